Context: an optimization exercise on an open-source flow, tuned for small area, a short achievable clock period and few clock cycles per item. The choices shown serve that exercise and are no tape-out recipe.
RTL that was checked went through simulation tests only; none was proved equivalent to the original.
Runs are listed by start time; runs that overlapped did not see each other's results, and the first one shown may already differ from the original design.
The series may have gaps, and a smaller design here may also do less where the tests do not look.
Only the layout flow was run in runs 3 to 13, 22 to 27 and 29; the RTL was not checked for function there.
Power figures rest on the tool's default switching activity, not on a simulated workload. The clock port is modelled as an ideal driver; clocking choices that lean on that would not hold on a real chip.

==> flow/design.v <==
module mx_block_sequencer #(
  parameter int BLOCK_SIZE = 32,
  parameter int DATA_W     = 32,
  parameter int EXP_W      = 8
) (
  input  logic                          clk,
  input  logic                          rst,
  input  logic                          in_valid,
  output logic                          in_ready,
  input  logic [DATA_W-1:0]             in_data,
  input  logic                          flush,
  output logic                          out_valid,
  input  logic                          out_ready,
  output logic [DATA_W-1:0]             out_data,
  output logic [EXP_W-1:0]              out_scale,
  output logic                          out_last,
  output logic [$clog2(BLOCK_SIZE)-1:0] out_idx
);
  localparam int IDX_W = $clog2(BLOCK_SIZE);
  localparam int NS    = BLOCK_SIZE + 1;
  localparam int SW    = $clog2(NS);
  localparam int LEN_W = IDX_W + 1;
  function automatic logic [SW-1:0] sinc(input logic [SW-1:0] x);
    if (x == SW'(NS - 1)) sinc = '0;
    else sinc = x + SW'(1);
  endfunction
  function automatic logic [SW-1:0] sdec(input logic [SW-1:0] x);
    if (x == '0) sdec = SW'(NS - 1);
    else sdec = x - SW'(1);
  endfunction
  logic [NS-1:0][DATA_W-1:0] ring_q;
  logic [NS-1:0]             occ_q, occ_d;
  logic [SW-1:0]             ph_q, ph_d, ph1;
  logic [IDX_W-1:0] c_cnt_q, c_cnt_d;
  logic [EXP_W-1:0] c_max_q, c_max_d;
  logic [SW-1:0]    c_ws_q, c_ws_d, c_base_q, c_base_d;
  logic             p_vld_q, p_vld_d, p2_vld_q, p2_vld_d;
  logic [LEN_W-1:0] p_len_q, p_len_d;
  logic [EXP_W-1:0] p_scale_q, p_scale_d, p2_scale_q, p2_scale_d;
  logic [LEN_W-1:0] e_len_q, e_len_d;
  logic [SW-1:0]    e_base_q, e_base_d, e_rs_q, e_rs_d;
  logic              ov_q, ov_d, olast_q, olast_d;
  logic [DATA_W-1:0] od_q, od_d;
  logic [EXP_W-1:0]  os_q, os_d;
  logic [IDX_W-1:0]  oi_q, oi_d, nb;
  logic              ir_q, ir_d;
  logic             acc, ftk, close, hfree, real_b, load, rd, start;
  logic [EXP_W-1:0] e_in, new_max;
  logic [LEN_W-1:0] close_len;
  assign in_ready  = ir_q;
  assign out_valid = ov_q;
  assign out_data  = od_q;
  assign out_scale = os_q;
  assign out_last  = olast_q;
  assign out_idx   = oi_q;
  assign ph1 = sinc(ph_q);
  assign ph_d = sinc(ph_q);
  assign acc       = in_valid & ir_q;
  assign ftk       = flush & ir_q;
  assign e_in      = in_data[DATA_W-2 -: EXP_W];
  assign new_max   = (acc && e_in > c_max_q) ? e_in : c_max_q;
  assign close_len = {1'b0, c_cnt_q} + LEN_W'(acc);
  assign close     = (acc && c_cnt_q == IDX_W'(BLOCK_SIZE - 1)) || (ftk && close_len != '0);
  assign hfree  = ~ov_q | out_ready;
  assign nb     = oi_q + IDX_W'(1);
  assign real_b = {1'b0, nb} < e_len_q;
  always_comb begin
    if (oi_q == IDX_W'(BLOCK_SIZE - 1)) begin
      load  = hfree & p_vld_q & (sdec(e_base_q) == ph1);
      rd    = load;
      start = load;
    end else begin
      load  = hfree & (~real_b | (e_rs_q == ph1));
      rd    = load & real_b;
      start = 1'b0;
    end
  end
  always_comb begin
    c_cnt_d  = c_cnt_q;
    c_max_d  = c_max_q;
    c_ws_d   = c_ws_q;
    c_base_d = c_base_q;
    if (close) begin
      c_cnt_d  = '0;
      c_max_d  = EXP_W'(1);
      c_base_d = sdec(c_base_q);
      c_ws_d   = sdec(c_base_q);
    end else if (acc) begin
      c_cnt_d = c_cnt_q + IDX_W'(1);
      c_max_d = new_max;
      c_ws_d  = sinc(c_ws_q);
    end
    p_vld_d    = p_vld_q;
    p_len_d    = p_len_q;
    p_scale_d  = p_scale_q;
    p2_vld_d   = p2_vld_q;
    p2_scale_d = p2_scale_q;
    if (start) begin
      if (p2_vld_q) begin
        p_vld_d   = 1'b1;
        p_len_d   = LEN_W'(1);
        p_scale_d = p2_scale_q;
        p2_vld_d  = 1'b0;
      end else if (close) begin
        p_vld_d   = 1'b1;
        p_len_d   = close_len;
        p_scale_d = new_max;
      end else begin
        p_vld_d = 1'b0;
      end
    end else if (close) begin
      if (p_vld_q) begin
        p2_vld_d   = 1'b1;
        p2_scale_d = new_max;
      end else begin
        p_vld_d   = 1'b1;
        p_len_d   = close_len;
        p_scale_d = new_max;
      end
    end
    e_len_d  = e_len_q;
    e_base_d = e_base_q;
    e_rs_d   = e_rs_q;
    ov_d     = ov_q & ~out_ready;
    od_d     = od_q;
    os_d     = os_q;
    oi_d     = oi_q;
    olast_d  = olast_q;
    if (load) begin
      ov_d    = 1'b1;
      od_d    = rd ? ring_q[1] : '0;
      oi_d    = nb;
      olast_d = nb == IDX_W'(BLOCK_SIZE - 1);
    end
    if (start) begin
      os_d     = p_scale_q;
      e_len_d  = p_len_q;
      e_base_d = sdec(e_base_q);
      e_rs_d   = e_base_q;
    end else if (rd) begin
      e_rs_d = sinc(e_rs_q);
    end
    occ_d = {occ_q[0] | acc, occ_q[NS-1:2], occ_q[1] & ~rd};
    ir_d = ~p2_vld_d & (c_ws_d == ph_d) & ~(occ_q[1] & ~rd);
  end
  always_ff @(posedge clk) begin
    for (int i = 0; i < NS - 1; i++)
      ring_q[i] <= ring_q[i+1];
    ring_q[NS-1] <= ir_q ? in_data : ring_q[0];
    if (rst) begin
      occ_q      <= '0;
      ph_q       <= SW'(NS - 1);
      c_cnt_q    <= '0;
      c_max_q    <= EXP_W'(1);
      c_ws_q     <= '0;
      c_base_q   <= '0;
      p_vld_q    <= 1'b0;
      p_len_q    <= '0;
      p_scale_q  <= '0;
      p2_vld_q   <= 1'b0;
      p2_scale_q <= '0;
      e_len_q    <= '0;
      e_base_q   <= SW'(1);
      e_rs_q     <= '0;
      ov_q       <= 1'b0;
      od_q       <= '0;
      os_q       <= '0;
      oi_q       <= IDX_W'(BLOCK_SIZE - 1);
      olast_q    <= 1'b0;
      ir_q       <= 1'b0;
    end else begin
      occ_q      <= occ_d;
      ph_q       <= ph_d;
      c_cnt_q    <= c_cnt_d;
      c_max_q    <= c_max_d;
      c_ws_q     <= c_ws_d;
      c_base_q   <= c_base_d;
      p_vld_q    <= p_vld_d;
      p_len_q    <= p_len_d;
      p_scale_q  <= p_scale_d;
      p2_vld_q   <= p2_vld_d;
      p2_scale_q <= p2_scale_d;
      e_len_q    <= e_len_d;
      e_base_q   <= e_base_d;
      e_rs_q     <= e_rs_d;
      ov_q       <= ov_d;
      od_q       <= od_d;
      os_q       <= os_d;
      oi_q       <= oi_d;
      olast_q    <= olast_d;
      ir_q       <= ir_d;
    end
  end
endmodule
==> flow/run.sh <==
#!/bin/bash
# synth_recipe.tcl (not shown) runs the flow's synth.tcl, then flattens the netlist and writes it again
# the make line also repeats each setting of config.mk as NAME=value (left out here)
make -C /OpenROAD-flow-scripts/flow DESIGN_CONFIG=/design/flow/config.mk WORK_HOME=/design/flow/orfs CLKGATE_MAP_FILE= SYNTH_SCRIPT=/design/flow/synth_recipe.tcl finish
==> flow/config.mk <==
export PLATFORM = sky130hd
export DESIGN_NAME = mx_block_sequencer
export DESIGN_NICKNAME = mx_block_sequencer
export VERILOG_FILES = /design/flow/design.v
export SDC_FILE = /design/flow/constraint.sdc
export NUM_CORES = 4
export LEC_CHECK = 0
export CAP_MARGIN = 20
export CORE_MARGIN = 2
export CORE_UTILIZATION = 30
export PLACE_DENSITY = 0.5
export SLEW_MARGIN = 20
==> flow/constraint.sdc <==
create_clock -name core_clock -period 5.0 [get_ports {clk}]
set_input_delay 1.0000 -clock core_clock [delete_from_list [all_inputs] [get_ports {clk}]]
set_output_delay 1.0000 -clock core_clock [all_outputs]
set_load 0.01 [all_outputs]
==> flow_summary_export.csv, run 1 <==
group,metric,value,unit
drt,viasPerCell,3.77,
setup_path,cp-end-kind,"flop",
synthesis,yosys_warnings,1,
synthesis,ys_types,64,
drt,routed_wirelength,42400,microns
drt,drtPass1Iterations,4,
clocking,path_clk_slew,60,ps
power_and_ir_drop,powerDensity,659,mW/mm^2
setup_path,crit_slowest_cell,"or4_4",
clocking,clkSinkCount,1210,
timing,fin_worst_skew,37.9,ps
setup_path,reg2reg_to,"p_scale_q[4]",
clocking,cts_max_level,3,
timing,hold_ws,299,ps
layout,regArea,0.0242,sq mm
setup_path,cpPeakStageDelay,680,ps
setup_path,reg2reg_from,"e_base_q[0]",
setup_path,critPathMaxFanout,32,
layout,fin_nets,2072,
timing,tightest_slew,870,ps
drt,wl_per_cell,12.6,microns
power_and_ir_drop,p_leak,13.6,nW
synthesis,synth_edf_count,0,
clocking,clk_path_buf_depth,3,
drt,drc,0,
placement,pre_cts_ws,666,ps
setup_path,crit_chain,"inv_1, ha_1, or4b_4, o22ai_1, xnor2_1, nand3_1, or4_4, a21oi_4, mux2_2, o32ai_1",
job,maxCapViolations,0,
layout,multi_input_area,0.00375,sq mm
synthesis,syn_inst,1845,
global_routing,grt_pass1_vias,13043,
synthesis,synthSimpleGateAreaFrac,0.0466,
setup_path,rr_worst_depth,10,
clocking,cts-root-buf,"clkbuf_16",
setup_path,cp_data_required_time,5580,ps
timing,slew_headroom,0.420,
layout,area_delta_synth_final,22.4,%
power_and_ir_drop,ir_drop,343,uV
setup_path,reg2reg_setup_slack,1010,ps
synthesis,yosysSeqAreaShare,0.854,
placement,io_buffers,84,
synthesis,yosys.area_share.xor_xnor,0.0133,
clocking,cts_buffers,116,
synthesis,synth-compound-area-share,0.0360,
placement,hpwl,23200,microns
min_path,min_from,"ring_q[161]",
synthesis,synth_fp_nets,1910,
global_routing,antenna_found_initial,2,
layout,drive_above_1_share,0.129,
drt,drt_iter0_drc,583,
timing,max_freq,0.251,GHz
clocking,post_cts_resized,0,
global_routing,grt_usage,0.0889,
global_routing,grt_max_degree,73,
drt,vias,12679,
timing,hold_viol_final,0,
global_routing,grt_pass1_wl,69600,microns
layout,diodes,0,
setup_path,critPathKind,"flop to flop",
floorplan,die_h,311,microns
synthesis,synthMuxAreaShare,0.0233,
placement,globalplace.congestion,0.737,
synthesis,ys_async_sr_fraction,0,
floorplan,floorplan.rows,112,
floorplan,core-area,0.0935,sq mm
floorplan,floorplan.initialDensity,0.303,
timing,post-route-period-util,0.798,
synthesis,ys_seq_elements,1210,
floorplan,die_w,311,microns
floorplan,pin_count,85,
floorplan,dieArea,0.0970,sq mm
global_routing,grt-ovfl-total,0,
drt,postRouteAntennaNets,0,
timing,fin_crit,3990,ps
min_path,min_path_cells,0,
synthesis,synth.cell_area,0.0284,sq mm
clocking,cts_tree,"done",
clocking,postCtsSetupBuffers,0,
setup_path,worstPathArrival,4570,ps
synthesis,syn_avg_cell_area,15.4,sq um
synthesis,ys.flop_type,"dfxtp_1",
layout,final_cells,3359,
synthesis,synth-adder-area-share,0.0124,
timing,grt_setup_unrepaired,"false",
timing,fin_tns_setup,0,ps
timing,drv_slew,0,
layout,fillers,8862,
power_and_ir_drop,totalPowerFinal,22.9,mW
min_path,hold_path.class,"flop to flop",
min_path,holdPathEnd,"ring_q[129]",
clocking,clk_latency,690,ps
synthesis,synth_comb_area_leader,"simple AND/OR/NAND/NOR gates",
clocking,cts_hold_buffers,0,
timing,setup_violations,0,
outcome,status,"finished clean",
setup_path,startpoint_type,"flop",
placement,dp.cells,3143,
timing,fin_ws,1010,ps
-- how the worst max path moves through the flow --
| stage | cells after the start | startpoint | slack, ps | end |
|---|---|---|---|---|
| finish | 10 | e_base_q[0] | 1010 | p_scale_q[4] |
| global route | 10 | e_base_q[0] | 680 | p_scale_q[4] |
| CTS | 10 | e_base_q[0] | 980 | p_scale_q[4] |
| detailed placement | 12 | in_valid | 670 | p_scale_q[4] |
| global placement | 12 | in_valid | 820 | ir_q |
| floorplan | 10 | in_valid | 1250 | ir_q |
-- kinds of logic (layout without fill, tap and decap cells) --
group,Yosys count,in the layout
AND/OR/NAND/NOR,269,269
XOR/XNOR,43,43
multiplexers,61,61
adder cells (fa/ha/maj),28,28
flip-flops,1210,1210
AO/OA/AOI/OAI,136,136
buffers and inverters,98,358
-- sequential cells by signal, indices dropped and copies added, names as in the netlist, 8 cells and up --
name	count
p_scale_q	8
ring_q	1056
os_q	8
occ_q	33
od_q	32
p2_scale_q	8
c_max_q	8
-- power by group --
group          internal [mW]  total (mW)  leakage, nW  switching (mW)
combinational          0.479        1.26         1.70           0.782
clock                   5.34        8.96         2.00            3.61
sequential              12.1        12.7         9.88           0.600
-- metrics by stage --
step                      area (sq um)  utilization
after floorplan                  28400            -
after global placement           30600        0.328
after detailed placement         30600        0.328
after CTS                        34700        0.372
after global routing             34700        0.372
final                            34700        0.372
-- per-layer routing --
layer | routed length (microns) | track usage
met3 | 2310 | 0.0278
met2 | 17300 | 0.126
met1 | 21300 | 0.121
met4 | 1500 | 0.0467
met5 | 13 | 0
-- layout by cell type (no fill, tap or decap), drive strengths merged, types with 3 or more instances in the layout --
master / synthesis / routed
o32ai: 8 / 8
nor3: 18 / 18
o21ai: 7 / 7
xnor2: 26 / 26
xor2: 17 / 17
nand4: 8 / 8
a211oi: 17 / 17
clkbuf: 28 / 165
o21a: 3 / 3
nor2: 100 / 100
and3: 7 / 7
nand2: 53 / 53
nand2b: 11 / 11
a2111oi: 6 / 6
a21o: 3 / 3
or4: 3 / 3
a311oi: 4 / 4
nor4: 5 / 5
mux2i: 21 / 21
clkdlybuf4s50: 0 / 83
or2: 3 / 3
dfxtp: 1210 / 1210
clkinvlp: 0 / 4
nor2b: 37 / 37
a21oi: 35 / 35
nand3: 9 / 9
ha: 28 / 28
nor3b: 3 / 3
buf: 21 / 10
a22oi: 32 / 32
bufinv: 0 / 12
mux2: 40 / 40
clkinv: 0 / 29
inv: 49 / 55
a211o: 3 / 3
-- final cells by class --
type                       instances  share of cell area
clock buffer                     165              0.0969
clock inverter                    51              0.0207
inverter                          49             0.00530
multi-input combinational        537               0.108
sequential                      1210               0.697
tap                             1254              0.0452
timing repair buffer              93              0.0264
-- critical path, delay by kind of cell, from the launching register on --
kind | cells | cell delay (ps)
xor+xnor | 1 | 180
flops | 1 | 370
compound gates | 3 | 1130
buf+inv | 1 | 130
mux | 1 | 420
simple gates | 3 | 1390
fa+ha+maj | 1 | 270
-- Yosys cell counts, drive strengths merged (8+ instances only) --
library cell | instances | share of area
a211oi | 17 | 0.0049
nand4 | 8 | 0.0018
xor2 | 17 | 0.0052
a22oi | 32 | 0.0085
mux2i | 21 | 0.0074
inv | 49 | 0.0065
nor3 | 18 | 0.0034
clkbuf | 28 | 0.0037
buf | 21 | 0.0043
o32ai | 8 | 0.0025
nand2b | 11 | 0.0024
nand3 | 9 | 0.0016
ha | 28 | 0.012
xnor2 | 26 | 0.0080
mux2 | 40 | 0.016
nor2 | 100 | 0.013
nor2b | 37 | 0.0082
dfxtp | 1210 | 0.85
nand2 | 53 | 0.0070
a21oi | 35 | 0.0066
Testbench counts, summed over its fixed seeds: cycles 16,656, items 16,384.
==> run 2: changes to the inputs <==
==> flow/design.v (replaced) <==
module mx_block_sequencer #(
  parameter int BLOCK_SIZE = 32,
  parameter int DATA_W     = 32,
  parameter int EXP_W      = 8
) (
  input  logic                          clk,
  input  logic                          rst,
  input  logic                          in_valid,
  output logic                          in_ready,
  input  logic [DATA_W-1:0]             in_data,
  input  logic                          flush,
  output logic                          out_valid,
  input  logic                          out_ready,
  output logic [DATA_W-1:0]             out_data,
  output logic [EXP_W-1:0]              out_scale,
  output logic                          out_last,
  output logic [$clog2(BLOCK_SIZE)-1:0] out_idx
);
  localparam int IDX_W = $clog2(BLOCK_SIZE);
  localparam int NS    = BLOCK_SIZE + 1;
  localparam int SW    = $clog2(NS);
  logic [NS-1:0][DATA_W-1:0] ring_q;
  logic [NS-1:0]             occ_q;
  logic [IDX_W-1:0] c_cnt_q, c_cnt_d;
  logic [EXP_W-1:0] c_max_q, c_max_d;
  logic [SW-1:0]    wdist_q, wdist_d;
  logic             p_vld_q, p_vld_d, p2_vld_q, p2_vld_d;
  logic [IDX_W-1:0] p_rem_q, p_rem_d;      
  logic [EXP_W-1:0] p_scale_q, p_scale_d, p2_scale_q, p2_scale_d;
  logic [IDX_W-1:0] rem_q, rem_d;          
  logic [SW-1:0]    rdist_q, rdist_d;
  logic              ov_q, olast_q;
  logic [DATA_W-1:0] od_q;
  logic [EXP_W-1:0]  os_q;
  logic [IDX_W-1:0]  oi_q, nb;
  logic              ir_q, ir_d;
  logic              nx_ok_q, nx_ok_d;     
  logic              nx_rd_q, nx_rd_d;     
  logic             acc, ftk, close, load, rd, start, last_rd;
  logic             ok_l, rd_l, ok_n, rd_n;
  logic [EXP_W-1:0] e_in, new_max;
  logic [IDX_W-1:0] rem_now;
  assign in_ready  = ir_q;
  assign out_valid = ov_q;
  assign out_data  = od_q;
  assign out_scale = os_q;
  assign out_last  = olast_q;
  assign out_idx   = oi_q;
  assign acc     = in_valid & ir_q;
  assign ftk     = flush & ir_q;
  assign e_in    = in_data[DATA_W-2 -: EXP_W];
  assign new_max = (acc && e_in > c_max_q) ? e_in : c_max_q;
  assign close   = (acc && c_cnt_q == IDX_W'(BLOCK_SIZE - 1)) || (ftk && (acc || c_cnt_q != '0));
  assign load    = nx_ok_q & (~ov_q | out_ready);
  assign rd      = load & nx_rd_q;
  assign start   = load & olast_q;
  assign nb      = oi_q + IDX_W'(1);
  assign rem_now = olast_q ? p_rem_q : rem_q - IDX_W'(1);
  assign last_rd = rd & (rem_now == '0);
  always_comb begin
    c_cnt_d = c_cnt_q;
    c_max_d = c_max_q;
    wdist_d = (wdist_q == '0) ? SW'(NS - 1) : wdist_q - SW'(1);
    if (close) begin
      c_cnt_d = '0;
      c_max_d = EXP_W'(1);
      wdist_d = {1'b0, ~c_cnt_q};
    end else if (acc) begin
      c_cnt_d = c_cnt_q + IDX_W'(1);
      c_max_d = new_max;
      wdist_d = '0;
    end
    p_vld_d    = p_vld_q;
    p_rem_d    = p_rem_q;
    p_scale_d  = p_scale_q;
    p2_vld_d   = p2_vld_q;
    p2_scale_d = p2_scale_q;
    if (start) begin
      if (p2_vld_q) begin
        p_rem_d   = '0;
        p_scale_d = p2_scale_q;
        p2_vld_d  = 1'b0;
      end else if (close) begin
        p_rem_d   = c_cnt_q + IDX_W'(acc) - IDX_W'(1);
        p_scale_d = new_max;
      end else begin
        p_vld_d = 1'b0;
      end
    end else if (close) begin
      if (p_vld_q) begin
        p2_vld_d   = 1'b1;
        p2_scale_d = new_max;
      end else begin
        p_vld_d   = 1'b1;
        p_rem_d   = c_cnt_q + IDX_W'(acc) - IDX_W'(1);
        p_scale_d = new_max;
      end
    end
    rem_d   = rem_q;
    rdist_d = (rdist_q == '0) ? SW'(NS - 1) : rdist_q - SW'(1);
    if (rd) begin
      rem_d   = rem_now;
      rdist_d = last_rd ? {1'b0, ~nb} : '0;
    end
    if (olast_q) begin
      ok_l = 1'b1;                             
      rd_l = p_rem_q != '0;
    end else if (nb == IDX_W'(BLOCK_SIZE - 1)) begin
      ok_l = p_vld_d & (nx_rd_q | (rdist_q == SW'(1)));
      rd_l = 1'b1;
    end else begin
      ok_l = 1'b1;                             
      rd_l = nx_rd_q & (rem_q != IDX_W'(1));
    end
    if (olast_q) begin
      ok_n = p_vld_d & (rdist_q == SW'(1));
      rd_n = 1'b1;
    end else begin
      ok_n = ~nx_rd_q | (rdist_q == SW'(1));
      rd_n = nx_rd_q;
    end
    nx_ok_d = load ? ok_l : ok_n;
    nx_rd_d = load ? rd_l : rd_n;
    ir_d = ~p2_vld_d & (close ? (c_cnt_q == IDX_W'(BLOCK_SIZE - 1)) : (acc | (wdist_q == SW'(1))))
         & (~occ_q[1] | rd);
  end
  always_ff @(posedge clk) begin
    for (int i = 0; i < NS - 1; i++)
      ring_q[i] <= ring_q[i+1];
    ring_q[NS-1] <= ir_q ? in_data : ring_q[0];
    if (load) begin
      od_q    <= ring_q[1] & {DATA_W{nx_rd_q}};
      olast_q <= nb == IDX_W'(BLOCK_SIZE - 1);
      oi_q    <= nb;
    end
    if (start)
      os_q <= p_scale_q;
    c_max_q    <= c_max_d;
    p_rem_q    <= p_rem_d;
    p_scale_q  <= p_scale_d;
    p2_scale_q <= p2_scale_d;
    rem_q      <= rem_d;
    if (rst) begin
      occ_q    <= '0;
      c_cnt_q  <= '0;
      c_max_q  <= EXP_W'(1);
      wdist_q  <= SW'(1);
      p_vld_q  <= 1'b0;
      p2_vld_q <= 1'b0;
      rdist_q  <= '0;
      ov_q     <= 1'b0;
      oi_q     <= IDX_W'(BLOCK_SIZE - 1);
      olast_q  <= 1'b1;
      ir_q     <= 1'b0;
      nx_ok_q  <= 1'b0;
      nx_rd_q  <= 1'b1;
    end else begin
      occ_q    <= {occ_q[0] | acc, occ_q[NS-1:2], occ_q[1] & ~rd};
      c_cnt_q  <= c_cnt_d;
      wdist_q  <= wdist_d;
      p_vld_q  <= p_vld_d;
      p2_vld_q <= p2_vld_d;
      rdist_q  <= rdist_d;
      ov_q     <= load | (ov_q & ~out_ready);
      ir_q     <= ir_d;
      nx_ok_q  <= nx_ok_d;
      nx_rd_q  <= nx_rd_d;
    end
  end
endmodule
==> run 2 against run 1 <==
Net effect:
- hold slack worse by 24 ps
- first-iteration DRC count is 33% lower
- cell count is 10% lower
- still clean on timing, DRC and antenna
- die area is 4.5% lower
- largest cell class unchanged
- clock power is 3.1% lower
==> flow_summary_export.csv, run 2 <==
group,metric,value,unit
outcome,status,"finished clean",
drt,drt_iter0_drc,390,
layout,largest_reg_flops,1056,
power_and_ir_drop,p_leak,13.2,nW
setup_path,crit_chain,"clkdlybuf4s50_1",
timing,slew_headroom,0.347,
synthesis,synthDominantCellAreaShare,0.833,
synthesis,synth_edf_count,66,
power_and_ir_drop,seq_power_share,0.575,
timing,hold_viol_final,0,
setup_path,startpoint_type,"flop",
drt,postRouteAntennaNets,0,
floorplan,die_w,304,microns
job,maxCapViolations,0,
synthesis,syn_avg_cell_area,17.3,sq um
timing,max_freq,0.314,GHz
layout,final_common_cell,"dfxtp_1",
setup_path,crit_slowest_cell,"dfxtp_2",
clocking,postCtsSetupBuffers,0,
clocking,clkSinkCount,1192,
placement,post_dp_cell_area,0.0293,sq mm
floorplan,pin_count,85,
placement,dp.cells,2812,
layout,top_register,"ring_q",
power_and_ir_drop,pwr-share-clk,0.389,
clocking,path_clk_slew,60,ps
setup_path,cpPeakStageDelay,840,ps
global_routing,antenna_found_initial,2,
synthesis,synth_commonest_cells,"1,126 x dfxtp_1, 66 x edfxtp_1, 35 x and2_1",
clocking,cts_hold_buffers,0,
layout,final_cells,3020,
power_and_ir_drop,ir_drop,317,uV
drt,routed_wirelength,36300,microns
clocking,cts_tree,"done",
global_routing,grt_pass1_vias,11322,
drt,drc,0,
setup_path,cp_data_required_time,4000,ps
setup_path,reg2reg_setup_slack,2100,ps
timing,setup_violations,0,
timing,fin_worst_skew,57.1,ps
setup_path,critPathMaxFanout,21,
synthesis,yosys_warnings,1,
synthesis,syn_inst,1565,
global_routing,grt_pass1_wl,60400,microns
setup_path,crit_family,"flip-flops",
layout,layout_common_cells,"1,124 x dfxtp_1, 113 x clkbuf_16, 83 x clkdlybuf4s50_1",
clocking,cts-root-buf,"clkbuf_16",
placement,io_buffers,84,
power_and_ir_drop,switching_share,0.204,
clocking,clk_latency,670,ps
min_path,min_from,"ring_q[909]",
timing,fin_crit,3180,ps
synthesis,synth.cell_area,0.0271,sq mm
drt,vias,10851,
synthesis,ys_seq_elements,1192,
timing,drv_slew,0,
global_routing,grt_usage,0.0810,
clocking,cts_buffers,110,
placement,globalplace.congestion,0.747,
synthesis,ys.flop_type,"dfxtp_1",
drt,drtPass1Iterations,4,
setup_path,rr_worst_depth,7,
layout,fin_nets,1807,
power_and_ir_drop,intPower,17.7,mW
min_path,hold_path.class,"flop to flop",
floorplan,core-area,0.0897,sq mm
drt,wl_met2,15100,microns
setup_path,worstPathArrival,2180,ps
clocking,post_cts_resized,0,
drt,route.met3.wl,2210,microns
layout,fillers,8300,
layout,diodes,0,
layout,drive_above_1_share,0.132,
global_routing,grt_max_degree,37,
global_routing,grt-ovfl-total,0,
clocking,clk_path_buf_depth,3,
layout,design_area,0.0333,sq mm
timing,grt_setup_unrepaired,"false",
synthesis,yosysSeqAreaShare,0.906,
floorplan,die_h,304,microns
drt,viasPerCell,3.59,
setup_path,reg2reg_to,"p_rem_q[4]",
min_path,min_path_cells,0,
placement,hpwl,19800,microns
synthesis,ys_async_sr_fraction,0,
min_path,holdPathEnd,"ring_q[877]",
floorplan,dieArea,0.0927,sq mm
drt,drt-met1-wl,17700,microns
synthesis,yosysMostFrequentCell,"dfxtp_1",
clocking,cts_max_level,3,
power_and_ir_drop,p_sw,4.54,mW
power_and_ir_drop,pwr-share-comb,0.035,
floorplan,floorplan.initialDensity,0.302,
floorplan,floorplan.rows,110,
setup_path,reg2reg_from,"ir_q",
synthesis,ys_types,57,
power_and_ir_drop,powerDensity,670,mW/mm^2
timing,post-route-period-util,0.636,
timing,tightest_slew,979,ps
drt,wl_per_cell,12.0,microns
synthesis,yosysTopAreaCell,"dfxtp_1",
setup_path,crit_buf_inv,1,
setup_path,cp-end-kind,"primary output",
setup_path,critPathKind,"flop to primary output",
layout,area_delta_synth_final,22.9,%
synthesis,synthTopCellsByArea,"dfxtp_1 83%, edfxtp_1 7.3%, mux2_2 1.4%",
layout,top_regs,"ring_q: 1056 flops, occ_q: 33 flops, od_q: 32 flops",
timing,fin_tns_setup,0,ps
synthesis,synth_fp_nets,1624,
drt,top_layer,"met4",
==> run 2: changes by cell type in the layout (fill, tap and decap cells not counted), sizes merged, moves of 10 or more <==
| cell | change |
|---|---|
| a31oi | +10 |
| and2 | +33 |
| inv | -28 |
| xnor2 | -17 |
| dfxtp | -84 |
| a22oi | -31 |
| nor2 | -69 |
| a21oi | -16 |
| edfxtp | +66 |
| a211oi | -14 |
| mux2i | -20 |
| nand2 | -20 |
==> run 2: power by group through the flow <==
stage | Combinational [mW] | Clock (mW) | Sequential [mW]
2_1_floorplan | 0.592 | 0 | 12.7
3_3_place_gp | 0.774 | 0 | 13.0
3_5_place_dp | 0.797 | 0 | 13.0
4_1_cts | 0.801 | 8.98 | 12.9
5_1_grt | 0.880 | 9.36 | 13.1
6_report | 0.787 | 8.68 | 12.8
==> run 2: routing by layer <==
metal,vias to the layer above,global-route usage
met4,0,0.0449
met5,-,0
li1,5426,-
met2,211,0.117
met3,88,0.0233
met1,5126,0.109
==> run 2: cell families after synthesis <==
logic type	synth area share
compound gates	0.0195
xor+xnor	0.00647
fa+ha+maj	0.0102
buf+inv	0.00707
flops	0.906
mux	0.0145
simple gates	0.0365
==> run 2: metrics by stage <==
stage,power [mW],utilization,hold WS [ps],setup WS [ps]
after floorplan,13.3,-,310,2140
after global placement,13.8,0.327,310,1520
after detailed placement,13.8,0.327,312,1490
after CTS,22.7,0.371,273,1650
after global routing,23.3,0.371,287,1640
final,22.3,0.371,275,1820
==> run 2: how the worst max path moves through the flow <==
stage | depth (start not counted) | from | to
finish | 1 | ir_q | in_ready
global route | 1 | ir_q | in_ready
CTS | 1 | ir_q | in_ready
detailed placement | 8 | in_valid | p_rem_q[4]
global placement | 8 | in_valid | p_rem_q[4]
floorplan | 6 | out_ready | nx_ok_q
==> run 2: final cells by class <==
| cell class | instances | area, sq um | share of cell area |
|---|---|---|---|
| clock buffers | 164 | 3290 | 0.0989 |
| clock inverters | 44 | 662 | 0.0199 |
| inverters | 25 | 93.8 | 0.00282 |
| multi-input cells | 330 | 2360 | 0.0709 |
| flip-flops and latches | 1192 | 24500 | 0.737 |
| well taps | 1176 | 1470 | 0.0442 |
| repair buffers | 89 | 873 | 0.0262 |
Testbench counts for the RTL of run 2, summed over its fixed seeds: cycles 16,656, items 16,384.
==> run 3: changes to the inputs <==
--- a/flow/design.v
+++ b/flow/design.v
@@ -34,6 +34,7 @@
   logic [EXP_W-1:0]  os_q;
   logic [IDX_W-1:0]  oi_q, nb;
   logic              ir_q, ir_d;
+  logic              wsel_q;               
   logic              nx_ok_q, nx_ok_d;     
   logic              nx_rd_q, nx_rd_d;     
   logic             acc, ftk, close, load, rd, start, last_rd;
@@ -127,7 +128,8 @@
   always_ff @(posedge clk) begin
     for (int i = 0; i < NS - 1; i++)
       ring_q[i] <= ring_q[i+1];
-    ring_q[NS-1] <= ir_q ? in_data : ring_q[0];
+    ring_q[NS-1] <= wsel_q ? in_data : ring_q[0];
+    wsel_q       <= ir_d;
     if (load) begin
       od_q    <= ring_q[1] & {DATA_W{nx_rd_q}};
       olast_q <= nb == IDX_W'(BLOCK_SIZE - 1);
--- a/flow/config.mk
+++ b/flow/config.mk
@@ -9,4 +9,5 @@
 export CORE_MARGIN = 2
 export CORE_UTILIZATION = 30
 export PLACE_DENSITY = 0.5
+export SETUP_SLACK_MARGIN = 3.0
 export SLEW_MARGIN = 20
==> run 3 against run 2 <==
Net effect:
- clock skew is 5.0 ps lower
- final area is 1.3% higher
- critical path type unchanged
- critical path depth stayed put
- clock-buffer cell count is 17 lower
- global-route usage is 0.074 points higher
- largest cell class unchanged
- cell count is 1.0% higher
- clock power is 3.7% lower
==> flow_summary_export.csv, run 3 <==
group,metric,value,unit
outcome,status,"finished clean",
layout,area_delta_synth_final,24.7,%
floorplan,dieArea,0.0925,sq mm
timing,slew_headroom,0.558,
layout,drive_above_1_share,0.205,
timing,fin_crit,2340,ps
synthesis,ys.flop_type,"dfxtp_1",
timing,hold_viol_final,0,
setup_path,reg2reg_setup_slack,2960,ps
synthesis,synth-adder-area-share,0.0102,
job,maxCapViolations,0,
synthesis,synthSimpleGateAreaFrac,0.0349,
synthesis,synth_comb_area_leader,"simple AND/OR/NAND/NOR gates",
synthesis,yosys.area_share.xor_xnor,0.00681,
synthesis,yosysMostFrequentCell,"dfxtp_1",
clocking,path_clk_slew,60,ps
floorplan,die_w,304,microns
clocking,cts_max_level,3,
synthesis,ys_async_sr_fraction,0,
setup_path,critPathKind,"flop to primary output",
layout,top_regs,"ring_q: 1056 flops, occ_q: 33 flops, od_q: 32 flops",
layout,top_register,"ring_q",
setup_path,cpPeakStageDelay,500,ps
clocking,cts_tree,"done",
timing,max_freq,0.428,GHz
synthesis,ys_types,50,
drt,drt_iter0_drc,470,
synthesis,synth_fp_nets,1630,
layout,fin_nets,1841,
global_routing,grt-ovfl-total,0,
clocking,cts_buffers,108,
clocking,clk_path_buf_depth,3,
setup_path,crit_start,"os_q[4]",
drt,viasPerCell,3.63,
synthesis,synthMuxAreaShare,0.0143,
timing,tightest_slew,664,ps
floorplan,die_h,304,microns
clocking,cts-root-buf,"clkbuf_16",
layout,final_core_util,0.376,
layout,final_common_cell,"dfxtp_1",
min_path,hold_path.class,"flop to flop",
drt,routed_wirelength,36800,microns
timing,fin_tns_setup,0,ps
timing,fin_ws,2660,ps
floorplan,floorplan.rows,110,
timing,fin_worst_skew,52.1,ps
setup_path,crit_slowest_cell,"edfxtp_1",
layout,largest_reg_flops,1056,
floorplan,core-area,0.0896,sq mm
global_routing,antenna_found_initial,1,
synthesis,yosysTopAreaCell,"dfxtp_1",
power_and_ir_drop,p_leak,13.5,nW
synthesis,synth-compound-area-share,0.0186,
power_and_ir_drop,powerDensity,663,mW/mm^2
setup_path,cp-end-kind,"primary output",
synthesis,syn_avg_cell_area,17.2,sq um
synthesis,synth_edf_count,66,
synthesis,synthTopCellsByArea,"dfxtp_1 83%, edfxtp_1 7.3%, mux2_2 1.3%",
clocking,clkSinkCount,1193,
drt,drc,0,
synthesis,synth_commonest_cells,"1,127 x dfxtp_1, 66 x edfxtp_1, 36 x and2_1, 36 x nand2_1, 34 x nor2b_1",
placement,globalplace.congestion,0.743,
drt,vias,11060,
timing,grt_setup_unrepaired,"true",
floorplan,pin_count,85,
layout,layout_common_cells,"1,112 x dfxtp_1, 110 x clkbuf_16, 66 x edfxtp_1",
global_routing,grt_usage,0.0817,
drt,wl_per_cell,12.0,microns
timing,drv_slew,0,
synthesis,yosysSeqAreaShare,0.908,
drt,drtPass1Iterations,4,
setup_path,crit_family,"flip-flops",
setup_path,startpoint_type,"flop",
setup_path,critPathMaxFanout,1,
timing,post-route-period-util,0.467,
floorplan,floorplan.initialDensity,0.302,
synthesis,yosys_warnings,1,
placement,pre_cts_ws,1650,ps
timing,setup_violations,0,
layout,fillers,8204,
clocking,clk_latency,690,ps
setup_path,crit_chain,"buf_2",
global_routing,grt_pass1_vias,11448,
setup_path,crit_buf_inv,1,
power_and_ir_drop,ir_drop,365,uV
placement,io_buffers,84,
clocking,cts_hold_buffers,0,
synthesis,syn_inst,1571,
setup_path,reg2reg_from,"c_max_q[1]",
global_routing,grt_max_degree,43,
synthesis,synth.cell_area,0.0270,sq mm
setup_path,worstPathArrival,1340,ps
global_routing,grt_pass1_wl,60500,microns
placement,hpwl,19400,microns
setup_path,cp_data_required_time,4000,ps
synthesis,synthDominantCellAreaShare,0.835,
min_path,min_from,"ring_q[730]",
synthesis,ys_seq_elements,1193,
drt,postRouteAntennaNets,0,
-- run 3: per-stage QoR --
step	power, mW	cells	hold slack [ps]	area, sq um
CTS	22.7	3039	281	33500
detailed placement	14.1	2814	312	29500
global placement	14.1	2814	309	29500
global route	23.4	3050	303	33700
finish	22.3	3051	286	33700
floorplan	13.6	1571	310	27300
-- run 3: path summary, 6_finish.rpt --
kind / to / cells past startpoint
worst max-delay path: out_scale[4] / 1
worst min-delay path: ring_q[698] / 0
worst max register to register: p_scale_q[6] / 7
worst min register to register: ring_q[698] / 0
-- run 3: area by class of cell --
cell class	instances	area (sq um)	area share
inverters	28	133	0.00394
clock buffers	147	3120	0.0926
diodes	1	2.50	0.0000743
repair buffers	118	980	0.0291
flip-flops and latches	1193	24600	0.729
repair inverters	1	7.51	0.000223
clock inverters	55	676	0.0201
multi-input cells	332	2730	0.0809
well taps	1176	1470	0.0437
-- run 3: cell families after synthesis --
| group | after synthesis |
|---|---|
| xor gates and xnor gates | 21 |
| DFF | 1193 |
| buffers and inverters | 47 |
| adders and majority gates | 22 |
| AOI/OAI and AO/OA | 74 |
| muxes | 34 |
| and+or+nand+nor | 180 |
-- run 3: timing repair --
| action | CTS | global route |
|---|---|---|
| endpoints found under the hold margin | 0 | 0 |
| setup buffers | 21 | 11 |
| gates resized for setup | 290 | 43 |
| pin swaps | 22 | 14 |
| setup endpoints to repair | 129 | 108 |
| cloned | 2 | 0 |
-- run 3: per-layer routing --
layer	global-route usage	wire, microns
met1	0.112	18600
met2	0.113	15100
met3	0.0266	1830
met4	0.0442	1170
met5	0	0
-- run 3: report_power, final --
part,internal (mW),switching (mW)
sequential,12.5,0.696
combinational,0.419,0.410
clock,4.90,3.47
total,17.8,4.57
==> run 4: changes to the inputs <==
--- a/flow/config.mk
+++ b/flow/config.mk
@@ -9,5 +9,5 @@
 export CORE_MARGIN = 2
 export CORE_UTILIZATION = 30
 export PLACE_DENSITY = 0.5
-export SETUP_SLACK_MARGIN = 3.0
+export SETUP_SLACK_MARGIN = 2.5
 export SLEW_MARGIN = 20
==> run 4 against run 3 <==
Net effect:
- routed wire length down 0.92%
- synthesized cell count stayed put
- still clean on timing, DRC and antenna
- first-iteration DRC count increased by 5.5%
- sequential share of layout area up 0.47 points
- maximum frequency shrank 3.8%
- sequential cell count stayed put
- register-to-register slack got worse by 100 ps
- via count is 0.15% higher
- final area is 0.74% lower
- critical path type unchanged
- critical path depth unchanged
- core utilization is 0.28 points lower
- cell count is 0.59% lower
==> flow_summary_export.csv, run 4 <==
group,metric,value,unit
job,maxCapViolations,0,
clocking,cts_max_level,3,
synthesis,synth_edf_count,66,
synthesis,yosys_warnings,1,
synthesis,synth.cell_area,0.0270,sq mm
synthesis,synth_commonest_cells,"1,127 x dfxtp_1, 66 x edfxtp_1, 36 x and2_1, 36 x nand2_1, 34 x nor2b_1",
synthesis,ys.flop_type,"dfxtp_1",
setup_path,startpoint_type,"flop",
synthesis,synthDominantCellAreaShare,0.835,
clocking,cts_hold_buffers,0,
synthesis,synth_fp_nets,1630,
global_routing,top_usage_layer,"met1",
timing,drv_slew,0,
layout,top_regs,"ring_q: 1056 flops, occ_q: 33 flops, od_q: 32 flops",
global_routing,antenna_found_initial,1,
setup_path,critPathKind,"flop to primary output",
outcome,status,"finished clean",
drt,viasPerCell,3.65,
floorplan,dieArea,0.0925,sq mm
drt,vias,11077,
synthesis,yosysSeqAreaShare,0.908,
setup_path,cp-end-kind,"primary output",
synthesis,ys_async_sr_fraction,0,
layout,layout_common_cells,"1,121 x dfxtp_1, 117 x clkbuf_16, 66 x edfxtp_1",
layout,fin_nets,1823,
floorplan,die_w,304,microns
setup_path,crit_family,"flip-flops",
layout,largest_reg_flops,1056,
synthesis,synthTopCellsByArea,"dfxtp_1 83%, edfxtp_1 7.3%, mux2_2 1.3%",
clocking,clkSinkCount,1193,
setup_path,crit_buf_inv,1,
setup_path,worstPathArrival,1430,ps
drt,wl_per_cell,12.0,microns
timing,fin_worst_skew,25.7,ps
clocking,cts-root-buf,"clkbuf_16",
timing,hold_ws,314,ps
timing,tightest_slew,642,ps
floorplan,floorplan.rows,110,
synthesis,syn_avg_cell_area,17.2,sq um
power_and_ir_drop,p_leak,13.5,nW
clocking,path_clk_slew,60,ps
setup_path,crit_chain,"clkdlybuf4s15_1",
timing,hold_viol_final,0,
synthesis,yosysMostFrequentCell,"dfxtp_1",
timing,fin_tns_setup,0,ps
timing,fin_crit,2430,ps
clocking,clk_path_buf_depth,3,
floorplan,pin_count,85,
floorplan,core-area,0.0896,sq mm
global_routing,grt_pass1_vias,11491,
layout,multi_input_area,0.00243,sq mm
power_and_ir_drop,powerDensity,675,mW/mm^2
clocking,cts_tree,"done",
timing,post-route-period-util,0.486,
min_path,hold_path.class,"flop to flop",
global_routing,grt_max_degree,43,
global_routing,met3_usage,0.0240,
global_routing,grt_pass1_wl,60300,microns
drt,drtPass1Iterations,5,
timing,slew_headroom,0.572,
global_routing,grt_usage,0.0809,
synthesis,syn_inst,1571,
timing,grt_setup_unrepaired,"false",
drt,routed_wirelength,36400,microns
layout,final_common_cell,"dfxtp_1",
synthesis,ys_seq_elements,1193,
clocking,cts_buffers,112,
drt,postRouteAntennaNets,0,
global_routing,grt-ovfl-total,0,
clocking,clk_latency,660,ps
layout,area_delta_synth_final,23.8,%
floorplan,die_h,304,microns
power_and_ir_drop,ir_drop,328,uV
synthesis,ys_types,50,
placement,io_buffers,84,
synthesis,yosysTopAreaCell,"dfxtp_1",
placement,post_dp_cell_area,0.0293,sq mm
timing,max_freq,0.412,GHz
global_routing,use_met1,0.114,
placement,hpwl,19200,microns
layout,regArea,0.0246,sq mm
drt,drc,0,
floorplan,floorplan.initialDensity,0.302,
layout,design_area,0.0334,sq mm
setup_path,critPathMaxFanout,1,
layout,fillers,8255,
timing,setup_violations,0,
layout,drive_above_1_share,0.144,
setup_path,crit_slowest_cell,"edfxtp_1",
placement,globalplace.congestion,0.745,
drt,drt_iter0_drc,496,
global_routing,grt_util_met2,0.112,
setup_path,cpPeakStageDelay,510,ps
layout,top_register,"ring_q",
setup_path,cp_data_required_time,4000,ps
run 4: report_power, final:
group	total (mW)	internal [mW]	leakage (nW)	switching [mW]
combinational	0.740	0.366	1.56	0.374
sequential	13.2	12.5	9.96	0.695
clock	8.68	5.21	1.95	3.46
run 4: timing repair:
item / 4_1_cts / 5_1_grt
gates cloned: 2 / 0
setup endpoints to repair: 131 / 46
gates resized for setup: 73 / 11
pin swaps: 5 / 1
setup buffers: 10 / 0
hold endpoints to repair: 0 / 0
run 4: worst paths after layout:
check / start / to / slack [ps] / depth (start not counted)
worst max-delay path: os_q[3] / out_scale[3] / 2570 / 1
worst min-delay path: ring_q[934] / ring_q[902] / 310 / 0
worst max register to register: c_max_q[1] / p_scale_q[2] / 2860 / 7
worst min register to register: ring_q[934] / ring_q[902] / 310 / 0
run 4: metrics by stage:
stage | power [mW] | worst slack [ps] | cells | utilization
3_3_place_gp | 14.0 | 1530 | 2814 | 0.327
6_report | 22.6 | 2570 | 3033 | 0.373
3_5_place_dp | 14.1 | 1450 | 2814 | 0.327
2_1_floorplan | 13.6 | 2440 | 1571 | -
5_1_grt | 23.7 | 2500 | 3032 | 0.373
4_1_cts | 23.0 | 2290 | 3032 | 0.373
run 4: layer usage:
layer | wire (microns) | share of wire
met5 | 0 | 0
met4 | 1260 | 0.035
met1 | 18700 | 0.51
met3 | 1840 | 0.050
met2 | 14600 | 0.40
run 4: layout make-up:
type	count	area share
Clock buffer	164	0.100
Multi-Input combinational cell	332	0.0727
Timing Repair Buffer	96	0.0272
Antenna cell	1	0.0000748
Sequential cell	1193	0.734
Clock inverter	42	0.0181
Timing Repair inverter	1	0.000224
Inverter	28	0.00325
Tap cell	1176	0.0440
run 4: logic make-up after synthesis:
| logic type | count (synthesis) | share of synthesized area |
|---|---|---|
| xor gates and xnor gates | 21 | 0.00681 |
| buffers and inverters | 47 | 0.00708 |
| DFF | 1193 | 0.908 |
| and+or+nand+nor | 180 | 0.0349 |
| adders and majority gates | 22 | 0.0102 |
| AOI/OAI and AO/OA | 74 | 0.0186 |
| muxes | 34 | 0.0143 |
==> run 5: changes to the inputs <==
--- a/flow/design.v
+++ b/flow/design.v
@@ -130,13 +130,8 @@
       ring_q[i] <= ring_q[i+1];
     ring_q[NS-1] <= wsel_q ? in_data : ring_q[0];
     wsel_q       <= ir_d;
-    if (load) begin
-      od_q    <= ring_q[1] & {DATA_W{nx_rd_q}};
-      olast_q <= nb == IDX_W'(BLOCK_SIZE - 1);
-      oi_q    <= nb;
-    end
-    if (start)
-      os_q <= p_scale_q;
+    od_q <= od_q ^ ({DATA_W{load}} & ((ring_q[1] & {DATA_W{nx_rd_q}}) ^ od_q));
+    os_q <= os_q ^ ({EXP_W{start}} & (p_scale_q ^ os_q));
     c_max_q    <= c_max_d;
     p_rem_q    <= p_rem_d;
     p_scale_q  <= p_scale_d;
@@ -164,6 +159,8 @@
       p2_vld_q <= p2_vld_d;
       rdist_q  <= rdist_d;
       ov_q     <= load | (ov_q & ~out_ready);
+      oi_q     <= oi_q ^ ({IDX_W{load}} & (nb ^ oi_q));
+      olast_q  <= olast_q ^ (load & ((nb == IDX_W'(BLOCK_SIZE - 1)) ^ olast_q));
       ir_q     <= ir_d;
       nx_ok_q  <= nx_ok_d;
       nx_rd_q  <= nx_rd_d;
--- a/flow/config.mk
+++ b/flow/config.mk
@@ -9,5 +9,5 @@
 export CORE_MARGIN = 2
 export CORE_UTILIZATION = 30
 export PLACE_DENSITY = 0.5
-export SETUP_SLACK_MARGIN = 2.5
+export SETUP_SLACK_MARGIN = 3.0
 export SLEW_MARGIN = 20
==> run 5 against run 4 <==
Net effect:
- still clean
- global-route usage is 0.11 points higher
- sequential cell count unchanged
- critical path depth did not move
- hold slack lost 36 ps
- combinational power increased by 7.3%
- largest power group unchanged
- highest routed layer unchanged
==> flow_summary_export.csv, run 5 <==
group,metric,value,unit
outcome,status,"finished clean",
layout,final_common_cell,"dfxtp_1",
global_routing,grt_max_degree,46,
drt,drt_iter0_drc,401,
setup_path,cp-end-kind,"primary output",
drt,routed_wirelength,37100,microns
setup_path,crit_chain,"buf_2",
layout,final_core_util,0.376,
placement,globalplace.congestion,0.733,
clocking,clk_path_buf_depth,3,
drt,postRouteAntennaNets,0,
timing,hold_viol_final,0,
clocking,clkSinkCount,1193,
synthesis,synth.cell_area,0.0270,sq mm
synthesis,ys_async_sr_fraction,0,
layout,largest_reg_flops,1056,
floorplan,pin_count,85,
setup_path,critPathKind,"flop to primary output",
floorplan,core-area,0.0896,sq mm
setup_path,crit_slowest_cell,"edfxtp_1",
timing,fin_worst_skew,65.4,ps
min_path,min_path_cells,0,
power_and_ir_drop,totalPowerFinal,22.3,mW
global_routing,grt-ovfl-total,0,
drt,vias,11137,
timing,post-route-period-util,0.466,
synthesis,synthDominantCellAreaShare,0.835,
timing,fin_crit,2330,ps
floorplan,die_w,304,microns
synthesis,yosysTopAreaCell,"dfxtp_1",
power_and_ir_drop,powerDensity,663,mW/mm^2
floorplan,die_h,304,microns
placement,hpwl,19800,microns
power_and_ir_drop,ir_drop,344,uV
synthesis,yosysMostFrequentCell,"dfxtp_1",
clocking,cts-root-buf,"clkbuf_16",
timing,tightest_slew,601,ps
layout,top_register,"ring_q",
synthesis,syn_inst,1577,
setup_path,critPathMaxFanout,1,
clocking,cts_tree,"done",
clocking,cts_max_level,3,
synthesis,ys.flop_type,"dfxtp_1",
setup_path,cpPeakStageDelay,470,ps
setup_path,worstPathArrival,1330,ps
drt,drc,0,
timing,hold_ws,278,ps
setup_path,cp.depth,1,
synthesis,ys_seq_elements,1193,
min_path,hold_path.class,"flop to flop",
setup_path,crit_family,"flip-flops",
synthesis,synth_fp_nets,1636,
placement,dp.cells,2817,
layout,area_delta_synth_final,24.5,%
placement,io_buffers,84,
setup_path,startpoint_type,"flop",
setup_path,rr_worst_depth,8,
drt,drtPass1Iterations,5,
setup_path,cp_data_required_time,4000,ps
clocking,path_clk_slew,60,ps
timing,setup_violations,0,
job,maxCapViolations,0,
layout,drive_above_1_share,0.206,
clocking,clk_latency,690,ps
floorplan,dieArea,0.0925,sq mm
floorplan,floorplan.rows,110,
timing,max_freq,0.429,GHz
timing,slew_headroom,0.594,
synthesis,ys_types,54,
timing,drv_slew,0,
layout,final_cells,3051,
drt,wl_per_cell,12.2,microns
layout,layout_common_cells,"1,107 x dfxtp_1, 110 x clkbuf_16, 66 x edfxtp_1",
clocking,cts_hold_buffers,0,
setup_path,crit_buf_inv,1,
timing,fin_tns_setup,0,ps
clocking,cts_buffers,110,
global_routing,grt_pass1_wl,61300,microns
global_routing,antenna_found_initial,1,
drt,viasPerCell,3.65,
synthesis,yosysSeqAreaShare,0.908,
global_routing,grt_usage,0.0821,
global_routing,grt_pass1_vias,11698,
floorplan,floorplan.initialDensity,0.302,
synthesis,synthTopCellsByArea,"dfxtp_1 83%, edfxtp_1 7.3%, mux2_2 1.3%",
synthesis,synth_commonest_cells,"1,127 x dfxtp_1, 66 x edfxtp_1, 36 x and2_1",
timing,grt_setup_unrepaired,"true",
layout,fin_nets,1842,
power_and_ir_drop,p_leak,13.5,nW
synthesis,synth_edf_count,66,
synthesis,syn_avg_cell_area,17.1,sq um
layout,top_regs,"ring_q: 1056 flops, occ_q: 33 flops",
synthesis,yosys_warnings,1,
-- run 5: cell count changes after synthesis, moves of 3 or more --
cell / previous run / this run
clkbuf_1: 11 / 15
nand2_1: 36 / 32
nand3_1: 18 / 13
nor3_1: 6 / 9
nor4b_1: 0 / 3
o21a_1: 3 / 0
o21ai_0: 15 / 10
o21ai_1: 0 / 7
-- run 5: cell families after synthesis --
| kind of cell | Yosys count | share of synthesized area |
|---|---|---|
| flip-flops | 1193 | 0.908 |
| AND/OR/NAND/NOR | 184 | 0.0362 |
| AO/OA/AOI/OAI | 74 | 0.0180 |
| buffers and inverters | 51 | 0.00764 |
| multiplexers | 33 | 0.0137 |
| adder cells (fa/ha/maj) | 22 | 0.0102 |
| XOR/XNOR | 20 | 0.00648 |
-- run 5: final timing paths --
kind / start / to / slack, ps
setup / recovery: flop / out_data[19] / 2670
hold / removal: ring_q[826] / ring_q[794] / 280
setup reg to reg: c_max_q[4] / p2_scale_q[0] / 2950
hold reg to reg: ring_q[826] / ring_q[794] / 280
-- run 5: layout make-up --
cell class / count / area [sq um]
antenna: 3 / 7.51
clock buffer: 156 / 3160
clock inverter: 45 / 597
fill: 8193 / 55900
inverter: 28 / 123
multi-input combinational: 334 / 2730
sequential: 1193 / 24600
tap: 1176 / 1470
timing repair buffer: 116 / 973
-- run 5: power by group --
| part | leakage [nW] | total (mW) | internal [mW] | switching [mW] |
|---|---|---|---|---|
| registers | 9.96 | 13.2 | 12.5 | 0.742 |
| logic | 1.69 | 0.794 | 0.421 | 0.373 |
| clock network | 1.84 | 8.31 | 4.85 | 3.46 |
-- run 5: per-stage QoR --
| step | setup WS (ps) | cell area (sq um) |
|---|---|---|
| 2_1_floorplan | 2430 | 27300 |
| 3_3_place_gp | 1710 | 29600 |
| 3_5_place_dp | 1650 | 29600 |
| 4_1_cts | 2600 | 33500 |
| 5_1_grt | 2590 | 33600 |
| 6_report | 2670 | 33600 |
-- run 5: timing repair --
item                                    CTS  global route
gates resized for setup                 291            32
cloned                                    1             0
endpoints found under the setup margin  159            95
pin swaps                                19            12
setup buffers                            22             7
-- run 5: metal layers --
layer,up-vias,track usage,routed length [microns]
li1,5504,-,-
met1,5327,0.113,18500
met2,212,0.116,15300
met3,94,0.0250,2070
met4,0,0.0428,1210
met5,-,0,0
==> run 6: changes to the inputs <==
--- a/flow/design.v
+++ b/flow/design.v
@@ -31,8 +31,8 @@
   logic [SW-1:0]    rdist_q, rdist_d;
   logic              ov_q, olast_q;
   logic [DATA_W-1:0] od_q;
-  logic [EXP_W-1:0]  os_q;
-  logic [IDX_W-1:0]  oi_q, nb;
+  logic [EXP_W-1:0]  os_q, e_scale_q;
+  logic [IDX_W-1:0]  oi_q, oi_d, nb;
   logic              ir_q, ir_d;
   logic              wsel_q;               
   logic              nx_ok_q, nx_ok_d;     
@@ -56,6 +56,7 @@
   assign rd      = load & nx_rd_q;
   assign start   = load & olast_q;
   assign nb      = oi_q + IDX_W'(1);
+  assign oi_d    = (oi_q & ~{IDX_W{load}}) | (nb & {IDX_W{load}});
   assign rem_now = olast_q ? p_rem_q : rem_q - IDX_W'(1);
   assign last_rd = rd & (rem_now == '0);
   always_comb begin
@@ -130,8 +131,9 @@
       ring_q[i] <= ring_q[i+1];
     ring_q[NS-1] <= wsel_q ? in_data : ring_q[0];
     wsel_q       <= ir_d;
-    od_q <= od_q ^ ({DATA_W{load}} & ((ring_q[1] & {DATA_W{nx_rd_q}}) ^ od_q));
-    os_q <= os_q ^ ({EXP_W{start}} & (p_scale_q ^ os_q));
+    od_q <= (od_q & ~{DATA_W{load}}) | (ring_q[1] & {DATA_W{nx_rd_q & load}});
+    e_scale_q <= start ? p_scale_q : e_scale_q;
+    os_q      <= rst ? '0 : start ? p_scale_q : e_scale_q;
     c_max_q    <= c_max_d;
     p_rem_q    <= p_rem_d;
     p_scale_q  <= p_scale_d;
@@ -159,8 +161,8 @@
       p2_vld_q <= p2_vld_d;
       rdist_q  <= rdist_d;
       ov_q     <= load | (ov_q & ~out_ready);
-      oi_q     <= oi_q ^ ({IDX_W{load}} & (nb ^ oi_q));
-      olast_q  <= olast_q ^ (load & ((nb == IDX_W'(BLOCK_SIZE - 1)) ^ olast_q));
+      oi_q     <= oi_d;
+      olast_q  <= oi_d == IDX_W'(BLOCK_SIZE - 1);
       ir_q     <= ir_d;
       nx_ok_q  <= nx_ok_d;
       nx_rd_q  <= nx_rd_d;
==> run 6 against run 5 <==
Net effect:
- still clean
- via count increased by 4.0%
- cell count increased by 2.0%
- critical path depth increased by 6
- final area increased by 1.5%
- non-clock buffer count increased by 14
- global-route usage increased by 0.19 points
- maximum frequency increased by 5.7%
- sequential cell count increased by 8
- hold slack improved by 30 ps
- critical path type is now input pin to flop
- highest routed layer unchanged
==> flow_summary_export.csv, run 6 <==
group,metric,value,unit
floorplan,floorplan.initialDensity,0.302,
timing,fin_worst_skew,35.3,ps
global_routing,grt_max_degree,39,
synthesis,synth_commonest_cells,"1,175 x dfxtp_1, 61 x nand2_1, 35 x nor2_1, 35 x nor2b_1, 33 x mux2_2",
placement,pre_cts_ws,1650,ps
placement,hpwl,20200,microns
min_path,hold_path.class,"flop to flop",
synthesis,yosysMostFrequentCell,"dfxtp_1",
timing,slew_headroom,0.524,
clocking,clkSinkCount,1201,
power_and_ir_drop,totalPowerFinal,24.0,mW
drt,postRouteAntennaNets,0,
placement,globalplace.congestion,0.750,
placement,io_buffers,84,
power_and_ir_drop,intPower,18.7,mW
drt,viasPerCell,3.72,
power_and_ir_drop,switching_share,0.221,
timing,fin_ws,2790,ps
setup_path,cpPeakStageDelay,580,ps
power_and_ir_drop,pwr-share-comb,0.081,
layout,final_common_cell,"dfxtp_1",
drt,routed_wirelength,38800,microns
drt,vias,11588,
setup_path,startpoint_type,"input pin",
synthesis,synth.cell_area,0.0271,sq mm
timing,tightest_slew,714,ps
setup_path,critPathMaxFanout,8,
layout,regArea,0.0244,sq mm
clocking,path_clk_slew,70,ps
floorplan,core-area,0.0897,sq mm
floorplan,dieArea,0.0928,sq mm
clocking,cts_max_level,3,
power_and_ir_drop,powerDensity,704,mW/mm^2
drt,drc,0,
clocking,clk_latency,670,ps
setup_path,crit_slowest_cell,"a2111o_2",
layout,diodes,0,
floorplan,pin_count,85,
power_and_ir_drop,pg_seq,13.5,mW
outcome,status,"finished clean",
clocking,cts_buffers,110,
global_routing,grt-ovfl-total,0,
clocking,cts-root-buf,"clkbuf_16",
drt,drt_iter0_drc,497,
power_and_ir_drop,ir_drop,272,uV
power_and_ir_drop,seq_power_share,0.563,
synthesis,ys.flop_type,"dfxtp_1",
layout,layout_common_cells,"1,128 x dfxtp_1, 114 x clkbuf_16, 56 x nand2_1",
power_and_ir_drop,powerClk,8.56,mW
timing,drv_slew,0,
floorplan,floorplan.rows,110,
synthesis,syn_avg_cell_area,16.6,sq um
global_routing,grt_pass1_vias,11995,
synthesis,yosys_warnings,1,
timing,post-route-period-util,0.441,
timing,fin_tns_setup,0,ps
layout,largest_reg_flops,1056,
timing,max_freq,0.453,GHz
floorplan,die_w,305,microns
clocking,cts_hold_buffers,0,
global_routing,grt_pass1_wl,62900,microns
synthesis,synth_edf_count,26,
setup_path,crit_chain,"clkdlybuf4s15_2, ha_4, buf_4, and4_4, a2111o_2, nand3_4, a31oi_4",
global_routing,antenna_found_initial,2,
timing,grt_setup_unrepaired,"true",
synthesis,ys_types,55,
job,maxCapViolations,0,
clocking,clk_path_buf_depth,3,
synthesis,synthTopCellsByArea,"dfxtp_1 87%, edfxtp_1 2.9%, mux2_2 1.4%",
setup_path,crit_family,"compound AO/OA/AOI/OAI gates",
layout,final_core_util,0.380,
power_and_ir_drop,p_comb,1.95,mW
setup_path,worstPathArrival,2610,ps
power_and_ir_drop,pwr-share-clk,0.356,
timing,fin_crit,2210,ps
synthesis,synth_fp_nets,1688,
drt,wl_per_cell,12.5,microns
synthesis,syn_inst,1629,
timing,setup_violations,0,
synthesis,synthDominantCellAreaShare,0.868,
synthesis,yosysTopAreaCell,"dfxtp_1",
timing,hold_viol_final,0,
power_and_ir_drop,p_sw,5.31,mW
global_routing,grt_usage,0.0839,
synthesis,yosysSeqAreaShare,0.897,
power_and_ir_drop,p_leak,13.8,nW
setup_path,crit_buf_inv,2,
drt,drtPass1Iterations,4,
setup_path,critPathKind,"input pin to flop",
layout,area_delta_synth_final,26.0,%
layout,fin_nets,1902,
floorplan,die_h,305,microns
layout,top_register,"ring_q",
power_and_ir_drop,power_leader,"sequential cells",
layout,drive_above_1_share,0.229,
setup_path,cp-end-kind,"flop",
clocking,cts_tree,"done",
layout,fillers,8325,
synthesis,ys_seq_elements,1201,
synthesis,ys_async_sr_fraction,0,
layout,multi_input_area,0.00302,sq mm
setup_path,cp_data_required_time,5400,ps
layout,top_regs,"ring_q: 1056 flops, occ_q: 33 flops, od_q: 32 flops",
[run 6: changes by cell type after synthesis, moves of 5 or more]
cell      change
a22o_1       +32
and2_1       -22
clkbuf_1      +6
dfxtp_1      +48
edfxtp_1     -40
nand2_1      +29
o21ai_0       +5
o21ai_1       -7
[run 6: cell type report]
type | instances | area share
Inverter | 24 | 0.00337
Clock inverter | 42 | 0.0159
Timing Repair inverter | 1 | 0.000220
Clock buffer | 164 | 0.0976
Timing Repair Buffer | 130 | 0.0373
Multi-Input combinational cell | 375 | 0.0884
Tap cell | 1176 | 0.0431
Sequential cell | 1201 | 0.714
[run 6: per-layer routing]
| metal | vias to the layer above | global-route usage | wire [microns] |
|---|---|---|---|
| li1 | 5716 | - | - |
| met1 | 5585 | 0.112 | 19000 |
| met2 | 206 | 0.122 | 16600 |
| met3 | 81 | 0.0249 | 1980 |
| met4 | 0 | 0.0458 | 1190 |
| met5 | - | 0 | 0 |
[run 6: metrics by stage]
stage	instance area (sq um)	cells	hold slack (ps)
final	34100	3113	308
after detailed placement	29500	2864	312
after global routing	34100	3113	316
after global placement	29500	2864	311
after CTS	33900	3103	312
after floorplan	27300	1629	310
[run 6: worst paths after layout]
kind | startpoint | endpoint | slack (ps) | cells past startpoint
hold reg to reg | ring_q[173] | ring_q[141] | 310 | 0
setup / recovery | in_data[26] | p_scale_q[5] | 2790 | 7
hold / removal | ring_q[173] | ring_q[141] | 310 | 0
setup reg to reg | c_max_q[3] | p_scale_q[5] | 2840 | 7
[run 6: cell families (layout without fill, tap and decap cells)]
| group | Yosys count | in the layout | share of synthesized area |
|---|---|---|---|
| AOI/OAI and AO/OA | 103 | 103 | 0.0279 |
| xor gates and xnor gates | 24 | 24 | 0.00776 |
| adders and majority gates | 22 | 22 | 0.0102 |
| buffers and inverters | 53 | 361 | 0.00776 |
| DFF | 1201 | 1201 | 0.897 |
| muxes | 34 | 34 | 0.0141 |
| and+or+nand+nor | 192 | 192 | 0.0356 |
[run 6: timing repair]
action / 4_1_cts / 5_1_grt
endpoints found under the setup margin: 162 / 104
setup buffers: 31 / 10
cloned: 2 / 0
pin swaps: 22 / 15
gates resized for setup: 358 / 49
hold endpoints to repair: 0 / 0
==> run 7: changes to the inputs <==
--- a/flow/config.mk
+++ b/flow/config.mk
@@ -9,5 +9,5 @@
 export CORE_MARGIN = 2
 export CORE_UTILIZATION = 30
 export PLACE_DENSITY = 0.5
-export SETUP_SLACK_MARGIN = 3.0
+export SETUP_SLACK_MARGIN = 3.5
 export SLEW_MARGIN = 20
==> run 7 against run 6 <==
Net effect:
- critical endpoint unchanged
- clock power decreased by 2%
- still clean
- non-clock buffer count grew 34
- combinational power is 18% higher
- setup slack gained 31 ps
- largest power group unchanged
==> flow_summary_export.csv, run 7 <==
group,metric,value,unit
timing,setup_violations,0,
global_routing,grt-ovfl-total,0,
setup_path,cp-end-kind,"flop",
clocking,clk_path_buf_depth,3,
drt,drc,0,
layout,final_cells,3148,
setup_path,crit_buf_inv,3,
min_path,hold_path.class,"flop to flop",
layout,drive_above_1_share,0.271,
synthesis,ys_async_sr_fraction,0,
global_routing,grt_pass1_wl,64600,microns
setup_path,cp_data_required_time,5490,ps
clocking,cts_buffers,111,
layout,fin_nets,1937,
power_and_ir_drop,pwr-share-comb,0.095,
timing,fin_ws,2820,ps
layout,layout_common_cells,"1,119 x dfxtp_1, 111 x clkbuf_16, 74 x buf_6",
clocking,clk_latency,650,ps
layout,final_common_cell,"dfxtp_1",
synthesis,yosys_warnings,1,
synthesis,synthDominantCellAreaShare,0.868,
setup_path,cp.depth,9,
power_and_ir_drop,intPower,18.8,mW
floorplan,floorplan.rows,110,
min_path,min_path_cells,0,
synthesis,ys_types,55,
layout,area_delta_synth_final,29.1,%
synthesis,synth_edf_count,26,
placement,pre_cts_ws,1440,ps
timing,grt_setup_unrepaired,"true",
floorplan,die_h,305,microns
placement,dp.cells,2863,
job,maxCapViolations,0,
timing,tightest_slew,509,ps
setup_path,cpPeakStageDelay,370,ps
synthesis,synth.cell_area,0.0271,sq mm
setup_path,critPathMaxFanout,4,
timing,max_freq,0.460,GHz
placement,hpwl,19800,microns
synthesis,yosysSeqAreaShare,0.897,
power_and_ir_drop,p_leak,14.1,nW
drt,drt_iter0_drc,399,
floorplan,die_w,305,microns
global_routing,grt_usage,0.0866,
setup_path,worstPathArrival,2660,ps
power_and_ir_drop,ir_drop,333,uV
floorplan,core-area,0.0897,sq mm
global_routing,grt_max_degree,39,
synthesis,syn_avg_cell_area,16.6,sq um
synthesis,synthTopCellsByArea,"dfxtp_1 87%, edfxtp_1 2.9%, mux2_2 1.4%",
power_and_ir_drop,p_sw,5.42,mW
clocking,cts_hold_buffers,0,
drt,routed_wirelength,39700,microns
setup_path,rr_worst_depth,9,
setup_path,crit_family,"compound AO/OA/AOI/OAI gates",
setup_path,critPathKind,"input pin to flop",
placement,io_buffers,84,
setup_path,crit_slowest_cell,"a2111oi_4",
floorplan,floorplan.initialDensity,0.302,
clocking,path_clk_slew,60,ps
setup_path,crit_chain,"buf_8, ha_4, nor2b_4, o211ai_1, buf_4, a2111oi_4, buf_6, o21ai_2, a31oi_1",
power_and_ir_drop,seq_power_share,0.558,
synthesis,synth_commonest_cells,"1,175 x dfxtp_1, 61 x nand2_1, 35 x nor2_1, 35 x nor2b_1, 33 x mux2_2",
global_routing,antenna_found_initial,3,
clocking,clkSinkCount,1201,
clocking,cts_tree,"done",
placement,post_dp_cell_area,0.0295,sq mm
timing,drv_slew,0,
timing,fin_crit,2180,ps
outcome,status,"finished clean",
placement,globalplace.congestion,0.723,
synthesis,synth_fp_nets,1688,
power_and_ir_drop,switching_share,0.223,
synthesis,yosysTopAreaCell,"dfxtp_1",
synthesis,syn_inst,1629,
layout,top_regs,"ring_q: 1056 flops, occ_q: 33 flops, od_q: 32 flops",
floorplan,dieArea,0.0928,sq mm
drt,postRouteAntennaNets,0,
clocking,cts_max_level,3,
global_routing,grt_pass1_vias,12177,
power_and_ir_drop,pwr-share-clk,0.347,
timing,fin_tns_setup,0,ps
layout,top_register,"ring_q",
power_and_ir_drop,powerDensity,693,mW/mm^2
synthesis,ys_seq_elements,1201,
timing,fin_worst_skew,14.8,ps
clocking,cts-root-buf,"clkbuf_16",
floorplan,pin_count,85,
timing,hold_viol_final,0,
drt,wl_per_cell,12.6,microns
timing,hold_ws,312,ps
timing,post-route-period-util,0.435,
setup_path,startpoint_type,"input pin",
drt,drtPass1Iterations,4,
layout,largest_reg_flops,1056,
drt,viasPerCell,3.73,
timing,slew_headroom,0.660,
layout,design_area,0.0350,sq mm
synthesis,ys.flop_type,"dfxtp_1",
drt,vias,11729,
synthesis,yosysMostFrequentCell,"dfxtp_1",
## run 7: cell counts after synthesis
No cell type changed its count.
## run 7: worst reg2reg max path: stages (launching register included)
cell       delay (ps)
dfxtp_4           350
inv_2              50
ha_4              270
nor2b_4           120
o211ai_1          130
buf_4             170
a2111oi_4         370
buf_6             200
o21ai_2           110
a31oi_1           190
## run 7: path summary, 6_finish.rpt
check                                 start  slack, ps      endpoint
worst min-delay path            ring_q[566]        310   ring_q[534]
worst max register to register   c_max_q[1]       2870  p_scale_q[5]
worst min register to register  ring_q[566]        310   ring_q[534]
worst max-delay path            in_data[24]       2820  p_scale_q[5]
## run 7: metal layers
metal,part of all wire,track usage,vias to the layer above
met4,0.038,0.0455,2
met2,0.42,0.125,228
met5,0.00020,0,-
met3,0.055,0.0266,116
li1,-,-,5788
met1,0.49,0.116,5595
## run 7: layout make-up
class                           instances  area, sq um
Antenna cell                            1         2.50
Clock buffer                          156         3190
Clock inverter                         50          599
Fill cell                            8301        54800
Inverter                               24          130
Multi-Input combinational cell        376         3390
Sequential cell                      1201        24400
Tap cell                             1176         1470
Timing Repair Buffer                  164         1800
## run 7: power groups by stage
stage	Combinational, mW	Sequential, mW	Clock [mW]
6_report	2.30	13.5	8.42
5_1_grt	2.50	13.9	9.12
4_1_cts	2.18	13.6	8.73
3_5_place_dp	1.72	13.7	0
3_3_place_gp	1.69	13.7	0
2_1_floorplan	1.08	13.4	0
## run 7: timing repair
action / 4_1_cts / 5_1_grt
setup buffers: 59 / 14
pin swaps: 46 / 32
gates resized for setup: 458 / 64
cloned: 5 / 0
setup endpoints to repair: 183 / 153
## run 7: cells by family (layout without fill, tap and decap cells)
logic type / after synthesis / in the layout / share of synthesized area
flip-flops: 1201 / 1201 / 0.897
AND/OR/NAND/NOR: 192 / 193 / 0.0356
AO/OA/AOI/OAI: 103 / 103 / 0.0279
buffers and inverters: 53 / 394 / 0.00776
multiplexers: 34 / 34 / 0.0141
XOR/XNOR: 24 / 24 / 0.00776
adder cells (fa/ha/maj): 22 / 22 / 0.0102
other: 0 / 1 / 0
## run 7: metrics by stage
step | total power, mW | utilization
floorplan | 14.5 | -
finish | 24.3 | 0.390
CTS | 24.5 | 0.386
global route | 25.5 | 0.390
detailed placement | 15.4 | 0.329
global placement | 15.3 | 0.329
==> run 8: changes to the inputs <==
--- a/flow/design.v
+++ b/flow/design.v
@@ -22,11 +22,12 @@
   logic [NS-1:0][DATA_W-1:0] ring_q;
   logic [NS-1:0]             occ_q;
   logic [IDX_W-1:0] c_cnt_q, c_cnt_d;
-  logic [EXP_W-1:0] c_max_q, c_max_d;
+  logic [EXP_W-1:0] c_max_q, c_max_d;      
+  logic [EXP_W-1:0] ex_q;                  
   logic [SW-1:0]    wdist_q, wdist_d;
   logic             p_vld_q, p_vld_d, p2_vld_q, p2_vld_d;
   logic [IDX_W-1:0] p_rem_q, p_rem_d;      
-  logic [EXP_W-1:0] p_scale_q, p_scale_d, p2_scale_q, p2_scale_d;
+  logic [EXP_W-1:0] p_maxa_q, p_maxa_d, p_ex_q, p_ex_d, p2_scale_q, p2_scale_d;
   logic [IDX_W-1:0] rem_q, rem_d;          
   logic [SW-1:0]    rdist_q, rdist_d;
   logic              ov_q, olast_q;
@@ -39,7 +40,7 @@
   logic              nx_rd_q, nx_rd_d;     
   logic             acc, ftk, close, load, rd, start, last_rd;
   logic             ok_l, rd_l, ok_n, rd_n;
-  logic [EXP_W-1:0] e_in, new_max;
+  logic [EXP_W-1:0] e_in, m1, p_max;
   logic [IDX_W-1:0] rem_now;
   assign in_ready  = ir_q;
   assign out_valid = ov_q;
@@ -50,7 +51,8 @@
   assign acc     = in_valid & ir_q;
   assign ftk     = flush & ir_q;
   assign e_in    = in_data[DATA_W-2 -: EXP_W];
-  assign new_max = (acc && e_in > c_max_q) ? e_in : c_max_q;
+  assign m1      = (ex_q > c_max_q) ? ex_q : c_max_q;
+  assign p_max   = (p_ex_q > p_maxa_q) ? p_ex_q : p_maxa_q;
   assign close   = (acc && c_cnt_q == IDX_W'(BLOCK_SIZE - 1)) || (ftk && (acc || c_cnt_q != '0));
   assign load    = nx_ok_q & (~ov_q | out_ready);
   assign rd      = load & nx_rd_q;
@@ -61,7 +63,7 @@
   assign last_rd = rd & (rem_now == '0);
   always_comb begin
     c_cnt_d = c_cnt_q;
-    c_max_d = c_max_q;
+    c_max_d = m1;
     wdist_d = (wdist_q == '0) ? SW'(NS - 1) : wdist_q - SW'(1);
     if (close) begin
       c_cnt_d = '0;
@@ -69,33 +71,36 @@
       wdist_d = {1'b0, ~c_cnt_q};
     end else if (acc) begin
       c_cnt_d = c_cnt_q + IDX_W'(1);
-      c_max_d = new_max;
       wdist_d = '0;
     end
     p_vld_d    = p_vld_q;
     p_rem_d    = p_rem_q;
-    p_scale_d  = p_scale_q;
+    p_maxa_d   = p_maxa_q;
+    p_ex_d     = p_ex_q;
     p2_vld_d   = p2_vld_q;
     p2_scale_d = p2_scale_q;
     if (start) begin
       if (p2_vld_q) begin
         p_rem_d   = '0;
-        p_scale_d = p2_scale_q;
+        p_maxa_d  = EXP_W'(1);
+        p_ex_d    = p2_scale_q;
         p2_vld_d  = 1'b0;
       end else if (close) begin
         p_rem_d   = c_cnt_q + IDX_W'(acc) - IDX_W'(1);
-        p_scale_d = new_max;
+        p_maxa_d  = m1;
+        p_ex_d    = e_in & {EXP_W{acc}};
       end else begin
         p_vld_d = 1'b0;
       end
     end else if (close) begin
       if (p_vld_q) begin
         p2_vld_d   = 1'b1;
-        p2_scale_d = new_max;
+        p2_scale_d = acc ? e_in : m1;        
       end else begin
         p_vld_d   = 1'b1;
         p_rem_d   = c_cnt_q + IDX_W'(acc) - IDX_W'(1);
-        p_scale_d = new_max;
+        p_maxa_d  = m1;
+        p_ex_d    = e_in & {EXP_W{acc}};
       end
     end
     rem_d   = rem_q;
@@ -132,11 +137,13 @@
     ring_q[NS-1] <= wsel_q ? in_data : ring_q[0];
     wsel_q       <= ir_d;
     od_q <= (od_q & ~{DATA_W{load}}) | (ring_q[1] & {DATA_W{nx_rd_q & load}});
-    e_scale_q <= start ? p_scale_q : e_scale_q;
-    os_q      <= rst ? '0 : start ? p_scale_q : e_scale_q;
+    e_scale_q <= start ? p_max : e_scale_q;
+    os_q      <= rst ? '0 : start ? p_max : e_scale_q;
     c_max_q    <= c_max_d;
     p_rem_q    <= p_rem_d;
-    p_scale_q  <= p_scale_d;
+    p_maxa_q   <= p_maxa_d;
+    p_ex_q     <= p_ex_d;
+    ex_q       <= e_in & {EXP_W{acc & ~close}};
     p2_scale_q <= p2_scale_d;
     rem_q      <= rem_d;
     if (rst) begin
--- a/flow/config.mk
+++ b/flow/config.mk
@@ -9,5 +9,5 @@
 export CORE_MARGIN = 2
 export CORE_UTILIZATION = 30
 export PLACE_DENSITY = 0.5
-export SETUP_SLACK_MARGIN = 3.5
+export SETUP_SLACK_MARGIN = 3.0
 export SLEW_MARGIN = 20
==> run 8 against run 7 <==
Net effect:
- clock skew is 20 ps higher
- cell count increased by 6.0%
- critical path type is now flop to primary output
- non-clock buffer count grew 7
- first-iteration DRC count is 53% higher
- critical endpoint is now out_data[25]
- global-route usage is 0.30 points higher
==> flow_summary_export.csv, run 8 <==
group,metric,value,unit
clocking,cts-root-buf,"clkbuf_16",
clocking,clk_path_buf_depth,3,
layout,top_regs,"ring_q: 1056 flops, occ_q: 33 flops, od_q: 32 flops",
clocking,cts_hold_buffers,0,
setup_path,crit_slowest_cell,"dfxtp_4",
synthesis,syn_avg_cell_area,16.2,sq um
synthesis,yosys_warnings,1,
clocking,path_clk_slew,60,ps
layout,area_delta_synth_final,29.2,%
power_and_ir_drop,pwr-share-comb,0.067,
timing,slew_headroom,0.581,
global_routing,grt-ovfl-total,0,
timing,fin_tns_setup,0,ps
timing,hold_viol_final,0,
layout,fin_nets,2056,
drt,drtPass1Iterations,5,
job,maxCapViolations,0,
setup_path,critPathKind,"flop to primary output",
layout,largest_reg_flops,1056,
drt,drt_iter0_drc,612,
setup_path,crit_chain,"buf_6",
synthesis,ys_seq_elements,1217,
power_and_ir_drop,p_sw,5.14,mW
synthesis,synth_commonest_cells,"1,183 x dfxtp_1, 52 x a21oi_1, 41 x nor2_1",
power_and_ir_drop,powerDensity,656,mW/mm^2
global_routing,grt_pass1_vias,12838,
drt,postRouteAntennaNets,0,
placement,globalplace.congestion,0.719,
timing,fin_ws,2850,ps
setup_path,cp_data_required_time,4000,ps
synthesis,ys_async_sr_fraction,0,
power_and_ir_drop,pwr-share-clk,0.372,
power_and_ir_drop,ir_drop,388,uV
timing,fin_worst_skew,35.2,ps
synthesis,synthTopCellsByArea,"dfxtp_1 84%, edfxtp_1 3.6%, ha_1 1.3%",
timing,setup_violations,0,
synthesis,yosysSeqAreaShare,0.876,
placement,pre_cts_ws,1670,ps
layout,final_common_cell,"dfxtp_1",
outcome,status,"finished clean",
synthesis,yosysTopAreaCell,"dfxtp_1",
synthesis,synth.cell_area,0.0282,sq mm
clocking,clkSinkCount,1217,
global_routing,grt_usage,0.0895,
drt,drc,0,
setup_path,startpoint_type,"flop",
floorplan,core-area,0.0932,sq mm
timing,max_freq,0.465,GHz
synthesis,ys_types,62,
synthesis,synth_fp_nets,1806,
power_and_ir_drop,switching_share,0.215,
synthesis,yosysMostFrequentCell,"dfxtp_1",
setup_path,crit_family,"flip-flops",
placement,post_dp_cell_area,0.0306,sq mm
clocking,cts_tree,"done",
synthesis,ys.flop_type,"dfxtp_1",
global_routing,antenna_found_initial,1,
setup_path,crit_buf_inv,1,
synthesis,synth_edf_count,34,
power_and_ir_drop,intPower,18.8,mW
clocking,cts_buffers,111,
timing,post-route-period-util,0.430,
synthesis,synthDominantCellAreaShare,0.840,
timing,grt_setup_unrepaired,"true",
power_and_ir_drop,p_leak,14.5,nW
setup_path,cp-end-kind,"primary output",
drt,viasPerCell,3.81,
global_routing,grt_max_degree,42,
floorplan,die_h,311,microns
floorplan,dieArea,0.0965,sq mm
layout,drive_above_1_share,0.259,
setup_path,critPathMaxFanout,2,
floorplan,die_w,311,microns
layout,design_area,0.0364,sq mm
drt,wl_per_cell,13.2,microns
setup_path,cpPeakStageDelay,360,ps
placement,hpwl,23500,microns
global_routing,grt_pass1_wl,69800,microns
timing,fin_crit,2150,ps
drt,vias,12709,
timing,drv_slew,0,
min_path,hold_path.class,"flop to flop",
floorplan,floorplan.rows,112,
placement,io_buffers,84,
layout,top_register,"ring_q",
clocking,clk_latency,660,ps
floorplan,pin_count,85,
layout,layout_common_cells,"1,127 x dfxtp_1, 112 x clkbuf_16, 67 x buf_4",
timing,tightest_slew,629,ps
power_and_ir_drop,seq_power_share,0.560,
clocking,cts_max_level,3,
setup_path,worstPathArrival,1150,ps
floorplan,floorplan.initialDensity,0.303,
drt,routed_wirelength,44200,microns
synthesis,syn_inst,1739,
run 8: changes by cell type after synthesis, moves of 8 or more:
cell	previous run	this run
buf_1	4	14
nand2_1	61	38
edfxtp_1	26	34
ha_1	22	30
a211oi_1	3	11
a21oi_1	15	52
inv_1	23	35
dfxtp_1	1175	1183
a32oi_1	0	17
clkbuf_1	21	13
run 8: metal layers:
metal  GRT usage  share of wire
met1       0.120           0.48
met2       0.132           0.43
met3      0.0280          0.056
met4      0.0419          0.036
met5           0              0
run 8: worst paths after layout:
kind          startpoint            end  slack [ps]  depth (start not counted)
max reg2reg      ex_q[1]  p2_scale_q[5]        2910                          7
min reg2reg  ring_q[434]    ring_q[402]         300                          0
min          ring_q[434]    ring_q[402]         300                          0
max             od_q[25]   out_data[25]        2850                          1
run 8: kinds of logic after synthesis:
logic type	count (synthesis)	synth area share
adders and majority gates	30	0.0133
DFF	1217	0.876
and+or+nand+nor	178	0.0326
AOI/OAI and AO/OA	183	0.0466
buffers and inverters	75	0.0110
muxes	36	0.0144
xor gates and xnor gates	20	0.00621
run 8: metrics by stage:
step	hold slack, ps	instances	power [mW]	utilization
2_1_floorplan	310	1739	14.1	-
3_3_place_gp	310	3041	14.7	0.328
3_5_place_dp	312	3041	14.7	0.328
4_1_cts	291	3291	24.1	0.381
5_1_grt	303	3335	25.1	0.391
6_report	298	3336	23.9	0.391
run 8: final cells by class:
type                       count  area, sq um
antenna                        1         2.50
clock buffer                 159         3240
clock inverter                46          791
fill                        8531        56700
inverter                      36          154
multi-input combinational    452         4220
sequential                  1217        24800
tap                         1254         1570
timing repair buffer         171         1670
run 8: what timing repair did:
action                                 4_1_cts  5_1_grt
gates resized for setup                    378      105
setup endpoints to repair                  188      149
setup buffers                               41       42
cloned                                       4        2
pin swaps                                   25       36
endpoints found under the hold margin        0        0
run 8: power groups by stage:
stage | Sequential, mW | Clock, mW | Combinational, mW
after CTS | 13.5 | 9.21 | 1.41
after detailed placement | 13.6 | 0 | 1.16
after global placement | 13.6 | 0 | 1.14
final | 13.4 | 8.90 | 1.61
after floorplan | 13.3 | 0 | 0.786
after global routing | 13.7 | 9.60 | 1.75
==> run 9: changes to the inputs <==
--- a/flow/config.mk
+++ b/flow/config.mk
@@ -7,7 +7,7 @@
 export LEC_CHECK = 0
 export CAP_MARGIN = 20
 export CORE_MARGIN = 2
-export CORE_UTILIZATION = 30
-export PLACE_DENSITY = 0.5
+export CORE_UTILIZATION = 50
+export PLACE_DENSITY = 0.6
 export SETUP_SLACK_MARGIN = 3.0
 export SLEW_MARGIN = 20
==> run 9 against run 8 <==
Net effect:
- total power is 2.7% lower
- sequential share of layout area is 2.5 points higher
- sequential power hardly changed
- clock skew is 4.0 ps lower
- cell count is 16% lower
- hold slack better by 4.0 ps
- synthesized cell count stayed put
- largest cell class unchanged
- maximum frequency is 1.5% higher
- clock-buffer cell count is 13 lower
==> flow_summary_export.csv, run 9 <==
group,metric,value,unit
outcome,status,"finished clean",
clocking,cts_buffers,107,
setup_path,critPathKind,"flop to primary output",
timing,fin_worst_skew,31.1,ps
timing,hold_viol_final,0,
timing,fin_tns_setup,0,ps
clocking,cts-root-buf,"clkbuf_16",
setup_path,cp_data_required_time,4000,ps
drt,postRouteAntennaNets,0,
global_routing,grt_max_degree,52,
setup_path,crit_family,"flip-flops",
floorplan,floorplan.rows,87,
timing,grt_setup_unrepaired,"true",
layout,design_area,0.0352,sq mm
synthesis,syn_inst,1739,
timing,fin_ws,2880,ps
floorplan,dieArea,0.0583,sq mm
layout,fin_nets,2042,
layout,top_register,"ring_q",
timing,post-route-period-util,0.424,
synthesis,synth_commonest_cells,"1,183 x dfxtp_1, 52 x a21oi_1, 41 x nor2_1",
setup_path,cp-end-kind,"primary output",
synthesis,ys_types,62,
timing,drv_slew,0,
synthesis,yosysTopAreaCell,"dfxtp_1",
clocking,path_clk_slew,60,ps
layout,drive_above_1_share,0.246,
drt,drc,0,
synthesis,synth.cell_area,0.0282,sq mm
setup_path,reg2reg_from,"p_maxa_q[5]",
global_routing,grt-ovfl-total,0,
drt,wl_per_cell,15.0,microns
floorplan,core-area,0.0561,sq mm
min_path,hold_path.class,"flop to flop",
synthesis,synthTopCellsByArea,"dfxtp_1 84%, edfxtp_1 3.6%, ha_1 1.3%",
min_path,min_from,"ring_q[955]",
timing,setup_violations,0,
setup_path,worstPathArrival,1120,ps
timing,tightest_slew,642,ps
clocking,clkSinkCount,1217,
drt,drtPass1Iterations,4,
power_and_ir_drop,ir_drop,353,uV
setup_path,critPathMaxFanout,2,
layout,area_delta_synth_final,24.7,%
power_and_ir_drop,p_leak,14.2,nW
synthesis,yosysSeqAreaShare,0.876,
layout,final_cells,2814,
drt,drt_iter0_drc,503,
synthesis,synthDominantCellAreaShare,0.840,
global_routing,antenna_found_initial,0,
global_routing,grt_pass1_wl,67200,microns
layout,largest_reg_flops,1056,
floorplan,die_h,242,microns
floorplan,floorplan.initialDensity,0.503,
clocking,clk_path_buf_depth,3,
setup_path,crit_chain,"buf_6",
drt,vias,12583,
placement,io_buffers,84,
layout,final_common_cell,"dfxtp_1",
min_path,holdPathEnd,"ring_q[923]",
clocking,clk_latency,640,ps
drt,viasPerCell,4.47,
timing,fin_crit,2120,ps
setup_path,crit_buf_inv,1,
clocking,cts_max_level,3,
power_and_ir_drop,powerDensity,662,mW/mm^2
synthesis,yosysMostFrequentCell,"dfxtp_1",
setup_path,reg2reg_to,"os_q[5]",
layout,top_regs,"ring_q: 1056 flops, occ_q: 33 flops, od_q: 32 flops",
setup_path,crit_slowest_cell,"dfxtp_2",
placement,post_dp_cell_area,0.0299,sq mm
power_and_ir_drop,totalPowerFinal,23.3,mW
placement,pre_cts_ws,1700,ps
synthesis,synth_edf_count,34,
floorplan,die_w,242,microns
synthesis,yosys_warnings,1,
min_path,min_path_cells,0,
setup_path,rr_worst_depth,8,
synthesis,ys.flop_type,"dfxtp_1",
global_routing,grt_pass1_vias,12692,
job,maxCapViolations,0,
layout,final_core_util,0.628,
floorplan,pin_count,85,
synthesis,ys_seq_elements,1217,
placement,globalplace.congestion,0.786,
setup_path,cpPeakStageDelay,360,ps
setup_path,startpoint_type,"flop",
timing,max_freq,0.472,GHz
global_routing,grt_usage,0.143,
clocking,cts_tree,"done",
drt,routed_wirelength,42200,microns
synthesis,ys_async_sr_fraction,0,
layout,diodes,0,
synthesis,synth_fp_nets,1806,
timing,slew_headroom,0.572,
placement,dp.cells,2543,
synthesis,syn_avg_cell_area,16.2,sq um
layout,layout_common_cells,"1,122 x dfxtp_1, 109 x clkbuf_16, 65 x buf_4",
setup_path,reg2reg_setup_slack,2930,ps
timing,hold_ws,302,ps
placement,hpwl,21300,microns
run 9: cells by family (layout without fill, tap and decap cells):
logic type               after synthesis  after routing  synth area share
AO/OA/AOI/OAI                        183            185            0.0466
buffers and inverters                 75            386            0.0110
flip-flops                          1217           1217             0.876
multiplexers                          36             36            0.0144
XOR/XNOR                              20             20           0.00621
AND/OR/NAND/NOR                      178            184            0.0326
adder cells (fa/ha/maj)               30             30            0.0133
run 9: routing by layer:
layer / vias up / share of wire / GRT usage
met4: 0 / 0.025 / 0.0632
met3: 82 / 0.046 / 0.0334
met2: 234 / 0.42 / 0.207
met1: 6035 / 0.50 / 0.204
li1: 6232 / - / -
met5: - / 0 / 0
run 9: timing repair:
action / CTS / global route
setup buffers: 39 / 32
gates resized for setup: 367 / 84
hold buffers: 0 / 0
setup endpoints to repair: 188 / 149
cloned: 4 / 4
hold endpoints to repair: 0 / 0
pin swaps: 24 / 31
run 9: cell type report:
| cell class | instances | area [sq um] |
|---|---|---|
| Inverter | 36 | 156 |
| Clock buffer | 146 | 3070 |
| Clock inverter | 46 | 597 |
| Timing Repair Buffer | 158 | 1540 |
| Multi-Input combinational cell | 455 | 4060 |
| Tap cell | 756 | 946 |
| Fill cell | 4057 | 20900 |
| Sequential cell | 1217 | 24800 |
run 9: worst max-delay path by stage:
stage               startpoint           to  slack [ps]  depth (start not counted)
global route           od_q[3]  out_data[3]        2820                          1
floorplan            out_ready    p_ex_q[0]        2610                          6
detailed placement   out_ready    p_ex_q[7]        1700                          5
global placement     out_ready    p_ex_q[0]        1820                          5
CTS                    od_q[9]  out_data[9]        2820                          1
finish                 od_q[7]  out_data[7]        2880                          1
run 9: report_power, final:
group / total [mW] / leakage [nW] / internal [mW] / switching [mW]
Clock: 8.23 / 1.80 / 4.83 / 3.40
Sequential: 13.4 / 10.1 / 12.7 / 0.787
Combinational: 1.62 / 2.29 / 0.763 / 0.854
Total: 23.3 / 14.2 / 18.2 / 5.04
==> run 10: changes to the inputs <==
==> flow/design.v: back to that of run 6 <==
--- a/flow/config.mk
+++ b/flow/config.mk
@@ -9,5 +9,5 @@
 export CORE_MARGIN = 2
 export CORE_UTILIZATION = 50
 export PLACE_DENSITY = 0.6
-export SETUP_SLACK_MARGIN = 3.0
+export SETUP_SLACK_MARGIN = 2.8
 export SLEW_MARGIN = 20
==> run 10 against run 9 <==
Net effect:
- still clean on timing, DRC and antenna
- combinational power barely moved
- routed wire length is 15% lower
- global-route usage fell by 0.96 points
- largest power group unchanged
- highest routed layer unchanged
==> flow_summary_export.csv, run 10 <==
group,metric,value,unit
layout,fin_nets,1877,
timing,fin_crit,2190,ps
timing,fin_ws,2810,ps
timing,max_freq,0.457,GHz
synthesis,syn_avg_cell_area,16.6,sq um
synthesis,syn_inst,1629,
placement,pre_cts_ws,1610,ps
layout,area_delta_synth_final,20.0,%
layout,layout_common_cells,"1,153 x dfxtp_1, 106 x clkbuf_16, 58 x nand2_1",
drt,vias,11286,
min_path,min_from,"ring_q[565]",
setup_path,crit_start,"in_data[23]",
synthesis,synth_fp_nets,1688,
drt,drc,0,
drt,drt-met1-wl,18200,microns
setup_path,critPathKind,"input pin to flop",
clocking,clkSinkCount,1201,
layout,top_regs,"ring_q: 1056 flops, occ_q: 33 flops, od_q: 32 flops",
timing,post-route-period-util,0.438,
setup_path,reg2reg_from,"c_max_q[1]",
power_and_ir_drop,pwr-share-comb,0.071,
timing,hold_ws,317,ps
timing,fin_tns_setup,0,ps
floorplan,core-area,0.0537,sq mm
floorplan,floorplan.initialDensity,0.505,
clocking,cts_max_level,3,
outcome,status,"finished clean",
synthesis,synth.cell_area,0.0271,sq mm
min_path,hold_path.class,"flop to flop",
power_and_ir_drop,p_leak,13.5,nW
layout,top_register,"ring_q",
setup_path,worstPathArrival,2660,ps
setup_path,reg2reg_to,"p_scale_q[6]",
clocking,cts-root-buf,"clkbuf_16",
power_and_ir_drop,powerDensity,712,mW/mm^2
timing,drv_slew,0,
timing,grt_setup_unrepaired,"true",
drt,drtPass1Iterations,4,
power_and_ir_drop,pwr-share-clk,0.347,
clocking,clk_latency,640,ps
min_path,min_path_cells,0,
global_routing,met3_usage,0.0339,
setup_path,cp_data_required_time,5470,ps
timing,slew_headroom,0.545,
synthesis,yosys_warnings,1,
floorplan,pin_count,85,
drt,route.met3.wl,1640,microns
timing,fin_worst_skew,15.9,ps
synthesis,yosysMostFrequentCell,"dfxtp_1",
layout,largest_reg_flops,1056,
setup_path,critPathCapture,"p_scale_q[6]",
floorplan,dieArea,0.0561,sq mm
synthesis,synth_edf_count,26,
global_routing,antenna_found_initial,0,
global_routing,use_met1,0.190,
setup_path,critPathMaxFanout,4,
setup_path,startpoint_type,"input pin",
setup_path,rr_worst_depth,9,
global_routing,top_usage_layer,"met1",
synthesis,yosysSeqAreaShare,0.897,
global_routing,grt_max_degree,39,
timing,setup_violations,0,
synthesis,ys_types,55,
global_routing,grt-ovfl-total,0,
clocking,cts_hold_buffers,0,
synthesis,synthDominantCellAreaShare,0.868,
power_and_ir_drop,switching_share,0.214,
synthesis,ys_async_sr_fraction,0,
drt,routed_wirelength,35700,microns
drt,top_layer,"met4",
layout,drive_above_1_share,0.188,
timing,tightest_slew,682,ps
synthesis,yosysTopAreaCell,"dfxtp_1",
timing,hold_viol_final,0,
drt,wl_per_cell,13.7,microns
synthesis,ys_seq_elements,1201,
layout,final_common_cell,"dfxtp_1",
floorplan,die_h,237,microns
setup_path,cp-end-kind,"flop",
clocking,cts_tree,"done",
clocking,cts_buffers,105,
power_and_ir_drop,ir_drop,328,uV
power_and_ir_drop,p_sw,4.96,mW
placement,globalplace.congestion,0.776,
floorplan,die_w,237,microns
drt,wl_met2,14800,microns
setup_path,reg2reg_setup_slack,2890,ps
power_and_ir_drop,seq_power_share,0.583,
global_routing,grt_util_met2,0.189,
global_routing,grt_pass1_wl,59600,microns
synthesis,synthTopCellsByArea,"dfxtp_1 87%, edfxtp_1 2.9%, mux2_2 1.4%",
synthesis,synth_commonest_cells,"1,175 x dfxtp_1, 61 x nand2_1, 35 x nor2_1, 35 x nor2b_1, 33 x mux2_2",
placement,io_buffers,84,
clocking,clk_path_buf_depth,3,
placement,hpwl,18400,microns
layout,diodes,0,
global_routing,grt_pass1_vias,11611,
power_and_ir_drop,intPower,18.2,mW
drt,drt_iter0_drc,452,
clocking,path_clk_slew,60,ps
drt,postRouteAntennaNets,0,
drt,viasPerCell,4.34,
floorplan,floorplan.rows,85,
job,maxCapViolations,0,
power_and_ir_drop,totalPowerFinal,23.2,mW
global_routing,grt_usage,0.133,
synthesis,ys.flop_type,"dfxtp_1",
==> run 10: changes by cell type after synthesis, moves of 6 or more <==
cell      previous run  this run
a211oi_1            11         3
a21oi_1             52        15
a32oi_1             17         0
buf_1               14         4
clkbuf_1            13        21
dfxtp_1           1183      1175
edfxtp_1            34        26
ha_1                30        22
inv_1               35        23
nand2_1             38        61
nor2_1              41        35
o221ai_1             8         1
o41ai_1              6         0
==> run 10: worst min path at each step <==
| stage | slack [ps] | to |
|---|---|---|
| after CTS | 320 | ring_q[533] |
| final | 320 | ring_q[533] |
| after global placement | 310 | ring_q[126] |
| after global routing | 320 | ring_q[698] |
| after detailed placement | 310 | ring_q[1005] |
| after floorplan | 310 | ring_q[1000] |
==> run 10: repair_timing <==
action,CTS,global route
gates cloned,1,0
setup endpoints to repair,141,46
pin swaps,12,15
setup buffers,19,4
gates resized for setup,246,35
==> run 10: power groups by stage <==
stage / registers [mW] / logic (mW) / clock network (mW)
after floorplan: 13.4 / 0.991 / 0
after global placement: 13.7 / 1.61 / 0
after detailed placement: 13.7 / 1.64 / 0
after CTS: 13.6 / 1.63 / 8.27
after global routing: 13.8 / 1.79 / 8.68
final: 13.5 / 1.64 / 8.03
==> run 10: metrics by stage <==
step / instance area, sq um / util / instances
6_report: 32500 / 0.605 / 2600
5_1_grt: 32500 / 0.605 / 2600
4_1_cts: 32500 / 0.605 / 2596
3_5_place_dp: 28900 / 0.537 / 2383
3_3_place_gp: 28900 / 0.537 / 2383
2_1_floorplan: 27300 / - / 1629
==> run 10: cells by family after synthesis <==
logic type      synth area share
compound gates            0.0279
xor+xnor                 0.00776
fa+ha+maj                 0.0102
buf+inv                  0.00776
flops                      0.897
mux                       0.0141
simple gates              0.0356
==> run 10: worst max-delay path: stages <==
cell and delay, ps:
clkbuf_4 150, inv_1 60, ha_1 220, nor2b_4 120, o211ai_1 160, buf_4 180
a2111oi_4 320, buf_4 220, o21ai_2 80, a31oi_1 150
==> run 10: final cells by class <==
type	instances	area (sq um)
fillers	3970	21200
multi-input cells	375	2850
well taps	696	871
clock inverters	40	483
inverters	24	100
repair inverters	1	5.00
flip-flops and latches	1201	24300
repair buffers	110	787
clock buffers	153	3070
==> run 11: changes to the inputs <==
==> flow/design.v: back to that of run 8 <==
==> run 11 against run 10 <==
Net effect:
- critical path depth down 3
- via count increased by 9.0%
- synthesized cell count up 6.8%
- global-route usage shrank 0.14 points
- highest routed layer unchanged
- clock power up 1%
- largest power group unchanged
- die area is 4.0% higher
- critical endpoint is now p2_scale_q[4]
==> flow_summary_export.csv, run 11 <==
group,metric,value,unit
setup_path,reg2reg_setup_slack,2830,ps
power_and_ir_drop,intPower,18.0,mW
timing,max_freq,0.462,GHz
layout,regArea,0.0248,sq mm
floorplan,core-area,0.0561,sq mm
drt,vias,12300,
power_and_ir_drop,ir_drop,328,uV
placement,post_dp_cell_area,0.0299,sq mm
power_and_ir_drop,p_sw,4.83,mW
clocking,cts_max_level,3,
drt,routed_wirelength,38300,microns
setup_path,worstPathArrival,2540,ps
layout,diodes,0,
timing,fin_worst_skew,29.8,ps
synthesis,ys_async_sr_fraction,0,
layout,area_delta_synth_final,19.9,%
setup_path,cp-end-kind,"flop",
synthesis,synth_edf_count,34,
setup_path,reg2reg_to,"p2_scale_q[4]",
timing,grt_setup_unrepaired,"true",
timing,post-route-period-util,0.433,
global_routing,grt_pass1_vias,12157,
synthesis,ys.flop_type,"dfxtp_1",
setup_path,startpoint_type,"flop",
min_path,hold_path.class,"flop to flop",
drt,postRouteAntennaNets,0,
clocking,cts_buffers,106,
layout,multi_input_area,0.00349,sq mm
drt,wl_per_cell,13.8,microns
synthesis,syn_avg_cell_area,16.2,sq um
layout,top_register,"ring_q",
floorplan,dieArea,0.0583,sq mm
min_path,min_from,"ring_q[783]",
timing,tightest_slew,675,ps
global_routing,grt_pass1_wl,62500,microns
clocking,path_clk_slew,70,ps
min_path,min_path_cells,0,
clocking,cts_hold_buffers,0,
layout,largest_reg_flops,1056,
job,maxCapViolations,0,
synthesis,yosys.area_share.xor_xnor,0.00621,
setup_path,reg2reg_from,"c_max_q[7]",
synthesis,yosys_warnings,1,
power_and_ir_drop,powerDensity,674,mW/mm^2
synthesis,synth-adder-area-share,0.0133,
layout,final_common_cell,"dfxtp_1",
global_routing,grt-ovfl-total,0,
placement,dp.cells,2543,
placement,pre_cts_ws,1730,ps
clocking,clk_path_buf_depth,3,
clocking,clkSinkCount,1217,
floorplan,die_h,242,microns
placement,globalplace.congestion,0.782,
timing,fin_tns_setup,0,ps
drt,drt_iter0_drc,489,
setup_path,rr_worst_depth,7,
synthesis,synthMuxAreaShare,0.0144,
drt,viasPerCell,4.45,
synthesis,synth_fp_nets,1806,
synthesis,yosysSeqAreaShare,0.876,
synthesis,synthSimpleGateAreaFrac,0.0326,
layout,final_cells,2765,
floorplan,pin_count,85,
power_and_ir_drop,p_leak,13.8,nW
global_routing,grt_max_degree,42,
placement,hpwl,20600,microns
setup_path,critPathKind,"flop to flop",
floorplan,die_w,242,microns
drt,drc,0,
power_and_ir_drop,seq_power_share,0.588,
timing,fin_crit,2170,ps
timing,fin_ws,2830,ps
setup_path,crit_start,"c_max_q[7]",
layout,drive_above_1_share,0.185,
synthesis,synth_comb_area_leader,"compound AO/OA/AOI/OAI gates",
power_and_ir_drop,switching_share,0.212,
layout,top_regs,"ring_q: 1056 flops, occ_q: 33 flops, od_q: 32 flops",
synthesis,yosysTopAreaCell,"dfxtp_1",
global_routing,antenna_found_initial,0,
setup_path,critPathMaxFanout,8,
synthesis,syn_inst,1739,
timing,setup_violations,0,
floorplan,floorplan.initialDensity,0.503,
placement,io_buffers,84,
clocking,cts-root-buf,"clkbuf_16",
floorplan,floorplan.rows,87,
layout,fillers,4199,
drt,drtPass1Iterations,4,
timing,slew_headroom,0.550,
synthesis,yosysMostFrequentCell,"dfxtp_1",
synthesis,synthDominantCellAreaShare,0.840,
synthesis,synth.cell_area,0.0282,sq mm
outcome,status,"finished clean",
clocking,clk_latency,660,ps
clocking,cts_tree,"done",
layout,layout_common_cells,"1,147 x dfxtp_1, 109 x clkbuf_16, 50 x a21oi_1",
synthesis,synth-compound-area-share,0.0466,
synthesis,ys_types,62,
power_and_ir_drop,pwr-share-clk,0.358,
synthesis,ys_seq_elements,1217,
power_and_ir_drop,pwr-share-comb,0.055,
timing,hold_viol_final,0,
global_routing,grt_usage,0.132,
timing,hold_ws,307,ps
layout,fin_nets,1992,
synthesis,synth_commonest_cells,"1,183 x dfxtp_1, 52 x a21oi_1, 41 x nor2_1",
synthesis,synthTopCellsByArea,"dfxtp_1 84%, edfxtp_1 3.6%, ha_1 1.3%",
setup_path,cp_data_required_time,5380,ps
timing,drv_slew,0,
min_path,holdPathEnd,"ring_q[751]",
layout,design_area,0.0338,sq mm
[run 11: layout make-up]
cell class	instances	share of cell area
clock buffers	150	0.0908
clock inverters	42	0.0164
inverters	36	0.00448
multi-input cells	450	0.103
flip-flops and latches	1217	0.733
well taps	756	0.0280
repair buffers	114	0.0247
[run 11: cell families (layout without fill, tap and decap cells)]
family,count (synthesis),after routing
buffers and inverters,75,342
AND/OR/NAND/NOR,178,179
AO/OA/AOI/OAI,183,185
flip-flops,1217,1217
XOR/XNOR,20,20
adder cells (fa/ha/maj),30,30
multiplexers,36,36
[run 11: what timing repair did]
item                                    in CTS  in global routing
cloned                                       1                  2
endpoints found under the setup margin     166                 79
resized for setup                          240                 34
setup buffers                                8                 19
pin swaps                                    1                 12
[run 11: worst max path at each step]
stage | depth (start not counted) | slack (ps) | endpoint
after floorplan | 6 | 2610 | p_ex_q[0]
after global placement | 5 | 1840 | p_ex_q[6]
after detailed placement | 5 | 1730 | p_ex_q[4]
after CTS | 1 | 2710 | out_last
after global routing | 7 | 2730 | p_maxa_q[0]
final | 7 | 2830 | p2_scale_q[4]
[run 11: critical path: stages, from the launching register on]
cell and delay [ps]:
dfxtp_1 400, inv_1 60, ha_1 310, nand4_1 220, nor2_4 280, nor2_2 150
a32oi_1 330, a31oi_1 150
[run 11: layer usage]
layer,global-route usage,share of wire,up-vias
met5,0,0,-
met2,0.186,0.42,235
met1,0.191,0.51,5855
met4,0.0588,0.026,0
li1,-,-,6128
met3,0.0335,0.047,82
[run 11: stage by stage]
| stage | power, mW | utilization |
|---|---|---|
| 5_1_grt | 23.9 | 0.603 |
| 2_1_floorplan | 14.1 | - |
| 4_1_cts | 23.0 | 0.598 |
| 6_report | 22.8 | 0.603 |
| 3_3_place_gp | 14.7 | 0.534 |
| 3_5_place_dp | 14.7 | 0.534 |
[run 11: power by group through the flow]
stage          registers [mW]  logic (mW)  clock network, mW
2_1_floorplan            13.3       0.784                  0
3_3_place_gp             13.6        1.12                  0
3_5_place_dp             13.6        1.14                  0
4_1_cts                  13.5        1.14               8.40
5_1_grt                  13.7        1.37               8.81
6_report                 13.4        1.25               8.15
==> run 12: changes to the inputs <==
==> flow/design.v: back to that of run 6 <==
--- a/flow/config.mk
+++ b/flow/config.mk
@@ -8,6 +8,8 @@
 export CAP_MARGIN = 20
 export CORE_MARGIN = 2
 export CORE_UTILIZATION = 50
+export CTS_CLUSTER_DIAMETER = 100
+export CTS_CLUSTER_SIZE = 30
 export PLACE_DENSITY = 0.6
 export SETUP_SLACK_MARGIN = 2.8
 export SLEW_MARGIN = 20
==> run 12 against run 11 <==
Net effect:
- global-route usage down 0.60 points
- via count down 12%
- highest routed layer unchanged
- clock skew up 4.2 ps
- largest cell class unchanged
- clock-buffer cell count down 95
- synthesized cell count down 6.3%
==> flow_summary_export.csv, run 12 <==
group,metric,value,unit
power_and_ir_drop,pwr-share-comb,0.085,
global_routing,grt_pass1_vias,10986,
synthesis,yosys_warnings,1,
drt,wl_met2,14200,microns
timing,fin_ws,2750,ps
global_routing,grt-ovfl-total,0,
layout,top_regs,"ring_q: 1056 flops, occ_q: 33 flops, od_q: 32 flops",
floorplan,floorplan.initialDensity,0.505,
power_and_ir_drop,powerDensity,643,mW/mm^2
setup_path,startpoint_type,"input pin",
floorplan,core-area,0.0537,sq mm
clocking,path_clk_slew,110,ps
placement,io_buffers,84,
synthesis,yosysSeqAreaShare,0.897,
outcome,status,"finished clean",
layout,largest_reg_flops,1056,
job,maxCapViolations,0,
clocking,cts_max_level,2,
synthesis,ys_seq_elements,1201,
synthesis,synthDominantCellAreaShare,0.868,
global_routing,grt_pass1_wl,57000,microns
synthesis,syn_avg_cell_area,16.6,sq um
timing,slew_headroom,0.554,
floorplan,floorplan.rows,85,
min_path,hold_path.class,"flop to flop",
timing,fin_crit,2250,ps
timing,hold_viol_final,0,
global_routing,antenna_found_initial,0,
setup_path,crit_slowest_cell,"a2111o_2",
drt,routed_wirelength,34300,microns
placement,hpwl,18400,microns
power_and_ir_drop,intPower,15.2,mW
clocking,cts_tree,"done",
setup_path,crit_chain,"clkbuf_4, inv_1, ha_1, and4_4, a2111o_2, nand3_4, a31oi_1",
floorplan,die_h,237,microns
synthesis,ys_async_sr_fraction,0,
setup_path,critPathKind,"input pin to flop",
drt,drt-met1-wl,17800,microns
synthesis,synthTopCellsByArea,"dfxtp_1 87%, edfxtp_1 2.9%, mux2_2 1.4%",
layout,drive_above_1_share,0.145,
drt,wl_per_cell,13.9,microns
layout,fin_nets,1819,
setup_path,worstPathArrival,2600,ps
drt,route.met3.wl,1430,microns
setup_path,cp_data_required_time,5350,ps
placement,dp.cells,2383,
clocking,clk_path_buf_depth,3,
timing,fin_tns_setup,0,ps
power_and_ir_drop,totalPowerFinal,19.5,mW
floorplan,pin_count,85,
synthesis,yosysMostFrequentCell,"dfxtp_1",
synthesis,ys.flop_type,"dfxtp_1",
placement,pre_cts_ws,1610,ps
synthesis,synth_commonest_cells,"1,175 x dfxtp_1, 61 x nand2_1, 35 x nor2_1, 35 x nor2b_1, 33 x mux2_2",
layout,diodes,0,
layout,layout_common_cells,"1,133 x dfxtp_1, 58 x nand2_1, 49 x clkbuf_16, 49 x buf_2, 36 x dfxtp_2",
drt,postRouteAntennaNets,0,
layout,final_core_util,0.564,
clocking,cts_buffers,46,
timing,max_freq,0.445,GHz
synthesis,yosysTopAreaCell,"dfxtp_1",
layout,design_area,0.0303,sq mm
timing,setup_violations,0,
setup_path,cp-end-kind,"flop",
drt,drt_iter0_drc,542,
global_routing,grt_max_degree,39,
synthesis,ys_types,55,
setup_path,crit_buf_inv,2,
power_and_ir_drop,pwr-share-clk,0.225,
synthesis,synth.cell_area,0.0271,sq mm
global_routing,grt_usage,0.126,
power_and_ir_drop,ir_drop,318,uV
synthesis,syn_inst,1629,
timing,tightest_slew,669,ps
clocking,cts-root-buf,"clkbuf_16",
synthesis,synth_fp_nets,1688,
drt,viasPerCell,4.40,
setup_path,crit_family,"compound AO/OA/AOI/OAI gates",
synthesis,synth_edf_count,26,
placement,globalplace.congestion,0.776,
setup_path,critPathMaxFanout,8,
clocking,clk_latency,620,ps
power_and_ir_drop,p_leak,12.4,nW
clocking,clkSinkCount,1201,
drt,drtPass1Iterations,4,
floorplan,die_w,237,microns
setup_path,cpPeakStageDelay,600,ps
timing,post-route-period-util,0.450,
layout,final_common_cell,"dfxtp_1",
power_and_ir_drop,switching_share,0.220,
timing,fin_worst_skew,33.9,ps
layout,final_cells,2464,
timing,hold_ws,303,ps
floorplan,dieArea,0.0561,sq mm
power_and_ir_drop,seq_power_share,0.691,
timing,grt_setup_unrepaired,"true",
layout,area_delta_synth_final,11.8,%
power_and_ir_drop,p_sw,4.29,mW
layout,fillers,4187,
drt,drc,0,
drt,top_layer,"met4",
drt,vias,10847,
layout,multi_input_area,0.00289,sq mm
layout,top_register,"ring_q",
placement,post_dp_cell_area,0.0289,sq mm
layout,regArea,0.0244,sq mm
timing,drv_slew,0,
-- run 12: cell types whose count changed in the layout (fill, tap and decap cells not counted), sizes merged, moves of 10 or more --
cell,previous run,this run
a32oi,17,0
clkbuf,151,61
inv,39,22
nand2,38,63
a21oi,53,15
a211oi,13,3
clkinv,22,1
bufinv,10,0
-- run 12: cell families (layout without fill, tap and decap cells) --
kind of cell / count (synthesis) / after routing / synth area share
AND/OR/NAND/NOR: 192 / 192 / 0.0356
multiplexers: 34 / 34 / 0.0141
adder cells (fa/ha/maj): 22 / 22 / 0.0102
XOR/XNOR: 24 / 24 / 0.00776
buffers and inverters: 53 / 192 / 0.00776
AO/OA/AOI/OAI: 103 / 103 / 0.0279
flip-flops: 1201 / 1201 / 0.897
-- run 12: metal layers --
| metal | GRT usage | up-vias |
|---|---|---|
| met1 | 0.185 | 5173 |
| met5 | 0 | - |
| met4 | 0.0409 | 0 |
| met3 | 0.0265 | 65 |
| li1 | - | 5444 |
| met2 | 0.185 | 165 |
-- run 12: power groups by stage --
stage	sequential [mW]	combinational (mW)	clock (mW)
global route	13.8	1.81	4.91
finish	13.5	1.66	4.38
global placement	13.7	1.61	0
CTS	13.5	1.67	4.57
detailed placement	13.7	1.64	0
floorplan	13.4	0.991	0
-- run 12: cell type report --
type                    count  area share
clock inverters             1    0.000991
multi-input cells         375      0.0954
flip-flops and latches   1201       0.804
inverters                  24     0.00330
repair inverters            1    0.000165
clock buffers              55      0.0412
well taps                 696      0.0287
repair buffers            111      0.0261
-- run 12: timing repair --
| item | in CTS | in global routing |
|---|---|---|
| endpoints found under the setup margin | 142 | 52 |
| setup buffers | 22 | 2 |
| hold buffers | 0 | 0 |
| pin swaps | 14 | 18 |
| gates cloned | 1 | 0 |
| resized for setup | 260 | 44 |
-- run 12: final timing paths --
check | start | endpoint | slack (ps) | depth (start not counted)
min reg2reg | ring_q[132] | ring_q[100] | 300 | 0
max reg2reg | c_max_q[1] | p_scale_q[6] | 2860 | 7
max | in_data[23] | p_scale_q[6] | 2750 | 7
min | ring_q[132] | ring_q[100] | 300 | 0
==> run 13: changes to the inputs <==
--- a/flow/config.mk
+++ b/flow/config.mk
@@ -8,8 +8,9 @@
 export CAP_MARGIN = 20
 export CORE_MARGIN = 2
 export CORE_UTILIZATION = 50
-export CTS_CLUSTER_DIAMETER = 100
-export CTS_CLUSTER_SIZE = 30
+export CTS_BUF_LIST = sky130_fd_sc_hd__clkbuf_8
+export CTS_CLUSTER_DIAMETER = 60
+export CTS_CLUSTER_SIZE = 20
 export PLACE_DENSITY = 0.6
 export SETUP_SLACK_MARGIN = 2.8
 export SLEW_MARGIN = 20
==> run 13 against run 12 <==
Net effect:
- clock skew decreased by 15 ps
- critical endpoint is now p_scale_q[4]
- still clean on timing, DRC and antenna
- largest cell class unchanged
- synthesized cell count unchanged
- non-clock buffer count increased by 5
==> flow_summary_export.csv, run 13 <==
group,metric,value,unit
outcome,status,"finished clean",
synthesis,ys_seq_elements,1201,
timing,fin_ws,2810,ps
layout,top_regs,"ring_q: 1056 flops, occ_q: 33 flops, od_q: 32 flops",
layout,design_area,0.0305,sq mm
setup_path,critPathMaxFanout,8,
synthesis,yosysTopAreaCell,"dfxtp_1",
setup_path,crit_chain,"buf_2, ha_4, nor2b_4, o211ai_1, a2111o_2, nand3_1, a31oi_1",
setup_path,startpoint_type,"input pin",
layout,top_register,"ring_q",
drt,viasPerCell,4.39,
timing,post-route-period-util,0.439,
synthesis,yosysSeqAreaShare,0.897,
clocking,clk_latency,670,ps
timing,hold_viol_final,0,
job,maxCapViolations,0,
floorplan,pin_count,85,
synthesis,synth_fp_nets,1688,
global_routing,grt-ovfl-total,0,
clocking,clk_path_buf_depth,3,
synthesis,synthTopCellsByArea,"dfxtp_1 87%, edfxtp_1 2.9%, mux2_2 1.4%",
setup_path,cp-end-kind,"flop",
min_path,hold_path.class,"flop to flop",
drt,routed_wirelength,34600,microns
timing,fin_worst_skew,18.8,ps
setup_path,critPathKind,"input pin to flop",
layout,drive_above_1_share,0.165,
layout,fillers,4195,
clocking,cts_buffers,72,
timing,max_freq,0.456,GHz
clocking,cts_hold_buffers,0,
timing,setup_violations,0,
synthesis,ys_async_sr_fraction,0,
timing,tightest_slew,685,ps
clocking,cts_tree,"done",
global_routing,grt_pass1_vias,11178,
power_and_ir_drop,p_leak,12.5,nW
synthesis,ys.flop_type,"dfxtp_1",
power_and_ir_drop,powerDensity,639,mW/mm^2
layout,largest_reg_flops,1056,
drt,postRouteAntennaNets,0,
timing,fin_tns_setup,0,ps
clocking,cts_max_level,3,
power_and_ir_drop,ir_drop,254,uV
drt,drt_iter0_drc,482,
synthesis,synth_edf_count,26,
layout,fin_nets,1850,
floorplan,dieArea,0.0561,sq mm
floorplan,die_w,237,microns
clocking,cts-root-buf,"clkbuf_8",
drt,wl_per_cell,13.8,microns
floorplan,floorplan.rows,85,
layout,layout_common_cells,"1,132 x dfxtp_1, 77 x clkbuf_8, 58 x nand2_1",
clocking,path_clk_slew,110,ps
drt,drc,0,
timing,fin_crit,2190,ps
placement,globalplace.congestion,0.776,
placement,dp.cells,2383,
setup_path,worstPathArrival,2620,ps
clocking,clkSinkCount,1201,
floorplan,core-area,0.0537,sq mm
synthesis,synthDominantCellAreaShare,0.868,
placement,io_buffers,84,
setup_path,cp_data_required_time,5430,ps
layout,area_delta_synth_final,12.4,%
layout,final_cells,2504,
synthesis,syn_inst,1629,
timing,drv_slew,0,
timing,slew_headroom,0.543,
synthesis,synth_commonest_cells,"1,175 x dfxtp_1, 61 x nand2_1, 35 x nor2_1, 35 x nor2b_1, 33 x mux2_2",
layout,diodes,0,
global_routing,antenna_found_initial,0,
synthesis,ys_types,55,
floorplan,floorplan.initialDensity,0.505,
setup_path,crit_slowest_cell,"a2111o_2",
placement,hpwl,18400,microns
floorplan,die_h,237,microns
setup_path,cpPeakStageDelay,640,ps
synthesis,syn_avg_cell_area,16.6,sq um
drt,vias,10987,
placement,post_dp_cell_area,0.0289,sq mm
placement,pre_cts_ws,1610,ps
global_routing,grt_pass1_wl,57500,microns
timing,grt_setup_unrepaired,"true",
synthesis,yosys_warnings,1,
synthesis,yosysMostFrequentCell,"dfxtp_1",
global_routing,grt_max_degree,39,
global_routing,grt_usage,0.129,
synthesis,synth.cell_area,0.0271,sq mm
layout,final_common_cell,"dfxtp_1",
drt,drtPass1Iterations,4,
-- run 13: cell counts after synthesis --
Identical to the previous run, type by type.
-- run 13: per-stage QoR --
stage	utilization	hold WS (ps)	total power, mW
after floorplan	-	310	14.4
after global placement	0.537	310	15.3
after detailed placement	0.537	312	15.3
after CTS	0.565	318	19.7
after global routing	0.567	312	20.5
final	0.567	314	19.5
-- run 13: logic make-up after synthesis --
logic type | share of synthesized area
muxes | 0.0141
and+or+nand+nor | 0.0356
AOI/OAI and AO/OA | 0.0279
xor gates and xnor gates | 0.00776
DFF | 0.897
buffers and inverters | 0.00776
adders and majority gates | 0.0102
-- run 13: final cells by class --
type,instances,area (sq um),area share
clock buffer,77,1060,0.0348
clock inverter,14,156,0.00513
inverter,24,100,0.00329
multi-input combinational,375,2820,0.0926
sequential,1201,24400,0.800
tap,696,871,0.0286
timing repair buffer,116,1080,0.0353
timing repair inverter,1,5.00,0.000164
-- run 13: where the power goes --
| group | switching [mW] | internal (mW) | total (mW) |
|---|---|---|---|
| combinational | 0.897 | 0.894 | 1.79 |
| clock | 2.65 | 1.54 | 4.19 |
| sequential | 0.826 | 12.7 | 13.5 |
| total | 4.38 | 15.1 | 19.5 |
-- run 13: path summary, 6_finish.rpt --
| path | from | end | slack (ps) | cells past startpoint |
|---|---|---|---|---|
| worst max-delay path | in_data[24] | p_scale_q[4] | 2810 | 7 |
| worst min-delay path | ring_q[737] | ring_q[705] | 310 | 0 |
| worst max register to register | c_max_q[1] | p_scale_q[4] | 2890 | 7 |
| worst min register to register | ring_q[737] | ring_q[705] | 310 | 0 |
-- run 13: routing by layer --
metal | share of wire | GRT usage | vias up
li1 | - | - | 5509
met3 | 0.046 | 0.0305 | 82
met5 | 0 | 0 | -
met1 | 0.51 | 0.187 | 5205
met4 | 0.032 | 0.0650 | 0
met2 | 0.41 | 0.181 | 191
-- run 13: worst max-delay path, delay by kind of cell --
family	cells	cell delay [ps]
AO/OA/AOI/OAI	3	880
AND/OR/NAND/NOR	2	310
adder cells (fa/ha/maj)	1	280
buffers and inverters	1	140
-- run 13: repair_timing --
action,4_1_cts,5_1_grt
gates cloned,1,0
setup buffers,22,7
pin swaps,6,11
gates resized for setup,301,34
endpoints found under the hold margin,0,0
setup endpoints to repair,106,69
==> run 14: changes to the inputs <==
--- a/flow/design.v
+++ b/flow/design.v
@@ -23,6 +23,7 @@
   logic [NS-1:0]             occ_q;
   logic [IDX_W-1:0] c_cnt_q, c_cnt_d;
   logic [EXP_W-1:0] c_max_q, c_max_d;
+  logic             first_q;               
   logic [SW-1:0]    wdist_q, wdist_d;
   logic             p_vld_q, p_vld_d, p2_vld_q, p2_vld_d;
   logic [IDX_W-1:0] p_rem_q, p_rem_d;      
@@ -39,7 +40,7 @@
   logic              nx_rd_q, nx_rd_d;     
   logic             acc, ftk, close, load, rd, start, last_rd;
   logic             ok_l, rd_l, ok_n, rd_n;
-  logic [EXP_W-1:0] e_in, new_max;
+  logic [EXP_W-1:0] e_in, e_eff, new_max, p_scale_e, p2_scale_e;
   logic [IDX_W-1:0] rem_now;
   assign in_ready  = ir_q;
   assign out_valid = ov_q;
@@ -51,6 +52,9 @@
   assign ftk     = flush & ir_q;
   assign e_in    = in_data[DATA_W-2 -: EXP_W];
   assign new_max = (acc && e_in > c_max_q) ? e_in : c_max_q;
+  assign e_eff   = (e_in == '0) ? EXP_W'(1) : e_in;
+  assign p_scale_e  = (first_q & ~p2_vld_q) ? c_max_q : p_scale_q;
+  assign p2_scale_e = first_q ? c_max_q : p2_scale_q;
   assign close   = (acc && c_cnt_q == IDX_W'(BLOCK_SIZE - 1)) || (ftk && (acc || c_cnt_q != '0));
   assign load    = nx_ok_q & (~ov_q | out_ready);
   assign rd      = load & nx_rd_q;
@@ -61,41 +65,36 @@
   assign last_rd = rd & (rem_now == '0);
   always_comb begin
     c_cnt_d = c_cnt_q;
-    c_max_d = c_max_q;
+    c_max_d = first_q ? (acc ? e_eff : EXP_W'(1)) : new_max;
     wdist_d = (wdist_q == '0) ? SW'(NS - 1) : wdist_q - SW'(1);
     if (close) begin
       c_cnt_d = '0;
-      c_max_d = EXP_W'(1);
       wdist_d = {1'b0, ~c_cnt_q};
     end else if (acc) begin
       c_cnt_d = c_cnt_q + IDX_W'(1);
-      c_max_d = new_max;
       wdist_d = '0;
     end
     p_vld_d    = p_vld_q;
     p_rem_d    = p_rem_q;
-    p_scale_d  = p_scale_q;
+    p_scale_d  = p_scale_e;
     p2_vld_d   = p2_vld_q;
-    p2_scale_d = p2_scale_q;
+    p2_scale_d = p2_scale_e;
     if (start) begin
       if (p2_vld_q) begin
         p_rem_d   = '0;
-        p_scale_d = p2_scale_q;
+        p_scale_d = p2_scale_e;
         p2_vld_d  = 1'b0;
       end else if (close) begin
         p_rem_d   = c_cnt_q + IDX_W'(acc) - IDX_W'(1);
-        p_scale_d = new_max;
       end else begin
         p_vld_d = 1'b0;
       end
     end else if (close) begin
       if (p_vld_q) begin
         p2_vld_d   = 1'b1;
-        p2_scale_d = new_max;
       end else begin
         p_vld_d   = 1'b1;
         p_rem_d   = c_cnt_q + IDX_W'(acc) - IDX_W'(1);
-        p_scale_d = new_max;
       end
     end
     rem_d   = rem_q;
@@ -132,8 +131,8 @@
     ring_q[NS-1] <= wsel_q ? in_data : ring_q[0];
     wsel_q       <= ir_d;
     od_q <= (od_q & ~{DATA_W{load}}) | (ring_q[1] & {DATA_W{nx_rd_q & load}});
-    e_scale_q <= start ? p_scale_q : e_scale_q;
-    os_q      <= rst ? '0 : start ? p_scale_q : e_scale_q;
+    e_scale_q <= start ? p_scale_e : e_scale_q;
+    os_q      <= rst ? '0 : start ? p_scale_e : e_scale_q;
     c_max_q    <= c_max_d;
     p_rem_q    <= p_rem_d;
     p_scale_q  <= p_scale_d;
@@ -143,6 +142,7 @@
       occ_q    <= '0;
       c_cnt_q  <= '0;
       c_max_q  <= EXP_W'(1);
+      first_q  <= 1'b0;
       wdist_q  <= SW'(1);
       p_vld_q  <= 1'b0;
       p2_vld_q <= 1'b0;
@@ -156,6 +156,7 @@
     end else begin
       occ_q    <= {occ_q[0] | acc, occ_q[NS-1:2], occ_q[1] & ~rd};
       c_cnt_q  <= c_cnt_d;
+      first_q  <= close;
       wdist_q  <= wdist_d;
       p_vld_q  <= p_vld_d;
       p2_vld_q <= p2_vld_d;
==> run 14 against run 13 <==
Net effect:
- sequential power hardly changed
- total power down 5.4%
- hold slack got worse by 2.3 ps
- synthesized cell count up 2.1%
- routed wire length up 1.5%
- clock-buffer cell count is 3 lower
- clock power fell by 2%
- core utilization is 0.31 points lower
- cell count increased by 0.84%
- sequential cell count grew 1
- highest routed layer unchanged
==> flow_summary_export.csv, run 14 <==
group,metric,value,unit
floorplan,die_h,238,microns
timing,fin_tns_setup,0,ps
setup_path,critPathMaxFanout,5,
synthesis,synth.cell_area,0.0273,sq mm
placement,dp.cells,2409,
synthesis,ys_types,56,
setup_path,critPathCapture,"c_max_q[5]",
floorplan,die_w,238,microns
clocking,cts-root-buf,"clkbuf_8",
setup_path,cp_data_required_time,5560,ps
min_path,hold_path.class,"flop to flop",
power_and_ir_drop,powerDensity,605,mW/mm^2
placement,io_buffers,84,
synthesis,syn_inst,1663,
timing,tightest_slew,690,ps
placement,hpwl,19500,microns
setup_path,worstPathArrival,2780,ps
timing,slew_headroom,0.540,
drt,wl_per_cell,13.9,microns
setup_path,reg2reg_from,"c_max_q[1]",
timing,setup_violations,0,
global_routing,grt_pass1_vias,11335,
timing,hold_ws,312,ps
placement,post_dp_cell_area,0.0289,sq mm
drt,vias,11216,
timing,fin_ws,2780,ps
synthesis,yosysTopAreaCell,"dfxtp_1",
clocking,cts_tree,"done",
timing,fin_worst_skew,26.4,ps
synthesis,ys_async_sr_fraction,0,
floorplan,pin_count,85,
setup_path,cpPeakStageDelay,470,ps
synthesis,synthTopCellsByArea,"dfxtp_1 88%, mux2_2 1.7%, edfxtp_1 1.1%",
setup_path,reg2reg_to,"c_max_q[5]",
setup_path,crit_slowest_cell,"or4_1",
clocking,clkSinkCount,1202,
global_routing,grt_max_degree,66,
global_routing,antenna_found_initial,0,
floorplan,dieArea,0.0564,sq mm
power_and_ir_drop,ir_drop,321,uV
clocking,clk_path_buf_depth,3,
clocking,clk_latency,650,ps
drt,drc,0,
drt,viasPerCell,4.44,
layout,largest_reg_flops,1056,
layout,final_core_util,0.564,
setup_path,startpoint_type,"input pin",
setup_path,cp-end-kind,"flop",
synthesis,yosys_warnings,1,
synthesis,yosysMostFrequentCell,"dfxtp_1",
clocking,cts_max_level,3,
layout,design_area,0.0304,sq mm
power_and_ir_drop,totalPowerFinal,18.4,mW
layout,top_regs,"ring_q: 1056 flops, occ_q: 33 flops, od_q: 32 flops",
synthesis,yosysSeqAreaShare,0.886,
global_routing,grt_pass1_wl,58000,microns
layout,top_register,"ring_q",
drt,routed_wirelength,35200,microns
drt,drt_iter0_drc,506,
timing,max_freq,0.450,GHz
synthesis,synth_commonest_cells,"1,192 x dfxtp_1, 41 x mux2_2, 40 x nor2b_1",
layout,area_delta_synth_final,11.6,%
timing,drv_slew,0,
floorplan,core-area,0.0539,sq mm
setup_path,crit_chain,"dlygate4sd2_1, ha_4, nand4_1, o221a_4, buf_4, or4_1, a21boi_1",
clocking,cts_buffers,73,
setup_path,rr_worst_depth,8,
global_routing,grt-ovfl-total,0,
setup_path,critPathKind,"input pin to flop",
synthesis,ys_seq_elements,1202,
power_and_ir_drop,p_leak,12.4,nW
drt,drtPass1Iterations,4,
floorplan,floorplan.rows,85,
layout,final_common_cell,"dfxtp_1",
synthesis,synthDominantCellAreaShare,0.875,
clocking,path_clk_slew,110,ps
timing,fin_crit,2220,ps
layout,layout_common_cells,"1,145 x dfxtp_1, 74 x clkbuf_8, 41 x mux2_2",
setup_path,reg2reg_setup_slack,2890,ps
synthesis,synth_edf_count,10,
job,maxCapViolations,0,
timing,post-route-period-util,0.444,
timing,grt_setup_unrepaired,"true",
drt,postRouteAntennaNets,0,
synthesis,ys.flop_type,"dfxtp_1",
placement,globalplace.congestion,0.750,
floorplan,floorplan.initialDensity,0.506,
synthesis,synth_fp_nets,1722,
outcome,status,"finished clean",
global_routing,grt_usage,0.129,
timing,hold_viol_final,0,
layout,fin_nets,1874,
setup_path,crit_start,"in_data[25]",
layout,drive_above_1_share,0.156,
layout,final_cells,2525,
placement,pre_cts_ws,1580,ps
synthesis,syn_avg_cell_area,16.4,sq um
run 14: changes by cell type in the layout (fill, tap and decap cells not counted), sizes merged, moves of 10 or more:
| cell | delta |
|---|---|
| a21oi | +22 |
| nor3 | +10 |
| and2 | -14 |
| dfxtp | +17 |
| edfxtp | -16 |
| nand2 | -31 |
run 14: critical path, delay by kind of cell:
kind | cells | cell delay (ps)
and+or+nand+nor | 2 | 590
buffers and inverters | 2 | 450
adders and majority gates | 1 | 300
AOI/OAI and AO/OA | 2 | 430
run 14: cells by family after synthesis:
group | Yosys count | synth area share
buffers and inverters | 65 | 0.00968
and+or+nand+nor | 167 | 0.0333
adders and majority gates | 22 | 0.0101
xor gates and xnor gates | 20 | 0.00642
muxes | 46 | 0.0188
AOI/OAI and AO/OA | 141 | 0.0356
DFF | 1202 | 0.886
run 14: how the worst min path moves through the flow:
stage	start	endpoint	slack [ps]	depth (start not counted)
after global routing	ring_q[719]	ring_q[687]	310	0
after floorplan	ring_q[1032]	ring_q[1000]	310	0
after CTS	ring_q[719]	ring_q[687]	310	0
after global placement	ring_q[633]	ring_q[601]	310	0
after detailed placement	ring_q[144]	ring_q[112]	310	0
final	ring_q[719]	ring_q[687]	310	0
run 14: what timing repair did:
| item | in CTS | in global routing |
|---|---|---|
| endpoints found under the setup margin | 117 | 51 |
| setup buffers | 22 | 5 |
| hold buffers | 0 | 0 |
| resized for setup | 302 | 27 |
| pin swaps | 10 | 9 |
run 14: cell type report:
cell class	count	area, sq um
tap	696	871
inverter	27	101
sequential	1202	24200
multi-input combinational	396	3000
clock inverter	14	155
fill	4289	23500
timing repair buffer	115	1030
antenna	1	2.50
clock buffer	74	1020
run 14: layer usage:
metal | part of all wire | track usage | vias up
li1 | - | - | 5652
met1 | 0.52 | 0.189 | 5321
met2 | 0.41 | 0.184 | 149
met3 | 0.034 | 0.0314 | 94
met4 | 0.030 | 0.0505 | 0
met5 | 0 | 0 | -
run 14: power by group:
group          internal [mW]  switching (mW)
logic                  0.534           0.464
registers               12.5           0.828
clock network           1.45            2.64
total                   14.5            3.93
Testbench counts for the RTL of run 14, summed over its fixed seeds: cycles 16,656, items 16,384.
==> run 15: changes to the inputs <==
--- a/flow/config.mk
+++ b/flow/config.mk
@@ -12,5 +12,5 @@
 export CTS_CLUSTER_DIAMETER = 60
 export CTS_CLUSTER_SIZE = 20
 export PLACE_DENSITY = 0.6
-export SETUP_SLACK_MARGIN = 2.8
+export SETUP_SLACK_MARGIN = 3.0
 export SLEW_MARGIN = 20
==> run 15 against run 14 <==
Net effect:
- still clean on timing, DRC and antenna
- combinational power increased by 9%
- sequential cell count did not move
- hold slack better by 1.2 ps
- largest power group unchanged
==> flow_summary_export.csv, run 15 <==
group,metric,value,unit
synthesis,yosys_warnings,1,
layout,layout_common_cells,"1,137 x dfxtp_1, 75 x clkbuf_8, 46 x dfxtp_2, 46 x buf_6",
drt,drc,0,
synthesis,ys.flop_type,"dfxtp_1",
power_and_ir_drop,p_leak,12.5,nW
synthesis,ys_types,56,
layout,area_delta_synth_final,13.0,%
layout,top_regs,"ring_q: 1056 flops, occ_q: 33 flops, od_q: 32 flops",
timing,setup_violations,0,
floorplan,pin_count,85,
drt,drtPass1Iterations,4,
floorplan,core-area,0.0539,sq mm
clocking,cts-root-buf,"clkbuf_8",
floorplan,floorplan.initialDensity,0.506,
drt,drt_iter0_drc,570,
drt,viasPerCell,4.48,
layout,final_common_cell,"dfxtp_1",
clocking,cts_tree,"done",
drt,vias,11405,
floorplan,dieArea,0.0564,sq mm
synthesis,synthTopCellsByArea,"dfxtp_1 88%, mux2_2 1.7%, edfxtp_1 1.1%",
setup_path,critPathKind,"flop to primary output",
global_routing,grt_max_degree,54,
global_routing,grt_usage,0.135,
setup_path,crit_buf_inv,1,
setup_path,cp-end-kind,"primary output",
clocking,clkSinkCount,1202,
drt,routed_wirelength,37400,microns
synthesis,synth_edf_count,10,
setup_path,crit_chain,"buf_6",
clocking,clk_latency,660,ps
global_routing,grt_pass1_vias,11555,
setup_path,startpoint_type,"flop",
power_and_ir_drop,ir_drop,302,uV
clocking,cts_buffers,72,
placement,pre_cts_ws,1550,ps
drt,postRouteAntennaNets,0,
clocking,cts_hold_buffers,0,
setup_path,critPathMaxFanout,2,
timing,hold_viol_final,0,
setup_path,crit_slowest_cell,"dfxtp_4",
layout,fin_nets,1893,
drt,wl_per_cell,14.7,microns
outcome,status,"finished clean",
timing,max_freq,0.458,GHz
floorplan,die_w,238,microns
synthesis,synth_fp_nets,1722,
power_and_ir_drop,powerDensity,600,mW/mm^2
clocking,cts_max_level,3,
timing,tightest_slew,613,ps
placement,globalplace.congestion,0.775,
synthesis,syn_inst,1663,
global_routing,grt-ovfl-total,0,
setup_path,worstPathArrival,1190,ps
setup_path,crit_family,"flip-flops",
global_routing,antenna_found_initial,1,
synthesis,yosysSeqAreaShare,0.886,
timing,post-route-period-util,0.437,
synthesis,syn_avg_cell_area,16.4,sq um
clocking,path_clk_slew,120,ps
clocking,clk_path_buf_depth,3,
synthesis,synth_commonest_cells,"1,192 x dfxtp_1, 41 x mux2_2, 40 x nor2b_1",
synthesis,ys_async_sr_fraction,0,
timing,grt_setup_unrepaired,"true",
setup_path,cpPeakStageDelay,400,ps
placement,io_buffers,84,
placement,hpwl,19300,microns
floorplan,die_h,238,microns
synthesis,synth.cell_area,0.0273,sq mm
synthesis,yosysMostFrequentCell,"dfxtp_1",
setup_path,cp_data_required_time,4000,ps
global_routing,grt_pass1_wl,60300,microns
timing,fin_worst_skew,24.6,ps
layout,top_register,"ring_q",
job,maxCapViolations,0,
timing,drv_slew,0,
timing,fin_crit,2190,ps
timing,fin_ws,2810,ps
timing,fin_tns_setup,0,ps
layout,drive_above_1_share,0.182,
synthesis,yosysTopAreaCell,"dfxtp_1",
synthesis,synthDominantCellAreaShare,0.875,
layout,largest_reg_flops,1056,
synthesis,ys_seq_elements,1202,
min_path,hold_path.class,"flop to flop",
timing,slew_headroom,0.591,
floorplan,floorplan.rows,85,
==> run 15: changes by cell type in the layout (fill, tap and decap cells not counted), sizes merged <==
cell and delta:
a211oi +1, clkbuf -3, and3 +2, nand2 +2, dlymetal6s2s +1, buf +22, clkinvlp -1, clkdlybuf4s50 -1
dlygate4sd2 -3
==> run 15: power by group <==
part,internal (mW),total (mW),switching [mW]
Combinational,0.580,1.09,0.514
Clock,1.45,4.10,2.65
Sequential,12.5,13.3,0.804
Total,14.5,18.5,3.96
==> run 15: metal layers <==
metal / vias to the layer above / track usage / wire [microns]
li1: 5690 / - / -
met1: 5436 / 0.197 / 19100
met2: 198 / 0.187 / 15100
met3: 81 / 0.0391 / 2000
met4: 0 / 0.0598 / 1130
met5: - / 0 / 0
==> run 15: worst paths after layout <==
kind | depth (start not counted) | endpoint | slack (ps) | startpoint
worst max register to register | 7 | c_max_q[1] | 3070 | c_max_q[4]
worst max-delay path | 1 | out_idx[2] | 2810 | oi_q[2]
worst min-delay path | 0 | ring_q[952] | 310 | ring_q[984]
worst min register to register | 0 | ring_q[952] | 310 | ring_q[984]
==> run 15: kinds of logic after synthesis <==
family                     synth area share
buffers and inverters               0.00968
xor gates and xnor gates            0.00642
and+or+nand+nor                      0.0333
muxes                                0.0188
adders and majority gates            0.0101
AOI/OAI and AO/OA                    0.0356
DFF                                   0.886
==> run 15: layout make-up <==
type	count	area (sq um)
clock inverter	13	124
multi-input combinational	401	3220
tap	696	871
fill	4229	23100
sequential	1202	24300
antenna	1	2.50
clock buffer	75	1030
inverter	27	106
timing repair buffer	130	1200
==> run 15: stage by stage <==
step,instance area [sq um],util,power (mW),cells,hold WS [ps]
after detailed placement,28900,0.537,14.5,2407,312
after global placement,28900,0.537,14.5,2407,310
after floorplan,27400,-,13.9,1663,310
final,30800,0.571,18.5,2545,313
after global routing,30800,0.571,19.5,2545,333
after CTS,30500,0.565,18.7,2522,325
==> run 15: timing repair <==
item / CTS / global route
endpoints found under the setup margin: 96 / 112
resized for setup: 341 / 52
pin swaps: 17 / 23
setup buffers: 23 / 21
cloned: 4 / 1
==> run 16: changes to the inputs <==
--- a/flow/config.mk
+++ b/flow/config.mk
@@ -12,5 +12,5 @@
 export CTS_CLUSTER_DIAMETER = 60
 export CTS_CLUSTER_SIZE = 20
 export PLACE_DENSITY = 0.6
-export SETUP_SLACK_MARGIN = 3.0
+export SETUP_SLACK_MARGIN = 3.2
 export SLEW_MARGIN = 20
==> run 16 against run 15 <==
Net effect:
- still clean
- via count increased by 0.63%
- register-to-register slack about the same
- area after synthesis unchanged
- critical path depth unchanged
- synthesized cell count unchanged
- combinational power increased by 5%
- core utilization increased by 0.49 points
- maximum frequency increased by 0.50%
- setup slack improved by 11 ps
- critical path type unchanged
- highest routed layer unchanged
==> flow_summary_export.csv, run 16 <==
group,metric,value,unit
job,maxCapViolations,0,
synthesis,synth_edf_count,10,
setup_path,cp_data_required_time,4000,ps
layout,top_regs,"ring_q: 1056 flops, occ_q: 33 flops, od_q: 32 flops",
setup_path,crit_chain,"buf_6",
power_and_ir_drop,powerDensity,599,mW/mm^2
timing,setup_violations,0,
placement,hpwl,19700,microns
setup_path,crit_slowest_cell,"dfxtp_4",
clocking,clkSinkCount,1202,
timing,fin_tns_setup,0,ps
global_routing,grt_usage,0.136,
synthesis,ys.flop_type,"dfxtp_1",
setup_path,cp.depth,1,
clocking,cts_tree,"done",
setup_path,rr_worst_depth,6,
power_and_ir_drop,ir_drop,322,uV
global_routing,grt_pass1_wl,60500,microns
clocking,cts_buffers,72,
setup_path,crit_family,"flip-flops",
placement,globalplace.congestion,0.836,
synthesis,yosys_warnings,1,
layout,area_delta_synth_final,13.9,%
synthesis,yosysMostFrequentCell,"dfxtp_1",
global_routing,antenna_found_initial,2,
floorplan,floorplan.initialDensity,0.506,
min_path,holdPathEnd,"ring_q[251]",
timing,fin_worst_skew,38.8,ps
floorplan,pin_count,85,
global_routing,grt_max_degree,51,
clocking,path_clk_slew,110,ps
layout,top_register,"ring_q",
floorplan,floorplan.rows,85,
clocking,cts_max_level,3,
synthesis,synthTopCellsByArea,"dfxtp_1 88%, mux2_2 1.7%, edfxtp_1 1.1%",
min_path,min_path_cells,0,
drt,postRouteAntennaNets,0,
timing,post-route-period-util,0.435,
setup_path,critPathKind,"flop to primary output",
setup_path,cpPeakStageDelay,400,ps
drt,viasPerCell,4.50,
drt,drtPass1Iterations,5,
power_and_ir_drop,totalPowerFinal,18.6,mW
timing,slew_headroom,0.561,
min_path,min_from,"ring_q[283]",
synthesis,synth.cell_area,0.0273,sq mm
timing,tightest_slew,659,ps
floorplan,die_w,238,microns
layout,fin_nets,1896,
drt,routed_wirelength,37700,microns
placement,io_buffers,84,
drt,wl_per_cell,14.8,microns
layout,layout_common_cells,"1,133 x dfxtp_1, 75 x clkbuf_8, 47 x buf_6",
synthesis,ys_async_sr_fraction,0,
drt,vias,11477,
setup_path,worstPathArrival,1170,ps
setup_path,crit_buf_inv,1,
synthesis,synth_fp_nets,1722,
floorplan,core-area,0.0539,sq mm
layout,final_common_cell,"dfxtp_1",
setup_path,reg2reg_from,"c_max_q[2]",
synthesis,syn_avg_cell_area,16.4,sq um
synthesis,synthDominantCellAreaShare,0.875,
synthesis,syn_inst,1663,
setup_path,startpoint_type,"flop",
synthesis,yosysSeqAreaShare,0.886,
global_routing,grt-ovfl-total,0,
layout,largest_reg_flops,1056,
outcome,status,"finished clean",
setup_path,cp-end-kind,"primary output",
clocking,clk_latency,680,ps
power_and_ir_drop,p_leak,12.6,nW
synthesis,ys_types,56,
drt,drt_iter0_drc,566,
global_routing,grt_pass1_vias,11421,
timing,hold_viol_final,0,
timing,fin_crit,2170,ps
floorplan,dieArea,0.0564,sq mm
min_path,hold_path.class,"flop to flop",
layout,drive_above_1_share,0.207,
drt,drc,0,
synthesis,ys_seq_elements,1202,
timing,grt_setup_unrepaired,"true",
timing,max_freq,0.460,GHz
floorplan,die_h,238,microns
synthesis,synth_commonest_cells,"1,192 x dfxtp_1, 41 x mux2_2, 40 x nor2b_1",
setup_path,reg2reg_setup_slack,3080,ps
clocking,clk_path_buf_depth,3,
clocking,cts_hold_buffers,0,
clocking,cts-root-buf,"clkbuf_8",
setup_path,reg2reg_to,"c_max_q[4]",
setup_path,critPathMaxFanout,2,
timing,drv_slew,0,
synthesis,yosysTopAreaCell,"dfxtp_1",
## run 16: worst max-delay path by stage
stage	endpoint	startpoint
2_1_floorplan	c_max_q[2]	in_data[28]
3_3_place_gp	c_max_q[3]	in_data[23]
3_5_place_dp	c_max_q[0]	in_data[23]
4_1_cts	out_idx[3]	oi_q[3]
5_1_grt	out_idx[4]	oi_q[4]
6_report	out_last	olast_q
## run 16: what timing repair did
item / 4_1_cts / 5_1_grt
gates cloned: 3 / 1
endpoints found under the setup margin: 153 / 103
pin swaps: 29 / 22
gates resized for setup: 401 / 34
endpoints found under the hold margin: 0 / 0
setup buffers: 45 / 4
## run 16: where the power goes
part / leakage [nW] / switching, mW / total [mW] / internal [mW]
registers: 9.99 / 0.841 / 13.3 / 12.5
logic: 1.97 / 0.524 / 1.14 / 0.620
clock network: 0.598 / 2.66 / 4.10 / 1.45
total: 12.6 / 4.02 / 18.6 / 14.6
## run 16: area by class of cell
class	count	area [sq um]
repair buffers	134	1260
flip-flops and latches	1202	24300
inverters	27	106
fillers	4172	22800
multi-input cells	400	3400
clock inverters	14	125
well taps	696	871
clock buffers	75	1030
diodes	1	2.50
## run 16: cell families after synthesis
| kind of cell | after synthesis | synth area share |
|---|---|---|
| xor+xnor | 20 | 0.00642 |
| fa+ha+maj | 22 | 0.0101 |
| compound gates | 141 | 0.0356 |
| flops | 1202 | 0.886 |
| buf+inv | 65 | 0.00968 |
| mux | 46 | 0.0188 |
| simple gates | 167 | 0.0333 |
## run 16: through the flow
step / utilization / std cells / worst slack [ps] / hold slack, ps / cell area (sq um)
3_5_place_dp: 0.538 / 2406 / 1600 / 312 / 29000
5_1_grt: 0.576 / 2549 / 2730 / 326 / 31100
2_1_floorplan: - / 1663 / 2520 / 310 / 27500
4_1_cts: 0.573 / 2543 / 2740 / 315 / 30900
3_3_place_gp: 0.538 / 2406 / 1680 / 311 / 29000
6_report: 0.576 / 2549 / 2830 / 318 / 31100
## run 16: routing by layer
metal / vias to the layer above / track usage / wire length [microns]
met1: 5497 / 0.195 / 18900
met5: - / 0 / 0
li1: 5697 / - / -
met2: 188 / 0.191 / 15400
met3: 95 / 0.0404 / 2070
met4: 0 / 0.0585 / 1350
==> run 17: changes to the inputs <==
--- a/flow/config.mk
+++ b/flow/config.mk
@@ -7,10 +7,10 @@
 export LEC_CHECK = 0
 export CAP_MARGIN = 20
 export CORE_MARGIN = 2
-export CORE_UTILIZATION = 50
+export CORE_UTILIZATION = 65
 export CTS_BUF_LIST = sky130_fd_sc_hd__clkbuf_8
 export CTS_CLUSTER_DIAMETER = 60
 export CTS_CLUSTER_SIZE = 20
-export PLACE_DENSITY = 0.6
-export SETUP_SLACK_MARGIN = 3.2
+export PLACE_DENSITY = 0.75
+export SETUP_SLACK_MARGIN = 3.0
 export SLEW_MARGIN = 20
==> run 17 against run 16 <==
Net effect:
- still clean on timing, DRC and antenna
- sequential share of layout area up 1.8 points
- setup slack better by 20 ps
- sequential cell count unchanged
- area after synthesis unchanged
- final area down 2.3%
- clock-buffer cell count down 2
- core utilization up 15 points
- routed wire length down 2.5%
- cell count down 6.9%
- clock skew down 7.9 ps
- critical path type unchanged
==> flow_summary_export.csv, run 17 <==
group,metric,value,unit
floorplan,floorplan.rows,75,
layout,fin_nets,1881,
clocking,cts_hold_buffers,0,
setup_path,crit_buf_inv,1,
floorplan,dieArea,0.0436,sq mm
drt,wl_met2,15100,microns
timing,hold_viol_final,0,
placement,hpwl,19700,microns
drt,postRouteAntennaNets,0,
power_and_ir_drop,intPower,14.4,mW
floorplan,pin_count,85,
synthesis,synth.cell_area,0.0273,sq mm
layout,largest_reg_flops,1056,
placement,globalplace.congestion,0.791,
drt,drc,0,
setup_path,cp_data_required_time,4000,ps
timing,grt_setup_unrepaired,"true",
global_routing,antenna_found_initial,0,
timing,tightest_slew,1070,ps
setup_path,crit_slowest_cell,"dfxtp_4",
timing,drv_slew,0,
setup_path,critPathMaxFanout,2,
drt,drt-met1-wl,18700,microns
setup_path,crit_family,"flip-flops",
power_and_ir_drop,powerDensity,605,mW/mm^2
clocking,cts-root-buf,"clkbuf_8",
synthesis,yosysMostFrequentCell,"dfxtp_1",
floorplan,floorplan.initialDensity,0.654,
timing,setup_violations,0,
drt,drtPass1Iterations,4,
power_and_ir_drop,p_sw,3.95,mW
floorplan,die_w,209,microns
synthesis,syn_avg_cell_area,16.4,sq um
synthesis,yosysTopAreaCell,"dfxtp_1",
drt,top_layer,"met4",
setup_path,crit_chain,"buf_6",
synthesis,synth_fp_nets,1722,
clocking,cts_buffers,70,
setup_path,cpPeakStageDelay,380,ps
clocking,cts_tree,"done",
timing,fin_tns_setup,0,ps
layout,layout_common_cells,"1,138 x dfxtp_1, 73 x clkbuf_8, 46 x dfxtp_2, 46 x buf_6, 41 x mux2_2",
outcome,status,"finished clean",
synthesis,synthTopCellsByArea,"dfxtp_1 88%, mux2_2 1.7%, edfxtp_1 1.1%",
drt,route.met3.wl,1910,microns
job,maxCapViolations,0,
timing,post-route-period-util,0.431,
power_and_ir_drop,p_leak,12.4,nW
clocking,cts_max_level,3,
synthesis,yosysSeqAreaShare,0.886,
global_routing,grt_max_degree,66,
layout,top_register,"ring_q",
drt,drt_iter0_drc,577,
global_routing,grt_usage,0.173,
drt,viasPerCell,4.70,
global_routing,grt-ovfl-total,0,
synthesis,synthDominantCellAreaShare,0.875,
power_and_ir_drop,pwr-share-comb,0.057,
setup_path,critPathKind,"flop to primary output",
layout,drive_above_1_share,0.174,
power_and_ir_drop,switching_share,0.215,
timing,max_freq,0.464,GHz
min_path,hold_path.class,"flop to flop",
setup_path,reg2reg_from,"c_max_q[1]",
placement,pre_cts_ws,1530,ps
clocking,clk_path_buf_depth,3,
timing,fin_ws,2850,ps
global_routing,grt_pass1_vias,11282,
layout,final_common_cell,"dfxtp_1",
setup_path,cp-end-kind,"primary output",
min_path,min_from,"ring_q[467]",
synthesis,synth_commonest_cells,"1,192 x dfxtp_1, 41 x mux2_2, 40 x nor2b_1",
power_and_ir_drop,ir_drop,357,uV
setup_path,worstPathArrival,1150,ps
synthesis,ys_async_sr_fraction,0,
placement,io_buffers,84,
power_and_ir_drop,pwr-share-clk,0.215,
floorplan,core-area,0.0417,sq mm
synthesis,synth_edf_count,10,
power_and_ir_drop,seq_power_share,0.728,
layout,area_delta_synth_final,11.3,%
clocking,path_clk_slew,110,ps
synthesis,ys_seq_elements,1202,
setup_path,crit_start,"olast_q",
floorplan,die_h,209,microns
setup_path,startpoint_type,"flop",
synthesis,ys_types,56,
drt,wl_per_cell,15.5,microns
drt,vias,11156,
layout,top_regs,"ring_q: 1056 flops, occ_q: 33 flops, od_q: 32 flops",
clocking,clkSinkCount,1202,
synthesis,yosys_warnings,1,
synthesis,ys.flop_type,"dfxtp_1",
timing,slew_headroom,0.287,
timing,fin_crit,2150,ps
synthesis,syn_inst,1663,
timing,fin_worst_skew,30.9,ps
drt,routed_wirelength,36800,microns
global_routing,grt_pass1_wl,59400,microns
clocking,clk_latency,660,ps
run 17: repair_timing:
| action | CTS | global route |
|---|---|---|
| endpoints found under the setup margin | 104 | 124 |
| setup buffers | 24 | 12 |
| pin swaps | 12 | 11 |
| gates cloned | 3 | 0 |
| resized for setup | 341 | 36 |
run 17: cell families after synthesis:
group,Yosys count,share of synthesized area
compound gates,141,0.0356
xor+xnor,20,0.00642
fa+ha+maj,22,0.0101
buf+inv,65,0.00968
flops,1202,0.886
mux,46,0.0188
simple gates,167,0.0333
run 17: routing by layer:
layer / vias up / GRT usage
li1: 5651 / -
met1: 5236 / 0.256
met2: 190 / 0.244
met3: 79 / 0.0421
met4: 0 / 0.0744
met5: - / 0
run 17: final timing paths:
check,end,slack [ps],depth (start not counted)
setup / recovery,out_last,2850,1
setup reg to reg,c_max_q[2],3020,8
hold / removal,ring_q[435],300,0
hold reg to reg,ring_q[435],300,0
run 17: final cells by class:
type | count | area [sq um]
Tap cell | 539 | 674
Inverter | 27 | 104
Antenna cell | 1 | 2.50
Fill cell | 2555 | 11300
Clock inverter | 9 | 60.1
Multi-Input combinational cell | 399 | 3140
Sequential cell | 1202 | 24300
Clock buffer | 73 | 1000
Timing Repair Buffer | 122 | 1130
run 17: through the flow:
step	hold WS [ps]	power [mW]	instance area, sq um	std cells	util
after floorplan	310	13.9	27400	1663	-
after global placement	310	14.4	28700	2250	0.690
after detailed placement	312	14.5	28700	2250	0.690
after CTS	300	18.5	30200	2359	0.725
after global routing	317	19.2	30400	2371	0.729
final	304	18.4	30400	2372	0.729
run 17: power groups by stage:
stage / Sequential, mW / Clock [mW] / Combinational (mW)
detailed placement: 13.6 / 0 / 0.962
global placement: 13.5 / 0 / 0.927
finish: 13.4 / 3.96 / 1.04
floorplan: 13.2 / 0 / 0.693
CTS: 13.4 / 4.08 / 1.02
global route: 13.7 / 4.40 / 1.15
==> run 18: changes to the inputs <==
--- a/flow/config.mk
+++ b/flow/config.mk
@@ -7,10 +7,10 @@
 export LEC_CHECK = 0
 export CAP_MARGIN = 20
 export CORE_MARGIN = 2
-export CORE_UTILIZATION = 65
+export CORE_UTILIZATION = 80
 export CTS_BUF_LIST = sky130_fd_sc_hd__clkbuf_8
 export CTS_CLUSTER_DIAMETER = 60
 export CTS_CLUSTER_SIZE = 20
-export PLACE_DENSITY = 0.75
+export PLACE_DENSITY = 0.88
 export SETUP_SLACK_MARGIN = 3.0
 export SLEW_MARGIN = 20
==> run 18 against run 17 <==
Net effect:
- the flow now stops in clock tree synthesis
- area after synthesis unchanged
- synthesized cell count is the same
==> flow_summary_export.csv, run 18 <==
group,metric,value,unit
outcome,haltStage,"clock tree synthesis",
clocking,clk_path_buf_depth,3,
synthesis,synth_commonest_cells,"1,192 x dfxtp_1, 41 x mux2_2, 40 x nor2b_1",
clocking,clkSinkCount,1202,
synthesis,ys.flop_type,"dfxtp_1",
synthesis,yosys_warnings,1,
floorplan,floorplan.rows,67,
synthesis,synth_edf_count,10,
synthesis,synth_fp_nets,1722,
synthesis,ys_types,56,
clocking,cts-root-buf,"clkbuf_8",
synthesis,yosysMostFrequentCell,"dfxtp_1",
placement,dp.cells,2160,
clocking,cts_max_level,3,
clocking,cts_hold_buffers,0,
outcome,status,"stopped before the end",
clocking,post_cts_resized,395,
floorplan,floorplan.initialDensity,0.813,
synthesis,syn_avg_cell_area,16.4,sq um
placement,pre_cts_ws,1530,ps
synthesis,yosysSeqAreaShare,0.886,
placement,io_buffers,84,
placement,hpwl,31200,microns
placement,globalplace.congestion,0.821,
floorplan,pin_count,85,
clocking,postCtsSetupBuffers,53,
clocking,cts_buffers,70,
synthesis,synthTopCellsByArea,"dfxtp_1 88%, mux2_2 1.7%, edfxtp_1 1.1%",
synthesis,ys_async_sr_fraction,0,
floorplan,die_h,189,microns
floorplan,die_w,189,microns
synthesis,synthDominantCellAreaShare,0.875,
synthesis,synth.cell_area,0.0273,sq mm
synthesis,syn_inst,1663,
outcome,tool.error,"[ERROR DPL-0033] detailed placement checks failed during check placement.",
synthesis,yosysTopAreaCell,"dfxtp_1",
synthesis,ys_seq_elements,1202,
==> run 18: power groups by stage <==
stage | Clock (mW) | Combinational [mW] | Sequential (mW)
floorplan | 0 | 0.693 | 13.2
global placement | 0 | 0.933 | 13.5
detailed placement | 0 | 1.07 | 13.8
==> run 18: cell families after synthesis <==
family / after synthesis / share of synthesized area
xor gates and xnor gates: 20 / 0.00642
muxes: 46 / 0.0188
AOI/OAI and AO/OA: 141 / 0.0356
adders and majority gates: 22 / 0.0101
DFF: 1202 / 0.886
and+or+nand+nor: 167 / 0.0333
buffers and inverters: 65 / 0.00968
==> run 18: through the flow <==
stage / area (sq um) / utilization
after global placement: 28600 / 0.854
after detailed placement: 28600 / 0.854
after floorplan: 27400 / -
==> run 18: worst min path at each step <==
stage / startpoint / to
detailed placement: ring_q[251] / ring_q[219]
global placement: ring_q[1027] / ring_q[995]
floorplan: ring_q[1032] / ring_q[1000]
==> run 19: changes to the inputs <==
--- a/flow/config.mk
+++ b/flow/config.mk
@@ -7,10 +7,10 @@
 export LEC_CHECK = 0
 export CAP_MARGIN = 20
 export CORE_MARGIN = 2
-export CORE_UTILIZATION = 80
+export CORE_UTILIZATION = 72
 export CTS_BUF_LIST = sky130_fd_sc_hd__clkbuf_8
 export CTS_CLUSTER_DIAMETER = 60
 export CTS_CLUSTER_SIZE = 20
-export PLACE_DENSITY = 0.88
+export PLACE_DENSITY = 0.82
 export SETUP_SLACK_MARGIN = 3.0
 export SLEW_MARGIN = 20
==> run 19 against run 18 <==
Net effect:
- now clean on timing, DRC and antenna
- area after synthesis stayed put
- synthesized cell count stayed put
==> flow_summary_export.csv, run 19 <==
group,metric,value,unit
placement,hpwl,22300,microns
power_and_ir_drop,p_sw,4.21,mW
synthesis,ys_types,56,
layout,top_regs,"ring_q: 1056 flops, occ_q: 33 flops, od_q: 32 flops",
setup_path,crit_chain,"buf_6",
global_routing,grt_pass1_vias,12290,
global_routing,antenna_found_initial,0,
timing,drv_slew,0,
setup_path,crit_family,"flip-flops",
placement,pre_cts_ws,1530,ps
timing,grt_setup_unrepaired,"true",
setup_path,cp-end-kind,"primary output",
clocking,cts-root-buf,"clkbuf_8",
drt,drt_iter0_drc,426,
synthesis,ys_seq_elements,1202,
synthesis,synth_commonest_cells,"1,192 x dfxtp_1, 41 x mux2_2, 40 x nor2b_1",
timing,fin_tns_setup,0,ps
layout,layout_common_cells,"1,142 x dfxtp_1, 71 x clkbuf_8, 48 x buf_4",
drt,routed_wirelength,43500,microns
setup_path,reg2reg_setup_slack,2960,ps
setup_path,crit_slowest_cell,"dfxtp_4",
timing,slew_headroom,0.251,
power_and_ir_drop,ir_drop,574,uV
timing,fin_worst_skew,30.6,ps
timing,hold_viol_final,0,
drt,vias,11721,
power_and_ir_drop,switching_share,0.225,
drt,wl_per_cell,18.4,microns
synthesis,synth.cell_area,0.0273,sq mm
floorplan,die_w,199,microns
clocking,cts_buffers,70,
synthesis,synthTopCellsByArea,"dfxtp_1 88%, mux2_2 1.7%, edfxtp_1 1.1%",
layout,largest_reg_flops,1056,
power_and_ir_drop,powerDensity,611,mW/mm^2
clocking,clk_latency,670,ps
job,maxCapViolations,0,
min_path,holdPathEnd,"ring_q[308]",
drt,viasPerCell,4.96,
layout,area_delta_synth_final,12.2,%
setup_path,cpPeakStageDelay,380,ps
synthesis,synth_edf_count,10,
synthesis,synthDominantCellAreaShare,0.875,
layout,fillers,1806,
clocking,cts_max_level,3,
clocking,cts_hold_buffers,0,
power_and_ir_drop,seq_power_share,0.722,
min_path,hold_path.class,"flop to flop",
synthesis,syn_avg_cell_area,16.4,sq um
timing,setup_violations,0,
outcome,status,"finished clean",
timing,max_freq,0.462,GHz
setup_path,reg2reg_from,"c_cnt_q[0]",
min_path,min_path_cells,0,
synthesis,yosysTopAreaCell,"dfxtp_1",
power_and_ir_drop,pwr-share-comb,0.061,
setup_path,crit_buf_inv,1,
setup_path,reg2reg_to,"p_rem_q[1]",
power_and_ir_drop,pwr-share-clk,0.216,
layout,top_register,"ring_q",
setup_path,worstPathArrival,1160,ps
synthesis,ys_async_sr_fraction,0,
floorplan,dieArea,0.0394,sq mm
drt,drc,0,
clocking,path_clk_slew,110,ps
clocking,clkSinkCount,1202,
drt,postRouteAntennaNets,0,
floorplan,die_h,199,microns
setup_path,critPathKind,"flop to primary output",
placement,post_dp_cell_area,0.0287,sq mm
global_routing,grt_usage,0.225,
global_routing,grt_pass1_wl,67100,microns
drt,drtPass1Iterations,5,
layout,diodes,0,
synthesis,synth_fp_nets,1722,
power_and_ir_drop,p_leak,12.5,nW
setup_path,cp.depth,1,
setup_path,startpoint_type,"flop",
timing,fin_ws,2840,ps
setup_path,rr_worst_depth,7,
synthesis,yosysMostFrequentCell,"dfxtp_1",
floorplan,floorplan.rows,71,
synthesis,yosysSeqAreaShare,0.886,
timing,post-route-period-util,0.433,
floorplan,floorplan.initialDensity,0.727,
setup_path,cp_data_required_time,4000,ps
layout,fin_nets,1899,
min_path,min_from,"ring_q[340]",
global_routing,grt-ovfl-total,0,
synthesis,ys.flop_type,"dfxtp_1",
floorplan,core-area,0.0375,sq mm
placement,io_buffers,84,
timing,tightest_slew,1120,ps
placement,globalplace.congestion,0.820,
clocking,clk_path_buf_depth,3,
layout,final_core_util,0.816,
global_routing,grt_max_degree,46,
layout,drive_above_1_share,0.182,
power_and_ir_drop,intPower,14.5,mW
layout,design_area,0.0306,sq mm
synthesis,yosys_warnings,1,
layout,final_common_cell,"dfxtp_1",
setup_path,critPathMaxFanout,2,
synthesis,syn_inst,1663,
floorplan,pin_count,85,
clocking,cts_tree,"done",
timing,fin_crit,2160,ps
[run 19: cell type report]
cell class,instances,area (sq um),share of cell area
sequential,1202,24200,0.792
multi-input combinational,401,3230,0.106
timing repair buffer,138,1280,0.0419
clock buffer,71,977,0.0319
tap,511,639,0.0209
clock inverter,11,116,0.00380
inverter,27,104,0.00339
[run 19: logic make-up after synthesis]
logic type,count (synthesis),share of synthesized area
muxes,46,0.0188
and+or+nand+nor,167,0.0333
AOI/OAI and AO/OA,141,0.0356
buffers and inverters,65,0.00968
xor gates and xnor gates,20,0.00642
DFF,1202,0.886
adders and majority gates,22,0.0101
[run 19: how the worst max path moves through the flow]
| stage | startpoint | end | slack, ps |
|---|---|---|---|
| 2_1_floorplan | in_data[28] | c_max_q[2] | 2520 |
| 3_3_place_gp | in_data[23] | c_max_q[7] | 1650 |
| 3_5_place_dp | in_data[23] | c_max_q[7] | 1530 |
| 4_1_cts | olast_q | out_last | 2790 |
| 5_1_grt | olast_q | out_last | 2790 |
| 6_report | olast_q | out_last | 2840 |
[run 19: timing repair]
item,in CTS,in global routing
gates cloned,4,1
endpoints found under the hold margin,0,0
endpoints found under the setup margin,81,108
gates resized for setup,342,44
setup buffers,32,19
pin swaps,13,20
[run 19: stage by stage]
step | hold slack (ps) | power (mW) | cells
after floorplan | 310 | 13.9 | 1663
after global placement | 310 | 14.4 | 2223
after detailed placement | 312 | 14.6 | 2223
after CTS | 310 | 18.7 | 2341
after global routing | 323 | 19.5 | 2361
final | 317 | 18.7 | 2361
[run 19: metal layers]
layer  vias to the layer above  wire length, microns  global-route usage
met5                         -                     0                   0
met4                         0                  1090              0.0774
met3                        82                  1840              0.0505
met2                       231                 21400               0.374
met1                      5713                 19200               0.294
li1                       5695                     -                   -
[run 19: power groups by stage]
stage / Combinational [mW] / Sequential (mW) / Clock [mW]
global placement: 0.926 / 13.5 / 0
floorplan: 0.693 / 13.2 / 0
detailed placement: 0.972 / 13.6 / 0
finish: 1.14 / 13.5 / 4.05
global route: 1.24 / 13.8 / 4.46
CTS: 1.06 / 13.5 / 4.13
==> run 20: changes to the inputs <==
==> flow/flow/run.sh (new file) <==
#!/bin/bash
# Standard layout (standard.sh, unchanged synthesis) with clock tree synthesis told not
# to add dummy loads. Each tool's output goes to a log of its own here and under orfs/logs.
set -euo pipefail
export CTS_ARGS="-sink_clustering_enable -repair_clock_nets -sink_clustering_size 20 -sink_clustering_max_diameter 60 -buf_list sky130_fd_sc_hd__clkbuf_8 -dont_use_dummy_load"
bash standard.sh > standard_flow.log 2>&1
==> flow/standard.sh (new file) <==
#!/bin/bash
# synth_recipe.tcl (not shown) runs the flow's synth.tcl, then flattens the netlist and writes it again
# the make line also repeats each setting of config.mk as NAME=value (left out here)
make -C /OpenROAD-flow-scripts/flow DESIGN_CONFIG=/design/flow/config.mk WORK_HOME=/design/flow/orfs CLKGATE_MAP_FILE= SYNTH_SCRIPT=/design/flow/synth_recipe.tcl "${@:-finish}"
--- a/flow/config.mk
+++ b/flow/config.mk
@@ -7,10 +7,10 @@
 export LEC_CHECK = 0
 export CAP_MARGIN = 20
 export CORE_MARGIN = 2
-export CORE_UTILIZATION = 72
+export CORE_UTILIZATION = 65
 export CTS_BUF_LIST = sky130_fd_sc_hd__clkbuf_8
 export CTS_CLUSTER_DIAMETER = 60
 export CTS_CLUSTER_SIZE = 20
-export PLACE_DENSITY = 0.82
+export PLACE_DENSITY = 0.75
 export SETUP_SLACK_MARGIN = 3.0
 export SLEW_MARGIN = 20
removed: flow/run.sh
==> run 20 against run 19 <==
Net effect:
- sequential cell count did not move
- die area increased by 11%
- synthesized cell count did not move
- still clean
- sequential share of layout area up 0.58 points
- clock skew rose by 9.8 ps
- routed wire length down 14%
- via count shrank 4.6%
- combinational power shrank 7%
- total power shrank 2.3%
- global-route usage fell by 5.1 points
- clock power down 5.4%
- clock-buffer cell count fell by 1
==> flow_summary_export.csv, run 20 <==
group,metric,value,unit
synthesis,ys_seq_elements,1202,
outcome,status,"finished clean",
floorplan,die_w,209,microns
setup_path,startpoint_type,"flop",
clocking,cts_buffers,70,
floorplan,floorplan.initialDensity,0.654,
synthesis,synthSimpleGateAreaFrac,0.0333,
synthesis,synth_commonest_cells,"1,192 x dfxtp_1, 41 x mux2_2, 40 x nor2b_1",
synthesis,synthDominantCellAreaShare,0.875,
global_routing,grt_pass1_vias,11264,
clocking,cts_tree,"done",
floorplan,die_h,209,microns
floorplan,core-area,0.0417,sq mm
timing,post-route-period-util,0.427,
setup_path,crit_family,"flip-flops",
layout,diodes,0,
placement,globalplace.congestion,0.791,
layout,fillers,2552,
min_path,hold_path.class,"flop to flop",
layout,top_regs,"ring_q: 1056 flops, occ_q: 33 flops, od_q: 32 flops",
timing,fin_ws,2860,ps
placement,dp.cells,2250,
power_and_ir_drop,p_leak,12.4,nW
clocking,clk_latency,640,ps
timing,fin_tns_setup,0,ps
synthesis,synth-compound-area-share,0.0356,
placement,hpwl,19700,microns
setup_path,crit_buf_inv,1,
timing,setup_violations,0,
layout,layout_common_cells,"1,136 x dfxtp_1, 70 x clkbuf_8, 47 x buf_6",
synthesis,syn_inst,1663,
timing,fin_worst_skew,40.4,ps
power_and_ir_drop,powerDensity,601,mW/mm^2
synthesis,synth_edf_count,10,
global_routing,antenna_found_initial,0,
synthesis,yosys.area_share.xor_xnor,0.00642,
drt,viasPerCell,4.72,
timing,grt_setup_unrepaired,"true",
floorplan,pin_count,85,
timing,slew_headroom,0.275,
timing,fin_crit,2140,ps
setup_path,reg2reg_from,"c_max_q[3]",
placement,pre_cts_ws,1530,ps
clocking,cts-root-buf,"clkbuf_8",
setup_path,worstPathArrival,1140,ps
synthesis,ys.flop_type,"dfxtp_1",
layout,top_register,"ring_q",
synthesis,synthMuxAreaShare,0.0188,
synthesis,yosys_warnings,1,
timing,drv_slew,0,
layout,final_common_cell,"dfxtp_1",
layout,design_area,0.0304,sq mm
layout,final_cells,2366,
global_routing,grt_usage,0.174,
setup_path,critPathKind,"flop to primary output",
clocking,cts_max_level,3,
synthesis,syn_avg_cell_area,16.4,sq um
clocking,path_clk_slew,110,ps
synthesis,synthTopCellsByArea,"dfxtp_1 88%, mux2_2 1.7%, edfxtp_1 1.1%",
setup_path,cp-end-kind,"primary output",
min_path,min_from,"ring_q[467]",
setup_path,crit_start,"olast_q",
clocking,clkSinkCount,1202,
timing,max_freq,0.468,GHz
synthesis,synth-adder-area-share,0.0101,
power_and_ir_drop,ir_drop,358,uV
timing,tightest_slew,1090,ps
global_routing,grt_pass1_wl,60000,microns
placement,io_buffers,84,
synthesis,ys_types,56,
timing,hold_ws,297,ps
layout,final_core_util,0.729,
floorplan,dieArea,0.0436,sq mm
synthesis,synth_comb_area_leader,"compound AO/OA/AOI/OAI gates",
placement,post_dp_cell_area,0.0287,sq mm
drt,drtPass1Iterations,4,
setup_path,cpPeakStageDelay,380,ps
drt,drc,0,
synthesis,yosysMostFrequentCell,"dfxtp_1",
synthesis,synth_fp_nets,1722,
job,maxCapViolations,0,
drt,wl_per_cell,15.7,microns
global_routing,grt_max_degree,66,
synthesis,yosysTopAreaCell,"dfxtp_1",
drt,postRouteAntennaNets,0,
drt,routed_wirelength,37200,microns
clocking,cts_hold_buffers,0,
drt,vias,11178,
layout,drive_above_1_share,0.175,
synthesis,ys_async_sr_fraction,0,
global_routing,grt-ovfl-total,0,
layout,area_delta_synth_final,11.4,%
setup_path,cp_data_required_time,4000,ps
synthesis,yosysSeqAreaShare,0.886,
floorplan,floorplan.rows,75,
clocking,clk_path_buf_depth,3,
timing,hold_viol_final,0,
power_and_ir_drop,totalPowerFinal,18.3,mW
setup_path,crit_slowest_cell,"dfxtp_4",
synthesis,synth.cell_area,0.0273,sq mm
setup_path,reg2reg_setup_slack,2980,ps
setup_path,crit_chain,"buf_6",
drt,drt_iter0_drc,557,
layout,largest_reg_flops,1056,
setup_path,critPathMaxFanout,2,
layout,fin_nets,1888,
[run 20: where the power goes]
group | switching, mW | leakage [nW] | internal (mW)
Sequential | 0.868 | 9.99 | 12.5
Clock | 2.55 | 0.503 | 1.27
Combinational | 0.480 | 1.90 | 0.579
[run 20: layout make-up]
| type | count | area (sq um) | share of cell area |
|---|---|---|---|
| clock buffers | 70 | 963 | 0.0317 |
| inverters | 27 | 109 | 0.00358 |
| well taps | 539 | 674 | 0.0222 |
| repair buffers | 128 | 1210 | 0.0397 |
| multi-input cells | 400 | 3170 | 0.104 |
| flip-flops and latches | 1202 | 24300 | 0.798 |
[run 20: final timing paths]
path,end,depth (start not counted)
worst max-delay path,out_last,1
worst min-delay path,ring_q[435],0
worst min register to register,ring_q[435],0
worst max register to register,c_max_q[4],7
[run 20: repair_timing]
item | 4_1_cts | 5_1_grt
pin swaps | 19 | 19
resized for setup | 359 | 44
endpoints found under the setup margin | 120 | 100
cloned | 4 | 0
setup buffers | 31 | 11
[run 20: logic make-up after synthesis]
group	Yosys count
adder cells (fa/ha/maj)	22
buffers and inverters	65
AND/OR/NAND/NOR	167
flip-flops	1202
XOR/XNOR	20
multiplexers	46
AO/OA/AOI/OAI	141
[run 20: layer usage]
layer	routed length, microns	vias to the layer above	global-route usage
met2	15600	172	0.253
li1	-	5655	-
met4	813	0	0.0608
met1	18800	5284	0.259
met3	1990	67	0.0398
met5	0	-	0
==> run 21: changes to the inputs <==
--- a/flow/flow/run.sh
+++ b/flow/flow/run.sh
@@ -3,4 +3,5 @@
 # to add dummy loads. Each tool's output goes to a log of its own here and under orfs/logs.
 set -euo pipefail
 export CTS_ARGS="-sink_clustering_enable -repair_clock_nets -sink_clustering_size 20 -sink_clustering_max_diameter 60 -buf_list sky130_fd_sc_hd__clkbuf_8 -dont_use_dummy_load"
+export BUFFER_PORTS_ARGS="-buffer_cell sky130_fd_sc_hd__buf_2"
 bash standard.sh > standard_flow.log 2>&1
==> run 21 against run 20 <==
Net effect:
- setup slack improved by 17 ps
- non-clock buffer count shrank 12
- clock skew decreased by 1.1 ps
- area after synthesis stayed put
==> flow_summary_export.csv, run 21 <==
group,metric,value,unit
global_routing,grt_pass1_vias,11479,
layout,final_common_cell,"dfxtp_1",
layout,drive_above_1_share,0.183,
setup_path,crit_family,"flip-flops",
clocking,cts_tree,"done",
layout,layout_common_cells,"1,139 x dfxtp_1, 71 x clkbuf_8, 45 x buf_6",
clocking,cts_max_level,3,
setup_path,critPathKind,"flop to primary output",
setup_path,startpoint_type,"flop",
synthesis,yosysTopAreaCell,"dfxtp_1",
setup_path,reg2reg_to,"c_max_q[4]",
drt,routed_wirelength,36700,microns
timing,tightest_slew,1100,ps
floorplan,floorplan.initialDensity,0.654,
drt,drtPass1Iterations,5,
synthesis,ys_seq_elements,1202,
synthesis,ys_async_sr_fraction,0,
setup_path,cp-end-kind,"primary output",
placement,io_buffers,84,
outcome,status,"finished clean",
drt,wl_per_cell,15.6,microns
synthesis,syn_avg_cell_area,16.4,sq um
placement,pre_cts_ws,1920,ps
drt,vias,11217,
layout,largest_reg_flops,1056,
global_routing,grt_max_degree,66,
timing,hold_viol_final,0,
timing,max_freq,0.472,GHz
synthesis,synthTopCellsByArea,"dfxtp_1 88%, mux2_2 1.7%, edfxtp_1 1.1%",
floorplan,pin_count,85,
floorplan,die_h,209,microns
layout,final_cells,2355,
power_and_ir_drop,ir_drop,344,uV
synthesis,ys_types,56,
global_routing,antenna_found_initial,2,
timing,fin_crit,2120,ps
min_path,min_from,"ring_q[660]",
floorplan,dieArea,0.0436,sq mm
setup_path,cp_data_required_time,4000,ps
synthesis,ys.flop_type,"dfxtp_1",
clocking,path_clk_slew,110,ps
clocking,clkSinkCount,1202,
timing,slew_headroom,0.267,
timing,setup_violations,0,
synthesis,syn_inst,1663,
min_path,hold_path.class,"flop to flop",
floorplan,core-area,0.0417,sq mm
setup_path,reg2reg_setup_slack,3030,ps
floorplan,die_w,209,microns
layout,area_delta_synth_final,10.6,%
min_path,holdPathEnd,"ring_q[628]",
placement,hpwl,19700,microns
layout,fillers,2599,
synthesis,yosysSeqAreaShare,0.886,
setup_path,cpPeakStageDelay,370,ps
layout,top_regs,"ring_q: 1056 flops, occ_q: 33 flops, od_q: 32 flops",
timing,post-route-period-util,0.424,
layout,final_core_util,0.724,
drt,drt_iter0_drc,483,
synthesis,yosys_warnings,1,
setup_path,crit_chain,"buf_6",
placement,globalplace.congestion,0.763,
clocking,clk_latency,640,ps
min_path,min_path_cells,0,
power_and_ir_drop,p_leak,12.3,nW
timing,fin_tns_setup,0,ps
timing,fin_ws,2880,ps
synthesis,synth_edf_count,10,
clocking,cts-root-buf,"clkbuf_8",
synthesis,synth.cell_area,0.0273,sq mm
power_and_ir_drop,powerDensity,606,mW/mm^2
setup_path,worstPathArrival,1120,ps
synthesis,synth_fp_nets,1722,
drt,drc,0,
global_routing,grt-ovfl-total,0,
layout,top_register,"ring_q",
setup_path,reg2reg_from,"c_max_q[1]",
floorplan,floorplan.rows,75,
setup_path,critPathMaxFanout,2,
synthesis,synth_commonest_cells,"1,192 x dfxtp_1, 41 x mux2_2, 40 x nor2b_1",
timing,fin_worst_skew,39.3,ps
synthesis,yosysMostFrequentCell,"dfxtp_1",
placement,dp.cells,2249,
job,maxCapViolations,0,
timing,grt_setup_unrepaired,"true",
setup_path,rr_worst_depth,10,
synthesis,synthDominantCellAreaShare,0.875,
clocking,clk_path_buf_depth,3,
setup_path,crit_buf_inv,1,
drt,viasPerCell,4.76,
clocking,cts_hold_buffers,0,
setup_path,crit_slowest_cell,"dfxtp_4",
layout,fin_nets,1876,
global_routing,grt_pass1_wl,59100,microns
global_routing,grt_usage,0.171,
timing,drv_slew,0,
drt,postRouteAntennaNets,0,
clocking,cts_buffers,71,
==> run 21: worst reg2reg max path, cell delays in order, from the launching register on <==
cell      delay [ps]
dfxtp_4          380
inv_4             50
ha_4             260
nor2b_4          130
o211ai_1          90
buf_4            160
buf_6            110
a211oi_4         320
buf_4            170
o31ai_2           50
a21boi_1         140
==> run 21: worst max path at each step <==
stage                start         end  slack, ps  cells past startpoint
3_5_place_dp   in_data[26]  c_max_q[7]       1920                      7
3_3_place_gp   in_data[24]  c_max_q[7]       2020                      7
4_1_cts            olast_q    out_last       2790                      1
5_1_grt            oi_q[1]  out_idx[1]       2820                      1
2_1_floorplan  in_data[28]  c_max_q[2]       2520                      7
6_report           oi_q[1]  out_idx[1]       2880                      1
==> run 21: kinds of logic after synthesis <==
group,after synthesis,share of synthesized area
flops,1202,0.886
fa+ha+maj,22,0.0101
mux,46,0.0188
xor+xnor,20,0.00642
simple gates,167,0.0333
buf+inv,65,0.00968
compound gates,141,0.0356
==> run 21: layout make-up <==
type                    count  area (sq um)  share of cell area
inverters                  27           106             0.00353
clock buffers              71           977              0.0324
multi-input cells         399          3180               0.106
diodes                      1          2.50           0.0000830
repair buffers            116           950              0.0315
flip-flops and latches   1202         24300               0.804
well taps                 539           674              0.0224
==> run 21: what timing repair did <==
item                       CTS  global route
pin swaps                    7            17
setup endpoints to repair   79            88
gates cloned                 2             1
setup buffers               24             7
gates resized for setup    110            51
==> run 21: power by group <==
group          leakage [nW]  switching, mW  internal, mW
logic                  1.82          0.482         0.564
registers              9.99          0.877          12.5
clock network         0.510           2.55          1.29
total                  12.3           3.91          14.4
==> run 21: through the flow <==
stage | area [sq um] | power, mW | hold slack [ps]
3_5_place_dp | 28300 | 14.5 | 312
5_1_grt | 30100 | 19.1 | 298
6_report | 30100 | 18.3 | 296
3_3_place_gp | 28300 | 14.4 | 310
4_1_cts | 29900 | 18.4 | 299
2_1_floorplan | 27400 | 13.9 | 310
==> run 21: per-layer routing <==
| layer | vias to the layer above | GRT usage | share of wire |
|---|---|---|---|
| met5 | - | 0 | 0 |
| met3 | 65 | 0.0386 | 0.047 |
| met4 | 0 | 0.0680 | 0.022 |
| li1 | 5642 | - | - |
| met2 | 191 | 0.251 | 0.42 |
| met1 | 5319 | 0.250 | 0.51 |
==> run 22: changes to the inputs <==
--- a/flow/design.v
+++ b/flow/design.v
@@ -20,15 +20,15 @@
   localparam int NS    = BLOCK_SIZE + 1;
   localparam int SW    = $clog2(NS);
   logic [NS-1:0][DATA_W-1:0] ring_q;
-  logic [NS-1:0]             occ_q;
   logic [IDX_W-1:0] c_cnt_q, c_cnt_d;
   logic [EXP_W-1:0] c_max_q, c_max_d;
   logic             first_q;               
   logic [SW-1:0]    wdist_q, wdist_d;
   logic             p_vld_q, p_vld_d, p2_vld_q, p2_vld_d;
   logic [IDX_W-1:0] p_rem_q, p_rem_d;      
-  logic [EXP_W-1:0] p_scale_q, p_scale_d, p2_scale_q, p2_scale_d;
+  logic [EXP_W-1:0] p_scale_q, p_scale_d;
   logic [IDX_W-1:0] rem_q, rem_d;          
+  logic             efull_q, efull_d;      
   logic [SW-1:0]    rdist_q, rdist_d;
   logic              ov_q, olast_q;
   logic [DATA_W-1:0] od_q;
@@ -39,8 +39,8 @@
   logic              nx_ok_q, nx_ok_d;     
   logic              nx_rd_q, nx_rd_d;     
   logic             acc, ftk, close, load, rd, start, last_rd;
-  logic             ok_l, rd_l, ok_n, rd_n;
-  logic [EXP_W-1:0] e_in, e_eff, new_max, p_scale_e, p2_scale_e;
+  logic             ok_l, rd_l, ok_n, rd_n, occ_n;
+  logic [EXP_W-1:0] e_in, e_eff, new_max, p_scale_e;
   logic [IDX_W-1:0] rem_now;
   assign in_ready  = ir_q;
   assign out_valid = ov_q;
@@ -54,7 +54,6 @@
   assign new_max = (acc && e_in > c_max_q) ? e_in : c_max_q;
   assign e_eff   = (e_in == '0) ? EXP_W'(1) : e_in;
   assign p_scale_e  = (first_q & ~p2_vld_q) ? c_max_q : p_scale_q;
-  assign p2_scale_e = first_q ? c_max_q : p2_scale_q;
   assign close   = (acc && c_cnt_q == IDX_W'(BLOCK_SIZE - 1)) || (ftk && (acc || c_cnt_q != '0));
   assign load    = nx_ok_q & (~ov_q | out_ready);
   assign rd      = load & nx_rd_q;
@@ -65,7 +64,12 @@
   assign last_rd = rd & (rem_now == '0);
   always_comb begin
     c_cnt_d = c_cnt_q;
-    c_max_d = first_q ? (acc ? e_eff : EXP_W'(1)) : new_max;
+    if (p2_vld_q)
+      c_max_d = start ? EXP_W'(1) : c_max_q;
+    else if (first_q)
+      c_max_d = acc ? e_eff : EXP_W'(1);
+    else
+      c_max_d = new_max;
     wdist_d = (wdist_q == '0) ? SW'(NS - 1) : wdist_q - SW'(1);
     if (close) begin
       c_cnt_d = '0;
@@ -78,11 +82,10 @@
     p_rem_d    = p_rem_q;
     p_scale_d  = p_scale_e;
     p2_vld_d   = p2_vld_q;
-    p2_scale_d = p2_scale_e;
     if (start) begin
       if (p2_vld_q) begin
         p_rem_d   = '0;
-        p_scale_d = p2_scale_e;
+        p_scale_d = c_max_q;
         p2_vld_d  = 1'b0;
       end else if (close) begin
         p_rem_d   = c_cnt_q + IDX_W'(acc) - IDX_W'(1);
@@ -122,8 +125,13 @@
     end
     nx_ok_d = load ? ok_l : ok_n;
     nx_rd_d = load ? rd_l : rd_n;
+    efull_d = start ? (p_rem_q == IDX_W'(BLOCK_SIZE - 1)) : efull_q;
+    if (p_vld_d)
+      occ_n = (c_cnt_d == IDX_W'(1)) | ((c_cnt_d == '0) & efull_d & (rem_d != '0));
+    else
+      occ_n = (rem_d != '0) & (c_cnt_d != '0) & (c_cnt_d == oi_d + IDX_W'(2));
     ir_d = ~p2_vld_d & (close ? (c_cnt_q == IDX_W'(BLOCK_SIZE - 1)) : (acc | (wdist_q == SW'(1))))
-         & (~occ_q[1] | rd);
+         & ~occ_n;
   end
   always_ff @(posedge clk) begin
     for (int i = 0; i < NS - 1; i++)
@@ -136,10 +144,8 @@
     c_max_q    <= c_max_d;
     p_rem_q    <= p_rem_d;
     p_scale_q  <= p_scale_d;
-    p2_scale_q <= p2_scale_d;
-    rem_q      <= rem_d;
+    efull_q    <= efull_d;
     if (rst) begin
-      occ_q    <= '0;
       c_cnt_q  <= '0;
       c_max_q  <= EXP_W'(1);
       first_q  <= 1'b0;
@@ -151,10 +157,10 @@
       oi_q     <= IDX_W'(BLOCK_SIZE - 1);
       olast_q  <= 1'b1;
       ir_q     <= 1'b0;
+      rem_q    <= '0;
       nx_ok_q  <= 1'b0;
       nx_rd_q  <= 1'b1;
     end else begin
-      occ_q    <= {occ_q[0] | acc, occ_q[NS-1:2], occ_q[1] & ~rd};
       c_cnt_q  <= c_cnt_d;
       first_q  <= close;
       wdist_q  <= wdist_d;
@@ -165,6 +171,7 @@
       oi_q     <= oi_d;
       olast_q  <= oi_d == IDX_W'(BLOCK_SIZE - 1);
       ir_q     <= ir_d;
+      rem_q    <= rem_d;
       nx_ok_q  <= nx_ok_d;
       nx_rd_q  <= nx_rd_d;
     end
==> run 22 against run 21 <==
Net effect:
- first-iteration DRC count grew 15%
- synthesized cell count rose by 2.0%
- sequential share of layout area shrank 1.1 points
- critical endpoint is now ir_q
- highest routed layer is now met5
==> flow_summary_export.csv, run 22 <==
group,metric,value,unit
outcome,status,"finished clean",
layout,layout_common_cells,"1,104 x dfxtp_1, 101 x nand2_1, 69 x clkbuf_8",
power_and_ir_drop,p_leak,12.2,nW
timing,hold_viol_final,0,
placement,io_buffers,84,
layout,final_common_cell,"dfxtp_1",
power_and_ir_drop,switching_share,0.222,
synthesis,ys_seq_elements,1162,
layout,drive_above_1_share,0.184,
layout,fin_nets,1915,
synthesis,synth.cell_area,0.0266,sq mm
drt,drtPass1Iterations,5,
placement,pre_cts_ws,1050,ps
synthesis,synth_edf_count,5,
placement,hpwl,19400,microns
drt,wl_per_cell,15.1,microns
setup_path,crit_slowest_cell,"or3_4",
clocking,cts_max_level,3,
timing,fin_tns_setup,0,ps
floorplan,core-area,0.0406,sq mm
timing,tightest_slew,1010,ps
setup_path,critPathKind,"input pin to flop",
synthesis,synth-adder-area-share,0.0113,
setup_path,reg2reg_setup_slack,2550,ps
timing,post-route-period-util,0.497,
global_routing,antenna_found_initial,1,
drt,postRouteAntennaNets,0,
global_routing,grt_usage,0.174,
synthesis,synthSimpleGateAreaFrac,0.0492,
synthesis,ys.flop_type,"dfxtp_1",
layout,final_core_util,0.727,
floorplan,pin_count,85,
power_and_ir_drop,p_sw,4.07,mW
layout,diodes,0,
setup_path,cpPeakStageDelay,410,ps
power_and_ir_drop,pwr-share-clk,0.202,
layout,largest_reg_flops,1056,
setup_path,cp-end-kind,"flop",
drt,routed_wirelength,35900,microns
power_and_ir_drop,powerDensity,623,mW/mm^2
timing,hold_ws,304,ps
clocking,cts_tree,"done",
timing,fin_ws,2520,ps
setup_path,crit_buf_inv,1,
setup_path,worstPathArrival,2910,ps
synthesis,yosysTopAreaCell,"dfxtp_1",
setup_path,crit_family,"simple AND/OR/NAND/NOR gates",
setup_path,startpoint_type,"input pin",
global_routing,grt_pass1_wl,57500,microns
placement,dp.cells,2275,
min_path,hold_path.class,"flop to flop",
clocking,cts_buffers,69,
clocking,clk_latency,640,ps
synthesis,synthDominantCellAreaShare,0.872,
synthesis,yosysSeqAreaShare,0.878,
timing,drv_slew,0,
synthesis,yosysMostFrequentCell,"dfxtp_1",
drt,drc,0,
power_and_ir_drop,seq_power_share,0.717,
synthesis,yosys_warnings,1,
layout,final_cells,2384,
floorplan,floorplan.initialDensity,0.655,
synthesis,synth_comb_area_leader,"simple AND/OR/NAND/NOR gates",
synthesis,yosys.area_share.xor_xnor,0.00744,
timing,setup_violations,0,
global_routing,grt_max_degree,54,
job,maxCapViolations,0,
synthesis,syn_avg_cell_area,15.6,sq um
setup_path,crit_start,"out_ready",
layout,top_regs,"ring_q: 1056 flops, od_q: 32 flops",
layout,design_area,0.0295,sq mm
clocking,clk_path_buf_depth,3,
synthesis,synth_commonest_cells,"1,157 x dfxtp_1, 105 x nand2_1, 44 x nand3_1, 44 x nor2_1, 37 x a21oi_1",
global_routing,grt-ovfl-total,0,
drt,drt_iter0_drc,556,
setup_path,reg2reg_from,"c_cnt_q[1]",
floorplan,die_w,206,microns
synthesis,synth_fp_nets,1758,
power_and_ir_drop,ir_drop,408,uV
synthesis,synthTopCellsByArea,"dfxtp_1 87%, nand2_1 1.5%, mux2_2 1.4%",
floorplan,die_h,206,microns
clocking,clkSinkCount,1162,
setup_path,cp_data_required_time,5420,ps
power_and_ir_drop,intPower,14.3,mW
timing,slew_headroom,0.327,
timing,grt_setup_unrepaired,"true",
placement,post_dp_cell_area,0.0276,sq mm
setup_path,critPathMaxFanout,6,
setup_path,crit_chain,"buf_2, nor2b_4, nor2_4, nand2_1, xnor2_2, ha_4, xor2_1, nand3_1, or3_4, o31ai_4, a211oi_2",
timing,max_freq,0.402,GHz
global_routing,grt_pass1_vias,11291,
synthesis,synth-compound-area-share,0.0246,
power_and_ir_drop,totalPowerFinal,18.4,mW
floorplan,dieArea,0.0425,sq mm
timing,fin_crit,2480,ps
clocking,cts-root-buf,"clkbuf_8",
timing,fin_worst_skew,61.9,ps
placement,globalplace.congestion,0.795,
layout,area_delta_synth_final,11.0,%
synthesis,ys_types,64,
synthesis,syn_inst,1697,
clocking,path_clk_slew,110,ps
drt,vias,11249,
min_path,min_from,"ring_q[689]",
synthesis,ys_async_sr_fraction,0,
layout,top_register,"ring_q",
synthesis,synthMuxAreaShare,0.0185,
power_and_ir_drop,pwr-share-comb,0.081,
floorplan,floorplan.rows,74,
drt,viasPerCell,4.72,
-- run 22: changes by cell type after synthesis, moves of 7 or more --
cell,delta
nor2_1,+16
o21ai_0,+11
o22ai_1,-12
dfxtp_1,-35
nand2_1,+73
mux2_2,-8
mux2i_1,+7
nand3_1,+40
a22o_1,-31
nor2b_1,-26
-- run 22: worst paths after layout --
kind / to / depth (start not counted)
worst min register to register: ring_q[657] / 0
worst min-delay path: ring_q[657] / 0
worst max register to register: ir_q / 10
worst max-delay path: ir_q / 11
-- run 22: power by group through the flow --
stage / clock, mW / combinational [mW] / sequential (mW)
after floorplan: 0 / 0.854 / 13.0
after global routing: 4.17 / 1.65 / 13.5
after CTS: 3.84 / 1.40 / 13.2
after detailed placement: 0 / 1.19 / 13.3
after global placement: 0 / 1.16 / 13.3
final: 3.71 / 1.48 / 13.2
-- run 22: logic make-up (layout without fill, tap and decap cells) --
| logic type | after synthesis | count (layout) |
|---|---|---|
| buffers and inverters | 65 | 219 |
| AOI/OAI and AO/OA | 106 | 106 |
| and+or+nand+nor | 274 | 275 |
| xor gates and xnor gates | 21 | 21 |
| DFF | 1162 | 1162 |
| adders and majority gates | 24 | 24 |
| muxes | 45 | 45 |
-- run 22: cell type report --
type                            count  area [sq um]
Inverter                           25           104
Fill cell                        2512         11100
Timing Repair Buffer              125          1060
Tap cell                          532           666
Multi-Input combinational cell    471          3310
Sequential cell                  1162         23400
Clock buffer                       69           950
-- run 22: worst register-to-register path, cell delays in order (launching register included) --
cell and delay, ps:
dfxtp_4 360, ha_4 150, and3_4 180, ha_4 240, nor2_2 80, mux2i_1 70
or3_4 350, or4_4 420, a22o_1 280, o31ai_4 70, a211oi_2 90
-- run 22: per-layer routing --
metal  wire [microns]  global-route usage  vias to the layer above
met5               10                   0                        -
met4             1230              0.0768                        2
met3             1760              0.0421                       78
met2            15000               0.253                      203
met1            17900               0.250                     5268
li1                 -                   -                     5698
-- run 22: timing repair --
item,4_1_cts,5_1_grt
endpoints found under the hold margin,0,0
pin swaps,10,15
hold buffers,0,0
setup endpoints to repair,80,76
setup buffers,22,16
gates resized for setup,122,45
cloned,2,0
==> run 23: changes to the inputs <==
==> flow/run.sh (new file) <==
#!/bin/bash
# synth_recipe.tcl (not shown) runs the flow's synth.tcl, then flattens the netlist and writes it again
# the make line also repeats each setting of config.mk as NAME=value (left out here)
make -C /OpenROAD-flow-scripts/flow DESIGN_CONFIG=/design/flow/config.mk WORK_HOME=/design/flow/orfs CLKGATE_MAP_FILE= SYNTH_SCRIPT=/design/flow/synth_recipe.tcl finish
removed: flow/flow/run.sh
removed: flow/standard.sh
==> run 23 against run 22 <==
Net effect:
- still clean
- global-route usage decreased by 0.25 points
- synthesized cell count unchanged
- cell count increased by 1.1%
- die area unchanged
- sequential cell count unchanged
- setup slack improved by 49 ps
- non-clock buffer count increased by 16
- register-to-register slack improved by 40 ps
- final area increased by 1.8%
- clock skew decreased by 29 ps
- via count increased by 0.77%
- sequential share of layout area decreased by 1.4 points
- largest cell class unchanged
- largest power group unchanged
==> flow_summary_export.csv, run 23 <==
group,metric,value,unit
clocking,cts_max_level,3,
floorplan,floorplan.initialDensity,0.655,
power_and_ir_drop,seq_power_share,0.709,
clocking,clk_latency,650,ps
synthesis,synth.cell_area,0.0266,sq mm
synthesis,synth-adder-area-share,0.0113,
timing,fin_worst_skew,32.4,ps
setup_path,reg2reg_setup_slack,2590,ps
layout,top_regs,"ring_q: 1056 flops, od_q: 32 flops",
timing,slew_headroom,0.549,
synthesis,ys_types,64,
floorplan,core-area,0.0406,sq mm
clocking,cts_tree,"done",
timing,max_freq,0.411,GHz
global_routing,antenna_found_initial,1,
synthesis,yosysSeqAreaShare,0.878,
power_and_ir_drop,p_leak,12.4,nW
drt,postRouteAntennaNets,0,
floorplan,die_w,206,microns
timing,grt_setup_unrepaired,"true",
clocking,clkSinkCount,1162,
power_and_ir_drop,p_comb,1.57,mW
power_and_ir_drop,ir_drop,434,uV
synthesis,synth_comb_area_leader,"simple AND/OR/NAND/NOR gates",
power_and_ir_drop,switching_share,0.223,
synthesis,synthSimpleGateAreaFrac,0.0492,
synthesis,yosys.area_share.xor_xnor,0.00744,
global_routing,grt_pass1_wl,57100,microns
timing,post-route-period-util,0.487,
clocking,path_clk_slew,110,ps
floorplan,pin_count,85,
setup_path,cp_data_required_time,5510,ps
power_and_ir_drop,intPower,14.4,mW
floorplan,dieArea,0.0425,sq mm
global_routing,grt_pass1_vias,11332,
synthesis,syn_inst,1697,
drt,routed_wirelength,36000,microns
layout,largest_reg_flops,1056,
synthesis,synth_commonest_cells,"1,157 x dfxtp_1, 105 x nand2_1, 44 x nand3_1, 44 x nor2_1, 37 x a21oi_1",
drt,viasPerCell,4.70,
layout,top_register,"ring_q",
synthesis,yosysMostFrequentCell,"dfxtp_1",
setup_path,cp-end-kind,"flop",
drt,wl_per_cell,14.9,microns
drt,vias,11336,
synthesis,ys_seq_elements,1162,
placement,hpwl,20000,microns
clocking,cts-root-buf,"clkbuf_8",
min_path,min_path_cells,0,
timing,hold_viol_final,0,
synthesis,syn_avg_cell_area,15.6,sq um
synthesis,synthDominantCellAreaShare,0.872,
job,maxCapViolations,0,
power_and_ir_drop,pg_seq,13.2,mW
outcome,status,"finished clean",
setup_path,startpoint_type,"input pin",
setup_path,worstPathArrival,2940,ps
synthesis,yosysTopAreaCell,"dfxtp_1",
power_and_ir_drop,p_sw,4.15,mW
floorplan,die_h,206,microns
placement,io_buffers,84,
placement,globalplace.congestion,0.817,
power_and_ir_drop,powerDensity,619,mW/mm^2
setup_path,rr_worst_depth,10,
timing,setup_violations,0,
global_routing,grt_max_degree,54,
global_routing,grt_usage,0.172,
timing,fin_tns_setup,0,ps
clocking,cts_buffers,69,
synthesis,yosys_warnings,1,
min_path,min_from,"ring_q[210]",
setup_path,reg2reg_from,"c_cnt_q[1]",
power_and_ir_drop,pwr-share-comb,0.084,
setup_path,reg2reg_to,"ir_q",
power_and_ir_drop,pwr-share-clk,0.206,
global_routing,grt-ovfl-total,0,
clocking,cts_hold_buffers,0,
timing,fin_crit,2440,ps
synthesis,ys_async_sr_fraction,0,
synthesis,synth_fp_nets,1758,
layout,final_common_cell,"dfxtp_1",
power_and_ir_drop,powerClk,3.84,mW
layout,layout_common_cells,"1,104 x dfxtp_1, 99 x nand2_1, 73 x clkbuf_8",
min_path,holdPathEnd,"ring_q[178]",
setup_path,critPathMaxFanout,4,
synthesis,ys.flop_type,"dfxtp_1",
power_and_ir_drop,power_leader,"sequential cells",
drt,drt_iter0_drc,551,
setup_path,critPathKind,"input pin to flop",
timing,tightest_slew,676,ps
drt,drtPass1Iterations,4,
layout,area_delta_synth_final,13.1,%
synthesis,synth-compound-area-share,0.0246,
synthesis,synthMuxAreaShare,0.0185,
layout,drive_above_1_share,0.186,
floorplan,floorplan.rows,74,
min_path,hold_path.class,"flop to flop",
clocking,clk_path_buf_depth,3,
layout,fin_nets,1930,
drt,drc,0,
timing,drv_slew,0,
timing,hold_ws,310,ps
synthesis,synthTopCellsByArea,"dfxtp_1 87%, nand2_1 1.5%, mux2_2 1.4%",
synthesis,synth_edf_count,5,
## run 23: layout make-up
class / instances / area [sq um]
Clock buffer: 73 / 1000
Antenna cell: 1 / 2.50
Timing Repair Buffer: 141 / 1350
Inverter: 25 / 96.3
Fill cell: 2450 / 10500
Clock inverter: 7 / 53.8
Tap cell: 532 / 666
Sequential cell: 1162 / 23400
Multi-Input combinational cell: 470 / 3440
## run 23: worst max-delay path by stage
stage,startpoint,to,slack [ps],cells past startpoint
after global placement,out_ready,ir_q,1250,11
final,out_ready,ir_q,2560,10
after detailed placement,out_ready,ir_q,1200,11
after CTS,c_cnt_q[1],ir_q,2610,10
after floorplan,out_ready,ir_q,2120,11
after global routing,oi_q[1],ir_q,2480,9
## run 23: per-layer routing
metal	part of all wire	up-vias	routed length, microns	track usage
met3	0.041	69	1480	0.0385
met5	0	-	0	0
met2	0.44	177	15700	0.258
met1	0.50	5355	17800	0.243
met4	0.027	0	968	0.0702
li1	-	5735	-	-
## run 23: kinds of logic (layout without fill, tap and decap cells)
kind of cell | count (synthesis) | count (layout)
multiplexers | 45 | 45
adder cells (fa/ha/maj) | 24 | 24
AND/OR/NAND/NOR | 274 | 274
AO/OA/AOI/OAI | 106 | 106
XOR/XNOR | 21 | 21
buffers and inverters | 65 | 246
other | 0 | 1
flip-flops | 1162 | 1162
## run 23: worst max-delay path: stages
cell and delay (ps):
buf_6 100, nor2b_4 200, buf_6 130, buf_6 90, nor3_4 40, xor2_1 170, xnor3_1 420, or3_4 400
o31ai_4 290, a211oi_2 100
## run 23: timing repair
| action | in CTS | in global routing |
|---|---|---|
| gates cloned | 0 | 0 |
| endpoints found under the setup margin | 87 | 78 |
| setup buffers | 33 | 19 |
| pin swaps | 22 | 24 |
| gates resized for setup | 360 | 65 |
## run 23: stage by stage
stage	instances	power [mW]	instance area (sq um)	util	worst slack, ps
2_1_floorplan	1697	13.8	26700	-	2120
3_3_place_gp	2278	14.6	28000	0.691	1250
3_5_place_dp	2278	14.7	28000	0.691	1200
4_1_cts	2391	18.7	29700	0.731	2610
5_1_grt	2410	19.5	30000	0.740	2480
6_report	2411	18.6	30000	0.740	2560
==> run 24: changes to the inputs <==
--- a/flow/design.v
+++ b/flow/design.v
@@ -39,7 +39,8 @@
   logic              nx_ok_q, nx_ok_d;     
   logic              nx_rd_q, nx_rd_d;     
   logic             acc, ftk, close, load, rd, start, last_rd;
-  logic             ok_l, rd_l, ok_n, rd_n, occ_n;
+  logic             ok_l, rd_l, ok_n, rd_n, occ_n, hit_np, rem_nz, cnt1, cnt0;
+  logic [IDX_W-1:0] gap;
   logic [EXP_W-1:0] e_in, e_eff, new_max, p_scale_e;
   logic [IDX_W-1:0] rem_now;
   assign in_ready  = ir_q;
@@ -62,6 +63,7 @@
   assign oi_d    = (oi_q & ~{IDX_W{load}}) | (nb & {IDX_W{load}});
   assign rem_now = olast_q ? p_rem_q : rem_q - IDX_W'(1);
   assign last_rd = rd & (rem_now == '0);
+  assign gap     = c_cnt_q - oi_q - IDX_W'(2);
   always_comb begin
     c_cnt_d = c_cnt_q;
     if (p2_vld_q)
@@ -126,10 +128,19 @@
     nx_ok_d = load ? ok_l : ok_n;
     nx_rd_d = load ? rd_l : rd_n;
     efull_d = start ? (p_rem_q == IDX_W'(BLOCK_SIZE - 1)) : efull_q;
+    case ({acc, load})
+      2'b00:   hit_np = (gap == '0) & (c_cnt_q != '0);
+      2'b01:   hit_np = (gap == IDX_W'(1)) & (c_cnt_q != '0);
+      2'b10:   hit_np = (gap == '1);
+      default: hit_np = (gap == '0);
+    endcase
+    rem_nz = rd ? (olast_q ? (p_rem_q != '0) : (rem_q != IDX_W'(1))) : (rem_q != '0);
+    cnt1   = ~close & (acc ? (c_cnt_q == '0) : (c_cnt_q == IDX_W'(1)));
+    cnt0   = close | (~acc & (c_cnt_q == '0));
     if (p_vld_d)
-      occ_n = (c_cnt_d == IDX_W'(1)) | ((c_cnt_d == '0) & efull_d & (rem_d != '0));
+      occ_n = cnt1 | (cnt0 & efull_d & rem_nz);
     else
-      occ_n = (rem_d != '0) & (c_cnt_d != '0) & (c_cnt_d == oi_d + IDX_W'(2));
+      occ_n = rem_nz & hit_np & ~close;
     ir_d = ~p2_vld_d & (close ? (c_cnt_q == IDX_W'(BLOCK_SIZE - 1)) : (acc | (wdist_q == SW'(1))))
          & ~occ_n;
   end
==> run 24 against run 23 <==
Net effect:
- still clean
- non-clock buffer count did not move
- hold slack worse by 5.0 ps
- clock-buffer cell count up 1
- sequential power is essentially flat
- first-iteration DRC count is 9.3% lower
- via count decreased by 3.6%
- area after synthesis fell by 0.84%
- largest power group unchanged
==> flow_summary_export.csv, run 24 <==
group,metric,value,unit
synthesis,synth_comb_area_leader,"compound AO/OA/AOI/OAI gates",
synthesis,synth.cell_area,0.0263,sq mm
setup_path,startpoint_type,"flop",
global_routing,grt_pass1_vias,10907,
timing,fin_ws,2600,ps
synthesis,ys_seq_elements,1162,
power_and_ir_drop,totalPowerFinal,18.1,mW
power_and_ir_drop,intPower,14.2,mW
clocking,clk_latency,660,ps
timing,tightest_slew,837,ps
clocking,path_clk_slew,110,ps
drt,wl_per_cell,15.8,microns
setup_path,crit_slowest_cell,"fa_1",
setup_path,crit_chain,"inv_6, ha_4, inv_2, ha_4, fa_1, nand4_1, or4b_4, a211oi_2, nor4_1",
global_routing,antenna_found_initial,0,
power_and_ir_drop,powerDensity,605,mW/mm^2
synthesis,ys_types,61,
synthesis,synthMuxAreaShare,0.0165,
layout,layout_common_cells,"1,101 x dfxtp_1, 74 x clkbuf_8, 55 x buf_6",
min_path,holdPathEnd,"ring_q[83]",
setup_path,cp_common_cell,"ha_4",
synthesis,syn_avg_cell_area,16.4,sq um
placement,globalplace.congestion,0.787,
power_and_ir_drop,switching_share,0.217,
synthesis,yosysSeqAreaShare,0.885,
layout,area_delta_synth_final,13.5,%
timing,slew_headroom,0.441,
synthesis,synth_edf_count,5,
synthesis,yosys.area_share.xor_xnor,0.00798,
synthesis,synth_fp_nets,1676,
drt,drc,0,
layout,top_register,"ring_q",
drt,drtPass1Iterations,4,
timing,max_freq,0.416,GHz
setup_path,critPathKind,"flop to flop",
power_and_ir_drop,p_leak,12.2,nW
layout,top_regs,"ring_q: 1056 flops, od_q: 32 flops",
synthesis,synthSimpleGateAreaFrac,0.0278,
floorplan,dieArea,0.0421,sq mm
synthesis,synth-adder-area-share,0.0155,
clocking,clk_path_buf_depth,3,
clocking,cts_hold_buffers,0,
global_routing,grt_pass1_wl,58700,microns
layout,largest_reg_flops,1056,
setup_path,reg2reg_setup_slack,2600,ps
setup_path,reg2reg_to,"ir_q",
synthesis,yosys_warnings,1,
drt,drt_iter0_drc,500,
outcome,status,"finished clean",
setup_path,crit_family,"adder cells",
setup_path,worstPathArrival,2950,ps
timing,drv_slew,0,
synthesis,yosysTopAreaCell,"dfxtp_1",
floorplan,die_h,205,microns
floorplan,floorplan.rows,73,
setup_path,reg2reg_from,"c_cnt_q[1]",
drt,vias,10929,
power_and_ir_drop,seq_power_share,0.722,
timing,fin_crit,2400,ps
clocking,cts_buffers,70,
min_path,min_path_cells,0,
setup_path,critPathMaxFanout,2,
synthesis,syn_inst,1607,
power_and_ir_drop,pwr-share-comb,0.060,
clocking,cts-root-buf,"clkbuf_8",
layout,fillers,2401,
timing,post-route-period-util,0.480,
synthesis,ys.flop_type,"dfxtp_1",
setup_path,cp-end-kind,"flop",
power_and_ir_drop,ir_drop,426,uV
setup_path,rr_worst_depth,9,
synthesis,ys_async_sr_fraction,0,
min_path,min_from,"ring_q[115]",
global_routing,grt_usage,0.181,
global_routing,grt_max_degree,32,
timing,fin_tns_setup,0,ps
power_and_ir_drop,p_sw,3.93,mW
placement,hpwl,20400,microns
clocking,clkSinkCount,1162,
global_routing,grt-ovfl-total,0,
clocking,cts_tree,"done",
synthesis,synth-compound-area-share,0.0375,
synthesis,synth_commonest_cells,"1,157 x dfxtp_1, 41 x nor2_1, 36 x a21oi_1",
floorplan,pin_count,85,
timing,setup_violations,0,
setup_path,cpPeakStageDelay,570,ps
job,maxCapViolations,0,
timing,hold_viol_final,0,
clocking,cts_max_level,3,
floorplan,floorplan.initialDensity,0.661,
synthesis,synthDominantCellAreaShare,0.880,
timing,fin_worst_skew,33.3,ps
layout,drive_above_1_share,0.199,
drt,viasPerCell,4.69,
layout,fin_nets,1861,
drt,postRouteAntennaNets,0,
timing,grt_setup_unrepaired,"true",
setup_path,crit_buf_inv,2,
layout,final_common_cell,"dfxtp_1",
floorplan,die_w,205,microns
power_and_ir_drop,pwr-share-clk,0.218,
setup_path,cp.depth,9,
run 24: changes by cell type after synthesis, sizes merged, moves of 7 or more:
| cell | change |
|---|---|
| nand2 | -77 |
| a22o | +31 |
| nand3 | -27 |
| nor2b | -13 |
| inv | +10 |
| o21ai | -9 |
| mux2i | -8 |
| nand2b | -8 |
| and2 | +7 |
| buf | -7 |
| ha | +7 |
run 24: through the flow:
step,instances,cell area (sq um),util,hold WS (ps)
2_1_floorplan,1607,26600,-,310
3_3_place_gp,2191,28000,0.703,310
3_5_place_dp,2191,28000,0.703,312
4_1_cts,2313,29600,0.744,316
5_1_grt,2329,29900,0.751,326
6_report,2330,29900,0.751,305
run 24: power groups by stage:
stage          combinational (mW)  sequential [mW]  clock [mW]
6_report                     1.08             13.1        3.94
5_1_grt                      1.20             13.4        4.42
4_1_cts                      1.04             13.1        4.08
3_5_place_dp                0.960             13.2           0
3_3_place_gp                0.936             13.2           0
2_1_floorplan               0.682             12.9           0
run 24: final cells by class:
type                    count  area, sq um  share of cell area
flip-flops and latches   1162        23400               0.783
multi-input cells         382         3190               0.107
repair buffers            141         1360              0.0455
clock buffers              74         1020              0.0341
well taps                 525          657              0.0220
inverters                  35          154             0.00515
clock inverters            10          101             0.00339
diodes                      1         2.50           0.0000837
run 24: worst max path at each step:
stage / slack [ps] / end / startpoint
finish: 2600 / ir_q / c_cnt_q[1]
global placement: 1490 / c_max_q[5] / in_data[30]
floorplan: 2430 / c_max_q[5] / in_data[25]
detailed placement: 1510 / c_max_q[5] / in_data[30]
global route: 2550 / ir_q / c_cnt_q[0]
CTS: 2600 / ir_q / c_cnt_q[1]
run 24: what timing repair did:
item                                    in CTS  in global routing
cloned                                       2                  0
endpoints found under the hold margin        0                  0
setup buffers                               36                 16
pin swaps                                   16                 12
resized for setup                          361                 43
endpoints found under the setup margin     119                118
run 24: per-layer routing:
| metal | GRT usage | vias to the layer above | wire length, microns | share of wire |
|---|---|---|---|---|
| li1 | - | 5555 | - | - |
| met1 | 0.267 | 5155 | 18600 | 0.51 |
| met2 | 0.264 | 161 | 15800 | 0.43 |
| met3 | 0.0448 | 58 | 1670 | 0.045 |
| met4 | 0.0565 | 0 | 734 | 0.020 |
| met5 | 0 | - | 0 | 0 |
==> run 25: changes to the inputs <==
==> flow/flow/run.sh (new file) <==
#!/bin/bash
# Standard layout (standard.sh, unchanged synthesis) with clock tree synthesis told not
# to add dummy loads. Each tool's output goes to a log of its own here and under orfs/logs.
set -euo pipefail
export CTS_ARGS="-sink_clustering_enable -repair_clock_nets -sink_clustering_size 20 -sink_clustering_max_diameter 60 -buf_list sky130_fd_sc_hd__clkbuf_8 -dont_use_dummy_load"
export BUFFER_PORTS_ARGS="-buffer_cell sky130_fd_sc_hd__buf_2"
bash standard.sh > standard_flow.log 2>&1
==> flow/standard.sh (new file) <==
#!/bin/bash
# synth_recipe.tcl (not shown) runs the flow's synth.tcl, then flattens the netlist and writes it again
# the make line also repeats each setting of config.mk as NAME=value (left out here)
make -C /OpenROAD-flow-scripts/flow DESIGN_CONFIG=/design/flow/config.mk WORK_HOME=/design/flow/orfs CLKGATE_MAP_FILE= SYNTH_SCRIPT=/design/flow/synth_recipe.tcl "${@:-finish}"
removed: flow/run.sh
==> run 25 against run 24 <==
Net effect:
- critical path depth stayed put
- clock skew grew 42 ps
- hold slack got worse by 18 ps
- sequential share of layout area is 1.2 points higher
- maximum frequency is 3.2% lower
- register-to-register slack got worse by 80 ps
- sequential power about the same
- critical path type unchanged
- total power shrank 1.4%
- routed wire length is 1.6% lower
- final area fell by 1.5%
==> flow_summary_export.csv, run 25 <==
group,metric,value,unit
outcome,status,"finished clean",
timing,hold_viol_final,0,
power_and_ir_drop,ir_drop,376,uV
timing,fin_tns_setup,0,ps
placement,io_buffers,84,
setup_path,startpoint_type,"flop",
floorplan,dieArea,0.0421,sq mm
placement,post_dp_cell_area,0.0275,sq mm
setup_path,crit_slowest_cell,"or4b_4",
setup_path,worstPathArrival,2930,ps
synthesis,synthDominantCellAreaShare,0.880,
drt,drc,0,
timing,fin_worst_skew,75.3,ps
timing,setup_violations,0,
clocking,clkSinkCount,1162,
synthesis,synth.cell_area,0.0263,sq mm
timing,fin_crit,2480,ps
setup_path,cp_data_required_time,5440,ps
synthesis,ys.flop_type,"dfxtp_1",
synthesis,synth_fp_nets,1676,
drt,wl_per_cell,15.7,microns
synthesis,ys_seq_elements,1162,
global_routing,grt_pass1_wl,58600,microns
clocking,cts_max_level,3,
timing,slew_headroom,0.472,
timing,tightest_slew,791,ps
layout,largest_reg_flops,1056,
layout,top_register,"ring_q",
setup_path,critPathMaxFanout,3,
drt,postRouteAntennaNets,0,
timing,drv_slew,0,
clocking,cts_tree,"done",
floorplan,die_h,205,microns
timing,max_freq,0.403,GHz
synthesis,synth_commonest_cells,"1,157 x dfxtp_1, 41 x nor2_1, 36 x a21oi_1",
min_path,hold_path.class,"flop to flop",
timing,post-route-period-util,0.496,
layout,fin_nets,1848,
floorplan,floorplan.rows,73,
clocking,cts-root-buf,"clkbuf_8",
global_routing,grt_max_degree,47,
layout,final_common_cell,"dfxtp_1",
floorplan,floorplan.initialDensity,0.661,
clocking,cts_buffers,69,
clocking,path_clk_slew,110,ps
drt,drtPass1Iterations,5,
synthesis,synth_edf_count,5,
job,maxCapViolations,0,
floorplan,die_w,205,microns
synthesis,yosysSeqAreaShare,0.885,
synthesis,yosys_warnings,1,
drt,viasPerCell,4.78,
floorplan,core-area,0.0398,sq mm
layout,area_delta_synth_final,11.9,%
placement,hpwl,19400,microns
setup_path,cpPeakStageDelay,570,ps
drt,drt_iter0_drc,563,
layout,design_area,0.0295,sq mm
layout,layout_common_cells,"1,102 x dfxtp_1, 69 x clkbuf_8, 57 x buf_6",
global_routing,grt-ovfl-total,0,
setup_path,cp-end-kind,"flop",
layout,drive_above_1_share,0.203,
synthesis,syn_inst,1607,
synthesis,ys_async_sr_fraction,0,
setup_path,critPathKind,"flop to flop",
clocking,cts_hold_buffers,0,
clocking,clk_path_buf_depth,3,
synthesis,syn_avg_cell_area,16.4,sq um
timing,grt_setup_unrepaired,"true",
global_routing,antenna_found_initial,0,
global_routing,grt_pass1_vias,11300,
placement,globalplace.congestion,0.809,
layout,diodes,0,
floorplan,pin_count,85,
synthesis,synthTopCellsByArea,"dfxtp_1 88%, mux2_2 1.5%, ha_1 1.5%",
layout,top_regs,"ring_q: 1056 flops, od_q: 32 flops",
power_and_ir_drop,powerDensity,606,mW/mm^2
setup_path,cp_common_cell,"ha_4",
synthesis,yosysTopAreaCell,"dfxtp_1",
setup_path,crit_chain,"inv_6, ha_4, inv_2, ha_4, fa_1, nand4_1, or4b_4, a211oi_4, nor4_1",
synthesis,yosysMostFrequentCell,"dfxtp_1",
setup_path,crit_buf_inv,2,
synthesis,ys_types,61,
clocking,clk_latency,660,ps
drt,vias,10994,
global_routing,grt_usage,0.179,
setup_path,crit_family,"adder cells",
power_and_ir_drop,p_leak,12.1,nW
drt,routed_wirelength,36200,microns
run 25: cell counts after synthesis:
Identical to the previous run, type by type.
run 25: cell families after synthesis:
| group | Yosys count | synth area share |
|---|---|---|
| AOI/OAI and AO/OA | 140 | 0.0375 |
| xor gates and xnor gates | 24 | 0.00798 |
| adders and majority gates | 32 | 0.0155 |
| buffers and inverters | 65 | 0.00946 |
| DFF | 1162 | 0.885 |
| muxes | 39 | 0.0165 |
| and+or+nand+nor | 145 | 0.0278 |
run 25: power breakdown:
group          internal, mW  switching [mW]  total [mW]  leakage [nW]
registers              12.2           0.888        13.1          9.67
logic                 0.540           0.489        1.03          1.93
clock network          1.25            2.44        3.70         0.496
run 25: metrics by stage:
| stage | cells | utilization | total power, mW | hold WS (ps) | worst slack (ps) |
|---|---|---|---|---|---|
| after floorplan | 1607 | - | 13.6 | 310 | 2430 |
| after global placement | 2188 | 0.691 | 14.1 | 310 | 1990 |
| after detailed placement | 2188 | 0.691 | 14.1 | 312 | 1940 |
| after CTS | 2297 | 0.736 | 18.0 | 299 | 2540 |
| after global routing | 2302 | 0.740 | 18.7 | 308 | 2460 |
| final | 2302 | 0.740 | 17.8 | 286 | 2520 |
run 25: repair_timing:
item                                    CTS  global route
setup buffers                            38             5
resized for setup                       150            24
endpoints found under the setup margin  113            98
pin swaps                                19             7
cloned                                    2             0
run 25: final timing paths:
path,from,endpoint,slack [ps],cells past startpoint
setup reg to reg,c_cnt_q[1],ir_q,2520,9
setup / recovery,c_cnt_q[1],ir_q,2520,9
hold / removal,ring_q[849],ring_q[817],290,0
hold reg to reg,ring_q[849],ring_q[817],290,0
run 25: area by class of cell:
type / count / area [sq um]
clock buffer: 69 / 950
fill: 2451 / 10400
inverter: 35 / 149
multi-input combinational: 382 / 3180
sequential: 1162 / 23400
tap: 525 / 657
timing repair buffer: 129 / 1110
run 25: metal layers:
layer,global-route usage,wire [microns],vias up,share of wire
li1,-,-,5486,-
met1,0.260,18000,5249,0.50
met2,0.263,15500,200,0.43
met3,0.0429,1930,59,0.053
met4,0.0653,792,0,0.022
met5,0,0,-,0
==> run 26: changes to the inputs <==
--- a/flow/design.v
+++ b/flow/design.v
@@ -40,7 +40,7 @@
   logic              nx_rd_q, nx_rd_d;     
   logic             acc, ftk, close, load, rd, start, last_rd;
   logic             ok_l, rd_l, ok_n, rd_n, occ_n, hit_np, rem_nz, cnt1, cnt0;
-  logic [IDX_W-1:0] gap;
+  logic [IDX_W-1:0] gap_q, gap_d;          
   logic [EXP_W-1:0] e_in, e_eff, new_max, p_scale_e;
   logic [IDX_W-1:0] rem_now;
   assign in_ready  = ir_q;
@@ -63,7 +63,6 @@
   assign oi_d    = (oi_q & ~{IDX_W{load}}) | (nb & {IDX_W{load}});
   assign rem_now = olast_q ? p_rem_q : rem_q - IDX_W'(1);
   assign last_rd = rd & (rem_now == '0);
-  assign gap     = c_cnt_q - oi_q - IDX_W'(2);
   always_comb begin
     c_cnt_d = c_cnt_q;
     if (p2_vld_q)
@@ -127,12 +126,20 @@
     end
     nx_ok_d = load ? ok_l : ok_n;
     nx_rd_d = load ? rd_l : rd_n;
+    if (close)
+      gap_d = load ? ~oi_q - IDX_W'(2) : ~oi_q - IDX_W'(1);
+    else if (acc & ~load)
+      gap_d = gap_q + IDX_W'(1);
+    else if (load & ~acc)
+      gap_d = gap_q - IDX_W'(1);
+    else
+      gap_d = gap_q;
     efull_d = start ? (p_rem_q == IDX_W'(BLOCK_SIZE - 1)) : efull_q;
     case ({acc, load})
-      2'b00:   hit_np = (gap == '0) & (c_cnt_q != '0);
-      2'b01:   hit_np = (gap == IDX_W'(1)) & (c_cnt_q != '0);
-      2'b10:   hit_np = (gap == '1);
-      default: hit_np = (gap == '0);
+      2'b00:   hit_np = (gap_q == '0) & (c_cnt_q != '0);
+      2'b01:   hit_np = (gap_q == IDX_W'(1)) & (c_cnt_q != '0);
+      2'b10:   hit_np = (gap_q == '1);
+      default: hit_np = (gap_q == '0);
     endcase
     rem_nz = rd ? (olast_q ? (p_rem_q != '0) : (rem_q != IDX_W'(1))) : (rem_q != '0);
     cnt1   = ~close & (acc ? (c_cnt_q == '0) : (c_cnt_q == IDX_W'(1)));
@@ -169,6 +176,7 @@
       olast_q  <= 1'b1;
       ir_q     <= 1'b0;
       rem_q    <= '0;
+      gap_q    <= '1;
       nx_ok_q  <= 1'b0;
       nx_rd_q  <= 1'b1;
     end else begin
@@ -183,6 +191,7 @@
       olast_q  <= oi_d == IDX_W'(BLOCK_SIZE - 1);
       ir_q     <= ir_d;
       rem_q    <= rem_d;
+      gap_q    <= gap_d;
       nx_ok_q  <= nx_ok_d;
       nx_rd_q  <= nx_rd_d;
     end
==> run 26 against run 25 <==
Net effect:
- cell count rose by 1.8%
- clock skew fell by 3.6 ps
- sequential cell count rose by 5
- via count rose by 1.6%
- clock-buffer cell count did not move
- maximum frequency rose by 11%
- routed wire length rose by 1.4%
- combinational power fell by 6%
- total power fell by 0.80%
- area after synthesis rose by 0.78%
- largest power group unchanged
- highest routed layer unchanged
==> flow_summary_export.csv, run 26 <==
group,metric,value,unit
timing,post-route-period-util,0.446,
clocking,cts_max_level,3,
setup_path,crit_chain,"ha_4, and3_4, ha_4, a21o_1, and2_4, o31ai_2, a31oi_1, o311a_1, nor2b_1",
placement,dp.cells,2219,
placement,pre_cts_ws,1900,ps
drt,drc,0,
timing,tightest_slew,857,ps
drt,drt_iter0_drc,582,
synthesis,yosys_warnings,1,
timing,fin_ws,2770,ps
synthesis,ys_async_sr_fraction,0,
clocking,clk_latency,630,ps
setup_path,cp_common_cell,"ha_4",
setup_path,cp_data_required_time,5470,ps
power_and_ir_drop,p_leak,12.2,nW
layout,design_area,0.0297,sq mm
outcome,status,"finished clean",
power_and_ir_drop,ir_drop,359,uV
timing,hold_ws,311,ps
placement,globalplace.congestion,0.791,
timing,drv_slew,0,
power_and_ir_drop,switching_share,0.213,
layout,multi_input_area,0.00334,sq mm
timing,slew_headroom,0.429,
floorplan,floorplan.rows,74,
layout,final_cells,2343,
drt,drtPass1Iterations,5,
timing,fin_tns_setup,0,ps
global_routing,grt_util_met2,0.247,
power_and_ir_drop,p_sw,3.76,mW
floorplan,core-area,0.0406,sq mm
synthesis,ys_seq_elements,1167,
clocking,cts_buffers,69,
global_routing,grt_usage,0.169,
floorplan,dieArea,0.0425,sq mm
floorplan,die_h,206,microns
setup_path,worstPathArrival,2700,ps
global_routing,antenna_found_initial,0,
drt,routed_wirelength,36700,microns
floorplan,pin_count,85,
global_routing,grt_pass1_wl,56200,microns
timing,fin_crit,2230,ps
power_and_ir_drop,totalPowerFinal,17.7,mW
placement,post_dp_cell_area,0.0276,sq mm
synthesis,yosysMostFrequentCell,"dfxtp_1",
synthesis,ys.flop_type,"dfxtp_1",
synthesis,syn_inst,1633,
layout,final_common_cell,"dfxtp_1",
floorplan,die_w,206,microns
synthesis,ys_types,62,
job,maxCapViolations,0,
global_routing,grt_pass1_vias,10965,
setup_path,cpPeakStageDelay,370,ps
min_path,hold_path.class,"flop to flop",
drt,postRouteAntennaNets,0,
setup_path,critPathMaxFanout,4,
synthesis,synth.cell_area,0.0265,sq mm
setup_path,crit_slowest_cell,"dfxtp_4",
global_routing,grt-ovfl-total,0,
drt,viasPerCell,4.77,
synthesis,synth_fp_nets,1700,
setup_path,startpoint_type,"flop",
layout,regArea,0.0235,sq mm
synthesis,synthTopCellsByArea,"dfxtp_1 88%, mux2_2 1.4%, ha_1 1.4%",
power_and_ir_drop,intPower,13.9,mW
clocking,cts_tree,"done",
layout,fin_nets,1880,
layout,diodes,0,
layout,final_core_util,0.733,
synthesis,synth_edf_count,5,
layout,area_delta_synth_final,12.0,%
layout,top_regs,"ring_q: 1056 flops, od_q: 32 flops",
layout,drive_above_1_share,0.198,
clocking,clk_path_buf_depth,3,
clocking,cts-root-buf,"clkbuf_8",
layout,layout_common_cells,"1,112 x dfxtp_1, 69 x clkbuf_8, 49 x buf_6",
timing,max_freq,0.448,GHz
synthesis,synthDominantCellAreaShare,0.877,
global_routing,grt_max_degree,44,
power_and_ir_drop,powerDensity,596,mW/mm^2
synthesis,yosysTopAreaCell,"dfxtp_1",
global_routing,use_met1,0.244,
setup_path,cp-end-kind,"flop",
timing,fin_worst_skew,71.7,ps
timing,setup_violations,0,
layout,fillers,2446,
floorplan,floorplan.initialDensity,0.654,
clocking,clkSinkCount,1167,
drt,vias,11166,
layout,top_register,"ring_q",
layout,largest_reg_flops,1056,
power_and_ir_drop,pwr-share-comb,0.055,
clocking,cts_hold_buffers,0,
clocking,path_clk_slew,110,ps
timing,grt_setup_unrepaired,"true",
synthesis,synth_commonest_cells,"1,162 x dfxtp_1, 52 x nand2_1, 45 x nor2_1",
power_and_ir_drop,seq_power_share,0.735,
placement,io_buffers,84,
setup_path,critPathKind,"flop to flop",
timing,hold_viol_final,0,
placement,hpwl,19000,microns
global_routing,met3_usage,0.0432,
global_routing,top_usage_layer,"met2",
drt,wl_per_cell,15.7,microns
synthesis,syn_avg_cell_area,16.3,sq um
power_and_ir_drop,pwr-share-clk,0.210,
synthesis,yosysSeqAreaShare,0.882,
run 26: cell families (layout without fill, tap and decap cells):
logic type,Yosys count,count (layout),share of synthesized area
simple gates,173,175,0.0318
buf+inv,56,231,0.00849
mux,39,39,0.0163
compound gates,141,142,0.0381
flops,1167,1167,0.882
fa+ha+maj,30,30,0.0141
xor+xnor,27,27,0.00891
run 26: timing repair:
action,4_1_cts,5_1_grt
pin swaps,12,19
gates resized for setup,148,34
endpoints found under the setup margin,85,76
setup buffers,35,15
gates cloned,1,4
run 26: per-layer routing:
layer  up-vias  part of all wire
met5         -                 0
met4         0             0.023
met3        66             0.050
met2       201              0.42
met1      5296              0.51
li1       5603                 -
run 26: cell type report:
| type | count | share of cell area |
|---|---|---|
| flip-flops and latches | 1167 | 0.791 |
| multi-input cells | 413 | 0.112 |
| repair buffers | 138 | 0.0391 |
| clock buffers | 69 | 0.0320 |
| well taps | 532 | 0.0224 |
| inverters | 24 | 0.00337 |
run 26: path summary, 6_finish.rpt:
| check | start | endpoint | slack, ps | cells after the start |
|---|---|---|---|---|
| max | c_cnt_q[1] | ir_q | 2770 | 9 |
| min | ring_q[659] | ring_q[627] | 310 | 0 |
| max reg2reg | c_cnt_q[1] | ir_q | 2770 | 9 |
| min reg2reg | ring_q[659] | ring_q[627] | 310 | 0 |
run 26: worst max-delay path, delay by kind of cell (launching register included):
kind            cells  cell delay, ps
fa+ha+maj           2             310
compound gates      4             910
flops               1             370
simple gates        3             490
run 26: power by group through the flow:
stage,Sequential (mW),Combinational [mW],Clock (mW)
floorplan,12.8,0.663,0
finish,13.0,0.967,3.72
global route,13.3,1.06,4.16
global placement,13.1,0.787,0
CTS,13.1,0.923,3.85
detailed placement,13.2,0.828,0
==> run 27: changes to the inputs <==
==> flow/run.sh (new file) <==
#!/bin/bash
# synth_recipe.tcl (not shown) runs the flow's synth.tcl, then flattens the netlist and writes it again
# the make line also repeats each setting of config.mk as NAME=value (left out here)
make -C /OpenROAD-flow-scripts/flow DESIGN_CONFIG=/design/flow/config.mk WORK_HOME=/design/flow/orfs CLKGATE_MAP_FILE= SYNTH_SCRIPT=/design/flow/synth_recipe.tcl finish
removed: flow/flow/run.sh
removed: flow/standard.sh
==> run 27 against run 26 <==
Net effect:
- first-iteration DRC count increased by 0.86%
- clock-buffer cell count is 1 higher
- register-to-register slack improved by 80 ps
- via count barely moved
- cell count shrank 0.26%
- non-clock buffer count down 12
- sequential share of layout area is 0.12 points lower
- routed wire length shrank 1.5%
- still clean
- final area is 0.18% higher
- highest routed layer unchanged
- die area is the same
==> flow_summary_export.csv, run 27 <==
group,metric,value,unit
synthesis,synth-adder-area-share,0.0141,
layout,largest_reg_flops,1056,
synthesis,yosys.area_share.xor_xnor,0.00891,
synthesis,yosysMostFrequentCell,"dfxtp_1",
clocking,cts-root-buf,"clkbuf_8",
clocking,clk_path_buf_depth,3,
drt,postRouteAntennaNets,0,
drt,vias,11164,
layout,drive_above_1_share,0.176,
drt,top_layer,"met4",
layout,layout_common_cells,"1,108 x dfxtp_1, 70 x clkbuf_8, 50 x buf_6",
setup_path,cp-end-kind,"primary output",
setup_path,startpoint_type,"flop",
synthesis,synthTopCellsByArea,"dfxtp_1 88%, mux2_2 1.4%, ha_1 1.4%",
drt,route.met3.wl,1760,microns
clocking,cts_buffers,69,
clocking,path_clk_slew,120,ps
drt,drt-met1-wl,18100,microns
layout,fin_nets,1866,
drt,wl_met2,15200,microns
global_routing,antenna_found_initial,1,
timing,max_freq,0.461,GHz
timing,tightest_slew,676,ps
synthesis,ys_types,62,
placement,globalplace.congestion,0.775,
floorplan,die_h,206,microns
synthesis,synth.cell_area,0.0265,sq mm
timing,fin_crit,2170,ps
drt,drtPass1Iterations,4,
layout,top_regs,"ring_q: 1056 flops, od_q: 32 flops",
power_and_ir_drop,p_leak,12.1,nW
timing,slew_headroom,0.549,
synthesis,syn_avg_cell_area,16.3,sq um
global_routing,grt_pass1_vias,10989,
layout,final_core_util,0.734,
setup_path,crit_family,"flip-flops",
drt,viasPerCell,4.78,
setup_path,critPathMaxFanout,3,
placement,io_buffers,84,
floorplan,core-area,0.0406,sq mm
synthesis,synth_fp_nets,1700,
drt,wl_per_cell,15.5,microns
setup_path,critPathKind,"flop to primary output",
floorplan,die_w,206,microns
floorplan,floorplan.initialDensity,0.654,
synthesis,synthMuxAreaShare,0.0163,
synthesis,ys.flop_type,"dfxtp_1",
floorplan,dieArea,0.0425,sq mm
synthesis,synthSimpleGateAreaFrac,0.0318,
placement,dp.cells,2221,
synthesis,ys_async_sr_fraction,0,
layout,final_common_cell,"dfxtp_1",
synthesis,yosysTopAreaCell,"dfxtp_1",
setup_path,cp_data_required_time,4000,ps
min_path,hold_path.class,"flop to flop",
global_routing,use_met1,0.250,
outcome,status,"finished clean",
power_and_ir_drop,ir_drop,397,uV
setup_path,crit_chain,"buf_6",
timing,grt_setup_unrepaired,"true",
global_routing,grt-ovfl-total,0,
floorplan,floorplan.rows,74,
global_routing,grt_max_degree,44,
layout,regArea,0.0235,sq mm
global_routing,top_usage_layer,"met1",
synthesis,synthDominantCellAreaShare,0.877,
synthesis,ys_seq_elements,1167,
synthesis,syn_inst,1633,
clocking,cts_tree,"done",
layout,fillers,2458,
placement,hpwl,20200,microns
synthesis,synth_commonest_cells,"1,162 x dfxtp_1, 52 x nand2_1, 45 x nor2_1",
setup_path,crit_slowest_cell,"dfxtp_4",
drt,routed_wirelength,36200,microns
synthesis,yosys_warnings,1,
timing,post-route-period-util,0.433,
synthesis,synth_edf_count,5,
clocking,cts_max_level,3,
global_routing,met3_usage,0.0429,
clocking,clkSinkCount,1167,
global_routing,grt_usage,0.171,
global_routing,grt_pass1_wl,56600,microns
setup_path,crit_buf_inv,1,
clocking,clk_latency,650,ps
setup_path,cpPeakStageDelay,380,ps
layout,top_register,"ring_q",
job,maxCapViolations,0,
global_routing,grt_util_met2,0.247,
drt,drt_iter0_drc,587,
timing,hold_viol_final,0,
layout,multi_input_area,0.00326,sq mm
synthesis,synth-compound-area-share,0.0381,
power_and_ir_drop,powerDensity,598,mW/mm^2
timing,drv_slew,0,
floorplan,pin_count,85,
timing,fin_tns_setup,0,ps
drt,drc,0,
layout,final_cells,2337,
timing,fin_worst_skew,30.8,ps
layout,area_delta_synth_final,12.2,%
setup_path,worstPathArrival,1170,ps
synthesis,synth_comb_area_leader,"compound AO/OA/AOI/OAI gates",
timing,setup_violations,0,
synthesis,yosysSeqAreaShare,0.882,
## run 27: changes by cell type in the layout (fill, tap and decap cells not counted), sizes merged
cell	before	now
clkdlybuf4s50	0	25
clkbuf	71	75
inv	24	28
clkinvlp	0	2
dlygate4sd2	0	6
diode	0	1
nand2	53	52
buf	136	90
o211a	2	1
## run 27: final timing paths
path / start / end / slack [ps] / depth (start not counted)
min: ring_q[628] / ring_q[596] / 310 / 0
min reg2reg: ring_q[628] / ring_q[596] / 310 / 0
max: oi_q[0] / out_idx[0] / 2830 / 1
max reg2reg: rem_q[1] / ir_q / 2850 / 8
## run 27: report_power, final
part           total [mW]  leakage (nW)  switching [mW]  internal [mW]
Sequential           13.0          9.70           0.850           12.2
Clock                3.81         0.527            2.51           1.30
Combinational       0.981          1.89           0.450          0.531
Total                17.8          12.1            3.81           14.0
## run 27: final cells by class
class,count,share of cell area
Sequential cell,1167,0.790
Multi-Input combinational cell,411,0.109
Timing Repair Buffer,126,0.0411
Clock buffer,70,0.0324
Tap cell,532,0.0224
Inverter,24,0.00319
Clock inverter,6,0.00185
Antenna cell,1,0.0000840
## run 27: cells by family (layout without fill, tap and decap cells)
kind of cell	Yosys count	after routing
other	0	1
adder cells (fa/ha/maj)	30	30
XOR/XNOR	27	27
AO/OA/AOI/OAI	141	141
AND/OR/NAND/NOR	173	174
buffers and inverters	56	226
flip-flops	1167	1167
multiplexers	39	39
## run 27: metrics by stage
| step | hold slack [ps] | instance area (sq um) | worst slack [ps] | total power [mW] |
|---|---|---|---|---|
| 2_1_floorplan | 310 | 26700 | 2610 | 13.5 |
| 3_3_place_gp | 310 | 28100 | 1890 | 14.0 |
| 3_5_place_dp | 312 | 28100 | 1820 | 14.1 |
| 4_1_cts | 320 | 29600 | 2770 | 18.0 |
| 5_1_grt | 320 | 29800 | 2760 | 18.6 |
| 6_report | 309 | 29800 | 2830 | 17.8 |
## run 27: repair_timing
action                                  4_1_cts  5_1_grt
endpoints found under the setup margin      110       80
resized for setup                           357       33
setup buffers                                30        7
gates cloned                                  1        1
hold buffers                                  0        0
pin swaps                                    18       14
==> run 28: changes to the inputs <==
==> flow/design.v: back to that of run 14 <==
==> flow/flow/run.sh (new file) <==
#!/bin/bash
# Standard layout (standard.sh, unchanged synthesis) with clock tree synthesis told not
# to add dummy loads. Each tool's output goes to a log of its own here and under orfs/logs.
set -euo pipefail
export CTS_ARGS="-sink_clustering_enable -repair_clock_nets -sink_clustering_size 20 -sink_clustering_max_diameter 60 -buf_list sky130_fd_sc_hd__clkbuf_8 -dont_use_dummy_load"
export BUFFER_PORTS_ARGS="-buffer_cell sky130_fd_sc_hd__buf_2"
bash standard.sh > standard_flow.log 2>&1
==> flow/standard.sh (new file) <==
#!/bin/bash
# synth_recipe.tcl (not shown) runs the flow's synth.tcl, then flattens the netlist and writes it again
# the make line also repeats each setting of config.mk as NAME=value (left out here)
make -C /OpenROAD-flow-scripts/flow DESIGN_CONFIG=/design/flow/config.mk WORK_HOME=/design/flow/orfs CLKGATE_MAP_FILE= SYNTH_SCRIPT=/design/flow/synth_recipe.tcl "${@:-finish}"
--- a/flow/config.mk
+++ b/flow/config.mk
@@ -12,5 +12,5 @@
 export CTS_CLUSTER_DIAMETER = 60
 export CTS_CLUSTER_SIZE = 20
 export PLACE_DENSITY = 0.75
-export SETUP_SLACK_MARGIN = 3.0
+export SETUP_SLACK_MARGIN = 3.2
 export SLEW_MARGIN = 20
removed: flow/run.sh
==> run 28 against run 27 <==
Net effect:
- highest routed layer unchanged
- hold slack got worse by 30 ps
- largest cell class unchanged
- synthesized cell count rose by 1.8%
- combinational power rose by 11%
- critical path depth did not move
- largest power group unchanged
- critical path type unchanged
- core utilization fell by 0.56 points
- clock skew rose by 45 ps
- total power rose by 2.7%
- maximum frequency rose by 0.97%
- area after synthesis rose by 2.7%
- sequential cell count rose by 35
- sequential share of layout area rose by 0.98 points
==> flow_summary_export.csv, run 28 <==
group,metric,value,unit
outcome,status,"finished clean",
floorplan,dieArea,0.0436,sq mm
clocking,cts_buffers,70,
floorplan,die_h,209,microns
global_routing,grt_pass1_vias,11534,
global_routing,grt_max_degree,47,
synthesis,synthTopCellsByArea,"dfxtp_1 88%, mux2_2 1.7%, edfxtp_1 1.1%",
setup_path,cp.depth,1,
power_and_ir_drop,pwr-share-comb,0.059,
synthesis,synth_fp_nets,1722,
synthesis,synthDominantCellAreaShare,0.875,
synthesis,yosys_warnings,1,
layout,largest_reg_flops,1056,
setup_path,cp_data_required_time,4000,ps
drt,drtPass1Iterations,4,
global_routing,grt-ovfl-total,0,
timing,tightest_slew,746,ps
drt,routed_wirelength,37200,microns
timing,max_freq,0.466,GHz
power_and_ir_drop,powerDensity,603,mW/mm^2
synthesis,syn_inst,1663,
synthesis,yosysTopAreaCell,"dfxtp_1",
timing,drv_slew,0,
power_and_ir_drop,p_leak,12.4,nW
timing,hold_viol_final,0,
floorplan,floorplan.rows,75,
placement,hpwl,20000,microns
synthesis,ys_async_sr_fraction,0,
global_routing,grt_pass1_wl,59800,microns
layout,fin_nets,1883,
clocking,cts_max_level,3,
setup_path,crit_slowest_cell,"dfxtp_4",
setup_path,rr_worst_depth,7,
power_and_ir_drop,switching_share,0.214,
global_routing,grt_usage,0.173,
layout,top_regs,"ring_q: 1056 flops, occ_q: 33 flops, od_q: 32 flops",
floorplan,pin_count,85,
synthesis,synth_commonest_cells,"1,192 x dfxtp_1, 41 x mux2_2, 40 x nor2b_1",
job,maxCapViolations,0,
timing,slew_headroom,0.503,
clocking,clk_latency,650,ps
setup_path,crit_family,"flip-flops",
drt,viasPerCell,4.78,
setup_path,crit_chain,"buf_6",
synthesis,ys_types,56,
layout,drive_above_1_share,0.198,
setup_path,cp-end-kind,"primary output",
drt,wl_per_cell,15.7,microns
synthesis,synth.cell_area,0.0273,sq mm
setup_path,worstPathArrival,1150,ps
layout,layout_common_cells,"1,136 x dfxtp_1, 70 x clkbuf_8, 46 x buf_6",
synthesis,yosysSeqAreaShare,0.886,
layout,final_core_util,0.729,
setup_path,startpoint_type,"flop",
synthesis,yosysMostFrequentCell,"dfxtp_1",
global_routing,antenna_found_initial,0,
placement,io_buffers,84,
synthesis,ys.flop_type,"dfxtp_1",
setup_path,cpPeakStageDelay,370,ps
power_and_ir_drop,ir_drop,495,uV
floorplan,floorplan.initialDensity,0.654,
timing,fin_worst_skew,75.7,ps
timing,fin_crit,2150,ps
setup_path,critPathMaxFanout,2,
synthesis,synth_edf_count,10,
floorplan,core-area,0.0417,sq mm
drt,drc,0,
drt,drt_iter0_drc,629,
timing,post-route-period-util,0.429,
floorplan,die_w,209,microns
timing,fin_tns_setup,0,ps
power_and_ir_drop,p_sw,3.92,mW
min_path,hold_path.class,"flop to flop",
layout,final_common_cell,"dfxtp_1",
timing,grt_setup_unrepaired,"true",
timing,setup_violations,0,
power_and_ir_drop,pwr-share-clk,0.208,
setup_path,crit_buf_inv,1,
drt,vias,11293,
synthesis,syn_avg_cell_area,16.4,sq um
placement,globalplace.congestion,0.776,
power_and_ir_drop,intPower,14.4,mW
layout,area_delta_synth_final,11.3,%
setup_path,critPathKind,"flop to primary output",
clocking,path_clk_slew,120,ps
drt,postRouteAntennaNets,0,
power_and_ir_drop,seq_power_share,0.732,
synthesis,ys_seq_elements,1202,
clocking,cts_tree,"done",
clocking,clkSinkCount,1202,
clocking,clk_path_buf_depth,3,
layout,top_register,"ring_q",
clocking,cts-root-buf,"clkbuf_8",
layout,fillers,2533,
min_path,min_path_cells,0,
[run 28: final timing paths]
check / from / to / slack, ps
worst max-delay path: olast_q / out_last / 2850
worst min register to register: ring_q[220] / ring_q[188] / 280
worst min-delay path: ring_q[220] / ring_q[188] / 280
worst max register to register: c_max_q[5] / c_max_q[6] / 3040
[run 28: layout make-up]
class                   instances  area (sq um)  area share
diodes                          1          2.50   0.0000824
repair buffers                123          1020      0.0336
multi-input cells             400          3320       0.110
inverters                      27           106     0.00350
well taps                     539           674      0.0222
clock buffers                  70           963      0.0317
flip-flops and latches       1202         24300       0.799
[run 28: timing repair]
item,in CTS,in global routing
setup endpoints to repair,106,87
gates cloned,4,0
resized for setup,137,47
hold buffers,0,0
setup buffers,23,14
pin swaps,22,15
[run 28: kinds of logic (layout without fill, tap and decap cells)]
kind of cell / count (synthesis) / after routing / share of synthesized area
AO/OA/AOI/OAI: 141 / 143 / 0.0356
XOR/XNOR: 20 / 20 / 0.00642
adder cells (fa/ha/maj): 22 / 22 / 0.0101
buffers and inverters: 65 / 220 / 0.00968
flip-flops: 1202 / 1202 / 0.886
multiplexers: 46 / 46 / 0.0188
other: 0 / 1 / 0
AND/OR/NAND/NOR: 167 / 169 / 0.0333
[run 28: metrics by stage]
| step | hold WS (ps) | cell area (sq um) | setup WS, ps | cells | total power, mW |
|---|---|---|---|---|---|
| CTS | 273 | 30100 | 2800 | 2347 | 18.4 |
| global route | 280 | 30400 | 2800 | 2361 | 19.1 |
| detailed placement | 312 | 28400 | 1930 | 2250 | 14.5 |
| finish | 279 | 30400 | 2850 | 2362 | 18.3 |
| floorplan | 310 | 27500 | 2520 | 1663 | 13.9 |
| global placement | 310 | 28400 | 1950 | 2250 | 14.4 |
[run 28: routing by layer]
layer	track usage	routed length, microns
met4	0.0690	926
met2	0.253	15900
met1	0.256	18900
met5	0	0
met3	0.0364	1430
[run 28: power groups by stage]
stage          clock network (mW)  logic, mW  registers, mW
3_3_place_gp                    0      0.888           13.5
5_1_grt                      4.27       1.20           13.7
6_report                     3.81       1.09           13.4
4_1_cts                      3.94       1.03           13.4
2_1_floorplan                   0      0.720           13.2
3_5_place_dp                    0      0.913           13.6
Testbench counts for the RTL of run 28, summed over its fixed seeds: cycles 16,656, items 16,384.
==> run 29: changes to the inputs <==
==> flow/design.v: back to that of run 26 <==
==> flow/run.sh (new file) <==
#!/bin/bash
# synth_recipe.tcl (not shown) runs the flow's synth.tcl, then flattens the netlist and writes it again
# the make line also repeats each setting of config.mk as NAME=value (left out here)
make -C /OpenROAD-flow-scripts/flow DESIGN_CONFIG=/design/flow/config.mk WORK_HOME=/design/flow/orfs CLKGATE_MAP_FILE= SYNTH_SCRIPT=/design/flow/synth_recipe.tcl finish
removed: flow/flow/run.sh
removed: flow/standard.sh
==> run 29 against run 28 <==
Net effect:
- routed wire length is 5.8% higher
- clock power is 6.6% higher
- combinational power hardly changed
- highest routed layer unchanged
- core utilization is 2.6 points higher
- still clean on timing, DRC and antenna
- non-clock buffer count is 36 higher
- clock-buffer cell count is 3 higher
- die area is 2.6% lower
- area after synthesis is 2.7% lower
- total power is 0.62% lower
- critical path depth is 9 higher
==> flow_summary_export.csv, run 29 <==
group,metric,value,unit
synthesis,yosysSeqAreaShare,0.882,
synthesis,ys.flop_type,"dfxtp_1",
layout,regArea,0.0235,sq mm
drt,routed_wirelength,39300,microns
timing,post-route-period-util,0.438,
layout,top_register,"ring_q",
drt,drt_iter0_drc,588,
setup_path,crit_slowest_cell,"dfxtp_4",
power_and_ir_drop,p_leak,12.4,nW
timing,fin_tns_setup,0,ps
global_routing,antenna_found_initial,0,
synthesis,syn_avg_cell_area,16.3,sq um
placement,post_dp_cell_area,0.0282,sq mm
layout,top_regs,"ring_q: 1056 flops, od_q: 32 flops",
synthesis,yosysTopAreaCell,"dfxtp_1",
global_routing,grt_pass1_wl,60000,microns
global_routing,grt_usage,0.183,
layout,multi_input_area,0.00360,sq mm
power_and_ir_drop,pwr-share-comb,0.060,
placement,hpwl,20700,microns
drt,route.met3.wl,1830,microns
drt,vias,11351,
min_path,min_path_cells,0,
job,maxCapViolations,0,
drt,postRouteAntennaNets,0,
setup_path,critPathKind,"flop to flop",
global_routing,grt_util_met2,0.273,
clocking,cts-root-buf,"clkbuf_8",
floorplan,die_w,206,microns
global_routing,grt_pass1_vias,11323,
clocking,path_clk_slew,120,ps
timing,fin_worst_skew,35.5,ps
floorplan,floorplan.initialDensity,0.654,
power_and_ir_drop,powerDensity,594,mW/mm^2
timing,tightest_slew,1120,ps
synthesis,yosys_warnings,1,
layout,design_area,0.0306,sq mm
min_path,hold_path.class,"flop to flop",
clocking,cts_buffers,70,
power_and_ir_drop,p_sw,3.96,mW
drt,top_layer,"met4",
layout,layout_common_cells,"1,104 x dfxtp_1, 73 x clkbuf_8, 56 x buf_4",
drt,drc,0,
layout,diodes,0,
synthesis,syn_inst,1633,
global_routing,grt-ovfl-total,0,
clocking,cts_tree,"done",
clocking,clk_latency,660,ps
setup_path,worstPathArrival,2720,ps
synthesis,synth.cell_area,0.0265,sq mm
placement,io_buffers,84,
layout,largest_reg_flops,1056,
synthesis,synthDominantCellAreaShare,0.877,
synthesis,ys_seq_elements,1167,
layout,fillers,2374,
global_routing,met3_usage,0.0402,
outcome,status,"finished clean",
synthesis,ys_async_sr_fraction,0,
drt,drt-met1-wl,19200,microns
floorplan,pin_count,85,
setup_path,reg2reg_to,"ir_q",
timing,hold_viol_final,0,
power_and_ir_drop,intPower,14.2,mW
global_routing,use_met1,0.266,
setup_path,startpoint_type,"flop",
drt,wl_met2,17300,microns
placement,globalplace.congestion,0.793,
global_routing,top_usage_layer,"met2",
setup_path,rr_worst_depth,10,
power_and_ir_drop,pwr-share-clk,0.224,
synthesis,yosysMostFrequentCell,"dfxtp_1",
timing,fin_ws,2810,ps
setup_path,reg2reg_from,"c_cnt_q[0]",
power_and_ir_drop,ir_drop,400,uV
timing,max_freq,0.456,GHz
clocking,cts_max_level,3,
setup_path,cp_data_required_time,5530,ps
setup_path,cpPeakStageDelay,380,ps
synthesis,synth_fp_nets,1700,
synthesis,synth_edf_count,5,
clocking,clkSinkCount,1167,
global_routing,grt_max_degree,33,
drt,wl_per_cell,16.5,microns
timing,grt_setup_unrepaired,"true",
min_path,holdPathEnd,"ring_q[1022]",
drt,viasPerCell,4.77,
setup_path,critPathMaxFanout,6,
setup_path,crit_chain,"ha_4, and3_4, ha_4, a21o_1, o211a_4, buf_6, a311o_1, o221a_2, o311a_1, nor2b_1",
setup_path,reg2reg_setup_slack,2810,ps
setup_path,cp-end-kind,"flop",
timing,drv_slew,0,
layout,final_common_cell,"dfxtp_1",
timing,setup_violations,0,
placement,pre_cts_ws,1940,ps
floorplan,core-area,0.0406,sq mm
layout,fin_nets,1903,
floorplan,floorplan.rows,74,
min_path,min_from,"ring_q[1054]",
power_and_ir_drop,switching_share,0.218,
timing,fin_crit,2190,ps
clocking,clk_path_buf_depth,3,
synthesis,ys_types,62,
-- run 29: changes by cell type after synthesis, sizes merged, moves of 7 or more --
cell	previous run	this run
a31oi	2	11
mux2	41	34
nand2	32	52
ha	22	30
o22ai	13	5
nor2	28	45
dfxtp	1192	1162
nor2b	40	13
o21a	9	1
-- run 29: per-stage QoR --
| stage | cells | hold slack, ps | power (mW) |
|---|---|---|---|
| after detailed placement | 2219 | 312 | 14.1 |
| after floorplan | 1633 | 310 | 13.5 |
| after global placement | 2219 | 311 | 14.0 |
| final | 2381 | 307 | 18.2 |
| after global routing | 2381 | 305 | 19.0 |
| after CTS | 2357 | 311 | 18.3 |
-- run 29: cell families after synthesis --
group	synth area share
flops	0.882
simple gates	0.0318
compound gates	0.0381
buf+inv	0.00849
mux	0.0163
fa+ha+maj	0.0141
xor+xnor	0.00891
-- run 29: what timing repair did --
item | CTS | global route
hold endpoints to repair | 0 | 0
setup buffers | 49 | 22
gates cloned | 4 | 2
resized for setup | 404 | 39
endpoints found under the setup margin | 163 | 95
pin swaps | 31 | 22
-- run 29: how the worst max path moves through the flow --
stage                     cells past startpoint  slack [ps]         end   startpoint
final                                        10        2810        ir_q   c_cnt_q[0]
after detailed placement                      8        1940  c_max_q[2]  in_data[24]
after global routing                         10        2770        ir_q   c_cnt_q[0]
after CTS                                     1        2790    out_last      olast_q
after global placement                        8        1960  c_max_q[3]  in_data[24]
after floorplan                               8        2610  c_max_q[3]  in_data[24]
-- run 29: power by group through the flow --
stage / Combinational, mW / Clock, mW / Sequential [mW]
5_1_grt: 1.18 / 4.49 / 13.3
6_report: 1.09 / 4.06 / 13.0
4_1_cts: 1.03 / 4.17 / 13.1
2_1_floorplan: 0.691 / 0 / 12.8
3_5_place_dp: 0.922 / 0 / 13.2
3_3_place_gp: 0.897 / 0 / 13.2
-- run 29: final cells by class --
cell class,instances,area share
repair buffers,159,0.0511
clock inverters,12,0.00495
inverters,24,0.00323
well taps,532,0.0218
multi-input cells,414,0.118
clock buffers,73,0.0328
flip-flops and latches,1167,0.769
-- run 29: worst max-delay path, delay by kind of cell, from the launching register on --
family	cells	cell delay (ps)
AOI/OAI and AO/OA	5	900
buffers and inverters	1	130
adders and majority gates	2	330
and+or+nand+nor	2	320
DFF	1	380
==> run 30: changes to the inputs <==
--- a/flow/design.v
+++ b/flow/design.v
@@ -28,6 +28,7 @@
   logic [IDX_W-1:0] p_rem_q, p_rem_d;      
   logic [EXP_W-1:0] p_scale_q, p_scale_d;
   logic [IDX_W-1:0] rem_q, rem_d;          
+  logic             rnz_q, rnz_d, rn1_q, rn1_d;  
   logic             efull_q, efull_d;      
   logic [SW-1:0]    rdist_q, rdist_d;
   logic              ov_q, olast_q;
@@ -62,7 +63,7 @@
   assign nb      = oi_q + IDX_W'(1);
   assign oi_d    = (oi_q & ~{IDX_W{load}}) | (nb & {IDX_W{load}});
   assign rem_now = olast_q ? p_rem_q : rem_q - IDX_W'(1);
-  assign last_rd = rd & (rem_now == '0);
+  assign last_rd = rd & (olast_q ? (p_rem_q == '0) : ~rn1_q);
   always_comb begin
     c_cnt_d = c_cnt_q;
     if (p2_vld_q)
@@ -102,9 +103,13 @@
       end
     end
     rem_d   = rem_q;
+    rnz_d   = rnz_q;
+    rn1_d   = rn1_q;
     rdist_d = (rdist_q == '0) ? SW'(NS - 1) : rdist_q - SW'(1);
     if (rd) begin
       rem_d   = rem_now;
+      rnz_d   = olast_q ? (p_rem_q != '0) : rn1_q;
+      rn1_d   = olast_q ? (p_rem_q != IDX_W'(1)) : (rem_q != IDX_W'(2));
       rdist_d = last_rd ? {1'b0, ~nb} : '0;
     end
     if (olast_q) begin
@@ -115,7 +120,7 @@
       rd_l = 1'b1;
     end else begin
       ok_l = 1'b1;                             
-      rd_l = nx_rd_q & (rem_q != IDX_W'(1));
+      rd_l = nx_rd_q & rn1_q;
     end
     if (olast_q) begin
       ok_n = p_vld_d & (rdist_q == SW'(1));
@@ -141,7 +146,7 @@
       2'b10:   hit_np = (gap_q == '1);
       default: hit_np = (gap_q == '0);
     endcase
-    rem_nz = rd ? (olast_q ? (p_rem_q != '0) : (rem_q != IDX_W'(1))) : (rem_q != '0);
+    rem_nz = rnz_d;
     cnt1   = ~close & (acc ? (c_cnt_q == '0) : (c_cnt_q == IDX_W'(1)));
     cnt0   = close | (~acc & (c_cnt_q == '0));
     if (p_vld_d)
@@ -176,6 +181,8 @@
       olast_q  <= 1'b1;
       ir_q     <= 1'b0;
       rem_q    <= '0;
+      rnz_q    <= 1'b0;
+      rn1_q    <= 1'b1;
       gap_q    <= '1;
       nx_ok_q  <= 1'b0;
       nx_rd_q  <= 1'b1;
@@ -191,6 +198,8 @@
       olast_q  <= oi_d == IDX_W'(BLOCK_SIZE - 1);
       ir_q     <= ir_d;
       rem_q    <= rem_d;
+      rnz_q    <= rnz_d;
+      rn1_q    <= rn1_d;
       gap_q    <= gap_d;
       nx_ok_q  <= nx_ok_d;
       nx_rd_q  <= nx_rd_d;
==> flow/flow/run.sh (new file) <==
#!/bin/bash
# Standard layout (standard.sh, unchanged synthesis) with clock tree synthesis told not
# to add dummy loads. Each tool's output goes to a log of its own here and under orfs/logs.
set -euo pipefail
export CTS_ARGS="-sink_clustering_enable -repair_clock_nets -sink_clustering_size 20 -sink_clustering_max_diameter 60 -buf_list sky130_fd_sc_hd__clkbuf_8 -dont_use_dummy_load"
export BUFFER_PORTS_ARGS="-buffer_cell sky130_fd_sc_hd__buf_2"
bash standard.sh > standard_flow.log 2>&1
==> flow/standard.sh (new file) <==
#!/bin/bash
# synth_recipe.tcl (not shown) runs the flow's synth.tcl, then flattens the netlist and writes it again
# the make line also repeats each setting of config.mk as NAME=value (left out here)
make -C /OpenROAD-flow-scripts/flow DESIGN_CONFIG=/design/flow/config.mk WORK_HOME=/design/flow/orfs CLKGATE_MAP_FILE= SYNTH_SCRIPT=/design/flow/synth_recipe.tcl "${@:-finish}"
--- a/flow/config.mk
+++ b/flow/config.mk
@@ -12,5 +12,5 @@
 export CTS_CLUSTER_DIAMETER = 60
 export CTS_CLUSTER_SIZE = 20
 export PLACE_DENSITY = 0.75
-export SETUP_SLACK_MARGIN = 3.2
+export SETUP_SLACK_MARGIN = 3.0
 export SLEW_MARGIN = 20
removed: flow/run.sh
==> run 30 against run 29 <==
Net effect:
- sequential power hardly changed
- combinational power barely moved
- sequential cell count grew 2
- area after synthesis up 0.71%
- critical path type is now flop to primary output
- die area rose by 0.70%
- hold slack worse by 16 ps
- core utilization decreased by 2.6 points
==> flow_summary_export.csv, run 30 <==
group,metric,value,unit
outcome,status,"finished clean",
synthesis,yosysMostFrequentCell,"dfxtp_1",
layout,fillers,2532,
global_routing,grt_usage,0.173,
layout,design_area,0.0297,sq mm
timing,fin_worst_skew,54.4,ps
placement,globalplace.congestion,0.802,
layout,diodes,0,
layout,final_cells,2358,
synthesis,yosys_warnings,1,
global_routing,grt_pass1_wl,57600,microns
synthesis,synth_edf_count,5,
setup_path,critPathMaxFanout,2,
drt,wl_per_cell,15.5,microns
layout,drive_above_1_share,0.185,
synthesis,synthTopCellsByArea,"dfxtp_1 87%, mux2_2 1.4%, ha_1 1.4%",
layout,largest_reg_flops,1056,
synthesis,yosysTopAreaCell,"dfxtp_1",
layout,regArea,0.0235,sq mm
drt,vias,11365,
timing,drv_slew,0,
power_and_ir_drop,p_leak,12.2,nW
synthesis,ys_types,60,
floorplan,die_w,207,microns
synthesis,ys_async_sr_fraction,0,
setup_path,crit_chain,"buf_6",
clocking,clkSinkCount,1169,
setup_path,critPathKind,"flop to primary output",
clocking,clk_path_buf_depth,3,
floorplan,core-area,0.0407,sq mm
floorplan,pin_count,85,
power_and_ir_drop,ir_drop,437,uV
layout,fin_nets,1895,
layout,top_regs,"ring_q: 1056 flops, od_q: 32 flops",
global_routing,grt_max_degree,47,
placement,io_buffers,84,
synthesis,syn_avg_cell_area,16.0,sq um
min_path,hold_path.class,"flop to flop",
synthesis,yosysSeqAreaShare,0.877,
clocking,cts_tree,"done",
setup_path,crit_slowest_cell,"dfxtp_4",
global_routing,grt_pass1_vias,11154,
global_routing,antenna_found_initial,0,
clocking,cts_hold_buffers,0,
timing,setup_violations,0,
clocking,path_clk_slew,120,ps
setup_path,worstPathArrival,1150,ps
drt,viasPerCell,4.82,
drt,drc,0,
timing,grt_setup_unrepaired,"true",
synthesis,synth_commonest_cells,"1,164 x dfxtp_1, 63 x nand2_1, 55 x nor2_1",
timing,post-route-period-util,0.430,
floorplan,die_h,207,microns
setup_path,crit_buf_inv,1,
drt,postRouteAntennaNets,0,
layout,top_register,"ring_q",
timing,hold_viol_final,0,
synthesis,synth_fp_nets,1735,
job,maxCapViolations,0,
synthesis,ys_seq_elements,1169,
timing,max_freq,0.465,GHz
synthesis,synth.cell_area,0.0267,sq mm
clocking,clk_latency,670,ps
floorplan,dieArea,0.0428,sq mm
timing,fin_tns_setup,0,ps
timing,slew_headroom,0.292,
drt,drtPass1Iterations,5,
floorplan,floorplan.initialDensity,0.656,
placement,post_dp_cell_area,0.0279,sq mm
drt,drt_iter0_drc,623,
layout,multi_input_area,0.00341,sq mm
floorplan,floorplan.rows,74,
setup_path,cpPeakStageDelay,380,ps
power_and_ir_drop,powerDensity,607,mW/mm^2
timing,tightest_slew,1060,ps
setup_path,crit_family,"flip-flops",
layout,final_common_cell,"dfxtp_1",
layout,area_delta_synth_final,11.0,%
clocking,cts_buffers,69,
clocking,cts_max_level,3,
synthesis,syn_inst,1668,
layout,layout_common_cells,"1,112 x dfxtp_1, 69 x clkbuf_8, 57 x nand2_1",
global_routing,grt-ovfl-total,0,
clocking,cts-root-buf,"clkbuf_8",
setup_path,cp-end-kind,"primary output",
synthesis,synthDominantCellAreaShare,0.872,
drt,routed_wirelength,36500,microns
timing,fin_crit,2150,ps
setup_path,cp_data_required_time,4000,ps
placement,dp.cells,2248,
synthesis,ys.flop_type,"dfxtp_1",
setup_path,startpoint_type,"flop",
placement,hpwl,20200,microns
==> run 30: final timing paths <==
kind	start	to	slack, ps	cells after the start
hold / removal	ring_q[701]	ring_q[669]	290	0
setup reg to reg	c_cnt_q[1]	ir_q	2990	8
setup / recovery	oi_q[1]	out_idx[1]	2850	1
hold reg to reg	ring_q[701]	ring_q[669]	290	0
==> run 30: report_power, final <==
part | switching, mW | total [mW] | internal [mW]
sequential | 0.877 | 13.2 | 12.3
clock | 2.47 | 3.72 | 1.25
combinational | 0.511 | 1.07 | 0.563
total | 3.86 | 18.0 | 14.1
==> run 30: timing repair <==
item / in CTS / in global routing
gates cloned: 3 / 1
setup endpoints to repair: 125 / 64
pin swaps: 9 / 11
setup buffers: 26 / 11
hold endpoints to repair: 0 / 0
gates resized for setup: 128 / 26
==> run 30: kinds of logic after synthesis <==
logic type	share of synthesized area
DFF	0.877
AOI/OAI and AO/OA	0.0397
buffers and inverters	0.0102
muxes	0.0193
xor gates and xnor gates	0.00852
and+or+nand+nor	0.0308
adders and majority gates	0.0140
==> run 30: stage by stage <==
stage	total power, mW	hold slack [ps]	util	setup WS (ps)
finish	18.0	291	0.728	2850
global placement	14.2	311	0.684	2040
floorplan	13.7	310	-	2770
CTS	18.1	294	0.723	2790
detailed placement	14.3	312	0.684	1970
global route	18.8	302	0.728	2800
==> run 30: area by class of cell <==
cell class | count | area share
Sequential cell | 1169 | 0.793
Clock buffer | 69 | 0.0320
Timing Repair Buffer | 121 | 0.0332
Multi-Input combinational cell | 436 | 0.115
Inverter | 31 | 0.00405
Tap cell | 532 | 0.0224
==> run 30: per-layer routing <==
metal,share of wire,global-route usage,vias to the layer above
li1,-,-,5662
met1,0.50,0.252,5413
met2,0.42,0.255,227
met3,0.054,0.0410,63
met4,0.022,0.0643,0
met5,0,0,-
Testbench counts for the RTL of run 30, summed over its fixed seeds: cycles 16,656, items 16,384.
==> run 31: changes to the inputs <==
==> flow/run.sh (new file) <==
#!/bin/bash
# synth_recipe.tcl (not shown) runs the flow's synth.tcl, then flattens the netlist and writes it again
# the make line also repeats each setting of config.mk as NAME=value (left out here)
make -C /OpenROAD-flow-scripts/flow DESIGN_CONFIG=/design/flow/config.mk WORK_HOME=/design/flow/orfs CLKGATE_MAP_FILE= SYNTH_SCRIPT=/design/flow/synth_recipe.tcl finish
removed: flow/flow/run.sh
removed: flow/standard.sh
==> run 31 against run 30 <==
Net effect:
- non-clock buffer count up 12
- maximum frequency about the same
- largest power group unchanged
- sequential power is essentially flat
- sequential share of layout area down 0.93 points
- die area did not move
- clock power increased by 5%
- critical path type unchanged
- total power increased by 0.98%
- global-route usage rose by 0.18 points
- via count grew 0.43%
- hold slack better by 25 ps
- cell count grew 1.1%
==> flow_summary_export.csv, run 31 <==
group,metric,value,unit
floorplan,dieArea,0.0428,sq mm
synthesis,ys.flop_type,"dfxtp_1",
drt,vias,11414,
synthesis,synth.cell_area,0.0267,sq mm
layout,top_register,"ring_q",
synthesis,syn_inst,1668,
timing,hold_viol_final,0,
synthesis,ys_types,60,
job,maxCapViolations,0,
layout,multi_input_area,0.00337,sq mm
setup_path,critPathCapture,"out_data[30]",
placement,pre_cts_ws,1690,ps
synthesis,yosysTopAreaCell,"dfxtp_1",
clocking,cts_tree,"done",
synthesis,synth_fp_nets,1735,
power_and_ir_drop,powerDensity,605,mW/mm^2
setup_path,reg2reg_setup_slack,3020,ps
setup_path,cp-end-kind,"primary output",
layout,regArea,0.0235,sq mm
clocking,postCtsSetupBuffers,42,
global_routing,grt_pass1_wl,58300,microns
setup_path,worstPathArrival,1150,ps
timing,drv_slew,0,
setup_path,startpoint_type,"flop",
global_routing,grt_max_degree,36,
min_path,min_from,"ring_q[922]",
drt,routed_wirelength,36400,microns
global_routing,grt_usage,0.175,
power_and_ir_drop,p_leak,12.3,nW
layout,largest_reg_flops,1056,
drt,wl_per_cell,15.3,microns
synthesis,ys_async_sr_fraction,0,
global_routing,antenna_found_initial,0,
placement,io_buffers,84,
floorplan,die_w,207,microns
setup_path,critPathMaxFanout,2,
min_path,holdPathEnd,"ring_q[890]",
setup_path,cpPeakStageDelay,390,ps
placement,hpwl,20300,microns
clocking,clk_path_buf_depth,3,
setup_path,crit_start,"od_q[30]",
synthesis,ys_seq_elements,1169,
clocking,cts_max_level,3,
synthesis,yosysSeqAreaShare,0.877,
layout,fin_nets,1905,
drt,drtPass1Iterations,5,
clocking,post_cts_resized,338,
power_and_ir_drop,totalPowerFinal,18.2,mW
setup_path,cp.depth,1,
timing,fin_worst_skew,22.2,ps
power_and_ir_drop,ir_drop,495,uV
timing,slew_headroom,0.575,
drt,drc,0,
timing,fin_crit,2150,ps
clocking,clkSinkCount,1169,
floorplan,die_h,207,microns
clocking,cts-root-buf,"clkbuf_8",
layout,top_regs,"ring_q: 1056 flops, od_q: 32 flops",
placement,globalplace.congestion,0.821,
timing,setup_violations,0,
synthesis,synthDominantCellAreaShare,0.872,
setup_path,crit_chain,"buf_6",
layout,area_delta_synth_final,12.3,%
setup_path,cp_data_required_time,4000,ps
timing,tightest_slew,638,ps
timing,max_freq,0.465,GHz
synthesis,syn_avg_cell_area,16.0,sq um
outcome,status,"finished clean",
setup_path,rr_worst_depth,9,
drt,postRouteAntennaNets,0,
layout,final_common_cell,"dfxtp_1",
synthesis,yosys_warnings,1,
layout,layout_common_cells,"1,114 x dfxtp_1, 73 x clkbuf_8, 58 x nand2_1",
layout,drive_above_1_share,0.176,
synthesis,yosysMostFrequentCell,"dfxtp_1",
synthesis,synth_edf_count,5,
layout,fillers,2556,
layout,final_cells,2383,
timing,post-route-period-util,0.430,
min_path,min_path_cells,0,
timing,fin_ws,2850,ps
clocking,path_clk_slew,120,ps
setup_path,crit_slowest_cell,"dfxtp_2",
floorplan,floorplan.initialDensity,0.656,
drt,viasPerCell,4.79,
min_path,hold_path.class,"flop to flop",
floorplan,core-area,0.0407,sq mm
global_routing,grt_pass1_vias,11523,
setup_path,crit_family,"flip-flops",
floorplan,floorplan.rows,74,
synthesis,synthTopCellsByArea,"dfxtp_1 87%, mux2_2 1.4%, ha_1 1.4%",
setup_path,reg2reg_from,"c_cnt_q[1]",
global_routing,grt-ovfl-total,0,
floorplan,pin_count,85,
timing,fin_tns_setup,0,ps
drt,drt_iter0_drc,701,
clocking,clk_latency,650,ps
setup_path,reg2reg_to,"gap_q[0]",
synthesis,synth_commonest_cells,"1,164 x dfxtp_1, 63 x nand2_1, 55 x nor2_1",
clocking,cts_buffers,69,
timing,grt_setup_unrepaired,"true",
clocking,cts_hold_buffers,0,
setup_path,critPathKind,"flop to primary output",
placement,dp.cells,2251,
setup_path,crit_buf_inv,1,
==> run 31: cell count changes in the layout (fill, tap and decap cells not counted), moves of 3 or more <==
cell,before,now
buf_12,0,3
dfxtp_2,42,39
clkdlybuf4s50_1,0,26
buf_4,34,44
clkbuf_8,69,73
buf_2,40,6
clkinvlp_4,0,4
clkbuf_2,0,6
==> run 31: cell families after synthesis <==
kind of cell | count (synthesis) | synth area share
flip-flops | 1169 | 0.877
AND/OR/NAND/NOR | 180 | 0.0308
AO/OA/AOI/OAI | 150 | 0.0397
buffers and inverters | 67 | 0.0102
multiplexers | 46 | 0.0193
adder cells (fa/ha/maj) | 30 | 0.0140
XOR/XNOR | 26 | 0.00852
==> run 31: per-layer routing <==
metal  GRT usage  wire (microns)  part of all wire  vias to the layer above
met1       0.254           18400              0.50                     5379
met4      0.0740             918             0.025                        0
met5           0               0                 0                        -
met3      0.0438            1940             0.053                       74
li1            -               -                 -                     5705
met2       0.252           15200              0.42                      256
==> run 31: worst register-to-register path: stages, from the launching register on <==
cell,delay [ps]
dfxtp_4,390
ha_4,160
and3_4,190
ha_4,170
a21oi_4,240
a211o_4,200
buf_12,130
mux2i_4,210
xnor2_1,130
nand2_1,60
==> run 31: area by class of cell <==
class                           count  area share
Tap cell                          532      0.0222
Timing Repair Buffer              133      0.0415
Antenna cell                        1   0.0000834
Sequential cell                  1169       0.784
Clock buffer                       73      0.0335
Inverter                           31     0.00400
Clock inverter                     10     0.00246
Multi-Input combinational cell    434       0.112
==> run 31: power breakdown <==
| part | switching, mW | internal [mW] | total [mW] |
|---|---|---|---|
| Combinational | 0.513 | 0.569 | 1.08 |
| Clock | 2.54 | 1.35 | 3.89 |
| Sequential | 0.877 | 12.3 | 13.2 |
| Total | 3.93 | 14.2 | 18.2 |
==> run 31: stage by stage <==
| step | instance area (sq um) | hold WS, ps | utilization |
|---|---|---|---|
| 4_1_cts | 30000 | 317 | 0.735 |
| 5_1_grt | 30000 | 322 | 0.737 |
| 3_3_place_gp | 28300 | 310 | 0.695 |
| 6_report | 30000 | 317 | 0.737 |
| 3_5_place_dp | 28300 | 312 | 0.695 |
| 2_1_floorplan | 27000 | 310 | - |
==> run 32: changes to the inputs <==
==> flow/flow/run.sh (new file) <==
#!/bin/bash
# Standard layout (standard.sh, unchanged synthesis) with clock tree synthesis told not
# to add dummy loads. Each tool's output goes to a log of its own here and under orfs/logs.
set -euo pipefail
export CTS_ARGS="-sink_clustering_enable -repair_clock_nets -sink_clustering_size 20 -sink_clustering_max_diameter 60 -buf_list sky130_fd_sc_hd__clkbuf_8 -dont_use_dummy_load"
export BUFFER_PORTS_ARGS="-buffer_cell sky130_fd_sc_hd__buf_2"
bash standard.sh > standard_flow.log 2>&1
==> flow/standard.sh (new file) <==
#!/bin/bash
# synth_recipe.tcl (not shown) runs the flow's synth.tcl, then flattens the netlist and writes it again
# the make line also repeats each setting of config.mk as NAME=value (left out here)
make -C /OpenROAD-flow-scripts/flow DESIGN_CONFIG=/design/flow/config.mk WORK_HOME=/design/flow/orfs CLKGATE_MAP_FILE= SYNTH_SCRIPT=/design/flow/synth_recipe.tcl "${@:-finish}"
--- a/flow/config.mk
+++ b/flow/config.mk
@@ -5,7 +5,7 @@
 export SDC_FILE = /design/flow/constraint.sdc
 export NUM_CORES = 4
 export LEC_CHECK = 0
-export CAP_MARGIN = 20
+export CAP_MARGIN = 0
 export CORE_MARGIN = 2
 export CORE_UTILIZATION = 65
 export CTS_BUF_LIST = sky130_fd_sc_hd__clkbuf_8
@@ -13,4 +13,4 @@
 export CTS_CLUSTER_SIZE = 20
 export PLACE_DENSITY = 0.75
 export SETUP_SLACK_MARGIN = 3.0
-export SLEW_MARGIN = 20
+export SLEW_MARGIN = 0
removed: flow/run.sh
==> run 32 against run 31 <==
Net effect:
- combinational power is essentially flat
- critical path type unchanged
- area after synthesis is the same
- sequential share of layout area grew 0.93 points
- via count shrank 0.43%
- hold slack lost 25 ps
- register-to-register slack lost 30 ps
- largest power group unchanged
- critical path depth is the same
- highest routed layer unchanged
- final area shrank 1.2%
- clock-buffer cell count shrank 4
==> flow_summary_export.csv, run 32 <==
group,metric,value,unit
clocking,clk_path_buf_depth,3,
timing,fin_worst_skew,54.4,ps
clocking,cts_buffers,69,
synthesis,synth.cell_area,0.0267,sq mm
timing,slew_headroom,0.292,
drt,wl_per_cell,15.5,microns
synthesis,ys_seq_elements,1169,
setup_path,crit_buf_inv,1,
floorplan,pin_count,85,
setup_path,critPathKind,"flop to primary output",
layout,drive_above_1_share,0.185,
timing,setup_violations,0,
drt,drc,0,
timing,grt_setup_unrepaired,"true",
power_and_ir_drop,intPower,14.1,mW
synthesis,syn_avg_cell_area,16.0,sq um
clocking,cts_max_level,3,
placement,hpwl,20200,microns
drt,viasPerCell,4.82,
power_and_ir_drop,powerClk,3.72,mW
placement,io_buffers,84,
power_and_ir_drop,power_leader,"sequential cells",
timing,tightest_slew,1060,ps
drt,drt_iter0_drc,623,
floorplan,dieArea,0.0428,sq mm
floorplan,die_h,207,microns
synthesis,synthTopCellsByArea,"dfxtp_1 87%, mux2_2 1.4%, ha_1 1.4%",
timing,fin_crit,2150,ps
global_routing,grt_pass1_vias,11154,
power_and_ir_drop,seq_power_share,0.733,
job,maxCapViolations,0,
layout,top_register,"ring_q",
layout,final_cells,2358,
layout,final_common_cell,"dfxtp_1",
global_routing,grt_usage,0.173,
clocking,clkSinkCount,1169,
power_and_ir_drop,switching_share,0.214,
power_and_ir_drop,pwr-share-clk,0.207,
setup_path,cp-end-kind,"primary output",
setup_path,crit_chain,"buf_6",
power_and_ir_drop,p_comb,1.07,mW
layout,top_regs,"ring_q: 1056 flops, od_q: 32 flops",
synthesis,syn_inst,1668,
layout,fillers,2532,
setup_path,crit_slowest_cell,"dfxtp_4",
drt,vias,11365,
power_and_ir_drop,pg_seq,13.2,mW
placement,dp.cells,2248,
power_and_ir_drop,p_sw,3.86,mW
power_and_ir_drop,ir_drop,437,uV
synthesis,yosys_warnings,1,
global_routing,antenna_found_initial,0,
synthesis,yosysMostFrequentCell,"dfxtp_1",
power_and_ir_drop,powerDensity,607,mW/mm^2
synthesis,synthDominantCellAreaShare,0.872,
drt,drtPass1Iterations,5,
global_routing,grt-ovfl-total,0,
timing,max_freq,0.465,GHz
clocking,cts-root-buf,"clkbuf_8",
setup_path,worstPathArrival,1150,ps
layout,largest_reg_flops,1056,
global_routing,grt_pass1_wl,57600,microns
clocking,path_clk_slew,120,ps
synthesis,synth_edf_count,5,
setup_path,critPathMaxFanout,2,
clocking,clk_latency,670,ps
placement,globalplace.congestion,0.802,
floorplan,floorplan.rows,74,
layout,diodes,0,
power_and_ir_drop,pwr-share-comb,0.060,
floorplan,die_w,207,microns
synthesis,yosysSeqAreaShare,0.877,
setup_path,crit_family,"flip-flops",
floorplan,core-area,0.0407,sq mm
setup_path,startpoint_type,"flop",
setup_path,cp_data_required_time,4000,ps
drt,routed_wirelength,36500,microns
drt,postRouteAntennaNets,0,
power_and_ir_drop,p_leak,12.2,nW
timing,hold_viol_final,0,
synthesis,synth_fp_nets,1735,
timing,drv_slew,0,
layout,area_delta_synth_final,11.0,%
clocking,cts_tree,"done",
setup_path,cpPeakStageDelay,380,ps
global_routing,grt_max_degree,47,
synthesis,ys.flop_type,"dfxtp_1",
outcome,status,"finished clean",
layout,fin_nets,1895,
synthesis,ys_types,60,
timing,fin_tns_setup,0,ps
synthesis,yosysTopAreaCell,"dfxtp_1",
min_path,hold_path.class,"flop to flop",
floorplan,floorplan.initialDensity,0.656,
timing,post-route-period-util,0.430,
layout,layout_common_cells,"1,112 x dfxtp_1, 69 x clkbuf_8, 57 x nand2_1",
synthesis,ys_async_sr_fraction,0,
synthesis,synth_commonest_cells,"1,164 x dfxtp_1, 63 x nand2_1, 55 x nor2_1",
## run 32: changes by cell type in the layout (fill, tap and decap cells not counted), sizes merged
cell,previous run,this run
dlygate4sd2,2,0
diode,1,0
inv,34,30
clkinvlp,4,0
clkdlybuf4s50,26,0
a211o,3,4
clkdlybuf4s18,1,0
clkinv,3,1
buf,98,121
clkbuf,79,69
nand2,64,63
and2,12,14
## run 32: metrics by stage
stage                     cell area [sq um]  power, mW  setup WS (ps)  hold slack, ps  utilization
after floorplan                       27000       13.7           2770             310            -
after global placement                27900       14.2           2040             311        0.684
after detailed placement              27900       14.3           1970             312        0.684
after CTS                             29500       18.1           2790             294        0.723
after global routing                  29700       18.8           2800             302        0.728
final                                 29700       18.0           2850             291        0.728
## run 32: worst register-to-register path, cell delays in order, from the launching register on
cell,delay (ps)
dfxtp_4,380
ha_4,160
and3_4,180
ha_4,160
a21oi_4,300
a2bb2oi_4,200
o221ai_2,120
nor3_2,300
a211oi_1,90
## run 32: repair_timing
action | 4_1_cts | 5_1_grt
setup buffers | 26 | 11
endpoints found under the setup margin | 125 | 64
resized for setup | 128 | 26
pin swaps | 9 | 11
cloned | 3 | 1
hold buffers | 0 | 0
## run 32: routing by layer
metal	global-route usage	routed length, microns	share of wire
met1	0.252	18300	0.50
met4	0.0643	787	0.022
met5	0	0	0
met3	0.0410	1970	0.054
met2	0.255	15500	0.42
## run 32: logic make-up after synthesis
kind of cell,Yosys count,synth area share
mux,46,0.0193
flops,1169,0.877
buf+inv,67,0.0102
xor+xnor,26,0.00852
compound gates,150,0.0397
simple gates,180,0.0308
fa+ha+maj,30,0.0140
## run 32: final timing paths
kind / startpoint / to / slack, ps / cells past startpoint
setup / recovery: oi_q[1] / out_idx[1] / 2850 / 1
hold reg to reg: ring_q[701] / ring_q[669] / 290 / 0
setup reg to reg: c_cnt_q[1] / ir_q / 2990 / 8
hold / removal: ring_q[701] / ring_q[669] / 290 / 0
## run 32: layout make-up
type / instances / area (sq um) / area share
flip-flops and latches: 1169 / 23500 / 0.793
multi-input cells: 436 / 3410 / 0.115
repair buffers: 121 / 985 / 0.0332
inverters: 31 / 120 / 0.00405
clock buffers: 69 / 950 / 0.0320
well taps: 532 / 666 / 0.0224
==> run 33: changes to the inputs <==
--- a/flow/config.mk
+++ b/flow/config.mk
@@ -5,12 +5,13 @@
 export SDC_FILE = /design/flow/constraint.sdc
 export NUM_CORES = 4
 export LEC_CHECK = 0
-export CAP_MARGIN = 0
+export CAP_MARGIN = 20
 export CORE_MARGIN = 2
 export CORE_UTILIZATION = 65
 export CTS_BUF_LIST = sky130_fd_sc_hd__clkbuf_8
 export CTS_CLUSTER_DIAMETER = 60
 export CTS_CLUSTER_SIZE = 20
+export GPL_ROUTABILITY_DRIVEN = 0
 export PLACE_DENSITY = 0.75
 export SETUP_SLACK_MARGIN = 3.0
-export SLEW_MARGIN = 0
+export SLEW_MARGIN = 20
==> run 33 against run 32 <==
Net effect:
- area after synthesis stayed put
- synthesized cell count stayed put
- total power hardly changed
- non-clock buffer count is 6 higher
- routed wire length is 2.2% lower
- combinational power hardly changed
- sequential power hardly changed
- maximum frequency is 1.4% higher
- critical endpoint unchanged
- largest cell class unchanged
==> flow_summary_export.csv, run 33 <==
group,metric,value,unit
synthesis,syn_inst,1668,
timing,max_freq,0.472,GHz
global_routing,grt_pass1_vias,11157,
synthesis,synthMuxAreaShare,0.0193,
setup_path,crit_buf_inv,1,
drt,routed_wirelength,35700,microns
layout,fin_nets,1899,
layout,final_common_cell,"dfxtp_1",
timing,tightest_slew,1090,ps
setup_path,worstPathArrival,1120,ps
layout,area_delta_synth_final,11.4,%
timing,hold_ws,299,ps
setup_path,crit_family,"flip-flops",
synthesis,ys_async_sr_fraction,0,
layout,top_regs,"ring_q: 1056 flops, od_q: 32 flops",
synthesis,yosysTopAreaCell,"dfxtp_1",
floorplan,floorplan.initialDensity,0.656,
timing,hold_viol_final,0,
setup_path,critPathMaxFanout,2,
power_and_ir_drop,totalPowerFinal,18.0,mW
synthesis,synth_commonest_cells,"1,164 x dfxtp_1, 63 x nand2_1, 55 x nor2_1",
setup_path,crit_slowest_cell,"dfxtp_4",
drt,wl_per_cell,15.1,microns
layout,final_cells,2363,
clocking,cts_tree,"done",
timing,drv_slew,0,
timing,slew_headroom,0.274,
synthesis,ys_seq_elements,1169,
floorplan,die_h,207,microns
timing,fin_worst_skew,52.8,ps
power_and_ir_drop,ir_drop,352,uV
drt,viasPerCell,4.80,
synthesis,yosysSeqAreaShare,0.877,
power_and_ir_drop,p_sw,3.84,mW
layout,drive_above_1_share,0.191,
clocking,clk_latency,640,ps
power_and_ir_drop,seq_power_share,0.734,
synthesis,synthSimpleGateAreaFrac,0.0308,
clocking,path_clk_slew,110,ps
setup_path,crit_chain,"buf_6",
synthesis,yosys.area_share.xor_xnor,0.00852,
floorplan,dieArea,0.0428,sq mm
layout,final_core_util,0.731,
timing,post-route-period-util,0.424,
drt,postRouteAntennaNets,0,
placement,hpwl,19900,microns
clocking,cts-root-buf,"clkbuf_8",
timing,fin_ws,2880,ps
power_and_ir_drop,switching_share,0.213,
clocking,cts_buffers,69,
synthesis,synthTopCellsByArea,"dfxtp_1 87%, mux2_2 1.4%, ha_1 1.4%",
floorplan,core-area,0.0407,sq mm
global_routing,grt_max_degree,47,
timing,fin_crit,2120,ps
global_routing,grt_pass1_wl,56500,microns
synthesis,synth_comb_area_leader,"compound AO/OA/AOI/OAI gates",
drt,vias,11336,
setup_path,cpPeakStageDelay,380,ps
floorplan,floorplan.rows,74,
setup_path,cp_data_required_time,4000,ps
setup_path,critPathKind,"flop to primary output",
global_routing,antenna_found_initial,0,
placement,pre_cts_ws,2030,ps
layout,top_register,"ring_q",
global_routing,grt-ovfl-total,0,
timing,grt_setup_unrepaired,"true",
power_and_ir_drop,pwr-share-clk,0.205,
placement,io_buffers,84,
timing,fin_tns_setup,0,ps
synthesis,synth_fp_nets,1735,
clocking,clkSinkCount,1169,
setup_path,cp-end-kind,"primary output",
synthesis,synth.cell_area,0.0267,sq mm
timing,setup_violations,0,
power_and_ir_drop,p_leak,12.2,nW
layout,layout_common_cells,"1,111 x dfxtp_1, 69 x clkbuf_8, 55 x nand2_1",
synthesis,synth_edf_count,5,
synthesis,yosysMostFrequentCell,"dfxtp_1",
clocking,clk_path_buf_depth,3,
min_path,hold_path.class,"flop to flop",
floorplan,die_w,207,microns
layout,largest_reg_flops,1056,
clocking,cts_max_level,3,
floorplan,pin_count,85,
power_and_ir_drop,powerDensity,604,mW/mm^2
synthesis,yosys_warnings,1,
synthesis,ys_types,60,
global_routing,grt_usage,0.169,
job,maxCapViolations,0,
min_path,min_from,"ring_q[638]",
setup_path,crit_start,"oi_q[1]",
layout,design_area,0.0298,sq mm
outcome,status,"finished clean",
power_and_ir_drop,pwr-share-comb,0.061,
power_and_ir_drop,intPower,14.2,mW
setup_path,startpoint_type,"flop",
synthesis,synthDominantCellAreaShare,0.872,
drt,drc,0,
drt,drtPass1Iterations,5,
synthesis,ys.flop_type,"dfxtp_1",
placement,post_dp_cell_area,0.0279,sq mm
setup_path,reg2reg_from,"c_cnt_q[1]",
synthesis,synth-adder-area-share,0.0140,
layout,fillers,2483,
synthesis,syn_avg_cell_area,16.0,sq um
drt,drt_iter0_drc,540,
placement,dp.cells,2249,
synthesis,synth-compound-area-share,0.0397,
-- run 33: layout make-up --
class / count / area (sq um) / area share
Timing Repair Buffer: 127 / 1080 / 0.0361
Inverter: 31 / 121 / 0.00407
Clock buffer: 69 / 950 / 0.0319
Sequential cell: 1169 / 23500 / 0.791
Tap cell: 532 / 666 / 0.0223
Antenna cell: 1 / 2.50 / 0.0000840
Multi-Input combinational cell: 434 / 3420 / 0.115
-- run 33: cells by family (layout without fill, tap and decap cells) --
logic type / Yosys count / in the layout
and+or+nand+nor: 180 / 181
adders and majority gates: 30 / 30
AOI/OAI and AO/OA: 150 / 151
buffers and inverters: 67 / 227
muxes: 46 / 46
DFF: 1169 / 1169
other: 0 / 1
xor gates and xnor gates: 26 / 26
-- run 33: metal layers --
metal  track usage  up-vias  wire length (microns)  share of wire
met5             0        -                      0              0
met4        0.0623        0                    877          0.025
met3        0.0358       74                   1700          0.047
met2         0.251      214                  15200           0.43
met1         0.247     5375                  17900           0.50
li1              -     5673                      -              -
-- run 33: power groups by stage --
stage | Sequential (mW) | Clock [mW] | Combinational (mW)
final | 13.2 | 3.70 | 1.10
after global routing | 13.5 | 4.15 | 1.20
after CTS | 13.3 | 3.85 | 1.01
after detailed placement | 13.4 | 0 | 0.917
after global placement | 13.3 | 0 | 0.876
after floorplan | 13.0 | 0 | 0.735
-- run 33: final timing paths --
kind,to,slack [ps],cells past startpoint
worst min register to register,ring_q[606],300,0
worst max-delay path,out_idx[1],2880,1
worst max register to register,ir_q,3010,8
worst min-delay path,ring_q[606],300,0
-- run 33: repair_timing --
action,in CTS,in global routing
hold buffers,0,0
setup endpoints to repair,122,85
pin swaps,8,17
cloned,2,0
setup buffers,28,14
gates resized for setup,133,39
==> run 34: changes to the inputs <==
--- a/flow/config.mk
+++ b/flow/config.mk
@@ -11,7 +11,6 @@
 export CTS_BUF_LIST = sky130_fd_sc_hd__clkbuf_8
 export CTS_CLUSTER_DIAMETER = 60
 export CTS_CLUSTER_SIZE = 20
-export GPL_ROUTABILITY_DRIVEN = 0
 export PLACE_DENSITY = 0.75
-export SETUP_SLACK_MARGIN = 3.0
+export SETUP_SLACK_MARGIN = 2.85
 export SLEW_MARGIN = 20
==> run 34 against run 33 <==
Net effect:
- still clean
- clock-buffer cell count unchanged
- combinational power down about 10%
- area after synthesis unchanged
- register-to-register slack worse by 70 ps
- via count down 0.28%
- synthesized cell count unchanged
- critical path type unchanged
- largest cell class unchanged
==> flow_summary_export.csv, run 34 <==
group,metric,value,unit
outcome,status,"finished clean",
setup_path,critPathKind,"flop to primary output",
global_routing,antenna_found_initial,1,
layout,regArea,0.0235,sq mm
timing,grt_setup_unrepaired,"true",
layout,final_core_util,0.722,
placement,io_buffers,84,
drt,postRouteAntennaNets,0,
setup_path,reg2reg_to,"p_rem_q[0]",
power_and_ir_drop,powerDensity,609,mW/mm^2
synthesis,yosys_warnings,1,
layout,area_delta_synth_final,10.0,%
min_path,hold_path.class,"flop to flop",
drt,drc,0,
setup_path,cp_data_required_time,4000,ps
drt,viasPerCell,4.81,
layout,final_common_cell,"dfxtp_1",
clocking,cts_tree,"done",
power_and_ir_drop,ir_drop,431,uV
timing,slew_headroom,0.273,
floorplan,floorplan.initialDensity,0.656,
timing,post-route-period-util,0.433,
layout,multi_input_area,0.00326,sq mm
synthesis,ys_seq_elements,1169,
synthesis,ys_async_sr_fraction,0,
setup_path,rr_worst_depth,7,
synthesis,synth_edf_count,5,
job,maxCapViolations,0,
setup_path,crit_family,"flip-flops",
placement,globalplace.congestion,0.790,
layout,fin_nets,1887,
synthesis,synth_commonest_cells,"1,164 x dfxtp_1, 63 x nand2_1, 55 x nor2_1",
placement,hpwl,20100,microns
min_path,holdPathEnd,"ring_q[902]",
setup_path,startpoint_type,"flop",
drt,vias,11304,
timing,drv_slew,0,
layout,layout_common_cells,"1,118 x dfxtp_1, 69 x clkbuf_8, 59 x nand2_1",
timing,tightest_slew,1090,ps
timing,fin_tns_setup,0,ps
global_routing,grt-ovfl-total,0,
setup_path,crit_start,"olast_q",
drt,drt_iter0_drc,606,
setup_path,crit_chain,"buf_6",
layout,fillers,2595,
clocking,clkSinkCount,1169,
clocking,clk_path_buf_depth,3,
synthesis,synthDominantCellAreaShare,0.872,
drt,drtPass1Iterations,5,
clocking,path_clk_slew,120,ps
synthesis,ys_types,60,
synthesis,synth.cell_area,0.0267,sq mm
power_and_ir_drop,p_leak,12.1,nW
timing,setup_violations,0,
global_routing,grt_pass1_vias,11368,
layout,top_regs,"ring_q: 1056 flops, od_q: 32 flops",
drt,wl_per_cell,15.3,microns
floorplan,die_w,207,microns
global_routing,grt_usage,0.172,
layout,drive_above_1_share,0.169,
layout,top_register,"ring_q",
setup_path,critPathMaxFanout,5,
clocking,cts_max_level,3,
synthesis,ys.flop_type,"dfxtp_1",
clocking,post_cts_resized,104,
global_routing,grt_max_degree,47,
clocking,cts_hold_buffers,0,
setup_path,cp-end-kind,"primary output",
floorplan,pin_count,85,
setup_path,reg2reg_setup_slack,2940,ps
setup_path,worstPathArrival,1170,ps
clocking,cts-root-buf,"clkbuf_8",
clocking,clk_latency,640,ps
setup_path,reg2reg_from,"c_cnt_q[1]",
power_and_ir_drop,totalPowerFinal,17.9,mW
floorplan,floorplan.rows,74,
setup_path,crit_buf_inv,1,
drt,routed_wirelength,35900,microns
min_path,min_path_cells,0,
synthesis,yosysSeqAreaShare,0.877,
clocking,cts_buffers,69,
layout,largest_reg_flops,1056,
synthesis,synth_fp_nets,1735,
synthesis,syn_avg_cell_area,16.0,sq um
min_path,min_from,"ring_q[934]",
global_routing,grt_pass1_wl,57800,microns
floorplan,dieArea,0.0428,sq mm
floorplan,core-area,0.0407,sq mm
floorplan,die_h,207,microns
timing,max_freq,0.462,GHz
setup_path,cpPeakStageDelay,410,ps
timing,fin_worst_skew,44.4,ps
synthesis,yosysTopAreaCell,"dfxtp_1",
setup_path,crit_slowest_cell,"dfxtp_4",
clocking,postCtsSetupBuffers,20,
synthesis,synthTopCellsByArea,"dfxtp_1 87%, mux2_2 1.4%, ha_1 1.4%",
synthesis,syn_inst,1668,
synthesis,yosysMostFrequentCell,"dfxtp_1",
timing,hold_viol_final,0,
timing,fin_crit,2170,ps
[run 34: cell count changes in the layout (fill, tap and decap cells not counted), moves of 4 or more]
cell     before   now
buf_6        50    37
dfxtp_1    1111  1118
buf_4        35    30
nand2_1      55    59
dfxtp_4      12     8
buf_2        39    46
[run 34: area by class of cell]
type                            instances  share of cell area
Multi-Input combinational cell        434               0.111
Timing Repair Buffer                  115              0.0301
Inverter                               31             0.00408
Clock buffer                           69              0.0323
Sequential cell                      1169               0.800
Tap cell                              532              0.0226
Antenna cell                            1           0.0000851
[run 34: power breakdown]
| group | switching [mW] | internal (mW) | leakage, nW | total, mW |
|---|---|---|---|---|
| clock network | 2.47 | 1.26 | 0.496 | 3.72 |
| registers | 0.882 | 12.3 | 9.73 | 13.2 |
| logic | 0.482 | 0.507 | 1.87 | 0.990 |
| total | 3.83 | 14.1 | 12.1 | 17.9 |
[run 34: kinds of logic (layout without fill, tap and decap cells)]
kind of cell | count (synthesis) | count (layout) | synth area share
adders and majority gates | 30 | 30 | 0.0140
buffers and inverters | 67 | 215 | 0.0102
and+or+nand+nor | 180 | 181 | 0.0308
AOI/OAI and AO/OA | 150 | 151 | 0.0397
DFF | 1169 | 1169 | 0.877
muxes | 46 | 46 | 0.0193
other | 0 | 1 | 0
xor gates and xnor gates | 26 | 26 | 0.00852
[run 34: worst max path at each step]
stage                       endpoint  cells past startpoint  slack (ps)
after floorplan           c_max_q[0]                      6        2770
after global placement        wsel_q                      6        1880
after detailed placement        ir_q                      6        1840
after CTS                   out_last                      1        2620
after global routing        out_last                      1        2770
final                       out_last                      1        2830
[run 34: per-layer routing]
metal	vias up	track usage	wire, microns
met3	61	0.0419	1920
li1	5653	-	-
met5	-	0	0
met2	213	0.253	15100
met1	5377	0.251	18100
met4	0	0.0641	797
[run 34: per-stage QoR]
| stage | instance area (sq um) | hold WS, ps | worst slack (ps) | instances |
|---|---|---|---|---|
| after CTS | 29300 | 289 | 2620 | 2340 |
| after global placement | 27800 | 311 | 1880 | 2249 |
| after global routing | 29400 | 285 | 2770 | 2351 |
| after floorplan | 26900 | 310 | 2770 | 1668 |
| final | 29400 | 291 | 2830 | 2351 |
| after detailed placement | 27800 | 312 | 1840 | 2249 |
==> run 35: changes to the inputs <==
--- a/flow/config.mk
+++ b/flow/config.mk
@@ -12,5 +12,5 @@
 export CTS_CLUSTER_DIAMETER = 60
 export CTS_CLUSTER_SIZE = 20
 export PLACE_DENSITY = 0.75
-export SETUP_SLACK_MARGIN = 2.85
+export SETUP_SLACK_MARGIN = 2.9
 export SLEW_MARGIN = 20
==> run 35 against run 34 <==
Net effect:
- still clean on timing, DRC and antenna
- area after synthesis is the same
- die area is the same
- setup slack gained 45 ps
- core utilization grew 0.20 points
- largest cell class unchanged
==> flow_summary_export.csv, run 35 <==
group,metric,value,unit
global_routing,grt_pass1_wl,56700,microns
synthesis,ys_seq_elements,1169,
power_and_ir_drop,ir_drop,413,uV
power_and_ir_drop,intPower,14.1,mW
outcome,status,"finished clean",
drt,drtPass1Iterations,5,
setup_path,critPathMaxFanout,2,
global_routing,grt_pass1_vias,11195,
floorplan,pin_count,85,
clocking,clk_latency,650,ps
timing,post-route-period-util,0.424,
timing,grt_setup_unrepaired,"true",
layout,multi_input_area,0.00329,sq mm
placement,globalplace.congestion,0.819,
synthesis,syn_inst,1668,
placement,io_buffers,84,
job,maxCapViolations,0,
synthesis,ys_async_sr_fraction,0,
power_and_ir_drop,p_comb,1.06,mW
synthesis,yosysMostFrequentCell,"dfxtp_1",
timing,tightest_slew,624,ps
clocking,clk_path_buf_depth,3,
placement,hpwl,19600,microns
power_and_ir_drop,p_leak,12.1,nW
drt,postRouteAntennaNets,0,
drt,vias,11318,
timing,fin_crit,2120,ps
clocking,cts_hold_buffers,0,
clocking,clkSinkCount,1169,
layout,largest_reg_flops,1056,
global_routing,antenna_found_initial,0,
synthesis,ys_types,60,
synthesis,synth_commonest_cells,"1,164 x dfxtp_1, 63 x nand2_1, 55 x nor2_1",
synthesis,syn_avg_cell_area,16.0,sq um
layout,final_core_util,0.724,
global_routing,grt-ovfl-total,0,
timing,fin_worst_skew,66.7,ps
drt,drc,0,
setup_path,cp-end-kind,"primary output",
timing,setup_violations,0,
power_and_ir_drop,powerClk,3.71,mW
timing,slew_headroom,0.584,
power_and_ir_drop,switching_share,0.213,
synthesis,yosysSeqAreaShare,0.877,
timing,drv_slew,0,
synthesis,synthTopCellsByArea,"dfxtp_1 87%, mux2_2 1.4%, ha_1 1.4%",
floorplan,die_w,207,microns
clocking,cts_buffers,69,
synthesis,ys.flop_type,"dfxtp_1",
setup_path,crit_family,"flip-flops",
synthesis,synth.cell_area,0.0267,sq mm
timing,max_freq,0.471,GHz
layout,drive_above_1_share,0.172,
setup_path,cp_data_required_time,4000,ps
power_and_ir_drop,seq_power_share,0.734,
floorplan,floorplan.initialDensity,0.656,
floorplan,die_h,207,microns
drt,wl_per_cell,15.1,microns
clocking,cts_max_level,3,
clocking,path_clk_slew,110,ps
power_and_ir_drop,powerDensity,608,mW/mm^2
synthesis,synthDominantCellAreaShare,0.872,
setup_path,crit_chain,"buf_6",
setup_path,critPathKind,"flop to primary output",
synthesis,synth_fp_nets,1735,
layout,top_register,"ring_q",
power_and_ir_drop,pg_seq,13.2,mW
setup_path,cpPeakStageDelay,370,ps
layout,area_delta_synth_final,10.3,%
floorplan,core-area,0.0407,sq mm
layout,fillers,2582,
min_path,hold_path.class,"flop to flop",
power_and_ir_drop,p_sw,3.82,mW
layout,regArea,0.0235,sq mm
layout,layout_common_cells,"1,116 x dfxtp_1, 69 x clkbuf_8, 58 x nand2_1",
floorplan,floorplan.rows,74,
setup_path,worstPathArrival,1120,ps
floorplan,dieArea,0.0428,sq mm
layout,fin_nets,1888,
power_and_ir_drop,pwr-share-clk,0.207,
drt,routed_wirelength,35500,microns
clocking,cts-root-buf,"clkbuf_8",
setup_path,startpoint_type,"flop",
setup_path,crit_buf_inv,1,
synthesis,synth_edf_count,5,
layout,final_common_cell,"dfxtp_1",
layout,top_regs,"ring_q: 1056 flops, od_q: 32 flops",
power_and_ir_drop,power_leader,"sequential cells",
power_and_ir_drop,pwr-share-comb,0.059,
clocking,cts_tree,"done",
drt,viasPerCell,4.81,
global_routing,grt_usage,0.168,
synthesis,yosys_warnings,1,
timing,fin_tns_setup,0,ps
global_routing,grt_max_degree,47,
setup_path,crit_slowest_cell,"dfxtp_2",
timing,hold_viol_final,0,
synthesis,yosysTopAreaCell,"dfxtp_1",
drt,drt_iter0_drc,554,
run 35: metrics by stage:
| step | std cells | setup WS (ps) | cell area, sq um | hold WS (ps) | power, mW |
|---|---|---|---|---|---|
| detailed placement | 2249 | 2090 | 27800 | 312 | 14.3 |
| floorplan | 1668 | 2770 | 26900 | 310 | 13.7 |
| CTS | 2337 | 2810 | 29300 | 256 | 18.1 |
| global route | 2351 | 2790 | 29500 | 258 | 18.8 |
| finish | 2352 | 2880 | 29500 | 255 | 17.9 |
| global placement | 2249 | 2160 | 27800 | 311 | 14.2 |
run 35: layout make-up:
| class | count | share of cell area |
|---|---|---|
| antenna | 1 | 0.0000848 |
| tap | 532 | 0.0226 |
| timing repair buffer | 116 | 0.0318 |
| multi-input combinational | 434 | 0.111 |
| inverter | 31 | 0.00407 |
| sequential | 1169 | 0.798 |
| clock buffer | 69 | 0.0322 |
run 35: worst paths after layout:
path,to,slack (ps),cells past startpoint,startpoint
worst max-delay path,out_data[4],2880,1,od_q[4]
worst min-delay path,ring_q[871],260,0,ring_q[903]
worst max register to register,gap_q[2],2900,8,c_cnt_q[1]
worst min register to register,ring_q[871],260,0,ring_q[903]
run 35: what timing repair did:
| item | CTS | global route |
|---|---|---|
| gates cloned | 0 | 2 |
| resized for setup | 113 | 17 |
| pin swaps | 2 | 6 |
| setup buffers | 19 | 11 |
| setup endpoints to repair | 112 | 76 |
run 35: logic make-up (layout without fill, tap and decap cells):
family	count (synthesis)	after routing	synth area share
flip-flops	1169	1169	0.877
AND/OR/NAND/NOR	180	181	0.0308
AO/OA/AOI/OAI	150	151	0.0397
buffers and inverters	67	216	0.0102
multiplexers	46	46	0.0193
adder cells (fa/ha/maj)	30	30	0.0140
XOR/XNOR	26	26	0.00852
other	0	1	0
run 35: metal layers:
| layer | up-vias | wire [microns] | track usage |
|---|---|---|---|
| li1 | 5649 | - | - |
| met1 | 5358 | 17900 | 0.242 |
| met2 | 243 | 14900 | 0.250 |
| met3 | 68 | 1750 | 0.0414 |
| met4 | 0 | 933 | 0.0595 |
| met5 | - | 0 | 0 |
==> run 36: changes to the inputs <==
--- a/flow/config.mk
+++ b/flow/config.mk
@@ -11,6 +11,7 @@
 export CTS_BUF_LIST = sky130_fd_sc_hd__clkbuf_8
 export CTS_CLUSTER_DIAMETER = 60
 export CTS_CLUSTER_SIZE = 20
+export GPL_ROUTABILITY_DRIVEN = 0
 export PLACE_DENSITY = 0.75
 export SETUP_SLACK_MARGIN = 2.9
 export SLEW_MARGIN = 20
==> run 36 against run 35 <==
Net effect:
- synthesized cell count stayed put
- critical path depth did not move
- total power unchanged
==> flow_summary_export.csv, run 36 <==
group,metric,value,unit
synthesis,ys_seq_elements,1169,
power_and_ir_drop,totalPowerFinal,17.9,mW
global_routing,grt_usage,0.168,
synthesis,ys.flop_type,"dfxtp_1",
timing,fin_crit,2120,ps
drt,viasPerCell,4.81,
synthesis,yosysMostFrequentCell,"dfxtp_1",
drt,drt_iter0_drc,554,
clocking,clkSinkCount,1169,
synthesis,synthTopCellsByArea,"dfxtp_1 87%, mux2_2 1.4%, ha_1 1.4%",
global_routing,grt_pass1_vias,11195,
global_routing,use_met1,0.242,
drt,wl_per_cell,15.1,microns
clocking,cts_max_level,3,
timing,max_freq,0.471,GHz
setup_path,crit_slowest_cell,"dfxtp_2",
timing,drv_slew,0,
clocking,clk_path_buf_depth,3,
setup_path,startpoint_type,"flop",
layout,top_register,"ring_q",
global_routing,grt_pass1_wl,56700,microns
synthesis,syn_avg_cell_area,16.0,sq um
synthesis,syn_inst,1668,
setup_path,cp_data_required_time,4000,ps
synthesis,yosys_warnings,1,
synthesis,synth_fp_nets,1735,
floorplan,dieArea,0.0428,sq mm
drt,drc,0,
setup_path,crit_buf_inv,1,
layout,area_delta_synth_final,10.3,%
layout,final_core_util,0.724,
setup_path,crit_chain,"buf_6",
global_routing,antenna_found_initial,0,
global_routing,grt_max_degree,47,
timing,fin_worst_skew,66.7,ps
timing,fin_tns_setup,0,ps
global_routing,grt-ovfl-total,0,
setup_path,worstPathArrival,1120,ps
layout,layout_common_cells,"1,116 x dfxtp_1, 69 x clkbuf_8, 58 x nand2_1",
timing,hold_viol_final,0,
timing,post-route-period-util,0.424,
clocking,path_clk_slew,110,ps
min_path,hold_path.class,"flop to flop",
layout,fillers,2582,
timing,tightest_slew,624,ps
synthesis,ys_async_sr_fraction,0,
floorplan,floorplan.rows,74,
global_routing,met3_usage,0.0414,
drt,drtPass1Iterations,5,
synthesis,ys_types,60,
synthesis,synth.cell_area,0.0267,sq mm
synthesis,synth_edf_count,5,
clocking,cts_tree,"done",
timing,slew_headroom,0.584,
job,maxCapViolations,0,
drt,postRouteAntennaNets,0,
clocking,clk_latency,650,ps
floorplan,core-area,0.0407,sq mm
global_routing,grt_util_met2,0.250,
floorplan,die_h,207,microns
synthesis,synthDominantCellAreaShare,0.872,
synthesis,yosysSeqAreaShare,0.877,
layout,final_common_cell,"dfxtp_1",
setup_path,critPathKind,"flop to primary output",
power_and_ir_drop,p_leak,12.1,nW
placement,hpwl,19600,microns
setup_path,cp-end-kind,"primary output",
layout,drive_above_1_share,0.172,
synthesis,synth_commonest_cells,"1,164 x dfxtp_1, 63 x nand2_1, 55 x nor2_1",
layout,top_regs,"ring_q: 1056 flops, od_q: 32 flops",
synthesis,yosysTopAreaCell,"dfxtp_1",
placement,io_buffers,84,
setup_path,critPathMaxFanout,2,
floorplan,floorplan.initialDensity,0.656,
clocking,cts-root-buf,"clkbuf_8",
layout,fin_nets,1888,
outcome,status,"finished clean",
drt,routed_wirelength,35500,microns
global_routing,top_usage_layer,"met2",
setup_path,cpPeakStageDelay,370,ps
clocking,cts_buffers,69,
power_and_ir_drop,ir_drop,413,uV
layout,largest_reg_flops,1056,
floorplan,die_w,207,microns
floorplan,pin_count,85,
power_and_ir_drop,powerDensity,608,mW/mm^2
drt,vias,11318,
setup_path,crit_family,"flip-flops",
timing,setup_violations,0,
timing,grt_setup_unrepaired,"true",
## run 36: where the power goes
part / total [mW] / leakage, nW / switching (mW) / internal (mW)
sequential: 13.2 / 9.73 / 0.839 / 12.3
combinational: 1.06 / 1.88 / 0.530 / 0.531
clock: 3.71 / 0.496 / 2.45 / 1.26
## run 36: worst paths after layout
path	startpoint	end	slack, ps	cells after the start
worst min register to register	ring_q[903]	ring_q[871]	260	0
worst max-delay path	od_q[4]	out_data[4]	2880	1
worst max register to register	c_cnt_q[1]	gap_q[2]	2900	8
worst min-delay path	ring_q[903]	ring_q[871]	260	0
## run 36: through the flow
step / area (sq um) / setup WS, ps / cells / hold slack, ps
floorplan: 26900 / 2770 / 1668 / 310
global placement: 27800 / 2160 / 2249 / 311
detailed placement: 27800 / 2090 / 2249 / 312
CTS: 29300 / 2810 / 2337 / 256
global route: 29500 / 2790 / 2351 / 258
finish: 29500 / 2880 / 2352 / 255
## run 36: per-layer routing
layer | up-vias | part of all wire
li1 | 5649 | -
met3 | 68 | 0.049
met2 | 243 | 0.42
met5 | - | 0
met1 | 5358 | 0.51
met4 | 0 | 0.026
## run 36: worst reg2reg max path: stages, from the launching register on
cell      delay [ps]
dfxtp_4          380
inv_1            160
ha_1             260
a21boi_2         380
a211o_4          240
buf_4            120
buf_4            120
a211oi_1          50
a211o_1          290
## run 36: logic make-up after synthesis
family	Yosys count	synth area share
compound gates	150	0.0397
xor+xnor	26	0.00852
fa+ha+maj	30	0.0140
buf+inv	67	0.0102
flops	1169	0.877
mux	46	0.0193
simple gates	180	0.0308
## run 36: repair_timing
action,4_1_cts,5_1_grt
hold buffers,0,0
setup buffers,19,11
setup endpoints to repair,112,76
gates cloned,0,2
resized for setup,113,17
pin swaps,2,6
## run 36: cell type report
class,count,area [sq um],area share
timing repair buffer,116,937,0.0318
tap,532,666,0.0226
antenna,1,2.50,0.0000848
sequential,1169,23500,0.798
inverter,31,120,0.00407
multi-input combinational,434,3290,0.111
clock buffer,69,950,0.0322
==> run 37: changes to the inputs <==
==> flow/flow/run.sh (replaced) <==
#!/bin/bash
# Standard layout (standard.sh, unchanged synthesis) with clock tree synthesis told not
# to add dummy loads. Each tool's output goes to a log of its own here and under orfs/logs.
set -euo pipefail
export CTS_ARGS="-sink_clustering_enable -repair_clock_nets -sink_clustering_size 18 -sink_clustering_max_diameter 55 -buf_list sky130_fd_sc_hd__clkbuf_8 -dont_use_dummy_load"
export BUFFER_PORTS_ARGS="-buffer_cell sky130_fd_sc_hd__buf_2"
bash standard.sh > standard_flow.log 2>&1
==> flow/config.mk (replaced) <==
export PLATFORM = sky130hd
export DESIGN_NAME = mx_block_sequencer
export DESIGN_NICKNAME = mx_block_sequencer
export VERILOG_FILES = /design/flow/design.v
export SDC_FILE = /design/flow/constraint.sdc
export NUM_CORES = 4
export LEC_CHECK = 0
export ABC_AREA = 1
export CAP_MARGIN = 20
export CORE_MARGIN = 2
export CORE_UTILIZATION = 65
export GPL_ROUTABILITY_DRIVEN = 0
export PLACE_DENSITY = 0.75
export SETUP_SLACK_MARGIN = 3.0
export SLEW_MARGIN = 20
==> run 37 against run 36 <==
Net effect:
- final area increased by 0.64%
- largest cell class unchanged
- routed wire length increased by 1.0%
- die area increased by 0.82%
- first-iteration DRC count decreased by 6.3%
- sequential cell count unchanged
- maximum frequency decreased by 0.95%
- setup slack got worse by 20 ps
==> flow_summary_export.csv, run 37 <==
group,metric,value,unit
outcome,status,"finished clean",
layout,fin_nets,1993,
global_routing,grt-ovfl-total,0,
setup_path,critPathKind,"flop to primary output",
clocking,cts-root-buf,"clkbuf_8",
global_routing,grt_usage,0.170,
floorplan,core-area,0.0409,sq mm
synthesis,synth.cell_area,0.0270,sq mm
job,maxCapViolations,0,
drt,drtPass1Iterations,4,
timing,fin_tns_setup,0,ps
synthesis,yosysMostFrequentCell,"dfxtp_1",
setup_path,critPathMaxFanout,3,
setup_path,cp-end-kind,"primary output",
timing,slew_headroom,0.629,
synthesis,syn_inst,1765,
timing,hold_viol_final,0,
power_and_ir_drop,intPower,14.6,mW
power_and_ir_drop,p_comb,1.23,mW
timing,fin_worst_skew,36.4,ps
synthesis,synthDominantCellAreaShare,0.865,
floorplan,floorplan.rows,74,
synthesis,ys_async_sr_fraction,0,
clocking,cts_tree,"done",
min_path,hold_path.class,"flop to flop",
synthesis,synth_edf_count,5,
layout,largest_reg_flops,1056,
drt,postRouteAntennaNets,0,
setup_path,crit_family,"flip-flops",
layout,regArea,0.0235,sq mm
clocking,clkSinkCount,1169,
drt,vias,11491,
synthesis,ys_seq_elements,1169,
timing,max_freq,0.467,GHz
setup_path,crit_buf_inv,1,
floorplan,pin_count,85,
timing,post-route-period-util,0.428,
synthesis,syn_avg_cell_area,15.3,sq um
layout,drive_above_1_share,0.175,
drt,wl_per_cell,14.6,microns
synthesis,synth_fp_nets,1832,
global_routing,grt_max_degree,47,
power_and_ir_drop,p_leak,12.6,nW
synthesis,synthTopCellsByArea,"dfxtp_1 86%, nand2_1 1.6%, ha_1 1.4%",
global_routing,antenna_found_initial,1,
layout,top_regs,"ring_q: 1056 flops, od_q: 32 flops",
timing,fin_crit,2140,ps
power_and_ir_drop,p_sw,4.10,mW
synthesis,ys_types,46,
timing,tightest_slew,551,ps
floorplan,dieArea,0.0431,sq mm
drt,drc,0,
setup_path,reg2reg_setup_slack,3150,ps
synthesis,yosysTopAreaCell,"dfxtp_1",
synthesis,yosysSeqAreaShare,0.870,
floorplan,floorplan.initialDensity,0.659,
setup_path,startpoint_type,"flop",
floorplan,die_w,208,microns
timing,hold_ws,304,ps
placement,io_buffers,84,
synthesis,ys.flop_type,"dfxtp_1",
setup_path,cp_data_required_time,4000,ps
global_routing,grt_pass1_wl,58700,microns
global_routing,grt_pass1_vias,11711,
synthesis,yosys_warnings,1,
floorplan,die_h,208,microns
setup_path,cpPeakStageDelay,380,ps
power_and_ir_drop,pg_seq,13.6,mW
layout,fillers,2524,
layout,multi_input_area,0.00322,sq mm
layout,final_cells,2457,
drt,viasPerCell,4.68,
power_and_ir_drop,pwr-share-clk,0.207,
power_and_ir_drop,powerDensity,629,mW/mm^2
setup_path,crit_chain,"buf_6",
power_and_ir_drop,powerClk,3.86,mW
layout,layout_common_cells,"1,114 x dfxtp_1, 116 x nand2_1, 76 x clkbuf_8",
drt,drt_iter0_drc,519,
clocking,clk_latency,640,ps
clocking,cts_max_level,3,
layout,final_common_cell,"dfxtp_1",
drt,routed_wirelength,35900,microns
setup_path,worstPathArrival,1140,ps
synthesis,synth_commonest_cells,"1,164 x dfxtp_1, 118 x nand2_1, 69 x inv_1",
clocking,clk_path_buf_depth,3,
timing,grt_setup_unrepaired,"true",
layout,area_delta_synth_final,10.1,%
power_and_ir_drop,seq_power_share,0.727,
placement,hpwl,21100,microns
clocking,cts_buffers,76,
power_and_ir_drop,switching_share,0.219,
placement,dp.cells,2355,
setup_path,crit_slowest_cell,"dfxtp_4",
layout,top_register,"ring_q",
clocking,path_clk_slew,100,ps
power_and_ir_drop,ir_drop,369,uV
power_and_ir_drop,power_leader,"sequential cells",
timing,setup_violations,0,
power_and_ir_drop,pwr-share-comb,0.066,
timing,drv_slew,0,
run 37: changes by cell type in the layout (fill, tap and decap cells not counted), moves of 8 or more:
cell and change:
mux2i_1 -10, nand3_1 +32, inv_1 +38, and2_1 -9
inv_2 +12, o21ai_1 +19, nor3_1 -11, a21oi_2 +8
xnor2_1 -12, nand2_2 +11, or2_1 +8, mux2_2 -10
nand2_1 +58
run 37: layout make-up:
class	count	area share
diodes	1	0.0000843
clock buffers	76	0.0352
inverters	82	0.0106
multi-input cells	489	0.108
flip-flops and latches	1169	0.793
well taps	532	0.0224
repair buffers	108	0.0302
run 37: cells by family (layout without fill, tap and decap cells):
| logic type | after synthesis | in the layout | synth area share |
|---|---|---|---|
| xor gates and xnor gates | 20 | 20 | 0.00650 |
| muxes | 25 | 25 | 0.0104 |
| buffers and inverters | 109 | 266 | 0.0169 |
| DFF | 1169 | 1169 | 0.870 |
| other | 0 | 1 | 0 |
| adders and majority gates | 30 | 30 | 0.0139 |
| and+or+nand+nor | 266 | 268 | 0.0459 |
| AOI/OAI and AO/OA | 146 | 146 | 0.0362 |
run 37: worst paths after layout:
kind	cells past startpoint	endpoint	startpoint
worst max register to register	10	p_rem_q[0]	c_cnt_q[0]
worst max-delay path	1	in_ready	ir_q
worst min-delay path	0	ring_q[124]	ring_q[156]
worst min register to register	0	ring_q[124]	ring_q[156]
run 37: metal layers:
layer | part of all wire | global-route usage
met1 | 0.50 | 0.240
met3 | 0.045 | 0.0446
met2 | 0.43 | 0.254
met5 | 0 | 0
met4 | 0.027 | 0.0624
run 37: per-stage QoR:
stage,power (mW),utilization,setup WS (ps),instance area (sq um)
after floorplan,14.2,-,2970,27100
after global placement,14.8,0.685,2420,28000
after detailed placement,14.9,0.685,2320,28000
after CTS,18.9,0.723,2800,29600
after global routing,19.6,0.725,2790,29700
final,18.7,0.725,2860,29700
run 37: repair_timing:
| action | 4_1_cts | 5_1_grt |
|---|---|---|
| pin swaps | 0 | 4 |
| hold buffers | 0 | 0 |
| endpoints found under the setup margin | 60 | 95 |
| setup buffers | 18 | 5 |
| cloned | 0 | 2 |
| gates resized for setup | 111 | 10 |
==> run 38: changes to the inputs <==
==> flow/flow/run.sh (replaced) <==
#!/bin/bash
# Standard layout (standard.sh, unchanged synthesis) with clock tree synthesis told not
# to add dummy loads. Each tool's output goes to a log of its own here and under orfs/logs.
set -euo pipefail
export CTS_ARGS="-sink_clustering_enable -repair_clock_nets -sink_clustering_size 20 -sink_clustering_max_diameter 60 -buf_list sky130_fd_sc_hd__clkbuf_8 -dont_use_dummy_load"
export BUFFER_PORTS_ARGS="-buffer_cell sky130_fd_sc_hd__buf_2"
bash standard.sh > standard_flow.log 2>&1
--- a/flow/config.mk
+++ b/flow/config.mk
@@ -5,11 +5,13 @@
 export SDC_FILE = /design/flow/constraint.sdc
 export NUM_CORES = 4
 export LEC_CHECK = 0
-export ABC_AREA = 1
 export CAP_MARGIN = 20
 export CORE_MARGIN = 2
 export CORE_UTILIZATION = 65
+export CTS_BUF_LIST = sky130_fd_sc_hd__clkbuf_8
+export CTS_CLUSTER_DIAMETER = 60
+export CTS_CLUSTER_SIZE = 20
 export GPL_ROUTABILITY_DRIVEN = 0
-export PLACE_DENSITY = 0.75
+export PLACE_DENSITY = 0.7
 export SETUP_SLACK_MARGIN = 3.0
 export SLEW_MARGIN = 20
==> run 38 against run 37 <==
Net effect:
- still clean
- global-route usage is 0.19 points higher
- sequential cell count unchanged
- combinational power shrank 9.8%
- die area is 0.81% lower
- setup slack improved by 23 ps
- clock-buffer cell count is 6 lower
- final area increased by 0.11%
- hold slack improved by 2.6 ps
- first-iteration DRC count is 34% higher
- sequential share of layout area about the same
- critical endpoint is now out_last
==> flow_summary_export.csv, run 38 <==
group,metric,value,unit
outcome,status,"finished clean",
power_and_ir_drop,ir_drop,414,uV
clocking,cts_max_level,3,
layout,diodes,0,
setup_path,reg2reg_setup_slack,2990,ps
setup_path,cpPeakStageDelay,380,ps
global_routing,grt_max_degree,47,
layout,final_cells,2354,
power_and_ir_drop,p_sw,3.85,mW
power_and_ir_drop,intPower,14.2,mW
synthesis,syn_avg_cell_area,16.0,sq um
job,maxCapViolations,0,
timing,fin_tns_setup,0,ps
synthesis,synth.cell_area,0.0267,sq mm
layout,largest_reg_flops,1056,
drt,wl_per_cell,15.4,microns
timing,post-route-period-util,0.424,
layout,layout_common_cells,"1,111 x dfxtp_1, 70 x clkbuf_8, 56 x nand2_1",
layout,fillers,2606,
clocking,post_cts_resized,121,
timing,hold_ws,307,ps
floorplan,die_h,207,microns
floorplan,floorplan.initialDensity,0.656,
synthesis,yosysTopAreaCell,"dfxtp_1",
timing,slew_headroom,0.566,
floorplan,pin_count,85,
global_routing,grt_pass1_vias,11382,
layout,area_delta_synth_final,11.2,%
synthesis,ys.flop_type,"dfxtp_1",
timing,grt_setup_unrepaired,"true",
layout,final_common_cell,"dfxtp_1",
layout,final_core_util,0.729,
global_routing,grt_usage,0.171,
setup_path,crit_buf_inv,1,
setup_path,critPathKind,"flop to primary output",
setup_path,reg2reg_from,"c_cnt_q[0]",
min_path,min_path_cells,0,
synthesis,ys_types,60,
placement,hpwl,20100,microns
clocking,postCtsSetupBuffers,23,
clocking,cts_hold_buffers,0,
placement,dp.cells,2250,
floorplan,floorplan.rows,74,
min_path,hold_path.class,"flop to flop",
global_routing,antenna_found_initial,1,
min_path,holdPathEnd,"ring_q[575]",
layout,fin_nets,1891,
synthesis,synth_edf_count,5,
synthesis,yosysMostFrequentCell,"dfxtp_1",
synthesis,synth_commonest_cells,"1,164 x dfxtp_1, 63 x nand2_1, 55 x nor2_1",
synthesis,yosys_warnings,1,
power_and_ir_drop,seq_power_share,0.731,
timing,fin_worst_skew,86.9,ps
layout,top_register,"ring_q",
setup_path,critPathMaxFanout,2,
drt,drtPass1Iterations,5,
drt,drt_iter0_drc,698,
timing,tightest_slew,645,ps
setup_path,crit_family,"flip-flops",
power_and_ir_drop,switching_share,0.214,
setup_path,cp.depth,1,
floorplan,dieArea,0.0428,sq mm
setup_path,rr_worst_depth,8,
power_and_ir_drop,totalPowerFinal,18.0,mW
drt,routed_wirelength,36200,microns
clocking,path_clk_slew,110,ps
synthesis,synthTopCellsByArea,"dfxtp_1 87%, mux2_2 1.4%, ha_1 1.4%",
setup_path,reg2reg_to,"ir_q",
clocking,clk_path_buf_depth,3,
setup_path,cp_data_required_time,4000,ps
drt,viasPerCell,4.83,
clocking,cts_tree,"done",
power_and_ir_drop,pwr-share-comb,0.062,
global_routing,grt_pass1_wl,57600,microns
synthesis,synthDominantCellAreaShare,0.872,
synthesis,synth_fp_nets,1735,
setup_path,worstPathArrival,1120,ps
layout,drive_above_1_share,0.184,
setup_path,crit_start,"olast_q",
setup_path,startpoint_type,"flop",
clocking,clk_latency,630,ps
floorplan,die_w,207,microns
timing,setup_violations,0,
layout,top_regs,"ring_q: 1056 flops, od_q: 32 flops",
placement,io_buffers,84,
setup_path,crit_chain,"buf_6",
timing,fin_crit,2120,ps
drt,drc,0,
synthesis,yosysSeqAreaShare,0.877,
setup_path,cp-end-kind,"primary output",
power_and_ir_drop,powerDensity,606,mW/mm^2
power_and_ir_drop,p_leak,12.2,nW
timing,drv_slew,0,
synthesis,syn_inst,1668,
floorplan,core-area,0.0407,sq mm
min_path,min_from,"ring_q[607]",
setup_path,crit_slowest_cell,"dfxtp_4",
clocking,cts_buffers,70,
global_routing,grt-ovfl-total,0,
drt,postRouteAntennaNets,0,
power_and_ir_drop,pwr-share-clk,0.208,
clocking,clkSinkCount,1169,
synthesis,ys_seq_elements,1169,
timing,hold_viol_final,0,
timing,max_freq,0.472,GHz
clocking,cts-root-buf,"clkbuf_8",
drt,vias,11361,
synthesis,ys_async_sr_fraction,0,
[run 38: changes by cell type after synthesis, sizes merged, moves of 8 or more]
cell / before / now
mux2: 24 / 34
nor3: 1 / 14
inv: 81 / 30
nand3: 42 / 7
nand2: 138 / 63
mux2i: 1 / 12
clkbuf: 6 / 21
o21ai: 39 / 24
and2: 1 / 12
or2: 14 / 0
xnor2: 3 / 15
a21oi: 46 / 38
[run 38: power by group through the flow]
stage	clock (mW)	combinational (mW)	sequential [mW]
5_1_grt	4.19	1.23	13.5
3_3_place_gp	0	0.875	13.3
2_1_floorplan	0	0.735	13.0
3_5_place_dp	0	0.966	13.4
6_report	3.74	1.11	13.2
4_1_cts	3.88	1.04	13.2
[run 38: cells by family after synthesis]
| kind of cell | count (synthesis) | synth area share |
|---|---|---|
| XOR/XNOR | 26 | 0.00852 |
| adder cells (fa/ha/maj) | 30 | 0.0140 |
| buffers and inverters | 67 | 0.0102 |
| AND/OR/NAND/NOR | 180 | 0.0308 |
| AO/OA/AOI/OAI | 150 | 0.0397 |
| flip-flops | 1169 | 0.877 |
| multiplexers | 46 | 0.0193 |
[run 38: how the worst max path moves through the flow]
stage | to | slack, ps
floorplan | c_max_q[0] | 2770
global placement | gap_q[2] | 2140
detailed placement | c_cnt_q[3] | 2060
CTS | out_last | 2810
global route | out_last | 2810
finish | out_last | 2880
[run 38: stage by stage]
| step | cell area, sq um | setup WS, ps |
|---|---|---|
| after floorplan | 27000 | 2770 |
| after global placement | 27900 | 2140 |
| after detailed placement | 27900 | 2060 |
| after CTS | 29500 | 2810 |
| after global routing | 29700 | 2810 |
| final | 29700 | 2880 |
[run 38: layer usage]
layer  vias to the layer above  wire (microns)  track usage
met5                         -               0            0
met4                         0             897       0.0595
met3                        70            1690       0.0392
met2                       230           15400        0.252
met1                      5418           18200        0.252
li1                       5643               -            -
[run 38: layout make-up]
type                            count  area (sq um)  share of cell area
Multi-Input combinational cell    435          3410               0.115
Sequential cell                  1169         23500               0.793
Tap cell                          532           666              0.0224
Timing Repair Buffer              117          1010              0.0340
Clock buffer                       70           963              0.0324
Inverter                           31           120             0.00404
==> run 39: changes to the inputs <==
--- a/flow/config.mk
+++ b/flow/config.mk
@@ -5,6 +5,7 @@
 export SDC_FILE = /design/flow/constraint.sdc
 export NUM_CORES = 4
 export LEC_CHECK = 0
+export ABC_AREA = 1
 export CAP_MARGIN = 20
 export CORE_MARGIN = 2
 export CORE_UTILIZATION = 65
@@ -12,6 +13,6 @@
 export CTS_CLUSTER_DIAMETER = 60
 export CTS_CLUSTER_SIZE = 20
 export GPL_ROUTABILITY_DRIVEN = 0
-export PLACE_DENSITY = 0.7
+export PLACE_DENSITY = 0.75
 export SETUP_SLACK_MARGIN = 3.0
 export SLEW_MARGIN = 20
==> run 39 against run 38 <==
Net effect:
- still clean on timing, DRC and antenna
- core utilization shrank 0.59 points
- via count grew 0.70%
- cell count grew 4.2%
- area after synthesis grew 0.83%
- clock-buffer cell count shrank 1
- routed wire length shrank 1.2%
- total power grew 2.8%
- setup slack lost 10 ps
- clock skew shrank 40 ps
==> flow_summary_export.csv, run 39 <==
group,metric,value,unit
synthesis,yosysTopAreaCell,"dfxtp_1",
global_routing,grt-ovfl-total,0,
drt,drt-met1-wl,17900,microns
layout,design_area,0.0296,sq mm
drt,drt_iter0_drc,576,
timing,post-route-period-util,0.426,
clocking,cts_buffers,69,
floorplan,core-area,0.0409,sq mm
clocking,cts_max_level,3,
clocking,clkSinkCount,1169,
drt,vias,11441,
layout,area_delta_synth_final,9.85,%
placement,post_dp_cell_area,0.0280,sq mm
drt,wl_met2,15300,microns
synthesis,yosys_warnings,1,
power_and_ir_drop,totalPowerFinal,18.5,mW
floorplan,die_h,208,microns
clocking,cts_tree,"done",
drt,routed_wirelength,35800,microns
layout,top_regs,"ring_q: 1056 flops, od_q: 32 flops",
global_routing,grt_usage,0.168,
job,maxCapViolations,0,
timing,hold_viol_final,0,
layout,drive_above_1_share,0.173,
synthesis,synth_commonest_cells,"1,164 x dfxtp_1, 118 x nand2_1, 69 x inv_1",
layout,layout_common_cells,"1,113 x dfxtp_1, 116 x nand2_1, 69 x clkbuf_8",
layout,final_core_util,0.723,
setup_path,critPathMaxFanout,1,
synthesis,syn_inst,1765,
clocking,cts_hold_buffers,0,
global_routing,grt_pass1_wl,58200,microns
timing,setup_violations,0,
min_path,hold_path.class,"flop to flop",
outcome,status,"finished clean",
synthesis,ys_async_sr_fraction,0,
clocking,path_clk_slew,110,ps
synthesis,synth_edf_count,5,
setup_path,critPathKind,"flop to primary output",
synthesis,synthTopCellsByArea,"dfxtp_1 86%, nand2_1 1.6%, ha_1 1.4%",
timing,drv_slew,0,
setup_path,crit_slowest_cell,"dfxtp_4",
synthesis,synth_fp_nets,1832,
layout,final_common_cell,"dfxtp_1",
power_and_ir_drop,ir_drop,320,uV
synthesis,ys_seq_elements,1169,
timing,fin_tns_setup,0,ps
synthesis,synthDominantCellAreaShare,0.865,
synthesis,ys_types,46,
drt,viasPerCell,4.67,
global_routing,grt_max_degree,47,
layout,fin_nets,1989,
timing,hold_ws,296,ps
setup_path,cp-end-kind,"primary output",
synthesis,synth.cell_area,0.0270,sq mm
min_path,min_path_cells,0,
drt,wl_per_cell,14.6,microns
setup_path,worstPathArrival,1130,ps
clocking,clk_latency,640,ps
synthesis,syn_avg_cell_area,15.3,sq um
timing,fin_worst_skew,47.1,ps
setup_path,cp.depth,1,
power_and_ir_drop,p_leak,12.5,nW
timing,tightest_slew,531,ps
timing,grt_setup_unrepaired,"true",
layout,largest_reg_flops,1056,
drt,drc,0,
placement,io_buffers,84,
timing,slew_headroom,0.643,
floorplan,floorplan.rows,74,
setup_path,crit_buf_inv,1,
setup_path,startpoint_type,"flop",
drt,top_layer,"met4",
floorplan,dieArea,0.0431,sq mm
drt,postRouteAntennaNets,0,
power_and_ir_drop,powerDensity,626,mW/mm^2
drt,route.met3.wl,1680,microns
clocking,cts-root-buf,"clkbuf_8",
global_routing,grt_pass1_vias,11613,
synthesis,yosysMostFrequentCell,"dfxtp_1",
clocking,clk_path_buf_depth,3,
floorplan,die_w,208,microns
setup_path,rr_worst_depth,7,
layout,top_register,"ring_q",
layout,regArea,0.0235,sq mm
drt,drtPass1Iterations,7,
timing,max_freq,0.470,GHz
layout,fillers,2562,
global_routing,antenna_found_initial,1,
layout,multi_input_area,0.00322,sq mm
floorplan,floorplan.initialDensity,0.659,
timing,fin_crit,2130,ps
placement,hpwl,21100,microns
setup_path,cp_data_required_time,4000,ps
floorplan,pin_count,85,
synthesis,ys.flop_type,"dfxtp_1",
setup_path,crit_family,"flip-flops",
setup_path,crit_chain,"buf_6",
setup_path,cpPeakStageDelay,380,ps
synthesis,yosysSeqAreaShare,0.870,
layout,diodes,0,
## run 39: final cells by class
class | instances | area share
Timing Repair Buffer | 111 | 0.0311
Sequential cell | 1169 | 0.795
Tap cell | 532 | 0.0225
Inverter | 82 | 0.0106
Multi-Input combinational cell | 489 | 0.109
Clock buffer | 69 | 0.0321
## run 39: layer usage
layer  vias up  track usage
li1       5844            -
met1      5324        0.240
met2       196        0.250
met3        77       0.0445
met4         0       0.0633
met5         -            0
## run 39: worst paths after layout
| kind | startpoint | endpoint | slack, ps |
|---|---|---|---|
| worst min register to register | ring_q[218] | ring_q[186] | 300 |
| worst max-delay path | os_q[0] | out_scale[0] | 2870 |
| worst max register to register | ov_q | p_rem_q[3] | 3140 |
| worst min-delay path | ring_q[218] | ring_q[186] | 300 |
## run 39: logic make-up after synthesis
logic type,count (synthesis),share of synthesized area
flops,1169,0.870
compound gates,146,0.0362
fa+ha+maj,30,0.0139
buf+inv,109,0.0169
simple gates,266,0.0459
xor+xnor,20,0.00650
mux,25,0.0104
## run 39: power by group
| group | total [mW] | switching, mW | internal (mW) |
|---|---|---|---|
| clock | 3.71 | 2.45 | 1.25 |
| combinational | 1.25 | 0.690 | 0.562 |
| sequential | 13.6 | 0.921 | 12.6 |
## run 39: per-stage QoR
stage                     instances  setup slack (ps)
after floorplan                1765              2970
after global placement         2355              2420
after detailed placement       2355              2320
after CTS                      2442              2790
after global routing           2452              2800
final                          2452              2870
## run 39: timing repair
action,CTS,global route
pin swaps,0,3
endpoints found under the setup margin,61,94
setup buffers,18,8
gates resized for setup,111,10
gates cloned,0,2
==> run 40: changes to the inputs <==
==> flow/flow/run.sh (replaced) <==
#!/bin/bash
# Standard layout (standard.sh, with its unchanged synthesis), except that clock tree
# synthesis adds no dummy loads and the port buffers start as buf_2 cells. make's output goes to
# standard_flow.log here; each step's own log is under orfs/logs.
set -euo pipefail
export CTS_ARGS="-sink_clustering_enable -repair_clock_nets -sink_clustering_size 20 -sink_clustering_max_diameter 60 -buf_list sky130_fd_sc_hd__clkbuf_8 -dont_use_dummy_load"
export BUFFER_PORTS_ARGS="-buffer_cell sky130_fd_sc_hd__buf_2"
bash standard.sh > standard_flow.log 2>&1
--- a/flow/config.mk
+++ b/flow/config.mk
@@ -5,7 +5,6 @@
 export SDC_FILE = /design/flow/constraint.sdc
 export NUM_CORES = 4
 export LEC_CHECK = 0
-export ABC_AREA = 1
 export CAP_MARGIN = 20
 export CORE_MARGIN = 2
 export CORE_UTILIZATION = 65
==> run 40 against run 39 <==
Net effect:
- area after synthesis is 0.83% lower
- final area is 0.60% higher
- maximum frequency is 0.42% higher
- sequential share of layout area is 0.44 points lower
- sequential power is 3% lower
- global-route usage hardly changed
- register-to-register slack worse by 130 ps
- sequential cell count stayed put
- core utilization is 0.77 points higher
- routed wire length is 0.17% lower
- via count is 0.92% lower
- critical path depth stayed put
- critical endpoint is now out_idx[1]
- largest power group unchanged
==> flow_summary_export.csv, run 40 <==
group,metric,value,unit
outcome,status,"finished clean",
synthesis,synthDominantCellAreaShare,0.872,
layout,layout_common_cells,"1,111 x dfxtp_1, 69 x clkbuf_8, 55 x nand2_1",
clocking,cts_hold_buffers,0,
synthesis,yosys_warnings,1,
synthesis,synthTopCellsByArea,"dfxtp_1 87%, mux2_2 1.4%, ha_1 1.4%",
setup_path,rr_worst_depth,8,
global_routing,antenna_found_initial,0,
drt,drtPass1Iterations,5,
power_and_ir_drop,ir_drop,352,uV
setup_path,worstPathArrival,1120,ps
setup_path,crit_buf_inv,1,
power_and_ir_drop,p_leak,12.2,nW
clocking,path_clk_slew,110,ps
floorplan,floorplan.initialDensity,0.656,
timing,grt_setup_unrepaired,"true",
placement,pre_cts_ws,2030,ps
timing,post-route-period-util,0.424,
setup_path,critPathMaxFanout,2,
layout,top_register,"ring_q",
synthesis,synth_commonest_cells,"1,164 x dfxtp_1, 63 x nand2_1, 55 x nor2_1",
timing,setup_violations,0,
drt,postRouteAntennaNets,0,
timing,fin_crit,2120,ps
placement,dp.cells,2249,
drt,wl_per_cell,15.1,microns
setup_path,crit_start,"oi_q[1]",
timing,hold_ws,299,ps
clocking,clkSinkCount,1169,
synthesis,synth_edf_count,5,
timing,fin_ws,2880,ps
layout,drive_above_1_share,0.191,
floorplan,dieArea,0.0428,sq mm
clocking,clk_latency,640,ps
setup_path,critPathCapture,"out_idx[1]",
clocking,cts_tree,"done",
drt,drt_iter0_drc,540,
drt,viasPerCell,4.80,
drt,drc,0,
global_routing,grt-ovfl-total,0,
layout,area_delta_synth_final,11.4,%
floorplan,die_w,207,microns
setup_path,reg2reg_setup_slack,3010,ps
power_and_ir_drop,totalPowerFinal,18.0,mW
placement,io_buffers,84,
timing,hold_viol_final,0,
synthesis,synth_fp_nets,1735,
global_routing,grt_usage,0.169,
timing,slew_headroom,0.274,
job,maxCapViolations,0,
layout,final_cells,2363,
clocking,cts_buffers,69,
timing,max_freq,0.472,GHz
synthesis,ys_seq_elements,1169,
timing,fin_worst_skew,52.8,ps
floorplan,pin_count,85,
placement,hpwl,19900,microns
setup_path,cp-end-kind,"primary output",
setup_path,cpPeakStageDelay,380,ps
global_routing,grt_pass1_vias,11157,
synthesis,ys_async_sr_fraction,0,
min_path,hold_path.class,"flop to flop",
setup_path,startpoint_type,"flop",
synthesis,ys.flop_type,"dfxtp_1",
synthesis,syn_avg_cell_area,16.0,sq um
floorplan,floorplan.rows,74,
floorplan,core-area,0.0407,sq mm
setup_path,crit_family,"flip-flops",
power_and_ir_drop,powerDensity,604,mW/mm^2
synthesis,yosysTopAreaCell,"dfxtp_1",
layout,fillers,2483,
setup_path,crit_chain,"buf_6",
setup_path,cp_data_required_time,4000,ps
synthesis,synth.cell_area,0.0267,sq mm
drt,routed_wirelength,35700,microns
timing,fin_tns_setup,0,ps
layout,top_regs,"ring_q: 1056 flops, od_q: 32 flops",
global_routing,grt_pass1_wl,56500,microns
drt,vias,11336,
synthesis,syn_inst,1668,
setup_path,critPathKind,"flop to primary output",
synthesis,yosysSeqAreaShare,0.877,
timing,drv_slew,0,
timing,tightest_slew,1090,ps
global_routing,grt_max_degree,47,
layout,largest_reg_flops,1056,
synthesis,yosysMostFrequentCell,"dfxtp_1",
setup_path,cp.depth,1,
synthesis,ys_types,60,
floorplan,die_h,207,microns
setup_path,reg2reg_to,"ir_q",
setup_path,reg2reg_from,"c_cnt_q[1]",
layout,fin_nets,1899,
clocking,cts-root-buf,"clkbuf_8",
clocking,clk_path_buf_depth,3,
setup_path,crit_slowest_cell,"dfxtp_4",
layout,final_common_cell,"dfxtp_1",
clocking,cts_max_level,3,
-- run 40: cells by family (layout without fill, tap and decap cells) --
family	after synthesis	in the layout	share of synthesized area
muxes	46	46	0.0193
and+or+nand+nor	180	181	0.0308
DFF	1169	1169	0.877
AOI/OAI and AO/OA	150	151	0.0397
adders and majority gates	30	30	0.0140
buffers and inverters	67	227	0.0102
other	0	1	0
xor gates and xnor gates	26	26	0.00852
-- run 40: cell type report --
type | count | area [sq um] | area share
well taps | 532 | 666 | 0.0223
clock buffers | 69 | 950 | 0.0319
flip-flops and latches | 1169 | 23500 | 0.791
inverters | 31 | 121 | 0.00407
diodes | 1 | 2.50 | 0.0000840
repair buffers | 127 | 1080 | 0.0361
multi-input cells | 434 | 3420 | 0.115
-- run 40: routing by layer --
metal / wire [microns] / vias up / track usage
li1: - / 5673 / -
met1: 17900 / 5375 / 0.247
met2: 15200 / 214 / 0.251
met3: 1700 / 74 / 0.0358
met4: 877 / 0 / 0.0623
met5: 0 / - / 0
-- run 40: timing repair --
action | CTS | global route
gates cloned | 2 | 0
setup endpoints to repair | 122 | 85
resized for setup | 133 | 39
pin swaps | 8 | 17
setup buffers | 28 | 14
-- run 40: how the worst min path moves through the flow --
stage            startpoint            to  slack (ps)  depth (start not counted)
2_1_floorplan  ring_q[1032]  ring_q[1000]         310                          0
3_3_place_gp    ring_q[797]   ring_q[765]         310                          0
3_5_place_dp    ring_q[256]   ring_q[224]         310                          0
4_1_cts         ring_q[644]   ring_q[612]         300                          0
5_1_grt         ring_q[510]   ring_q[478]         300                          0
6_report        ring_q[638]   ring_q[606]         300                          0
-- run 40: stage by stage --
stage	instance area, sq um	utilization
final	29800	0.731
after global routing	29800	0.731
after CTS	29500	0.724
after detailed placement	27900	0.684
after global placement	27900	0.684
after floorplan	27000	-
-- run 40: power breakdown --
| part | internal (mW) | total (mW) | leakage (nW) | switching, mW |
|---|---|---|---|---|
| combinational | 0.580 | 1.10 | 1.98 | 0.518 |
| sequential | 12.3 | 13.2 | 9.73 | 0.882 |
| clock | 1.26 | 3.70 | 0.496 | 2.44 |
| total | 14.2 | 18.0 | 12.2 | 3.84 |
==> run 41: changes to the inputs <==
--- a/flow/config.mk
+++ b/flow/config.mk
@@ -13,5 +13,5 @@
 export CTS_CLUSTER_SIZE = 20
 export GPL_ROUTABILITY_DRIVEN = 0
 export PLACE_DENSITY = 0.75
-export SETUP_SLACK_MARGIN = 3.0
+export SETUP_SLACK_MARGIN = 3.1
 export SLEW_MARGIN = 20
==> run 41 against run 40 <==
Net effect:
- critical path depth unchanged
- sequential share of layout area fell by 0.36 points
- register-to-register slack is essentially flat
- setup slack lost 13 ps
- clock-buffer cell count rose by 1
- global-route usage up 0.39 points
- first-iteration DRC count up 37%
- core utilization up 0.33 points
==> flow_summary_export.csv, run 41 <==
group,metric,value,unit
power_and_ir_drop,powerDensity,604,mW/mm^2
setup_path,worstPathArrival,1130,ps
global_routing,grt-ovfl-total,0,
setup_path,critPathMaxFanout,2,
setup_path,crit_chain,"buf_6",
global_routing,grt_max_degree,47,
setup_path,cp_data_required_time,4000,ps
clocking,clkSinkCount,1169,
timing,hold_ws,301,ps
floorplan,die_w,207,microns
timing,drv_slew,0,
setup_path,cpPeakStageDelay,370,ps
synthesis,yosysMostFrequentCell,"dfxtp_1",
power_and_ir_drop,p_leak,12.3,nW
synthesis,ys_seq_elements,1169,
layout,largest_reg_flops,1056,
placement,post_dp_cell_area,0.0279,sq mm
drt,postRouteAntennaNets,0,
synthesis,synthTopCellsByArea,"dfxtp_1 87%, mux2_2 1.4%, ha_1 1.4%",
layout,fin_nets,1901,
global_routing,grt_usage,0.173,
drt,vias,11423,
timing,fin_tns_setup,0,ps
floorplan,dieArea,0.0428,sq mm
floorplan,floorplan.rows,74,
clocking,clk_latency,660,ps
setup_path,crit_slowest_cell,"dfxtp_4",
layout,layout_common_cells,"1,108 x dfxtp_1, 70 x clkbuf_8, 56 x nand2_1",
synthesis,synth_edf_count,5,
floorplan,pin_count,85,
global_routing,grt_pass1_wl,57800,microns
synthesis,yosysSeqAreaShare,0.877,
floorplan,floorplan.initialDensity,0.656,
layout,final_common_cell,"dfxtp_1",
synthesis,synth_fp_nets,1735,
synthesis,ys_types,60,
synthesis,ys_async_sr_fraction,0,
synthesis,synth_commonest_cells,"1,164 x dfxtp_1, 63 x nand2_1, 55 x nor2_1",
clocking,clk_path_buf_depth,3,
timing,post-route-period-util,0.427,
layout,diodes,0,
global_routing,antenna_found_initial,0,
synthesis,syn_inst,1668,
drt,drc,0,
drt,drt_iter0_drc,739,
clocking,cts-root-buf,"clkbuf_8",
synthesis,ys.flop_type,"dfxtp_1",
setup_path,startpoint_type,"flop",
global_routing,grt_pass1_vias,11492,
drt,wl_per_cell,15.6,microns
timing,fin_crit,2130,ps
synthesis,yosys_warnings,1,
timing,hold_viol_final,0,
layout,fillers,2505,
job,maxCapViolations,0,
setup_path,cp-end-kind,"primary output",
layout,area_delta_synth_final,11.9,%
placement,hpwl,20500,microns
min_path,hold_path.class,"flop to flop",
clocking,cts_buffers,70,
layout,drive_above_1_share,0.200,
layout,design_area,0.0299,sq mm
outcome,status,"finished clean",
drt,drtPass1Iterations,6,
placement,io_buffers,84,
synthesis,synthDominantCellAreaShare,0.872,
synthesis,synth.cell_area,0.0267,sq mm
setup_path,critPathKind,"flop to primary output",
floorplan,die_h,207,microns
timing,tightest_slew,1080,ps
timing,max_freq,0.469,GHz
synthesis,yosysTopAreaCell,"dfxtp_1",
power_and_ir_drop,ir_drop,406,uV
layout,top_regs,"ring_q: 1056 flops, od_q: 32 flops",
setup_path,crit_buf_inv,1,
drt,viasPerCell,4.83,
timing,slew_headroom,0.281,
clocking,cts_max_level,3,
timing,setup_violations,0,
timing,grt_setup_unrepaired,"true",
clocking,cts_tree,"done",
floorplan,core-area,0.0407,sq mm
layout,top_register,"ring_q",
clocking,path_clk_slew,110,ps
setup_path,crit_family,"flip-flops",
synthesis,syn_avg_cell_area,16.0,sq um
timing,fin_worst_skew,70.9,ps
clocking,cts_hold_buffers,0,
drt,routed_wirelength,36900,microns
run 41: kinds of logic after synthesis:
group                      share of synthesized area
muxes                                         0.0193
adders and majority gates                     0.0140
buffers and inverters                         0.0102
xor gates and xnor gates                     0.00852
DFF                                            0.877
and+or+nand+nor                               0.0308
AOI/OAI and AO/OA                             0.0397
run 41: area by class of cell:
cell class,instances,area (sq um),share of cell area
multi-input combinational,433,3500,0.117
sequential,1169,23500,0.787
tap,532,666,0.0222
timing repair buffer,129,1120,0.0374
inverter,31,121,0.00406
clock buffer,70,963,0.0322
run 41: repair_timing:
item | 4_1_cts | 5_1_grt
pin swaps | 12 | 16
setup buffers | 28 | 16
gates resized for setup | 129 | 64
cloned | 1 | 0
endpoints found under the setup margin | 117 | 88
run 41: metrics by stage:
step	setup WS (ps)	utilization	power, mW	std cells
5_1_grt	2800	0.734	18.9	2364
3_3_place_gp	2370	0.685	14.2	2249
2_1_floorplan	2770	-	13.7	1668
4_1_cts	2810	0.725	18.2	2348
6_report	2870	0.734	18.1	2364
3_5_place_dp	2330	0.685	14.3	2249
run 41: final timing paths:
kind / cells past startpoint / slack [ps] / startpoint / endpoint
max: 1 / 2870 / oi_q[1] / out_idx[1]
min: 0 / 300 / ring_q[344] / ring_q[312]
max reg2reg: 9 / 3010 / c_cnt_q[0] / gap_q[0]
min reg2reg: 0 / 300 / ring_q[344] / ring_q[312]
run 41: per-layer routing:
metal	track usage	part of all wire
met1	0.243	0.49
met2	0.261	0.43
met3	0.0444	0.052
met4	0.0643	0.028
met5	0	0
run 41: power breakdown:
| part | internal, mW | switching, mW |
|---|---|---|
| sequential | 12.3 | 0.887 |
| clock | 1.27 | 2.47 |
| combinational | 0.584 | 0.530 |
==> run 42: changes to the inputs <==
--- a/flow/config.mk
+++ b/flow/config.mk
@@ -7,11 +7,11 @@
 export LEC_CHECK = 0
 export CAP_MARGIN = 20
 export CORE_MARGIN = 2
-export CORE_UTILIZATION = 65
+export CORE_UTILIZATION = 60
 export CTS_BUF_LIST = sky130_fd_sc_hd__clkbuf_8
 export CTS_CLUSTER_DIAMETER = 60
 export CTS_CLUSTER_SIZE = 20
 export GPL_ROUTABILITY_DRIVEN = 0
 export PLACE_DENSITY = 0.75
-export SETUP_SLACK_MARGIN = 3.1
+export SETUP_SLACK_MARGIN = 3.0
 export SLEW_MARGIN = 20
==> run 42 against run 41 <==
Net effect:
- clock power about the same
- sequential cell count is the same
- area after synthesis unchanged
- hold slack lost 36 ps
- non-clock buffer count is 11 lower
- routed wire length is 0.81% lower
- total power down 0.31%
- setup slack got worse by 11 ps
- critical endpoint is now out_last
==> flow_summary_export.csv, run 42 <==
group,metric,value,unit
synthesis,yosysTopAreaCell,"dfxtp_1",
floorplan,die_h,215,microns
timing,grt_setup_unrepaired,"true",
global_routing,grt_util_met2,0.237,
global_routing,grt_max_degree,47,
global_routing,grt-ovfl-total,0,
layout,final_core_util,0.674,
floorplan,dieArea,0.0463,sq mm
synthesis,synthTopCellsByArea,"dfxtp_1 87%, mux2_2 1.4%, ha_1 1.4%",
layout,design_area,0.0297,sq mm
power_and_ir_drop,powerDensity,606,mW/mm^2
floorplan,core-area,0.0441,sq mm
global_routing,grt_pass1_vias,11643,
synthesis,yosysSeqAreaShare,0.877,
min_path,holdPathEnd,"ring_q[649]",
drt,vias,11420,
drt,postRouteAntennaNets,0,
layout,fillers,3018,
min_path,min_from,"ring_q[681]",
power_and_ir_drop,p_leak,12.2,nW
global_routing,grt_usage,0.162,
floorplan,die_w,215,microns
floorplan,floorplan.rows,77,
placement,io_buffers,84,
layout,final_common_cell,"dfxtp_1",
outcome,status,"finished clean",
clocking,cts_buffers,70,
setup_path,startpoint_type,"flop",
min_path,min_path_cells,0,
drt,routed_wirelength,36600,microns
clocking,clk_latency,670,ps
layout,diodes,0,
clocking,cts-root-buf,"clkbuf_8",
timing,fin_crit,2140,ps
global_routing,met3_usage,0.0408,
setup_path,reg2reg_to,"ir_q",
setup_path,cp-end-kind,"primary output",
timing,tightest_slew,680,ps
layout,drive_above_1_share,0.183,
clocking,clk_path_buf_depth,3,
synthesis,ys_types,60,
layout,largest_reg_flops,1056,
setup_path,rr_worst_depth,8,
synthesis,synthDominantCellAreaShare,0.872,
synthesis,ys_async_sr_fraction,0,
setup_path,crit_family,"flip-flops",
layout,final_cells,2416,
placement,hpwl,20100,microns
clocking,cts_max_level,3,
layout,area_delta_synth_final,11.3,%
clocking,cts_hold_buffers,0,
setup_path,reg2reg_setup_slack,3030,ps
setup_path,critPathMaxFanout,2,
drt,drt_iter0_drc,667,
placement,dp.cells,2308,
setup_path,worstPathArrival,1140,ps
global_routing,use_met1,0.232,
floorplan,floorplan.initialDensity,0.606,
timing,setup_violations,0,
drt,drtPass1Iterations,5,
synthesis,synth_commonest_cells,"1,164 x dfxtp_1, 63 x nand2_1, 55 x nor2_1",
clocking,clkSinkCount,1169,
setup_path,cp_data_required_time,4000,ps
synthesis,synth_fp_nets,1735,
drt,drc,0,
setup_path,crit_buf_inv,1,
floorplan,pin_count,85,
timing,slew_headroom,0.542,
synthesis,syn_inst,1668,
synthesis,ys_seq_elements,1169,
timing,hold_viol_final,0,
synthesis,synth.cell_area,0.0267,sq mm
synthesis,synth_edf_count,5,
drt,viasPerCell,4.73,
power_and_ir_drop,totalPowerFinal,18.0,mW
global_routing,antenna_found_initial,0,
layout,layout_common_cells,"1,113 x dfxtp_1, 70 x clkbuf_8, 57 x nand2_1",
setup_path,cpPeakStageDelay,380,ps
synthesis,ys.flop_type,"dfxtp_1",
clocking,path_clk_slew,110,ps
min_path,hold_path.class,"flop to flop",
synthesis,syn_avg_cell_area,16.0,sq um
global_routing,grt_pass1_wl,60000,microns
setup_path,reg2reg_from,"c_cnt_q[1]",
timing,fin_worst_skew,60.9,ps
job,maxCapViolations,0,
setup_path,crit_slowest_cell,"dfxtp_4",
synthesis,yosysMostFrequentCell,"dfxtp_1",
power_and_ir_drop,ir_drop,409,uV
placement,post_dp_cell_area,0.0279,sq mm
timing,max_freq,0.466,GHz
timing,post-route-period-util,0.429,
timing,drv_slew,0,
layout,top_register,"ring_q",
setup_path,crit_chain,"buf_6",
synthesis,yosys_warnings,1,
layout,fin_nets,1893,
global_routing,top_usage_layer,"met2",
timing,fin_tns_setup,0,ps
clocking,cts_tree,"done",
drt,wl_per_cell,15.1,microns
setup_path,critPathKind,"flop to primary output",
layout,top_regs,"ring_q: 1056 flops, od_q: 32 flops",
[run 42: area by class of cell]
cell class	count	area, sq um	area share
clock buffer	70	963	0.0324
multi-input combinational	436	3410	0.115
tap	592	741	0.0249
inverter	31	121	0.00408
sequential	1169	23500	0.792
timing repair buffer	118	965	0.0324
[run 42: worst max path at each step]
| stage | start | end | slack (ps) | depth (start not counted) |
|---|---|---|---|---|
| after floorplan | in_data[29] | c_max_q[0] | 2770 | 6 |
| after global placement | out_ready | wsel_q | 2010 | 6 |
| after detailed placement | out_ready | wsel_q | 1920 | 6 |
| after CTS | od_q[12] | out_data[12] | 2790 | 1 |
| after global routing | od_q[12] | out_data[12] | 2770 | 1 |
| final | olast_q | out_last | 2860 | 1 |
[run 42: kinds of logic (layout without fill, tap and decap cells)]
family / after synthesis / in the layout / share of synthesized area
xor gates and xnor gates: 26 / 26 / 0.00852
DFF: 1169 / 1169 / 0.877
buffers and inverters: 67 / 219 / 0.0102
AOI/OAI and AO/OA: 150 / 151 / 0.0397
muxes: 46 / 46 / 0.0193
adders and majority gates: 30 / 30 / 0.0140
and+or+nand+nor: 180 / 183 / 0.0308
[run 42: through the flow]
stage | worst slack (ps) | hold slack, ps
floorplan | 2770 | 310
global placement | 2010 | 311
detailed placement | 1920 | 312
CTS | 2790 | 263
global route | 2770 | 269
finish | 2860 | 264
[run 42: routing by layer]
metal | part of all wire | vias up
met5 | 0 | -
met3 | 0.046 | 88
li1 | - | 5650
met4 | 0.031 | 0
met1 | 0.50 | 5443
met2 | 0.42 | 239
[run 42: what timing repair did]
| item | in CTS | in global routing |
|---|---|---|
| hold endpoints to repair | 0 | 0 |
| gates resized for setup | 134 | 20 |
| gates cloned | 3 | 1 |
| pin swaps | 9 | 12 |
| setup buffers | 26 | 8 |
| endpoints found under the setup margin | 124 | 74 |
[run 42: power by group]
group	internal, mW	switching, mW
sequential	12.3	0.888
clock	1.27	2.46
combinational	0.545	0.518
==> run 43: changes to the inputs <==
==> flow/flow/run.sh (replaced) <==
#!/bin/bash
# Standard layout (standard.sh, with its unchanged synthesis), except that clock tree
# synthesis adds no dummy loads and the port buffers start as buf_2 cells. make's output goes to
# standard_flow.log here; each step's own log is under orfs/logs.
set -euo pipefail
export CTS_ARGS="-sink_clustering_enable -repair_clock_nets -sink_clustering_size 20 -sink_clustering_max_diameter 60 -buf_list {sky130_fd_sc_hd__clkbuf_8 sky130_fd_sc_hd__clkbuf_16} -root_buf sky130_fd_sc_hd__clkbuf_16 -dont_use_dummy_load"
export BUFFER_PORTS_ARGS="-buffer_cell sky130_fd_sc_hd__buf_2"
bash standard.sh > standard_flow.log 2>&1
--- a/flow/config.mk
+++ b/flow/config.mk
@@ -7,7 +7,7 @@
 export LEC_CHECK = 0
 export CAP_MARGIN = 20
 export CORE_MARGIN = 2
-export CORE_UTILIZATION = 60
+export CORE_UTILIZATION = 65
 export CTS_BUF_LIST = sky130_fd_sc_hd__clkbuf_8
 export CTS_CLUSTER_DIAMETER = 60
 export CTS_CLUSTER_SIZE = 20
==> run 43 against run 42 <==
Net effect:
- die area is 7.6% lower
- still clean
- via count hardly changed
- synthesized cell count stayed put
==> flow_summary_export.csv, run 43 <==
group,metric,value,unit
setup_path,cp_data_required_time,4000,ps
layout,drive_above_1_share,0.187,
power_and_ir_drop,totalPowerFinal,19.5,mW
placement,hpwl,19900,microns
timing,fin_worst_skew,33.4,ps
drt,vias,11413,
synthesis,synth_commonest_cells,"1,164 x dfxtp_1, 63 x nand2_1, 55 x nor2_1",
setup_path,crit_slowest_cell,"dfxtp_4",
power_and_ir_drop,pwr-share-clk,0.263,
power_and_ir_drop,ir_drop,523,uV
power_and_ir_drop,p_sw,4.09,mW
power_and_ir_drop,switching_share,0.210,
layout,fillers,2403,
timing,tightest_slew,1110,ps
global_routing,grt_max_degree,47,
clocking,path_clk_slew,80,ps
floorplan,floorplan.initialDensity,0.656,
timing,hold_ws,307,ps
timing,fin_tns_setup,0,ps
floorplan,core-area,0.0407,sq mm
drt,drt_iter0_drc,564,
clocking,clkSinkCount,1169,
placement,pre_cts_ws,2030,ps
floorplan,pin_count,85,
timing,setup_violations,0,
layout,final_core_util,0.748,
drt,postRouteAntennaNets,0,
clocking,cts_max_level,3,
drt,wl_per_cell,15.8,microns
synthesis,yosysTopAreaCell,"dfxtp_1",
floorplan,die_h,207,microns
global_routing,grt_pass1_wl,59100,microns
global_routing,grt-ovfl-total,0,
setup_path,crit_buf_inv,1,
power_and_ir_drop,seq_power_share,0.681,
timing,fin_crit,2050,ps
setup_path,critPathMaxFanout,2,
placement,dp.cells,2249,
setup_path,critPathKind,"flop to primary output",
timing,post-route-period-util,0.411,
layout,fin_nets,1894,
synthesis,syn_inst,1668,
synthesis,synth_fp_nets,1735,
synthesis,ys_types,60,
layout,layout_common_cells,"1,111 x dfxtp_1, 69 x clkbuf_16, 56 x nand2_1",
synthesis,yosysSeqAreaShare,0.877,
timing,fin_ws,2950,ps
drt,drc,0,
layout,final_common_cell,"dfxtp_1",
drt,viasPerCell,4.84,
timing,max_freq,0.487,GHz
placement,post_dp_cell_area,0.0279,sq mm
timing,hold_viol_final,0,
layout,top_regs,"ring_q: 1056 flops, od_q: 32 flops",
timing,drv_slew,0,
synthesis,synthDominantCellAreaShare,0.872,
clocking,cts-root-buf,"clkbuf_16",
setup_path,worstPathArrival,1050,ps
power_and_ir_drop,powerDensity,638,mW/mm^2
floorplan,floorplan.rows,74,
timing,slew_headroom,0.262,
job,maxCapViolations,0,
placement,io_buffers,84,
setup_path,cp-end-kind,"primary output",
drt,drtPass1Iterations,5,
synthesis,ys_async_sr_fraction,0,
power_and_ir_drop,p_leak,12.5,nW
drt,routed_wirelength,37300,microns
global_routing,grt_usage,0.178,
outcome,status,"finished clean",
floorplan,die_w,207,microns
clocking,cts_tree,"done",
synthesis,yosys_warnings,1,
synthesis,syn_avg_cell_area,16.0,sq um
setup_path,cpPeakStageDelay,360,ps
clocking,clk_path_buf_depth,3,
layout,design_area,0.0305,sq mm
min_path,hold_path.class,"flop to flop",
synthesis,ys.flop_type,"dfxtp_1",
synthesis,yosysMostFrequentCell,"dfxtp_1",
floorplan,dieArea,0.0428,sq mm
setup_path,crit_family,"flip-flops",
synthesis,synth_edf_count,5,
layout,top_register,"ring_q",
global_routing,grt_pass1_vias,11511,
layout,multi_input_area,0.00341,sq mm
layout,area_delta_synth_final,14.1,%
synthesis,synthTopCellsByArea,"dfxtp_1 87%, mux2_2 1.4%, ha_1 1.4%",
layout,regArea,0.0235,sq mm
timing,grt_setup_unrepaired,"true",
layout,largest_reg_flops,1056,
layout,diodes,0,
clocking,cts_buffers,69,
power_and_ir_drop,pwr-share-comb,0.056,
synthesis,ys_seq_elements,1169,
power_and_ir_drop,intPower,15.4,mW
layout,final_cells,2357,
setup_path,startpoint_type,"flop",
synthesis,synth.cell_area,0.0267,sq mm
clocking,clk_latency,590,ps
global_routing,antenna_found_initial,0,
setup_path,crit_chain,"buf_6",
==> run 43: layout make-up <==
cell class | count | area share
Clock buffer | 69 | 0.0566
Inverter | 31 | 0.00398
Multi-Input combinational cell | 434 | 0.112
Sequential cell | 1169 | 0.772
Tap cell | 532 | 0.0218
Timing Repair Buffer | 122 | 0.0334
==> run 43: what timing repair did <==
action	4_1_cts	5_1_grt
gates cloned	2	0
setup buffers	26	11
endpoints found under the setup margin	127	84
pin swaps	8	13
hold buffers	0	0
gates resized for setup	128	38
==> run 43: per-layer routing <==
layer | share of wire | GRT usage | vias to the layer above
met2 | 0.44 | 0.272 | 227
met1 | 0.49 | 0.249 | 5436
met4 | 0.023 | 0.0704 | 0
met3 | 0.048 | 0.0407 | 71
met5 | 0 | 0 | -
li1 | - | - | 5679
==> run 43: cells by family after synthesis <==
group / share of synthesized area
fa+ha+maj: 0.0140
mux: 0.0193
simple gates: 0.0308
xor+xnor: 0.00852
flops: 0.877
buf+inv: 0.0102
compound gates: 0.0397
==> run 43: final timing paths <==
| path | slack, ps | start | to | cells after the start |
|---|---|---|---|---|
| worst max register to register | 2980 | c_cnt_q[4] | ir_q | 5 |
| worst min-delay path | 310 | ring_q[360] | ring_q[328] | 0 |
| worst min register to register | 310 | ring_q[360] | ring_q[328] | 0 |
| worst max-delay path | 2950 | od_q[15] | out_data[15] | 1 |
==> run 43: power by group through the flow <==
stage | clock network (mW) | registers [mW] | logic [mW]
finish | 5.11 | 13.2 | 1.10
floorplan | 0 | 13.0 | 0.735
detailed placement | 0 | 13.4 | 0.917
global route | 5.57 | 13.5 | 1.20
CTS | 5.25 | 13.3 | 1.01
global placement | 0 | 13.3 | 0.876
==> run 44: changes to the inputs <==
==> flow/flow/run.sh (replaced) <==
#!/bin/bash
# Standard layout (standard.sh, with its unchanged synthesis), except that clock tree
# synthesis adds no dummy loads and the port buffers start as buf_2 cells. make's output goes to
# standard_flow.log here; each step's own log is under orfs/logs.
set -euo pipefail
export CTS_ARGS="-sink_clustering_enable -repair_clock_nets -sink_clustering_size 30 -sink_clustering_max_diameter 70 -buf_list sky130_fd_sc_hd__clkbuf_16 -dont_use_dummy_load"
export BUFFER_PORTS_ARGS="-buffer_cell sky130_fd_sc_hd__buf_2"
bash standard.sh > standard_flow.log 2>&1
==> run 44 against run 43 <==
Net effect:
- non-clock buffer count increased by 10
- clock-buffer cell count down 23
- final area fell by 1.6%
- combinational power about the same
- critical endpoint unchanged
- highest routed layer unchanged
- register-to-register slack lost 40 ps
- die area unchanged
- core utilization down 1.2 points
- setup slack got worse by 34 ps
- synthesized cell count unchanged
- hold slack worse by 7.0 ps
- sequential power about the same
- maximum frequency fell by 1.6%
- critical path type unchanged
- still clean on timing, DRC and antenna
==> flow_summary_export.csv, run 44 <==
group,metric,value,unit
outcome,status,"finished clean",
clocking,clk_path_buf_depth,3,
placement,dp.cells,2249,
setup_path,rr_worst_depth,9,
synthesis,synthDominantCellAreaShare,0.872,
setup_path,crit_slowest_cell,"dfxtp_4",
placement,post_dp_cell_area,0.0279,sq mm
layout,fin_nets,1881,
min_path,hold_path.class,"flop to flop",
drt,wl_met2,15800,microns
min_path,holdPathEnd,"ring_q[123]",
layout,top_register,"ring_q",
setup_path,reg2reg_from,"c_cnt_q[1]",
synthesis,synth.cell_area,0.0267,sq mm
drt,route.met3.wl,1680,microns
global_routing,grt_max_degree,47,
clocking,path_clk_slew,100,ps
synthesis,synth-adder-area-share,0.0140,
timing,setup_violations,0,
synthesis,synth-compound-area-share,0.0397,
min_path,min_path_cells,0,
layout,fillers,2479,
global_routing,grt_pass1_vias,11077,
timing,hold_viol_final,0,
global_routing,grt-ovfl-total,0,
setup_path,crit_buf_inv,1,
timing,hold_ws,300,ps
floorplan,die_w,207,microns
global_routing,grt_usage,0.170,
floorplan,die_h,207,microns
setup_path,cp_data_required_time,4000,ps
job,maxCapViolations,0,
setup_path,crit_chain,"buf_6",
setup_path,critPathKind,"flop to primary output",
setup_path,reg2reg_setup_slack,2940,ps
power_and_ir_drop,p_leak,12.3,nW
layout,area_delta_synth_final,12.3,%
layout,drive_above_1_share,0.181,
setup_path,cpPeakStageDelay,370,ps
global_routing,grt_pass1_wl,57000,microns
synthesis,yosysMostFrequentCell,"dfxtp_1",
synthesis,synth_fp_nets,1735,
synthesis,ys_async_sr_fraction,0,
floorplan,dieArea,0.0428,sq mm
layout,layout_common_cells,"1,111 x dfxtp_1, 55 x nand2_1, 54 x nor2_1",
synthesis,syn_inst,1668,
clocking,cts_max_level,2,
synthesis,ys_seq_elements,1169,
synthesis,synthMuxAreaShare,0.0193,
synthesis,ys_types,60,
drt,vias,11305,
setup_path,startpoint_type,"flop",
floorplan,core-area,0.0407,sq mm
timing,drv_slew,0,
synthesis,syn_avg_cell_area,16.0,sq um
setup_path,cp-end-kind,"primary output",
drt,viasPerCell,4.82,
drt,drt-met1-wl,18100,microns
drt,wl_per_cell,15.6,microns
synthesis,yosysTopAreaCell,"dfxtp_1",
timing,fin_tns_setup,0,ps
setup_path,critPathMaxFanout,2,
synthesis,synth_edf_count,5,
clocking,clk_latency,600,ps
layout,largest_reg_flops,1056,
floorplan,pin_count,85,
drt,drc,0,
setup_path,cp.depth,1,
layout,design_area,0.0300,sq mm
synthesis,yosys_warnings,1,
placement,io_buffers,84,
layout,final_common_cell,"dfxtp_1",
timing,grt_setup_unrepaired,"true",
timing,max_freq,0.479,GHz
floorplan,floorplan.rows,74,
drt,drtPass1Iterations,5,
drt,drt_iter0_drc,580,
drt,postRouteAntennaNets,0,
clocking,cts_buffers,46,
clocking,cts_hold_buffers,0,
setup_path,worstPathArrival,1090,ps
global_routing,antenna_found_initial,0,
synthesis,synth_comb_area_leader,"compound AO/OA/AOI/OAI gates",
clocking,clkSinkCount,1169,
timing,fin_worst_skew,37.9,ps
layout,regArea,0.0236,sq mm
layout,diodes,0,
layout,multi_input_area,0.00340,sq mm
timing,fin_crit,2090,ps
synthesis,synthSimpleGateAreaFrac,0.0308,
power_and_ir_drop,powerDensity,616,mW/mm^2
floorplan,floorplan.initialDensity,0.656,
setup_path,reg2reg_to,"wsel_q",
layout,final_core_util,0.737,
clocking,cts-root-buf,"clkbuf_16",
synthesis,yosysSeqAreaShare,0.877,
timing,tightest_slew,1100,ps
layout,top_regs,"ring_q: 1056 flops, od_q: 32 flops",
drt,top_layer,"met4",
timing,post-route-period-util,0.418,
synthesis,synth_commonest_cells,"1,164 x dfxtp_1, 63 x nand2_1, 55 x nor2_1",
synthesis,yosys.area_share.xor_xnor,0.00852,
timing,slew_headroom,0.266,
setup_path,crit_family,"flip-flops",
min_path,min_from,"ring_q[155]",
power_and_ir_drop,ir_drop,407,uV
drt,routed_wirelength,36600,microns
placement,hpwl,19900,microns
layout,final_cells,2344,
clocking,cts_tree,"done",
synthesis,ys.flop_type,"dfxtp_1",
synthesis,synthTopCellsByArea,"dfxtp_1 87%, mux2_2 1.4%, ha_1 1.4%",
## run 44: cells by family (layout without fill, tap and decap cells)
group / Yosys count / in the layout
flops: 1169 / 1169
simple gates: 180 / 181
compound gates: 150 / 151
buf+inv: 67 / 209
mux: 46 / 46
fa+ha+maj: 30 / 30
xor+xnor: 26 / 26
## run 44: worst max path at each step
stage	start	end	slack [ps]
after floorplan	in_data[29]	c_max_q[0]	2770
after global placement	rst	wdist_q[5]	2150
after detailed placement	rst	wdist_q[4]	2030
after CTS	oi_q[1]	out_idx[1]	2870
after global routing	od_q[15]	out_data[15]	2870
final	od_q[15]	out_data[15]	2910
## run 44: stage by stage
step	worst slack, ps	power (mW)
floorplan	2770	13.7
global placement	2150	14.2
detailed placement	2030	14.3
CTS	2870	18.6
global route	2870	19.3
finish	2910	18.5
## run 44: layout make-up
type	instances	share of cell area
clock buffer	46	0.0384
timing repair buffer	132	0.0376
multi-input combinational	434	0.113
tap	532	0.0222
sequential	1169	0.785
inverter	31	0.00404
## run 44: repair_timing
action,CTS,global route
setup buffers,30,17
resized for setup,129,41
cloned,2,0
setup endpoints to repair,124,83
pin swaps,7,16
## run 44: power by group
group	total, mW	switching, mW	internal (mW)
clock network	4.14	2.48	1.66
logic	1.12	0.529	0.593
registers	13.2	0.896	12.3
total	18.5	3.90	14.6
## run 44: routing by layer
layer	global-route usage	vias to the layer above
met5	0	-
met4	0.0646	0
met2	0.256	217
met1	0.248	5376
li1	-	5653
met3	0.0320	59
==> run 45: changes to the inputs <==
==> flow/flow/run.sh (replaced) <==
#!/bin/bash
# Standard layout (standard.sh, with its unchanged synthesis), except that clock tree
# synthesis adds no dummy loads and the port buffers start as buf_2 cells. make's output goes to
# standard_flow.log here; each step's own log is under orfs/logs.
set -euo pipefail
export CTS_ARGS="-sink_clustering_enable -repair_clock_nets -sink_clustering_size 25 -sink_clustering_max_diameter 60 -buf_list sky130_fd_sc_hd__clkbuf_16 -dont_use_dummy_load"
export BUFFER_PORTS_ARGS="-buffer_cell sky130_fd_sc_hd__buf_2"
bash standard.sh > standard_flow.log 2>&1
==> run 45 against run 44 <==
Net effect:
- still clean
- combinational power about the same
- setup slack got worse by 11 ps
- final area is 0.44% higher
- register-to-register slack is essentially flat
- first-iteration DRC count increased by 3.8%
- area after synthesis unchanged
- total power up 1.9%
- sequential power about the same
- critical path type unchanged
- largest cell class unchanged
==> flow_summary_export.csv, run 45 <==
group,metric,value,unit
outcome,status,"finished clean",
drt,postRouteAntennaNets,0,
floorplan,floorplan.initialDensity,0.656,
timing,hold_viol_final,0,
synthesis,synthTopCellsByArea,"dfxtp_1 87%, mux2_2 1.4%, ha_1 1.4%",
timing,grt_setup_unrepaired,"true",
clocking,cts_buffers,54,
floorplan,die_w,207,microns
floorplan,core-area,0.0407,sq mm
synthesis,synthDominantCellAreaShare,0.872,
synthesis,synth.cell_area,0.0267,sq mm
setup_path,worstPathArrival,1100,ps
global_routing,grt_max_degree,47,
floorplan,die_h,207,microns
setup_path,startpoint_type,"flop",
layout,largest_reg_flops,1056,
layout,top_regs,"ring_q: 1056 flops, od_q: 32 flops",
placement,hpwl,19900,microns
setup_path,cp_data_required_time,4000,ps
power_and_ir_drop,p_sw,3.98,mW
power_and_ir_drop,pwr-share-comb,0.059,
timing,tightest_slew,1120,ps
global_routing,grt-ovfl-total,0,
layout,area_delta_synth_final,12.8,%
setup_path,crit_chain,"buf_6",
clocking,path_clk_slew,100,ps
min_path,hold_path.class,"flop to flop",
drt,routed_wirelength,37000,microns
clocking,cts_max_level,2,
layout,regArea,0.0235,sq mm
floorplan,floorplan.rows,74,
drt,wl_per_cell,15.8,microns
layout,fillers,2471,
timing,drv_slew,0,
timing,hold_ws,300,ps
clocking,cts_tree,"done",
floorplan,dieArea,0.0428,sq mm
power_and_ir_drop,ir_drop,398,uV
layout,layout_common_cells,"1,111 x dfxtp_1, 55 x nand2_1, 54 x nor2_1, 54 x clkbuf_16, 49 x buf_6",
synthesis,ys_async_sr_fraction,0,
timing,slew_headroom,0.253,
timing,fin_tns_setup,0,ps
layout,fin_nets,1881,
synthesis,yosys_warnings,1,
power_and_ir_drop,pwr-share-clk,0.238,
setup_path,cpPeakStageDelay,360,ps
setup_path,crit_buf_inv,1,
global_routing,grt_usage,0.174,
synthesis,ys_seq_elements,1169,
placement,dp.cells,2249,
synthesis,synth_commonest_cells,"1,164 x dfxtp_1, 63 x nand2_1, 55 x nor2_1",
layout,diodes,0,
timing,post-route-period-util,0.420,
clocking,clk_path_buf_depth,3,
synthesis,syn_inst,1668,
synthesis,yosysTopAreaCell,"dfxtp_1",
clocking,clkSinkCount,1169,
synthesis,syn_avg_cell_area,16.0,sq um
power_and_ir_drop,intPower,14.8,mW
drt,drtPass1Iterations,5,
power_and_ir_drop,powerDensity,624,mW/mm^2
power_and_ir_drop,seq_power_share,0.703,
synthesis,yosysSeqAreaShare,0.877,
synthesis,ys.flop_type,"dfxtp_1",
setup_path,critPathMaxFanout,2,
setup_path,crit_slowest_cell,"dfxtp_2",
layout,final_common_cell,"dfxtp_1",
drt,viasPerCell,4.86,
setup_path,cp-end-kind,"primary output",
drt,drc,0,
global_routing,antenna_found_initial,1,
drt,drt_iter0_drc,602,
layout,drive_above_1_share,0.182,
timing,max_freq,0.476,GHz
timing,fin_crit,2100,ps
power_and_ir_drop,switching_share,0.212,
synthesis,synth_edf_count,5,
floorplan,pin_count,85,
layout,multi_input_area,0.00341,sq mm
global_routing,grt_pass1_vias,11121,
setup_path,critPathKind,"flop to primary output",
global_routing,grt_pass1_wl,58000,microns
layout,top_register,"ring_q",
timing,fin_ws,2900,ps
placement,io_buffers,84,
clocking,clk_latency,610,ps
timing,setup_violations,0,
drt,vias,11393,
clocking,cts_hold_buffers,0,
clocking,cts-root-buf,"clkbuf_16",
setup_path,crit_family,"flip-flops",
synthesis,synth_fp_nets,1735,
power_and_ir_drop,p_leak,12.4,nW
job,maxCapViolations,0,
synthesis,yosysMostFrequentCell,"dfxtp_1",
synthesis,ys_types,60,
layout,final_cells,2344,
timing,fin_worst_skew,47.5,ps
placement,pre_cts_ws,2030,ps
[run 45: logic make-up (layout without fill, tap and decap cells)]
kind of cell    count (synthesis)  after routing  synth area share
xor+xnor                       26             26           0.00852
flops                        1169           1169             0.877
compound gates                150            151            0.0397
simple gates                  180            181            0.0308
buf+inv                        67            209            0.0102
mux                            46             46            0.0193
fa+ha+maj                      30             30            0.0140
[run 45: path summary, 6_finish.rpt]
path | cells after the start | slack (ps) | startpoint | to
worst max-delay path | 1 | 2900 | od_q[10] | out_data[10]
worst min-delay path | 0 | 300 | ring_q[638] | ring_q[606]
worst max register to register | 8 | 2950 | c_cnt_q[0] | ir_q
worst min register to register | 0 | 300 | ring_q[638] | ring_q[606]
[run 45: routing by layer]
metal  wire length, microns  share of wire  GRT usage
met5                     15        0.00041          0
met3                   1780          0.048     0.0353
met1                  18300           0.50      0.251
met2                  16100           0.44      0.265
met4                    768          0.021     0.0583
[run 45: power by group through the flow]
stage / Sequential [mW] / Clock (mW) / Combinational, mW
after global routing: 13.5 / 4.90 / 1.20
final: 13.2 / 4.49 / 1.10
after detailed placement: 13.4 / 0 / 0.917
after floorplan: 13.0 / 0 / 0.735
after CTS: 13.3 / 4.60 / 1.01
after global placement: 13.3 / 0 / 0.876
[run 45: what timing repair did]
item | 4_1_cts | 5_1_grt
cloned | 2 | 0
pin swaps | 9 | 14
setup buffers | 27 | 12
gates resized for setup | 128 | 38
endpoints found under the setup margin | 126 | 72
[run 45: area by class of cell]
cell class | instances | share of cell area
Timing Repair Buffer | 124 | 0.0348
Clock buffer | 54 | 0.0448
Multi-Input combinational cell | 434 | 0.113
Tap cell | 532 | 0.0221
Sequential cell | 1169 | 0.781
Inverter | 31 | 0.00398
[run 45: metrics by stage]
stage,cell area [sq um],utilization,power (mW)
floorplan,27000,-,13.7
global placement,27900,0.684,14.2
detailed placement,27900,0.684,14.3
CTS,29900,0.734,18.9
global route,30100,0.740,19.6
finish,30100,0.740,18.8
==> run 46: changes to the inputs <==
==> flow/flow/run.sh (replaced) <==
#!/bin/bash
# Standard layout (standard.sh, with its unchanged synthesis), except that clock tree
# synthesis adds no dummy loads and the port buffers start as buf_2 cells. make's output goes to
# standard_flow.log here; each step's own log is under orfs/logs.
set -euo pipefail
export CTS_ARGS="-sink_clustering_enable -repair_clock_nets -sink_clustering_size 32 -sink_clustering_max_diameter 70 -buf_list sky130_fd_sc_hd__clkbuf_16 -dont_use_dummy_load"
export BUFFER_PORTS_ARGS="-buffer_cell sky130_fd_sc_hd__buf_2"
bash standard.sh > standard_flow.log 2>&1
==> run 46 against run 45 <==
Net effect:
- sequential share of layout area rose by 0.74 points
- clock skew rose by 28 ps
- combinational power barely moved
- hold slack worse by 14 ps
- core utilization shrank 0.69 points
- non-clock buffer count rose by 2
- critical path depth unchanged
- maximum frequency fell by 0.32%
- highest routed layer is now met4
- still clean
- synthesized cell count unchanged
==> flow_summary_export.csv, run 46 <==
group,metric,value,unit
placement,hpwl,19900,microns
placement,pre_cts_ws,2030,ps
layout,diodes,0,
clocking,cts_tree,"done",
setup_path,crit_start,"oi_q[1]",
synthesis,syn_avg_cell_area,16.0,sq um
power_and_ir_drop,pwr-share-comb,0.059,
placement,dp.cells,2249,
clocking,clkSinkCount,1169,
floorplan,dieArea,0.0428,sq mm
drt,drt_iter0_drc,562,
synthesis,ys_seq_elements,1169,
layout,final_common_cell,"dfxtp_1",
synthesis,synth_fp_nets,1735,
min_path,min_path_cells,0,
min_path,holdPathEnd,"ring_q[123]",
drt,drc,0,
setup_path,cp-end-kind,"primary output",
layout,largest_reg_flops,1056,
floorplan,core-area,0.0407,sq mm
synthesis,yosys_warnings,1,
timing,slew_headroom,0.269,
layout,drive_above_1_share,0.175,
timing,grt_setup_unrepaired,"true",
global_routing,antenna_found_initial,0,
floorplan,floorplan.initialDensity,0.656,
drt,routed_wirelength,36300,microns
setup_path,rr_worst_depth,9,
drt,wl_per_cell,15.5,microns
power_and_ir_drop,p_sw,3.87,mW
drt,viasPerCell,4.80,
drt,postRouteAntennaNets,0,
floorplan,floorplan.rows,74,
placement,io_buffers,84,
layout,top_regs,"ring_q: 1056 flops, od_q: 32 flops",
clocking,cts_buffers,44,
timing,max_freq,0.475,GHz
setup_path,cpPeakStageDelay,370,ps
drt,vias,11224,
setup_path,reg2reg_to,"wsel_q",
setup_path,critPathMaxFanout,2,
power_and_ir_drop,switching_share,0.211,
outcome,status,"finished clean",
timing,fin_tns_setup,0,ps
power_and_ir_drop,p_leak,12.2,nW
layout,area_delta_synth_final,11.7,%
min_path,min_from,"ring_q[155]",
global_routing,grt_max_degree,47,
global_routing,grt_pass1_vias,10882,
synthesis,yosysTopAreaCell,"dfxtp_1",
setup_path,crit_chain,"buf_6",
setup_path,startpoint_type,"flop",
layout,top_register,"ring_q",
clocking,cts-root-buf,"clkbuf_16",
synthesis,ys.flop_type,"dfxtp_1",
clocking,clk_latency,610,ps
drt,drtPass1Iterations,6,
timing,hold_viol_final,0,
setup_path,critPathKind,"flop to primary output",
timing,hold_ws,286,ps
power_and_ir_drop,intPower,14.5,mW
timing,post-route-period-util,0.421,
min_path,hold_path.class,"flop to flop",
global_routing,grt-ovfl-total,0,
setup_path,reg2reg_from,"c_cnt_q[1]",
floorplan,die_h,207,microns
synthesis,ys_types,60,
synthesis,synthTopCellsByArea,"dfxtp_1 87%, mux2_2 1.4%, ha_1 1.4%",
clocking,cts_max_level,2,
layout,fin_nets,1873,
layout,final_cells,2336,
power_and_ir_drop,totalPowerFinal,18.4,mW
power_and_ir_drop,powerDensity,615,mW/mm^2
timing,fin_crit,2110,ps
setup_path,crit_family,"flip-flops",
power_and_ir_drop,pwr-share-clk,0.221,
setup_path,worstPathArrival,1110,ps
timing,fin_worst_skew,75.7,ps
setup_path,crit_buf_inv,1,
timing,setup_violations,0,
timing,tightest_slew,1100,ps
setup_path,reg2reg_setup_slack,2930,ps
floorplan,pin_count,85,
power_and_ir_drop,ir_drop,498,uV
global_routing,grt_usage,0.170,
floorplan,die_w,207,microns
global_routing,grt_pass1_wl,56800,microns
timing,drv_slew,0,
clocking,clk_path_buf_depth,3,
synthesis,yosysMostFrequentCell,"dfxtp_1",
job,maxCapViolations,0,
synthesis,syn_inst,1668,
clocking,cts_hold_buffers,0,
synthesis,yosysSeqAreaShare,0.877,
layout,layout_common_cells,"1,111 x dfxtp_1, 56 x nand2_1, 54 x nor2_1",
setup_path,cp_data_required_time,4000,ps
setup_path,crit_slowest_cell,"dfxtp_4",
synthesis,synth.cell_area,0.0267,sq mm
synthesis,synth_commonest_cells,"1,164 x dfxtp_1, 63 x nand2_1, 55 x nor2_1",
synthesis,synth_edf_count,5,
clocking,path_clk_slew,110,ps
timing,fin_ws,2890,ps
power_and_ir_drop,seq_power_share,0.720,
synthesis,synthDominantCellAreaShare,0.872,
synthesis,ys_async_sr_fraction,0,
-- run 46: cell counts after synthesis --
No cell type changed its count.
-- run 46: per-layer routing --
layer | vias up | GRT usage | wire, microns
li1 | 5637 | - | -
met1 | 5303 | 0.251 | 18300
met2 | 225 | 0.253 | 15400
met3 | 59 | 0.0309 | 1620
met4 | 0 | 0.0643 | 966
met5 | - | 0 | 0
-- run 46: worst max-delay path by stage --
| stage | endpoint | slack (ps) | cells past startpoint |
|---|---|---|---|
| after detailed placement | wdist_q[4] | 2030 | 4 |
| after CTS | out_idx[1] | 2850 | 1 |
| final | out_idx[1] | 2890 | 1 |
| after global placement | wdist_q[5] | 2150 | 4 |
| after global routing | out_data[14] | 2850 | 1 |
| after floorplan | c_max_q[0] | 2770 | 6 |
-- run 46: final cells by class --
cell class | instances | area, sq um
Sequential cell | 1169 | 23500
Fill cell | 2505 | 10900
Multi-Input combinational cell | 434 | 3370
Clock buffer | 44 | 1100
Timing Repair Buffer | 126 | 1050
Tap cell | 532 | 666
Inverter | 31 | 121
-- run 46: kinds of logic (layout without fill, tap and decap cells) --
family,count (synthesis),after routing,share of synthesized area
AND/OR/NAND/NOR,180,181,0.0308
AO/OA/AOI/OAI,150,151,0.0397
multiplexers,46,46,0.0193
XOR/XNOR,26,26,0.00852
adder cells (fa/ha/maj),30,30,0.0140
flip-flops,1169,1169,0.877
buffers and inverters,67,201,0.0102
-- run 46: stage by stage --
| step | instance area, sq um | util |
|---|---|---|
| after floorplan | 27000 | - |
| after global placement | 27900 | 0.684 |
| after detailed placement | 27900 | 0.684 |
| after CTS | 29600 | 0.728 |
| after global routing | 29900 | 0.733 |
| final | 29900 | 0.733 |
-- run 46: timing repair --
item,in CTS,in global routing
resized for setup,130,32
pin swaps,7,13
cloned,2,0
setup buffers,29,12
setup endpoints to repair,125,86
-- run 46: power by group through the flow --
stage / clock network [mW] / registers, mW / logic [mW]
3_5_place_dp: 0 / 13.4 / 0.917
3_3_place_gp: 0 / 13.3 / 0.876
5_1_grt: 4.47 / 13.5 / 1.18
4_1_cts: 4.18 / 13.3 / 1.02
6_report: 4.06 / 13.2 / 1.08
2_1_floorplan: 0 / 13.0 / 0.735
==> run 47: changes to the inputs <==
==> flow/flow/run.sh (replaced) <==
#!/bin/bash
# Standard layout (standard.sh, with its unchanged synthesis), except that clock tree
# synthesis adds no dummy loads and the port buffers start as buf_2 cells. make's output goes to
# standard_flow.log here; each step's own log is under orfs/logs.
set -euo pipefail
export CTS_ARGS="-sink_clustering_enable -repair_clock_nets -sink_clustering_size 35 -sink_clustering_max_diameter 80 -buf_list sky130_fd_sc_hd__clkbuf_16 -dont_use_dummy_load"
export BUFFER_PORTS_ARGS="-buffer_cell sky130_fd_sc_hd__buf_2"
bash standard.sh > standard_flow.log 2>&1
==> run 47 against run 46 <==
Net effect:
- combinational power about the same
- non-clock buffer count shrank 3
- register-to-register slack better by 40 ps
- setup slack better by 14 ps
==> flow_summary_export.csv, run 47 <==
group,metric,value,unit
timing,slew_headroom,0.260,
drt,drt_iter0_drc,532,
power_and_ir_drop,intPower,14.4,mW
setup_path,startpoint_type,"flop",
power_and_ir_drop,ir_drop,379,uV
synthesis,yosys_warnings,1,
placement,dp.cells,2249,
timing,hold_ws,259,ps
synthesis,ys.flop_type,"dfxtp_1",
synthesis,synth_commonest_cells,"1,164 x dfxtp_1, 63 x nand2_1, 55 x nor2_1",
drt,viasPerCell,4.82,
timing,fin_crit,2090,ps
floorplan,floorplan.rows,74,
synthesis,synth_fp_nets,1735,
setup_path,cp.depth,1,
timing,tightest_slew,1110,ps
layout,fillers,2527,
setup_path,crit_buf_inv,1,
power_and_ir_drop,powerClk,3.91,mW
synthesis,synthDominantCellAreaShare,0.872,
clocking,cts_buffers,40,
clocking,clkSinkCount,1169,
timing,fin_worst_skew,55.8,ps
timing,max_freq,0.478,GHz
synthesis,ys_seq_elements,1169,
outcome,status,"finished clean",
layout,largest_reg_flops,1056,
clocking,clk_latency,600,ps
drt,drtPass1Iterations,5,
floorplan,pin_count,85,
global_routing,top_usage_layer,"met2",
global_routing,grt_util_met2,0.252,
timing,grt_setup_unrepaired,"true",
clocking,cts_hold_buffers,0,
layout,drive_above_1_share,0.175,
layout,top_regs,"ring_q: 1056 flops, od_q: 32 flops",
setup_path,cpPeakStageDelay,380,ps
drt,drc,0,
power_and_ir_drop,p_sw,3.86,mW
clocking,cts_max_level,2,
power_and_ir_drop,p_leak,12.2,nW
setup_path,cp_data_required_time,4000,ps
clocking,clk_path_buf_depth,3,
drt,routed_wirelength,36100,microns
synthesis,synth.cell_area,0.0267,sq mm
layout,final_core_util,0.731,
global_routing,antenna_found_initial,0,
layout,final_cells,2330,
timing,drv_slew,0,
layout,layout_common_cells,"1,111 x dfxtp_1, 56 x nand2_1, 54 x nor2_1",
clocking,path_clk_slew,120,ps
clocking,cts_tree,"done",
synthesis,ys_async_sr_fraction,0,
timing,hold_viol_final,0,
timing,post-route-period-util,0.418,
min_path,min_path_cells,0,
synthesis,synth_edf_count,5,
power_and_ir_drop,pg_seq,13.2,mW
setup_path,rr_worst_depth,8,
power_and_ir_drop,seq_power_share,0.725,
global_routing,grt-ovfl-total,0,
layout,top_register,"ring_q",
floorplan,floorplan.initialDensity,0.656,
synthesis,yosysTopAreaCell,"dfxtp_1",
layout,final_common_cell,"dfxtp_1",
synthesis,syn_inst,1668,
drt,wl_per_cell,15.5,microns
synthesis,ys_types,60,
setup_path,crit_chain,"buf_6",
power_and_ir_drop,pwr-share-clk,0.214,
global_routing,grt_pass1_vias,10853,
drt,postRouteAntennaNets,0,
global_routing,use_met1,0.250,
clocking,cts-root-buf,"clkbuf_16",
global_routing,grt_usage,0.168,
timing,fin_tns_setup,0,ps
layout,fin_nets,1866,
layout,design_area,0.0298,sq mm
floorplan,core-area,0.0407,sq mm
global_routing,grt_max_degree,47,
job,maxCapViolations,0,
placement,hpwl,19900,microns
setup_path,cp-end-kind,"primary output",
placement,io_buffers,84,
min_path,hold_path.class,"flop to flop",
floorplan,die_h,207,microns
synthesis,yosysSeqAreaShare,0.877,
setup_path,crit_slowest_cell,"dfxtp_4",
setup_path,critPathMaxFanout,2,
global_routing,grt_pass1_wl,56200,microns
power_and_ir_drop,p_comb,1.10,mW
timing,setup_violations,0,
power_and_ir_drop,powerDensity,612,mW/mm^2
floorplan,die_w,207,microns
power_and_ir_drop,pwr-share-comb,0.060,
setup_path,worstPathArrival,1090,ps
floorplan,dieArea,0.0428,sq mm
layout,area_delta_synth_final,11.4,%
power_and_ir_drop,switching_share,0.212,
power_and_ir_drop,power_leader,"sequential cells",
synthesis,yosysMostFrequentCell,"dfxtp_1",
synthesis,synthTopCellsByArea,"dfxtp_1 87%, mux2_2 1.4%, ha_1 1.4%",
global_routing,met3_usage,0.0301,
setup_path,critPathKind,"flop to primary output",
drt,vias,11238,
synthesis,syn_avg_cell_area,16.0,sq um
setup_path,crit_family,"flip-flops",
placement,post_dp_cell_area,0.0279,sq mm
-- run 47: cell counts after synthesis --
Identical to the previous run, type by type.
-- run 47: cells by family (layout without fill, tap and decap cells) --
family,count (synthesis),in the layout,share of synthesized area
AND/OR/NAND/NOR,180,181,0.0308
multiplexers,46,46,0.0193
buffers and inverters,67,194,0.0102
adder cells (fa/ha/maj),30,30,0.0140
XOR/XNOR,26,26,0.00852
flip-flops,1169,1169,0.877
other,0,1,0
AO/OA/AOI/OAI,150,151,0.0397
-- run 47: worst paths after layout --
kind | startpoint | slack [ps] | endpoint
setup reg to reg | c_cnt_q[1] | 2970 | p_rem_q[1]
hold reg to reg | ring_q[744] | 260 | ring_q[712]
setup / recovery | od_q[14] | 2910 | out_data[14]
hold / removal | ring_q[744] | 260 | ring_q[712]
-- run 47: what timing repair did --
| item | CTS | global route |
|---|---|---|
| hold endpoints to repair | 0 | 0 |
| pin swaps | 7 | 15 |
| setup buffers | 26 | 12 |
| resized for setup | 129 | 41 |
| cloned | 2 | 0 |
| setup endpoints to repair | 128 | 84 |
-- run 47: per-layer routing --
| layer | up-vias | wire (microns) | part of all wire |
|---|---|---|---|
| met5 | - | 0 | 0 |
| met4 | 0 | 824 | 0.023 |
| met3 | 66 | 1590 | 0.044 |
| met2 | 202 | 15400 | 0.43 |
| met1 | 5346 | 18300 | 0.51 |
| li1 | 5624 | - | - |
-- run 47: stage by stage --
step	power, mW	setup WS [ps]
floorplan	13.7	2770
global placement	14.2	2150
detailed placement	14.3	2030
CTS	18.3	2870
global route	19.0	2860
finish	18.2	2910
-- run 47: layout make-up --
| type | count | area [sq um] | area share |
|---|---|---|---|
| inverter | 31 | 121 | 0.00408 |
| timing repair buffer | 123 | 1040 | 0.0351 |
| clock buffer | 40 | 1000 | 0.0336 |
| multi-input combinational | 434 | 3380 | 0.114 |
| antenna | 1 | 2.50 | 0.0000841 |
| tap | 532 | 666 | 0.0224 |
| sequential | 1169 | 23500 | 0.791 |
==> run 48: changes to the inputs <==
==> flow/flow/run.sh (replaced) <==
#!/bin/bash
# Standard layout (standard.sh, with its unchanged synthesis), except that clock tree
# synthesis adds no dummy loads and the port buffers start as buf_2 cells. make's output goes to
# standard_flow.log here; each step's own log is under orfs/logs.
set -euo pipefail
export CTS_ARGS="-sink_clustering_enable -repair_clock_nets -sink_clustering_size 34 -sink_clustering_max_diameter 60 -buf_list sky130_fd_sc_hd__clkbuf_16 -dont_use_dummy_load"
export BUFFER_PORTS_ARGS="-buffer_cell sky130_fd_sc_hd__buf_2"
bash standard.sh > standard_flow.log 2>&1
==> run 48 against run 47 <==
Net effect:
- sequential cell count did not move
- total power increased by 1.3%
- synthesized cell count did not move
- register-to-register slack about the same
- still clean
- final area increased by 0.45%
- die area stayed put
- maximum frequency decreased by 0.89%
- combinational power is essentially flat
- hold slack lost 5.0 ps
- largest power group unchanged
- clock power is 6.1% higher
==> flow_summary_export.csv, run 48 <==
group,metric,value,unit
placement,hpwl,19900,microns
setup_path,cp-end-kind,"primary output",
timing,tightest_slew,1090,ps
clocking,clk_latency,610,ps
drt,vias,11232,
floorplan,core-area,0.0407,sq mm
clocking,cts_hold_buffers,0,
floorplan,floorplan.rows,74,
global_routing,antenna_found_initial,0,
synthesis,ys_async_sr_fraction,0,
layout,fin_nets,1870,
clocking,clkSinkCount,1169,
clocking,cts_tree,"done",
timing,slew_headroom,0.273,
synthesis,ys_seq_elements,1169,
synthesis,ys.flop_type,"dfxtp_1",
synthesis,synth.cell_area,0.0267,sq mm
setup_path,crit_slowest_cell,"dfxtp_4",
synthesis,synth_fp_nets,1735,
setup_path,crit_start,"od_q[14]",
floorplan,die_h,207,microns
synthesis,yosysTopAreaCell,"dfxtp_1",
floorplan,floorplan.initialDensity,0.656,
floorplan,dieArea,0.0428,sq mm
clocking,cts-root-buf,"clkbuf_16",
drt,drtPass1Iterations,5,
timing,grt_setup_unrepaired,"true",
timing,drv_slew,0,
layout,final_core_util,0.734,
timing,fin_crit,2110,ps
setup_path,critPathKind,"flop to primary output",
timing,setup_violations,0,
setup_path,cp.depth,1,
setup_path,cp_data_required_time,4000,ps
synthesis,syn_inst,1668,
global_routing,grt_usage,0.169,
power_and_ir_drop,ir_drop,363,uV
synthesis,synthDominantCellAreaShare,0.872,
global_routing,grt-ovfl-total,0,
setup_path,cpPeakStageDelay,380,ps
drt,postRouteAntennaNets,0,
layout,top_regs,"ring_q: 1056 flops, od_q: 32 flops",
layout,top_register,"ring_q",
setup_path,critPathMaxFanout,2,
min_path,hold_path.class,"flop to flop",
power_and_ir_drop,p_leak,12.2,nW
setup_path,crit_family,"flip-flops",
drt,viasPerCell,4.81,
timing,post-route-period-util,0.422,
setup_path,startpoint_type,"flop",
timing,hold_viol_final,0,
synthesis,ys_types,60,
drt,routed_wirelength,36200,microns
clocking,clk_path_buf_depth,3,
synthesis,syn_avg_cell_area,16.0,sq um
global_routing,grt_pass1_vias,10960,
synthesis,synth_edf_count,5,
placement,dp.cells,2249,
clocking,cts_buffers,46,
layout,diodes,0,
timing,fin_tns_setup,0,ps
timing,hold_ws,254,ps
placement,io_buffers,84,
synthesis,yosysMostFrequentCell,"dfxtp_1",
layout,fillers,2500,
layout,largest_reg_flops,1056,
layout,layout_common_cells,"1,111 x dfxtp_1, 56 x nand2_1, 54 x nor2_1",
synthesis,synth_commonest_cells,"1,164 x dfxtp_1, 63 x nand2_1, 55 x nor2_1",
job,maxCapViolations,0,
synthesis,synthTopCellsByArea,"dfxtp_1 87%, mux2_2 1.4%, ha_1 1.4%",
layout,drive_above_1_share,0.176,
clocking,cts_max_level,2,
synthesis,yosys_warnings,1,
min_path,min_from,"ring_q[579]",
setup_path,worstPathArrival,1110,ps
timing,fin_worst_skew,64.7,ps
power_and_ir_drop,powerDensity,617,mW/mm^2
timing,max_freq,0.474,GHz
setup_path,reg2reg_from,"c_cnt_q[1]",
drt,drt_iter0_drc,574,
layout,final_common_cell,"dfxtp_1",
setup_path,rr_worst_depth,8,
min_path,min_path_cells,0,
layout,area_delta_synth_final,11.9,%
floorplan,pin_count,85,
drt,drc,0,
layout,final_cells,2333,
setup_path,crit_buf_inv,1,
global_routing,grt_pass1_wl,56600,microns
setup_path,crit_chain,"buf_6",
outcome,status,"finished clean",
global_routing,grt_max_degree,47,
floorplan,die_w,207,microns
drt,wl_per_cell,15.5,microns
clocking,path_clk_slew,110,ps
synthesis,yosysSeqAreaShare,0.877,
run 48: changes by cell type in the layout (fill, tap and decap cells not counted), moves of 2 or more:
cell       delta
a21oi_1       +2
a21oi_2       -2
buf_4         +2
buf_6         -4
clkbuf_16     +6
ha_2          +2
run 48: report_power, final:
group	internal, mW	switching [mW]	leakage, nW	total (mW)
clock network	1.66	2.49	0.567	4.15
logic	0.572	0.511	1.94	1.08
registers	12.3	0.895	9.73	13.2
total	14.6	3.89	12.2	18.4
run 48: worst paths after layout:
path                            slack, ps      endpoint
worst max-delay path                 2890  out_data[14]
worst min-delay path                  250   ring_q[547]
worst max register to register       2970        wsel_q
worst min register to register        250   ring_q[547]
run 48: what timing repair did:
item,CTS,global route
cloned,2,0
pin swaps,10,14
setup buffers,27,9
resized for setup,130,38
setup endpoints to repair,125,84
run 48: cell type report:
type                            instances  area (sq um)  area share
Sequential cell                      1169         23500       0.788
Tap cell                              532           666      0.0223
Inverter                               31           121     0.00406
Multi-Input combinational cell        434          3400       0.114
Clock buffer                           46          1150      0.0385
Timing Repair Buffer                  121          1020      0.0340
run 48: cell families (layout without fill, tap and decap cells):
group / Yosys count / after routing / share of synthesized area
AO/OA/AOI/OAI: 150 / 151 / 0.0397
XOR/XNOR: 26 / 26 / 0.00852
adder cells (fa/ha/maj): 30 / 30 / 0.0140
buffers and inverters: 67 / 198 / 0.0102
flip-flops: 1169 / 1169 / 0.877
multiplexers: 46 / 46 / 0.0193
AND/OR/NAND/NOR: 180 / 181 / 0.0308
run 48: through the flow:
stage	power [mW]	setup slack [ps]	cell area, sq um
floorplan	13.7	2770	27000
global placement	14.2	2150	27900
detailed placement	14.3	2030	27900
CTS	18.5	2850	29700
global route	19.3	2850	29900
finish	18.4	2890	29900
run 48: metal layers:
metal  global-route usage  part of all wire  vias up
li1                     -                 -     5618
met4               0.0613             0.025        0
met3               0.0330             0.045       59
met5                    0                 0        -
met1                0.244              0.50     5359
met2                0.258              0.43      196
==> run 49: changes to the inputs <==
==> flow/flow/run.sh (replaced) <==
#!/bin/bash
# Standard layout (standard.sh, with its unchanged synthesis), except that clock tree
# synthesis adds no dummy loads and the port buffers start as buf_2 cells. make's output goes to
# standard_flow.log here; each step's own log is under orfs/logs.
set -euo pipefail
export CTS_ARGS="-sink_clustering_enable -repair_clock_nets -sink_clustering_size 35 -sink_clustering_max_diameter 70 -buf_list sky130_fd_sc_hd__clkbuf_16 -dont_use_dummy_load"
export BUFFER_PORTS_ARGS="-buffer_cell sky130_fd_sc_hd__buf_2"
bash standard.sh > standard_flow.log 2>&1
==> run 49 against run 48 <==
Net effect:
- still clean on timing, DRC and antenna
- setup slack improved by 20 ps
- clock-buffer cell count decreased by 4
- die area unchanged
- register-to-register slack got worse by 30 ps
- sequential cell count unchanged
- non-clock buffer count increased by 7
- critical endpoint is now out_data[15]
- largest power group unchanged
- highest routed layer unchanged
==> flow_summary_export.csv, run 49 <==
group,metric,value,unit
synthesis,ys_async_sr_fraction,0,
floorplan,floorplan.rows,74,
drt,top_layer,"met4",
clocking,path_clk_slew,120,ps
drt,route.met3.wl,1560,microns
placement,dp.cells,2249,
timing,setup_violations,0,
power_and_ir_drop,switching_share,0.210,
layout,design_area,0.0299,sq mm
setup_path,crit_family,"flip-flops",
drt,drt_iter0_drc,556,
synthesis,synth_edf_count,5,
drt,vias,11228,
drt,viasPerCell,4.81,
synthesis,synth_commonest_cells,"1,164 x dfxtp_1, 63 x nand2_1, 55 x nor2_1",
clocking,cts_hold_buffers,0,
floorplan,floorplan.initialDensity,0.656,
global_routing,grt_pass1_wl,56300,microns
timing,fin_crit,2090,ps
global_routing,antenna_found_initial,0,
power_and_ir_drop,pwr-share-comb,0.060,
layout,final_core_util,0.733,
setup_path,worstPathArrival,1090,ps
clocking,cts-root-buf,"clkbuf_16",
global_routing,grt_max_degree,47,
layout,diodes,0,
power_and_ir_drop,pwr-share-clk,0.217,
timing,drv_slew,0,
floorplan,die_w,207,microns
timing,tightest_slew,1100,ps
layout,largest_reg_flops,1056,
layout,top_register,"ring_q",
placement,post_dp_cell_area,0.0279,sq mm
min_path,hold_path.class,"flop to flop",
drt,drc,0,
synthesis,yosysTopAreaCell,"dfxtp_1",
timing,fin_tns_setup,0,ps
timing,hold_viol_final,0,
layout,top_regs,"ring_q: 1056 flops, od_q: 32 flops",
setup_path,crit_start,"od_q[15]",
clocking,clk_path_buf_depth,3,
clocking,cts_max_level,2,
global_routing,grt_usage,0.168,
timing,fin_worst_skew,51.7,ps
drt,drt-met1-wl,18200,microns
clocking,cts_tree,"done",
drt,wl_per_cell,15.4,microns
drt,drtPass1Iterations,5,
clocking,clk_latency,580,ps
placement,io_buffers,84,
synthesis,yosys_warnings,1,
layout,drive_above_1_share,0.176,
floorplan,core-area,0.0407,sq mm
drt,wl_met2,15400,microns
clocking,clkSinkCount,1169,
synthesis,yosysMostFrequentCell,"dfxtp_1",
layout,fin_nets,1873,
synthesis,yosysSeqAreaShare,0.877,
timing,grt_setup_unrepaired,"true",
min_path,min_from,"ring_q[1015]",
setup_path,critPathMaxFanout,2,
synthesis,ys_seq_elements,1169,
outcome,status,"finished clean",
drt,postRouteAntennaNets,0,
floorplan,die_h,207,microns
setup_path,startpoint_type,"flop",
job,maxCapViolations,0,
power_and_ir_drop,intPower,14.4,mW
layout,layout_common_cells,"1,111 x dfxtp_1, 57 x nand2_1, 54 x nor2_1",
layout,final_common_cell,"dfxtp_1",
setup_path,cpPeakStageDelay,380,ps
setup_path,reg2reg_from,"c_cnt_q[1]",
setup_path,crit_buf_inv,1,
drt,routed_wirelength,35900,microns
synthesis,syn_avg_cell_area,16.0,sq um
synthesis,syn_inst,1668,
global_routing,grt_pass1_vias,10842,
power_and_ir_drop,p_leak,12.2,nW
synthesis,synthDominantCellAreaShare,0.872,
setup_path,crit_chain,"buf_6",
clocking,cts_buffers,42,
power_and_ir_drop,p_sw,3.84,mW
setup_path,critPathKind,"flop to primary output",
layout,final_cells,2336,
layout,area_delta_synth_final,11.7,%
placement,hpwl,19900,microns
timing,max_freq,0.478,GHz
synthesis,synthTopCellsByArea,"dfxtp_1 87%, mux2_2 1.4%, ha_1 1.4%",
setup_path,cp_data_required_time,4000,ps
synthesis,synth.cell_area,0.0267,sq mm
synthesis,synth_fp_nets,1735,
power_and_ir_drop,powerDensity,611,mW/mm^2
power_and_ir_drop,ir_drop,412,uV
global_routing,grt-ovfl-total,0,
timing,slew_headroom,0.267,
setup_path,cp-end-kind,"primary output",
floorplan,dieArea,0.0428,sq mm
timing,post-route-period-util,0.418,
synthesis,ys.flop_type,"dfxtp_1",
synthesis,ys_types,60,
power_and_ir_drop,seq_power_share,0.724,
setup_path,crit_slowest_cell,"dfxtp_4",
floorplan,pin_count,85,
[run 49: cell families (layout without fill, tap and decap cells)]
logic type | after synthesis | count (layout) | share of synthesized area
flip-flops | 1169 | 1169 | 0.877
adder cells (fa/ha/maj) | 30 | 30 | 0.0140
AO/OA/AOI/OAI | 150 | 151 | 0.0397
AND/OR/NAND/NOR | 180 | 181 | 0.0308
buffers and inverters | 67 | 201 | 0.0102
multiplexers | 46 | 46 | 0.0193
XOR/XNOR | 26 | 26 | 0.00852
[run 49: metrics by stage]
step	hold WS (ps)	worst slack, ps	total power [mW]
after global placement	310	2150	14.2
after floorplan	310	2770	13.7
after CTS	279	2870	18.4
after detailed placement	312	2030	14.3
after global routing	284	2870	19.1
final	281	2910	18.3
[run 49: final cells by class]
cell class | instances | area, sq um
clock buffers | 42 | 1050
repair buffers | 128 | 1090
fillers | 2513 | 10900
well taps | 532 | 666
inverters | 31 | 121
multi-input cells | 434 | 3390
flip-flops and latches | 1169 | 23500
[run 49: what timing repair did]
item / in CTS / in global routing
pin swaps: 7 / 17
resized for setup: 130 / 43
setup buffers: 27 / 16
setup endpoints to repair: 127 / 87
gates cloned: 2 / 0
[run 49: layer usage]
metal,vias up,GRT usage
li1,5639,-
met1,5337,0.248
met2,192,0.253
met3,60,0.0317
met4,0,0.0550
met5,-,0
[run 49: worst paths after layout]
check / endpoint / depth (start not counted) / slack [ps]
worst min register to register: ring_q[983] / 0 / 280
worst max-delay path: out_data[15] / 1 / 2910
worst min-delay path: ring_q[983] / 0 / 280
worst max register to register: wsel_q / 9 / 2940
[run 49: power groups by stage]
stage,Combinational (mW),Clock (mW),Sequential (mW)
floorplan,0.735,0,13.0
global placement,0.876,0,13.3
finish,1.09,3.96,13.2
CTS,1.02,4.08,13.3
global route,1.19,4.37,13.5
detailed placement,0.917,0,13.4
==> run 50: changes to the inputs <==
==> flow/flow/run.sh (replaced) <==
#!/bin/bash
# Standard layout (standard.sh, with its unchanged synthesis), except that clock tree
# synthesis adds no dummy loads and the port buffers start as buf_2 cells. make's output goes to
# standard_flow.log here; each step's own log is under orfs/logs.
set -euo pipefail
export CTS_ARGS="-sink_clustering_enable -repair_clock_nets -sink_clustering_size 33 -sink_clustering_max_diameter 75 -buf_list sky130_fd_sc_hd__clkbuf_16 -dont_use_dummy_load"
export BUFFER_PORTS_ARGS="-buffer_cell sky130_fd_sc_hd__buf_2"
bash standard.sh > standard_flow.log 2>&1
==> run 50 against run 49 <==
Net effect:
- still clean on timing, DRC and antenna
- via count down 0.26%
- clock-buffer cell count up 1
- die area unchanged
- setup slack worse by 8.9 ps
- largest cell class unchanged
==> flow_summary_export.csv, run 50 <==
group,metric,value,unit
synthesis,ys_async_sr_fraction,0,
setup_path,reg2reg_from,"c_cnt_q[0]",
clocking,clk_path_buf_depth,3,
outcome,status,"finished clean",
timing,fin_worst_skew,59.2,ps
timing,hold_ws,292,ps
global_routing,grt_pass1_vias,10952,
setup_path,critPathMaxFanout,2,
floorplan,floorplan.rows,74,
drt,wl_per_cell,15.5,microns
drt,drtPass1Iterations,5,
setup_path,crit_slowest_cell,"dfxtp_4",
drt,routed_wirelength,36200,microns
min_path,min_from,"ring_q[155]",
drt,drt_iter0_drc,575,
synthesis,synth_fp_nets,1735,
clocking,cts_buffers,43,
power_and_ir_drop,ir_drop,398,uV
timing,slew_headroom,0.288,
synthesis,synthDominantCellAreaShare,0.872,
drt,drc,0,
synthesis,yosysTopAreaCell,"dfxtp_1",
timing,grt_setup_unrepaired,"true",
clocking,cts_max_level,2,
clocking,clk_latency,600,ps
setup_path,crit_start,"od_q[14]",
floorplan,die_w,207,microns
clocking,clkSinkCount,1169,
layout,fin_nets,1864,
synthesis,synthTopCellsByArea,"dfxtp_1 87%, mux2_2 1.4%, ha_1 1.4%",
min_path,hold_path.class,"flop to flop",
setup_path,crit_buf_inv,1,
layout,final_common_cell,"dfxtp_1",
floorplan,dieArea,0.0428,sq mm
synthesis,synth_commonest_cells,"1,164 x dfxtp_1, 63 x nand2_1, 55 x nor2_1",
setup_path,crit_family,"flip-flops",
timing,fin_crit,2100,ps
power_and_ir_drop,powerDensity,615,mW/mm^2
placement,hpwl,19900,microns
layout,top_register,"ring_q",
layout,design_area,0.0298,sq mm
timing,hold_viol_final,0,
synthesis,synth.cell_area,0.0267,sq mm
layout,area_delta_synth_final,11.6,%
layout,largest_reg_flops,1056,
global_routing,grt_pass1_wl,56500,microns
global_routing,antenna_found_initial,0,
setup_path,startpoint_type,"flop",
global_routing,grt_usage,0.169,
clocking,cts_tree,"done",
clocking,cts_hold_buffers,0,
synthesis,yosysMostFrequentCell,"dfxtp_1",
floorplan,die_h,207,microns
layout,layout_common_cells,"1,111 x dfxtp_1, 56 x nand2_1, 53 x nor2_1",
timing,max_freq,0.476,GHz
floorplan,core-area,0.0407,sq mm
synthesis,yosys_warnings,1,
setup_path,cpPeakStageDelay,380,ps
timing,drv_slew,0,
job,maxCapViolations,0,
setup_path,crit_chain,"buf_6",
layout,top_regs,"ring_q: 1056 flops, od_q: 32 flops",
timing,post-route-period-util,0.420,
timing,setup_violations,0,
clocking,cts-root-buf,"clkbuf_16",
timing,tightest_slew,1070,ps
drt,postRouteAntennaNets,0,
global_routing,grt_max_degree,47,
placement,io_buffers,84,
layout,final_core_util,0.732,
power_and_ir_drop,p_leak,12.2,nW
synthesis,ys_seq_elements,1169,
layout,drive_above_1_share,0.176,
setup_path,cp-end-kind,"primary output",
placement,post_dp_cell_area,0.0279,sq mm
clocking,path_clk_slew,110,ps
timing,fin_tns_setup,0,ps
drt,vias,11199,
synthesis,ys_types,60,
synthesis,syn_inst,1668,
timing,fin_ws,2900,ps
global_routing,grt-ovfl-total,0,
synthesis,yosysSeqAreaShare,0.877,
setup_path,worstPathArrival,1100,ps
drt,viasPerCell,4.81,
synthesis,syn_avg_cell_area,16.0,sq um
synthesis,ys.flop_type,"dfxtp_1",
setup_path,critPathKind,"flop to primary output",
floorplan,floorplan.initialDensity,0.656,
setup_path,cp_data_required_time,4000,ps
floorplan,pin_count,85,
synthesis,synth_edf_count,5,
placement,pre_cts_ws,2030,ps
[run 50: cell counts after synthesis]
No cell type changed its count.
[run 50: cell families after synthesis]
| group | synth area share |
|---|---|
| xor+xnor | 0.00852 |
| fa+ha+maj | 0.0140 |
| buf+inv | 0.0102 |
| flops | 0.877 |
| compound gates | 0.0397 |
| simple gates | 0.0308 |
| mux | 0.0193 |
[run 50: metal layers]
layer	part of all wire	track usage	up-vias
met5	0	0	-
met1	0.50	0.247	5337
met3	0.047	0.0314	57
li1	-	-	5613
met2	0.43	0.258	192
met4	0.020	0.0557	0
[run 50: repair_timing]
action,4_1_cts,5_1_grt
setup buffers,27,6
endpoints found under the setup margin,125,83
gates resized for setup,132,41
gates cloned,2,0
pin swaps,8,18
[run 50: final timing paths]
check	end	cells past startpoint	slack, ps
min	ring_q[123]	0	290
max	out_data[14]	1	2900
min reg2reg	ring_q[123]	0	290
max reg2reg	ir_q	8	2970
[run 50: where the power goes]
| part | switching, mW | total (mW) | internal [mW] |
|---|---|---|---|
| combinational | 0.520 | 1.09 | 0.572 |
| clock | 2.46 | 4.03 | 1.56 |
| sequential | 0.894 | 13.2 | 12.3 |
| total | 3.88 | 18.3 | 14.5 |
[run 50: metrics by stage]
| step | instances | power, mW |
|---|---|---|
| after detailed placement | 2249 | 14.3 |
| final | 2328 | 18.3 |
| after global placement | 2249 | 14.2 |
| after floorplan | 1668 | 13.7 |
| after global routing | 2327 | 19.1 |
| after CTS | 2321 | 18.4 |
[run 50: final cells by class]
class                   count  area (sq um)
diodes                      1          2.50
clock buffers              43          1080
fillers                  2475         10900
inverters                  31           121
multi-input cells         434          3430
flip-flops and latches   1169         23500
well taps                 532           666
repair buffers            118           992
==> run 51: changes to the inputs <==
==> flow/flow/run.sh (replaced) <==
#!/bin/bash
# Standard layout (standard.sh, with its unchanged synthesis), except that clock tree
# synthesis adds no dummy loads and the port buffers start as buf_2 cells. make's output goes to
# standard_flow.log here; each step's own log is under orfs/logs.
set -euo pipefail
export CTS_ARGS="-sink_clustering_enable -repair_clock_nets -sink_clustering_size 30 -sink_clustering_max_diameter 70 -buf_list sky130_fd_sc_hd__clkbuf_16 -dont_use_dummy_load"
export BUFFER_PORTS_ARGS="-buffer_cell sky130_fd_sc_hd__buf_2"
bash standard.sh > standard_flow.log 2>&1
--- a/flow/config.mk
+++ b/flow/config.mk
@@ -5,6 +5,7 @@
 export SDC_FILE = /design/flow/constraint.sdc
 export NUM_CORES = 4
 export LEC_CHECK = 0
+export ABC_AREA = 1
 export CAP_MARGIN = 20
 export CORE_MARGIN = 2
 export CORE_UTILIZATION = 65
==> run 51 against run 50 <==
Net effect:
- still clean
- critical path depth unchanged
- area after synthesis up 0.83%
- register-to-register slack better by 180 ps
- sequential power grew 3%
- synthesized cell count increased by 5.8%
- largest cell class unchanged
- largest power group unchanged
==> flow_summary_export.csv, run 51 <==
group,metric,value,unit
floorplan,dieArea,0.0431,sq mm
power_and_ir_drop,powerDensity,637,mW/mm^2
job,maxCapViolations,0,
setup_path,critPathKind,"flop to primary output",
global_routing,grt_pass1_vias,11576,
setup_path,crit_family,"flip-flops",
synthesis,synth.cell_area,0.0270,sq mm
timing,fin_ws,2920,ps
clocking,clkSinkCount,1169,
timing,fin_tns_setup,0,ps
layout,diodes,0,
power_and_ir_drop,p_leak,12.6,nW
global_routing,antenna_found_initial,1,
layout,final_cells,2428,
layout,fin_nets,1965,
timing,post-route-period-util,0.417,
layout,top_regs,"ring_q: 1056 flops, od_q: 32 flops",
synthesis,ys_types,46,
synthesis,ys_seq_elements,1169,
layout,drive_above_1_share,0.163,
placement,post_dp_cell_area,0.0280,sq mm
synthesis,yosysTopAreaCell,"dfxtp_1",
timing,slew_headroom,0.608,
drt,drt_iter0_drc,562,
min_path,min_from,"ring_q[499]",
synthesis,synth_edf_count,5,
synthesis,synthDominantCellAreaShare,0.865,
placement,dp.cells,2355,
min_path,hold_path.class,"flop to flop",
synthesis,synthTopCellsByArea,"dfxtp_1 86%, nand2_1 1.6%, ha_1 1.4%",
clocking,path_clk_slew,90,ps
synthesis,yosysSeqAreaShare,0.870,
clocking,cts_buffers,46,
timing,hold_viol_final,0,
setup_path,reg2reg_to,"p_rem_q[3]",
layout,final_core_util,0.728,
synthesis,synth_commonest_cells,"1,164 x dfxtp_1, 118 x nand2_1, 69 x inv_1",
setup_path,rr_worst_depth,7,
timing,hold_ws,290,ps
synthesis,yosys_warnings,1,
layout,top_register,"ring_q",
timing,max_freq,0.480,GHz
layout,final_common_cell,"dfxtp_1",
layout,area_delta_synth_final,10.6,%
timing,grt_setup_unrepaired,"true",
layout,largest_reg_flops,1056,
synthesis,ys.flop_type,"dfxtp_1",
drt,routed_wirelength,36500,microns
floorplan,die_h,208,microns
setup_path,crit_buf_inv,1,
floorplan,floorplan.initialDensity,0.659,
setup_path,cpPeakStageDelay,380,ps
setup_path,critPathMaxFanout,1,
power_and_ir_drop,ir_drop,399,uV
clocking,clk_path_buf_depth,3,
floorplan,pin_count,85,
placement,hpwl,21100,microns
floorplan,core-area,0.0409,sq mm
timing,setup_violations,0,
drt,wl_per_cell,15.0,microns
clocking,cts_tree,"done",
outcome,status,"finished clean",
min_path,holdPathEnd,"ring_q[467]",
setup_path,worstPathArrival,1080,ps
setup_path,cp-end-kind,"primary output",
global_routing,grt_max_degree,47,
drt,vias,11396,
placement,pre_cts_ws,2320,ps
timing,drv_slew,0,
setup_path,cp_data_required_time,4000,ps
synthesis,syn_avg_cell_area,15.3,sq um
global_routing,grt_usage,0.172,
min_path,min_path_cells,0,
clocking,cts-root-buf,"clkbuf_16",
floorplan,die_w,208,microns
layout,design_area,0.0298,sq mm
global_routing,grt_pass1_wl,59500,microns
synthesis,ys_async_sr_fraction,0,
synthesis,yosysMostFrequentCell,"dfxtp_1",
global_routing,grt-ovfl-total,0,
placement,io_buffers,84,
clocking,clk_latency,600,ps
setup_path,startpoint_type,"flop",
setup_path,crit_chain,"buf_6",
drt,drtPass1Iterations,5,
drt,drc,0,
floorplan,floorplan.rows,74,
timing,fin_crit,2080,ps
setup_path,reg2reg_from,"ov_q",
setup_path,crit_slowest_cell,"dfxtp_4",
setup_path,reg2reg_setup_slack,3150,ps
clocking,cts_max_level,2,
timing,fin_worst_skew,38.3,ps
synthesis,syn_inst,1765,
power_and_ir_drop,totalPowerFinal,19.0,mW
clocking,cts_hold_buffers,0,
layout,layout_common_cells,"1,113 x dfxtp_1, 116 x nand2_1, 67 x inv_1",
drt,postRouteAntennaNets,0,
drt,viasPerCell,4.69,
timing,tightest_slew,582,ps
synthesis,synth_fp_nets,1832,
-- run 51: changes by cell type after synthesis, sizes merged, moves of 12 or more --
cell / delta
clkbuf: -15
inv: +51
nand2: +75
nand3: +35
nor3: -13
o21ai: +15
or2: +14
xnor2: -12
-- run 51: cell families after synthesis --
kind of cell,count (synthesis),share of synthesized area
adders and majority gates,30,0.0139
and+or+nand+nor,266,0.0459
AOI/OAI and AO/OA,146,0.0362
DFF,1169,0.870
xor gates and xnor gates,20,0.00650
buffers and inverters,109,0.0169
muxes,25,0.0104
-- run 51: worst max-delay path by stage --
| stage | cells past startpoint | startpoint | to |
|---|---|---|---|
| global route | 1 | os_q[0] | out_scale[0] |
| finish | 1 | os_q[0] | out_scale[0] |
| CTS | 1 | os_q[0] | out_scale[0] |
| floorplan | 11 | in_data[24] | c_max_q[3] |
| detailed placement | 7 | out_ready | rem_q[2] |
| global placement | 4 | rst | rem_q[4] |
-- run 51: per-layer routing --
layer,part of all wire,global-route usage
met1,0.49,0.243
met3,0.042,0.0419
met4,0.021,0.0496
met2,0.44,0.267
met5,0,0
-- run 51: timing repair --
action / CTS / global route
pin swaps: 0 / 3
gates resized for setup: 112 / 8
cloned: 0 / 2
endpoints found under the setup margin: 60 / 86
setup buffers: 20 / 5
-- run 51: power breakdown --
part / leakage (nW) / total (mW) / switching, mW / internal [mW]
Sequential: 9.75 / 13.6 / 0.949 / 12.6
Clock: 0.567 / 4.13 / 2.47 / 1.66
Combinational: 2.30 / 1.25 / 0.692 / 0.561
Total: 12.6 / 19.0 / 4.11 / 14.9
-- run 51: cell type report --
| class | instances | area [sq um] |
|---|---|---|
| tap | 532 | 666 |
| multi-input combinational | 489 | 3220 |
| clock buffer | 46 | 1150 |
| sequential | 1169 | 23500 |
| fill | 2525 | 11100 |
| inverter | 82 | 314 |
| timing repair buffer | 110 | 918 |
==> run 52: changes to the inputs <==
==> flow/flow/run.sh (replaced) <==
#!/bin/bash
# Standard layout (standard.sh, with its unchanged synthesis), except that clock tree
# synthesis builds the tree from clkbuf_16 cells over clusters of up to 30 flip-flops and adds
# no dummy loads, and the port buffers start as buf_2 cells. make's output goes to
# standard_flow.log here; each step's own log is under orfs/logs.
set -euo pipefail
export CTS_ARGS="-sink_clustering_enable -repair_clock_nets -sink_clustering_size 30 -sink_clustering_max_diameter 70 -buf_list sky130_fd_sc_hd__clkbuf_16 -dont_use_dummy_load"
export BUFFER_PORTS_ARGS="-buffer_cell sky130_fd_sc_hd__buf_2"
bash standard.sh > standard_flow.log 2>&1
==> run 52 against run 51 <==
Net effect:
- register-to-register slack is essentially flat
- die area unchanged
- clock-buffer cell count unchanged
- synthesized cell count unchanged
- highest routed layer unchanged
- final area did not move
- sequential cell count is the same
- first-iteration DRC count is the same
- area after synthesis did not move
- sequential share of layout area is the same
- routed wire length stayed put
- total power did not move
- largest power group unchanged
- still clean on timing, DRC and antenna
==> flow_summary_export.csv, run 52 <==
group,metric,value,unit
setup_path,critPathMaxFanout,1,
floorplan,dieArea,0.0431,sq mm
clocking,cts_max_level,2,
drt,postRouteAntennaNets,0,
timing,grt_setup_unrepaired,"true",
layout,final_common_cell,"dfxtp_1",
drt,viasPerCell,4.69,
outcome,status,"finished clean",
setup_path,reg2reg_from,"ov_q",
synthesis,ys.flop_type,"dfxtp_1",
synthesis,synth.cell_area,0.0270,sq mm
global_routing,grt_max_degree,47,
min_path,min_from,"ring_q[499]",
layout,area_delta_synth_final,10.6,%
timing,fin_crit,2080,ps
synthesis,synthTopCellsByArea,"dfxtp_1 86%, nand2_1 1.6%, ha_1 1.4%",
floorplan,floorplan.rows,74,
synthesis,ys_types,46,
clocking,cts_tree,"done",
layout,top_regs,"ring_q: 1056 flops, od_q: 32 flops",
placement,pre_cts_ws,2320,ps
floorplan,floorplan.initialDensity,0.659,
setup_path,critPathKind,"flop to primary output",
timing,fin_worst_skew,38.3,ps
min_path,holdPathEnd,"ring_q[467]",
clocking,clkSinkCount,1169,
layout,largest_reg_flops,1056,
synthesis,synth_commonest_cells,"1,164 x dfxtp_1, 118 x nand2_1, 69 x inv_1",
clocking,cts_buffers,46,
setup_path,cpPeakStageDelay,380,ps
clocking,clk_path_buf_depth,3,
setup_path,crit_slowest_cell,"dfxtp_4",
synthesis,synth_edf_count,5,
global_routing,grt_usage,0.172,
setup_path,reg2reg_setup_slack,3150,ps
synthesis,yosysMostFrequentCell,"dfxtp_1",
min_path,hold_path.class,"flop to flop",
floorplan,pin_count,85,
clocking,path_clk_slew,90,ps
setup_path,crit_chain,"buf_6",
timing,hold_viol_final,0,
floorplan,die_w,208,microns
layout,fin_nets,1965,
clocking,clk_latency,600,ps
floorplan,die_h,208,microns
power_and_ir_drop,powerDensity,637,mW/mm^2
timing,drv_slew,0,
setup_path,cp-end-kind,"primary output",
setup_path,rr_worst_depth,7,
clocking,cts_hold_buffers,0,
power_and_ir_drop,ir_drop,399,uV
layout,drive_above_1_share,0.163,
setup_path,cp.depth,1,
drt,drc,0,
setup_path,reg2reg_to,"p_rem_q[3]",
layout,diodes,0,
drt,routed_wirelength,36500,microns
setup_path,cp_data_required_time,4000,ps
synthesis,synth_fp_nets,1832,
job,maxCapViolations,0,
timing,post-route-period-util,0.417,
layout,regArea,0.0235,sq mm
layout,fillers,2525,
drt,wl_per_cell,15.0,microns
floorplan,core-area,0.0409,sq mm
synthesis,synthDominantCellAreaShare,0.865,
layout,top_register,"ring_q",
layout,multi_input_area,0.00322,sq mm
timing,tightest_slew,582,ps
setup_path,crit_buf_inv,1,
global_routing,grt_pass1_vias,11576,
timing,hold_ws,290,ps
global_routing,antenna_found_initial,1,
drt,vias,11396,
timing,fin_tns_setup,0,ps
placement,io_buffers,84,
layout,layout_common_cells,"1,113 x dfxtp_1, 116 x nand2_1, 67 x inv_1",
global_routing,grt_pass1_wl,59500,microns
min_path,min_path_cells,0,
drt,drtPass1Iterations,5,
global_routing,grt-ovfl-total,0,
placement,hpwl,21100,microns
timing,max_freq,0.480,GHz
power_and_ir_drop,p_leak,12.6,nW
setup_path,startpoint_type,"flop",
synthesis,syn_inst,1765,
timing,slew_headroom,0.608,
drt,drt_iter0_drc,562,
synthesis,yosysSeqAreaShare,0.870,
synthesis,syn_avg_cell_area,15.3,sq um
synthesis,ys_seq_elements,1169,
synthesis,yosys_warnings,1,
synthesis,ys_async_sr_fraction,0,
timing,fin_ws,2920,ps
setup_path,worstPathArrival,1080,ps
timing,setup_violations,0,
synthesis,yosysTopAreaCell,"dfxtp_1",
setup_path,crit_family,"flip-flops",
clocking,cts-root-buf,"clkbuf_16",
## run 52: how the worst max path moves through the flow
| stage | start | to | slack [ps] |
|---|---|---|---|
| floorplan | in_data[24] | c_max_q[3] | 2970 |
| global placement | rst | rem_q[4] | 2420 |
| detailed placement | out_ready | rem_q[2] | 2320 |
| CTS | os_q[0] | out_scale[0] | 2860 |
| global route | os_q[0] | out_scale[0] | 2860 |
| finish | os_q[0] | out_scale[0] | 2920 |
## run 52: per-layer routing
metal / track usage / routed length, microns / part of all wire / vias to the layer above
li1: - / - / - / 5813
met1: 0.243 / 18000 / 0.49 / 5351
met2: 0.267 / 16200 / 0.44 / 171
met3: 0.0419 / 1540 / 0.042 / 61
met4: 0.0496 / 782 / 0.021 / 0
met5: 0 / 0 / 0 / -
## run 52: area by class of cell
| type | count | share of cell area |
|---|---|---|
| timing repair buffer | 110 | 0.0308 |
| inverter | 82 | 0.0105 |
| clock buffer | 46 | 0.0386 |
| multi-input combinational | 489 | 0.108 |
| tap | 532 | 0.0223 |
| sequential | 1169 | 0.790 |
## run 52: what timing repair did
action,in CTS,in global routing
gates resized for setup,112,8
cloned,0,2
setup buffers,20,5
pin swaps,0,3
endpoints found under the setup margin,60,86
## run 52: kinds of logic (layout without fill, tap and decap cells)
family                   Yosys count  in the layout  synth area share
adder cells (fa/ha/maj)           30             30            0.0139
XOR/XNOR                          20             20           0.00650
buffers and inverters            109            238            0.0169
multiplexers                      25             25            0.0104
flip-flops                      1169           1169             0.870
AO/OA/AOI/OAI                    146            146            0.0362
AND/OR/NAND/NOR                  266            268            0.0459
## run 52: stage by stage
step / instance area (sq um) / total power, mW / instances / utilization
floorplan: 27100 / 14.2 / 1765 / -
global placement: 28000 / 14.8 / 2355 / 0.685
detailed placement: 28000 / 14.9 / 2355 / 0.685
CTS: 29700 / 19.1 / 2421 / 0.726
global route: 29800 / 19.9 / 2428 / 0.728
finish: 29800 / 19.0 / 2428 / 0.728
## run 52: where the power goes
| part | switching (mW) | internal [mW] | leakage (nW) |
|---|---|---|---|
| Sequential | 0.949 | 12.6 | 9.75 |
| Combinational | 0.692 | 0.561 | 2.30 |
| Clock | 2.47 | 1.66 | 0.567 |
| Total | 4.11 | 14.9 | 12.6 |
==> run 53: changes to the inputs <==
--- a/flow/config.mk
+++ b/flow/config.mk
@@ -13,6 +13,6 @@
 export CTS_CLUSTER_DIAMETER = 60
 export CTS_CLUSTER_SIZE = 20
 export GPL_ROUTABILITY_DRIVEN = 0
-export PLACE_DENSITY = 0.75
+export PLACE_DENSITY = 0.7
 export SETUP_SLACK_MARGIN = 3.0
 export SLEW_MARGIN = 20
==> run 53 against run 52 <==
Net effect:
- still clean
- routed wire length down 3.9%
- via count down 0.56%
- clock skew up 28 ps
- final area up 0.13%
- setup slack better by 6.0 ps
- non-clock buffer count up 1
- synthesized cell count unchanged
- hold slack worse by 19 ps
- register-to-register slack worse by 50 ps
- critical path type unchanged
- largest power group unchanged
==> flow_summary_export.csv, run 53 <==
group,metric,value,unit
timing,slew_headroom,0.620,
setup_path,worstPathArrival,1080,ps
clocking,clk_latency,600,ps
drt,vias,11332,
power_and_ir_drop,p_leak,12.6,nW
floorplan,die_w,208,microns
synthesis,synth-compound-area-share,0.0362,
synthesis,synth_commonest_cells,"1,164 x dfxtp_1, 118 x nand2_1, 69 x inv_1",
drt,drc,0,
synthesis,synthDominantCellAreaShare,0.865,
placement,post_dp_cell_area,0.0280,sq mm
global_routing,grt_pass1_wl,56800,microns
synthesis,synth_fp_nets,1832,
floorplan,die_h,208,microns
global_routing,grt_max_degree,48,
setup_path,crit_buf_inv,1,
outcome,status,"finished clean",
synthesis,synthMuxAreaShare,0.0104,
setup_path,cpPeakStageDelay,360,ps
timing,fin_worst_skew,66.6,ps
job,maxCapViolations,0,
clocking,clkSinkCount,1169,
timing,hold_ws,272,ps
floorplan,floorplan.initialDensity,0.659,
setup_path,crit_chain,"buf_6",
min_path,hold_path.class,"flop to flop",
layout,fin_nets,1966,
setup_path,crit_family,"flip-flops",
synthesis,synthSimpleGateAreaFrac,0.0459,
setup_path,cp_data_required_time,4000,ps
drt,drtPass1Iterations,5,
timing,setup_violations,0,
timing,tightest_slew,569,ps
layout,final_core_util,0.729,
timing,post-route-period-util,0.416,
layout,area_delta_synth_final,10.7,%
power_and_ir_drop,ir_drop,409,uV
timing,fin_tns_setup,0,ps
placement,hpwl,20300,microns
setup_path,reg2reg_from,"c_cnt_q[1]",
synthesis,synth-adder-area-share,0.0139,
layout,design_area,0.0298,sq mm
setup_path,startpoint_type,"flop",
synthesis,ys_async_sr_fraction,0,
global_routing,antenna_found_initial,0,
floorplan,pin_count,85,
timing,fin_crit,2080,ps
global_routing,grt_pass1_vias,11172,
synthesis,yosysTopAreaCell,"dfxtp_1",
timing,max_freq,0.481,GHz
clocking,cts_max_level,2,
setup_path,critPathKind,"flop to primary output",
synthesis,yosys.area_share.xor_xnor,0.00650,
power_and_ir_drop,powerDensity,635,mW/mm^2
setup_path,cp-end-kind,"primary output",
clocking,cts_tree,"done",
synthesis,ys_types,46,
setup_path,crit_start,"od_q[11]",
layout,top_register,"ring_q",
layout,drive_above_1_share,0.165,
timing,drv_slew,0,
clocking,cts_hold_buffers,0,
layout,layout_common_cells,"1,114 x dfxtp_1, 116 x nand2_1, 66 x inv_1",
synthesis,syn_avg_cell_area,15.3,sq um
synthesis,yosys_warnings,1,
layout,top_regs,"ring_q: 1056 flops, od_q: 32 flops",
floorplan,floorplan.rows,74,
drt,routed_wirelength,35100,microns
synthesis,syn_inst,1765,
global_routing,grt_usage,0.163,
global_routing,grt-ovfl-total,0,
synthesis,synth_comb_area_leader,"simple AND/OR/NAND/NOR gates",
clocking,path_clk_slew,100,ps
drt,viasPerCell,4.67,
synthesis,ys.flop_type,"dfxtp_1",
timing,grt_setup_unrepaired,"true",
setup_path,crit_slowest_cell,"dfxtp_2",
min_path,min_from,"ring_q[644]",
synthesis,ys_seq_elements,1169,
layout,largest_reg_flops,1056,
synthesis,synthTopCellsByArea,"dfxtp_1 86%, nand2_1 1.6%, ha_1 1.4%",
drt,postRouteAntennaNets,0,
synthesis,yosysSeqAreaShare,0.870,
clocking,cts-root-buf,"clkbuf_16",
drt,drt_iter0_drc,530,
synthesis,synth.cell_area,0.0270,sq mm
setup_path,critPathMaxFanout,2,
floorplan,core-area,0.0409,sq mm
synthesis,synth_edf_count,5,
drt,wl_per_cell,14.4,microns
placement,io_buffers,84,
layout,final_common_cell,"dfxtp_1",
clocking,clk_path_buf_depth,3,
synthesis,yosysMostFrequentCell,"dfxtp_1",
timing,hold_viol_final,0,
clocking,cts_buffers,46,
floorplan,dieArea,0.0431,sq mm
layout,diodes,0,
run 53: worst paths after layout:
check / end / slack (ps) / cells after the start
hold / removal: ring_q[612] / 270 / 0
setup reg to reg: gap_q[0] / 3100 / 12
setup / recovery: out_data[11] / 2920 / 1
hold reg to reg: ring_q[612] / 270 / 0
run 53: cell families after synthesis:
family	Yosys count
simple gates	266
buf+inv	109
compound gates	146
xor+xnor	20
mux	25
flops	1169
fa+ha+maj	30
run 53: power by group:
group | leakage (nW) | total, mW | internal, mW | switching [mW]
sequential | 9.75 | 13.5 | 12.6 | 0.900
clock | 0.567 | 4.14 | 1.66 | 2.48
combinational | 2.29 | 1.25 | 0.562 | 0.691
run 53: cell type report:
class	instances	area, sq um
sequential	1169	23500
fill	2637	11100
multi-input combinational	489	3250
clock buffer	46	1150
timing repair buffer	111	923
tap	532	666
inverter	82	319
run 53: what timing repair did:
action,4_1_cts,5_1_grt
setup buffers,22,4
cloned,1,1
endpoints found under the setup margin,67,71
resized for setup,107,18
pin swaps,2,6
run 53: per-stage QoR:
step	setup WS, ps	power [mW]	cells
6_report	2920	18.9	2429
5_1_grt	2870	19.8	2429
4_1_cts	2880	19.1	2424
3_5_place_dp	2260	14.9	2355
3_3_place_gp	2420	14.8	2355
2_1_floorplan	2970	14.2	1765
run 53: worst reg2reg max path, stage by stage, from the launching register on:
cell and delay (ps):
dfxtp_1 430, ha_4 160, nand2_1 50, nor2_1 120, ha_2 190, inv_2 50, o21ai_4 190, nand2_4 120
buf_4 170, nand2_1 50, o21ai_0 80, a21oi_1 120, o21ai_1 90
run 53: layer usage:
layer | vias to the layer above | routed length (microns) | GRT usage
met5 | - | 0 | 0
met1 | 5298 | 18000 | 0.240
li1 | 5829 | - | -
met4 | 0 | 861 | 0.0626
met3 | 60 | 1350 | 0.0336
met2 | 145 | 14800 | 0.239
==> run 54: changes to the inputs <==
--- a/flow/config.mk
+++ b/flow/config.mk
@@ -13,6 +13,6 @@
 export CTS_CLUSTER_DIAMETER = 60
 export CTS_CLUSTER_SIZE = 20
 export GPL_ROUTABILITY_DRIVEN = 0
-export PLACE_DENSITY = 0.7
-export SETUP_SLACK_MARGIN = 3.0
+export PLACE_DENSITY = 0.75
+export SETUP_SLACK_MARGIN = 3.1
 export SLEW_MARGIN = 20
==> run 54 against run 53 <==
Net effect:
- still clean on timing, DRC and antenna
- highest routed layer unchanged
- area after synthesis unchanged
- first-iteration DRC count is 35% higher
- combinational power increased by 7%
- total power rose by 0.56%
- via count is 2.0% higher
- critical path type unchanged
==> flow_summary_export.csv, run 54 <==
group,metric,value,unit
outcome,status,"finished clean",
timing,hold_ws,295,ps
synthesis,ys_async_sr_fraction,0,
placement,dp.cells,2355,
drt,drt_iter0_drc,718,
global_routing,antenna_found_initial,0,
timing,slew_headroom,0.533,
setup_path,cp-end-kind,"primary output",
synthesis,ys_seq_elements,1169,
timing,tightest_slew,701,ps
setup_path,startpoint_type,"flop",
floorplan,die_w,208,microns
timing,fin_worst_skew,50.0,ps
drt,viasPerCell,4.73,
synthesis,synth_fp_nets,1832,
global_routing,grt-ovfl-total,0,
setup_path,critPathKind,"flop to primary output",
setup_path,cpPeakStageDelay,360,ps
timing,max_freq,0.478,GHz
layout,diodes,0,
min_path,min_path_cells,0,
layout,drive_above_1_share,0.184,
timing,post-route-period-util,0.418,
layout,design_area,0.0301,sq mm
clocking,clk_path_buf_depth,3,
global_routing,grt_usage,0.172,
layout,area_delta_synth_final,11.7,%
drt,wl_per_cell,15.2,microns
drt,vias,11560,
layout,fin_nets,1980,
layout,layout_common_cells,"1,111 x dfxtp_1, 110 x nand2_1, 63 x inv_1",
setup_path,crit_buf_inv,1,
setup_path,crit_chain,"buf_6",
placement,io_buffers,84,
timing,fin_tns_setup,0,ps
synthesis,ys_types,46,
synthesis,yosysSeqAreaShare,0.870,
setup_path,cp_data_required_time,4000,ps
job,maxCapViolations,0,
layout,fillers,2509,
clocking,cts-root-buf,"clkbuf_16",
layout,final_common_cell,"dfxtp_1",
clocking,clk_latency,610,ps
drt,drc,0,
synthesis,syn_avg_cell_area,15.3,sq um
setup_path,worstPathArrival,1090,ps
layout,top_regs,"ring_q: 1056 flops, od_q: 32 flops",
clocking,clkSinkCount,1169,
setup_path,crit_slowest_cell,"dfxtp_2",
floorplan,floorplan.rows,74,
floorplan,dieArea,0.0431,sq mm
clocking,cts_max_level,2,
global_routing,grt_max_degree,48,
clocking,cts_tree,"done",
synthesis,syn_inst,1765,
floorplan,pin_count,85,
synthesis,synth_edf_count,5,
synthesis,synthTopCellsByArea,"dfxtp_1 86%, nand2_1 1.6%, ha_1 1.4%",
synthesis,yosysMostFrequentCell,"dfxtp_1",
clocking,cts_buffers,46,
setup_path,rr_worst_depth,12,
setup_path,critPathMaxFanout,2,
power_and_ir_drop,powerDensity,633,mW/mm^2
synthesis,synth_commonest_cells,"1,164 x dfxtp_1, 118 x nand2_1, 69 x inv_1",
drt,drtPass1Iterations,7,
synthesis,synth.cell_area,0.0270,sq mm
min_path,hold_path.class,"flop to flop",
layout,largest_reg_flops,1056,
synthesis,yosys_warnings,1,
floorplan,core-area,0.0409,sq mm
placement,hpwl,20700,microns
placement,post_dp_cell_area,0.0281,sq mm
layout,top_register,"ring_q",
power_and_ir_drop,ir_drop,360,uV
global_routing,grt_pass1_wl,59900,microns
timing,grt_setup_unrepaired,"true",
timing,setup_violations,0,
timing,hold_viol_final,0,
power_and_ir_drop,p_leak,12.7,nW
setup_path,cp.depth,1,
floorplan,die_h,208,microns
layout,final_cells,2443,
synthesis,yosysTopAreaCell,"dfxtp_1",
floorplan,floorplan.initialDensity,0.659,
drt,postRouteAntennaNets,0,
clocking,path_clk_slew,100,ps
synthesis,synthDominantCellAreaShare,0.865,
layout,final_core_util,0.736,
drt,routed_wirelength,37000,microns
setup_path,crit_family,"flip-flops",
timing,fin_crit,2090,ps
synthesis,ys.flop_type,"dfxtp_1",
timing,drv_slew,0,
global_routing,grt_pass1_vias,11636,
## run 54: repair_timing
item,CTS,global route
setup endpoints to repair,91,81
setup buffers,21,18
cloned,1,2
pin swaps,2,12
hold buffers,0,0
resized for setup,110,44
## run 54: metal layers
layer / track usage / vias up / wire [microns]
li1: - / 5854 / -
met1: 0.248 / 5464 / 18400
met2: 0.264 / 180 / 16400
met3: 0.0297 / 62 / 1430
met4: 0.0616 / 0 / 830
met5: 0 / - / 0
## run 54: cell type report
type	count	area, sq um	area share
flip-flops and latches	1169	23500	0.782
multi-input cells	490	3360	0.112
clock buffers	46	1150	0.0382
repair buffers	124	1040	0.0347
well taps	532	666	0.0221
inverters	82	339	0.0113
## run 54: report_power, final
part	internal [mW]	switching, mW
Sequential	12.6	0.901
Clock	1.66	2.49
Combinational	0.591	0.752
## run 54: kinds of logic after synthesis
group / Yosys count / synth area share
XOR/XNOR: 20 / 0.00650
adder cells (fa/ha/maj): 30 / 0.0139
multiplexers: 25 / 0.0104
AND/OR/NAND/NOR: 266 / 0.0459
AO/OA/AOI/OAI: 146 / 0.0362
flip-flops: 1169 / 0.870
buffers and inverters: 109 / 0.0169
## run 54: metrics by stage
step	worst slack, ps	total power, mW
final	2910	19.0
after global routing	2870	19.9
after CTS	2880	19.1
after detailed placement	2270	14.9
after global placement	2400	14.8
after floorplan	2970	14.2
## run 54: path summary, 6_finish.rpt
kind / from / to / slack, ps
worst max-delay path: od_q[2] / out_data[2] / 2910
worst min-delay path: ring_q[672] / ring_q[640] / 290
worst max register to register: c_cnt_q[0] / ir_q / 3100
worst min register to register: ring_q[672] / ring_q[640] / 290
==> run 55: changes to the inputs <==
==> flow/run.sh (new file) <==
#!/bin/bash
# synth_recipe.tcl (not shown) runs the flow's synth.tcl, then flattens the netlist and writes it again
# the make line also repeats each setting of config.mk as NAME=value (left out here)
make -C /OpenROAD-flow-scripts/flow DESIGN_CONFIG=/design/flow/config.mk WORK_HOME=/design/flow/orfs CLKGATE_MAP_FILE= SYNTH_SCRIPT=/design/flow/synth_recipe.tcl finish
--- a/flow/config.mk
+++ b/flow/config.mk
@@ -14,5 +14,5 @@
 export CTS_CLUSTER_SIZE = 20
 export GPL_ROUTABILITY_DRIVEN = 0
 export PLACE_DENSITY = 0.75
-export SETUP_SLACK_MARGIN = 3.1
+export SETUP_SLACK_MARGIN = 3.0
 export SLEW_MARGIN = 20
removed: flow/flow/run.sh
removed: flow/standard.sh
==> run 55 against run 54 <==
Net effect:
- synthesized cell count stayed put
- setup slack worse by 74 ps
- routed wire length is 0.90% lower
- die area stayed put
- critical path depth stayed put
- total power is 1.7% lower
- clock power is 6.3% lower
- core utilization hardly changed
- via count is 0.40% higher
- global-route usage is 0.19 points higher
- non-clock buffer count stayed put
- maximum frequency is 3.4% lower
- critical endpoint is now in_ready
- highest routed layer unchanged
==> flow_summary_export.csv, run 55 <==
group,metric,value,unit
outcome,status,"finished clean",
timing,slew_headroom,0.636,
global_routing,grt_usage,0.173,
synthesis,yosysMostFrequentCell,"dfxtp_1",
clocking,path_clk_slew,120,ps
synthesis,synthTopCellsByArea,"dfxtp_1 86%, nand2_1 1.6%, ha_1 1.4%",
drt,postRouteAntennaNets,0,
timing,hold_viol_final,0,
drt,drt_iter0_drc,554,
setup_path,critPathCapture,"in_ready",
timing,hold_ws,313,ps
placement,hpwl,21200,microns
power_and_ir_drop,p_leak,12.7,nW
layout,fillers,2541,
layout,drive_above_1_share,0.167,
floorplan,pin_count,85,
setup_path,cpPeakStageDelay,390,ps
min_path,hold_path.class,"flop to flop",
clocking,cts_tree,"done",
timing,max_freq,0.462,GHz
setup_path,crit_slowest_cell,"dfxtp_4",
layout,diodes,0,
timing,fin_crit,2170,ps
setup_path,cp-end-kind,"primary output",
synthesis,synth_edf_count,5,
setup_path,crit_buf_inv,1,
setup_path,cp_data_required_time,4000,ps
clocking,clkSinkCount,1169,
drt,wl_per_cell,14.8,microns
setup_path,crit_start,"ir_q",
synthesis,ys.flop_type,"dfxtp_1",
clocking,clk_latency,660,ps
floorplan,core-area,0.0409,sq mm
synthesis,syn_avg_cell_area,15.3,sq um
synthesis,yosysSeqAreaShare,0.870,
global_routing,grt_max_degree,36,
synthesis,synth_commonest_cells,"1,164 x dfxtp_1, 118 x nand2_1, 69 x inv_1",
clocking,cts_hold_buffers,0,
synthesis,syn_inst,1765,
layout,area_delta_synth_final,11.7,%
drt,drc,0,
min_path,min_from,"ring_q[448]",
global_routing,antenna_found_initial,2,
setup_path,reg2reg_from,"c_cnt_q[0]",
layout,largest_reg_flops,1056,
synthesis,yosys_warnings,1,
setup_path,critPathKind,"flop to primary output",
layout,layout_common_cells,"1,112 x dfxtp_1, 115 x nand2_1, 72 x clkbuf_8",
drt,vias,11606,
timing,grt_setup_unrepaired,"true",
timing,fin_tns_setup,0,ps
timing,fin_worst_skew,37.7,ps
clocking,cts_buffers,69,
clocking,cts-root-buf,"clkbuf_8",
setup_path,crit_family,"flip-flops",
global_routing,grt-ovfl-total,0,
setup_path,reg2reg_to,"p_rem_q[1]",
job,maxCapViolations,0,
floorplan,die_w,208,microns
power_and_ir_drop,powerDensity,622,mW/mm^2
synthesis,synth.cell_area,0.0270,sq mm
timing,post-route-period-util,0.433,
synthesis,synth_fp_nets,1832,
global_routing,grt_pass1_wl,59800,microns
drt,routed_wirelength,36700,microns
global_routing,grt_pass1_vias,11812,
setup_path,crit_chain,"buf_6",
placement,io_buffers,84,
layout,fin_nets,2004,
floorplan,floorplan.rows,74,
setup_path,worstPathArrival,1170,ps
layout,final_common_cell,"dfxtp_1",
synthesis,synthDominantCellAreaShare,0.865,
drt,viasPerCell,4.68,
setup_path,reg2reg_setup_slack,3120,ps
setup_path,cp.depth,1,
synthesis,ys_seq_elements,1169,
timing,setup_violations,0,
clocking,clk_path_buf_depth,3,
timing,drv_slew,0,
layout,top_register,"ring_q",
timing,tightest_slew,546,ps
drt,drtPass1Iterations,5,
floorplan,floorplan.initialDensity,0.659,
layout,top_regs,"ring_q: 1056 flops, od_q: 32 flops",
power_and_ir_drop,ir_drop,348,uV
floorplan,dieArea,0.0431,sq mm
synthesis,ys_async_sr_fraction,0,
clocking,cts_max_level,3,
synthesis,ys_types,46,
setup_path,critPathMaxFanout,3,
setup_path,rr_worst_depth,10,
synthesis,yosysTopAreaCell,"dfxtp_1",
setup_path,startpoint_type,"flop",
floorplan,die_h,208,microns
==> run 55: per-stage QoR <==
step	setup WS [ps]	cell area (sq um)	util	std cells	power, mW
finish	2830	30100	0.736	2481	18.7
global route	2770	30100	0.736	2481	19.7
CTS	2770	30000	0.732	2468	18.9
detailed placement	1920	28500	0.696	2356	14.9
global placement	2010	28500	0.696	2356	14.8
floorplan	2970	27100	-	1765	14.2
==> run 55: kinds of logic after synthesis <==
group | count (synthesis) | share of synthesized area
buffers and inverters | 109 | 0.0169
AND/OR/NAND/NOR | 266 | 0.0459
adder cells (fa/ha/maj) | 30 | 0.0139
AO/OA/AOI/OAI | 146 | 0.0362
XOR/XNOR | 20 | 0.00650
multiplexers | 25 | 0.0104
flip-flops | 1169 | 0.870
==> run 55: worst min-delay path by stage <==
| stage | end | slack (ps) | cells past startpoint |
|---|---|---|---|
| after CTS | ring_q[416] | 310 | 0 |
| after floorplan | ring_q[1000] | 310 | 0 |
| after global routing | ring_q[576] | 330 | 0 |
| after global placement | ring_q[318] | 310 | 0 |
| after detailed placement | ring_q[223] | 310 | 0 |
| final | ring_q[416] | 310 | 0 |
==> run 55: power by group <==
| group | total [mW] | switching (mW) | internal [mW] |
|---|---|---|---|
| Sequential | 13.6 | 0.920 | 12.6 |
| Clock | 3.89 | 2.55 | 1.34 |
| Combinational | 1.28 | 0.687 | 0.591 |
==> run 55: final cells by class <==
type | instances | area [sq um] | share of cell area
Clock inverter | 11 | 83.8 | 0.00278
Timing Repair Buffer | 124 | 1230 | 0.0407
Inverter | 82 | 330 | 0.0110
Clock buffer | 72 | 991 | 0.0329
Sequential cell | 1169 | 23500 | 0.782
Multi-Input combinational cell | 491 | 3270 | 0.109
Tap cell | 532 | 666 | 0.0221
==> run 55: metal layers <==
layer	track usage	wire, microns	up-vias
met5	0	0	-
li1	-	-	5902
met2	0.260	15800	196
met3	0.0413	1770	80
met1	0.246	18200	5428
met4	0.0699	972	0
==> run 55: what timing repair did <==
| action | in CTS | in global routing |
|---|---|---|
| setup endpoints to repair | 134 | 86 |
| gates cloned | 3 | 1 |
| setup buffers | 26 | 12 |
| pin swaps | 1 | 8 |
| resized for setup | 315 | 16 |
==> run 56: changes to the inputs <==
--- a/flow/config.mk
+++ b/flow/config.mk
@@ -9,9 +9,9 @@
 export CAP_MARGIN = 20
 export CORE_MARGIN = 2
 export CORE_UTILIZATION = 65
-export CTS_BUF_LIST = sky130_fd_sc_hd__clkbuf_8
-export CTS_CLUSTER_DIAMETER = 60
-export CTS_CLUSTER_SIZE = 20
+export CTS_BUF_LIST = sky130_fd_sc_hd__clkbuf_16
+export CTS_CLUSTER_DIAMETER = 70
+export CTS_CLUSTER_SIZE = 30
 export GPL_ROUTABILITY_DRIVEN = 0
 export PLACE_DENSITY = 0.75
 export SETUP_SLACK_MARGIN = 3.0
==> run 56 against run 55 <==
Net effect:
- cell count shrank 0.85%
- critical path depth is the same
- total power rose by 2.5%
==> flow_summary_export.csv, run 56 <==
group,metric,value,unit
placement,io_buffers,84,
layout,top_regs,"ring_q: 1056 flops, od_q: 32 flops",
job,maxCapViolations,0,
timing,fin_tns_setup,0,ps
setup_path,crit_chain,"buf_6",
floorplan,pin_count,85,
timing,tightest_slew,715,ps
setup_path,worstPathArrival,1090,ps
synthesis,yosysSeqAreaShare,0.870,
timing,hold_viol_final,0,
timing,slew_headroom,0.522,
clocking,cts_buffers,46,
setup_path,crit_slowest_cell,"dfxtp_4",
global_routing,antenna_found_initial,3,
clocking,clkSinkCount,1169,
setup_path,critPathKind,"flop to primary output",
global_routing,grt_pass1_vias,11800,
drt,vias,11597,
floorplan,core-area,0.0409,sq mm
synthesis,ys.flop_type,"dfxtp_1",
power_and_ir_drop,ir_drop,405,uV
power_and_ir_drop,powerDensity,632,mW/mm^2
clocking,cts_max_level,2,
synthesis,synthTopCellsByArea,"dfxtp_1 86%, nand2_1 1.6%, ha_1 1.4%",
synthesis,synthDominantCellAreaShare,0.865,
timing,grt_setup_unrepaired,"true",
layout,fin_nets,1986,
synthesis,yosysTopAreaCell,"dfxtp_1",
outcome,status,"finished clean",
setup_path,cp_data_required_time,4000,ps
timing,max_freq,0.477,GHz
timing,post-route-period-util,0.419,
synthesis,synth.cell_area,0.0270,sq mm
synthesis,syn_avg_cell_area,15.3,sq um
power_and_ir_drop,p_leak,12.8,nW
synthesis,ys_async_sr_fraction,0,
clocking,clk_latency,600,ps
clocking,path_clk_slew,110,ps
drt,viasPerCell,4.71,
timing,setup_violations,0,
setup_path,critPathMaxFanout,1,
clocking,clk_path_buf_depth,3,
min_path,hold_path.class,"flop to flop",
drt,drt_iter0_drc,589,
min_path,min_path_cells,0,
timing,fin_worst_skew,18.3,ps
synthesis,ys_types,46,
setup_path,crit_buf_inv,1,
setup_path,cpPeakStageDelay,380,ps
clocking,cts-root-buf,"clkbuf_16",
synthesis,synth_edf_count,5,
drt,wl_per_cell,15.3,microns
drt,drc,0,
setup_path,cp.depth,1,
global_routing,grt_pass1_wl,60900,microns
timing,hold_ws,329,ps
drt,drtPass1Iterations,5,
setup_path,rr_worst_depth,10,
timing,fin_crit,2090,ps
synthesis,yosysMostFrequentCell,"dfxtp_1",
global_routing,grt-ovfl-total,0,
floorplan,dieArea,0.0431,sq mm
layout,largest_reg_flops,1056,
synthesis,yosys_warnings,1,
setup_path,startpoint_type,"flop",
layout,drive_above_1_share,0.159,
synthesis,ys_seq_elements,1169,
layout,area_delta_synth_final,12.7,%
clocking,cts_tree,"done",
global_routing,grt_usage,0.177,
drt,routed_wirelength,37700,microns
floorplan,floorplan.initialDensity,0.659,
placement,hpwl,21200,microns
clocking,cts_hold_buffers,0,
power_and_ir_drop,totalPowerFinal,19.2,mW
layout,diodes,0,
floorplan,die_h,208,microns
floorplan,floorplan.rows,74,
placement,pre_cts_ws,1920,ps
layout,fillers,2470,
setup_path,crit_family,"flip-flops",
timing,fin_ws,2910,ps
synthesis,synth_fp_nets,1832,
synthesis,synth_commonest_cells,"1,164 x dfxtp_1, 118 x nand2_1, 69 x inv_1",
setup_path,cp-end-kind,"primary output",
synthesis,syn_inst,1765,
timing,drv_slew,0,
layout,final_common_cell,"dfxtp_1",
layout,layout_common_cells,"1,113 x dfxtp_1, 114 x nand2_1, 67 x inv_1",
layout,top_register,"ring_q",
floorplan,die_w,208,microns
global_routing,grt_max_degree,36,
drt,postRouteAntennaNets,0,
[run 56: power by group]
group / internal (mW) / leakage, nW / switching [mW]
Clock: 1.74 / 0.624 / 2.58
Combinational: 0.590 / 2.44 / 0.699
Sequential: 12.6 / 9.75 / 0.953
[run 56: cells by family after synthesis]
kind of cell	count (synthesis)	share of synthesized area
multiplexers	25	0.0104
flip-flops	1169	0.870
adder cells (fa/ha/maj)	30	0.0139
buffers and inverters	109	0.0169
AO/OA/AOI/OAI	146	0.0362
AND/OR/NAND/NOR	266	0.0459
XOR/XNOR	20	0.00650
[run 56: stage by stage]
stage | cells | util | instance area [sq um]
after floorplan | 1765 | - | 27100
after global placement | 2356 | 0.696 | 28500
after detailed placement | 2356 | 0.696 | 28500
after CTS | 2451 | 0.739 | 30200
after global routing | 2460 | 0.742 | 30400
final | 2460 | 0.742 | 30400
[run 56: path summary, 6_finish.rpt]
| path | slack, ps | end | start |
|---|---|---|---|
| worst max register to register | 3140 | p_rem_q[4] | c_cnt_q[0] |
| worst min register to register | 330 | ring_q[777] | ring_q[809] |
| worst min-delay path | 330 | ring_q[777] | ring_q[809] |
| worst max-delay path | 2910 | out_scale[7] | os_q[7] |
[run 56: per-layer routing]
layer  GRT usage  wire [microns]
met5           0              10
met4      0.0651            1190
met3      0.0334            1520
met2       0.277           16700
met1       0.249           18300
[run 56: layout make-up]
type,instances,area [sq um],area share
clock inverter,10,86.3,0.00284
timing repair buffer,128,1260,0.0416
tap,532,666,0.0219
inverter,82,337,0.0111
sequential,1169,23500,0.775
multi-input combinational,492,3310,0.109
clock buffer,47,1180,0.0387
[run 56: what timing repair did]
item,4_1_cts,5_1_grt
endpoints found under the setup margin,141,87
setup buffers,34,8
gates cloned,4,1
pin swaps,5,6
gates resized for setup,328,15

==> static timing again, ports no longer ideal <==
Ports are ideal in the flow. The routed layouts listed here were re-timed in OpenROAD. Step 1 sets driving cells, clkbuf_16 on the clock port and buf_2 on the other inputs (assumed; they add their load-dependent delay and slew). Step 2 moves the port delays by t, midway between the first and last clock arrival at a register: inputs arrive t later, outputs are due t later. That takes back most of the time a late clock gives input paths. a / b / c = no drivers / after step 1 / after step 2; a / b = the first two.
run | shift t [ns] | setup WS [ns] | worst slew at a driven data input, ns
run 1 | 0.735 | 1.010 / 1.010 / 0.565 | 0.16
run 2 | 0.708 | 1.818 / 1.756 / 1.509 | 0.04
run 3 | 0.714 | 2.664 / 2.604 / 2.208 | 0.06
run 4 | 0.704 | 2.572 / 2.515 / 1.912 | 0.04
run 5 | 0.710 | 2.668 / 2.612 / 2.203 | 0.06
run 6 | 0.709 | 2.793 / 2.803 / 2.094 | 0.07
run 7 | 0.710 | 2.824 / 2.810 / 2.115 | 0.10
run 8 | 0.710 | 2.848 / 2.789 / 2.284 | 0.06
run 9 | 0.693 | 2.880 / 2.819 / 2.574 | 0.05
run 10 | 0.681 | 2.810 / 2.828 / 2.154 | 0.05
run 11 | 0.698 | 2.834 / 2.805 / 2.183 | 0.05
run 12 | 0.647 | 2.751 / 2.778 / 2.131 | 0.05
run 13 | 0.712 | 2.806 / 2.793 / 2.130 | 0.06
run 14 | 0.686 | 2.780 / 2.783 / 2.124 | 0.05
run 15 | 0.703 | 2.815 / 2.759 / 2.328 | 0.05
run 16 | 0.714 | 2.825 / 2.771 / 2.346 | 0.05
run 17 | 0.698 | 2.845 / 2.795 / 2.311 | 0.06
run 19 | 0.704 | 2.837 / 2.783 / 2.261 | 0.07
run 20 | 0.677 | 2.864 / 2.810 / 2.269 | 0.06
run 21 | 0.671 | 2.880 / 2.826 / 2.324 | 0.06
run 22 | 0.660 | 2.515 / 2.536 / 1.876 | 0.05
run 23 | 0.677 | 2.564 / 2.577 / 1.900 | 0.05
run 24 | 0.695 | 2.598 / 2.598 / 2.128 | 0.04
run 25 | 0.671 | 2.519 / 2.519 / 2.239 | 0.05
run 26 | 0.656 | 2.768 / 2.768 / 2.142 | 0.06
run 27 | 0.686 | 2.833 / 2.783 / 2.158 | 0.06
run 28 | 0.662 | 2.854 / 2.804 / 2.335 | 0.07
run 29 | 0.686 | 2.809 / 2.795 / 2.230 | 0.04
run 30 | 0.676 | 2.851 / 2.804 / 2.322 | 0.06
run 31 | 0.691 | 2.850 / 2.798 / 2.370 | 0.06
run 32 | 0.676 | 2.851 / 2.804 / 2.322 | 0.06
run 33 | 0.666 | 2.880 / 2.832 / 2.354 | 0.08
run 34 | 0.666 | 2.833 / 2.784 / 2.272 | 0.09
run 35 | 0.660 | 2.879 / 2.828 / 2.303 | 0.05
run 36 | 0.660 | 2.879 / 2.828 / 2.303 | 0.05
run 37 | 0.674 | 2.858 / 2.807 / 2.495 | 0.08
run 38 | 0.641 | 2.882 / 2.832 / 2.358 | 0.04
run 39 | 0.668 | 2.871 / 2.821 / 2.478 | 0.09
run 40 | 0.666 | 2.880 / 2.832 / 2.354 | 0.08
run 41 | 0.668 | 2.867 / 2.817 / 2.435 | 0.07
run 42 | 0.685 | 2.856 / 2.804 / 2.350 | 0.06
run 43 | 0.629 | 2.945 / 2.892 / 2.424 | 0.07
run 44 | 0.629 | 2.911 / 2.861 / 2.449 | 0.07
run 45 | 0.649 | 2.900 / 2.848 / 2.374 | 0.07
run 46 | 0.624 | 2.894 / 2.841 / 2.430 | 0.07
run 47 | 0.625 | 2.908 / 2.857 / 2.398 | 0.08
run 48 | 0.631 | 2.889 / 2.838 / 2.422 | 0.07
run 49 | 0.617 | 2.909 / 2.857 / 2.413 | 0.07
run 50 | 0.622 | 2.901 / 2.849 / 2.420 | 0.08
run 51 | 0.625 | 2.916 / 2.863 / 2.487 | 0.09
run 52 | 0.625 | 2.916 / 2.863 / 2.487 | 0.09
run 53 | 0.629 | 2.922 / 2.864 / 2.488 | 0.08
run 54 | 0.637 | 2.908 / 2.855 / 2.586 | 0.07
run 55 | 0.691 | 2.834 / 2.782 / 2.353 | 0.07
run 56 | 0.641 | 2.905 / 2.851 / 2.393 | 0.07
After both steps setup and hold are still met in every run listed. The setup slack of run 7, which loses most, moves by -0.014 ns with the drivers and by -0.709 ns with both steps.
